From an optimization exercise on the open Yosys and OpenROAD flow, aimed at small area; shortcuts taken in it are not production practice.
Function was checked by simulation only, so behaviour that the tests miss may differ from the original.
The runs stand in the order in which they began. Some may have run side by side, so a run need not build on the results above it, and the first need not be the original design.
Not every run is shown, and edits may drop behaviour that the tests do not exercise.
The clock port is modelled as an ideal driver, which makes a skipped or thinned clock tree look cheaper than it is; a real chip needs a root buffer or a tree.
No activity file was given, so power comes from the tool's default toggle rates.

==> flow/design.v <==
package u8cw_pkg;
   localparam int unsigned CpWidth = 21;
   typedef struct packed {
      logic [CpWidth-1:0] code_point;
      logic [2:0]         byte_count;
   } point_type;
   typedef struct packed {
      logic [CpWidth-1:0] code_point;
      logic [2:0]         byte_count;
      logic [1:0]         cell_width;
   } result_type;
   localparam int unsigned WideCount  = 121;
   localparam int unsigned AmbigCount = 179;
   localparam logic [WideCount*CpWidth-1:0] WideLo = {
      21'h30000,21'h20000,21'h1faf0,21'h1fae0,21'h1face,21'h1fabf,
      21'h1fa90,21'h1fa80,21'h1fa70,21'h1f947,21'h1f93c,21'h1f90c,
      21'h1f7f0,21'h1f7e0,21'h1f6f4,21'h1f6eb,21'h1f6dc,21'h1f6d5,
      21'h1f6d0,21'h1f6cc,21'h1f680,21'h1f5fb,21'h1f5a4,21'h1f595,
      21'h1f57a,21'h1f550,21'h1f54b,21'h1f4ff,21'h1f442,21'h1f440,
      21'h1f3f8,21'h1f3f4,21'h1f3e0,21'h1f3cf,21'h1f3a0,21'h1f37e,
      21'h1f337,21'h1f32d,21'h1f300,21'h1f260,21'h1f250,21'h1f240,
      21'h1f210,21'h1f200,21'h1f191,21'h1f18e,21'h1f0cf,21'h1f004,
      21'h1b170,21'h1b164,21'h1b155,21'h1b150,21'h1b132,21'h1b000,
      21'h1affd,21'h1aff5,21'h1aff0,21'h18d00,21'h18800,21'h17000,
      21'h16ff0,21'h16fe0,21'h0ffe0,21'h0ff01,21'h0fe68,21'h0fe54,
      21'h0fe30,21'h0fe10,21'h0f900,21'h0ac00,21'h0a960,21'h0a490,
      21'h04e00,21'h03250,21'h03220,21'h031f0,21'h03190,21'h03131,
      21'h03105,21'h03099,21'h03041,21'h03000,21'h02ff0,21'h02f00,
      21'h02e9b,21'h02e80,21'h02b55,21'h02b50,21'h02b1b,21'h027bf,
      21'h027b0,21'h02795,21'h02757,21'h02753,21'h0274e,21'h0274c,
      21'h02728,21'h0270a,21'h02705,21'h026fd,21'h026fa,21'h026f5,
      21'h026f2,21'h026ea,21'h026d4,21'h026ce,21'h026c4,21'h026bd,
      21'h026aa,21'h026a1,21'h02693,21'h0267f,21'h02648,21'h02614,
      21'h025fd,21'h023f3,21'h023f0,21'h023e9,21'h02329,21'h0231a,
      21'h01100
   };
   localparam logic [WideCount*CpWidth-1:0] WideHi = {
      21'h3fffd,21'h2fffd,21'h1faf8,21'h1fae8,21'h1fadb,21'h1fac5,
      21'h1fabd,21'h1fa88,21'h1fa7c,21'h1f9ff,21'h1f945,21'h1f93a,
      21'h1f7f0,21'h1f7eb,21'h1f6fc,21'h1f6ec,21'h1f6df,21'h1f6d7,
      21'h1f6d2,21'h1f6cc,21'h1f6c5,21'h1f64f,21'h1f5a4,21'h1f596,
      21'h1f57a,21'h1f567,21'h1f54e,21'h1f53d,21'h1f4fc,21'h1f440,
      21'h1f43e,21'h1f3f4,21'h1f3f0,21'h1f3d3,21'h1f3ca,21'h1f393,
      21'h1f37c,21'h1f335,21'h1f320,21'h1f265,21'h1f251,21'h1f248,
      21'h1f23b,21'h1f202,21'h1f19a,21'h1f18e,21'h1f0cf,21'h1f004,
      21'h1b2fb,21'h1b167,21'h1b155,21'h1b152,21'h1b132,21'h1b122,
      21'h1affe,21'h1affb,21'h1aff3,21'h18d08,21'h18cd5,21'h187f7,
      21'h16ff1,21'h16fe4,21'h0ffe6,21'h0ff60,21'h0fe6b,21'h0fe66,
      21'h0fe52,21'h0fe19,21'h0faff,21'h0d7a3,21'h0a97c,21'h0a4c6,
      21'h0a48c,21'h04dbf,21'h03247,21'h0321e,21'h031e3,21'h0318e,
      21'h0312f,21'h030ff,21'h03096,21'h0303e,21'h02ffb,21'h02fd5,
      21'h02ef3,21'h02e99,21'h02b55,21'h02b50,21'h02b1c,21'h027bf,
      21'h027b0,21'h02797,21'h02757,21'h02755,21'h0274e,21'h0274c,
      21'h02728,21'h0270b,21'h02705,21'h026fd,21'h026fa,21'h026f5,
      21'h026f3,21'h026ea,21'h026d4,21'h026ce,21'h026c5,21'h026be,
      21'h026ab,21'h026a1,21'h02693,21'h0267f,21'h02653,21'h02615,
      21'h025fe,21'h023f3,21'h023f0,21'h023ec,21'h0232a,21'h0231b,
      21'h0115f
   };
   localparam logic [AmbigCount*CpWidth-1:0] AmbigLo = {
      21'h100000,21'hf0000,21'he0100,21'h1f19b,21'h1f18f,21'h1f170,
      21'h1f130,21'h1f110,21'h1f100,21'h0fffd,21'h0fe00,21'h0e000,
      21'h03248,21'h02b56,21'h02776,21'h0273d,21'h026fe,21'h026fb,
      21'h026f6,21'h026f4,21'h026eb,21'h026e8,21'h026e3,21'h026d5,
      21'h026cf,21'h026c6,21'h026bf,21'h0269e,21'h0266f,21'h0266c,
      21'h02667,21'h02663,21'h02660,21'h02642,21'h02640,21'h0261e,
      21'h0261c,21'h0260e,21'h02609,21'h02605,21'h025ef,21'h025e2,
      21'h025ce,21'h025cb,21'h025c6,21'h025c0,21'h025bc,21'h025b6,
      21'h025b2,21'h025a3,21'h025a0,21'h02592,21'h02580,21'h02550,
      21'h024eb,21'h02460,21'h02312,21'h022bf,21'h022a5,21'h02299,
      21'h02295,21'h02286,21'h02282,21'h0226e,21'h0226a,21'h02264,
      21'h02260,21'h02252,21'h0224c,21'h02248,21'h0223c,21'h02234,
      21'h0222e,21'h02227,21'h02225,21'h02223,21'h0221d,21'h0221a,
      21'h02215,21'h02211,21'h0220f,21'h0220b,21'h02207,21'h02202,
      21'h02200,21'h021e7,21'h021d4,21'h021d2,21'h021b8,21'h02190,
      21'h02189,21'h02170,21'h02160,21'h0215b,21'h02153,21'h0212b,
      21'h02126,21'h02121,21'h02116,21'h02113,21'h02109,21'h02105,
      21'h02103,21'h020ac,21'h02081,21'h0207f,21'h02074,21'h0203e,
      21'h0203b,21'h02035,21'h02032,21'h02030,21'h02024,21'h02020,
      21'h0201c,21'h02018,21'h02013,21'h02010,21'h00451,21'h00410,
      21'h00401,21'h003c3,21'h003b1,21'h003a3,21'h00391,21'h00300,
      21'h002df,21'h002dd,21'h002d8,21'h002d0,21'h002cd,21'h002c9,
      21'h002c7,21'h002c4,21'h00261,21'h00251,21'h001dc,21'h001da,
      21'h001d8,21'h001d6,21'h001d4,21'h001d2,21'h001d0,21'h001ce,
      21'h0016b,21'h00166,21'h00152,21'h0014d,21'h00148,21'h00144,
      21'h0013f,21'h00138,21'h00131,21'h0012b,21'h00126,21'h0011b,
      21'h00113,21'h00111,21'h00101,21'h000fe,21'h000fc,21'h000f7,
      21'h000f2,21'h000f0,21'h000ec,21'h000e8,21'h000e6,21'h000de,
      21'h000d7,21'h000d0,21'h000c6,21'h000bc,21'h000b6,21'h000b0,
      21'h000ad,21'h000aa,21'h000a7,21'h000a4,21'h000a1
   };
   localparam logic [AmbigCount*CpWidth-1:0] AmbigHi = {
      21'h10fffd,21'hffffd,21'he01ef,21'h1f1ac,21'h1f190,21'h1f18d,
      21'h1f169,21'h1f12d,21'h1f10a,21'h0fffd,21'h0fe0f,21'h0f8ff,
      21'h0324f,21'h02b59,21'h0277f,21'h0273d,21'h026ff,21'h026fc,
      21'h026f9,21'h026f4,21'h026f1,21'h026e9,21'h026e3,21'h026e1,
      21'h026d3,21'h026cd,21'h026bf,21'h0269f,21'h0266f,21'h0266d,
      21'h0266a,21'h02665,21'h02661,21'h02642,21'h02640,21'h0261e,
      21'h0261c,21'h0260f,21'h02609,21'h02606,21'h025ef,21'h025e5,
      21'h025d1,21'h025cb,21'h025c8,21'h025c1,21'h025bd,21'h025b7,
      21'h025b3,21'h025a9,21'h025a1,21'h02595,21'h0258f,21'h02573,
      21'h0254b,21'h024e9,21'h02312,21'h022bf,21'h022a5,21'h02299,
      21'h02295,21'h02287,21'h02283,21'h0226f,21'h0226b,21'h02267,
      21'h02261,21'h02252,21'h0224c,21'h02248,21'h0223d,21'h02237,
      21'h0222e,21'h0222c,21'h02225,21'h02223,21'h02220,21'h0221a,
      21'h02215,21'h02211,21'h0220f,21'h0220b,21'h02208,21'h02203,
      21'h02200,21'h021e7,21'h021d4,21'h021d2,21'h021b9,21'h02199,
      21'h02189,21'h02179,21'h0216b,21'h0215e,21'h02154,21'h0212b,
      21'h02126,21'h02122,21'h02116,21'h02113,21'h02109,21'h02105,
      21'h02103,21'h020ac,21'h02084,21'h0207f,21'h02074,21'h0203e,
      21'h0203b,21'h02035,21'h02033,21'h02030,21'h02027,21'h02022,
      21'h0201d,21'h02019,21'h02016,21'h02010,21'h00451,21'h0044f,
      21'h00401,21'h003c9,21'h003c1,21'h003a9,21'h003a1,21'h0036f,
      21'h002df,21'h002dd,21'h002db,21'h002d0,21'h002cd,21'h002cb,
      21'h002c7,21'h002c4,21'h00261,21'h00251,21'h001dc,21'h001da,
      21'h001d8,21'h001d6,21'h001d4,21'h001d2,21'h001d0,21'h001ce,
      21'h0016b,21'h00167,21'h00153,21'h0014d,21'h0014b,21'h00144,
      21'h00142,21'h00138,21'h00133,21'h0012b,21'h00127,21'h0011b,
      21'h00113,21'h00111,21'h00101,21'h000fe,21'h000fc,21'h000fa,
      21'h000f3,21'h000f0,21'h000ed,21'h000ea,21'h000e6,21'h000e1,
      21'h000d8,21'h000d0,21'h000c6,21'h000bf,21'h000ba,21'h000b4,
      21'h000ae,21'h000aa,21'h000a8,21'h000a4,21'h000a1
   };
endpackage
module u8cw_decode (
   input  logic       clock,
   input  logic       reset,
   input  logic       step,
   input  logic [7:0] in_byte,
   output logic       done,
   output u8cw_pkg::point_type point
);
   logic [1:0]         left_ff, left_in;
   logic [u8cw_pkg::CpWidth-1:0] part_ff, part_in;
   logic [2:0]         len_ff, len_in;
   always_comb begin
      left_in = left_ff;
      part_in = part_ff;
      len_in  = len_ff;
      done    = 1'b0;
      point.code_point = {{(u8cw_pkg::CpWidth-8){1'b0}}, in_byte};
      point.byte_count = 3'd1;
      if (left_ff != 2'd0) begin
         part_in = {part_ff[u8cw_pkg::CpWidth-7:0], in_byte[5:0]};
         left_in = left_ff - 2'd1;
         done    = (left_ff == 2'd1);
         point.code_point = part_in;
         point.byte_count = len_ff;
      end else begin
         priority if ((in_byte & 8'hf8) == 8'hf0) begin
            len_in = 3'd4; part_in = {{(u8cw_pkg::CpWidth-3){1'b0}}, in_byte[2:0]}; left_in = 2'd3;
         end else if ((in_byte & 8'hf0) == 8'he0) begin
            len_in = 3'd3; part_in = {{(u8cw_pkg::CpWidth-4){1'b0}}, in_byte[3:0]}; left_in = 2'd2;
         end else if ((in_byte & 8'he0) == 8'hc0) begin
            len_in = 3'd2; part_in = {{(u8cw_pkg::CpWidth-5){1'b0}}, in_byte[4:0]}; left_in = 2'd1;
         end else begin
            len_in = 3'd1; part_in = {{(u8cw_pkg::CpWidth-8){1'b0}}, in_byte};
            done = 1'b1;
         end
      end
   end
   always_ff @(posedge clock) begin
      if (reset) begin
         left_ff <= 2'd0;
         part_ff <= '0;
         len_ff  <= 3'd0;
      end else if (step) begin
         left_ff <= left_in;
         part_ff <= part_in;
         len_ff  <= len_in;
      end
   end
endmodule
module u8cw_width (
   input  logic [u8cw_pkg::CpWidth-1:0] code_point,
   output logic [1:0]         cell_width
);
   logic [u8cw_pkg::WideCount-1:0]  wide_hit;
   logic [u8cw_pkg::AmbigCount-1:0] ambig_hit;
   always_comb begin
      for (int i = 0; i < u8cw_pkg::WideCount; i++)
         wide_hit[i] = (code_point >= u8cw_pkg::WideLo[i*u8cw_pkg::CpWidth +: u8cw_pkg::CpWidth]) &&
                       (code_point <= u8cw_pkg::WideHi[i*u8cw_pkg::CpWidth +: u8cw_pkg::CpWidth]);
      for (int j = 0; j < u8cw_pkg::AmbigCount; j++)
         ambig_hit[j] = (code_point >= u8cw_pkg::AmbigLo[j*u8cw_pkg::CpWidth +: u8cw_pkg::CpWidth]) &&
                        (code_point <= u8cw_pkg::AmbigHi[j*u8cw_pkg::CpWidth +: u8cw_pkg::CpWidth]);
      cell_width = ((|wide_hit) || (|ambig_hit)) ? 2'd2 : 2'd1;
   end
endmodule
module utf8_codepoint_cell_width_core (
   input  logic               clock,
   input  logic               reset,
   input  logic               req_valid,
   output logic               req_ready,
   input  logic [7:0]         req_in_byte,
   output logic               rsp_valid,
   input  logic               rsp_ready,
   output logic [20:0]        rsp_code_point,
   output logic [2:0]         rsp_byte_count,
   output logic [1:0]         rsp_cell_width
);
   logic       take;
   logic       done;
   u8cw_pkg::point_type  point;
   logic [1:0] width;
   logic       vld_ff;
   u8cw_pkg::result_type res_ff;
   assign req_ready = !vld_ff || rsp_ready;
   assign take      = req_valid && req_ready;
   u8cw_decode u_decode (
      .clock   (clock),
      .reset   (reset),
      .step    (take),
      .in_byte (req_in_byte),
      .done    (done),
      .point   (point)
   );
   u8cw_width u_width (
      .code_point (point.code_point),
      .cell_width (width)
   );
   always_ff @(posedge clock) begin
      if (reset) begin
         vld_ff <= 1'b0;
      end else if (req_ready) begin
         vld_ff <= take && done;
      end
   end
   always_ff @(posedge clock) begin
      if (take && done) begin
         res_ff <= {point.code_point, point.byte_count, width};
      end
   end
   assign rsp_valid      = vld_ff;
   assign rsp_code_point = res_ff.code_point;
   assign rsp_byte_count = res_ff.byte_count;
   assign rsp_cell_width = res_ff.cell_width;
endmodule
==> flow/run.sh <==
#!/bin/bash
# synth_recipe.tcl (not shown) runs the flow's synth.tcl, then flattens the netlist and writes it again
# the make line also repeats each setting of config.mk as NAME=value (left out here)
make -C /OpenROAD-flow-scripts/flow DESIGN_CONFIG=/design/flow/config.mk WORK_HOME=/design/flow/orfs CLKGATE_MAP_FILE= SYNTH_SCRIPT=/design/flow/synth_recipe.tcl finish
==> flow/config.mk <==
export PLATFORM = sky130hd
export DESIGN_NAME = utf8_codepoint_cell_width_core
export DESIGN_NICKNAME = utf8_codepoint_cell_width_core
export VERILOG_FILES = /design/flow/design.v
export SDC_FILE = /design/flow/constraint.sdc
export NUM_CORES = 4
export LEC_CHECK = 0
export CAP_MARGIN = 20
export CORE_MARGIN = 2
export CORE_UTILIZATION = 15
export PLACE_DENSITY = 0.3
export SLEW_MARGIN = 20
==> flow/constraint.sdc <==
create_clock -name core_clock -period 10.0 [get_ports {clock}]
set_input_delay 2.0000 -clock core_clock [delete_from_list [all_inputs] [get_ports {clock}]]
set_output_delay 2.0000 -clock core_clock [all_outputs]
set_load 0.01 [all_outputs]
==> metrics.yaml, run 1 <==
sta:
  worst_pin_slew_ns: 1.37
  rsz0062_at_grt: "false"
  fin_skew_ns: 0.0144
  setup_viol: 0
  max-slew-margin-rel: 0.0888
  setup-tns-final_ns: 0
  period_needed_ns: 7.15
  drv_slew: 0
  fmaxAchievable_mhz: 140
  hold_viol_final: 0
  period_share: 0.715
route:
  vias: 20000
  wl_per_cell_um: 60.7
  wirelength_mm: 173
  drc: 0
  dr.pass1.iters: 6
  viasPerCell: 7.04
  antenna_left: 0
  drt_iter0_markers: 3501
place:
  dp_cells: 2820
  gp_congestion: 1.07
  dpl.hpwl_mm: 136
  placement.io_buffers: 39
floorplanning:
  io_pins: 40
  rows: 100
  die_h_um: 278
  design.core.area_mm2: 0.0743
  dieArea_mm2: 0.0772
  start_util: 0.151
  chipWidth_um: 278
power:
  p_per_area_mw_per_mm2: 66.6
  clock_power_share: 0.206
  sw_frac_of_total: 0.556
  ir_drop_mv: 0.0770
  power.switching_mw: 0.520
  intPower_mw: 0.415
  seqPwrFrac: 0.235
  leakage_nw: 4.10
  p_comb_frac: 0.559
logic_synthesis:
  ys_warn_count: 3
  synthArstFlopShare: 0
  avgSynthCellArea_um2: 6.32
  synth_nets: 1792
  ys_seq_elements: 47
  ys_seq_area_frac: 0.107
  synth_ff_type: "edfxtp_1"
  syn_area_mm2: 0.0113
  syn_inst: 1780
  synth_edf_count: 26
  synth.distinct_cells: 93
critical_path:
  worst_setup_path_start_kind: "primary input"
  cp-end-kind: "flop"
  arrival_ns: 7.20
  critPathRequiredTime_ns: 10.05
  crit_type: "primary input to flop"
  crit_fanout: 10
cts:
  cts_root_buf: "clkbuf_16"
  clk_latency_ns: 0.32
  path_clk_slew_ns: 0.08
  cts_setup_buffers: 0
  cts_resized: 0
  htree_levels: 2
  cts_buffer_depth: 2
  postCtsHoldBufs: 0
  cts_buffers: 5
  cts_tree: "done"
  clock_sinks: 47
global_route:
  grt_pass1_vias: 18200
  grt_overflow: 0
  grt_max_degree: 47
  grt_pass1_wl_mm: 217
  grt_use_total: 0.433
  antenna_found_initial: 26
cells_and_area:
  synthToLayoutAreaGrowth_pct: 24.8
  drive_gt1_frac: 0.166
  nNetsFinal: 1870
  fill_cells: 8764
  fin_util: 0.189
  stdcell_count: 2847
  final_common_cell: "buf_4"
  layout_common_cells: "buf_4 (198), nand2_1 (172), nor2_1 (151)"
run_status:
  run_status: "finished clean"
job:
  max_cap_viol_count: 0
min_path:
  min_path_type: "flop to flop"
[worst paths after layout]
kind | startpoint | to | slack, ns | cells after the start
hold / removal | u_decode.len_ff[2] | u_decode.len_ff[2] | 0.48 | 2
setup / recovery | req_in_byte[6] | res_ff[1] | 2.85 | 13
setup reg to reg | u_decode.left_ff[1] | res_ff[1] | 3.94 | 12
hold reg to reg | u_decode.len_ff[2] | u_decode.len_ff[2] | 0.48 | 2
[cells in the mapped netlist (all sizes together) (44+ instances only)]
cell type | number | area (µm²)
clkbuf | 84 | 315
nor3 | 139 | 701
nand3 | 98 | 490
nor2 | 157 | 602
a21oi | 128 | 641
nand2 | 174 | 658
o22ai | 44 | 275
nor4 | 95 | 643
a31oi | 47 | 294
nand4 | 50 | 319
o21ai | 133 | 681
buf | 83 | 428
[layer usage]
metal | vias to the layer above | part of all wire | GRT usage
li1 | 7308 | - | -
met1 | 10400 | 0.40 | 0.549
met2 | 1778 | 0.41 | 0.628
met3 | 538 | 0.10 | 0.121
met4 | 12 | 0.087 | 0.310
met5 | - | 0.00042 | 0
[state kept, by name, summed over array words and instances, names as in the netlist]
signal,flops
res_ff,26
u_decode.part_ff,15
u_decode.len_ff,3
u_decode.left_ff,2
vld_ff,1
[layout make-up]
class                   count  area [µm²]  area share
inverters                  19        71.3     0.00508
repair buffers            238        1850       0.132
well taps                 969        1210      0.0863
flip-flops and latches     47        1200      0.0857
clock buffers               5         125     0.00891
clock inverters             3        27.5     0.00196
multi-input cells        1547        9500       0.677
diodes                     19        47.5     0.00339
[kinds of logic (layout without fill, tap and decap cells)]
group           Yosys count  count (layout)  share of synthesized area
simple gates            884             884                      0.411
compound gates          660             660                      0.407
buf+inv                 186             265                     0.0724
flops                    47              47                      0.107
mux                       2               2                    0.00189
xor+xnor                  1               1                   0.000778
other cells               0              19                          0
[power groups by stage]
stage / clock network (mW) / logic [mW] / registers, mW
global route: 0.204 / 0.505 / 0.221
floorplan: 0 / 0.183 / 0.227
CTS: 0.201 / 0.489 / 0.220
finish: 0.192 / 0.523 / 0.220
global placement: 0 / 0.499 / 0.225
detailed placement: 0 / 0.488 / 0.224
[worst max-delay path: stages]
cell,delay [ns]
clkdlybuf4s50_1,0.68
nor3b_1,0.96
nor2_1,0.11
buf_4,0.24
clkinv_1,0.34
o2111ai_1,0.23
a22o_1,0.24
nand3_1,0.45
o2111ai_1,0.56
nor4_1,0.44
buf_4,0.18
nand4_1,0.19
or4_1,0.54
[metrics by stage]
stage          setup WS (ns)  hold WS, ns  area, µm²  total power [mW]
2_1_floorplan           5.12        0.446      11300             0.411
4_1_cts                 3.17        0.491      14000             0.910
3_5_place_dp            2.84        0.471      13800             0.712
3_3_place_gp            2.45        0.462      13700             0.724
6_report                2.85        0.483      14000             0.935
5_1_grt                 2.98        0.536      14000             0.929
==> run 2, diff against run 1 <==
--- a/flow/design.v
+++ b/flow/design.v
@@ -123,69 +123,1077 @@
    };
 endpackage
 module u8cw_decode (
-   input  logic       clock,
-   input  logic       reset,
-   input  logic       step,
-   input  logic [7:0] in_byte,
-   output logic       done,
-   output u8cw_pkg::point_type point
+   input  logic        clock,
+   input  logic        reset,
+   input  logic        step,
+   input  logic [7:0]  in_byte,
+   output logic        done,
+   output logic [20:0] code_point,
+   output logic [2:0]  byte_count
 );
-   logic [1:0]         left_ff, left_in;
-   logic [u8cw_pkg::CpWidth-1:0] part_ff, part_in;
-   logic [2:0]         len_ff, len_in;
-   always_comb begin
-      left_in = left_ff;
-      part_in = part_ff;
-      len_in  = len_ff;
-      done    = 1'b0;
-      point.code_point = {{(u8cw_pkg::CpWidth-8){1'b0}}, in_byte};
-      point.byte_count = 3'd1;
-      if (left_ff != 2'd0) begin
-         part_in = {part_ff[u8cw_pkg::CpWidth-7:0], in_byte[5:0]};
-         left_in = left_ff - 2'd1;
-         done    = (left_ff == 2'd1);
-         point.code_point = part_in;
-         point.byte_count = len_ff;
-      end else begin
-         priority if ((in_byte & 8'hf8) == 8'hf0) begin
-            len_in = 3'd4; part_in = {{(u8cw_pkg::CpWidth-3){1'b0}}, in_byte[2:0]}; left_in = 2'd3;
-         end else if ((in_byte & 8'hf0) == 8'he0) begin
-            len_in = 3'd3; part_in = {{(u8cw_pkg::CpWidth-4){1'b0}}, in_byte[3:0]}; left_in = 2'd2;
-         end else if ((in_byte & 8'he0) == 8'hc0) begin
-            len_in = 3'd2; part_in = {{(u8cw_pkg::CpWidth-5){1'b0}}, in_byte[4:0]}; left_in = 2'd1;
-         end else begin
-            len_in = 3'd1; part_in = {{(u8cw_pkg::CpWidth-8){1'b0}}, in_byte};
-            done = 1'b1;
-         end
-      end
-   end
+   logic [1:0]  left_ff;
+   logic [1:0]  len_ff;    
+   logic [20:0] part_ff;
+   logic        lead2, lead3, lead4, open;
+   assign open  = (left_ff != 2'd0);
+   assign lead4 = (in_byte[7:3] == 5'b11110);
+   assign lead3 = (in_byte[7:4] == 4'b1110);
+   assign lead2 = (in_byte[7:5] == 3'b110);
+   assign done  = open ? (left_ff == 2'd1) : !(lead2 || lead3 || lead4);
    always_ff @(posedge clock) begin
-      if (reset) begin
+      if (reset)
          left_ff <= 2'd0;
-         part_ff <= '0;
-         len_ff  <= 3'd0;
-      end else if (step) begin
-         left_ff <= left_in;
-         part_ff <= part_in;
-         len_ff  <= len_in;
+      else if (step)
+         left_ff <= open ? left_ff - 2'd1 : {lead4 || lead3, lead4 || lead2};
+   end
+   always_ff @(posedge clock) begin
+      if (step) begin
+         if (open) begin
+            part_ff <= {part_ff[14:0], in_byte[5:0]};
+         end else begin
+            len_ff  <= {lead3 || lead2, !(lead4 || lead2)};
+            part_ff <= {13'd0,
+                        in_byte[7:6] & {2{!(lead2 || lead3 || lead4)}},
+                        in_byte[5] & !(lead3 || lead4),
+                        in_byte[4] & !(lead3 || lead4),
+                        in_byte[3] & !lead4,
+                        in_byte[2:0]};
+         end
       end
    end
+   assign code_point = part_ff;
+   assign byte_count = {len_ff == 2'd0, len_ff};
 endmodule
 module u8cw_width (
-   input  logic [u8cw_pkg::CpWidth-1:0] code_point,
-   output logic [1:0]         cell_width
+   input  logic [20:0] code_point,
+   output logic [1:0]  cell_width
 );
-   logic [u8cw_pkg::WideCount-1:0]  wide_hit;
-   logic [u8cw_pkg::AmbigCount-1:0] ambig_hit;
-   always_comb begin
-      for (int i = 0; i < u8cw_pkg::WideCount; i++)
-         wide_hit[i] = (code_point >= u8cw_pkg::WideLo[i*u8cw_pkg::CpWidth +: u8cw_pkg::CpWidth]) &&
-                       (code_point <= u8cw_pkg::WideHi[i*u8cw_pkg::CpWidth +: u8cw_pkg::CpWidth]);
-      for (int j = 0; j < u8cw_pkg::AmbigCount; j++)
-         ambig_hit[j] = (code_point >= u8cw_pkg::AmbigLo[j*u8cw_pkg::CpWidth +: u8cw_pkg::CpWidth]) &&
-                        (code_point <= u8cw_pkg::AmbigHi[j*u8cw_pkg::CpWidth +: u8cw_pkg::CpWidth]);
-      cell_width = ((|wide_hit) || (|ambig_hit)) ? 2'd2 : 2'd1;
-   end
+  logic w;
+  logic new_n23, new_n24, new_n25, new_n26, new_n27, new_n28, new_n29,
+    new_n30, new_n31, new_n32, new_n33, new_n34, new_n35, new_n36, new_n37,
+    new_n38, new_n39, new_n40, new_n41, new_n42, new_n43, new_n44, new_n45,
+    new_n46, new_n47, new_n48, new_n49, new_n50, new_n51, new_n52, new_n53,
+    new_n54, new_n55, new_n56, new_n57, new_n58, new_n59, new_n60, new_n61,
+    new_n62, new_n63, new_n64, new_n65, new_n66, new_n67, new_n68, new_n69,
+    new_n70, new_n71, new_n72, new_n73, new_n74, new_n75, new_n76, new_n77,
+    new_n78, new_n79, new_n80, new_n81, new_n82, new_n83, new_n84, new_n85,
+    new_n86, new_n87, new_n88, new_n89, new_n90, new_n91, new_n92, new_n93,
+    new_n94, new_n95, new_n96, new_n97, new_n98, new_n99, new_n100,
+    new_n101, new_n102, new_n103, new_n104, new_n105, new_n106, new_n107,
+    new_n108, new_n109, new_n110, new_n111, new_n112, new_n113, new_n114,
+    new_n115, new_n116, new_n117, new_n118, new_n119, new_n120, new_n121,
+    new_n122, new_n123, new_n124, new_n125, new_n126, new_n127, new_n128,
+    new_n129, new_n130, new_n131, new_n132, new_n133, new_n134, new_n135,
+    new_n136, new_n137, new_n138, new_n139, new_n140, new_n141, new_n142,
+    new_n143, new_n144, new_n145, new_n146, new_n147, new_n148, new_n149,
+    new_n150, new_n151, new_n152, new_n153, new_n154, new_n155, new_n156,
+    new_n157, new_n158, new_n159, new_n160, new_n161, new_n162, new_n163,
+    new_n164, new_n165, new_n166, new_n167, new_n168, new_n169, new_n170,
+    new_n171, new_n172, new_n173, new_n174, new_n175, new_n176, new_n177,
+    new_n178, new_n179, new_n180, new_n181, new_n182, new_n183, new_n184,
+    new_n185, new_n186, new_n187, new_n188, new_n189, new_n190, new_n191,
+    new_n192, new_n193, new_n194, new_n195, new_n196, new_n197, new_n198,
+    new_n199, new_n200, new_n201, new_n202, new_n203, new_n204, new_n205,
+    new_n206, new_n207, new_n208, new_n209, new_n210, new_n211, new_n212,
+    new_n213, new_n214, new_n215, new_n216, new_n217, new_n218, new_n219,
+    new_n220, new_n221, new_n222, new_n223, new_n224, new_n225, new_n226,
+    new_n227, new_n228, new_n229, new_n230, new_n231, new_n232, new_n233,
+    new_n234, new_n235, new_n236, new_n237, new_n238, new_n239, new_n240,
+    new_n241, new_n242, new_n243, new_n244, new_n245, new_n246, new_n247,
+    new_n248, new_n249, new_n250, new_n251, new_n252, new_n253, new_n254,
+    new_n255, new_n256, new_n257, new_n258, new_n259, new_n260, new_n261,
+    new_n262, new_n263, new_n264, new_n265, new_n266, new_n267, new_n268,
+    new_n269, new_n270, new_n271, new_n272, new_n273, new_n274, new_n275,
+    new_n276, new_n277, new_n278, new_n279, new_n280, new_n281, new_n282,
+    new_n283, new_n284, new_n285, new_n286, new_n287, new_n288, new_n289,
+    new_n290, new_n291, new_n292, new_n293, new_n294, new_n295, new_n296,
+    new_n297, new_n298, new_n299, new_n300, new_n301, new_n302, new_n303,
+    new_n304, new_n305, new_n306, new_n307, new_n308, new_n309, new_n310,
+    new_n311, new_n312, new_n313, new_n314, new_n315, new_n316, new_n317,
+    new_n318, new_n319, new_n320, new_n321, new_n322, new_n323, new_n324,
+    new_n325, new_n326, new_n327, new_n328, new_n329, new_n330, new_n331,
+    new_n332, new_n333, new_n334, new_n335, new_n336, new_n337, new_n338,
+    new_n339, new_n340, new_n341, new_n342, new_n343, new_n344, new_n345,
+    new_n346, new_n347, new_n348, new_n349, new_n350, new_n351, new_n352,
+    new_n353, new_n354, new_n355, new_n356, new_n357, new_n358, new_n359,
+    new_n360, new_n361, new_n362, new_n363, new_n364, new_n365, new_n366,
+    new_n367, new_n368, new_n369, new_n370, new_n371, new_n372, new_n373,
+    new_n374, new_n375, new_n376, new_n377, new_n378, new_n379, new_n380,
+    new_n381, new_n382, new_n383, new_n384, new_n385, new_n386, new_n387,
+    new_n388, new_n389, new_n390, new_n391, new_n392, new_n393, new_n394,
+    new_n395, new_n396, new_n397, new_n398, new_n399, new_n400, new_n401,
+    new_n402, new_n403, new_n404, new_n405, new_n406, new_n407, new_n408,
+    new_n409, new_n410, new_n411, new_n412, new_n413, new_n414, new_n415,
+    new_n416, new_n417, new_n418, new_n419, new_n420, new_n421, new_n422,
+    new_n423, new_n424, new_n425, new_n426, new_n427, new_n428, new_n429,
+    new_n430, new_n431, new_n432, new_n433, new_n434, new_n435, new_n436,
+    new_n437, new_n438, new_n439, new_n440, new_n441, new_n442, new_n443,
+    new_n444, new_n445, new_n446, new_n447, new_n448, new_n449, new_n450,
+    new_n451, new_n452, new_n453, new_n454, new_n455, new_n456, new_n457,
+    new_n458, new_n459, new_n460, new_n461, new_n462, new_n463, new_n464,
+    new_n465, new_n466, new_n467, new_n468, new_n469, new_n470, new_n471,
+    new_n472, new_n473, new_n474, new_n475, new_n476, new_n477, new_n478,
+    new_n479, new_n480, new_n481, new_n482, new_n483, new_n484, new_n485,
+    new_n486, new_n487, new_n488, new_n489, new_n490, new_n491, new_n492,
+    new_n493, new_n494, new_n495, new_n496, new_n497, new_n498, new_n499,
+    new_n500, new_n501, new_n502, new_n503, new_n504, new_n505, new_n506,
+    new_n507, new_n508, new_n509, new_n510, new_n511, new_n512, new_n513,
+    new_n514, new_n515, new_n516, new_n517, new_n518, new_n519, new_n520,
+    new_n521, new_n522, new_n523, new_n524, new_n525, new_n526, new_n527,
+    new_n528, new_n529, new_n530, new_n531, new_n532, new_n533, new_n534,
+    new_n535, new_n536, new_n537, new_n538, new_n539, new_n540, new_n541,
+    new_n542, new_n543, new_n544, new_n545, new_n546, new_n547, new_n548,
+    new_n549, new_n550, new_n551, new_n552, new_n553, new_n554, new_n555,
+    new_n556, new_n557, new_n558, new_n559, new_n560, new_n561, new_n562,
+    new_n563, new_n564, new_n565, new_n566, new_n567, new_n568, new_n569,
+    new_n570, new_n571, new_n572, new_n573, new_n574, new_n575, new_n576,
+    new_n577, new_n578, new_n579, new_n580, new_n581, new_n582, new_n583,
+    new_n584, new_n585, new_n586, new_n587, new_n588, new_n589, new_n590,
+    new_n591, new_n592, new_n593, new_n594, new_n595, new_n596, new_n597,
+    new_n598, new_n599, new_n600, new_n601, new_n602, new_n603, new_n604,
+    new_n605, new_n606, new_n607, new_n608, new_n609, new_n610, new_n611,
+    new_n612, new_n613, new_n614, new_n615, new_n616, new_n617, new_n618,
+    new_n619, new_n620, new_n621, new_n622, new_n623, new_n624, new_n625,
+    new_n626, new_n627, new_n628, new_n629, new_n630, new_n631, new_n632,
+    new_n633, new_n634, new_n635, new_n636, new_n637, new_n638, new_n639,
+    new_n640, new_n641, new_n642, new_n643, new_n644, new_n645, new_n646,
+    new_n647, new_n648, new_n649, new_n650, new_n651, new_n652, new_n653,
+    new_n654, new_n655, new_n656, new_n657, new_n658, new_n659, new_n660,
+    new_n661, new_n662, new_n663, new_n664, new_n665, new_n666, new_n667,
+    new_n668, new_n669, new_n670, new_n671, new_n672, new_n673, new_n674,
+    new_n675, new_n676, new_n677, new_n678, new_n679, new_n680, new_n681,
+    new_n682, new_n683, new_n684, new_n685, new_n686, new_n687, new_n688,
+    new_n689, new_n690, new_n691, new_n692, new_n693, new_n694, new_n695,
+    new_n696, new_n697, new_n698, new_n699, new_n700, new_n701, new_n702,
+    new_n703, new_n704, new_n705, new_n706, new_n707, new_n708, new_n709,
+    new_n710, new_n711, new_n712, new_n713, new_n714, new_n715, new_n716,
+    new_n717, new_n718, new_n719, new_n720, new_n721, new_n722, new_n723,
+    new_n724, new_n725, new_n726, new_n727, new_n728, new_n729, new_n730,
+    new_n731, new_n732, new_n733, new_n734, new_n735, new_n736, new_n737,
+    new_n738, new_n739, new_n740, new_n741, new_n742, new_n743, new_n744,
+    new_n745, new_n746, new_n747, new_n748, new_n749, new_n750, new_n751,
+    new_n752, new_n753, new_n754, new_n755, new_n756, new_n757, new_n758,
+    new_n759, new_n760, new_n761, new_n762, new_n763, new_n764, new_n765,
+    new_n766, new_n767, new_n768, new_n769, new_n770, new_n771, new_n772,
+    new_n773, new_n774, new_n775, new_n776, new_n777, new_n778, new_n779,
+    new_n780, new_n781, new_n782, new_n783, new_n784, new_n785, new_n786,
+    new_n787, new_n788, new_n789, new_n790, new_n791, new_n792, new_n793,
+    new_n794, new_n795, new_n796, new_n797, new_n798, new_n799, new_n800,
+    new_n801, new_n802, new_n803, new_n804, new_n805, new_n806, new_n807,
+    new_n808, new_n809, new_n810, new_n811, new_n812, new_n813, new_n814,
+    new_n815, new_n816, new_n817, new_n818, new_n819, new_n820, new_n821,
+    new_n822, new_n823, new_n824, new_n825, new_n826, new_n827, new_n828,
+    new_n829, new_n830, new_n831, new_n832, new_n833, new_n834, new_n835,
+    new_n836, new_n837, new_n838, new_n839, new_n840, new_n841, new_n842,
+    new_n843, new_n844, new_n845, new_n846, new_n847, new_n848, new_n849,
+    new_n850, new_n851, new_n852, new_n853, new_n854, new_n855, new_n856,
+    new_n857, new_n858, new_n859, new_n860, new_n861, new_n862, new_n863,
+    new_n864, new_n865, new_n866, new_n867, new_n868, new_n869, new_n870,
+    new_n871, new_n872, new_n873, new_n874, new_n875, new_n876, new_n877,
+    new_n878, new_n879, new_n880, new_n881, new_n882, new_n883, new_n884,
+    new_n885, new_n886, new_n887, new_n888, new_n889, new_n890, new_n891,
+    new_n892, new_n893, new_n894, new_n895, new_n896, new_n897, new_n898,
+    new_n899, new_n900, new_n901, new_n902, new_n903, new_n904, new_n905,
+    new_n906, new_n907, new_n908, new_n909, new_n910, new_n911, new_n912,
+    new_n913, new_n914, new_n915, new_n916, new_n917, new_n918;
+  assign new_n23 = ~code_point[5] & ~code_point[4];
+  assign new_n24 = code_point[9] & ~new_n23;
+  assign new_n25 = ~code_point[1] & code_point[0];
+  assign new_n26 = ~code_point[9] & new_n25;
+  assign new_n27 = ~code_point[4] & ~code_point[2];
+  assign new_n28 = ~code_point[5] & ~code_point[3];
+  assign new_n29 = new_n27 & new_n28;
+  assign new_n30 = new_n26 & new_n29;
+  assign new_n31 = ~new_n24 & ~new_n30;
+  assign new_n32 = code_point[3] & ~code_point[2];
+  assign new_n33 = ~code_point[3] & code_point[2];
+  assign new_n34 = code_point[1] & code_point[0];
+  assign new_n35 = ~new_n33 & ~new_n34;
+  assign new_n36 = ~new_n32 & new_n35;
+  assign new_n37 = ~code_point[1] & ~code_point[0];
+  assign new_n38 = code_point[2] & ~new_n37;
+  assign new_n39 = ~code_point[5] & ~new_n38;
+  assign new_n40 = ~new_n36 & new_n39;
+  assign new_n41 = code_point[7] & ~new_n40;
+  assign new_n42 = ~new_n31 & ~new_n41;
+  assign new_n43 = ~code_point[9] & ~code_point[8];
+  assign new_n44 = ~code_point[8] & ~code_point[7];
+  assign new_n45 = ~new_n43 & ~new_n44;
+  assign new_n46 = code_point[3] & code_point[0];
+  assign new_n47 = ~code_point[4] & code_point[2];
+  assign new_n48 = new_n46 & new_n47;
+  assign new_n49 = code_point[2] & code_point[1];
+  assign new_n50 = ~code_point[7] & ~new_n49;
+  assign new_n51 = new_n48 & ~new_n50;
+  assign new_n52 = new_n45 & new_n51;
+  assign new_n53 = code_point[4] & code_point[3];
+  assign new_n54 = new_n38 & new_n53;
+  assign new_n55 = code_point[3] & code_point[2];
+  assign new_n56 = ~code_point[4] & ~new_n55;
+  assign new_n57 = code_point[9] & new_n56;
+  assign new_n58 = ~new_n54 & ~new_n57;
+  assign new_n59 = code_point[3] & code_point[1];
+  assign new_n60 = code_point[0] & new_n59;
+  assign new_n61 = ~code_point[8] & code_point[7];
+  assign new_n62 = code_point[5] & new_n61;
+  assign new_n63 = ~new_n60 & new_n62;
+  assign new_n64 = ~new_n58 & new_n63;
+  assign new_n65 = ~new_n52 & ~new_n64;
+  assign new_n66 = ~new_n42 & new_n65;
+  assign new_n67 = ~code_point[7] & code_point[5];
+  assign new_n68 = new_n55 & new_n67;
+  assign new_n69 = ~code_point[6] & new_n53;
+  assign new_n70 = new_n68 & new_n69;
+  assign new_n71 = code_point[8] & code_point[7];
+  assign new_n72 = ~code_point[5] & new_n71;
+  assign new_n73 = ~new_n70 & ~new_n72;
+  assign new_n74 = new_n34 & ~new_n73;
+  assign new_n75 = new_n66 & new_n74;
+  assign new_n76 = code_point[6] & ~new_n66;
+  assign new_n77 = code_point[4] & code_point[2];
+  assign new_n78 = new_n37 & new_n77;
+  assign new_n79 = ~code_point[3] & ~code_point[2];
+  assign new_n80 = code_point[4] & ~code_point[1];
+  assign new_n81 = new_n79 & ~new_n80;
+  assign new_n82 = code_point[4] & ~code_point[3];
+  assign new_n83 = code_point[2] & ~code_point[0];
+  assign new_n84 = ~new_n82 & new_n83;
+  assign new_n85 = ~new_n81 & ~new_n84;
+  assign new_n86 = ~code_point[4] & new_n55;
+  assign new_n87 = ~code_point[7] & code_point[4];
+  assign new_n88 = code_point[3] & ~code_point[1];
+  assign new_n89 = new_n87 & ~new_n88;
+  assign new_n90 = ~new_n86 & ~new_n89;
+  assign new_n91 = new_n85 & new_n90;
+  assign new_n92 = new_n78 & new_n91;
+  assign new_n93 = code_point[6] & ~new_n60;
+  assign new_n94 = ~code_point[5] & new_n56;
+  assign new_n95 = new_n93 & new_n94;
+  assign new_n96 = ~code_point[9] & ~code_point[0];
+  assign new_n97 = ~code_point[2] & new_n96;
+  assign new_n98 = code_point[5] & ~new_n97;
+  assign new_n99 = ~code_point[9] & ~code_point[7];
+  assign new_n100 = ~new_n77 & ~new_n99;
+  assign new_n101 = ~new_n98 & new_n100;
+  assign new_n102 = ~new_n95 & ~new_n101;
+  assign new_n103 = ~new_n92 & new_n102;
+  assign new_n104 = code_point[1] & ~code_point[0];
+  assign new_n105 = new_n53 & new_n104;
+  assign new_n106 = ~code_point[9] & ~new_n105;
+  assign new_n107 = ~code_point[2] & ~new_n106;
+  assign new_n108 = code_point[7] & code_point[4];
+  assign new_n109 = ~code_point[2] & ~code_point[1];
+  assign new_n110 = new_n108 & ~new_n109;
+  assign new_n111 = code_point[6] & code_point[5];
+  assign new_n112 = ~code_point[4] & ~code_point[3];
+  assign new_n113 = new_n111 & ~new_n112;
+  assign new_n114 = ~new_n110 & new_n113;
+  assign new_n115 = ~new_n107 & new_n114;
+  assign new_n116 = new_n49 & new_n53;
+  assign new_n117 = code_point[5] & new_n116;
+  assign new_n118 = code_point[7] & code_point[5];
+  assign new_n119 = ~new_n37 & new_n118;
+  assign new_n120 = code_point[7] & code_point[3];
+  assign new_n121 = ~code_point[9] & ~new_n120;
+  assign new_n122 = ~new_n119 & new_n121;
+  assign new_n123 = ~new_n117 & new_n122;
+  assign new_n124 = ~code_point[6] & ~new_n123;
+  assign new_n125 = ~new_n115 & ~new_n124;
+  assign new_n126 = new_n103 & new_n125;
+  assign new_n127 = code_point[8] & ~new_n126;
+  assign new_n128 = ~new_n76 & ~new_n127;
+  assign new_n129 = ~new_n75 & new_n128;
+  assign new_n130 = code_point[10] & ~new_n129;
+  assign new_n131 = code_point[11] & ~code_point[8];
+  assign new_n132 = code_point[9] & code_point[8];
+  assign new_n133 = new_n67 & new_n132;
+  assign new_n134 = code_point[4] & new_n133;
+  assign new_n135 = ~new_n131 & ~new_n134;
+  assign new_n136 = code_point[2] & ~code_point[1];
+  assign new_n137 = code_point[5] & code_point[4];
+  assign new_n138 = ~code_point[0] & new_n137;
+  assign new_n139 = new_n136 & ~new_n138;
+  assign new_n140 = ~new_n119 & ~new_n139;
+  assign new_n141 = ~new_n135 & ~new_n140;
+  assign new_n142 = new_n83 & new_n141;
+  assign new_n143 = code_point[5] & ~code_point[4];
+  assign new_n144 = code_point[1] & new_n143;
+  assign new_n145 = ~code_point[2] & ~new_n144;
+  assign new_n146 = code_point[6] & ~new_n145;
+  assign new_n147 = ~new_n142 & ~new_n146;
+  assign new_n148 = code_point[4] & new_n131;
+  assign new_n149 = code_point[1] & new_n148;
+  assign new_n150 = code_point[7] & ~code_point[5];
+  assign new_n151 = new_n132 & new_n150;
+  assign new_n152 = ~new_n34 & new_n151;
+  assign new_n153 = ~new_n149 & ~new_n152;
+  assign new_n154 = code_point[4] & new_n118;
+  assign new_n155 = code_point[9] & ~code_point[8];
+  assign new_n156 = code_point[10] & ~code_point[1];
+  assign new_n157 = new_n155 & ~new_n156;
+  assign new_n158 = new_n154 & new_n157;
+  assign new_n159 = code_point[8] & ~code_point[4];
+  assign new_n160 = ~code_point[11] & ~code_point[9];
+  assign new_n161 = new_n67 & new_n160;
+  assign new_n162 = new_n159 & new_n161;
+  assign new_n163 = ~new_n158 & ~new_n162;
+  assign new_n164 = new_n153 & new_n163;
+  assign new_n165 = ~new_n147 & ~new_n164;
+  assign new_n166 = code_point[6] & new_n141;
+  assign new_n167 = ~code_point[4] & ~new_n34;
+  assign new_n168 = new_n151 & ~new_n167;
+  assign new_n169 = ~code_point[6] & ~code_point[4];
+  assign new_n170 = ~code_point[6] & new_n67;
+  assign new_n171 = code_point[11] & new_n34;
+  assign new_n172 = new_n170 & new_n171;
+  assign new_n173 = ~new_n169 & ~new_n172;
+  assign new_n174 = ~new_n168 & new_n173;
+  assign new_n175 = ~new_n133 & new_n169;
+  assign new_n176 = ~new_n38 & ~new_n175;
+  assign new_n177 = ~new_n174 & new_n176;
+  assign new_n178 = ~new_n166 & ~new_n177;
+  assign new_n179 = ~new_n165 & new_n178;
+  assign new_n180 = code_point[3] & ~new_n179;
+  assign new_n181 = ~code_point[7] & ~code_point[6];
+  assign new_n182 = ~code_point[7] & ~code_point[0];
+  assign new_n183 = ~code_point[8] & code_point[6];
+  assign new_n184 = ~new_n182 & ~new_n183;
+  assign new_n185 = new_n49 & ~new_n184;
+  assign new_n186 = ~new_n181 & ~new_n185;
+  assign new_n187 = new_n94 & ~new_n186;
+  assign new_n188 = code_point[6] & new_n137;
+  assign new_n189 = ~new_n45 & ~new_n188;
+  assign new_n190 = ~new_n187 & ~new_n189;
+  assign new_n191 = code_point[11] & ~new_n190;
+  assign new_n192 = new_n77 & new_n151;
+  assign new_n193 = code_point[4] & ~new_n83;
+  assign new_n194 = new_n181 & ~new_n193;
+  assign new_n195 = ~code_point[11] & code_point[6];
+  assign new_n196 = new_n108 & new_n195;
+  assign new_n197 = ~new_n194 & ~new_n196;
+  assign new_n198 = ~new_n78 & new_n132;
+  assign new_n199 = code_point[5] & ~code_point[3];
+  assign new_n200 = ~code_point[0] & new_n109;
+  assign new_n201 = new_n199 & ~new_n200;
+  assign new_n202 = new_n198 & new_n201;
+  assign new_n203 = ~new_n197 & new_n202;
+  assign new_n204 = ~new_n192 & ~new_n203;
+  assign new_n205 = ~new_n191 & new_n204;
+  assign new_n206 = ~new_n180 & new_n205;
+  assign new_n207 = ~new_n130 & new_n206;
+  assign new_n208 = code_point[13] & ~new_n207;
+  assign new_n209 = ~code_point[1] & new_n79;
+  assign new_n210 = new_n87 & ~new_n209;
+  assign new_n211 = ~code_point[2] & new_n82;
+  assign new_n212 = code_point[5] & new_n211;
+  assign new_n213 = code_point[7] & ~code_point[4];
+  assign new_n214 = new_n49 & new_n213;
+  assign new_n215 = ~new_n212 & ~new_n214;
+  assign new_n216 = ~new_n210 & new_n215;
+  assign new_n217 = ~code_point[11] & ~new_n216;
+  assign new_n218 = code_point[3] & new_n150;
+  assign new_n219 = new_n27 & new_n218;
+  assign new_n220 = ~code_point[3] & ~new_n49;
+  assign new_n221 = ~code_point[7] & new_n143;
+  assign new_n222 = ~new_n220 & new_n221;
+  assign new_n223 = ~new_n219 & ~new_n222;
+  assign new_n224 = ~new_n217 & new_n223;
+  assign new_n225 = code_point[6] & new_n155;
+  assign new_n226 = ~new_n224 & new_n225;
+  assign new_n227 = ~code_point[10] & ~code_point[8];
+  assign new_n228 = ~new_n23 & ~new_n70;
+  assign new_n229 = ~code_point[3] & ~code_point[1];
+  assign new_n230 = code_point[0] & ~new_n229;
+  assign new_n231 = ~code_point[2] & ~new_n230;
+  assign new_n232 = ~code_point[1] & new_n96;
+  assign new_n233 = ~new_n88 & ~new_n181;
+  assign new_n234 = ~new_n232 & ~new_n233;
+  assign new_n235 = ~new_n231 & new_n234;
+  assign new_n236 = ~code_point[1] & ~new_n181;
+  assign new_n237 = code_point[7] & code_point[6];
+  assign new_n238 = code_point[3] & ~new_n237;
+  assign new_n239 = ~new_n236 & new_n238;
+  assign new_n240 = ~new_n235 & ~new_n239;
+  assign new_n241 = ~new_n228 & ~new_n240;
+  assign new_n242 = code_point[6] & ~new_n46;
+  assign new_n243 = code_point[2] & new_n23;
+  assign new_n244 = ~new_n242 & new_n243;
+  assign new_n245 = ~code_point[9] & ~new_n244;
+  assign new_n246 = ~new_n241 & ~new_n245;
+  assign new_n247 = new_n227 & ~new_n246;
+  assign new_n248 = ~code_point[10] & new_n160;
+  assign new_n249 = new_n23 & new_n181;
+  assign new_n250 = new_n38 & new_n143;
+  assign new_n251 = ~new_n249 & ~new_n250;
+  assign new_n252 = code_point[0] & new_n67;
+  assign new_n253 = new_n55 & ~new_n252;
+  assign new_n254 = ~new_n60 & ~new_n253;
+  assign new_n255 = ~new_n251 & ~new_n254;
+  assign new_n256 = ~new_n154 & ~new_n255;
+  assign new_n257 = new_n248 & ~new_n256;
+  assign new_n258 = code_point[3] & new_n137;
+  assign new_n259 = code_point[6] & new_n160;
+  assign new_n260 = ~new_n258 & new_n259;
+  assign new_n261 = new_n71 & new_n260;
+  assign new_n262 = ~code_point[11] & new_n227;
+  assign new_n263 = code_point[7] & new_n262;
+  assign new_n264 = ~new_n260 & new_n263;
+  assign new_n265 = ~new_n261 & ~new_n264;
+  assign new_n266 = ~new_n257 & new_n265;
+  assign new_n267 = ~new_n247 & new_n266;
+  assign new_n268 = ~new_n226 & new_n267;
+  assign new_n269 = code_point[14] & ~new_n268;
+  assign new_n270 = code_point[10] & new_n237;
+  assign new_n271 = new_n258 & new_n270;
+  assign new_n272 = ~code_point[11] & ~new_n271;
+  assign new_n273 = code_point[10] & ~code_point[4];
+  assign new_n274 = ~code_point[14] & ~code_point[12];
+  assign new_n275 = code_point[11] & new_n274;
+  assign new_n276 = ~new_n273 & new_n275;
+  assign new_n277 = new_n132 & ~new_n276;
+  assign new_n278 = ~new_n272 & new_n277;
+  assign new_n279 = ~new_n269 & ~new_n278;
+  assign new_n280 = ~new_n208 & new_n279;
+  assign new_n281 = code_point[15] & ~new_n280;
+  assign new_n282 = code_point[3] & ~new_n49;
+  assign new_n283 = new_n143 & ~new_n282;
+  assign new_n284 = ~new_n55 & new_n137;
+  assign new_n285 = ~new_n68 & ~new_n284;
+  assign new_n286 = code_point[4] & ~new_n220;
+  assign new_n287 = new_n285 & new_n286;
+  assign new_n288 = ~new_n283 & ~new_n287;
+  assign new_n289 = new_n237 & ~new_n288;
+  assign new_n290 = new_n43 & ~new_n289;
+  assign new_n291 = code_point[11] & code_point[10];
+  assign new_n292 = ~new_n55 & ~new_n59;
+  assign new_n293 = code_point[8] & ~new_n46;
+  assign new_n294 = new_n292 & new_n293;
+  assign new_n295 = new_n249 & new_n294;
+  assign new_n296 = new_n291 & ~new_n295;
+  assign new_n297 = ~new_n290 & new_n296;
+  assign new_n298 = new_n274 & ~new_n297;
+  assign new_n299 = ~code_point[13] & ~new_n298;
+  assign new_n300 = ~new_n34 & new_n81;
+  assign new_n301 = ~code_point[3] & ~code_point[0];
+  assign new_n302 = ~code_point[2] & new_n301;
+  assign new_n303 = new_n25 & new_n82;
+  assign new_n304 = code_point[6] & ~code_point[5];
+  assign new_n305 = ~code_point[7] & new_n304;
+  assign new_n306 = ~new_n303 & new_n305;
+  assign new_n307 = ~new_n302 & new_n306;
+  assign new_n308 = ~new_n170 & ~new_n307;
+  assign new_n309 = ~new_n300 & ~new_n308;
+  assign new_n310 = ~code_point[7] & code_point[6];
+  assign new_n311 = new_n27 & new_n310;
+  assign new_n312 = new_n248 & ~new_n311;
+  assign new_n313 = ~new_n309 & new_n312;
+  assign new_n314 = ~code_point[14] & ~new_n262;
+  assign new_n315 = ~new_n313 & new_n314;
+  assign new_n316 = code_point[12] & ~new_n315;
+  assign new_n317 = ~code_point[3] & code_point[0];
+  assign new_n318 = new_n87 & new_n317;
+  assign new_n319 = code_point[13] & new_n46;
+  assign new_n320 = ~new_n23 & ~new_n319;
+  assign new_n321 = ~new_n318 & new_n320;
+  assign new_n322 = new_n49 & ~new_n321;
+  assign new_n323 = new_n271 & new_n322;
+  assign new_n324 = ~new_n37 & new_n47;
+  assign new_n325 = new_n198 & ~new_n324;
+  assign new_n326 = code_point[7] & new_n111;
+  assign new_n327 = new_n291 & new_n326;
+  assign new_n328 = ~new_n325 & new_n327;
+  assign new_n329 = ~code_point[15] & ~new_n112;
+  assign new_n330 = ~new_n209 & new_n329;
+  assign new_n331 = code_point[13] & ~new_n327;
+  assign new_n332 = ~new_n330 & ~new_n331;
+  assign new_n333 = ~new_n328 & new_n332;
+  assign new_n334 = ~new_n323 & new_n333;
+  assign new_n335 = ~new_n316 & ~new_n334;
+  assign new_n336 = ~new_n299 & ~new_n335;
+  assign new_n337 = ~new_n281 & new_n336;
+  assign new_n338 = code_point[16] & ~new_n337;
+  assign new_n339 = ~code_point[15] & ~code_point[14];
+  assign new_n340 = ~new_n25 & ~new_n83;
+  assign new_n341 = new_n199 & ~new_n340;
+  assign new_n342 = ~new_n85 & new_n341;
+  assign new_n343 = ~new_n25 & new_n211;
+  assign new_n344 = code_point[5] & code_point[2];
+  assign new_n345 = new_n60 & new_n344;
+  assign new_n346 = ~new_n343 & ~new_n345;
+  assign new_n347 = ~new_n342 & new_n346;
+  assign new_n348 = code_point[6] & new_n53;
+  assign new_n349 = new_n347 & new_n348;
+  assign new_n350 = new_n79 & new_n104;
+  assign new_n351 = ~new_n105 & ~new_n350;
+  assign new_n352 = code_point[5] & ~new_n351;
+  assign new_n353 = ~code_point[6] & ~new_n347;
+  assign new_n354 = ~new_n352 & ~new_n353;
+  assign new_n355 = ~new_n349 & new_n354;
+  assign new_n356 = code_point[9] & ~new_n355;
+  assign new_n357 = code_point[9] & ~new_n83;
+  assign new_n358 = ~code_point[6] & ~new_n357;
+  assign new_n359 = ~new_n25 & ~new_n358;
+  assign new_n360 = code_point[10] & ~new_n37;
+  assign new_n361 = new_n23 & ~new_n360;
+  assign new_n362 = ~new_n359 & new_n361;
+  assign new_n363 = code_point[9] & ~code_point[5];
+  assign new_n364 = code_point[13] & code_point[10];
+  assign new_n365 = ~new_n111 & new_n364;
+  assign new_n366 = ~new_n363 & new_n365;
+  assign new_n367 = ~new_n362 & ~new_n366;
+  assign new_n368 = ~new_n356 & new_n367;
+  assign new_n369 = new_n44 & ~new_n368;
+  assign new_n370 = code_point[13] & ~code_point[10];
+  assign new_n371 = code_point[5] & code_point[3];
+  assign new_n372 = ~new_n213 & new_n371;
+  assign new_n373 = new_n28 & ~new_n193;
+  assign new_n374 = ~new_n372 & ~new_n373;
+  assign new_n375 = code_point[9] & ~new_n181;
+  assign new_n376 = ~new_n374 & new_n375;
+  assign new_n377 = ~new_n170 & ~new_n237;
+  assign new_n378 = code_point[7] & ~code_point[0];
+  assign new_n379 = ~code_point[4] & ~new_n378;
+  assign new_n380 = ~code_point[2] & ~new_n82;
+  assign new_n381 = ~new_n379 & new_n380;
+  assign new_n382 = ~new_n377 & new_n381;
+  assign new_n383 = ~new_n48 & ~new_n382;
+  assign new_n384 = ~new_n376 & new_n383;
+  assign new_n385 = ~code_point[1] & ~new_n384;
+  assign new_n386 = code_point[7] & code_point[1];
+  assign new_n387 = ~new_n44 & new_n82;
+  assign new_n388 = ~new_n386 & ~new_n387;
+  assign new_n389 = ~new_n28 & ~new_n388;
+  assign new_n390 = new_n71 & new_n143;
+  assign new_n391 = ~new_n389 & ~new_n390;
+  assign new_n392 = ~code_point[4] & ~code_point[1];
+  assign new_n393 = ~code_point[3] & new_n392;
+  assign new_n394 = ~code_point[6] & ~new_n55;
+  assign new_n395 = new_n53 & ~new_n344;
+  assign new_n396 = ~new_n394 & ~new_n395;
+  assign new_n397 = ~new_n393 & new_n396;
+  assign new_n398 = ~new_n391 & ~new_n397;
+  assign new_n399 = ~code_point[5] & ~code_point[1];
+  assign new_n400 = code_point[8] & ~code_point[6];
+  assign new_n401 = ~new_n399 & new_n400;
+  assign new_n402 = code_point[7] & ~new_n392;
+  assign new_n403 = ~new_n34 & new_n402;
+  assign new_n404 = ~new_n401 & ~new_n403;
+  assign new_n405 = new_n55 & ~new_n404;
+  assign new_n406 = code_point[0] & new_n49;
+  assign new_n407 = ~new_n37 & ~new_n406;
+  assign new_n408 = code_point[8] & new_n169;
+  assign new_n409 = ~new_n407 & new_n408;
+  assign new_n410 = ~code_point[0] & new_n23;
+  assign new_n411 = ~code_point[8] & ~new_n59;
+  assign new_n412 = new_n410 & ~new_n411;
+  assign new_n413 = code_point[8] & ~code_point[7];
+  assign new_n414 = ~code_point[5] & ~new_n413;
+  assign new_n415 = new_n25 & new_n79;
+  assign new_n416 = ~new_n67 & new_n415;
+  assign new_n417 = ~new_n414 & new_n416;
+  assign new_n418 = ~new_n412 & ~new_n417;
+  assign new_n419 = ~new_n409 & new_n418;
+  assign new_n420 = ~new_n405 & new_n419;
+  assign new_n421 = ~new_n398 & new_n420;
+  assign new_n422 = ~new_n385 & new_n421;
+  assign new_n423 = new_n370 & ~new_n422;
+  assign new_n424 = ~code_point[10] & code_point[9];
+  assign new_n425 = code_point[13] & ~code_point[5];
+  assign new_n426 = new_n49 & new_n394;
+  assign new_n427 = code_point[6] & new_n55;
+  assign new_n428 = code_point[1] & new_n79;
+  assign new_n429 = ~new_n182 & new_n428;
+  assign new_n430 = ~new_n427 & ~new_n429;
+  assign new_n431 = ~new_n426 & new_n430;
+  assign new_n432 = new_n425 & ~new_n431;
+  assign new_n433 = ~code_point[8] & ~code_point[0];
+  assign new_n434 = new_n399 & new_n433;
+  assign new_n435 = ~new_n111 & ~new_n434;
+  assign new_n436 = code_point[2] & ~new_n435;
+  assign new_n437 = ~new_n432 & ~new_n436;
+  assign new_n438 = code_point[4] & ~new_n437;
+  assign new_n439 = code_point[5] & ~code_point[2];
+  assign new_n440 = code_point[3] & new_n169;
+  assign new_n441 = ~new_n439 & ~new_n440;
+  assign new_n442 = code_point[13] & new_n87;
+  assign new_n443 = ~new_n61 & ~new_n150;
+  assign new_n444 = ~new_n442 & new_n443;
+  assign new_n445 = ~new_n441 & ~new_n444;
+  assign new_n446 = ~new_n438 & ~new_n445;
+  assign new_n447 = new_n424 & ~new_n446;
+  assign new_n448 = ~new_n46 & new_n99;
+  assign new_n449 = code_point[7] & new_n86;
+  assign new_n450 = ~new_n448 & ~new_n449;
+  assign new_n451 = new_n227 & ~new_n450;
+  assign new_n452 = code_point[3] & ~code_point[0];
+  assign new_n453 = code_point[10] & ~new_n452;
+  assign new_n454 = ~code_point[11] & new_n425;
+  assign new_n455 = new_n33 & new_n454;
+  assign new_n456 = code_point[13] & ~new_n344;
+  assign new_n457 = ~code_point[9] & code_point[7];
+  assign new_n458 = new_n143 & new_n457;
+  assign new_n459 = new_n456 & new_n458;
+  assign new_n460 = ~new_n455 & ~new_n459;
+  assign new_n461 = ~new_n453 & ~new_n460;
+  assign new_n462 = ~new_n451 & ~new_n461;
+  assign new_n463 = code_point[1] & ~new_n462;
+  assign new_n464 = new_n43 & new_n392;
+  assign new_n465 = ~new_n26 & ~new_n464;
+  assign new_n466 = new_n33 & ~new_n465;
+  assign new_n467 = ~code_point[2] & new_n99;
+  assign new_n468 = ~new_n29 & ~new_n467;
+  assign new_n469 = ~new_n466 & new_n468;
+  assign new_n470 = ~new_n27 & ~new_n77;
+  assign new_n471 = new_n399 & new_n470;
+  assign new_n472 = code_point[8] & ~new_n471;
+  assign new_n473 = ~code_point[10] & ~new_n472;
+  assign new_n474 = ~new_n469 & new_n473;
+  assign new_n475 = ~code_point[13] & ~code_point[9];
+  assign new_n476 = ~code_point[8] & ~code_point[5];
+  assign new_n477 = ~new_n475 & ~new_n476;
+  assign new_n478 = ~new_n79 & new_n87;
+  assign new_n479 = ~new_n477 & new_n478;
+  assign new_n480 = ~new_n474 & ~new_n479;
+  assign new_n481 = ~new_n463 & new_n480;
+  assign new_n482 = code_point[6] & ~new_n481;
+  assign new_n483 = code_point[2] & ~new_n53;
+  assign new_n484 = ~code_point[1] & new_n454;
+  assign new_n485 = ~new_n483 & new_n484;
+  assign new_n486 = ~new_n289 & ~new_n485;
+  assign new_n487 = new_n132 & ~new_n486;
+  assign new_n488 = ~code_point[6] & ~code_point[5];
+  assign new_n489 = ~code_point[4] & new_n475;
+  assign new_n490 = new_n488 & new_n489;
+  assign new_n491 = new_n199 & new_n370;
+  assign new_n492 = new_n378 & new_n491;
+  assign new_n493 = ~new_n490 & ~new_n492;
+  assign new_n494 = ~new_n109 & ~new_n493;
+  assign new_n495 = code_point[1] & new_n182;
+  assign new_n496 = new_n155 & ~new_n495;
+  assign new_n497 = code_point[7] & ~new_n104;
+  assign new_n498 = ~code_point[5] & ~code_point[2];
+  assign new_n499 = new_n53 & new_n498;
+  assign new_n500 = ~new_n497 & new_n499;
+  assign new_n501 = new_n496 & new_n500;
+  assign new_n502 = ~new_n289 & new_n501;
+  assign new_n503 = ~new_n494 & ~new_n502;
+  assign new_n504 = ~new_n487 & new_n503;
+  assign new_n505 = ~new_n482 & new_n504;
+  assign new_n506 = ~new_n447 & new_n505;
+  assign new_n507 = ~new_n423 & new_n506;
+  assign new_n508 = ~new_n369 & new_n507;
+  assign new_n509 = code_point[12] & ~new_n248;
+  assign new_n510 = new_n60 & new_n87;
+  assign new_n511 = new_n262 & new_n510;
+  assign new_n512 = new_n509 & new_n511;
+  assign new_n513 = new_n508 & new_n512;
+  assign new_n514 = ~code_point[12] & ~new_n508;
+  assign new_n515 = ~code_point[12] & ~code_point[9];
+  assign new_n516 = ~code_point[10] & new_n515;
+  assign new_n517 = code_point[8] & code_point[2];
+  assign new_n518 = ~code_point[8] & new_n32;
+  assign new_n519 = ~new_n517 & ~new_n518;
+  assign new_n520 = ~new_n23 & ~new_n137;
+  assign new_n521 = new_n452 & ~new_n520;
+  assign new_n522 = code_point[1] & new_n23;
+  assign new_n523 = code_point[4] & code_point[0];
+  assign new_n524 = new_n28 & new_n523;
+  assign new_n525 = ~new_n522 & ~new_n524;
+  assign new_n526 = ~new_n521 & new_n525;
+  assign new_n527 = ~new_n519 & ~new_n526;
+  assign new_n528 = code_point[8] & ~code_point[1];
+  assign new_n529 = new_n499 & new_n528;
+  assign new_n530 = new_n55 & ~new_n116;
+  assign new_n531 = code_point[4] & ~code_point[2];
+  assign new_n532 = code_point[8] & new_n59;
+  assign new_n533 = new_n531 & new_n532;
+  assign new_n534 = ~new_n530 & ~new_n533;
+  assign new_n535 = code_point[5] & ~new_n534;
+  assign new_n536 = ~new_n529 & ~new_n535;
+  assign new_n537 = ~new_n527 & new_n536;
+  assign new_n538 = ~code_point[7] & ~new_n537;
+  assign new_n539 = ~new_n25 & new_n344;
+  assign new_n540 = new_n82 & new_n539;
+  assign new_n541 = new_n25 & new_n371;
+  assign new_n542 = new_n104 & new_n498;
+  assign new_n543 = new_n301 & new_n528;
+  assign new_n544 = ~new_n542 & ~new_n543;
+  assign new_n545 = ~new_n541 & new_n544;
+  assign new_n546 = ~new_n540 & new_n545;
+  assign new_n547 = ~code_point[7] & ~new_n546;
+  assign new_n548 = new_n59 & new_n425;
+  assign new_n549 = new_n27 & new_n199;
+  assign new_n550 = new_n34 & new_n549;
+  assign new_n551 = ~new_n548 & ~new_n550;
+  assign new_n552 = code_point[8] & ~new_n28;
+  assign new_n553 = new_n136 & new_n552;
+  assign new_n554 = new_n167 & new_n372;
+  assign new_n555 = ~new_n553 & ~new_n554;
+  assign new_n556 = new_n551 & new_n555;
+  assign new_n557 = ~new_n322 & new_n556;
+  assign new_n558 = ~new_n547 & new_n557;
+  assign new_n559 = ~code_point[6] & ~new_n558;
+  assign new_n560 = ~new_n538 & ~new_n559;
+  assign new_n561 = new_n516 & ~new_n560;
+  assign new_n562 = new_n88 & ~new_n433;
+  assign new_n563 = ~new_n88 & ~new_n400;
+  assign new_n564 = ~code_point[12] & ~code_point[10];
+  assign new_n565 = new_n23 & new_n564;
+  assign new_n566 = ~new_n563 & new_n565;
+  assign new_n567 = ~new_n562 & new_n566;
+  assign new_n568 = new_n48 & new_n522;
+  assign new_n569 = code_point[7] & ~new_n568;
+  assign new_n570 = new_n248 & new_n400;
+  assign new_n571 = ~new_n569 & new_n570;
+  assign new_n572 = ~new_n567 & ~new_n571;
+  assign new_n573 = new_n229 & ~new_n520;
+  assign new_n574 = ~code_point[0] & new_n456;
+  assign new_n575 = new_n573 & new_n574;
+  assign new_n576 = ~code_point[7] & ~new_n575;
+  assign new_n577 = ~new_n572 & ~new_n576;
+  assign new_n578 = ~code_point[13] & ~new_n413;
+  assign new_n579 = new_n79 & new_n169;
+  assign new_n580 = new_n413 & new_n425;
+  assign new_n581 = new_n248 & new_n580;
+  assign new_n582 = new_n579 & new_n581;
+  assign new_n583 = ~new_n578 & ~new_n582;
+  assign new_n584 = code_point[12] & ~new_n583;
+  assign new_n585 = code_point[13] & new_n564;
+  assign new_n586 = ~code_point[13] & new_n60;
+  assign new_n587 = ~new_n585 & ~new_n586;
+  assign new_n588 = new_n61 & new_n439;
+  assign new_n589 = ~new_n587 & new_n588;
+  assign new_n590 = code_point[8] & new_n515;
+  assign new_n591 = new_n108 & new_n590;
+  assign new_n592 = new_n573 & new_n591;
+  assign new_n593 = ~code_point[16] & ~new_n592;
+  assign new_n594 = ~new_n589 & new_n593;
+  assign new_n595 = ~new_n584 & new_n594;
+  assign new_n596 = ~new_n577 & new_n595;
+  assign new_n597 = ~new_n561 & new_n596;
+  assign new_n598 = new_n83 & new_n88;
+  assign new_n599 = ~code_point[8] & ~new_n452;
+  assign new_n600 = ~new_n136 & new_n599;
+  assign new_n601 = ~new_n598 & ~new_n600;
+  assign new_n602 = ~code_point[6] & ~new_n317;
+  assign new_n603 = ~new_n601 & new_n602;
+  assign new_n604 = code_point[8] & ~new_n59;
+  assign new_n605 = ~new_n498 & ~new_n604;
+  assign new_n606 = ~code_point[9] & ~new_n605;
+  assign new_n607 = new_n132 & ~new_n292;
+  assign new_n608 = ~new_n350 & ~new_n607;
+  assign new_n609 = ~new_n606 & new_n608;
+  assign new_n610 = ~new_n603 & new_n609;
+  assign new_n611 = new_n213 & ~new_n610;
+  assign new_n612 = ~new_n61 & ~new_n378;
+  assign new_n613 = ~code_point[6] & ~new_n109;
+  assign new_n614 = new_n82 & ~new_n433;
+  assign new_n615 = ~new_n613 & new_n614;
+  assign new_n616 = ~new_n612 & new_n615;
+  assign new_n617 = ~new_n109 & ~new_n150;
+  assign new_n618 = code_point[0] & ~new_n617;
+  assign new_n619 = ~new_n49 & new_n150;
+  assign new_n620 = ~code_point[8] & ~new_n619;
+  assign new_n621 = ~new_n618 & new_n620;
+  assign new_n622 = ~new_n616 & ~new_n621;
+  assign new_n623 = code_point[9] & ~new_n622;
+  assign new_n624 = ~code_point[4] & code_point[3];
+  assign new_n625 = ~new_n517 & ~new_n624;
+  assign new_n626 = new_n515 & ~new_n625;
+  assign new_n627 = ~new_n61 & ~new_n626;
+  assign new_n628 = new_n488 & ~new_n627;
+  assign new_n629 = new_n400 & new_n457;
+  assign new_n630 = new_n181 & new_n227;
+  assign new_n631 = ~new_n629 & ~new_n630;
+  assign new_n632 = ~new_n509 & new_n631;
+  assign new_n633 = new_n61 & new_n399;
+  assign new_n634 = new_n317 & new_n633;
+  assign new_n635 = new_n549 & new_n590;
+  assign new_n636 = ~code_point[9] & new_n44;
+  assign new_n637 = code_point[10] & ~new_n636;
+  assign new_n638 = ~new_n635 & ~new_n637;
+  assign new_n639 = ~new_n634 & new_n638;
+  assign new_n640 = new_n632 & new_n639;
+  assign new_n641 = ~new_n628 & new_n640;
+  assign new_n642 = ~new_n623 & new_n641;
+  assign new_n643 = ~new_n611 & new_n642;
+  assign new_n644 = ~code_point[13] & ~new_n643;
+  assign new_n645 = code_point[4] & new_n433;
+  assign new_n646 = ~code_point[5] & ~new_n645;
+  assign new_n647 = new_n77 & ~new_n452;
+  assign new_n648 = ~new_n44 & ~new_n647;
+  assign new_n649 = ~new_n317 & ~new_n648;
+  assign new_n650 = code_point[1] & ~new_n452;
+  assign new_n651 = new_n99 & ~new_n650;
+  assign new_n652 = ~code_point[12] & ~new_n87;
+  assign new_n653 = ~new_n303 & new_n652;
+  assign new_n654 = ~new_n651 & new_n653;
+  assign new_n655 = ~new_n649 & new_n654;
+  assign new_n656 = ~new_n646 & ~new_n655;
+  assign new_n657 = ~code_point[5] & ~new_n523;
+  assign new_n658 = ~new_n116 & new_n657;
+  assign new_n659 = new_n71 & ~new_n658;
+  assign new_n660 = ~new_n49 & ~new_n109;
+  assign new_n661 = ~code_point[5] & code_point[4];
+  assign new_n662 = new_n43 & new_n661;
+  assign new_n663 = new_n660 & new_n662;
+  assign new_n664 = ~new_n659 & ~new_n663;
+  assign new_n665 = ~new_n656 & new_n664;
+  assign new_n666 = ~code_point[13] & ~new_n665;
+  assign new_n667 = code_point[2] & ~new_n564;
+  assign new_n668 = ~code_point[3] & ~new_n667;
+  assign new_n669 = ~new_n148 & ~new_n159;
+  assign new_n670 = ~code_point[9] & code_point[2];
+  assign new_n671 = code_point[10] & new_n670;
+  assign new_n672 = new_n118 & ~new_n424;
+  assign new_n673 = ~new_n671 & new_n672;
+  assign new_n674 = ~new_n669 & new_n673;
+  assign new_n675 = ~new_n668 & new_n674;
+  assign new_n676 = new_n209 & new_n410;
+  assign new_n677 = new_n44 & new_n248;
+  assign new_n678 = new_n676 & new_n677;
+  assign new_n679 = ~new_n675 & ~new_n678;
+  assign new_n680 = ~new_n509 & ~new_n679;
+  assign new_n681 = ~new_n413 & new_n542;
+  assign new_n682 = ~new_n61 & ~new_n542;
+  assign new_n683 = new_n585 & ~new_n682;
+  assign new_n684 = ~new_n681 & new_n683;
+  assign new_n685 = ~new_n680 & ~new_n684;
+  assign new_n686 = ~new_n666 & new_n685;
+  assign new_n687 = code_point[6] & ~new_n686;
+  assign new_n688 = code_point[7] & code_point[2];
+  assign new_n689 = ~code_point[7] & ~code_point[2];
+  assign new_n690 = code_point[4] & new_n689;
+  assign new_n691 = ~new_n688 & ~new_n690;
+  assign new_n692 = ~code_point[3] & ~new_n691;
+  assign new_n693 = ~new_n218 & ~new_n692;
+  assign new_n694 = new_n26 & ~new_n693;
+  assign new_n695 = ~code_point[4] & ~new_n109;
+  assign new_n696 = new_n378 & new_n488;
+  assign new_n697 = ~new_n695 & new_n696;
+  assign new_n698 = new_n99 & new_n624;
+  assign new_n699 = ~new_n37 & new_n150;
+  assign new_n700 = new_n211 & new_n699;
+  assign new_n701 = ~new_n698 & ~new_n700;
+  assign new_n702 = ~new_n697 & new_n701;
+  assign new_n703 = ~new_n694 & new_n702;
+  assign new_n704 = new_n564 & ~new_n703;
+  assign new_n705 = ~new_n79 & new_n108;
+  assign new_n706 = ~new_n59 & new_n488;
+  assign new_n707 = new_n705 & new_n706;
+  assign new_n708 = ~new_n70 & ~new_n707;
+  assign new_n709 = new_n248 & new_n340;
+  assign new_n710 = ~new_n708 & new_n709;
+  assign new_n711 = ~new_n704 & ~new_n710;
+  assign new_n712 = ~code_point[8] & ~new_n711;
+  assign new_n713 = ~new_n687 & ~new_n712;
+  assign new_n714 = ~new_n644 & new_n713;
+  assign new_n715 = new_n597 & new_n714;
+  assign new_n716 = ~new_n514 & new_n715;
+  assign new_n717 = ~new_n513 & new_n716;
+  assign new_n718 = new_n339 & ~new_n717;
+  assign new_n719 = new_n274 & new_n364;
+  assign new_n720 = ~new_n112 & ~new_n528;
+  assign new_n721 = new_n344 & ~new_n720;
+  assign new_n722 = code_point[7] & ~new_n721;
+  assign new_n723 = ~new_n34 & new_n143;
+  assign new_n724 = ~code_point[8] & new_n82;
+  assign new_n725 = ~new_n723 & ~new_n724;
+  assign new_n726 = code_point[2] & ~new_n725;
+  assign new_n727 = ~new_n344 & new_n520;
+  assign new_n728 = ~new_n317 & ~new_n727;
+  assign new_n729 = ~new_n23 & new_n317;
+  assign new_n730 = ~new_n433 & ~new_n729;
+  assign new_n731 = ~new_n728 & new_n730;
+  assign new_n732 = ~new_n726 & ~new_n731;
+  assign new_n733 = code_point[1] & ~new_n732;
+  assign new_n734 = code_point[6] & new_n23;
+  assign new_n735 = new_n33 & new_n734;
+  assign new_n736 = new_n137 & new_n220;
+  assign new_n737 = ~code_point[7] & ~new_n736;
+  assign new_n738 = ~new_n735 & new_n737;
+  assign new_n739 = ~new_n733 & new_n738;
+  assign new_n740 = ~new_n722 & ~new_n739;
+  assign new_n741 = ~new_n28 & ~new_n543;
+  assign new_n742 = ~new_n399 & ~new_n741;
+  assign new_n743 = ~new_n83 & ~new_n344;
+  assign new_n744 = new_n88 & ~new_n689;
+  assign new_n745 = new_n743 & new_n744;
+  assign new_n746 = ~code_point[1] & ~new_n378;
+  assign new_n747 = ~new_n59 & ~new_n746;
+  assign new_n748 = ~new_n531 & ~new_n747;
+  assign new_n749 = ~new_n745 & new_n748;
+  assign new_n750 = ~new_n742 & ~new_n749;
+  assign new_n751 = ~new_n25 & new_n498;
+  assign new_n752 = ~new_n317 & new_n751;
+  assign new_n753 = ~new_n688 & ~new_n752;
+  assign new_n754 = ~code_point[8] & ~new_n53;
+  assign new_n755 = ~new_n753 & new_n754;
+  assign new_n756 = code_point[8] & ~new_n91;
+  assign new_n757 = ~new_n755 & ~new_n756;
+  assign new_n758 = ~new_n750 & new_n757;
+  assign new_n759 = ~code_point[6] & ~new_n758;
+  assign new_n760 = ~new_n67 & new_n83;
+  assign new_n761 = code_point[6] & ~new_n760;
+  assign new_n762 = ~new_n150 & ~new_n252;
+  assign new_n763 = ~new_n761 & new_n762;
+  assign new_n764 = new_n159 & ~new_n763;
+  assign new_n765 = new_n213 & new_n350;
+  assign new_n766 = new_n29 & ~new_n182;
+  assign new_n767 = ~new_n765 & ~new_n766;
+  assign new_n768 = ~new_n764 & new_n767;
+  assign new_n769 = ~new_n759 & new_n768;
+  assign new_n770 = ~new_n740 & new_n769;
+  assign new_n771 = code_point[9] & ~new_n770;
+  assign new_n772 = ~new_n79 & new_n188;
+  assign new_n773 = new_n55 & new_n734;
+  assign new_n774 = ~new_n772 & ~new_n773;
+  assign new_n775 = new_n99 & ~new_n774;
+  assign new_n776 = ~code_point[15] & ~new_n775;
+  assign new_n777 = new_n86 & new_n699;
+  assign new_n778 = new_n43 & ~new_n777;
+  assign new_n779 = ~new_n776 & ~new_n778;
+  assign new_n780 = code_point[5] & new_n139;
+  assign new_n781 = new_n109 & new_n410;
+  assign new_n782 = new_n93 & ~new_n781;
+  assign new_n783 = ~code_point[2] & new_n144;
+  assign new_n784 = ~new_n32 & ~new_n199;
+  assign new_n785 = ~new_n660 & new_n784;
+  assign new_n786 = ~new_n783 & ~new_n785;
+  assign new_n787 = new_n782 & new_n786;
+  assign new_n788 = ~new_n780 & new_n787;
+  assign new_n789 = ~new_n69 & ~new_n661;
+  assign new_n790 = ~code_point[6] & ~code_point[2];
+  assign new_n791 = ~new_n670 & ~new_n790;
+  assign new_n792 = ~new_n660 & ~new_n791;
+  assign new_n793 = ~new_n789 & new_n792;
+  assign new_n794 = code_point[5] & new_n169;
+  assign new_n795 = ~new_n59 & ~new_n350;
+  assign new_n796 = new_n794 & ~new_n795;
+  assign new_n797 = new_n55 & new_n723;
+  assign new_n798 = ~new_n395 & ~new_n797;
+  assign new_n799 = ~new_n796 & new_n798;
+  assign new_n800 = ~new_n793 & new_n799;
+  assign new_n801 = ~new_n788 & new_n800;
+  assign new_n802 = new_n71 & ~new_n801;
+  assign new_n803 = ~new_n779 & ~new_n802;
+  assign new_n804 = ~new_n771 & new_n803;
+  assign new_n805 = new_n719 & ~new_n804;
+  assign new_n806 = ~code_point[11] & ~new_n805;
+  assign new_n807 = ~new_n150 & new_n364;
+  assign new_n808 = new_n132 & new_n807;
+  assign new_n809 = ~new_n200 & ~new_n289;
+  assign new_n810 = ~new_n452 & ~new_n809;
+  assign new_n811 = code_point[5] & ~new_n810;
+  assign new_n812 = code_point[6] & ~new_n811;
+  assign new_n813 = new_n181 & ~new_n676;
+  assign new_n814 = ~new_n812 & ~new_n813;
+  assign new_n815 = new_n808 & ~new_n814;
+  assign new_n816 = code_point[15] & code_point[14];
+  assign new_n817 = code_point[12] & new_n816;
+  assign new_n818 = ~code_point[10] & ~new_n132;
+  assign new_n819 = ~code_point[7] & new_n155;
+  assign new_n820 = ~new_n794 & new_n819;
+  assign new_n821 = ~new_n818 & ~new_n820;
+  assign new_n822 = code_point[13] & ~new_n821;
+  assign new_n823 = new_n817 & ~new_n822;
+  assign new_n824 = ~new_n815 & new_n823;
+  assign new_n825 = ~new_n34 & new_n790;
+  assign new_n826 = code_point[15] & ~new_n111;
+  assign new_n827 = new_n413 & ~new_n826;
+  assign new_n828 = ~new_n825 & new_n827;
+  assign new_n829 = ~new_n54 & new_n828;
+  assign new_n830 = ~code_point[15] & new_n44;
+  assign new_n831 = ~new_n370 & ~new_n830;
+  assign new_n832 = new_n274 & ~new_n831;
+  assign new_n833 = ~new_n829 & new_n832;
+  assign new_n834 = code_point[13] & ~new_n515;
+  assign new_n835 = new_n339 & ~new_n834;
+  assign new_n836 = code_point[11] & ~new_n835;
+  assign new_n837 = ~new_n833 & new_n836;
+  assign new_n838 = ~new_n824 & new_n837;
+  assign new_n839 = ~new_n806 & ~new_n838;
+  assign new_n840 = ~code_point[3] & new_n23;
+  assign new_n841 = code_point[3] & ~new_n519;
+  assign new_n842 = ~new_n840 & ~new_n841;
+  assign new_n843 = new_n516 & ~new_n842;
+  assign new_n844 = new_n79 & new_n585;
+  assign new_n845 = ~code_point[13] & new_n143;
+  assign new_n846 = ~new_n844 & ~new_n845;
+  assign new_n847 = ~code_point[8] & ~new_n846;
+  assign new_n848 = ~new_n591 & ~new_n847;
+  assign new_n849 = ~new_n843 & new_n848;
+  assign new_n850 = new_n34 & new_n339;
+  assign new_n851 = ~new_n849 & new_n850;
+  assign new_n852 = ~code_point[15] & ~code_point[13];
+  assign new_n853 = code_point[8] & new_n852;
+  assign new_n854 = new_n291 & new_n515;
+  assign new_n855 = new_n853 & new_n854;
+  assign new_n856 = ~new_n406 & new_n840;
+  assign new_n857 = code_point[15] & ~code_point[11];
+  assign new_n858 = new_n719 & new_n857;
+  assign new_n859 = ~new_n856 & new_n858;
+  assign new_n860 = ~new_n855 & ~new_n859;
+  assign new_n861 = code_point[7] & ~new_n860;
+  assign new_n862 = code_point[10] & new_n817;
+  assign new_n863 = code_point[11] & new_n862;
+  assign new_n864 = ~code_point[8] & new_n211;
+  assign new_n865 = ~new_n344 & ~new_n864;
+  assign new_n866 = new_n34 & ~new_n865;
+  assign new_n867 = new_n285 & ~new_n866;
+  assign new_n868 = new_n863 & ~new_n867;
+  assign new_n869 = ~new_n861 & ~new_n868;
+  assign new_n870 = ~new_n851 & new_n869;
+  assign new_n871 = code_point[6] & ~new_n870;
+  assign new_n872 = new_n148 & new_n488;
+  assign new_n873 = ~new_n292 & new_n872;
+  assign new_n874 = new_n132 & ~new_n488;
+  assign new_n875 = new_n578 & new_n874;
+  assign new_n876 = ~new_n579 & new_n875;
+  assign new_n877 = ~new_n873 & ~new_n876;
+  assign new_n878 = new_n862 & ~new_n877;
+  assign new_n879 = ~code_point[4] & new_n34;
+  assign new_n880 = ~new_n229 & ~new_n879;
+  assign new_n881 = ~code_point[6] & ~new_n880;
+  assign new_n882 = new_n59 & new_n310;
+  assign new_n883 = new_n329 & ~new_n882;
+  assign new_n884 = ~new_n881 & new_n883;
+  assign new_n885 = new_n132 & ~new_n884;
+  assign new_n886 = ~code_point[4] & ~new_n452;
+  assign new_n887 = ~code_point[11] & new_n229;
+  assign new_n888 = ~new_n886 & ~new_n887;
+  assign new_n889 = ~new_n83 & new_n304;
+  assign new_n890 = ~new_n888 & new_n889;
+  assign new_n891 = ~new_n885 & ~new_n890;
+  assign new_n892 = ~code_point[14] & ~new_n857;
+  assign new_n893 = new_n585 & new_n892;
+  assign new_n894 = ~new_n891 & new_n893;
+  assign new_n895 = ~new_n878 & ~new_n894;
+  assign new_n896 = ~new_n871 & new_n895;
+  assign new_n897 = ~new_n839 & new_n896;
+  assign new_n898 = ~new_n718 & new_n897;
+  assign new_n899 = ~new_n338 & new_n898;
+  assign new_n900 = ~code_point[17] & ~new_n899;
+  assign new_n901 = ~code_point[20] & ~new_n900;
+  assign new_n902 = code_point[20] & ~code_point[17];
+  assign new_n903 = ~code_point[16] & new_n902;
+  assign new_n904 = ~new_n901 & ~new_n903;
+  assign new_n905 = new_n248 & new_n274;
+  assign new_n906 = new_n108 & new_n111;
+  assign new_n907 = new_n853 & ~new_n906;
+  assign new_n908 = new_n905 & new_n907;
+  assign new_n909 = ~code_point[16] & ~new_n908;
+  assign new_n910 = code_point[19] & code_point[17];
+  assign new_n911 = ~new_n909 & new_n910;
+  assign new_n912 = code_point[18] & ~new_n911;
+  assign new_n913 = code_point[19] & ~code_point[18];
+  assign new_n914 = new_n49 & new_n808;
+  assign new_n915 = new_n271 & new_n914;
+  assign new_n916 = new_n863 & new_n915;
+  assign new_n917 = ~new_n913 & ~new_n916;
+  assign new_n918 = ~new_n912 & new_n917;
+  assign w = ~new_n904 & new_n918;
+  assign cell_width = {w, !w};
 endmodule
 module utf8_codepoint_cell_width_core (
    input  logic               clock,
@@ -199,40 +1207,29 @@
    output logic [2:0]         rsp_byte_count,
    output logic [1:0]         rsp_cell_width
 );
-   logic       take;
-   logic       done;
-   u8cw_pkg::point_type  point;
-   logic [1:0] width;
-   logic       vld_ff;
-   u8cw_pkg::result_type res_ff;
+   logic take;
+   logic done;
+   logic vld_ff;
    assign req_ready = !vld_ff || rsp_ready;
    assign take      = req_valid && req_ready;
    u8cw_decode u_decode (
-      .clock   (clock),
-      .reset   (reset),
-      .step    (take),
-      .in_byte (req_in_byte),
-      .done    (done),
-      .point   (point)
+      .clock      (clock),
+      .reset      (reset),
+      .step       (take),
+      .in_byte    (req_in_byte),
+      .done       (done),
+      .code_point (rsp_code_point),
+      .byte_count (rsp_byte_count)
    );
    u8cw_width u_width (
-      .code_point (point.code_point),
-      .cell_width (width)
+      .code_point (rsp_code_point),
+      .cell_width (rsp_cell_width)
    );
    always_ff @(posedge clock) begin
-      if (reset) begin
+      if (reset)
          vld_ff <= 1'b0;
-      end else if (req_ready) begin
+      else if (req_ready)
          vld_ff <= take && done;
-      end
-   end
-   always_ff @(posedge clock) begin
-      if (take && done) begin
-         res_ff <= {point.code_point, point.byte_count, width};
-      end
    end
-   assign rsp_valid      = vld_ff;
-   assign rsp_code_point = res_ff.code_point;
-   assign rsp_byte_count = res_ff.byte_count;
-   assign rsp_cell_width = res_ff.cell_width;
+   assign rsp_valid = vld_ff;
 endmodule
--- a/flow/config.mk
+++ b/flow/config.mk
@@ -5,8 +5,9 @@
 export SDC_FILE = /design/flow/constraint.sdc
 export NUM_CORES = 4
 export LEC_CHECK = 0
+export ABC_AREA = 1
 export CAP_MARGIN = 20
 export CORE_MARGIN = 2
-export CORE_UTILIZATION = 15
-export PLACE_DENSITY = 0.3
+export CORE_UTILIZATION = 40
+export PLACE_DENSITY = 0.6
 export SLEW_MARGIN = 20
==> run 2 against run 1 <==
Die area fell by 85%. Area after synthesis fell by 61%. Combinational power down 49%. Total power is 48% lower. Global-route usage is 1.0 points higher. Design area down 65%. Worst hold slack improved by 0.044 ns. Register-to-register slack gained 4.2 ns. Synthesized cell count down 53%. Non-clock buffer count down 189. Highest routed layer is now met4.
==> metrics.yaml, run 2 <==
run_status:
  run_status: "finished clean"
cts:
  clock_sinks: 26
  path_clk_slew_ns: 0.09
  postCtsHoldBufs: 0
  cts_buffers: 3
  htree_levels: 1
  clk_latency_ns: 0.28
  cts_resized: 0
  cts_tree: "done"
  cts_root_buf: "clkbuf_8"
  cts_buffer_depth: 2
  cts_setup_buffers: 0
route:
  antenna_left: 0
  drc: 0
  dr.pass1.iters: 13
  vias: 6788
  viasPerCell: 6.91
  wirelength_mm: 26.0
  drt_iter0_markers: 1536
  wl_per_cell_um: 26.5
global_route:
  grt_pass1_wl_mm: 38.4
  grt_pass1_vias: 6228
  grt_use_total: 0.444
  grt_overflow: 0
  antenna_found_initial: 2
  grt_max_degree: 33
sta:
  fin_skew_ns: 0.00345
  period_share: 0.624
  timing.hold.ws_ns: 0.527
  drv_slew: 0
  worst_pin_slew_ns: 0.863
  setup-tns-final_ns: 0
  rsz0062_at_grt: "false"
  fmaxAchievable_mhz: 160
  hold_viol_final: 0
  period_needed_ns: 6.24
  max-slew-margin-rel: 0.424
  setup_viol: 0
power:
  ir_drop_mv: 0.0827
  p_per_area_mw_per_mm2: 99.5
  total_power_mw: 0.489
  leakage_nw: 2.35
logic_synthesis:
  synth_top_area_cell: "nand2_1"
  ys_warn_count: 2
  syn_area_mm2: 0.00441
  avgSynthCellArea_um2: 5.31
  synth_edf_count: 23
  ys_seq_elements: 26
  synth_top_area_frac: 0.238
  synth.distinct_cells: 38
  synth_nets: 855
  ys_top_cells_by_area: "nand2_1 (24%), edfxtp_1 (16%), nand3_1 (9.9%), nor2_1 (9.8%), o21ai_0 (6.6%)"
  synth_most_common_cell: "nand2_1"
  synth_ff_type: "edfxtp_1"
  synthArstFlopShare: 0
  syn_inst: 831
  ys_seq_area_frac: 0.170
  yosys-top-cells-count: "nand2_1 (280), nor2_1 (115), nand3_1 (87)"
cells_and_area:
  regMostFlops: "u_decode.part_ff"
  n_antenna_cell: 0
  largest_reg_flops: 21
  layout_common_cells: "nand2_1 (280), nor2_1 (114), nand3_1 (87)"
  reg_top3: "u_decode.part_ff x21, u_decode.left_ff x2, u_decode.len_ff x2"
  final_common_cell: "nand2_1"
  synthToLayoutAreaGrowth_pct: 11.4
  drive_gt1_frac: 0.0486
  nNetsFinal: 868
critical_path:
  arrival_ns: 4.24
  critPathRequiredTime_ns: 8.00
  crit_fanout: 32
  cp-end-kind: "output pin"
  crit_type: "flop to output pin"
  worst_setup_path_start_kind: "flop"
floorplanning:
  rows: 38
  io_pins: 40
  design.core.area_mm2: 0.0108
  start_util: 0.409
  dieArea_mm2: 0.0119
  die_h_um: 109
  chipWidth_um: 109
place:
  gp_congestion: 1.18
  dpl.hpwl_mm: 18.6
  placement.io_buffers: 39
job:
  max_cap_viol_count: 0
min_path:
  min_path_type: "flop to flop"
==> run 2: layer usage <==
metal | global-route usage | wire length, µm | share of wire
met2 | 0.627 | 10200 | 0.39
met5 | 0 | 0 | 0
met4 | 0.278 | 2560 | 0.098
met1 | 0.543 | 8770 | 0.34
met3 | 0.201 | 4510 | 0.17
==> run 2: layout make-up <==
cell class / count / area [µm²]
Fill cell: 1178 / 5880
Timing Repair Buffer: 49 / 465
Clock inverter: 1 / 30.0
Sequential cell: 26 / 751
Tap cell: 140 / 175
Multi-Input combinational cell: 685 / 3160
Inverter: 79 / 297
Clock buffer: 3 / 41.3
==> run 2: report_power, final <==
part | switching [mW] | internal [mW] | leakage [nW]
combinational | 0.195 | 0.0695 | 2.06
sequential | 0.00972 | 0.126 | 0.253
clock | 0.0350 | 0.0536 | 0.0357
total | 0.240 | 0.249 | 2.35
==> run 2: kinds of logic after synthesis <==
family | Yosys count | share of synthesized area
AND/OR/NAND/NOR | 528 | 0.498
flip-flops | 26 | 0.170
adder cells (fa/ha/maj) | 12 | 0.0340
buffers and inverters | 120 | 0.115
AO/OA/AOI/OAI | 145 | 0.183
==> run 2: worst paths after layout <==
| kind | startpoint | to | slack, ns | cells past startpoint |
|---|---|---|---|---|
| max reg2reg | u_decode.part_ff[6] | u_decode.part_ff[12] | 8.11 | 3 |
| min | u_decode.left_ff[1] | u_decode.left_ff[1] | 0.53 | 2 |
| max | u_decode.part_ff[7] | rsp_cell_width[1] | 3.76 | 18 |
| min reg2reg | u_decode.left_ff[1] | u_decode.left_ff[1] | 0.53 | 2 |
==> run 2: critical path, stage by stage (launching register included) <==
cell	delay, ns
edfxtp_1	0.33
buf_4	0.43
inv_2	0.34
nand2_1	0.38
nand2_1	0.22
a21oi_1	0.40
nand3_1	0.13
nand2_1	0.09
nand2_1	0.18
nand2_1	0.12
nand2_1	0.06
nand2_1	0.05
nand3_1	0.07
nor2_1	0.13
nand3_1	0.14
nand2_1	0.10
nand3_2	0.09
a21oi_2	0.13
clkdlybuf4s50_1	0.54
==> run 2: stage by stage <==
stage / utilization / area [µm²] / worst slack [ns] / std cells
floorplan: - / 4410 / 5.44 / 831
detailed placement: 0.449 / 4840 / 4.44 / 979
CTS: 0.455 / 4910 / 4.13 / 983
global route: 0.455 / 4910 / 3.75 / 983
global placement: 0.449 / 4840 / 4.37 / 979
finish: 0.455 / 4910 / 3.76 / 983
==> run 3: too many edits to list; what changed since run 2 <==
flow/design.v: 1235 -> 1100 lines; modules unchanged: 1
  u8cw_decode: edited, 42 -> 47 lines
  u8cw_width: edited, 1031 -> 891 lines, shown in part
==> module u8cw_decode as of run 3 <==
module u8cw_decode (
   input  logic        clock,
   input  logic        reset,
   input  logic        step,
   input  logic [7:0]  in_byte,
   output logic        done,
   output logic [20:0] code_point,
   output logic [2:0]  byte_count
);
   logic [1:0]  left_ff;   
   logic [1:0]  len_ff;    
   logic [20:0] part_ff;   
   logic        lead2, lead3, lead4, open, single;
   logic        shift, load, hold;
   logic [20:0] part_shift, part_load;
   logic [1:0]  left_load, len_load;
   assign open   = (left_ff != 2'd0);
   assign lead4  = (in_byte[7:3] == 5'b11110);
   assign lead3  = (in_byte[7:4] == 4'b1110);
   assign lead2  = (in_byte[7:5] == 3'b110);
   assign single = !(lead2 || lead3 || lead4);
   assign done   = open ? (left_ff == 2'd1) : single;
   assign shift = step && open;
   assign load  = step && !open;
   assign hold  = !step;
   assign part_shift = {part_ff[14:0], in_byte[5:0]};
   assign part_load  = {13'd0,
                        in_byte[7:6] & {2{single}},
                        in_byte[5] & !(lead3 || lead4),
                        in_byte[4] & !(lead3 || lead4),
                        in_byte[3] & !lead4,
                        in_byte[2:0]};
   assign left_load  = {lead4 || lead3, lead4 || lead2};
   assign len_load   = {lead3 || lead2, !(lead4 || lead2)};
   always_ff @(posedge clock) begin
      part_ff <= ({21{shift}} & part_shift)
               | ({21{load}}  & part_load)
               | ({21{hold}}  & part_ff);
      len_ff  <= ({2{load}}   & len_load)
               | ({2{!load}}  & len_ff);
      left_ff <= {2{!reset}} & (({2{shift}} & (left_ff - 2'd1))
                              | ({2{load}}  & left_load)
                              | ({2{hold}}  & left_ff));
   end
   assign code_point = part_ff;
   assign byte_count = {len_ff == 2'd0, len_ff};
endmodule
==> module u8cw_width as of run 3, first 27 of 891 lines <==
module u8cw_width (
   input  logic [20:0] code_point,
   output logic [1:0]  cell_width
);
  logic w;
  logic new_n23, new_n24, new_n25, new_n26, new_n27, new_n28, new_n29,
    new_n30, new_n31, new_n32, new_n33, new_n34, new_n35, new_n36, new_n37,
    new_n38, new_n39, new_n40, new_n41, new_n42, new_n43, new_n44, new_n45,
    new_n46, new_n47, new_n48, new_n49, new_n50, new_n51, new_n52, new_n53,
    new_n54, new_n55, new_n56, new_n57, new_n58, new_n59, new_n60, new_n61,
    new_n62, new_n63, new_n64, new_n65, new_n66, new_n67, new_n68, new_n69,
    new_n70, new_n71, new_n72, new_n73, new_n74, new_n75, new_n76, new_n77,
    new_n78, new_n79, new_n80, new_n81, new_n82, new_n83, new_n84, new_n85,
    new_n86, new_n87, new_n88, new_n89, new_n90, new_n91, new_n92, new_n93,
    new_n94, new_n95, new_n96, new_n97, new_n98, new_n99, new_n100,
    new_n101, new_n102, new_n103, new_n104, new_n105, new_n106, new_n107,
    new_n108, new_n109, new_n110, new_n111, new_n112, new_n113, new_n114,
    new_n115, new_n116, new_n117, new_n118, new_n119, new_n120, new_n121,
    new_n122, new_n123, new_n124, new_n125, new_n126, new_n127, new_n128,
    new_n129, new_n130, new_n131, new_n132, new_n133, new_n134, new_n135,
    new_n136, new_n137, new_n138, new_n139, new_n140, new_n141, new_n142,
    new_n143, new_n144, new_n145, new_n146, new_n147, new_n148, new_n149,
    new_n150, new_n151, new_n152, new_n153, new_n154, new_n155, new_n156,
    new_n157, new_n158, new_n159, new_n160, new_n161, new_n162, new_n163,
    new_n164, new_n165, new_n166, new_n167, new_n168, new_n169, new_n170,
    new_n171, new_n172, new_n173, new_n174, new_n175, new_n176, new_n177,
    new_n178, new_n179, new_n180, new_n181, new_n182, new_n183, new_n184,
removed: flow/run.sh
==> flow/flow/run.sh (new file) <==
#!/bin/bash
# Own layout flow: the standard synthesis, then an area-only re-map of its
# combinational logic (registers untouched), then the standard layout steps
# with small port buffers and a small clock tree.
# Each tool writes its full output to a log file of its own in this folder.
set -euo pipefail
W=$(pwd)
F=$W/flow
R=$W/orfs/results/$FLOW_PLATFORM/utf8_codepoint_cell_width_core/base

# 1. standard synthesis, unchanged
bash standard.sh synth > $W/log_1_standard_synth.txt 2>&1
cp $R/1_2_yosys.v $W/std_1_2_yosys.v

# 2. re-map the combinational logic for area (registers kept as they are):
#    try a few ABC mapping scripts and keep the smallest netlist
export REMAP_LIB=$FLOW_HOME/platforms/$FLOW_PLATFORM/lib/sky130_fd_sc_hd__tt_025C_1v80.lib
export REMAP_IN=$W/std_1_2_yosys.v
export REMAP_MID=$W/remap_mid.v
export REMAP_DONT_USE=$(sed -n '/^export DONT_USE_CELLS/,/^[^ ]*$/p' \
   $FLOW_HOME/platforms/$FLOW_PLATFORM/config.mk | grep -o 'sky130_fd_sc_hd__[a-z0-9_]*' | tr '\n' ' ')
yosys -c $F/remap1.tcl > $W/log_2_remap1.txt 2>&1
best=""; best_area=""
for s in $F/map_*.abc; do
   n=$(basename $s .abc)
   export REMAP_SCRIPT=$s REMAP_OUT=$W/remap_$n.v REMAP_STAT=$W/remap_$n.stat.txt
   if yosys -c $F/remap2.tcl > $W/log_3_remap2_$n.txt 2>&1; then
      a=$(grep 'Chip area' $REMAP_STAT | awk '{print $NF}')
      echo "$n $a" >> $W/remap_areas.txt
      if [[ -z "$best" ]] || awk "BEGIN{exit !($a < $best_area)}"; then best=$n; best_area=$a; fi
   fi
done
echo "chosen $best $best_area" >> $W/remap_areas.txt
cp $W/remap_$best.v $R/1_2_yosys.v

# 3. the standard layout from the re-mapped netlist; ports get the smallest
#    buffer, and the clock tree uses small buffers and no dummy loads
export BUFFER_PORTS_ARGS="-buffer_cell sky130_fd_sc_hd__buf_1"
export CTS_ARGS="-sink_clustering_enable -repair_clock_nets -dont_use_dummy_load -root_buf sky130_fd_sc_hd__clkbuf_8 -buf_list sky130_fd_sc_hd__clkbuf_8"
bash standard.sh finish > $W/log_4_standard_layout.txt 2>&1
test -f $W/out/final.def
==> flow/flow/map_a.abc (new file) <==
strash
dch
map -a
topo
==> flow/flow/map_b.abc (new file) <==
strash
&get -n
&dch
&nf -p -R 1000
&put
topo
==> flow/flow/map_c.abc (new file) <==
strash
&get -n
&nf -p -R 1000
&put
topo
==> flow/flow/map_d.abc (new file) <==
strash
amap
topo
==> flow/flow/map_e.abc (new file) <==
strash
dch
map -a
strash
dch
map -a
topo
==> flow/flow/map_f.abc (new file) <==
strash
dch
map -a
strash
dch
map -a
strash
dch
map -a
topo
==> flow/flow/remap1.tcl (new file) <==
# Stage 1 of the re-map: read the standard synthesis netlist with every
# sequential cell as a black box and every other cell as its logic function,
# flatten that logic into generic gates and write it out. The registers
# (instances, names and cell types) are left exactly as they are.
yosys -import
read_liberty -ignore_miss_func $::env(REMAP_LIB)
read_verilog $::env(REMAP_IN)
hierarchy -top $::env(FLOW_TOP)
blackbox {sky130_fd_sc_hd__*df*}
flatten
yosys rename -hide w:*.*
opt_clean -purge
write_verilog -noattr $::env(REMAP_MID)
==> flow/flow/remap2.tcl (new file) <==
# Stage 2 of the re-map: map the generic logic to cells with an area-only ABC
# script, then finish the netlist as the standard synthesis does (tie cells,
# buffers on pass-through wires, flat names).
yosys -import
read_liberty -lib $::env(REMAP_LIB)
read_verilog $::env(REMAP_MID)
hierarchy -top $::env(FLOW_TOP)
yosys rename -hide w:_*_
techmap
opt_clean -purge
set dont {}
foreach c $::env(REMAP_DONT_USE) { lappend dont -dont_use $c }
abc -liberty $::env(REMAP_LIB) {*}$dont -script $::env(REMAP_SCRIPT)
opt_clean -purge
splitnets
opt_clean -purge
hilomap -singleton -hicell sky130_fd_sc_hd__conb_1 HI -locell sky130_fd_sc_hd__conb_1 LO
insbuf -buf sky130_fd_sc_hd__buf_4 A X
opt_clean -purge
tee -o $::env(REMAP_STAT) stat -liberty $::env(REMAP_LIB)
check -assert -mapped
write_verilog -noattr -nohex -nodec $::env(REMAP_OUT)
==> flow/standard.sh (new file) <==
#!/bin/bash
# synth_recipe.tcl (not shown) runs the flow's synth.tcl, then flattens the netlist and writes it again
# the make line also repeats each setting of config.mk as NAME=value (left out here)
make -C /OpenROAD-flow-scripts/flow DESIGN_CONFIG=/design/flow/config.mk WORK_HOME=/design/flow/orfs CLKGATE_MAP_FILE= SYNTH_SCRIPT=/design/flow/synth_recipe.tcl "${@:-finish}"
--- a/flow/config.mk
+++ b/flow/config.mk
@@ -6,8 +6,9 @@
 export NUM_CORES = 4
 export LEC_CHECK = 0
 export ABC_AREA = 1
-export CAP_MARGIN = 20
+export CAP_MARGIN = 10
 export CORE_MARGIN = 2
-export CORE_UTILIZATION = 40
-export PLACE_DENSITY = 0.6
-export SLEW_MARGIN = 20
+export CORE_UTILIZATION = 25
+export GPL_TIMING_DRIVEN = 0
+export PLACE_DENSITY = 0.4
+export SLEW_MARGIN = 10
==> run 3 against run 2 <==
Maximum frequency shrank 20%. Register-to-register slack lost 0.58 ns. Die area rose by 16%. Largest cell class unchanged. Highest routed layer unchanged.
==> metrics.yaml, run 3 <==
power:
  sw_frac_of_total: 0.536
  clock_power_share: 0.124
  intPower_mw: 0.210
  power.switching_mw: 0.242
  leakage_nw: 1.08
  p_per_area_mw_per_mm2: 123
  p_comb_frac: 0.506
  seqPwrFrac: 0.370
  ir_drop_mv: 0.0767
sta:
  setup-tns-final_ns: 0
  hold_viol_final: 0
  fmaxAchievable_mhz: 128
  rsz0062_at_grt: "false"
  drv_slew: 0
  setup_viol: 0
  max-slew-margin-rel: 0.117
  fin_skew_ns: 0.0125
  worst_pin_slew_ns: 1.32
  timing.hold.ws_ns: 0.531
  period_share: 0.784
  period_needed_ns: 7.84
critical_path:
  crit_fanout: 27
  r2r_slack_ns: 7.53
  r2r-start: "u_decode.part_ff[8]"
  r2r_cells: 2
  critPathRequiredTime_ns: 8.00
  cp-end-kind: "output pin"
  crit_type: "flop to output pin"
  worst_setup_path_start_kind: "flop"
  worstReg2RegEnd: "u_decode.part_ff[8]"
  arrival_ns: 5.84
cts:
  cts_setup_buffers: 0
  cts_root_buf: "clkbuf_8"
  clock_sinks: 26
  cts_buffers: 3
  cts_tree: "done"
  cts_buffer_depth: 2
  cts_resized: 0
  clk_latency_ns: 0.27
  htree_levels: 1
  postCtsHoldBufs: 0
  path_clk_slew_ns: 0.09
min_path:
  min_from: "u_decode.left_ff[1]"
  min_path_type: "flop to flop"
  min_to: "u_decode.left_ff[1]"
  hold_depth: 2
job:
  max_cap_viol_count: 0
route:
  vias: 5078
  wirelength_mm: 18.8
  dr.pass1.iters: 6
  wl_per_cell_um: 25.5
  antenna_left: 0
  drt_iter0_markers: 848
  viasPerCell: 6.88
  drc: 0
floorplanning:
  start_util: 0.256
  rows: 41
  design.core.area_mm2: 0.0126
  chipWidth_um: 118
  dieArea_mm2: 0.0138
  die_h_um: 118
  io_pins: 40
place:
  dpl.hpwl_mm: 12.5
  placement.io_buffers: 39
  dp_cells: 735
  gp_congestion: 1.10
global_route:
  grt_pass1_vias: 4664
  grt_pass1_wl_mm: 28.7
  grt_max_degree: 38
  grt_use_total: 0.262
  antenna_found_initial: 0
  grt_overflow: 0
cells_and_area:
  multi_input_area_mm2: 0.00260
  regArea_um2: 577
  drive_gt1_frac: 0.0159
  synthToLayoutAreaGrowth_pct: 13.5
  fill_cells: 1454
  n_antenna_cell: 0
  stdcell_count: 738
  final_common_cell: "nor2_1"
  layout_common_cells: "nor2_1 (93), nand2_1 (80), o21ai_0 (56)"
  nNetsFinal: 580
run_status:
  run_status: "finished clean"
logic_synthesis:
  synth_nets: 535
  syn_area_mm2: 0.00322
  ys_warn_count: 2
  syn_inst: 523
  avgSynthCellArea_um2: 6.17
run 3: worst max-delay path by stage:
stage | from | endpoint | slack [ns] | cells past startpoint
floorplan | u_decode.part_ff[4] | rsp_cell_width[0] | 4.09 | 17
global placement | u_decode.part_ff[4] | rsp_cell_width[0] | 2.10 | 16
detailed placement | flop | rsp_cell_width[0] | 2.83 | 16
CTS | flop | rsp_cell_width[0] | 2.51 | 16
global route | u_decode.part_ff[8] | rsp_cell_width[0] | 1.95 | 15
finish | u_decode.part_ff[8] | rsp_cell_width[0] | 2.16 | 16
run 3: per-stage QoR:
step	util	total power, mW	worst slack, ns	cell area (µm²)
CTS	0.290	0.436	2.51	3660
finish	0.290	0.452	2.16	3660
detailed placement	0.287	0.379	2.83	3620
global route	0.290	0.474	1.95	3660
floorplan	-	0.285	4.09	3220
global placement	0.284	0.388	2.10	3590
run 3: power by group through the flow:
stage	logic [mW]	registers [mW]	clock network, mW
2_1_floorplan	0.138	0.147	0
3_3_place_gp	0.220	0.168	0
3_5_place_dp	0.214	0.165	0
4_1_cts	0.215	0.163	0.0584
5_1_grt	0.242	0.167	0.0648
6_report	0.229	0.167	0.0563
run 3: layer usage:
layer  share of wire  wire length [µm]  up-vias  GRT usage
li1                -                 -     2145          -
met4           0.066              1250        0      0.137
met5               0                 0        -          0
met2            0.42              7820      464      0.376
met1            0.38              7250     2343      0.356
met3            0.13              2510      126     0.0698
run 3: worst max-delay path, cell delays in order (launching register included):
cell and delay, ns:
dfxtp_1 1.17, clkinv_1 0.84, nor2_1 0.85, a21boi_0 0.46, o22ai_1 0.17, a21oi_1 0.20, a311oi_1 0.06, o21ai_0 0.10
a32oi_1 0.08, o311ai_0 0.64, a221oi_1 0.18, o22ai_1 0.25, nand2_1 0.08, o311ai_0 0.13, a21oi_1 0.15, clkinv_1 0.06
buf_1 0.14
run 3: layout make-up:
| cell class | count | share of cell area |
|---|---|---|
| inverter | 14 | 0.0144 |
| clock buffer | 3 | 0.0113 |
| sequential | 26 | 0.158 |
| multi-input combinational | 483 | 0.711 |
| timing repair buffer | 40 | 0.0475 |
| tap | 172 | 0.0588 |
==> run 4, diff against run 3 <==
--- a/flow/flow/run.sh
+++ b/flow/flow/run.sh
@@ -36,6 +36,6 @@
 # 3. the standard layout from the re-mapped netlist; ports get the smallest
 #    buffer, and the clock tree uses small buffers and no dummy loads
 export BUFFER_PORTS_ARGS="-buffer_cell sky130_fd_sc_hd__buf_1"
-export CTS_ARGS="-sink_clustering_enable -repair_clock_nets -dont_use_dummy_load -root_buf sky130_fd_sc_hd__clkbuf_8 -buf_list sky130_fd_sc_hd__clkbuf_8"
+export CTS_ARGS="-sink_clustering_enable -repair_clock_nets -dont_use_dummy_load -sink_clustering_size 30 -sink_clustering_max_diameter 500 -root_buf sky130_fd_sc_hd__clkbuf_8 -buf_list sky130_fd_sc_hd__clkbuf_8"
 bash standard.sh finish > $W/log_4_standard_layout.txt 2>&1
 test -f $W/out/final.def
==> run 4 against run 3 <==
Still clean. Register-to-register slack barely moved. Total power did not move. Worst hold slack did not move. Area after synthesis did not move. Non-clock buffer count did not move. Die area did not move. Largest power group unchanged. Highest routed layer unchanged.
==> metrics.yaml, run 4 <==
run_status:
  run_status: "finished clean"
cts:
  cts_buffers: 3
  cts_setup_buffers: 0
  cts_root_buf: "clkbuf_8"
  path_clk_slew_ns: 0.09
  postCtsHoldBufs: 0
  clk_latency_ns: 0.27
  cts_resized: 0
  cts_tree: "done"
  cts_buffer_depth: 2
  clock_sinks: 26
  htree_levels: 1
sta:
  setup_viol: 0
  hold_viol_final: 0
  period_needed_ns: 7.84
  fmaxAchievable_mhz: 128
  max-slew-margin-rel: 0.117
  period_share: 0.784
  rsz0062_at_grt: "false"
  fin_skew_ns: 0.0125
  drv_slew: 0
  setup-tns-final_ns: 0
  worst_pin_slew_ns: 1.32
place:
  dpl_cell_area_mm2: 0.00362
  placement.io_buffers: 39
  dpl.hpwl_mm: 12.5
  gp_congestion: 1.10
critical_path:
  path_cells: "clkinv_1, nor2_1, a21boi_0, o22ai_1, a21oi_1, a311oi_1, o21ai_0, a32oi_1, o311ai_0, a221oi_1, o22ai_1, nand2_1, o311ai_0, a21oi_1, clkinv_1, buf_1"
  cp-end-kind: "output pin"
  cpPeakStageDelay_ns: 1.17
  cp_slowest_cell: "dfxtp_1"
  crit_type: "flop to output pin"
  arrival_ns: 5.84
  worst_setup_path_start_kind: "flop"
  critPathRequiredTime_ns: 8.00
  crit_fanout: 27
  r2r_cells: 2
route:
  antenna_left: 0
  wl_per_cell_um: 25.5
  drc: 0
  drt_iter0_markers: 848
  viasPerCell: 6.88
  vias: 5078
  dr.pass1.iters: 6
  wirelength_mm: 18.8
logic_synthesis:
  avgSynthCellArea_um2: 6.17
  synth_nets: 535
  syn_inst: 523
  syn_area_mm2: 0.00322
  ys_warn_count: 2
cells_and_area:
  synthToLayoutAreaGrowth_pct: 13.5
  layout_common_cells: "nor2_1 (93), nand2_1 (80), o21ai_0 (56)"
  final_common_cell: "nor2_1"
  fill_cells: 1454
  design_area_mm2: 0.00366
  n_antenna_cell: 0
  drive_gt1_frac: 0.0159
  nNetsFinal: 580
power:
  leakage_nw: 1.08
  power.switching_mw: 0.242
  clock_power_share: 0.124
  ir_drop_mv: 0.0767
  seqPwrFrac: 0.370
  p_comb_frac: 0.506
  intPower_mw: 0.210
  p_per_area_mw_per_mm2: 123
  sw_frac_of_total: 0.536
floorplanning:
  io_pins: 40
  dieArea_mm2: 0.0138
  chipWidth_um: 118
  die_h_um: 118
  rows: 41
  start_util: 0.256
  design.core.area_mm2: 0.0126
global_route:
  antenna_found_initial: 0
  grt_pass1_vias: 4664
  grt_max_degree: 38
  grt_overflow: 0
  grt_pass1_wl_mm: 28.7
  grt_use_total: 0.262
job:
  max_cap_viol_count: 0
min_path:
  min_path_type: "flop to flop"
  hold_depth: 2
run 4: layer usage:
metal / share of wire / vias to the layer above / wire, µm / global-route usage
met2: 0.42 / 464 / 7820 / 0.376
met3: 0.13 / 126 / 2510 / 0.0698
met5: 0 / - / 0 / 0
met4: 0.066 / 0 / 1250 / 0.137
met1: 0.38 / 2343 / 7250 / 0.356
li1: - / 2145 / - / -
run 4: layout make-up:
class	instances	area (µm²)	share of cell area
Clock buffer	3	41.3	0.0113
Inverter	14	52.6	0.0144
Multi-Input combinational cell	483	2600	0.711
Sequential cell	26	577	0.158
Tap cell	172	215	0.0588
Timing Repair Buffer	40	174	0.0475
run 4: per-stage QoR:
step	total power [mW]	hold slack, ns	util	setup WS [ns]	cells
3_5_place_dp	0.379	0.511	0.287	2.83	735
2_1_floorplan	0.285	0.470	-	4.09	523
4_1_cts	0.436	0.526	0.290	2.51	738
6_report	0.452	0.531	0.290	2.16	738
5_1_grt	0.474	0.535	0.290	1.95	738
3_3_place_gp	0.388	0.504	0.284	2.10	734
run 4: path summary, 6_finish.rpt:
check / from / end / slack (ns)
setup reg to reg: u_decode.part_ff[8] / u_decode.part_ff[8] / 7.53
hold reg to reg: u_decode.left_ff[1] / u_decode.left_ff[1] / 0.53
setup / recovery: u_decode.part_ff[8] / rsp_cell_width[0] / 2.16
hold / removal: u_decode.left_ff[1] / u_decode.left_ff[1] / 0.53
run 4: worst max-delay path: cells and delay by family (launching register included):
family,cells,cell delay (ns)
AOI/OAI and AO/OA,11,2.42
buffers and inverters,3,1.04
DFF,1,1.17
and+or+nand+nor,2,0.93
run 4: power groups by stage:
stage / Clock, mW / Combinational [mW] / Sequential, mW
finish: 0.0563 / 0.229 / 0.167
global route: 0.0648 / 0.242 / 0.167
CTS: 0.0584 / 0.215 / 0.163
detailed placement: 0 / 0.214 / 0.165
global placement: 0 / 0.220 / 0.168
floorplan: 0 / 0.138 / 0.147
==> run 5, diff against run 4 <==
==> flow/design.v (replaced) <==
package u8cw_pkg;
   localparam int unsigned CpWidth = 21;
   typedef struct packed {
      logic [CpWidth-1:0] code_point;
      logic [2:0]         byte_count;
   } point_type;
   typedef struct packed {
      logic [CpWidth-1:0] code_point;
      logic [2:0]         byte_count;
      logic [1:0]         cell_width;
   } result_type;
   localparam int unsigned WideCount  = 121;
   localparam int unsigned AmbigCount = 179;
   localparam logic [WideCount*CpWidth-1:0] WideLo = {
      21'h30000,21'h20000,21'h1faf0,21'h1fae0,21'h1face,21'h1fabf,
      21'h1fa90,21'h1fa80,21'h1fa70,21'h1f947,21'h1f93c,21'h1f90c,
      21'h1f7f0,21'h1f7e0,21'h1f6f4,21'h1f6eb,21'h1f6dc,21'h1f6d5,
      21'h1f6d0,21'h1f6cc,21'h1f680,21'h1f5fb,21'h1f5a4,21'h1f595,
      21'h1f57a,21'h1f550,21'h1f54b,21'h1f4ff,21'h1f442,21'h1f440,
      21'h1f3f8,21'h1f3f4,21'h1f3e0,21'h1f3cf,21'h1f3a0,21'h1f37e,
      21'h1f337,21'h1f32d,21'h1f300,21'h1f260,21'h1f250,21'h1f240,
      21'h1f210,21'h1f200,21'h1f191,21'h1f18e,21'h1f0cf,21'h1f004,
      21'h1b170,21'h1b164,21'h1b155,21'h1b150,21'h1b132,21'h1b000,
      21'h1affd,21'h1aff5,21'h1aff0,21'h18d00,21'h18800,21'h17000,
      21'h16ff0,21'h16fe0,21'h0ffe0,21'h0ff01,21'h0fe68,21'h0fe54,
      21'h0fe30,21'h0fe10,21'h0f900,21'h0ac00,21'h0a960,21'h0a490,
      21'h04e00,21'h03250,21'h03220,21'h031f0,21'h03190,21'h03131,
      21'h03105,21'h03099,21'h03041,21'h03000,21'h02ff0,21'h02f00,
      21'h02e9b,21'h02e80,21'h02b55,21'h02b50,21'h02b1b,21'h027bf,
      21'h027b0,21'h02795,21'h02757,21'h02753,21'h0274e,21'h0274c,
      21'h02728,21'h0270a,21'h02705,21'h026fd,21'h026fa,21'h026f5,
      21'h026f2,21'h026ea,21'h026d4,21'h026ce,21'h026c4,21'h026bd,
      21'h026aa,21'h026a1,21'h02693,21'h0267f,21'h02648,21'h02614,
      21'h025fd,21'h023f3,21'h023f0,21'h023e9,21'h02329,21'h0231a,
      21'h01100
   };
   localparam logic [WideCount*CpWidth-1:0] WideHi = {
      21'h3fffd,21'h2fffd,21'h1faf8,21'h1fae8,21'h1fadb,21'h1fac5,
      21'h1fabd,21'h1fa88,21'h1fa7c,21'h1f9ff,21'h1f945,21'h1f93a,
      21'h1f7f0,21'h1f7eb,21'h1f6fc,21'h1f6ec,21'h1f6df,21'h1f6d7,
      21'h1f6d2,21'h1f6cc,21'h1f6c5,21'h1f64f,21'h1f5a4,21'h1f596,
      21'h1f57a,21'h1f567,21'h1f54e,21'h1f53d,21'h1f4fc,21'h1f440,
      21'h1f43e,21'h1f3f4,21'h1f3f0,21'h1f3d3,21'h1f3ca,21'h1f393,
      21'h1f37c,21'h1f335,21'h1f320,21'h1f265,21'h1f251,21'h1f248,
      21'h1f23b,21'h1f202,21'h1f19a,21'h1f18e,21'h1f0cf,21'h1f004,
      21'h1b2fb,21'h1b167,21'h1b155,21'h1b152,21'h1b132,21'h1b122,
      21'h1affe,21'h1affb,21'h1aff3,21'h18d08,21'h18cd5,21'h187f7,
      21'h16ff1,21'h16fe4,21'h0ffe6,21'h0ff60,21'h0fe6b,21'h0fe66,
      21'h0fe52,21'h0fe19,21'h0faff,21'h0d7a3,21'h0a97c,21'h0a4c6,
      21'h0a48c,21'h04dbf,21'h03247,21'h0321e,21'h031e3,21'h0318e,
      21'h0312f,21'h030ff,21'h03096,21'h0303e,21'h02ffb,21'h02fd5,
      21'h02ef3,21'h02e99,21'h02b55,21'h02b50,21'h02b1c,21'h027bf,
      21'h027b0,21'h02797,21'h02757,21'h02755,21'h0274e,21'h0274c,
      21'h02728,21'h0270b,21'h02705,21'h026fd,21'h026fa,21'h026f5,
      21'h026f3,21'h026ea,21'h026d4,21'h026ce,21'h026c5,21'h026be,
      21'h026ab,21'h026a1,21'h02693,21'h0267f,21'h02653,21'h02615,
      21'h025fe,21'h023f3,21'h023f0,21'h023ec,21'h0232a,21'h0231b,
      21'h0115f
   };
   localparam logic [AmbigCount*CpWidth-1:0] AmbigLo = {
      21'h100000,21'hf0000,21'he0100,21'h1f19b,21'h1f18f,21'h1f170,
      21'h1f130,21'h1f110,21'h1f100,21'h0fffd,21'h0fe00,21'h0e000,
      21'h03248,21'h02b56,21'h02776,21'h0273d,21'h026fe,21'h026fb,
      21'h026f6,21'h026f4,21'h026eb,21'h026e8,21'h026e3,21'h026d5,
      21'h026cf,21'h026c6,21'h026bf,21'h0269e,21'h0266f,21'h0266c,
      21'h02667,21'h02663,21'h02660,21'h02642,21'h02640,21'h0261e,
      21'h0261c,21'h0260e,21'h02609,21'h02605,21'h025ef,21'h025e2,
      21'h025ce,21'h025cb,21'h025c6,21'h025c0,21'h025bc,21'h025b6,
      21'h025b2,21'h025a3,21'h025a0,21'h02592,21'h02580,21'h02550,
      21'h024eb,21'h02460,21'h02312,21'h022bf,21'h022a5,21'h02299,
      21'h02295,21'h02286,21'h02282,21'h0226e,21'h0226a,21'h02264,
      21'h02260,21'h02252,21'h0224c,21'h02248,21'h0223c,21'h02234,
      21'h0222e,21'h02227,21'h02225,21'h02223,21'h0221d,21'h0221a,
      21'h02215,21'h02211,21'h0220f,21'h0220b,21'h02207,21'h02202,
      21'h02200,21'h021e7,21'h021d4,21'h021d2,21'h021b8,21'h02190,
      21'h02189,21'h02170,21'h02160,21'h0215b,21'h02153,21'h0212b,
      21'h02126,21'h02121,21'h02116,21'h02113,21'h02109,21'h02105,
      21'h02103,21'h020ac,21'h02081,21'h0207f,21'h02074,21'h0203e,
      21'h0203b,21'h02035,21'h02032,21'h02030,21'h02024,21'h02020,
      21'h0201c,21'h02018,21'h02013,21'h02010,21'h00451,21'h00410,
      21'h00401,21'h003c3,21'h003b1,21'h003a3,21'h00391,21'h00300,
      21'h002df,21'h002dd,21'h002d8,21'h002d0,21'h002cd,21'h002c9,
      21'h002c7,21'h002c4,21'h00261,21'h00251,21'h001dc,21'h001da,
      21'h001d8,21'h001d6,21'h001d4,21'h001d2,21'h001d0,21'h001ce,
      21'h0016b,21'h00166,21'h00152,21'h0014d,21'h00148,21'h00144,
      21'h0013f,21'h00138,21'h00131,21'h0012b,21'h00126,21'h0011b,
      21'h00113,21'h00111,21'h00101,21'h000fe,21'h000fc,21'h000f7,
      21'h000f2,21'h000f0,21'h000ec,21'h000e8,21'h000e6,21'h000de,
      21'h000d7,21'h000d0,21'h000c6,21'h000bc,21'h000b6,21'h000b0,
      21'h000ad,21'h000aa,21'h000a7,21'h000a4,21'h000a1
   };
   localparam logic [AmbigCount*CpWidth-1:0] AmbigHi = {
      21'h10fffd,21'hffffd,21'he01ef,21'h1f1ac,21'h1f190,21'h1f18d,
      21'h1f169,21'h1f12d,21'h1f10a,21'h0fffd,21'h0fe0f,21'h0f8ff,
      21'h0324f,21'h02b59,21'h0277f,21'h0273d,21'h026ff,21'h026fc,
      21'h026f9,21'h026f4,21'h026f1,21'h026e9,21'h026e3,21'h026e1,
      21'h026d3,21'h026cd,21'h026bf,21'h0269f,21'h0266f,21'h0266d,
      21'h0266a,21'h02665,21'h02661,21'h02642,21'h02640,21'h0261e,
      21'h0261c,21'h0260f,21'h02609,21'h02606,21'h025ef,21'h025e5,
      21'h025d1,21'h025cb,21'h025c8,21'h025c1,21'h025bd,21'h025b7,
      21'h025b3,21'h025a9,21'h025a1,21'h02595,21'h0258f,21'h02573,
      21'h0254b,21'h024e9,21'h02312,21'h022bf,21'h022a5,21'h02299,
      21'h02295,21'h02287,21'h02283,21'h0226f,21'h0226b,21'h02267,
      21'h02261,21'h02252,21'h0224c,21'h02248,21'h0223d,21'h02237,
      21'h0222e,21'h0222c,21'h02225,21'h02223,21'h02220,21'h0221a,
      21'h02215,21'h02211,21'h0220f,21'h0220b,21'h02208,21'h02203,
      21'h02200,21'h021e7,21'h021d4,21'h021d2,21'h021b9,21'h02199,
      21'h02189,21'h02179,21'h0216b,21'h0215e,21'h02154,21'h0212b,
      21'h02126,21'h02122,21'h02116,21'h02113,21'h02109,21'h02105,
      21'h02103,21'h020ac,21'h02084,21'h0207f,21'h02074,21'h0203e,
      21'h0203b,21'h02035,21'h02033,21'h02030,21'h02027,21'h02022,
      21'h0201d,21'h02019,21'h02016,21'h02010,21'h00451,21'h0044f,
      21'h00401,21'h003c9,21'h003c1,21'h003a9,21'h003a1,21'h0036f,
      21'h002df,21'h002dd,21'h002db,21'h002d0,21'h002cd,21'h002cb,
      21'h002c7,21'h002c4,21'h00261,21'h00251,21'h001dc,21'h001da,
      21'h001d8,21'h001d6,21'h001d4,21'h001d2,21'h001d0,21'h001ce,
      21'h0016b,21'h00167,21'h00153,21'h0014d,21'h0014b,21'h00144,
      21'h00142,21'h00138,21'h00133,21'h0012b,21'h00127,21'h0011b,
      21'h00113,21'h00111,21'h00101,21'h000fe,21'h000fc,21'h000fa,
      21'h000f3,21'h000f0,21'h000ed,21'h000ea,21'h000e6,21'h000e1,
      21'h000d8,21'h000d0,21'h000c6,21'h000bf,21'h000ba,21'h000b4,
      21'h000ae,21'h000aa,21'h000a8,21'h000a4,21'h000a1
   };
endpackage
module u8cw_decode (
   input  logic        clock,
   input  logic        reset,
   input  logic        step,
   input  logic [7:0]  in_byte,
   output logic        done,
   output logic [20:0] code_point,
   output logic [2:0]  byte_count
);
   logic [1:0]  left_ff;   
   logic [1:0]  len_ff;    
   logic [20:0] part_ff;   
   logic        lead2, lead3, lead4, open, single;
   logic        shift, load, hold;
   logic [20:0] part_shift, part_load;
   logic [1:0]  left_load, len_load;
   assign open   = (left_ff != 2'd0);
   assign lead4  = (in_byte[7:3] == 5'b11110);
   assign lead3  = (in_byte[7:4] == 4'b1110);
   assign lead2  = (in_byte[7:5] == 3'b110);
   assign single = !(lead2 || lead3 || lead4);
   assign done   = open ? (left_ff == 2'd1) : single;
   assign shift = step && open;
   assign load  = step && !open;
   assign hold  = !step;
   assign part_shift = {part_ff[14:0], in_byte[5:0]};
   assign part_load  = {13'd0,
                        in_byte[7:6] & {2{single}},
                        in_byte[5] & !(lead3 || lead4),
                        in_byte[4] & !(lead3 || lead4),
                        in_byte[3] & !lead4,
                        in_byte[2:0]};
   assign left_load  = {lead4 || lead3, lead4 || lead2};
   assign len_load   = {lead3 || lead2, !(lead4 || lead2)};
   always_ff @(posedge clock) begin
      part_ff <= ({21{shift}} & part_shift)
               | ({21{load}}  & part_load)
               | ({21{hold}}  & part_ff);
      len_ff  <= ({2{load}}   & len_load)
               | ({2{!load}}  & len_ff);
      left_ff <= {2{!reset}} & (({2{shift}} & (left_ff - 2'd1))
                              | ({2{load}}  & left_load)
                              | ({2{hold}}  & left_ff));
   end
   assign code_point = part_ff;
   assign byte_count = {len_ff == 2'd0, len_ff};
endmodule
module u8cw_width (
   input  logic [20:0] code_point,
   output logic [1:0]  cell_width
);
  logic w;
  logic new_n23, new_n24, new_n25, new_n26, new_n27, new_n28, new_n29,
    new_n30, new_n31, new_n32, new_n33, new_n34, new_n35, new_n36, new_n37,
    new_n38, new_n39, new_n40, new_n41, new_n42, new_n43, new_n44, new_n45,
    new_n46, new_n47, new_n48, new_n49, new_n50, new_n51, new_n52, new_n53,
    new_n54, new_n55, new_n56, new_n57, new_n58, new_n59, new_n60, new_n61,
    new_n62, new_n63, new_n64, new_n65, new_n66, new_n67, new_n68, new_n69,
    new_n70, new_n71, new_n72, new_n73, new_n74, new_n75, new_n76, new_n77,
    new_n78, new_n79, new_n80, new_n81, new_n82, new_n83, new_n84, new_n85,
    new_n86, new_n87, new_n88, new_n89, new_n90, new_n91, new_n92, new_n93,
    new_n94, new_n95, new_n96, new_n97, new_n98, new_n99, new_n100,
    new_n101, new_n102, new_n103, new_n104, new_n105, new_n106, new_n107,
    new_n108, new_n109, new_n110, new_n111, new_n112, new_n113, new_n114,
    new_n115, new_n116, new_n117, new_n118, new_n119, new_n120, new_n121,
    new_n122, new_n123, new_n124, new_n125, new_n126, new_n127, new_n128,
    new_n129, new_n130, new_n131, new_n132, new_n133, new_n134, new_n135,
    new_n136, new_n137, new_n138, new_n139, new_n140, new_n141, new_n142,
    new_n143, new_n144, new_n145, new_n146, new_n147, new_n148, new_n149,
    new_n150, new_n151, new_n152, new_n153, new_n154, new_n155, new_n156,
    new_n157, new_n158, new_n159, new_n160, new_n161, new_n162, new_n163,
    new_n164, new_n165, new_n166, new_n167, new_n168, new_n169, new_n170,
    new_n171, new_n172, new_n173, new_n174, new_n175, new_n176, new_n177,
    new_n178, new_n179, new_n180, new_n181, new_n182, new_n183, new_n184,
    new_n185, new_n186, new_n187, new_n188, new_n189, new_n190, new_n191,
    new_n192, new_n193, new_n194, new_n195, new_n196, new_n197, new_n198,
    new_n199, new_n200, new_n201, new_n202, new_n203, new_n204, new_n205,
    new_n206, new_n207, new_n208, new_n209, new_n210, new_n211, new_n212,
    new_n213, new_n214, new_n215, new_n216, new_n217, new_n218, new_n219,
    new_n220, new_n221, new_n222, new_n223, new_n224, new_n225, new_n226,
    new_n227, new_n228, new_n229, new_n230, new_n231, new_n232, new_n233,
    new_n234, new_n235, new_n236, new_n237, new_n238, new_n239, new_n240,
    new_n241, new_n242, new_n243, new_n244, new_n245, new_n246, new_n247,
    new_n248, new_n249, new_n250, new_n251, new_n252, new_n253, new_n254,
    new_n255, new_n256, new_n257, new_n258, new_n259, new_n260, new_n261,
    new_n262, new_n263, new_n264, new_n265, new_n266, new_n267, new_n268,
    new_n269, new_n270, new_n271, new_n272, new_n273, new_n274, new_n275,
    new_n276, new_n277, new_n278, new_n279, new_n280, new_n281, new_n282,
    new_n283, new_n284, new_n285, new_n286, new_n287, new_n288, new_n289,
    new_n290, new_n291, new_n292, new_n293, new_n294, new_n295, new_n296,
    new_n297, new_n298, new_n299, new_n300, new_n301, new_n302, new_n303,
    new_n304, new_n305, new_n306, new_n307, new_n308, new_n309, new_n310,
    new_n311, new_n312, new_n313, new_n314, new_n315, new_n316, new_n317,
    new_n318, new_n319, new_n320, new_n321, new_n322, new_n323, new_n324,
    new_n325, new_n326, new_n327, new_n328, new_n329, new_n330, new_n331,
    new_n332, new_n333, new_n334, new_n335, new_n336, new_n337, new_n338,
    new_n339, new_n340, new_n341, new_n342, new_n343, new_n344, new_n345,
    new_n346, new_n347, new_n348, new_n349, new_n350, new_n351, new_n352,
    new_n353, new_n354, new_n355, new_n356, new_n357, new_n358, new_n359,
    new_n360, new_n361, new_n362, new_n363, new_n364, new_n365, new_n366,
    new_n367, new_n368, new_n369, new_n370, new_n371, new_n372, new_n373,
    new_n374, new_n375, new_n376, new_n377, new_n378, new_n379, new_n380,
    new_n381, new_n382, new_n383, new_n384, new_n385, new_n386, new_n387,
    new_n388, new_n389, new_n390, new_n391, new_n392, new_n393, new_n394,
    new_n395, new_n396, new_n397, new_n398, new_n399, new_n400, new_n401,
    new_n402, new_n403, new_n404, new_n405, new_n406, new_n407, new_n408,
    new_n409, new_n410, new_n411, new_n412, new_n413, new_n414, new_n415,
    new_n416, new_n417, new_n418, new_n419, new_n420, new_n421, new_n422,
    new_n423, new_n424, new_n425, new_n426, new_n427, new_n428, new_n429,
    new_n430, new_n431, new_n432, new_n433, new_n434, new_n435, new_n436,
    new_n437, new_n438, new_n439, new_n440, new_n441, new_n442, new_n443,
    new_n444, new_n445, new_n446, new_n447, new_n448, new_n449, new_n450,
    new_n451, new_n452, new_n453, new_n454, new_n455, new_n456, new_n457,
    new_n458, new_n459, new_n460, new_n461, new_n462, new_n463, new_n464,
    new_n465, new_n466, new_n467, new_n468, new_n469, new_n470, new_n471,
    new_n472, new_n473, new_n474, new_n475, new_n476, new_n477, new_n478,
    new_n479, new_n480, new_n481, new_n482, new_n483, new_n484, new_n485,
    new_n486, new_n487, new_n488, new_n489, new_n490, new_n491, new_n492,
    new_n493, new_n494, new_n495, new_n496, new_n497, new_n498, new_n499,
    new_n500, new_n501, new_n502, new_n503, new_n504, new_n505, new_n506,
    new_n507, new_n508, new_n509, new_n510, new_n511, new_n512, new_n513,
    new_n514, new_n515, new_n516, new_n517, new_n518, new_n519, new_n520,
    new_n521, new_n522, new_n523, new_n524, new_n525, new_n526, new_n527,
    new_n528, new_n529, new_n530, new_n531, new_n532, new_n533, new_n534,
    new_n535, new_n536, new_n537, new_n538, new_n539, new_n540, new_n541,
    new_n542, new_n543, new_n544, new_n545, new_n546, new_n547, new_n548,
    new_n549, new_n550, new_n551, new_n552, new_n553, new_n554, new_n555,
    new_n556, new_n557, new_n558, new_n559, new_n560, new_n561, new_n562,
    new_n563, new_n564, new_n565, new_n566, new_n567, new_n568, new_n569,
    new_n570, new_n571, new_n572, new_n573, new_n574, new_n575, new_n576,
    new_n577, new_n578, new_n579, new_n580, new_n581, new_n582, new_n583,
    new_n584, new_n585, new_n586, new_n587, new_n588, new_n589, new_n590,
    new_n591, new_n592, new_n593, new_n594, new_n595, new_n596, new_n597,
    new_n598, new_n599, new_n600, new_n601, new_n602, new_n603, new_n604,
    new_n605, new_n606, new_n607, new_n608, new_n609, new_n610, new_n611,
    new_n612, new_n613, new_n614, new_n615, new_n616, new_n617, new_n618,
    new_n619, new_n620, new_n621, new_n622, new_n623, new_n624, new_n625,
    new_n626, new_n627, new_n628, new_n629, new_n630, new_n631, new_n632,
    new_n633, new_n634, new_n635, new_n636, new_n637, new_n638, new_n639,
    new_n640, new_n641, new_n642, new_n643, new_n644, new_n645, new_n646,
    new_n647, new_n648, new_n649, new_n650, new_n651, new_n652, new_n653,
    new_n654, new_n655, new_n656, new_n657, new_n658, new_n659, new_n660,
    new_n661, new_n662, new_n663, new_n664, new_n665, new_n666, new_n667,
    new_n668, new_n669, new_n670, new_n671, new_n672, new_n673, new_n674,
    new_n675, new_n676, new_n677, new_n678, new_n679, new_n680, new_n681,
    new_n682, new_n683, new_n684, new_n685, new_n686, new_n687, new_n688,
    new_n689, new_n690, new_n691, new_n692, new_n693, new_n694, new_n695,
    new_n696, new_n697, new_n698, new_n699, new_n700, new_n701, new_n702,
    new_n703, new_n704, new_n705, new_n706, new_n707, new_n708, new_n709,
    new_n710, new_n711, new_n712, new_n713, new_n714, new_n715, new_n716,
    new_n717, new_n718, new_n719, new_n720, new_n721, new_n722, new_n723,
    new_n724, new_n725, new_n726, new_n727, new_n728, new_n729, new_n730,
    new_n731, new_n732, new_n733, new_n734, new_n735, new_n736, new_n737,
    new_n738, new_n739, new_n740, new_n741, new_n742, new_n743, new_n744,
    new_n745, new_n746, new_n747, new_n748, new_n749, new_n750, new_n751,
    new_n752, new_n753, new_n754, new_n755, new_n756, new_n757, new_n758,
    new_n759, new_n760, new_n761, new_n762, new_n763;
  assign new_n23 = code_point[8] & ~code_point[7];
  assign new_n24 = code_point[6] & ~code_point[5];
  assign new_n25 = code_point[1] & code_point[0];
  assign new_n26 = code_point[2] & new_n25;
  assign new_n27 = ~code_point[2] & ~new_n25;
  assign new_n28 = ~new_n26 & ~new_n27;
  assign new_n29 = new_n24 & new_n28;
  assign new_n30 = code_point[3] & new_n29;
  assign new_n31 = code_point[2] & code_point[1];
  assign new_n32 = ~code_point[6] & code_point[5];
  assign new_n33 = code_point[6] & ~code_point[4];
  assign new_n34 = code_point[4] & ~code_point[1];
  assign new_n35 = ~new_n25 & ~new_n34;
  assign new_n36 = ~new_n33 & new_n35;
  assign new_n37 = code_point[3] & ~code_point[2];
  assign new_n38 = new_n36 & new_n37;
  assign new_n39 = ~new_n32 & ~new_n38;
  assign new_n40 = ~new_n31 & ~new_n39;
  assign new_n41 = ~new_n30 & ~new_n40;
  assign new_n42 = new_n23 & ~new_n41;
  assign new_n43 = ~code_point[5] & code_point[4];
  assign new_n44 = ~code_point[3] & new_n43;
  assign new_n45 = ~code_point[1] & ~code_point[0];
  assign new_n46 = code_point[2] & ~new_n45;
  assign new_n47 = ~code_point[6] & ~new_n25;
  assign new_n48 = new_n46 & new_n47;
  assign new_n49 = new_n44 & new_n48;
  assign new_n50 = code_point[5] & code_point[4];
  assign new_n51 = ~code_point[7] & ~new_n50;
  assign new_n52 = ~new_n33 & new_n51;
  assign new_n53 = ~new_n49 & ~new_n52;
  assign new_n54 = code_point[10] & ~new_n53;
  assign new_n55 = ~code_point[8] & ~code_point[7];
  assign new_n56 = code_point[8] & code_point[5];
  assign new_n57 = ~new_n55 & ~new_n56;
  assign new_n58 = ~code_point[10] & code_point[5];
  assign new_n59 = ~new_n57 & ~new_n58;
  assign new_n60 = ~code_point[3] & code_point[2];
  assign new_n61 = ~code_point[6] & ~code_point[4];
  assign new_n62 = new_n45 & new_n61;
  assign new_n63 = new_n60 & new_n62;
  assign new_n64 = code_point[7] & code_point[6];
  assign new_n65 = code_point[4] & code_point[3];
  assign new_n66 = new_n64 & new_n65;
  assign new_n67 = ~new_n27 & new_n66;
  assign new_n68 = ~new_n63 & ~new_n67;
  assign new_n69 = new_n59 & ~new_n68;
  assign new_n70 = ~code_point[3] & new_n23;
  assign new_n71 = code_point[5] & ~code_point[4];
  assign new_n72 = code_point[6] & ~new_n71;
  assign new_n73 = new_n70 & ~new_n72;
  assign new_n74 = ~code_point[9] & ~new_n73;
  assign new_n75 = ~new_n69 & new_n74;
  assign new_n76 = ~new_n54 & new_n75;
  assign new_n77 = ~new_n42 & new_n76;
  assign new_n78 = ~code_point[3] & ~new_n31;
  assign new_n79 = code_point[3] & code_point[2];
  assign new_n80 = ~code_point[4] & code_point[1];
  assign new_n81 = new_n79 & new_n80;
  assign new_n82 = ~new_n78 & ~new_n81;
  assign new_n83 = new_n24 & ~new_n82;
  assign new_n84 = ~code_point[5] & ~code_point[4];
  assign new_n85 = new_n64 & ~new_n84;
  assign new_n86 = ~new_n83 & new_n85;
  assign new_n87 = ~code_point[3] & ~new_n45;
  assign new_n88 = new_n86 & new_n87;
  assign new_n89 = ~new_n45 & new_n79;
  assign new_n90 = new_n32 & ~new_n89;
  assign new_n91 = code_point[3] & code_point[0];
  assign new_n92 = code_point[4] & new_n91;
  assign new_n93 = ~code_point[1] & new_n92;
  assign new_n94 = ~new_n90 & ~new_n93;
  assign new_n95 = ~code_point[2] & ~code_point[0];
  assign new_n96 = ~code_point[3] & ~code_point[1];
  assign new_n97 = new_n95 & new_n96;
  assign new_n98 = ~code_point[7] & ~new_n97;
  assign new_n99 = ~new_n94 & new_n98;
  assign new_n100 = ~code_point[10] & code_point[8];
  assign new_n101 = ~code_point[3] & ~code_point[2];
  assign new_n102 = new_n43 & ~new_n101;
  assign new_n103 = new_n100 & ~new_n102;
  assign new_n104 = ~new_n30 & new_n103;
  assign new_n105 = ~new_n99 & new_n104;
  assign new_n106 = ~new_n88 & new_n105;
  assign new_n107 = code_point[4] & ~code_point[2];
  assign new_n108 = new_n24 & new_n107;
  assign new_n109 = code_point[3] & ~new_n108;
  assign new_n110 = ~new_n64 & ~new_n84;
  assign new_n111 = ~code_point[2] & ~code_point[1];
  assign new_n112 = ~code_point[0] & new_n111;
  assign new_n113 = ~new_n110 & ~new_n112;
  assign new_n114 = new_n109 & new_n113;
  assign new_n115 = ~code_point[10] & new_n114;
  assign new_n116 = ~code_point[7] & ~code_point[6];
  assign new_n117 = new_n84 & new_n116;
  assign new_n118 = ~code_point[3] & ~new_n95;
  assign new_n119 = ~new_n111 & ~new_n118;
  assign new_n120 = new_n117 & ~new_n119;
  assign new_n121 = code_point[6] & ~new_n84;
  assign new_n122 = new_n50 & new_n79;
  assign new_n123 = new_n55 & ~new_n122;
  assign new_n124 = ~new_n121 & new_n123;
  assign new_n125 = ~new_n120 & new_n124;
  assign new_n126 = ~new_n115 & new_n125;
  assign new_n127 = code_point[4] & ~new_n97;
  assign new_n128 = new_n56 & ~new_n79;
  assign new_n129 = new_n64 & new_n128;
  assign new_n130 = ~new_n127 & new_n129;
  assign new_n131 = ~code_point[5] & new_n111;
  assign new_n132 = ~new_n33 & ~new_n131;
  assign new_n133 = ~code_point[10] & ~code_point[7];
  assign new_n134 = new_n78 & new_n133;
  assign new_n135 = ~new_n132 & new_n134;
  assign new_n136 = ~code_point[8] & ~code_point[6];
  assign new_n137 = code_point[10] & new_n136;
  assign new_n138 = ~code_point[11] & code_point[9];
  assign new_n139 = ~new_n137 & new_n138;
  assign new_n140 = ~new_n135 & new_n139;
  assign new_n141 = ~new_n130 & new_n140;
  assign new_n142 = ~new_n126 & new_n141;
  assign new_n143 = ~new_n106 & new_n142;
  assign new_n144 = ~new_n77 & ~new_n143;
  assign new_n145 = ~code_point[8] & code_point[7];
  assign new_n146 = new_n25 & new_n79;
  assign new_n147 = ~code_point[5] & new_n33;
  assign new_n148 = new_n146 & new_n147;
  assign new_n149 = ~code_point[10] & ~new_n148;
  assign new_n150 = new_n145 & ~new_n149;
  assign new_n151 = ~code_point[1] & code_point[0];
  assign new_n152 = new_n101 & new_n151;
  assign new_n153 = ~code_point[5] & new_n152;
  assign new_n154 = code_point[10] & ~code_point[8];
  assign new_n155 = ~code_point[9] & new_n154;
  assign new_n156 = ~new_n153 & new_n155;
  assign new_n157 = ~new_n150 & ~new_n156;
  assign new_n158 = ~code_point[2] & new_n25;
  assign new_n159 = ~code_point[4] & ~new_n78;
  assign new_n160 = ~new_n158 & new_n159;
  assign new_n161 = code_point[4] & new_n101;
  assign new_n162 = new_n25 & new_n161;
  assign new_n163 = ~new_n160 & ~new_n162;
  assign new_n164 = ~new_n37 & ~new_n60;
  assign new_n165 = ~code_point[4] & ~code_point[1];
  assign new_n166 = ~new_n164 & ~new_n165;
  assign new_n167 = code_point[5] & ~new_n166;
  assign new_n168 = code_point[2] & ~code_point[0];
  assign new_n169 = new_n34 & new_n168;
  assign new_n170 = ~new_n37 & ~new_n169;
  assign new_n171 = ~code_point[5] & ~new_n170;
  assign new_n172 = ~new_n167 & ~new_n171;
  assign new_n173 = new_n163 & new_n172;
  assign new_n174 = code_point[4] & ~new_n25;
  assign new_n175 = ~new_n64 & new_n174;
  assign new_n176 = ~new_n116 & ~new_n174;
  assign new_n177 = new_n79 & ~new_n176;
  assign new_n178 = ~new_n175 & new_n177;
  assign new_n179 = ~code_point[9] & ~new_n178;
  assign new_n180 = new_n45 & new_n79;
  assign new_n181 = ~new_n179 & ~new_n180;
  assign new_n182 = ~new_n173 & new_n181;
  assign new_n183 = ~new_n157 & ~new_n182;
  assign new_n184 = ~new_n144 & ~new_n183;
  assign new_n185 = new_n50 & new_n89;
  assign new_n186 = ~new_n114 & ~new_n185;
  assign new_n187 = code_point[0] & new_n32;
  assign new_n188 = ~new_n186 & ~new_n187;
  assign new_n189 = ~new_n147 & ~new_n188;
  assign new_n190 = ~new_n83 & ~new_n189;
  assign new_n191 = ~new_n51 & ~new_n116;
  assign new_n192 = ~code_point[10] & code_point[9];
  assign new_n193 = ~code_point[8] & new_n192;
  assign new_n194 = new_n191 & new_n193;
  assign new_n195 = ~new_n190 & new_n194;
  assign new_n196 = code_point[11] & ~new_n195;
  assign new_n197 = ~new_n184 & ~new_n196;
  assign new_n198 = ~code_point[9] & new_n100;
  assign new_n199 = new_n61 & ~new_n89;
  assign new_n200 = ~code_point[6] & ~code_point[5];
  assign new_n201 = code_point[7] & ~new_n200;
  assign new_n202 = code_point[3] & code_point[1];
  assign new_n203 = new_n187 & new_n202;
  assign new_n204 = ~new_n201 & ~new_n203;
  assign new_n205 = ~new_n199 & ~new_n204;
  assign new_n206 = ~code_point[7] & ~code_point[4];
  assign new_n207 = ~code_point[0] & new_n31;
  assign new_n208 = new_n24 & ~new_n207;
  assign new_n209 = new_n206 & ~new_n208;
  assign new_n210 = ~new_n205 & ~new_n209;
  assign new_n211 = ~code_point[7] & ~new_n79;
  assign new_n212 = ~new_n71 & new_n211;
  assign new_n213 = code_point[11] & ~new_n212;
  assign new_n214 = ~new_n210 & ~new_n213;
  assign new_n215 = new_n198 & ~new_n214;
  assign new_n216 = code_point[15] & code_point[14];
  assign new_n217 = code_point[6] & ~new_n111;
  assign new_n218 = ~new_n207 & ~new_n217;
  assign new_n219 = code_point[5] & ~new_n218;
  assign new_n220 = ~code_point[11] & ~code_point[10];
  assign new_n221 = new_n23 & new_n220;
  assign new_n222 = ~new_n61 & new_n221;
  assign new_n223 = ~new_n219 & new_n222;
  assign new_n224 = new_n216 & ~new_n223;
  assign new_n225 = ~new_n215 & new_n224;
  assign new_n226 = ~new_n197 & new_n225;
  assign new_n227 = new_n64 & new_n122;
  assign new_n228 = ~code_point[8] & ~new_n227;
  assign new_n229 = code_point[6] & new_n34;
  assign new_n230 = ~new_n36 & ~new_n229;
  assign new_n231 = new_n101 & ~new_n230;
  assign new_n232 = code_point[6] & ~new_n60;
  assign new_n233 = ~new_n24 & ~new_n32;
  assign new_n234 = ~new_n232 & new_n233;
  assign new_n235 = ~code_point[3] & code_point[0];
  assign new_n236 = new_n229 & new_n235;
  assign new_n237 = ~new_n191 & ~new_n236;
  assign new_n238 = ~new_n234 & new_n237;
  assign new_n239 = ~new_n231 & new_n238;
  assign new_n240 = ~code_point[9] & ~new_n239;
  assign new_n241 = ~new_n228 & ~new_n240;
  assign new_n242 = code_point[15] & new_n220;
  assign new_n243 = ~new_n241 & new_n242;
  assign new_n244 = ~code_point[14] & ~new_n243;
  assign new_n245 = code_point[13] & code_point[12];
  assign new_n246 = ~new_n244 & new_n245;
  assign new_n247 = ~new_n226 & new_n246;
  assign new_n248 = code_point[18] & ~code_point[16];
  assign new_n249 = new_n59 & new_n64;
  assign new_n250 = code_point[9] & new_n249;
  assign new_n251 = code_point[13] & code_point[11];
  assign new_n252 = new_n250 & new_n251;
  assign new_n253 = code_point[12] & new_n216;
  assign new_n254 = ~code_point[15] & code_point[10];
  assign new_n255 = code_point[6] & new_n254;
  assign new_n256 = ~code_point[12] & ~code_point[9];
  assign new_n257 = code_point[8] & code_point[7];
  assign new_n258 = new_n256 & new_n257;
  assign new_n259 = new_n255 & new_n258;
  assign new_n260 = ~new_n253 & ~new_n259;
  assign new_n261 = new_n31 & new_n65;
  assign new_n262 = ~new_n260 & new_n261;
  assign new_n263 = new_n252 & new_n262;
  assign new_n264 = ~new_n248 & ~new_n263;
  assign new_n265 = ~code_point[14] & ~code_point[12];
  assign new_n266 = ~code_point[13] & new_n265;
  assign new_n267 = ~code_point[15] & ~code_point[11];
  assign new_n268 = new_n266 & new_n267;
  assign new_n269 = new_n50 & new_n64;
  assign new_n270 = new_n198 & ~new_n269;
  assign new_n271 = new_n268 & new_n270;
  assign new_n272 = ~new_n264 & ~new_n271;
  assign new_n273 = code_point[17] & ~new_n272;
  assign new_n274 = code_point[4] & code_point[1];
  assign new_n275 = ~code_point[3] & ~new_n274;
  assign new_n276 = ~new_n46 & new_n275;
  assign new_n277 = code_point[14] & new_n276;
  assign new_n278 = ~code_point[15] & ~new_n277;
  assign new_n279 = code_point[11] & code_point[10];
  assign new_n280 = new_n65 & new_n250;
  assign new_n281 = ~new_n279 & ~new_n280;
  assign new_n282 = new_n117 & new_n186;
  assign new_n283 = ~code_point[8] & ~new_n86;
  assign new_n284 = ~new_n282 & ~new_n283;
  assign new_n285 = ~code_point[9] & ~new_n284;
  assign new_n286 = ~new_n281 & ~new_n285;
  assign new_n287 = new_n266 & ~new_n286;
  assign new_n288 = code_point[4] & new_n265;
  assign new_n289 = code_point[15] & ~new_n288;
  assign new_n290 = ~new_n146 & ~new_n169;
  assign new_n291 = ~new_n289 & new_n290;
  assign new_n292 = new_n252 & new_n291;
  assign new_n293 = ~new_n287 & ~new_n292;
  assign new_n294 = ~new_n278 & ~new_n293;
  assign new_n295 = ~new_n273 & ~new_n294;
  assign new_n296 = ~new_n247 & new_n295;
  assign new_n297 = ~code_point[20] & ~new_n296;
  assign new_n298 = ~code_point[3] & ~code_point[0];
  assign new_n299 = ~new_n91 & ~new_n298;
  assign new_n300 = ~new_n37 & new_n299;
  assign new_n301 = ~new_n200 & ~new_n300;
  assign new_n302 = ~code_point[7] & ~new_n301;
  assign new_n303 = ~new_n45 & new_n60;
  assign new_n304 = new_n200 & new_n303;
  assign new_n305 = code_point[7] & ~new_n101;
  assign new_n306 = new_n45 & ~new_n305;
  assign new_n307 = ~new_n304 & ~new_n306;
  assign new_n308 = ~new_n302 & new_n307;
  assign new_n309 = code_point[6] & code_point[5];
  assign new_n310 = code_point[8] & ~new_n309;
  assign new_n311 = ~new_n131 & new_n310;
  assign new_n312 = ~code_point[4] & ~code_point[3];
  assign new_n313 = ~new_n65 & ~new_n312;
  assign new_n314 = ~new_n37 & new_n116;
  assign new_n315 = new_n313 & ~new_n314;
  assign new_n316 = new_n311 & new_n315;
  assign new_n317 = ~new_n308 & new_n316;
  assign new_n318 = ~code_point[6] & ~new_n151;
  assign new_n319 = ~code_point[8] & ~code_point[5];
  assign new_n320 = ~code_point[11] & new_n319;
  assign new_n321 = ~new_n145 & ~new_n320;
  assign new_n322 = new_n232 & new_n313;
  assign new_n323 = ~code_point[2] & ~new_n235;
  assign new_n324 = new_n206 & new_n323;
  assign new_n325 = ~new_n322 & ~new_n324;
  assign new_n326 = ~new_n321 & ~new_n325;
  assign new_n327 = ~code_point[6] & ~code_point[2];
  assign new_n328 = ~code_point[7] & code_point[4];
  assign new_n329 = new_n56 & new_n328;
  assign new_n330 = ~new_n327 & new_n329;
  assign new_n331 = ~new_n78 & new_n330;
  assign new_n332 = ~new_n326 & ~new_n331;
  assign new_n333 = ~new_n318 & ~new_n332;
  assign new_n334 = code_point[1] & new_n43;
  assign new_n335 = ~code_point[2] & new_n334;
  assign new_n336 = new_n235 & new_n335;
  assign new_n337 = code_point[1] & new_n37;
  assign new_n338 = ~new_n152 & ~new_n337;
  assign new_n339 = new_n71 & ~new_n338;
  assign new_n340 = ~code_point[11] & new_n261;
  assign new_n341 = new_n24 & ~new_n101;
  assign new_n342 = code_point[11] & ~code_point[4];
  assign new_n343 = ~new_n341 & ~new_n342;
  assign new_n344 = ~new_n340 & new_n343;
  assign new_n345 = ~new_n339 & new_n344;
  assign new_n346 = ~new_n336 & new_n345;
  assign new_n347 = new_n145 & ~new_n346;
  assign new_n348 = ~new_n333 & ~new_n347;
  assign new_n349 = ~new_n317 & new_n348;
  assign new_n350 = new_n254 & ~new_n349;
  assign new_n351 = code_point[6] & ~new_n79;
  assign new_n352 = ~new_n26 & new_n351;
  assign new_n353 = new_n71 & ~new_n352;
  assign new_n354 = code_point[6] & new_n162;
  assign new_n355 = ~code_point[8] & ~new_n191;
  assign new_n356 = ~new_n354 & new_n355;
  assign new_n357 = ~new_n353 & new_n356;
  assign new_n358 = ~new_n26 & new_n312;
  assign new_n359 = code_point[2] & ~code_point[1];
  assign new_n360 = new_n92 & new_n359;
  assign new_n361 = ~new_n358 & ~new_n360;
  assign new_n362 = new_n249 & ~new_n361;
  assign new_n363 = code_point[11] & ~new_n362;
  assign new_n364 = ~new_n357 & new_n363;
  assign new_n365 = ~new_n43 & ~new_n71;
  assign new_n366 = new_n116 & ~new_n365;
  assign new_n367 = code_point[3] & ~new_n111;
  assign new_n368 = new_n366 & new_n367;
  assign new_n369 = code_point[12] & ~new_n368;
  assign new_n370 = ~new_n364 & new_n369;
  assign new_n371 = ~code_point[6] & code_point[0];
  assign new_n372 = code_point[7] & new_n122;
  assign new_n373 = ~code_point[5] & code_point[3];
  assign new_n374 = ~code_point[7] & code_point[2];
  assign new_n375 = ~code_point[10] & new_n374;
  assign new_n376 = new_n373 & new_n375;
  assign new_n377 = ~new_n372 & ~new_n376;
  assign new_n378 = ~code_point[8] & code_point[1];
  assign new_n379 = new_n220 & new_n378;
  assign new_n380 = code_point[8] & ~code_point[1];
  assign new_n381 = new_n254 & ~new_n380;
  assign new_n382 = ~new_n379 & ~new_n381;
  assign new_n383 = ~code_point[12] & ~new_n382;
  assign new_n384 = ~new_n377 & new_n383;
  assign new_n385 = code_point[3] & new_n71;
  assign new_n386 = ~new_n378 & ~new_n385;
  assign new_n387 = ~new_n79 & ~new_n386;
  assign new_n388 = new_n43 & new_n164;
  assign new_n389 = ~code_point[10] & ~new_n388;
  assign new_n390 = ~new_n387 & new_n389;
  assign new_n391 = ~code_point[15] & ~code_point[7];
  assign new_n392 = new_n337 & new_n391;
  assign new_n393 = ~code_point[11] & ~code_point[8];
  assign new_n394 = code_point[7] & new_n393;
  assign new_n395 = ~new_n164 & new_n394;
  assign new_n396 = ~new_n392 & ~new_n395;
  assign new_n397 = ~new_n365 & ~new_n396;
  assign new_n398 = new_n390 & new_n397;
  assign new_n399 = ~new_n384 & ~new_n398;
  assign new_n400 = new_n371 & ~new_n399;
  assign new_n401 = ~new_n55 & ~new_n86;
  assign new_n402 = code_point[4] & new_n128;
  assign new_n403 = ~new_n401 & ~new_n402;
  assign new_n404 = ~code_point[6] & new_n84;
  assign new_n405 = new_n97 & new_n404;
  assign new_n406 = ~new_n97 & new_n309;
  assign new_n407 = ~new_n191 & ~new_n406;
  assign new_n408 = ~new_n405 & new_n407;
  assign new_n409 = code_point[12] & ~new_n408;
  assign new_n410 = new_n38 & new_n319;
  assign new_n411 = new_n279 & ~new_n410;
  assign new_n412 = ~new_n409 & new_n411;
  assign new_n413 = ~new_n403 & new_n412;
  assign new_n414 = ~new_n400 & ~new_n413;
  assign new_n415 = ~new_n370 & new_n414;
  assign new_n416 = code_point[2] & ~new_n202;
  assign new_n417 = new_n50 & new_n416;
  assign new_n418 = ~code_point[4] & new_n112;
  assign new_n419 = code_point[3] & ~code_point[0];
  assign new_n420 = new_n71 & new_n419;
  assign new_n421 = ~new_n418 & ~new_n420;
  assign new_n422 = ~new_n417 & new_n421;
  assign new_n423 = new_n136 & ~new_n422;
  assign new_n424 = code_point[1] & ~code_point[0];
  assign new_n425 = ~code_point[5] & new_n424;
  assign new_n426 = code_point[7] & new_n25;
  assign new_n427 = ~new_n425 & ~new_n426;
  assign new_n428 = ~code_point[3] & ~new_n427;
  assign new_n429 = ~code_point[7] & ~new_n373;
  assign new_n430 = new_n45 & ~new_n429;
  assign new_n431 = ~new_n428 & ~new_n430;
  assign new_n432 = new_n322 & ~new_n431;
  assign new_n433 = ~code_point[4] & new_n309;
  assign new_n434 = code_point[7] & ~code_point[2];
  assign new_n435 = ~new_n378 & ~new_n434;
  assign new_n436 = ~new_n101 & ~new_n435;
  assign new_n437 = new_n433 & new_n436;
  assign new_n438 = ~new_n432 & ~new_n437;
  assign new_n439 = ~new_n423 & new_n438;
  assign new_n440 = new_n432 & new_n437;
  assign new_n441 = ~new_n57 & new_n220;
  assign new_n442 = ~new_n440 & new_n441;
  assign new_n443 = ~new_n439 & new_n442;
  assign new_n444 = code_point[11] & ~new_n380;
  assign new_n445 = ~code_point[11] & ~new_n154;
  assign new_n446 = new_n168 & new_n391;
  assign new_n447 = ~new_n445 & new_n446;
  assign new_n448 = ~new_n444 & new_n447;
  assign new_n449 = ~new_n379 & ~new_n448;
  assign new_n450 = ~new_n34 & ~new_n80;
  assign new_n451 = code_point[10] & ~new_n450;
  assign new_n452 = new_n328 & new_n419;
  assign new_n453 = new_n312 & ~new_n374;
  assign new_n454 = ~new_n452 & ~new_n453;
  assign new_n455 = ~new_n451 & new_n454;
  assign new_n456 = new_n200 & ~new_n455;
  assign new_n457 = ~new_n449 & new_n456;
  assign new_n458 = ~new_n96 & ~new_n202;
  assign new_n459 = code_point[5] & ~new_n25;
  assign new_n460 = ~new_n458 & new_n459;
  assign new_n461 = ~code_point[8] & ~code_point[4];
  assign new_n462 = new_n460 & new_n461;
  assign new_n463 = ~code_point[11] & ~new_n462;
  assign new_n464 = new_n351 & ~new_n463;
  assign new_n465 = ~code_point[5] & code_point[2];
  assign new_n466 = ~new_n458 & new_n465;
  assign new_n467 = code_point[10] & ~new_n466;
  assign new_n468 = code_point[8] & ~new_n450;
  assign new_n469 = ~new_n274 & new_n371;
  assign new_n470 = ~new_n468 & new_n469;
  assign new_n471 = ~new_n467 & new_n470;
  assign new_n472 = ~new_n390 & new_n471;
  assign new_n473 = ~new_n464 & ~new_n472;
  assign new_n474 = code_point[3] & new_n151;
  assign new_n475 = ~new_n46 & ~new_n112;
  assign new_n476 = ~new_n474 & new_n475;
  assign new_n477 = code_point[8] & new_n43;
  assign new_n478 = ~new_n476 & new_n477;
  assign new_n479 = code_point[11] & ~new_n478;
  assign new_n480 = new_n391 & ~new_n479;
  assign new_n481 = ~new_n473 & new_n480;
  assign new_n482 = ~new_n457 & ~new_n481;
  assign new_n483 = ~new_n443 & new_n482;
  assign new_n484 = new_n415 & new_n483;
  assign new_n485 = ~new_n350 & new_n484;
  assign new_n486 = code_point[9] & ~new_n485;
  assign new_n487 = ~code_point[11] & ~code_point[9];
  assign new_n488 = code_point[7] & code_point[4];
  assign new_n489 = ~code_point[12] & ~code_point[7];
  assign new_n490 = new_n158 & new_n489;
  assign new_n491 = ~new_n488 & ~new_n490;
  assign new_n492 = new_n200 & ~new_n491;
  assign new_n493 = new_n24 & new_n169;
  assign new_n494 = ~code_point[12] & new_n26;
  assign new_n495 = new_n433 & new_n494;
  assign new_n496 = ~new_n493 & ~new_n495;
  assign new_n497 = ~new_n492 & new_n496;
  assign new_n498 = new_n100 & ~new_n497;
  assign new_n499 = ~code_point[10] & new_n116;
  assign new_n500 = ~code_point[0] & ~new_n380;
  assign new_n501 = ~code_point[2] & new_n151;
  assign new_n502 = ~new_n500 & ~new_n501;
  assign new_n503 = new_n71 & ~new_n502;
  assign new_n504 = ~code_point[8] & code_point[5];
  assign new_n505 = new_n95 & new_n504;
  assign new_n506 = new_n28 & new_n334;
  assign new_n507 = ~new_n505 & ~new_n506;
  assign new_n508 = ~new_n503 & new_n507;
  assign new_n509 = new_n499 & ~new_n508;
  assign new_n510 = ~new_n498 & ~new_n509;
  assign new_n511 = ~code_point[3] & ~new_n510;
  assign new_n512 = ~new_n23 & new_n34;
  assign new_n513 = new_n84 & new_n151;
  assign new_n514 = ~new_n512 & ~new_n513;
  assign new_n515 = ~new_n29 & new_n514;
  assign new_n516 = ~new_n327 & ~new_n328;
  assign new_n517 = code_point[8] & ~new_n516;
  assign new_n518 = ~new_n366 & ~new_n517;
  assign new_n519 = ~code_point[10] & ~new_n518;
  assign new_n520 = ~new_n515 & new_n519;
  assign new_n521 = code_point[5] & new_n62;
  assign new_n522 = code_point[6] & ~code_point[0];
  assign new_n523 = code_point[1] & ~new_n33;
  assign new_n524 = ~new_n522 & new_n523;
  assign new_n525 = ~new_n274 & new_n522;
  assign new_n526 = new_n254 & ~new_n525;
  assign new_n527 = ~new_n524 & new_n526;
  assign new_n528 = ~new_n521 & ~new_n527;
  assign new_n529 = ~code_point[4] & new_n380;
  assign new_n530 = code_point[5] & ~code_point[2];
  assign new_n531 = code_point[7] & ~new_n43;
  assign new_n532 = ~new_n530 & new_n531;
  assign new_n533 = ~new_n529 & new_n532;
  assign new_n534 = ~new_n528 & new_n533;
  assign new_n535 = ~new_n520 & ~new_n534;
  assign new_n536 = new_n276 & new_n417;
  assign new_n537 = code_point[15] & ~new_n461;
  assign new_n538 = ~code_point[3] & ~new_n55;
  assign new_n539 = ~new_n537 & new_n538;
  assign new_n540 = ~new_n536 & ~new_n539;
  assign new_n541 = ~new_n87 & new_n540;
  assign new_n542 = ~new_n535 & new_n541;
  assign new_n543 = new_n61 & new_n111;
  assign new_n544 = ~new_n84 & ~new_n154;
  assign new_n545 = ~new_n543 & new_n544;
  assign new_n546 = new_n191 & new_n545;
  assign new_n547 = new_n50 & ~new_n416;
  assign new_n548 = new_n28 & new_n547;
  assign new_n549 = ~new_n31 & new_n64;
  assign new_n550 = ~new_n112 & new_n549;
  assign new_n551 = code_point[10] & ~new_n550;
  assign new_n552 = ~new_n548 & ~new_n551;
  assign new_n553 = ~new_n546 & ~new_n552;
  assign new_n554 = new_n80 & new_n101;
  assign new_n555 = new_n201 & ~new_n554;
  assign new_n556 = new_n101 & new_n309;
  assign new_n557 = ~new_n555 & new_n556;
  assign new_n558 = ~new_n553 & ~new_n557;
  assign new_n559 = new_n46 & new_n84;
  assign new_n560 = new_n136 & ~new_n559;
  assign new_n561 = ~new_n254 & ~new_n560;
  assign new_n562 = code_point[6] & new_n374;
  assign new_n563 = ~new_n55 & ~new_n562;
  assign new_n564 = ~new_n309 & ~new_n545;
  assign new_n565 = ~new_n563 & new_n564;
  assign new_n566 = ~new_n561 & ~new_n565;
  assign new_n567 = ~new_n558 & new_n566;
  assign new_n568 = ~code_point[6] & ~new_n80;
  assign new_n569 = ~new_n64 & ~new_n327;
  assign new_n570 = ~new_n568 & new_n569;
  assign new_n571 = new_n274 & new_n327;
  assign new_n572 = ~new_n26 & new_n319;
  assign new_n573 = ~new_n571 & ~new_n572;
  assign new_n574 = ~new_n570 & new_n573;
  assign new_n575 = new_n61 & new_n475;
  assign new_n576 = code_point[6] & new_n58;
  assign new_n577 = code_point[10] & ~new_n309;
  assign new_n578 = ~new_n576 & ~new_n577;
  assign new_n579 = ~new_n575 & new_n578;
  assign new_n580 = ~new_n574 & ~new_n579;
  assign new_n581 = code_point[0] & new_n84;
  assign new_n582 = new_n374 & new_n581;
  assign new_n583 = ~new_n254 & ~new_n582;
  assign new_n584 = ~new_n71 & ~new_n200;
  assign new_n585 = new_n359 & new_n584;
  assign new_n586 = ~new_n24 & new_n111;
  assign new_n587 = new_n32 & ~new_n95;
  assign new_n588 = code_point[1] & ~new_n587;
  assign new_n589 = ~new_n586 & ~new_n588;
  assign new_n590 = ~new_n585 & new_n589;
  assign new_n591 = ~new_n583 & new_n590;
  assign new_n592 = ~new_n580 & ~new_n591;
  assign new_n593 = ~new_n128 & ~new_n261;
  assign new_n594 = new_n56 & new_n274;
  assign new_n595 = ~new_n593 & ~new_n594;
  assign new_n596 = new_n552 & new_n595;
  assign new_n597 = new_n540 & ~new_n596;
  assign new_n598 = ~new_n592 & ~new_n597;
  assign new_n599 = ~new_n567 & ~new_n598;
  assign new_n600 = ~new_n542 & new_n599;
  assign new_n601 = ~new_n511 & new_n600;
  assign new_n602 = new_n487 & ~new_n601;
  assign new_n603 = ~code_point[4] & ~new_n202;
  assign new_n604 = ~code_point[7] & ~new_n31;
  assign new_n605 = ~new_n603 & new_n604;
  assign new_n606 = new_n255 & ~new_n605;
  assign new_n607 = code_point[0] & new_n60;
  assign new_n608 = new_n499 & new_n607;
  assign new_n609 = ~new_n606 & ~new_n608;
  assign new_n610 = new_n60 & ~new_n206;
  assign new_n611 = code_point[5] & ~new_n424;
  assign new_n612 = ~new_n610 & new_n611;
  assign new_n613 = ~code_point[4] & ~new_n373;
  assign new_n614 = code_point[7] & ~new_n613;
  assign new_n615 = ~new_n34 & ~new_n614;
  assign new_n616 = ~new_n612 & new_n615;
  assign new_n617 = new_n393 & ~new_n616;
  assign new_n618 = ~new_n609 & new_n617;
  assign new_n619 = ~code_point[5] & ~new_n44;
  assign new_n620 = new_n82 & new_n619;
  assign new_n621 = code_point[8] & new_n32;
  assign new_n622 = new_n24 & ~new_n45;
  assign new_n623 = ~new_n621 & ~new_n622;
  assign new_n624 = ~new_n48 & new_n623;
  assign new_n625 = ~new_n620 & new_n624;
  assign new_n626 = new_n34 & new_n95;
  assign new_n627 = ~code_point[9] & ~new_n626;
  assign new_n628 = ~new_n625 & new_n627;
  assign new_n629 = ~code_point[5] & new_n168;
  assign new_n630 = ~code_point[7] & new_n24;
  assign new_n631 = ~new_n305 & ~new_n630;
  assign new_n632 = ~new_n629 & ~new_n631;
  assign new_n633 = ~new_n23 & new_n261;
  assign new_n634 = ~new_n70 & ~new_n633;
  assign new_n635 = ~new_n632 & new_n634;
  assign new_n636 = ~new_n43 & new_n145;
  assign new_n637 = code_point[6] & code_point[4];
  assign new_n638 = new_n220 & ~new_n637;
  assign new_n639 = ~new_n636 & new_n638;
  assign new_n640 = ~new_n635 & new_n639;
  assign new_n641 = ~new_n628 & new_n640;
  assign new_n642 = code_point[12] & code_point[10];
  assign new_n643 = code_point[9] & code_point[8];
  assign new_n644 = ~new_n642 & ~new_n643;
  assign new_n645 = code_point[14] & ~new_n644;
  assign new_n646 = ~new_n265 & ~new_n645;
  assign new_n647 = ~new_n641 & new_n646;
  assign new_n648 = ~new_n618 & ~new_n647;
  assign new_n649 = ~new_n602 & new_n648;
  assign new_n650 = ~new_n486 & new_n649;
  assign new_n651 = code_point[13] & ~new_n650;
  assign new_n652 = new_n55 & new_n487;
  assign new_n653 = ~new_n220 & ~new_n652;
  assign new_n654 = ~code_point[9] & new_n23;
  assign new_n655 = ~new_n337 & ~new_n474;
  assign new_n656 = new_n547 & new_n655;
  assign new_n657 = ~new_n460 & new_n656;
  assign new_n658 = ~new_n161 & ~new_n335;
  assign new_n659 = code_point[0] & ~new_n658;
  assign new_n660 = ~code_point[12] & ~new_n659;
  assign new_n661 = ~new_n657 & new_n660;
  assign new_n662 = new_n24 & new_n101;
  assign new_n663 = new_n424 & new_n662;
  assign new_n664 = new_n79 & ~new_n151;
  assign new_n665 = ~new_n87 & new_n147;
  assign new_n666 = ~new_n664 & new_n665;
  assign new_n667 = ~new_n663 & ~new_n666;
  assign new_n668 = ~new_n153 & new_n667;
  assign new_n669 = new_n661 & new_n668;
  assign new_n670 = code_point[6] & ~new_n661;
  assign new_n671 = ~code_point[13] & ~new_n670;
  assign new_n672 = ~new_n669 & new_n671;
  assign new_n673 = ~code_point[12] & ~new_n354;
  assign new_n674 = ~code_point[5] & ~new_n61;
  assign new_n675 = ~new_n673 & new_n674;
  assign new_n676 = ~new_n672 & ~new_n675;
  assign new_n677 = new_n654 & ~new_n676;
  assign new_n678 = ~new_n80 & ~new_n298;
  assign new_n679 = ~new_n92 & new_n678;
  assign new_n680 = new_n312 & new_n424;
  assign new_n681 = code_point[2] & new_n64;
  assign new_n682 = ~new_n680 & new_n681;
  assign new_n683 = ~new_n679 & new_n682;
  assign new_n684 = ~code_point[8] & ~new_n683;
  assign new_n685 = ~new_n97 & ~new_n684;
  assign new_n686 = code_point[8] & ~new_n488;
  assign new_n687 = new_n121 & new_n152;
  assign new_n688 = ~new_n686 & ~new_n687;
  assign new_n689 = ~new_n685 & new_n688;
  assign new_n690 = ~code_point[4] & new_n119;
  assign new_n691 = ~new_n121 & ~new_n404;
  assign new_n692 = ~new_n690 & new_n691;
  assign new_n693 = ~new_n51 & ~new_n692;
  assign new_n694 = code_point[9] & ~new_n693;
  assign new_n695 = ~new_n689 & new_n694;
  assign new_n696 = code_point[9] & ~new_n655;
  assign new_n697 = new_n26 & new_n65;
  assign new_n698 = ~new_n626 & ~new_n697;
  assign new_n699 = ~new_n696 & new_n698;
  assign new_n700 = new_n64 & new_n319;
  assign new_n701 = ~new_n699 & new_n700;
  assign new_n702 = ~new_n153 & ~new_n691;
  assign new_n703 = ~code_point[13] & code_point[10];
  assign new_n704 = ~new_n702 & new_n703;
  assign new_n705 = ~new_n701 & ~new_n704;
  assign new_n706 = ~new_n695 & new_n705;
  assign new_n707 = new_n366 & new_n424;
  assign new_n708 = new_n605 & new_n707;
  assign new_n709 = code_point[13] & ~new_n708;
  assign new_n710 = ~new_n706 & ~new_n709;
  assign new_n711 = new_n31 & ~new_n313;
  assign new_n712 = code_point[8] & ~code_point[0];
  assign new_n713 = ~new_n711 & new_n712;
  assign new_n714 = new_n685 & ~new_n713;
  assign new_n715 = code_point[13] & new_n667;
  assign new_n716 = ~new_n299 & ~new_n359;
  assign new_n717 = ~new_n180 & ~new_n716;
  assign new_n718 = new_n61 & ~new_n717;
  assign new_n719 = code_point[0] & ~new_n164;
  assign new_n720 = ~new_n458 & new_n719;
  assign new_n721 = ~code_point[9] & ~new_n56;
  assign new_n722 = ~new_n236 & new_n721;
  assign new_n723 = ~new_n84 & ~new_n319;
  assign new_n724 = ~new_n31 & ~new_n723;
  assign new_n725 = new_n555 & ~new_n724;
  assign new_n726 = new_n722 & new_n725;
  assign new_n727 = ~new_n720 & new_n726;
  assign new_n728 = ~new_n718 & new_n727;
  assign new_n729 = ~new_n715 & new_n728;
  assign new_n730 = ~new_n714 & new_n729;
  assign new_n731 = ~code_point[13] & new_n711;
  assign new_n732 = ~new_n173 & ~new_n731;
  assign new_n733 = new_n71 & new_n654;
  assign new_n734 = ~new_n732 & new_n733;
  assign new_n735 = ~new_n730 & ~new_n734;
  assign new_n736 = ~new_n710 & new_n735;
  assign new_n737 = ~code_point[12] & ~new_n736;
  assign new_n738 = ~code_point[15] & ~new_n737;
  assign new_n739 = ~new_n677 & new_n738;
  assign new_n740 = ~new_n653 & ~new_n739;
  assign new_n741 = code_point[20] & ~new_n263;
  assign new_n742 = new_n61 & new_n101;
  assign new_n743 = new_n201 & new_n643;
  assign new_n744 = ~new_n742 & new_n743;
  assign new_n745 = ~code_point[11] & ~new_n744;
  assign new_n746 = ~new_n260 & ~new_n745;
  assign new_n747 = new_n186 & new_n198;
  assign new_n748 = new_n580 & new_n747;
  assign new_n749 = code_point[13] & ~new_n279;
  assign new_n750 = ~new_n748 & new_n749;
  assign new_n751 = code_point[15] & ~new_n750;
  assign new_n752 = ~code_point[14] & ~new_n751;
  assign new_n753 = ~new_n746 & ~new_n752;
  assign new_n754 = ~new_n741 & ~new_n753;
  assign new_n755 = ~new_n740 & new_n754;
  assign new_n756 = ~new_n651 & new_n755;
  assign new_n757 = ~code_point[17] & ~code_point[16];
  assign new_n758 = ~new_n756 & new_n757;
  assign new_n759 = ~new_n297 & ~new_n758;
  assign new_n760 = code_point[19] & ~code_point[18];
  assign new_n761 = code_point[19] & new_n273;
  assign new_n762 = code_point[18] & ~new_n761;
  assign new_n763 = ~new_n760 & ~new_n762;
  assign w = ~new_n759 & new_n763;
  assign cell_width = {w, !w};
endmodule
module utf8_codepoint_cell_width_core (
   input  logic               clock,
   input  logic               reset,
   input  logic               req_valid,
   output logic               req_ready,
   input  logic [7:0]         req_in_byte,
   output logic               rsp_valid,
   input  logic               rsp_ready,
   output logic [20:0]        rsp_code_point,
   output logic [2:0]         rsp_byte_count,
   output logic [1:0]         rsp_cell_width
);
   logic take;
   logic done;
   logic vld_ff;
   assign req_ready = !vld_ff || rsp_ready;
   assign take      = req_valid && req_ready;
   u8cw_decode u_decode (
      .clock      (clock),
      .reset      (reset),
      .step       (take),
      .in_byte    (req_in_byte),
      .done       (done),
      .code_point (rsp_code_point),
      .byte_count (rsp_byte_count)
   );
   u8cw_width u_width (
      .code_point (rsp_code_point),
      .cell_width (rsp_cell_width)
   );
   always_ff @(posedge clock) begin
      if (reset)
         vld_ff <= 1'b0;
      else if (req_ready)
         vld_ff <= take && done;
   end
   assign rsp_valid = vld_ff;
endmodule
--- a/flow/flow/run.sh
+++ b/flow/flow/run.sh
@@ -36,6 +36,6 @@
 # 3. the standard layout from the re-mapped netlist; ports get the smallest
 #    buffer, and the clock tree uses small buffers and no dummy loads
 export BUFFER_PORTS_ARGS="-buffer_cell sky130_fd_sc_hd__buf_1"
-export CTS_ARGS="-sink_clustering_enable -repair_clock_nets -dont_use_dummy_load -sink_clustering_size 30 -sink_clustering_max_diameter 500 -root_buf sky130_fd_sc_hd__clkbuf_8 -buf_list sky130_fd_sc_hd__clkbuf_8"
+export CTS_ARGS="-sink_clustering_enable -repair_clock_nets -dont_use_dummy_load -root_buf sky130_fd_sc_hd__clkbuf_8 -buf_list sky130_fd_sc_hd__clkbuf_8"
 bash standard.sh finish > $W/log_4_standard_layout.txt 2>&1
 test -f $W/out/final.def
==> flow/flow/map_g.abc (new file) <==
strash
dch
map -a
strash
dch
map -a
strash
dch
map -a
strash
dch
map -a
topo
==> flow/flow/map_h.abc (new file) <==
strash
dch
map -a
strash
&get -n
&dch
&nf -p -R 1000
&put
topo
==> run 5 against run 4 <==
Still clean. Register-to-register slack improved by 0.12 ns. Total power down 0.74%. Clock power rose by 8.2%. Maximum frequency rose by 4.7%. Largest power group unchanged.
==> metrics.yaml, run 5 <==
sta:
  period_share: 0.749
  max-slew-margin-rel: 0.302
  setup_viol: 0
  setup-tns-final_ns: 0
  period_needed_ns: 7.49
  drv_slew: 0
  worst_pin_slew_ns: 1.04
  rsz0062_at_grt: "false"
  hold_viol_final: 0
  fin_ws_ns: 2.51
  fin_skew_ns: 0.00561
  timing.hold.ws_ns: 0.500
  fmaxAchievable_mhz: 133
logic_synthesis:
  ys_warn_count: 2
  synth_nets: 563
  avgSynthCellArea_um2: 5.74
  syn_area_mm2: 0.00316
  syn_inst: 551
route:
  wl_per_cell_um: 25.2
  drc: 0
  antenna_left: 0
  wirelength_mm: 19.3
  vias: 4887
  dr.pass1.iters: 6
  drt_iter0_markers: 773
  viasPerCell: 6.38
min_path:
  min_path_type: "flop to flop"
floorplanning:
  rows: 41
  io_pins: 40
  dieArea_mm2: 0.0136
  design.core.area_mm2: 0.0125
  die_h_um: 116
  chipWidth_um: 116
  start_util: 0.254
job:
  max_cap_viol_count: 0
place:
  dpl_cell_area_mm2: 0.00352
  dp_cells: 762
  dpl.hpwl_mm: 14.1
  gp_congestion: 1.04
  placement.io_buffers: 39
  preCtsSetupSlack_ns: 3.23
critical_path:
  crit_fanout: 18
  worst_setup_path_start_kind: "flop"
  critPathRequiredTime_ns: 8.00
  crit_type: "flop to output pin"
  arrival_ns: 5.49
  cp-end-kind: "output pin"
global_route:
  antenna_found_initial: 0
  grt_use_total: 0.283
  grt_pass1_vias: 4522
  grt_pass1_wl_mm: 28.4
  grt_overflow: 0
  grt_max_degree: 24
cts:
  cts_buffer_depth: 2
  htree_levels: 1
  cts_resized: 0
  clock_sinks: 26
  cts_tree: "done"
  postCtsHoldBufs: 0
  cts_setup_buffers: 0
  cts_root_buf: "clkbuf_8"
  path_clk_slew_ns: 0.09
  cts_buffers: 3
  clk_latency_ns: 0.28
cells_and_area:
  fin_util: 0.286
  design_area_mm2: 0.00357
  fill_cells: 1452
  nNetsFinal: 607
  layout_common_cells: "nor2_1 (117), clkinv_1 (89), nand2_1 (58)"
  drive_gt1_frac: 0.0101
  final_common_cell: "nor2_1"
  stdcell_count: 766
  synthToLayoutAreaGrowth_pct: 12.8
power:
  p_per_area_mw_per_mm2: 126
  leakage_nw: 1.05
  ir_drop_mv: 0.0615
  total_power_mw: 0.449
run_status:
  run_status: "finished clean"
==> run 5: path summary, 6_finish.rpt <==
| kind | startpoint | slack [ns] | cells after the start | end |
|---|---|---|---|---|
| min reg2reg | u_decode.left_ff[1] | 0.50 | 2 | u_decode.left_ff[1] |
| max reg2reg | u_decode.part_ff[8] | 7.65 | 2 | u_decode.part_ff[8] |
| max | u_decode.part_ff[6] | 2.51 | 15 | rsp_cell_width[0] |
| min | u_decode.left_ff[1] | 0.50 | 2 | u_decode.left_ff[1] |
==> run 5: layer usage <==
layer	track usage	up-vias	share of wire
met2	0.425	432	0.41
met3	0.0555	113	0.13
met4	0.172	0	0.071
met1	0.373	2228	0.38
li1	-	2114	-
met5	0	-	0
==> run 5: cell type report <==
type                       instances  area (µm²)  share of cell area
multi-input combinational        436        2260               0.633
inverter                          89         334              0.0937
sequential                        26         571               0.160
clock buffer                       3        41.3              0.0116
tap                              172         215              0.0603
antenna                            1        2.50            0.000702
timing repair buffer              39         146              0.0410
==> run 5: critical path: stages (launching register included) <==
cell and delay, ns:
dfxtp_1 0.93, clkinv_1 0.89, nor2_1 1.05, clkinv_1 0.39, nor3_1 0.36, clkinv_1 0.15
a22oi_1 0.23, nor4_1 0.15, a21oi_1 0.16, nand3_1 0.08, o21ai_0 0.19, a31oi_1 0.15
o211ai_1 0.20, a21oi_1 0.10, clkinv_1 0.05, buf_1 0.14
==> run 5: power by group <==
group | switching [mW] | internal, mW | total (mW)
Combinational | 0.182 | 0.0610 | 0.243
Clock | 0.0338 | 0.0271 | 0.0609
Sequential | 0.0310 | 0.113 | 0.144
==> run 6, diff against run 5 <==
==> flow/design.v (replaced) <==
package u8cw_pkg;
   localparam int unsigned CpWidth = 21;
   typedef struct packed {
      logic [CpWidth-1:0] code_point;
      logic [2:0]         byte_count;
   } point_type;
   typedef struct packed {
      logic [CpWidth-1:0] code_point;
      logic [2:0]         byte_count;
      logic [1:0]         cell_width;
   } result_type;
   localparam int unsigned WideCount  = 121;
   localparam int unsigned AmbigCount = 179;
   localparam logic [WideCount*CpWidth-1:0] WideLo = {
      21'h30000,21'h20000,21'h1faf0,21'h1fae0,21'h1face,21'h1fabf,
      21'h1fa90,21'h1fa80,21'h1fa70,21'h1f947,21'h1f93c,21'h1f90c,
      21'h1f7f0,21'h1f7e0,21'h1f6f4,21'h1f6eb,21'h1f6dc,21'h1f6d5,
      21'h1f6d0,21'h1f6cc,21'h1f680,21'h1f5fb,21'h1f5a4,21'h1f595,
      21'h1f57a,21'h1f550,21'h1f54b,21'h1f4ff,21'h1f442,21'h1f440,
      21'h1f3f8,21'h1f3f4,21'h1f3e0,21'h1f3cf,21'h1f3a0,21'h1f37e,
      21'h1f337,21'h1f32d,21'h1f300,21'h1f260,21'h1f250,21'h1f240,
      21'h1f210,21'h1f200,21'h1f191,21'h1f18e,21'h1f0cf,21'h1f004,
      21'h1b170,21'h1b164,21'h1b155,21'h1b150,21'h1b132,21'h1b000,
      21'h1affd,21'h1aff5,21'h1aff0,21'h18d00,21'h18800,21'h17000,
      21'h16ff0,21'h16fe0,21'h0ffe0,21'h0ff01,21'h0fe68,21'h0fe54,
      21'h0fe30,21'h0fe10,21'h0f900,21'h0ac00,21'h0a960,21'h0a490,
      21'h04e00,21'h03250,21'h03220,21'h031f0,21'h03190,21'h03131,
      21'h03105,21'h03099,21'h03041,21'h03000,21'h02ff0,21'h02f00,
      21'h02e9b,21'h02e80,21'h02b55,21'h02b50,21'h02b1b,21'h027bf,
      21'h027b0,21'h02795,21'h02757,21'h02753,21'h0274e,21'h0274c,
      21'h02728,21'h0270a,21'h02705,21'h026fd,21'h026fa,21'h026f5,
      21'h026f2,21'h026ea,21'h026d4,21'h026ce,21'h026c4,21'h026bd,
      21'h026aa,21'h026a1,21'h02693,21'h0267f,21'h02648,21'h02614,
      21'h025fd,21'h023f3,21'h023f0,21'h023e9,21'h02329,21'h0231a,
      21'h01100
   };
   localparam logic [WideCount*CpWidth-1:0] WideHi = {
      21'h3fffd,21'h2fffd,21'h1faf8,21'h1fae8,21'h1fadb,21'h1fac5,
      21'h1fabd,21'h1fa88,21'h1fa7c,21'h1f9ff,21'h1f945,21'h1f93a,
      21'h1f7f0,21'h1f7eb,21'h1f6fc,21'h1f6ec,21'h1f6df,21'h1f6d7,
      21'h1f6d2,21'h1f6cc,21'h1f6c5,21'h1f64f,21'h1f5a4,21'h1f596,
      21'h1f57a,21'h1f567,21'h1f54e,21'h1f53d,21'h1f4fc,21'h1f440,
      21'h1f43e,21'h1f3f4,21'h1f3f0,21'h1f3d3,21'h1f3ca,21'h1f393,
      21'h1f37c,21'h1f335,21'h1f320,21'h1f265,21'h1f251,21'h1f248,
      21'h1f23b,21'h1f202,21'h1f19a,21'h1f18e,21'h1f0cf,21'h1f004,
      21'h1b2fb,21'h1b167,21'h1b155,21'h1b152,21'h1b132,21'h1b122,
      21'h1affe,21'h1affb,21'h1aff3,21'h18d08,21'h18cd5,21'h187f7,
      21'h16ff1,21'h16fe4,21'h0ffe6,21'h0ff60,21'h0fe6b,21'h0fe66,
      21'h0fe52,21'h0fe19,21'h0faff,21'h0d7a3,21'h0a97c,21'h0a4c6,
      21'h0a48c,21'h04dbf,21'h03247,21'h0321e,21'h031e3,21'h0318e,
      21'h0312f,21'h030ff,21'h03096,21'h0303e,21'h02ffb,21'h02fd5,
      21'h02ef3,21'h02e99,21'h02b55,21'h02b50,21'h02b1c,21'h027bf,
      21'h027b0,21'h02797,21'h02757,21'h02755,21'h0274e,21'h0274c,
      21'h02728,21'h0270b,21'h02705,21'h026fd,21'h026fa,21'h026f5,
      21'h026f3,21'h026ea,21'h026d4,21'h026ce,21'h026c5,21'h026be,
      21'h026ab,21'h026a1,21'h02693,21'h0267f,21'h02653,21'h02615,
      21'h025fe,21'h023f3,21'h023f0,21'h023ec,21'h0232a,21'h0231b,
      21'h0115f
   };
   localparam logic [AmbigCount*CpWidth-1:0] AmbigLo = {
      21'h100000,21'hf0000,21'he0100,21'h1f19b,21'h1f18f,21'h1f170,
      21'h1f130,21'h1f110,21'h1f100,21'h0fffd,21'h0fe00,21'h0e000,
      21'h03248,21'h02b56,21'h02776,21'h0273d,21'h026fe,21'h026fb,
      21'h026f6,21'h026f4,21'h026eb,21'h026e8,21'h026e3,21'h026d5,
      21'h026cf,21'h026c6,21'h026bf,21'h0269e,21'h0266f,21'h0266c,
      21'h02667,21'h02663,21'h02660,21'h02642,21'h02640,21'h0261e,
      21'h0261c,21'h0260e,21'h02609,21'h02605,21'h025ef,21'h025e2,
      21'h025ce,21'h025cb,21'h025c6,21'h025c0,21'h025bc,21'h025b6,
      21'h025b2,21'h025a3,21'h025a0,21'h02592,21'h02580,21'h02550,
      21'h024eb,21'h02460,21'h02312,21'h022bf,21'h022a5,21'h02299,
      21'h02295,21'h02286,21'h02282,21'h0226e,21'h0226a,21'h02264,
      21'h02260,21'h02252,21'h0224c,21'h02248,21'h0223c,21'h02234,
      21'h0222e,21'h02227,21'h02225,21'h02223,21'h0221d,21'h0221a,
      21'h02215,21'h02211,21'h0220f,21'h0220b,21'h02207,21'h02202,
      21'h02200,21'h021e7,21'h021d4,21'h021d2,21'h021b8,21'h02190,
      21'h02189,21'h02170,21'h02160,21'h0215b,21'h02153,21'h0212b,
      21'h02126,21'h02121,21'h02116,21'h02113,21'h02109,21'h02105,
      21'h02103,21'h020ac,21'h02081,21'h0207f,21'h02074,21'h0203e,
      21'h0203b,21'h02035,21'h02032,21'h02030,21'h02024,21'h02020,
      21'h0201c,21'h02018,21'h02013,21'h02010,21'h00451,21'h00410,
      21'h00401,21'h003c3,21'h003b1,21'h003a3,21'h00391,21'h00300,
      21'h002df,21'h002dd,21'h002d8,21'h002d0,21'h002cd,21'h002c9,
      21'h002c7,21'h002c4,21'h00261,21'h00251,21'h001dc,21'h001da,
      21'h001d8,21'h001d6,21'h001d4,21'h001d2,21'h001d0,21'h001ce,
      21'h0016b,21'h00166,21'h00152,21'h0014d,21'h00148,21'h00144,
      21'h0013f,21'h00138,21'h00131,21'h0012b,21'h00126,21'h0011b,
      21'h00113,21'h00111,21'h00101,21'h000fe,21'h000fc,21'h000f7,
      21'h000f2,21'h000f0,21'h000ec,21'h000e8,21'h000e6,21'h000de,
      21'h000d7,21'h000d0,21'h000c6,21'h000bc,21'h000b6,21'h000b0,
      21'h000ad,21'h000aa,21'h000a7,21'h000a4,21'h000a1
   };
   localparam logic [AmbigCount*CpWidth-1:0] AmbigHi = {
      21'h10fffd,21'hffffd,21'he01ef,21'h1f1ac,21'h1f190,21'h1f18d,
      21'h1f169,21'h1f12d,21'h1f10a,21'h0fffd,21'h0fe0f,21'h0f8ff,
      21'h0324f,21'h02b59,21'h0277f,21'h0273d,21'h026ff,21'h026fc,
      21'h026f9,21'h026f4,21'h026f1,21'h026e9,21'h026e3,21'h026e1,
      21'h026d3,21'h026cd,21'h026bf,21'h0269f,21'h0266f,21'h0266d,
      21'h0266a,21'h02665,21'h02661,21'h02642,21'h02640,21'h0261e,
      21'h0261c,21'h0260f,21'h02609,21'h02606,21'h025ef,21'h025e5,
      21'h025d1,21'h025cb,21'h025c8,21'h025c1,21'h025bd,21'h025b7,
      21'h025b3,21'h025a9,21'h025a1,21'h02595,21'h0258f,21'h02573,
      21'h0254b,21'h024e9,21'h02312,21'h022bf,21'h022a5,21'h02299,
      21'h02295,21'h02287,21'h02283,21'h0226f,21'h0226b,21'h02267,
      21'h02261,21'h02252,21'h0224c,21'h02248,21'h0223d,21'h02237,
      21'h0222e,21'h0222c,21'h02225,21'h02223,21'h02220,21'h0221a,
      21'h02215,21'h02211,21'h0220f,21'h0220b,21'h02208,21'h02203,
      21'h02200,21'h021e7,21'h021d4,21'h021d2,21'h021b9,21'h02199,
      21'h02189,21'h02179,21'h0216b,21'h0215e,21'h02154,21'h0212b,
      21'h02126,21'h02122,21'h02116,21'h02113,21'h02109,21'h02105,
      21'h02103,21'h020ac,21'h02084,21'h0207f,21'h02074,21'h0203e,
      21'h0203b,21'h02035,21'h02033,21'h02030,21'h02027,21'h02022,
      21'h0201d,21'h02019,21'h02016,21'h02010,21'h00451,21'h0044f,
      21'h00401,21'h003c9,21'h003c1,21'h003a9,21'h003a1,21'h0036f,
      21'h002df,21'h002dd,21'h002db,21'h002d0,21'h002cd,21'h002cb,
      21'h002c7,21'h002c4,21'h00261,21'h00251,21'h001dc,21'h001da,
      21'h001d8,21'h001d6,21'h001d4,21'h001d2,21'h001d0,21'h001ce,
      21'h0016b,21'h00167,21'h00153,21'h0014d,21'h0014b,21'h00144,
      21'h00142,21'h00138,21'h00133,21'h0012b,21'h00127,21'h0011b,
      21'h00113,21'h00111,21'h00101,21'h000fe,21'h000fc,21'h000fa,
      21'h000f3,21'h000f0,21'h000ed,21'h000ea,21'h000e6,21'h000e1,
      21'h000d8,21'h000d0,21'h000c6,21'h000bf,21'h000ba,21'h000b4,
      21'h000ae,21'h000aa,21'h000a8,21'h000a4,21'h000a1
   };
endpackage
module u8cw_decode (
   input  logic        clock,
   input  logic        reset,
   input  logic        step,
   input  logic [7:0]  in_byte,
   output logic        done,
   output logic [20:0] code_point,
   output logic [2:0]  byte_count
);
   logic [1:0]  left_ff;   
   logic [1:0]  len_ff;    
   logic [20:0] part_ff;   
   logic        lead2, lead3, lead4, open, single;
   logic        shift, load, hold;
   logic [20:0] part_shift, part_load;
   logic [1:0]  left_load, len_load;
   assign open   = (left_ff != 2'd0);
   assign lead4  = (in_byte[7:3] == 5'b11110);
   assign lead3  = (in_byte[7:4] == 4'b1110);
   assign lead2  = (in_byte[7:5] == 3'b110);
   assign single = !(lead2 || lead3 || lead4);
   assign done   = open ? (left_ff == 2'd1) : single;
   assign shift = step && open;
   assign load  = step && !open;
   assign hold  = !step;
   assign part_shift = {part_ff[14:0], in_byte[5:0]};
   assign part_load  = {13'd0,
                        in_byte[7:6] & {2{single}},
                        in_byte[5] & !(lead3 || lead4),
                        in_byte[4] & !(lead3 || lead4),
                        in_byte[3] & !lead4,
                        in_byte[2:0]};
   assign left_load  = {lead4 || lead3, lead4 || lead2};
   assign len_load   = {lead3 || lead2, !(lead4 || lead2)};
   always_ff @(posedge clock) begin
      part_ff <= ({21{shift}} & part_shift)
               | ({21{load}}  & part_load)
               | ({21{hold}}  & part_ff);
      len_ff  <= ({2{load}}   & len_load)
               | ({2{!load}}  & len_ff);
      left_ff <= {2{!reset}} & (({2{shift}} & (left_ff - 2'd1))
                              | ({2{load}}  & left_load)
                              | ({2{hold}}  & left_ff));
   end
   assign code_point = part_ff;
   assign byte_count = {len_ff == 2'd0, len_ff};
endmodule
module u8cw_width (
   input  logic [20:0] code_point,
   output logic [1:0]  cell_width
);
  logic w;
  logic new_n23, new_n24, new_n25, new_n26, new_n27, new_n28, new_n29,
    new_n30, new_n31, new_n32, new_n33, new_n34, new_n35, new_n36, new_n37,
    new_n38, new_n39, new_n40, new_n41, new_n42, new_n43, new_n44, new_n45,
    new_n46, new_n47, new_n48, new_n49, new_n50, new_n51, new_n52, new_n53,
    new_n54, new_n55, new_n56, new_n57, new_n58, new_n59, new_n60, new_n61,
    new_n62, new_n63, new_n64, new_n65, new_n66, new_n67, new_n68, new_n69,
    new_n70, new_n71, new_n72, new_n73, new_n74, new_n75, new_n76, new_n77,
    new_n78, new_n79, new_n80, new_n81, new_n82, new_n83, new_n84, new_n85,
    new_n86, new_n87, new_n88, new_n89, new_n90, new_n91, new_n92, new_n93,
    new_n94, new_n95, new_n96, new_n97, new_n98, new_n99, new_n100,
    new_n101, new_n102, new_n103, new_n104, new_n105, new_n106, new_n107,
    new_n108, new_n109, new_n110, new_n111, new_n112, new_n113, new_n114,
    new_n115, new_n116, new_n117, new_n118, new_n119, new_n120, new_n121,
    new_n122, new_n123, new_n124, new_n125, new_n126, new_n127, new_n128,
    new_n129, new_n130, new_n131, new_n132, new_n133, new_n134, new_n135,
    new_n136, new_n137, new_n138, new_n139, new_n140, new_n141, new_n142,
    new_n143, new_n144, new_n145, new_n146, new_n147, new_n148, new_n149,
    new_n150, new_n151, new_n152, new_n153, new_n154, new_n155, new_n156,
    new_n157, new_n158, new_n159, new_n160, new_n161, new_n162, new_n163,
    new_n164, new_n165, new_n166, new_n167, new_n168, new_n169, new_n170,
    new_n171, new_n172, new_n173, new_n174, new_n175, new_n176, new_n177,
    new_n178, new_n179, new_n180, new_n181, new_n182, new_n183, new_n184,
    new_n185, new_n186, new_n187, new_n188, new_n189, new_n190, new_n191,
    new_n192, new_n193, new_n194, new_n195, new_n196, new_n197, new_n198,
    new_n199, new_n200, new_n201, new_n202, new_n203, new_n204, new_n205,
    new_n206, new_n207, new_n208, new_n209, new_n210, new_n211, new_n212,
    new_n213, new_n214, new_n215, new_n216, new_n217, new_n218, new_n219,
    new_n220, new_n221, new_n222, new_n223, new_n224, new_n225, new_n226,
    new_n227, new_n228, new_n229, new_n230, new_n231, new_n232, new_n233,
    new_n234, new_n235, new_n236, new_n237, new_n238, new_n239, new_n240,
    new_n241, new_n242, new_n243, new_n244, new_n245, new_n246, new_n247,
    new_n248, new_n249, new_n250, new_n251, new_n252, new_n253, new_n254,
    new_n255, new_n256, new_n257, new_n258, new_n259, new_n260, new_n261,
    new_n262, new_n263, new_n264, new_n265, new_n266, new_n267, new_n268,
    new_n269, new_n270, new_n271, new_n272, new_n273, new_n274, new_n275,
    new_n276, new_n277, new_n278, new_n279, new_n280, new_n281, new_n282,
    new_n283, new_n284, new_n285, new_n286, new_n287, new_n288, new_n289,
    new_n290, new_n291, new_n292, new_n293, new_n294, new_n295, new_n296,
    new_n297, new_n298, new_n299, new_n300, new_n301, new_n302, new_n303,
    new_n304, new_n305, new_n306, new_n307, new_n308, new_n309, new_n310,
    new_n311, new_n312, new_n313, new_n314, new_n315, new_n316, new_n317,
    new_n318, new_n319, new_n320, new_n321, new_n322, new_n323, new_n324,
    new_n325, new_n326, new_n327, new_n328, new_n329, new_n330, new_n331,
    new_n332, new_n333, new_n334, new_n335, new_n336, new_n337, new_n338,
    new_n339, new_n340, new_n341, new_n342, new_n343, new_n344, new_n345,
    new_n346, new_n347, new_n348, new_n349, new_n350, new_n351, new_n352,
    new_n353, new_n354, new_n355, new_n356, new_n357, new_n358, new_n359,
    new_n360, new_n361, new_n362, new_n363, new_n364, new_n365, new_n366,
    new_n367, new_n368, new_n369, new_n370, new_n371, new_n372, new_n373,
    new_n374, new_n375, new_n376, new_n377, new_n378, new_n379, new_n380,
    new_n381, new_n382, new_n383, new_n384, new_n385, new_n386, new_n387,
    new_n388, new_n389, new_n390, new_n391, new_n392, new_n393, new_n394,
    new_n395, new_n396, new_n397, new_n398, new_n399, new_n400, new_n401,
    new_n402, new_n403, new_n404, new_n405, new_n406, new_n407, new_n408,
    new_n409, new_n410, new_n411, new_n412, new_n413, new_n414, new_n415,
    new_n416, new_n417, new_n418, new_n419, new_n420, new_n421, new_n422,
    new_n423, new_n424, new_n425, new_n426, new_n427, new_n428, new_n429,
    new_n430, new_n431, new_n432, new_n433, new_n434, new_n435, new_n436,
    new_n437, new_n438, new_n439, new_n440, new_n441, new_n442, new_n443,
    new_n444, new_n445, new_n446, new_n447, new_n448, new_n449, new_n450,
    new_n451, new_n452, new_n453, new_n454, new_n455, new_n456, new_n457,
    new_n458, new_n459, new_n460, new_n461, new_n462, new_n463, new_n464,
    new_n465, new_n466, new_n467, new_n468, new_n469, new_n470, new_n471,
    new_n472, new_n473, new_n474, new_n475, new_n476, new_n477, new_n478,
    new_n479, new_n480, new_n481, new_n482, new_n483, new_n484, new_n485,
    new_n486, new_n487, new_n488, new_n489, new_n490, new_n491, new_n492,
    new_n493, new_n494, new_n495, new_n496, new_n497, new_n498, new_n499,
    new_n500, new_n501, new_n502, new_n503, new_n504, new_n505, new_n506,
    new_n507, new_n508, new_n509, new_n510, new_n511, new_n512, new_n513,
    new_n514, new_n515, new_n516, new_n517, new_n518, new_n519, new_n520,
    new_n521, new_n522, new_n523, new_n524, new_n525, new_n526, new_n527,
    new_n528, new_n529, new_n530, new_n531, new_n532, new_n533, new_n534,
    new_n535, new_n536, new_n537, new_n538, new_n539, new_n540, new_n541,
    new_n542, new_n543, new_n544, new_n545, new_n546, new_n547, new_n548,
    new_n549, new_n550, new_n551, new_n552, new_n553, new_n554, new_n555,
    new_n556, new_n557, new_n558, new_n559, new_n560, new_n561, new_n562,
    new_n563, new_n564, new_n565, new_n566, new_n567, new_n568, new_n569,
    new_n570, new_n571, new_n572, new_n573, new_n574, new_n575, new_n576,
    new_n577, new_n578, new_n579, new_n580, new_n581, new_n582, new_n583,
    new_n584, new_n585, new_n586, new_n587, new_n588, new_n589, new_n590,
    new_n591, new_n592, new_n593, new_n594, new_n595, new_n596, new_n597,
    new_n598, new_n599, new_n600, new_n601, new_n602, new_n603, new_n604,
    new_n605, new_n606, new_n607, new_n608, new_n609, new_n610, new_n611,
    new_n612, new_n613, new_n614, new_n615, new_n616, new_n617, new_n618,
    new_n619, new_n620, new_n621, new_n622, new_n623, new_n624, new_n625,
    new_n626, new_n627, new_n628, new_n629, new_n630, new_n631, new_n632,
    new_n633, new_n634, new_n635, new_n636, new_n637, new_n638, new_n639,
    new_n640, new_n641, new_n642, new_n643, new_n644, new_n645, new_n646,
    new_n647, new_n648, new_n649, new_n650, new_n651, new_n652, new_n653,
    new_n654, new_n655, new_n656, new_n657, new_n658, new_n659, new_n660,
    new_n661, new_n662, new_n663, new_n664, new_n665, new_n666, new_n667,
    new_n668, new_n669, new_n670, new_n671, new_n672, new_n673, new_n674,
    new_n675, new_n676, new_n677, new_n678, new_n679, new_n680, new_n681,
    new_n682, new_n683, new_n684, new_n685, new_n686, new_n687, new_n688,
    new_n689, new_n690, new_n691, new_n692, new_n693, new_n694, new_n695,
    new_n696, new_n697, new_n698, new_n699, new_n700, new_n701, new_n702,
    new_n703, new_n704, new_n705, new_n706, new_n707, new_n708, new_n709,
    new_n710, new_n711, new_n712, new_n713, new_n714, new_n715, new_n716,
    new_n717, new_n718, new_n719, new_n720, new_n721, new_n722, new_n723,
    new_n724, new_n725, new_n726, new_n727, new_n728, new_n729, new_n730,
    new_n731, new_n732, new_n733, new_n734, new_n735, new_n736, new_n737,
    new_n738, new_n739, new_n740, new_n741, new_n742, new_n743, new_n744,
    new_n745, new_n746, new_n747, new_n748, new_n749, new_n750, new_n751,
    new_n752, new_n753;
  assign new_n23 = code_point[18] & ~code_point[16];
  assign new_n24 = code_point[6] & code_point[5];
  assign new_n25 = ~code_point[6] & ~code_point[5];
  assign new_n26 = code_point[7] & ~new_n25;
  assign new_n27 = code_point[9] & code_point[8];
  assign new_n28 = new_n26 & new_n27;
  assign new_n29 = new_n24 & new_n28;
  assign new_n30 = code_point[11] & code_point[10];
  assign new_n31 = code_point[13] & new_n30;
  assign new_n32 = new_n29 & new_n31;
  assign new_n33 = code_point[15] & code_point[14];
  assign new_n34 = code_point[12] & new_n33;
  assign new_n35 = code_point[7] & code_point[6];
  assign new_n36 = ~code_point[12] & new_n35;
  assign new_n37 = ~code_point[9] & code_point[8];
  assign new_n38 = ~code_point[15] & code_point[10];
  assign new_n39 = new_n37 & new_n38;
  assign new_n40 = new_n36 & new_n39;
  assign new_n41 = ~new_n34 & ~new_n40;
  assign new_n42 = code_point[4] & code_point[1];
  assign new_n43 = code_point[3] & code_point[2];
  assign new_n44 = new_n42 & new_n43;
  assign new_n45 = ~new_n41 & new_n44;
  assign new_n46 = new_n32 & new_n45;
  assign new_n47 = ~new_n23 & ~new_n46;
  assign new_n48 = ~code_point[15] & ~code_point[10];
  assign new_n49 = ~code_point[11] & new_n37;
  assign new_n50 = new_n48 & new_n49;
  assign new_n51 = ~code_point[14] & ~code_point[12];
  assign new_n52 = ~code_point[13] & new_n51;
  assign new_n53 = code_point[5] & code_point[4];
  assign new_n54 = new_n35 & new_n53;
  assign new_n55 = new_n52 & ~new_n54;
  assign new_n56 = new_n50 & new_n55;
  assign new_n57 = ~new_n47 & ~new_n56;
  assign new_n58 = code_point[17] & ~new_n57;
  assign new_n59 = ~code_point[1] & ~code_point[0];
  assign new_n60 = code_point[5] & ~new_n59;
  assign new_n61 = ~code_point[2] & ~new_n60;
  assign new_n62 = new_n35 & ~new_n61;
  assign new_n63 = code_point[2] & ~new_n59;
  assign new_n64 = code_point[5] & ~new_n63;
  assign new_n65 = ~code_point[2] & ~code_point[0];
  assign new_n66 = ~code_point[1] & new_n65;
  assign new_n67 = ~code_point[5] & code_point[4];
  assign new_n68 = code_point[5] & ~code_point[4];
  assign new_n69 = ~new_n67 & ~new_n68;
  assign new_n70 = ~new_n66 & new_n69;
  assign new_n71 = ~new_n64 & new_n70;
  assign new_n72 = ~new_n62 & ~new_n71;
  assign new_n73 = code_point[3] & ~new_n72;
  assign new_n74 = ~code_point[5] & ~code_point[4];
  assign new_n75 = ~code_point[6] & code_point[0];
  assign new_n76 = ~new_n74 & new_n75;
  assign new_n77 = code_point[6] & ~code_point[5];
  assign new_n78 = ~code_point[4] & new_n77;
  assign new_n79 = ~new_n76 & ~new_n78;
  assign new_n80 = new_n73 & new_n79;
  assign new_n81 = code_point[2] & code_point[1];
  assign new_n82 = ~code_point[3] & ~new_n81;
  assign new_n83 = code_point[3] & code_point[1];
  assign new_n84 = code_point[2] & new_n83;
  assign new_n85 = ~new_n82 & ~new_n84;
  assign new_n86 = new_n78 & new_n85;
  assign new_n87 = ~code_point[7] & ~code_point[5];
  assign new_n88 = ~code_point[7] & ~code_point[4];
  assign new_n89 = ~new_n87 & ~new_n88;
  assign new_n90 = ~code_point[7] & ~code_point[6];
  assign new_n91 = new_n89 & ~new_n90;
  assign new_n92 = ~code_point[10] & code_point[9];
  assign new_n93 = ~code_point[8] & new_n92;
  assign new_n94 = new_n91 & new_n93;
  assign new_n95 = ~new_n86 & new_n94;
  assign new_n96 = ~new_n80 & new_n95;
  assign new_n97 = ~code_point[10] & new_n37;
  assign new_n98 = ~code_point[7] & ~new_n43;
  assign new_n99 = ~new_n68 & new_n98;
  assign new_n100 = new_n97 & ~new_n99;
  assign new_n101 = code_point[11] & ~new_n100;
  assign new_n102 = ~new_n96 & new_n101;
  assign new_n103 = code_point[5] & code_point[2];
  assign new_n104 = code_point[1] & ~code_point[0];
  assign new_n105 = new_n103 & new_n104;
  assign new_n106 = ~code_point[2] & ~code_point[1];
  assign new_n107 = new_n24 & ~new_n106;
  assign new_n108 = ~code_point[6] & ~code_point[4];
  assign new_n109 = code_point[8] & ~code_point[7];
  assign new_n110 = ~new_n108 & new_n109;
  assign new_n111 = ~new_n107 & new_n110;
  assign new_n112 = ~new_n105 & new_n111;
  assign new_n113 = code_point[6] & ~new_n73;
  assign new_n114 = ~code_point[3] & ~code_point[1];
  assign new_n115 = new_n65 & new_n114;
  assign new_n116 = code_point[1] & code_point[0];
  assign new_n117 = code_point[2] & new_n116;
  assign new_n118 = ~new_n65 & ~new_n106;
  assign new_n119 = ~new_n117 & new_n118;
  assign new_n120 = new_n77 & new_n119;
  assign new_n121 = code_point[3] & new_n68;
  assign new_n122 = new_n63 & new_n121;
  assign new_n123 = ~code_point[7] & code_point[5];
  assign new_n124 = ~new_n84 & new_n123;
  assign new_n125 = ~new_n122 & new_n124;
  assign new_n126 = ~new_n120 & ~new_n125;
  assign new_n127 = ~new_n115 & ~new_n126;
  assign new_n128 = ~new_n113 & new_n127;
  assign new_n129 = new_n82 & ~new_n89;
  assign new_n130 = ~code_point[8] & ~new_n129;
  assign new_n131 = code_point[5] & ~code_point[3];
  assign new_n132 = new_n35 & ~new_n59;
  assign new_n133 = new_n131 & new_n132;
  assign new_n134 = ~code_point[8] & ~code_point[5];
  assign new_n135 = ~new_n106 & new_n134;
  assign new_n136 = ~code_point[3] & ~code_point[2];
  assign new_n137 = new_n67 & ~new_n136;
  assign new_n138 = code_point[9] & ~new_n137;
  assign new_n139 = ~new_n135 & new_n138;
  assign new_n140 = ~new_n133 & new_n139;
  assign new_n141 = ~new_n130 & new_n140;
  assign new_n142 = ~new_n128 & new_n141;
  assign new_n143 = ~new_n112 & ~new_n142;
  assign new_n144 = ~code_point[10] & ~new_n143;
  assign new_n145 = new_n104 & new_n136;
  assign new_n146 = ~code_point[4] & new_n25;
  assign new_n147 = code_point[3] & new_n53;
  assign new_n148 = code_point[2] & new_n147;
  assign new_n149 = ~new_n146 & ~new_n148;
  assign new_n150 = ~new_n145 & ~new_n149;
  assign new_n151 = ~new_n73 & ~new_n150;
  assign new_n152 = ~code_point[10] & ~new_n151;
  assign new_n153 = code_point[6] & ~new_n74;
  assign new_n154 = ~code_point[8] & ~code_point[7];
  assign new_n155 = code_point[9] & new_n154;
  assign new_n156 = ~new_n153 & new_n155;
  assign new_n157 = ~new_n152 & new_n156;
  assign new_n158 = ~new_n59 & ~new_n116;
  assign new_n159 = ~new_n63 & ~new_n66;
  assign new_n160 = ~code_point[6] & new_n159;
  assign new_n161 = new_n87 & ~new_n104;
  assign new_n162 = ~code_point[6] & ~new_n103;
  assign new_n163 = ~new_n161 & ~new_n162;
  assign new_n164 = ~code_point[3] & ~new_n90;
  assign new_n165 = code_point[4] & new_n164;
  assign new_n166 = ~new_n163 & new_n165;
  assign new_n167 = ~new_n160 & new_n166;
  assign new_n168 = ~new_n61 & ~new_n77;
  assign new_n169 = code_point[2] & ~code_point[0];
  assign new_n170 = code_point[6] & ~new_n169;
  assign new_n171 = code_point[3] & new_n88;
  assign new_n172 = ~new_n170 & new_n171;
  assign new_n173 = ~new_n168 & new_n172;
  assign new_n174 = ~new_n167 & ~new_n173;
  assign new_n175 = new_n158 & ~new_n174;
  assign new_n176 = code_point[6] & ~code_point[4];
  assign new_n177 = ~code_point[3] & ~code_point[0];
  assign new_n178 = ~code_point[1] & new_n177;
  assign new_n179 = ~new_n35 & ~new_n178;
  assign new_n180 = code_point[4] & ~code_point[3];
  assign new_n181 = code_point[8] & code_point[5];
  assign new_n182 = ~new_n180 & new_n181;
  assign new_n183 = new_n118 & new_n182;
  assign new_n184 = ~new_n179 & new_n183;
  assign new_n185 = new_n89 & ~new_n184;
  assign new_n186 = ~new_n176 & ~new_n185;
  assign new_n187 = code_point[10] & ~new_n147;
  assign new_n188 = code_point[0] & new_n83;
  assign new_n189 = code_point[6] & new_n188;
  assign new_n190 = ~new_n187 & ~new_n189;
  assign new_n191 = ~code_point[3] & code_point[0];
  assign new_n192 = ~code_point[5] & new_n106;
  assign new_n193 = new_n191 & new_n192;
  assign new_n194 = ~code_point[8] & ~new_n193;
  assign new_n195 = ~new_n190 & new_n194;
  assign new_n196 = ~new_n186 & ~new_n195;
  assign new_n197 = ~new_n175 & new_n196;
  assign new_n198 = code_point[2] & new_n74;
  assign new_n199 = ~new_n179 & new_n198;
  assign new_n200 = ~code_point[10] & ~new_n199;
  assign new_n201 = ~code_point[9] & ~new_n200;
  assign new_n202 = ~new_n197 & new_n201;
  assign new_n203 = ~new_n59 & new_n67;
  assign new_n204 = code_point[3] & new_n59;
  assign new_n205 = ~new_n203 & ~new_n204;
  assign new_n206 = code_point[2] & ~new_n205;
  assign new_n207 = new_n74 & new_n82;
  assign new_n208 = code_point[6] & ~new_n207;
  assign new_n209 = ~new_n206 & new_n208;
  assign new_n210 = code_point[7] & ~new_n209;
  assign new_n211 = code_point[5] & ~new_n43;
  assign new_n212 = code_point[4] & ~new_n136;
  assign new_n213 = ~new_n188 & ~new_n212;
  assign new_n214 = new_n211 & ~new_n213;
  assign new_n215 = code_point[7] & ~new_n136;
  assign new_n216 = code_point[7] & code_point[5];
  assign new_n217 = ~new_n116 & ~new_n216;
  assign new_n218 = ~new_n215 & new_n217;
  assign new_n219 = ~new_n214 & ~new_n218;
  assign new_n220 = ~new_n210 & new_n219;
  assign new_n221 = code_point[10] & ~code_point[8];
  assign new_n222 = ~new_n87 & new_n221;
  assign new_n223 = ~new_n155 & new_n222;
  assign new_n224 = ~new_n220 & new_n223;
  assign new_n225 = ~code_point[5] & new_n119;
  assign new_n226 = ~code_point[6] & ~new_n225;
  assign new_n227 = ~code_point[4] & ~code_point[3];
  assign new_n228 = code_point[3] & ~code_point[0];
  assign new_n229 = new_n42 & new_n228;
  assign new_n230 = ~new_n227 & ~new_n229;
  assign new_n231 = ~new_n120 & new_n230;
  assign new_n232 = ~new_n226 & new_n231;
  assign new_n233 = new_n77 & ~new_n230;
  assign new_n234 = ~code_point[7] & new_n37;
  assign new_n235 = ~new_n84 & new_n234;
  assign new_n236 = ~new_n233 & new_n235;
  assign new_n237 = ~new_n232 & new_n236;
  assign new_n238 = code_point[4] & ~new_n115;
  assign new_n239 = ~new_n43 & ~new_n238;
  assign new_n240 = new_n29 & new_n239;
  assign new_n241 = ~code_point[11] & ~new_n240;
  assign new_n242 = ~new_n237 & new_n241;
  assign new_n243 = ~new_n224 & new_n242;
  assign new_n244 = ~new_n202 & new_n243;
  assign new_n245 = ~new_n157 & new_n244;
  assign new_n246 = ~new_n144 & new_n245;
  assign new_n247 = ~new_n102 & ~new_n246;
  assign new_n248 = ~code_point[5] & ~new_n108;
  assign new_n249 = code_point[6] & code_point[2];
  assign new_n250 = new_n104 & new_n249;
  assign new_n251 = new_n248 & ~new_n250;
  assign new_n252 = new_n90 & new_n188;
  assign new_n253 = ~new_n88 & ~new_n252;
  assign new_n254 = ~new_n251 & ~new_n253;
  assign new_n255 = new_n26 & ~new_n108;
  assign new_n256 = new_n97 & ~new_n122;
  assign new_n257 = ~new_n255 & new_n256;
  assign new_n258 = ~new_n254 & new_n257;
  assign new_n259 = new_n33 & ~new_n258;
  assign new_n260 = ~new_n247 & new_n259;
  assign new_n261 = ~code_point[3] & ~new_n42;
  assign new_n262 = ~new_n63 & new_n261;
  assign new_n263 = ~code_point[12] & ~new_n262;
  assign new_n264 = code_point[14] & ~new_n263;
  assign new_n265 = ~code_point[15] & ~new_n264;
  assign new_n266 = ~code_point[11] & ~code_point[10];
  assign new_n267 = new_n43 & new_n54;
  assign new_n268 = ~code_point[8] & ~new_n267;
  assign new_n269 = ~new_n169 & ~new_n176;
  assign new_n270 = ~new_n116 & new_n269;
  assign new_n271 = ~new_n103 & ~new_n270;
  assign new_n272 = code_point[4] & ~code_point[1];
  assign new_n273 = ~code_point[2] & ~new_n272;
  assign new_n274 = ~code_point[6] & ~new_n273;
  assign new_n275 = ~code_point[3] & ~new_n274;
  assign new_n276 = ~new_n271 & new_n275;
  assign new_n277 = ~new_n25 & ~new_n91;
  assign new_n278 = ~new_n276 & new_n277;
  assign new_n279 = ~code_point[9] & ~new_n278;
  assign new_n280 = ~new_n268 & ~new_n279;
  assign new_n281 = new_n266 & ~new_n280;
  assign new_n282 = ~code_point[14] & ~new_n281;
  assign new_n283 = code_point[13] & code_point[12];
  assign new_n284 = ~new_n282 & new_n283;
  assign new_n285 = new_n87 & new_n108;
  assign new_n286 = ~new_n73 & new_n285;
  assign new_n287 = code_point[8] & ~new_n286;
  assign new_n288 = ~code_point[5] & new_n82;
  assign new_n289 = code_point[7] & new_n153;
  assign new_n290 = ~new_n288 & new_n289;
  assign new_n291 = ~code_point[9] & ~new_n290;
  assign new_n292 = ~new_n287 & new_n291;
  assign new_n293 = new_n29 & new_n147;
  assign new_n294 = ~code_point[11] & ~new_n293;
  assign new_n295 = code_point[10] & ~new_n294;
  assign new_n296 = ~new_n292 & new_n295;
  assign new_n297 = new_n52 & ~new_n296;
  assign new_n298 = code_point[2] & new_n53;
  assign new_n299 = new_n188 & new_n298;
  assign new_n300 = ~code_point[12] & ~new_n299;
  assign new_n301 = code_point[4] & code_point[2];
  assign new_n302 = new_n59 & new_n301;
  assign new_n303 = code_point[15] & ~code_point[4];
  assign new_n304 = ~new_n302 & ~new_n303;
  assign new_n305 = new_n300 & new_n304;
  assign new_n306 = new_n32 & new_n305;
  assign new_n307 = ~new_n297 & ~new_n306;
  assign new_n308 = ~new_n284 & new_n307;
  assign new_n309 = ~new_n265 & ~new_n308;
  assign new_n310 = ~new_n260 & new_n309;
  assign new_n311 = ~new_n58 & ~new_n310;
  assign new_n312 = ~code_point[20] & ~new_n311;
  assign new_n313 = ~code_point[1] & code_point[0];
  assign new_n314 = ~code_point[6] & ~new_n313;
  assign new_n315 = code_point[6] & ~new_n227;
  assign new_n316 = ~code_point[4] & ~code_point[2];
  assign new_n317 = ~code_point[7] & ~new_n191;
  assign new_n318 = new_n316 & new_n317;
  assign new_n319 = ~new_n315 & ~new_n318;
  assign new_n320 = ~new_n212 & ~new_n319;
  assign new_n321 = ~code_point[8] & code_point[7];
  assign new_n322 = ~code_point[11] & new_n134;
  assign new_n323 = ~new_n321 & ~new_n322;
  assign new_n324 = new_n320 & ~new_n323;
  assign new_n325 = ~code_point[6] & ~code_point[2];
  assign new_n326 = new_n53 & new_n109;
  assign new_n327 = ~new_n325 & new_n326;
  assign new_n328 = ~new_n82 & new_n327;
  assign new_n329 = ~new_n324 & ~new_n328;
  assign new_n330 = ~new_n314 & ~new_n329;
  assign new_n331 = new_n106 & new_n191;
  assign new_n332 = ~new_n83 & ~new_n331;
  assign new_n333 = new_n211 & ~new_n332;
  assign new_n334 = ~code_point[11] & ~new_n333;
  assign new_n335 = ~code_point[4] & ~new_n334;
  assign new_n336 = code_point[4] & new_n116;
  assign new_n337 = new_n288 & new_n336;
  assign new_n338 = new_n77 & ~new_n316;
  assign new_n339 = ~code_point[6] & code_point[4];
  assign new_n340 = new_n84 & new_n339;
  assign new_n341 = ~new_n338 & ~new_n340;
  assign new_n342 = ~new_n337 & new_n341;
  assign new_n343 = ~new_n335 & new_n342;
  assign new_n344 = new_n321 & ~new_n343;
  assign new_n345 = code_point[8] & ~new_n192;
  assign new_n346 = ~new_n174 & new_n345;
  assign new_n347 = ~new_n344 & ~new_n346;
  assign new_n348 = ~new_n330 & new_n347;
  assign new_n349 = new_n38 & ~new_n348;
  assign new_n350 = ~new_n154 & ~new_n290;
  assign new_n351 = code_point[8] & code_point[4];
  assign new_n352 = new_n211 & new_n351;
  assign new_n353 = ~new_n350 & ~new_n352;
  assign new_n354 = new_n98 & new_n176;
  assign new_n355 = code_point[10] & code_point[8];
  assign new_n356 = code_point[0] & new_n53;
  assign new_n357 = ~new_n227 & ~new_n356;
  assign new_n358 = new_n355 & ~new_n357;
  assign new_n359 = ~new_n354 & ~new_n358;
  assign new_n360 = ~new_n117 & ~new_n359;
  assign new_n361 = new_n87 & ~new_n337;
  assign new_n362 = ~new_n339 & ~new_n361;
  assign new_n363 = ~new_n360 & new_n362;
  assign new_n364 = new_n353 & ~new_n363;
  assign new_n365 = code_point[11] & ~new_n364;
  assign new_n366 = new_n90 & ~new_n106;
  assign new_n367 = ~new_n69 & new_n366;
  assign new_n368 = code_point[3] & new_n367;
  assign new_n369 = code_point[12] & ~new_n368;
  assign new_n370 = ~new_n365 & new_n369;
  assign new_n371 = code_point[3] & ~new_n298;
  assign new_n372 = ~new_n192 & new_n371;
  assign new_n373 = ~new_n136 & ~new_n372;
  assign new_n374 = ~code_point[7] & new_n373;
  assign new_n375 = new_n48 & new_n87;
  assign new_n376 = ~new_n373 & ~new_n375;
  assign new_n377 = ~code_point[11] & ~code_point[8];
  assign new_n378 = ~code_point[10] & ~code_point[1];
  assign new_n379 = ~new_n43 & ~new_n378;
  assign new_n380 = new_n377 & ~new_n379;
  assign new_n381 = code_point[8] & ~code_point[2];
  assign new_n382 = ~new_n355 & ~new_n381;
  assign new_n383 = new_n83 & ~new_n382;
  assign new_n384 = ~new_n380 & ~new_n383;
  assign new_n385 = ~code_point[15] & ~new_n378;
  assign new_n386 = new_n53 & ~new_n385;
  assign new_n387 = ~code_point[12] & new_n76;
  assign new_n388 = ~new_n386 & new_n387;
  assign new_n389 = ~new_n384 & new_n388;
  assign new_n390 = ~new_n376 & new_n389;
  assign new_n391 = ~new_n374 & new_n390;
  assign new_n392 = new_n24 & ~new_n115;
  assign new_n393 = new_n115 & new_n146;
  assign new_n394 = ~new_n91 & ~new_n393;
  assign new_n395 = ~new_n392 & new_n394;
  assign new_n396 = code_point[12] & ~new_n395;
  assign new_n397 = code_point[1] & new_n134;
  assign new_n398 = new_n228 & new_n397;
  assign new_n399 = new_n30 & ~new_n398;
  assign new_n400 = ~new_n353 & new_n399;
  assign new_n401 = ~new_n396 & new_n400;
  assign new_n402 = ~new_n391 & ~new_n401;
  assign new_n403 = ~new_n370 & new_n402;
  assign new_n404 = ~code_point[7] & code_point[4];
  assign new_n405 = new_n228 & new_n404;
  assign new_n406 = ~code_point[4] & code_point[1];
  assign new_n407 = ~new_n272 & ~new_n406;
  assign new_n408 = code_point[7] & ~code_point[3];
  assign new_n409 = ~code_point[10] & ~new_n136;
  assign new_n410 = ~new_n408 & new_n409;
  assign new_n411 = ~new_n407 & ~new_n410;
  assign new_n412 = ~new_n405 & ~new_n411;
  assign new_n413 = new_n266 & new_n397;
  assign new_n414 = code_point[10] & new_n322;
  assign new_n415 = code_point[11] & ~code_point[1];
  assign new_n416 = ~new_n134 & new_n415;
  assign new_n417 = ~new_n414 & ~new_n416;
  assign new_n418 = ~code_point[7] & new_n169;
  assign new_n419 = ~new_n417 & new_n418;
  assign new_n420 = ~new_n413 & ~new_n419;
  assign new_n421 = ~new_n412 & ~new_n420;
  assign new_n422 = code_point[2] & ~code_point[1];
  assign new_n423 = ~new_n43 & ~new_n422;
  assign new_n424 = ~new_n351 & ~new_n423;
  assign new_n425 = code_point[10] & ~new_n424;
  assign new_n426 = code_point[5] & code_point[3];
  assign new_n427 = code_point[10] & ~code_point[3];
  assign new_n428 = ~new_n426 & ~new_n427;
  assign new_n429 = ~code_point[1] & ~new_n428;
  assign new_n430 = ~code_point[8] & new_n406;
  assign new_n431 = ~new_n429 & ~new_n430;
  assign new_n432 = ~code_point[11] & code_point[0];
  assign new_n433 = ~new_n103 & new_n432;
  assign new_n434 = ~new_n431 & new_n433;
  assign new_n435 = ~new_n425 & new_n434;
  assign new_n436 = ~code_point[6] & ~new_n435;
  assign new_n437 = ~code_point[7] & ~new_n436;
  assign new_n438 = ~new_n421 & ~new_n437;
  assign new_n439 = ~code_point[3] & ~new_n159;
  assign new_n440 = code_point[3] & ~code_point[2];
  assign new_n441 = ~code_point[1] & new_n440;
  assign new_n442 = ~new_n439 & ~new_n441;
  assign new_n443 = code_point[11] & new_n351;
  assign new_n444 = ~new_n442 & new_n443;
  assign new_n445 = new_n104 & new_n440;
  assign new_n446 = ~new_n114 & ~new_n445;
  assign new_n447 = code_point[5] & new_n377;
  assign new_n448 = ~new_n446 & new_n447;
  assign new_n449 = code_point[6] & ~new_n448;
  assign new_n450 = ~new_n444 & new_n449;
  assign new_n451 = ~code_point[15] & ~new_n53;
  assign new_n452 = ~new_n450 & new_n451;
  assign new_n453 = ~new_n438 & new_n452;
  assign new_n454 = code_point[5] & ~code_point[2];
  assign new_n455 = new_n406 & ~new_n454;
  assign new_n456 = new_n24 & new_n455;
  assign new_n457 = ~new_n83 & new_n298;
  assign new_n458 = ~code_point[4] & ~code_point[0];
  assign new_n459 = new_n106 & new_n458;
  assign new_n460 = ~new_n457 & ~new_n459;
  assign new_n461 = new_n68 & new_n228;
  assign new_n462 = new_n460 & ~new_n461;
  assign new_n463 = ~code_point[6] & ~new_n462;
  assign new_n464 = ~new_n456 & ~new_n463;
  assign new_n465 = new_n154 & ~new_n464;
  assign new_n466 = ~code_point[5] & ~code_point[0];
  assign new_n467 = ~new_n114 & new_n466;
  assign new_n468 = ~new_n83 & ~new_n467;
  assign new_n469 = new_n154 & ~new_n468;
  assign new_n470 = new_n158 & ~new_n316;
  assign new_n471 = code_point[7] & new_n181;
  assign new_n472 = ~new_n459 & new_n471;
  assign new_n473 = ~new_n470 & new_n472;
  assign new_n474 = ~new_n469 & ~new_n473;
  assign new_n475 = new_n320 & ~new_n455;
  assign new_n476 = ~new_n474 & new_n475;
  assign new_n477 = ~new_n465 & ~new_n476;
  assign new_n478 = new_n266 & ~new_n477;
  assign new_n479 = ~new_n453 & ~new_n478;
  assign new_n480 = new_n403 & new_n479;
  assign new_n481 = ~new_n349 & new_n480;
  assign new_n482 = code_point[9] & ~new_n481;
  assign new_n483 = ~code_point[11] & ~code_point[9];
  assign new_n484 = new_n35 & ~new_n81;
  assign new_n485 = new_n460 & new_n484;
  assign new_n486 = code_point[10] & ~new_n485;
  assign new_n487 = new_n53 & new_n119;
  assign new_n488 = new_n460 & new_n487;
  assign new_n489 = ~new_n486 & ~new_n488;
  assign new_n490 = ~new_n44 & ~new_n182;
  assign new_n491 = ~new_n42 & ~new_n43;
  assign new_n492 = new_n182 & ~new_n491;
  assign new_n493 = ~new_n490 & ~new_n492;
  assign new_n494 = new_n489 & new_n493;
  assign new_n495 = new_n131 & new_n302;
  assign new_n496 = ~code_point[15] & ~code_point[3];
  assign new_n497 = ~new_n154 & new_n496;
  assign new_n498 = ~code_point[4] & new_n408;
  assign new_n499 = ~new_n497 & ~new_n498;
  assign new_n500 = ~new_n495 & new_n499;
  assign new_n501 = ~new_n494 & new_n500;
  assign new_n502 = code_point[6] & new_n117;
  assign new_n503 = new_n134 & ~new_n502;
  assign new_n504 = ~new_n35 & ~new_n108;
  assign new_n505 = ~new_n274 & new_n504;
  assign new_n506 = ~new_n503 & ~new_n505;
  assign new_n507 = new_n108 & new_n159;
  assign new_n508 = code_point[10] & ~new_n24;
  assign new_n509 = ~code_point[10] & new_n24;
  assign new_n510 = ~new_n508 & ~new_n509;
  assign new_n511 = ~new_n507 & new_n510;
  assign new_n512 = ~new_n506 & ~new_n511;
  assign new_n513 = code_point[0] & new_n285;
  assign new_n514 = ~new_n38 & ~new_n513;
  assign new_n515 = new_n60 & ~new_n65;
  assign new_n516 = new_n314 & new_n515;
  assign new_n517 = code_point[6] & new_n192;
  assign new_n518 = ~new_n53 & ~new_n77;
  assign new_n519 = new_n422 & new_n518;
  assign new_n520 = ~new_n517 & ~new_n519;
  assign new_n521 = ~new_n516 & new_n520;
  assign new_n522 = ~new_n514 & ~new_n521;
  assign new_n523 = ~new_n512 & ~new_n522;
  assign new_n524 = ~new_n501 & ~new_n523;
  assign new_n525 = ~new_n59 & new_n198;
  assign new_n526 = ~code_point[8] & ~code_point[6];
  assign new_n527 = ~new_n525 & new_n526;
  assign new_n528 = ~new_n38 & ~new_n527;
  assign new_n529 = ~new_n24 & new_n154;
  assign new_n530 = new_n87 & new_n249;
  assign new_n531 = ~new_n529 & ~new_n530;
  assign new_n532 = new_n106 & new_n108;
  assign new_n533 = ~new_n74 & ~new_n221;
  assign new_n534 = ~new_n532 & new_n533;
  assign new_n535 = ~new_n531 & ~new_n534;
  assign new_n536 = new_n91 & new_n534;
  assign new_n537 = ~new_n535 & ~new_n536;
  assign new_n538 = ~new_n489 & new_n537;
  assign new_n539 = new_n136 & new_n406;
  assign new_n540 = new_n26 & ~new_n539;
  assign new_n541 = new_n24 & new_n136;
  assign new_n542 = ~new_n540 & new_n541;
  assign new_n543 = ~new_n538 & ~new_n542;
  assign new_n544 = ~new_n528 & ~new_n543;
  assign new_n545 = ~new_n524 & ~new_n544;
  assign new_n546 = ~code_point[8] & new_n422;
  assign new_n547 = ~new_n116 & ~new_n298;
  assign new_n548 = ~new_n546 & new_n547;
  assign new_n549 = code_point[7] & ~new_n336;
  assign new_n550 = ~new_n38 & ~new_n458;
  assign new_n551 = code_point[6] & new_n59;
  assign new_n552 = ~new_n550 & ~new_n551;
  assign new_n553 = new_n549 & new_n552;
  assign new_n554 = ~new_n548 & new_n553;
  assign new_n555 = new_n523 & new_n554;
  assign new_n556 = new_n501 & new_n555;
  assign new_n557 = ~code_point[4] & ~new_n422;
  assign new_n558 = new_n158 & new_n557;
  assign new_n559 = ~code_point[8] & ~code_point[0];
  assign new_n560 = ~new_n301 & new_n559;
  assign new_n561 = ~new_n558 & ~new_n560;
  assign new_n562 = new_n439 & new_n467;
  assign new_n563 = ~new_n408 & ~new_n562;
  assign new_n564 = new_n561 & ~new_n563;
  assign new_n565 = ~new_n381 & ~new_n404;
  assign new_n566 = ~new_n68 & ~new_n404;
  assign new_n567 = ~new_n458 & new_n566;
  assign new_n568 = ~new_n134 & ~new_n567;
  assign new_n569 = new_n120 & new_n568;
  assign new_n570 = ~code_point[6] & ~code_point[1];
  assign new_n571 = ~new_n191 & new_n570;
  assign new_n572 = ~new_n568 & new_n571;
  assign new_n573 = ~new_n569 & ~new_n572;
  assign new_n574 = ~new_n565 & ~new_n573;
  assign new_n575 = new_n131 & ~new_n561;
  assign new_n576 = ~new_n337 & ~new_n575;
  assign new_n577 = ~new_n574 & new_n576;
  assign new_n578 = ~new_n564 & new_n577;
  assign new_n579 = ~new_n170 & new_n351;
  assign new_n580 = new_n251 & new_n579;
  assign new_n581 = new_n164 & ~new_n580;
  assign new_n582 = ~code_point[10] & ~new_n581;
  assign new_n583 = ~new_n578 & new_n582;
  assign new_n584 = ~new_n556 & ~new_n583;
  assign new_n585 = new_n545 & new_n584;
  assign new_n586 = new_n483 & ~new_n585;
  assign new_n587 = new_n25 & ~new_n85;
  assign new_n588 = ~code_point[4] & ~new_n115;
  assign new_n589 = ~code_point[8] & ~new_n588;
  assign new_n590 = new_n66 & new_n180;
  assign new_n591 = ~new_n24 & ~new_n590;
  assign new_n592 = ~new_n589 & new_n591;
  assign new_n593 = ~new_n587 & new_n592;
  assign new_n594 = new_n215 & ~new_n225;
  assign new_n595 = ~new_n77 & ~new_n109;
  assign new_n596 = ~new_n43 & ~new_n595;
  assign new_n597 = new_n44 & new_n595;
  assign new_n598 = ~new_n596 & ~new_n597;
  assign new_n599 = ~new_n594 & new_n598;
  assign new_n600 = ~code_point[9] & code_point[3];
  assign new_n601 = new_n203 & new_n600;
  assign new_n602 = ~new_n67 & new_n321;
  assign new_n603 = code_point[6] & code_point[4];
  assign new_n604 = new_n266 & ~new_n603;
  assign new_n605 = ~new_n602 & new_n604;
  assign new_n606 = ~new_n601 & new_n605;
  assign new_n607 = ~new_n599 & new_n606;
  assign new_n608 = ~new_n593 & new_n607;
  assign new_n609 = code_point[12] & code_point[10];
  assign new_n610 = ~new_n27 & ~new_n609;
  assign new_n611 = code_point[14] & ~new_n610;
  assign new_n612 = ~new_n51 & ~new_n611;
  assign new_n613 = code_point[1] & new_n37;
  assign new_n614 = new_n191 & new_n613;
  assign new_n615 = ~new_n612 & new_n614;
  assign new_n616 = new_n608 & new_n615;
  assign new_n617 = ~new_n608 & new_n612;
  assign new_n618 = ~new_n454 & new_n498;
  assign new_n619 = ~new_n68 & ~new_n570;
  assign new_n620 = ~new_n83 & ~new_n619;
  assign new_n621 = ~new_n35 & ~new_n620;
  assign new_n622 = ~new_n618 & ~new_n621;
  assign new_n623 = new_n103 & new_n188;
  assign new_n624 = ~new_n622 & ~new_n623;
  assign new_n625 = new_n191 & new_n410;
  assign new_n626 = ~code_point[6] & ~new_n625;
  assign new_n627 = new_n68 & new_n104;
  assign new_n628 = new_n377 & ~new_n627;
  assign new_n629 = ~new_n528 & new_n628;
  assign new_n630 = ~new_n626 & new_n629;
  assign new_n631 = ~new_n624 & new_n630;
  assign new_n632 = ~new_n617 & ~new_n631;
  assign new_n633 = ~new_n616 & new_n632;
  assign new_n634 = ~new_n586 & new_n633;
  assign new_n635 = ~new_n482 & new_n634;
  assign new_n636 = code_point[13] & ~new_n635;
  assign new_n637 = new_n154 & new_n483;
  assign new_n638 = ~new_n266 & ~new_n637;
  assign new_n639 = ~new_n191 & ~new_n228;
  assign new_n640 = ~code_point[1] & new_n639;
  assign new_n641 = ~new_n440 & ~new_n640;
  assign new_n642 = ~code_point[4] & ~new_n641;
  assign new_n643 = ~new_n145 & ~new_n642;
  assign new_n644 = new_n77 & ~new_n643;
  assign new_n645 = code_point[4] & new_n639;
  assign new_n646 = ~new_n177 & new_n406;
  assign new_n647 = ~new_n178 & ~new_n646;
  assign new_n648 = ~new_n645 & new_n647;
  assign new_n649 = new_n249 & ~new_n648;
  assign new_n650 = ~code_point[8] & ~new_n649;
  assign new_n651 = ~new_n146 & ~new_n153;
  assign new_n652 = new_n65 & new_n406;
  assign new_n653 = ~new_n106 & ~new_n408;
  assign new_n654 = ~new_n652 & ~new_n653;
  assign new_n655 = new_n651 & new_n654;
  assign new_n656 = ~new_n590 & new_n655;
  assign new_n657 = ~new_n650 & new_n656;
  assign new_n658 = ~new_n81 & new_n134;
  assign new_n659 = new_n132 & new_n658;
  assign new_n660 = new_n89 & ~new_n339;
  assign new_n661 = code_point[8] & ~new_n660;
  assign new_n662 = ~new_n659 & ~new_n661;
  assign new_n663 = ~new_n408 & ~new_n662;
  assign new_n664 = ~new_n89 & new_n153;
  assign new_n665 = new_n331 & new_n664;
  assign new_n666 = ~new_n663 & ~new_n665;
  assign new_n667 = ~new_n657 & new_n666;
  assign new_n668 = code_point[9] & ~new_n667;
  assign new_n669 = new_n644 & ~new_n668;
  assign new_n670 = new_n65 & ~new_n227;
  assign new_n671 = new_n367 & new_n670;
  assign new_n672 = code_point[13] & ~new_n671;
  assign new_n673 = ~new_n669 & new_n672;
  assign new_n674 = ~new_n74 & new_n84;
  assign new_n675 = ~new_n67 & ~new_n84;
  assign new_n676 = code_point[8] & ~code_point[0];
  assign new_n677 = ~new_n675 & new_n676;
  assign new_n678 = ~new_n674 & new_n677;
  assign new_n679 = ~new_n650 & ~new_n678;
  assign new_n680 = ~new_n422 & ~new_n639;
  assign new_n681 = new_n422 & new_n639;
  assign new_n682 = new_n108 & ~new_n681;
  assign new_n683 = ~new_n680 & new_n682;
  assign new_n684 = new_n191 & ~new_n325;
  assign new_n685 = new_n470 & new_n684;
  assign new_n686 = new_n116 & new_n440;
  assign new_n687 = ~code_point[9] & ~new_n686;
  assign new_n688 = ~new_n658 & new_n687;
  assign new_n689 = new_n540 & new_n688;
  assign new_n690 = ~new_n685 & new_n689;
  assign new_n691 = ~new_n683 & new_n690;
  assign new_n692 = ~new_n679 & new_n691;
  assign new_n693 = ~new_n146 & ~new_n603;
  assign new_n694 = ~new_n331 & ~new_n693;
  assign new_n695 = ~code_point[13] & ~new_n694;
  assign new_n696 = new_n508 & new_n695;
  assign new_n697 = code_point[3] & new_n117;
  assign new_n698 = ~new_n66 & ~new_n697;
  assign new_n699 = new_n67 & new_n321;
  assign new_n700 = ~new_n698 & new_n699;
  assign new_n701 = ~new_n695 & new_n700;
  assign new_n702 = ~new_n696 & ~new_n701;
  assign new_n703 = ~new_n692 & new_n702;
  assign new_n704 = ~new_n668 & new_n703;
  assign new_n705 = ~code_point[12] & ~new_n704;
  assign new_n706 = ~new_n673 & new_n705;
  assign new_n707 = ~code_point[12] & ~new_n68;
  assign new_n708 = ~new_n337 & new_n707;
  assign new_n709 = code_point[12] & ~new_n248;
  assign new_n710 = ~code_point[13] & ~code_point[3];
  assign new_n711 = new_n81 & new_n710;
  assign new_n712 = code_point[5] & ~new_n686;
  assign new_n713 = ~new_n711 & new_n712;
  assign new_n714 = ~new_n709 & ~new_n713;
  assign new_n715 = ~new_n708 & new_n714;
  assign new_n716 = code_point[1] & new_n426;
  assign new_n717 = code_point[4] & ~code_point[2];
  assign new_n718 = ~new_n466 & new_n717;
  assign new_n719 = ~new_n716 & new_n718;
  assign new_n720 = ~new_n640 & new_n719;
  assign new_n721 = new_n300 & ~new_n720;
  assign new_n722 = ~new_n193 & new_n721;
  assign new_n723 = ~new_n644 & new_n722;
  assign new_n724 = code_point[6] & ~new_n721;
  assign new_n725 = ~code_point[13] & ~new_n724;
  assign new_n726 = ~new_n723 & new_n725;
  assign new_n727 = ~new_n715 & ~new_n726;
  assign new_n728 = new_n234 & ~new_n727;
  assign new_n729 = ~code_point[15] & ~new_n728;
  assign new_n730 = ~new_n706 & new_n729;
  assign new_n731 = ~new_n638 & ~new_n730;
  assign new_n732 = code_point[20] & ~new_n46;
  assign new_n733 = new_n108 & new_n136;
  assign new_n734 = new_n28 & ~new_n733;
  assign new_n735 = ~code_point[11] & ~new_n734;
  assign new_n736 = ~new_n41 & ~new_n735;
  assign new_n737 = ~new_n73 & new_n97;
  assign new_n738 = new_n512 & new_n737;
  assign new_n739 = code_point[13] & ~new_n30;
  assign new_n740 = ~new_n738 & new_n739;
  assign new_n741 = code_point[15] & ~new_n740;
  assign new_n742 = ~code_point[14] & ~new_n741;
  assign new_n743 = ~new_n736 & ~new_n742;
  assign new_n744 = ~new_n732 & ~new_n743;
  assign new_n745 = ~new_n731 & new_n744;
  assign new_n746 = ~new_n636 & new_n745;
  assign new_n747 = ~code_point[17] & ~code_point[16];
  assign new_n748 = ~new_n746 & new_n747;
  assign new_n749 = ~new_n312 & ~new_n748;
  assign new_n750 = ~code_point[19] & code_point[18];
  assign new_n751 = code_point[18] & new_n58;
  assign new_n752 = code_point[19] & ~new_n751;
  assign new_n753 = ~new_n750 & ~new_n752;
  assign w = ~new_n749 & new_n753;
  assign cell_width = {w, !w};
endmodule
module utf8_codepoint_cell_width_core (
   input  logic               clock,
   input  logic               reset,
   input  logic               req_valid,
   output logic               req_ready,
   input  logic [7:0]         req_in_byte,
   output logic               rsp_valid,
   input  logic               rsp_ready,
   output logic [20:0]        rsp_code_point,
   output logic [2:0]         rsp_byte_count,
   output logic [1:0]         rsp_cell_width
);
   logic take;
   logic done;
   logic vld_ff;
   assign req_ready = !vld_ff || rsp_ready;
   assign take      = req_valid && req_ready;
   u8cw_decode u_decode (
      .clock      (clock),
      .reset      (reset),
      .step       (take),
      .in_byte    (req_in_byte),
      .done       (done),
      .code_point (rsp_code_point),
      .byte_count (rsp_byte_count)
   );
   u8cw_width u_width (
      .code_point (rsp_code_point),
      .cell_width (rsp_cell_width)
   );
   always_ff @(posedge clock) begin
      if (reset)
         vld_ff <= 1'b0;
      else if (req_ready)
         vld_ff <= take && done;
   end
   assign rsp_valid = vld_ff;
endmodule
==> flow/flow/map_i.abc (new file) <==
strash
dch
map -a
strash
dch
map -a
strash
&get -n
&dch
&nf -p -R 1000
&put
topo
==> flow/flow/map_j.abc (new file) <==
strash
&get -n
&dch
&nf -p -R 1000
&put
strash
dch
map -a
topo
==> flow/flow/map_k.abc (new file) <==
strash
dch -f
map -a
strash
dch -f
map -a
topo
==> run 6 against run 5 <==
Clock power about the same. Sequential share of layout area up 0.19 points. Non-clock buffer count stayed put. Maximum frequency shrank 12%. Flip-flop and latch count unchanged. Highest routed layer unchanged. Synthesized cell count fell by 1.1%. Largest cell class unchanged. Utilization grew 0.50 points. Die area decreased by 1.0%. Register-to-register slack lost 0.06 ns. Worst setup slack worse by 1.1 ns.
==> metrics.yaml, run 6 <==
critical_path:
  crit_type: "flop to output pin"
  critPathRequiredTime_ns: 8.00
  worstSetupStartpoint: "u_decode.part_ff[5]"
  r2r_cells: 2
  cp.depth: 17
  cpPeakStageDelay_ns: 0.99
  worst_setup_path_start_kind: "flop"
  worst-path-buf-inv: 4
  cp-end-kind: "output pin"
  path_cells: "clkinv_1, nor2_1, clkinv_1, nor2_1, a21oi_1, a31oi_1, a31oi_1, a2111oi_0, o2111ai_1, o2111ai_1, nand3_1, o2111ai_1, o21ai_0, a211oi_1, o21ai_0, clkinv_1, buf_1"
  r2r_slack_ns: 7.59
  crit_fanout: 20
  cp_slowest_cell: "clkinv_1"
  r2r-start: "u_decode.part_ff[5]"
  worstReg2RegEnd: "u_decode.part_ff[5]"
  cpLargestDelayFamily: "compound AO/OA/AOI/OAI gates"
  crit_path_end: "rsp_cell_width[1]"
  arrival_ns: 6.56
route:
  drc: 0
  wirelength_mm: 20.8
  dr.pass1.iters: 8
  viasPerCell: 6.52
  wl_per_cell_um: 27.5
  drt_iter0_markers: 744
  antenna_left: 0
  vias: 4920
sta:
  period_share: 0.856
  setup-tns-final_ns: 0
  fmaxAchievable_mhz: 117
  max-slew-margin-rel: 0.260
  setup_viol: 0
  rsz0062_at_grt: "false"
  worst_pin_slew_ns: 1.11
  timing.hold.ws_ns: 0.517
  period_needed_ns: 8.56
  hold_viol_final: 0
  fin_skew_ns: 0.0134
  fin_ws_ns: 1.44
  drv_slew: 0
floorplanning:
  chipWidth_um: 116
  rows: 40
  io_pins: 40
  start_util: 0.258
  design.core.area_mm2: 0.0121
  die_h_um: 116
  dieArea_mm2: 0.0134
cts:
  cts_tree: "done"
  path_clk_slew_ns: 0.10
  cts_buffers: 3
  cts_root_buf: "clkbuf_8"
  cts_setup_buffers: 0
  clock_sinks: 26
  htree_levels: 1
  cts_resized: 0
  clk_latency_ns: 0.28
  cts_buffer_depth: 2
  postCtsHoldBufs: 0
place:
  dpl_cell_area_mm2: 0.00348
  gp_congestion: 1.07
  placement.io_buffers: 39
  dp_cells: 752
  dpl.hpwl_mm: 15.3
  preCtsSetupSlack_ns: 2.19
power:
  sw_frac_of_total: 0.556
  p_comb_frac: 0.557
  total_power_mw: 0.465
  power.switching_mw: 0.259
  p_per_area_mw_per_mm2: 132
  seqPwrFrac: 0.312
  leakage_nw: 1.05
  intPower_mw: 0.207
  ir_drop_mv: 0.0580
  clock_power_share: 0.131
cells_and_area:
  final_common_cell: "nor2_1"
  fin_util: 0.291
  stdcell_count: 755
  synthToLayoutAreaGrowth_pct: 12.7
  multi_input_area_mm2: 0.00229
  n_antenna_cell: 0
  design_area_mm2: 0.00353
  regArea_um2: 571
  nNetsFinal: 601
  fill_cells: 1468
  layout_common_cells: "nor2_1 (116), clkinv_1 (72), nand2_1 (67)"
  drive_gt1_frac: 0.0119
logic_synthesis:
  synth_nets: 557
  avgSynthCellArea_um2: 5.74
  syn_inst: 545
  syn_area_mm2: 0.00313
  ys_warn_count: 2
job:
  max_cap_viol_count: 0
run_status:
  run_status: "finished clean"
min_path:
  min_path_type: "flop to flop"
global_route:
  antenna_found_initial: 0
  grt_max_degree: 25
  grt_pass1_wl_mm: 30.4
  grt_overflow: 0
  grt_pass1_vias: 4606
  grt_use_total: 0.310
## run 6: final cells by class
| cell class | count | area share |
|---|---|---|
| repair buffers | 39 | 0.0415 |
| flip-flops and latches | 26 | 0.162 |
| inverters | 72 | 0.0767 |
| multi-input cells | 447 | 0.649 |
| clock buffers | 3 | 0.0117 |
| well taps | 168 | 0.0596 |
## run 6: tightest hold or removal path, stage by stage (launching register included)
cell and delay (ns):
dfxtp_1 0.33, clkinv_1 0.06, o22ai_1 0.08
## run 6: worst min path at each step
stage / to / from / slack [ns] / cells past startpoint
3_3_place_gp: u_decode.part_ff[16] / u_decode.part_ff[16] / 0.50 / 2
3_5_place_dp: u_decode.part_ff[16] / u_decode.part_ff[16] / 0.50 / 2
4_1_cts: u_decode.part_ff[16] / u_decode.part_ff[16] / 0.52 / 2
6_report: u_decode.part_ff[16] / u_decode.part_ff[16] / 0.52 / 2
5_1_grt: u_decode.part_ff[16] / u_decode.part_ff[16] / 0.54 / 2
2_1_floorplan: u_decode.left_ff[0] / u_decode.left_ff[0] / 0.48 / 2
## run 6: power by group through the flow
| stage | Clock, mW | Combinational (mW) | Sequential, mW |
|---|---|---|---|
| floorplan | 0 | 0.148 | 0.133 |
| global placement | 0 | 0.256 | 0.146 |
| detailed placement | 0 | 0.243 | 0.144 |
| CTS | 0.0643 | 0.244 | 0.142 |
| global route | 0.0691 | 0.272 | 0.144 |
| finish | 0.0608 | 0.259 | 0.145 |
## run 6: layer usage
metal,track usage,up-vias,share of wire
li1,-,2096,-
met1,0.407,2277,0.38
met2,0.460,440,0.41
met3,0.0717,107,0.13
met4,0.193,0,0.078
met5,0,-,0
==> run 7, diff against run 6 <==
--- a/flow/flow/run.sh
+++ b/flow/flow/run.sh
@@ -37,5 +37,6 @@
 #    buffer, and the clock tree uses small buffers and no dummy loads
 export BUFFER_PORTS_ARGS="-buffer_cell sky130_fd_sc_hd__buf_1"
 export CTS_ARGS="-sink_clustering_enable -repair_clock_nets -dont_use_dummy_load -root_buf sky130_fd_sc_hd__clkbuf_8 -buf_list sky130_fd_sc_hd__clkbuf_8"
+export POST_CTS_TCL=$F/post_cts.tcl
 bash standard.sh finish > $W/log_4_standard_layout.txt 2>&1
 test -f $W/out/final.def
==> flow/flow/post_cts.tcl (new file) <==
# Collapse the clock tree to its root buffer: the design has only a couple
# dozen registers, which one strong clock buffer drives within the slew limit.
# Every leaf clock buffer that the root drives is removed and its sinks are
# moved onto the root buffer's output net.
set block [ord::get_db_block]
set clk_net [$block findNet clock]
set root ""
foreach it [$clk_net getITerms] {
   if {[$it isInputSignal] && [string match "sky130_fd_sc_hd__clkbuf_*" [[[$it getInst] getMaster] getName]]} {
      set root [$it getInst]
   }
}
if {$root ne ""} {
   set root_net [[$root findITerm X] getNet]
   set leaves {}
   foreach it [$root_net getITerms] {
      set inst [$it getInst]
      if {$inst ne $root && [$it isInputSignal] && [string match "sky130_fd_sc_hd__clkbuf_*" [[$inst getMaster] getName]]} {
         lappend leaves $inst
      }
   }
   foreach leaf $leaves {
      set out_net [[$leaf findITerm X] getNet]
      foreach it [$out_net getITerms] {
         if {[$it isInputSignal]} {
            $it disconnect
            $it connect $root_net
         }
      }
      puts "post_cts: removed leaf clock buffer [$leaf getName]"
      odb::dbInst_destroy $leaf
      odb::dbNet_destroy $out_net
   }
   # one buffer now drives every register: give it the strength for that
   set strong [[ord::get_db] findMaster sky130_fd_sc_hd__clkbuf_16]
   $root swapMaster $strong
   puts "post_cts: root clock buffer [$root getName] is now [$strong getName]"
   detailed_placement
   estimate_parasitics -placement
   report_check_types -max_slew -max_capacitance -violators
}
==> run 7 against run 6 <==
Design area decreased by 0.46%. Clock skew is 0.0089 ns lower. Worst hold slack gained 0.0052 ns. Global-route usage grew 0.81 points. Utilization down 0.13 points. Critical path type unchanged. Critical endpoint unchanged. Highest routed layer unchanged.
==> metrics.yaml, run 7 <==
logic_synthesis:
  syn_inst: 545
  avgSynthCellArea_um2: 5.74
  syn_area_mm2: 0.00313
  synth_nets: 557
  ys_warn_count: 2
floorplanning:
  design.core.area_mm2: 0.0121
  chipWidth_um: 116
  dieArea_mm2: 0.0134
  rows: 40
  start_util: 0.258
  io_pins: 40
  die_h_um: 116
global_route:
  grt_pass1_vias: 4591
  grt_overflow: 0
  grt_pass1_wl_mm: 30.3
  grt_use_total: 0.318
  grt_max_degree: 27
  antenna_found_initial: 0
min_path:
  min_path_type: "flop to flop"
  min_from: "u_decode.part_ff[16]"
  min_to: "u_decode.part_ff[16]"
  hold_depth: 2
cells_and_area:
  nNetsFinal: 599
  synthToLayoutAreaGrowth_pct: 12.2
  fin_util: 0.290
  layout_common_cells: "nor2_1 (116), clkinv_1 (72), nand2_1 (67)"
  final_common_cell: "nor2_1"
  n_antenna_cell: 0
  drive_gt1_frac: 0.00855
place:
  dpl.hpwl_mm: 15.3
  placement.io_buffers: 39
  gp_congestion: 1.07
  preCtsSetupSlack_ns: 2.19
job:
  max_cap_viol_count: 0
power:
  intPower_mw: 0.198
  seqPwrFrac: 0.321
  ir_drop_mv: 0.0628
  sw_frac_of_total: 0.561
  leakage_nw: 1.04
  clock_power_share: 0.106
  power.switching_mw: 0.253
  p_per_area_mw_per_mm2: 129
  p_comb_frac: 0.573
route:
  dr.pass1.iters: 9
  vias: 4905
  antenna_left: 0
  drc: 0
  viasPerCell: 6.51
  wirelength_mm: 20.8
  drt_iter0_markers: 802
  wl_per_cell_um: 27.6
sta:
  drv_slew: 0
  max-slew-margin-rel: 0.259
  worst_pin_slew_ns: 1.11
  setup-tns-final_ns: 0
  fin_skew_ns: 0.00445
  rsz0062_at_grt: "false"
  period_share: 0.851
  period_needed_ns: 8.51
  hold_viol_final: 0
  setup_viol: 0
  fin_ws_ns: 1.49
  fmaxAchievable_mhz: 117
critical_path:
  cp_slowest_cell: "clkinv_1"
  cpPeakStageDelay_ns: 1.00
  crit_fanout: 20
  cpLargestDelayFamily: "compound AO/OA/AOI/OAI gates"
  worst-path-buf-inv: 4
  r2r_slack_ns: 7.57
  cp-end-kind: "output pin"
  arrival_ns: 6.51
  r2r_cells: 2
  path_cells: "clkinv_1, nor2_1, clkinv_1, nor2_1, a21oi_1, a31oi_1, a31oi_1, a2111oi_0, o2111ai_1, o2111ai_1, nand3_1, o2111ai_1, o21ai_0, a211oi_1, o21ai_0, clkinv_1, buf_1"
  worst_setup_path_start_kind: "flop"
  worstReg2RegEnd: "u_decode.part_ff[5]"
  critPathRequiredTime_ns: 8.00
  r2r-start: "u_decode.part_ff[5]"
  crit_type: "flop to output pin"
cts:
  clock_sinks: 26
  clk_latency_ns: 0.17
  path_clk_slew_ns: 0.11
run_status:
  run_status: "finished clean"
-- run 7: cell types whose count changed in the layout (fill, tap and decap cells not counted), sizes merged --
cell    previous run  this run
clkbuf             3         1
-- run 7: worst register-to-register path: cells and delay by family (launching register included) --
kind / cells / cell delay [ns]
buf+inv: 1 / 1.01
flops: 1 / 0.93
compound gates: 1 / 0.41
-- run 7: through the flow --
step	power, mW	area (µm²)	cells	hold WS (ns)
global route	0.471	3510	753	0.545
floorplan	0.282	3130	545	0.476
finish	0.452	3510	753	0.522
global placement	0.403	3480	752	0.503
detailed placement	0.387	3480	752	0.504
-- run 7: worst max-delay path by stage --
stage                             start           endpoint  slack, ns  cells after the start
floorplan           u_decode.part_ff[4]  rsp_cell_width[1]       4.24                     15
global placement    u_decode.part_ff[5]  rsp_cell_width[1]       1.82                     17
detailed placement  u_decode.part_ff[5]  rsp_cell_width[1]       2.19                     17
global route        u_decode.part_ff[5]  rsp_cell_width[1]       1.43                     17
finish              u_decode.part_ff[5]  rsp_cell_width[1]       1.49                     17
-- run 7: final cells by class --
type | count | area [µm²]
Multi-Input combinational cell | 447 | 2290
Inverter | 72 | 270
Sequential cell | 26 | 571
Fill cell | 1471 | 8600
Timing Repair Buffer | 39 | 146
Clock buffer | 1 | 25.0
Tap cell | 168 | 210
-- run 7: metal layers --
layer,track usage,part of all wire
met5,0,0
met2,0.469,0.41
met1,0.426,0.38
met3,0.0737,0.13
met4,0.182,0.079
-- run 7: power by group through the flow --
stage / Clock [mW] / Combinational, mW / Sequential (mW)
final: 0.0479 / 0.259 / 0.145
after global placement: 0 / 0.256 / 0.146
after detailed placement: 0 / 0.243 / 0.144
after floorplan: 0 / 0.148 / 0.133
after global routing: 0.0542 / 0.272 / 0.144
==> run 8, diff against run 7 <==
==> flow/design.v (replaced) <==
package u8cw_pkg;
   localparam int unsigned CpWidth = 21;
   typedef struct packed {
      logic [CpWidth-1:0] code_point;
      logic [2:0]         byte_count;
   } point_type;
   typedef struct packed {
      logic [CpWidth-1:0] code_point;
      logic [2:0]         byte_count;
      logic [1:0]         cell_width;
   } result_type;
   localparam int unsigned WideCount  = 121;
   localparam int unsigned AmbigCount = 179;
   localparam logic [WideCount*CpWidth-1:0] WideLo = {
      21'h30000,21'h20000,21'h1faf0,21'h1fae0,21'h1face,21'h1fabf,
      21'h1fa90,21'h1fa80,21'h1fa70,21'h1f947,21'h1f93c,21'h1f90c,
      21'h1f7f0,21'h1f7e0,21'h1f6f4,21'h1f6eb,21'h1f6dc,21'h1f6d5,
      21'h1f6d0,21'h1f6cc,21'h1f680,21'h1f5fb,21'h1f5a4,21'h1f595,
      21'h1f57a,21'h1f550,21'h1f54b,21'h1f4ff,21'h1f442,21'h1f440,
      21'h1f3f8,21'h1f3f4,21'h1f3e0,21'h1f3cf,21'h1f3a0,21'h1f37e,
      21'h1f337,21'h1f32d,21'h1f300,21'h1f260,21'h1f250,21'h1f240,
      21'h1f210,21'h1f200,21'h1f191,21'h1f18e,21'h1f0cf,21'h1f004,
      21'h1b170,21'h1b164,21'h1b155,21'h1b150,21'h1b132,21'h1b000,
      21'h1affd,21'h1aff5,21'h1aff0,21'h18d00,21'h18800,21'h17000,
      21'h16ff0,21'h16fe0,21'h0ffe0,21'h0ff01,21'h0fe68,21'h0fe54,
      21'h0fe30,21'h0fe10,21'h0f900,21'h0ac00,21'h0a960,21'h0a490,
      21'h04e00,21'h03250,21'h03220,21'h031f0,21'h03190,21'h03131,
      21'h03105,21'h03099,21'h03041,21'h03000,21'h02ff0,21'h02f00,
      21'h02e9b,21'h02e80,21'h02b55,21'h02b50,21'h02b1b,21'h027bf,
      21'h027b0,21'h02795,21'h02757,21'h02753,21'h0274e,21'h0274c,
      21'h02728,21'h0270a,21'h02705,21'h026fd,21'h026fa,21'h026f5,
      21'h026f2,21'h026ea,21'h026d4,21'h026ce,21'h026c4,21'h026bd,
      21'h026aa,21'h026a1,21'h02693,21'h0267f,21'h02648,21'h02614,
      21'h025fd,21'h023f3,21'h023f0,21'h023e9,21'h02329,21'h0231a,
      21'h01100
   };
   localparam logic [WideCount*CpWidth-1:0] WideHi = {
      21'h3fffd,21'h2fffd,21'h1faf8,21'h1fae8,21'h1fadb,21'h1fac5,
      21'h1fabd,21'h1fa88,21'h1fa7c,21'h1f9ff,21'h1f945,21'h1f93a,
      21'h1f7f0,21'h1f7eb,21'h1f6fc,21'h1f6ec,21'h1f6df,21'h1f6d7,
      21'h1f6d2,21'h1f6cc,21'h1f6c5,21'h1f64f,21'h1f5a4,21'h1f596,
      21'h1f57a,21'h1f567,21'h1f54e,21'h1f53d,21'h1f4fc,21'h1f440,
      21'h1f43e,21'h1f3f4,21'h1f3f0,21'h1f3d3,21'h1f3ca,21'h1f393,
      21'h1f37c,21'h1f335,21'h1f320,21'h1f265,21'h1f251,21'h1f248,
      21'h1f23b,21'h1f202,21'h1f19a,21'h1f18e,21'h1f0cf,21'h1f004,
      21'h1b2fb,21'h1b167,21'h1b155,21'h1b152,21'h1b132,21'h1b122,
      21'h1affe,21'h1affb,21'h1aff3,21'h18d08,21'h18cd5,21'h187f7,
      21'h16ff1,21'h16fe4,21'h0ffe6,21'h0ff60,21'h0fe6b,21'h0fe66,
      21'h0fe52,21'h0fe19,21'h0faff,21'h0d7a3,21'h0a97c,21'h0a4c6,
      21'h0a48c,21'h04dbf,21'h03247,21'h0321e,21'h031e3,21'h0318e,
      21'h0312f,21'h030ff,21'h03096,21'h0303e,21'h02ffb,21'h02fd5,
      21'h02ef3,21'h02e99,21'h02b55,21'h02b50,21'h02b1c,21'h027bf,
      21'h027b0,21'h02797,21'h02757,21'h02755,21'h0274e,21'h0274c,
      21'h02728,21'h0270b,21'h02705,21'h026fd,21'h026fa,21'h026f5,
      21'h026f3,21'h026ea,21'h026d4,21'h026ce,21'h026c5,21'h026be,
      21'h026ab,21'h026a1,21'h02693,21'h0267f,21'h02653,21'h02615,
      21'h025fe,21'h023f3,21'h023f0,21'h023ec,21'h0232a,21'h0231b,
      21'h0115f
   };
   localparam logic [AmbigCount*CpWidth-1:0] AmbigLo = {
      21'h100000,21'hf0000,21'he0100,21'h1f19b,21'h1f18f,21'h1f170,
      21'h1f130,21'h1f110,21'h1f100,21'h0fffd,21'h0fe00,21'h0e000,
      21'h03248,21'h02b56,21'h02776,21'h0273d,21'h026fe,21'h026fb,
      21'h026f6,21'h026f4,21'h026eb,21'h026e8,21'h026e3,21'h026d5,
      21'h026cf,21'h026c6,21'h026bf,21'h0269e,21'h0266f,21'h0266c,
      21'h02667,21'h02663,21'h02660,21'h02642,21'h02640,21'h0261e,
      21'h0261c,21'h0260e,21'h02609,21'h02605,21'h025ef,21'h025e2,
      21'h025ce,21'h025cb,21'h025c6,21'h025c0,21'h025bc,21'h025b6,
      21'h025b2,21'h025a3,21'h025a0,21'h02592,21'h02580,21'h02550,
      21'h024eb,21'h02460,21'h02312,21'h022bf,21'h022a5,21'h02299,
      21'h02295,21'h02286,21'h02282,21'h0226e,21'h0226a,21'h02264,
      21'h02260,21'h02252,21'h0224c,21'h02248,21'h0223c,21'h02234,
      21'h0222e,21'h02227,21'h02225,21'h02223,21'h0221d,21'h0221a,
      21'h02215,21'h02211,21'h0220f,21'h0220b,21'h02207,21'h02202,
      21'h02200,21'h021e7,21'h021d4,21'h021d2,21'h021b8,21'h02190,
      21'h02189,21'h02170,21'h02160,21'h0215b,21'h02153,21'h0212b,
      21'h02126,21'h02121,21'h02116,21'h02113,21'h02109,21'h02105,
      21'h02103,21'h020ac,21'h02081,21'h0207f,21'h02074,21'h0203e,
      21'h0203b,21'h02035,21'h02032,21'h02030,21'h02024,21'h02020,
      21'h0201c,21'h02018,21'h02013,21'h02010,21'h00451,21'h00410,
      21'h00401,21'h003c3,21'h003b1,21'h003a3,21'h00391,21'h00300,
      21'h002df,21'h002dd,21'h002d8,21'h002d0,21'h002cd,21'h002c9,
      21'h002c7,21'h002c4,21'h00261,21'h00251,21'h001dc,21'h001da,
      21'h001d8,21'h001d6,21'h001d4,21'h001d2,21'h001d0,21'h001ce,
      21'h0016b,21'h00166,21'h00152,21'h0014d,21'h00148,21'h00144,
      21'h0013f,21'h00138,21'h00131,21'h0012b,21'h00126,21'h0011b,
      21'h00113,21'h00111,21'h00101,21'h000fe,21'h000fc,21'h000f7,
      21'h000f2,21'h000f0,21'h000ec,21'h000e8,21'h000e6,21'h000de,
      21'h000d7,21'h000d0,21'h000c6,21'h000bc,21'h000b6,21'h000b0,
      21'h000ad,21'h000aa,21'h000a7,21'h000a4,21'h000a1
   };
   localparam logic [AmbigCount*CpWidth-1:0] AmbigHi = {
      21'h10fffd,21'hffffd,21'he01ef,21'h1f1ac,21'h1f190,21'h1f18d,
      21'h1f169,21'h1f12d,21'h1f10a,21'h0fffd,21'h0fe0f,21'h0f8ff,
      21'h0324f,21'h02b59,21'h0277f,21'h0273d,21'h026ff,21'h026fc,
      21'h026f9,21'h026f4,21'h026f1,21'h026e9,21'h026e3,21'h026e1,
      21'h026d3,21'h026cd,21'h026bf,21'h0269f,21'h0266f,21'h0266d,
      21'h0266a,21'h02665,21'h02661,21'h02642,21'h02640,21'h0261e,
      21'h0261c,21'h0260f,21'h02609,21'h02606,21'h025ef,21'h025e5,
      21'h025d1,21'h025cb,21'h025c8,21'h025c1,21'h025bd,21'h025b7,
      21'h025b3,21'h025a9,21'h025a1,21'h02595,21'h0258f,21'h02573,
      21'h0254b,21'h024e9,21'h02312,21'h022bf,21'h022a5,21'h02299,
      21'h02295,21'h02287,21'h02283,21'h0226f,21'h0226b,21'h02267,
      21'h02261,21'h02252,21'h0224c,21'h02248,21'h0223d,21'h02237,
      21'h0222e,21'h0222c,21'h02225,21'h02223,21'h02220,21'h0221a,
      21'h02215,21'h02211,21'h0220f,21'h0220b,21'h02208,21'h02203,
      21'h02200,21'h021e7,21'h021d4,21'h021d2,21'h021b9,21'h02199,
      21'h02189,21'h02179,21'h0216b,21'h0215e,21'h02154,21'h0212b,
      21'h02126,21'h02122,21'h02116,21'h02113,21'h02109,21'h02105,
      21'h02103,21'h020ac,21'h02084,21'h0207f,21'h02074,21'h0203e,
      21'h0203b,21'h02035,21'h02033,21'h02030,21'h02027,21'h02022,
      21'h0201d,21'h02019,21'h02016,21'h02010,21'h00451,21'h0044f,
      21'h00401,21'h003c9,21'h003c1,21'h003a9,21'h003a1,21'h0036f,
      21'h002df,21'h002dd,21'h002db,21'h002d0,21'h002cd,21'h002cb,
      21'h002c7,21'h002c4,21'h00261,21'h00251,21'h001dc,21'h001da,
      21'h001d8,21'h001d6,21'h001d4,21'h001d2,21'h001d0,21'h001ce,
      21'h0016b,21'h00167,21'h00153,21'h0014d,21'h0014b,21'h00144,
      21'h00142,21'h00138,21'h00133,21'h0012b,21'h00127,21'h0011b,
      21'h00113,21'h00111,21'h00101,21'h000fe,21'h000fc,21'h000fa,
      21'h000f3,21'h000f0,21'h000ed,21'h000ea,21'h000e6,21'h000e1,
      21'h000d8,21'h000d0,21'h000c6,21'h000bf,21'h000ba,21'h000b4,
      21'h000ae,21'h000aa,21'h000a8,21'h000a4,21'h000a1
   };
endpackage
module u8cw_decode (
   input  logic        clock,
   input  logic        reset,
   input  logic        step,
   input  logic [7:0]  in_byte,
   output logic        done,
   output logic [20:0] code_point,
   output logic [2:0]  byte_count
);
   logic [1:0]  left_ff;   
   logic [1:0]  len_ff;    
   logic [20:0] part_ff;   
   logic        lead2, lead3, lead4, open, single;
   logic        shift, load, hold;
   logic [20:0] part_shift, part_load;
   logic [1:0]  left_load, len_load;
   assign open   = (left_ff != 2'd0);
   assign lead4  = (in_byte[7:3] == 5'b11110);
   assign lead3  = (in_byte[7:4] == 4'b1110);
   assign lead2  = (in_byte[7:5] == 3'b110);
   assign single = !(lead2 || lead3 || lead4);
   assign done   = open ? (left_ff == 2'd1) : single;
   assign shift = step && open;
   assign load  = step && !open;
   assign hold  = !step;
   assign part_shift = {part_ff[14:0], in_byte[5:0]};
   assign part_load  = {13'd0,
                        in_byte[7:6] & {2{single}},
                        in_byte[5] & !(lead3 || lead4),
                        in_byte[4] & !(lead3 || lead4),
                        in_byte[3] & !lead4,
                        in_byte[2:0]};
   assign left_load  = {lead4 || lead3, lead4 || lead2};
   assign len_load   = {lead3 || lead2, !(lead4 || lead2)};
   always_ff @(posedge clock) begin
      part_ff <= ({21{shift}} & part_shift)
               | ({21{load}}  & part_load)
               | ({21{hold}}  & part_ff);
      len_ff  <= ({2{load}}   & len_load)
               | ({2{!load}}  & len_ff);
      left_ff <= {2{!reset}} & (({2{shift}} & (left_ff - 2'd1))
                              | ({2{load}}  & left_load)
                              | ({2{hold}}  & left_ff));
   end
   assign code_point = part_ff;
   assign byte_count = {len_ff == 2'd0, len_ff};
endmodule
module u8cw_width (
   input  logic [20:0] code_point,
   output logic [1:0]  cell_width
);
  logic w;
  logic new_n23, new_n24, new_n25, new_n26, new_n27, new_n28, new_n29,
    new_n30, new_n31, new_n32, new_n33, new_n34, new_n35, new_n36, new_n37,
    new_n38, new_n39, new_n40, new_n41, new_n42, new_n43, new_n44, new_n45,
    new_n46, new_n47, new_n48, new_n49, new_n50, new_n51, new_n52, new_n53,
    new_n54, new_n55, new_n56, new_n57, new_n58, new_n59, new_n60, new_n61,
    new_n62, new_n63, new_n64, new_n65, new_n66, new_n67, new_n68, new_n69,
    new_n70, new_n71, new_n72, new_n73, new_n74, new_n75, new_n76, new_n77,
    new_n78, new_n79, new_n80, new_n81, new_n82, new_n83, new_n84, new_n85,
    new_n86, new_n87, new_n88, new_n89, new_n90, new_n91, new_n92, new_n93,
    new_n94, new_n95, new_n96, new_n97, new_n98, new_n99, new_n100,
    new_n101, new_n102, new_n103, new_n104, new_n105, new_n106, new_n107,
    new_n108, new_n109, new_n110, new_n111, new_n112, new_n113, new_n114,
    new_n115, new_n116, new_n117, new_n118, new_n119, new_n120, new_n121,
    new_n122, new_n123, new_n124, new_n125, new_n126, new_n127, new_n128,
    new_n129, new_n130, new_n131, new_n132, new_n133, new_n134, new_n135,
    new_n136, new_n137, new_n138, new_n139, new_n140, new_n141, new_n142,
    new_n143, new_n144, new_n145, new_n146, new_n147, new_n148, new_n149,
    new_n150, new_n151, new_n152, new_n153, new_n154, new_n155, new_n156,
    new_n157, new_n158, new_n159, new_n160, new_n161, new_n162, new_n163,
    new_n164, new_n165, new_n166, new_n167, new_n168, new_n169, new_n170,
    new_n171, new_n172, new_n173, new_n174, new_n175, new_n176, new_n177,
    new_n178, new_n179, new_n180, new_n181, new_n182, new_n183, new_n184,
    new_n185, new_n186, new_n187, new_n188, new_n189, new_n190, new_n191,
    new_n192, new_n193, new_n194, new_n195, new_n196, new_n197, new_n198,
    new_n199, new_n200, new_n201, new_n202, new_n203, new_n204, new_n205,
    new_n206, new_n207, new_n208, new_n209, new_n210, new_n211, new_n212,
    new_n213, new_n214, new_n215, new_n216, new_n217, new_n218, new_n219,
    new_n220, new_n221, new_n222, new_n223, new_n224, new_n225, new_n226,
    new_n227, new_n228, new_n229, new_n230, new_n231, new_n232, new_n233,
    new_n234, new_n235, new_n236, new_n237, new_n238, new_n239, new_n240,
    new_n241, new_n242, new_n243, new_n244, new_n245, new_n246, new_n247,
    new_n248, new_n249, new_n250, new_n251, new_n252, new_n253, new_n254,
    new_n255, new_n256, new_n257, new_n258, new_n259, new_n260, new_n261,
    new_n262, new_n263, new_n264, new_n265, new_n266, new_n267, new_n268,
    new_n269, new_n270, new_n271, new_n272, new_n273, new_n274, new_n275,
    new_n276, new_n277, new_n278, new_n279, new_n280, new_n281, new_n282,
    new_n283, new_n284, new_n285, new_n286, new_n287, new_n288, new_n289,
    new_n290, new_n291, new_n292, new_n293, new_n294, new_n295, new_n296,
    new_n297, new_n298, new_n299, new_n300, new_n301, new_n302, new_n303,
    new_n304, new_n305, new_n306, new_n307, new_n308, new_n309, new_n310,
    new_n311, new_n312, new_n313, new_n314, new_n315, new_n316, new_n317,
    new_n318, new_n319, new_n320, new_n321, new_n322, new_n323, new_n324,
    new_n325, new_n326, new_n327, new_n328, new_n329, new_n330, new_n331,
    new_n332, new_n333, new_n334, new_n335, new_n336, new_n337, new_n338,
    new_n339, new_n340, new_n341, new_n342, new_n343, new_n344, new_n345,
    new_n346, new_n347, new_n348, new_n349, new_n350, new_n351, new_n352,
    new_n353, new_n354, new_n355, new_n356, new_n357, new_n358, new_n359,
    new_n360, new_n361, new_n362, new_n363, new_n364, new_n365, new_n366,
    new_n367, new_n368, new_n369, new_n370, new_n371, new_n372, new_n373,
    new_n374, new_n375, new_n376, new_n377, new_n378, new_n379, new_n380,
    new_n381, new_n382, new_n383, new_n384, new_n385, new_n386, new_n387,
    new_n388, new_n389, new_n390, new_n391, new_n392, new_n393, new_n394,
    new_n395, new_n396, new_n397, new_n398, new_n399, new_n400, new_n401,
    new_n402, new_n403, new_n404, new_n405, new_n406, new_n407, new_n408,
    new_n409, new_n410, new_n411, new_n412, new_n413, new_n414, new_n415,
    new_n416, new_n417, new_n418, new_n419, new_n420, new_n421, new_n422,
    new_n423, new_n424, new_n425, new_n426, new_n427, new_n428, new_n429,
    new_n430, new_n431, new_n432, new_n433, new_n434, new_n435, new_n436,
    new_n437, new_n438, new_n439, new_n440, new_n441, new_n442, new_n443,
    new_n444, new_n445, new_n446, new_n447, new_n448, new_n449, new_n450,
    new_n451, new_n452, new_n453, new_n454, new_n455, new_n456, new_n457,
    new_n458, new_n459, new_n460, new_n461, new_n462, new_n463, new_n464,
    new_n465, new_n466, new_n467, new_n468, new_n469, new_n470, new_n471,
    new_n472, new_n473, new_n474, new_n475, new_n476, new_n477, new_n478,
    new_n479, new_n480, new_n481, new_n482, new_n483, new_n484, new_n485,
    new_n486, new_n487, new_n488, new_n489, new_n490, new_n491, new_n492,
    new_n493, new_n494, new_n495, new_n496, new_n497, new_n498, new_n499,
    new_n500, new_n501, new_n502, new_n503, new_n504, new_n505, new_n506,
    new_n507, new_n508, new_n509, new_n510, new_n511, new_n512, new_n513,
    new_n514, new_n515, new_n516, new_n517, new_n518, new_n519, new_n520,
    new_n521, new_n522, new_n523, new_n524, new_n525, new_n526, new_n527,
    new_n528, new_n529, new_n530, new_n531, new_n532, new_n533, new_n534,
    new_n535, new_n536, new_n537, new_n538, new_n539, new_n540, new_n541,
    new_n542, new_n543, new_n544, new_n545, new_n546, new_n547, new_n548,
    new_n549, new_n550, new_n551, new_n552, new_n553, new_n554, new_n555,
    new_n556, new_n557, new_n558, new_n559, new_n560, new_n561, new_n562,
    new_n563, new_n564, new_n565, new_n566, new_n567, new_n568, new_n569,
    new_n570, new_n571, new_n572, new_n573, new_n574, new_n575, new_n576,
    new_n577, new_n578, new_n579, new_n580, new_n581, new_n582, new_n583,
    new_n584, new_n585, new_n586, new_n587, new_n588, new_n589, new_n590,
    new_n591, new_n592, new_n593, new_n594, new_n595, new_n596, new_n597,
    new_n598, new_n599, new_n600, new_n601, new_n602, new_n603, new_n604,
    new_n605, new_n606, new_n607, new_n608, new_n609, new_n610, new_n611,
    new_n612, new_n613, new_n614, new_n615, new_n616, new_n617, new_n618,
    new_n619, new_n620, new_n621, new_n622, new_n623, new_n624, new_n625,
    new_n626, new_n627, new_n628, new_n629, new_n630, new_n631, new_n632,
    new_n633, new_n634, new_n635, new_n636, new_n637, new_n638, new_n639,
    new_n640, new_n641, new_n642, new_n643, new_n644, new_n645, new_n646,
    new_n647, new_n648, new_n649, new_n650, new_n651, new_n652, new_n653,
    new_n654, new_n655, new_n656, new_n657, new_n658, new_n659, new_n660,
    new_n661, new_n662, new_n663, new_n664, new_n665, new_n666, new_n667,
    new_n668, new_n669, new_n670, new_n671, new_n672, new_n673, new_n674,
    new_n675, new_n676, new_n677, new_n678, new_n679, new_n680, new_n681,
    new_n682, new_n683, new_n684, new_n685, new_n686, new_n687, new_n688,
    new_n689, new_n690, new_n691, new_n692, new_n693, new_n694, new_n695,
    new_n696, new_n697, new_n698, new_n699, new_n700, new_n701, new_n702,
    new_n703, new_n704, new_n705, new_n706, new_n707, new_n708, new_n709,
    new_n710, new_n711, new_n712, new_n713, new_n714, new_n715, new_n716,
    new_n717, new_n718, new_n719, new_n720, new_n721, new_n722, new_n723,
    new_n724, new_n725, new_n726, new_n727;
  assign new_n23 = code_point[6] & code_point[5];
  assign new_n24 = code_point[9] & code_point[8];
  assign new_n25 = code_point[7] & new_n24;
  assign new_n26 = new_n23 & new_n25;
  assign new_n27 = code_point[11] & code_point[10];
  assign new_n28 = code_point[13] & new_n27;
  assign new_n29 = new_n26 & new_n28;
  assign new_n30 = code_point[3] & code_point[2];
  assign new_n31 = code_point[8] & ~code_point[7];
  assign new_n32 = code_point[6] & ~code_point[5];
  assign new_n33 = ~new_n31 & ~new_n32;
  assign new_n34 = ~new_n30 & ~new_n33;
  assign new_n35 = code_point[4] & code_point[1];
  assign new_n36 = new_n30 & new_n35;
  assign new_n37 = new_n33 & new_n36;
  assign new_n38 = ~new_n34 & ~new_n37;
  assign new_n39 = code_point[15] & code_point[14];
  assign new_n40 = code_point[12] & new_n39;
  assign new_n41 = code_point[7] & code_point[6];
  assign new_n42 = code_point[10] & new_n41;
  assign new_n43 = ~code_point[15] & code_point[8];
  assign new_n44 = ~code_point[12] & ~code_point[9];
  assign new_n45 = new_n43 & new_n44;
  assign new_n46 = new_n42 & new_n45;
  assign new_n47 = ~new_n40 & ~new_n46;
  assign new_n48 = ~new_n38 & ~new_n47;
  assign new_n49 = new_n29 & new_n48;
  assign new_n50 = code_point[18] & ~code_point[16];
  assign new_n51 = ~new_n49 & ~new_n50;
  assign new_n52 = code_point[5] & code_point[4];
  assign new_n53 = new_n41 & new_n52;
  assign new_n54 = ~code_point[14] & ~code_point[13];
  assign new_n55 = ~code_point[11] & ~code_point[10];
  assign new_n56 = new_n54 & new_n55;
  assign new_n57 = new_n45 & new_n56;
  assign new_n58 = ~new_n53 & new_n57;
  assign new_n59 = ~new_n51 & ~new_n58;
  assign new_n60 = code_point[17] & ~new_n59;
  assign new_n61 = code_point[1] & code_point[0];
  assign new_n62 = code_point[2] & new_n61;
  assign new_n63 = ~code_point[2] & ~new_n61;
  assign new_n64 = ~new_n62 & ~new_n63;
  assign new_n65 = ~code_point[4] & ~new_n61;
  assign new_n66 = code_point[5] & code_point[3];
  assign new_n67 = ~code_point[2] & new_n66;
  assign new_n68 = ~new_n65 & new_n67;
  assign new_n69 = code_point[4] & code_point[2];
  assign new_n70 = code_point[5] & ~code_point[3];
  assign new_n71 = new_n69 & new_n70;
  assign new_n72 = ~code_point[5] & code_point[4];
  assign new_n73 = ~code_point[1] & ~code_point[0];
  assign new_n74 = code_point[2] & ~new_n73;
  assign new_n75 = new_n72 & new_n74;
  assign new_n76 = ~new_n71 & ~new_n75;
  assign new_n77 = ~new_n68 & new_n76;
  assign new_n78 = code_point[7] & ~code_point[3];
  assign new_n79 = ~code_point[6] & ~code_point[5];
  assign new_n80 = new_n78 & new_n79;
  assign new_n81 = ~new_n77 & new_n80;
  assign new_n82 = ~code_point[7] & code_point[4];
  assign new_n83 = ~code_point[6] & ~code_point[2];
  assign new_n84 = ~code_point[4] & ~code_point[3];
  assign new_n85 = new_n83 & ~new_n84;
  assign new_n86 = ~new_n82 & new_n85;
  assign new_n87 = ~code_point[5] & ~code_point[4];
  assign new_n88 = ~new_n73 & ~new_n87;
  assign new_n89 = ~code_point[3] & ~code_point[2];
  assign new_n90 = code_point[7] & ~new_n89;
  assign new_n91 = ~new_n88 & ~new_n90;
  assign new_n92 = new_n86 & new_n91;
  assign new_n93 = code_point[1] & ~code_point[0];
  assign new_n94 = ~code_point[3] & ~new_n93;
  assign new_n95 = ~code_point[4] & ~code_point[0];
  assign new_n96 = code_point[2] & new_n95;
  assign new_n97 = ~new_n94 & ~new_n96;
  assign new_n98 = code_point[6] & ~new_n84;
  assign new_n99 = ~code_point[7] & ~code_point[5];
  assign new_n100 = new_n98 & new_n99;
  assign new_n101 = ~new_n97 & new_n100;
  assign new_n102 = ~new_n92 & ~new_n101;
  assign new_n103 = ~new_n81 & new_n102;
  assign new_n104 = new_n64 & ~new_n103;
  assign new_n105 = code_point[3] & new_n52;
  assign new_n106 = code_point[8] & ~new_n105;
  assign new_n107 = new_n61 & ~new_n106;
  assign new_n108 = new_n30 & new_n52;
  assign new_n109 = code_point[8] & new_n108;
  assign new_n110 = ~new_n107 & ~new_n109;
  assign new_n111 = code_point[6] & ~new_n31;
  assign new_n112 = ~new_n110 & new_n111;
  assign new_n113 = ~code_point[6] & ~code_point[4];
  assign new_n114 = ~new_n72 & ~new_n113;
  assign new_n115 = ~code_point[7] & ~new_n114;
  assign new_n116 = code_point[2] & new_n73;
  assign new_n117 = new_n70 & new_n113;
  assign new_n118 = new_n116 & new_n117;
  assign new_n119 = ~new_n115 & ~new_n118;
  assign new_n120 = ~new_n112 & new_n119;
  assign new_n121 = ~new_n104 & new_n120;
  assign new_n122 = ~new_n30 & ~new_n116;
  assign new_n123 = ~code_point[7] & code_point[3];
  assign new_n124 = new_n87 & ~new_n123;
  assign new_n125 = ~new_n122 & new_n124;
  assign new_n126 = ~code_point[10] & ~new_n125;
  assign new_n127 = ~new_n121 & ~new_n126;
  assign new_n128 = code_point[3] & code_point[1];
  assign new_n129 = code_point[2] & new_n128;
  assign new_n130 = code_point[0] & new_n129;
  assign new_n131 = ~code_point[5] & new_n64;
  assign new_n132 = ~code_point[0] & new_n128;
  assign new_n133 = ~new_n131 & ~new_n132;
  assign new_n134 = code_point[4] & ~new_n133;
  assign new_n135 = code_point[3] & new_n131;
  assign new_n136 = ~new_n32 & ~new_n98;
  assign new_n137 = ~new_n135 & new_n136;
  assign new_n138 = code_point[6] & new_n135;
  assign new_n139 = ~new_n137 & ~new_n138;
  assign new_n140 = ~new_n134 & new_n139;
  assign new_n141 = new_n31 & ~new_n129;
  assign new_n142 = ~new_n140 & new_n141;
  assign new_n143 = ~code_point[2] & ~code_point[1];
  assign new_n144 = ~code_point[5] & new_n143;
  assign new_n145 = ~code_point[3] & code_point[0];
  assign new_n146 = new_n144 & new_n145;
  assign new_n147 = code_point[10] & ~code_point[8];
  assign new_n148 = code_point[7] & code_point[2];
  assign new_n149 = new_n52 & new_n148;
  assign new_n150 = new_n147 & ~new_n149;
  assign new_n151 = ~new_n146 & new_n150;
  assign new_n152 = ~new_n142 & ~new_n151;
  assign new_n153 = ~new_n130 & ~new_n152;
  assign new_n154 = ~new_n127 & ~new_n153;
  assign new_n155 = ~code_point[9] & ~new_n154;
  assign new_n156 = code_point[2] & code_point[1];
  assign new_n157 = ~code_point[3] & ~new_n156;
  assign new_n158 = ~code_point[5] & new_n157;
  assign new_n159 = new_n140 & new_n158;
  assign new_n160 = new_n30 & new_n73;
  assign new_n161 = new_n42 & ~new_n160;
  assign new_n162 = new_n77 & new_n161;
  assign new_n163 = ~new_n159 & new_n162;
  assign new_n164 = code_point[6] & ~new_n87;
  assign new_n165 = ~code_point[8] & ~code_point[7];
  assign new_n166 = code_point[9] & new_n165;
  assign new_n167 = ~new_n164 & new_n166;
  assign new_n168 = ~code_point[8] & code_point[7];
  assign new_n169 = code_point[10] & ~new_n168;
  assign new_n170 = ~new_n167 & new_n169;
  assign new_n171 = ~new_n74 & new_n113;
  assign new_n172 = code_point[3] & ~new_n171;
  assign new_n173 = code_point[4] & ~code_point[1];
  assign new_n174 = new_n172 & ~new_n173;
  assign new_n175 = new_n73 & new_n89;
  assign new_n176 = code_point[5] & ~new_n175;
  assign new_n177 = new_n69 & new_n73;
  assign new_n178 = code_point[6] & ~code_point[3];
  assign new_n179 = code_point[7] & ~new_n178;
  assign new_n180 = ~code_point[7] & code_point[6];
  assign new_n181 = ~code_point[3] & new_n180;
  assign new_n182 = ~new_n179 & ~new_n181;
  assign new_n183 = ~new_n177 & new_n182;
  assign new_n184 = new_n176 & new_n183;
  assign new_n185 = ~new_n174 & new_n184;
  assign new_n186 = new_n72 & ~new_n89;
  assign new_n187 = new_n24 & ~new_n186;
  assign new_n188 = code_point[5] & ~code_point[4];
  assign new_n189 = ~new_n144 & ~new_n188;
  assign new_n190 = code_point[9] & ~code_point[7];
  assign new_n191 = new_n157 & new_n190;
  assign new_n192 = ~new_n189 & new_n191;
  assign new_n193 = ~new_n187 & ~new_n192;
  assign new_n194 = ~new_n138 & ~new_n193;
  assign new_n195 = ~new_n185 & new_n194;
  assign new_n196 = ~code_point[0] & new_n156;
  assign new_n197 = ~code_point[6] & ~new_n196;
  assign new_n198 = code_point[5] & ~new_n143;
  assign new_n199 = ~new_n197 & new_n198;
  assign new_n200 = new_n31 & ~new_n113;
  assign new_n201 = ~new_n199 & new_n200;
  assign new_n202 = new_n55 & ~new_n201;
  assign new_n203 = ~new_n195 & new_n202;
  assign new_n204 = ~new_n170 & ~new_n203;
  assign new_n205 = ~new_n163 & new_n204;
  assign new_n206 = ~new_n30 & new_n188;
  assign new_n207 = ~new_n175 & ~new_n206;
  assign new_n208 = new_n26 & ~new_n207;
  assign new_n209 = new_n113 & new_n143;
  assign new_n210 = code_point[6] & code_point[2];
  assign new_n211 = new_n188 & new_n210;
  assign new_n212 = new_n83 & new_n93;
  assign new_n213 = ~new_n211 & ~new_n212;
  assign new_n214 = ~new_n209 & new_n213;
  assign new_n215 = ~code_point[3] & ~new_n214;
  assign new_n216 = ~code_point[5] & new_n113;
  assign new_n217 = ~new_n215 & new_n216;
  assign new_n218 = code_point[3] & ~new_n73;
  assign new_n219 = ~new_n72 & new_n218;
  assign new_n220 = ~new_n30 & ~new_n219;
  assign new_n221 = ~new_n41 & ~new_n87;
  assign new_n222 = ~new_n220 & ~new_n221;
  assign new_n223 = ~new_n108 & new_n167;
  assign new_n224 = ~new_n222 & new_n223;
  assign new_n225 = ~new_n217 & new_n224;
  assign new_n226 = ~new_n208 & ~new_n225;
  assign new_n227 = ~new_n205 & new_n226;
  assign new_n228 = ~new_n155 & new_n227;
  assign new_n229 = code_point[6] & new_n87;
  assign new_n230 = ~new_n73 & new_n108;
  assign new_n231 = ~new_n222 & ~new_n230;
  assign new_n232 = ~new_n229 & new_n231;
  assign new_n233 = ~code_point[6] & ~new_n87;
  assign new_n234 = code_point[0] & new_n233;
  assign new_n235 = ~new_n129 & ~new_n157;
  assign new_n236 = new_n229 & ~new_n235;
  assign new_n237 = ~new_n234 & ~new_n236;
  assign new_n238 = ~new_n232 & new_n237;
  assign new_n239 = ~code_point[7] & ~code_point[4];
  assign new_n240 = ~code_point[7] & ~new_n23;
  assign new_n241 = ~new_n239 & ~new_n240;
  assign new_n242 = ~code_point[10] & ~code_point[8];
  assign new_n243 = code_point[9] & new_n242;
  assign new_n244 = new_n241 & new_n243;
  assign new_n245 = ~new_n238 & new_n244;
  assign new_n246 = ~code_point[9] & code_point[8];
  assign new_n247 = ~code_point[10] & new_n246;
  assign new_n248 = ~code_point[7] & ~new_n30;
  assign new_n249 = ~new_n188 & new_n248;
  assign new_n250 = new_n247 & ~new_n249;
  assign new_n251 = code_point[11] & ~new_n250;
  assign new_n252 = ~new_n245 & new_n251;
  assign new_n253 = ~new_n228 & ~new_n252;
  assign new_n254 = new_n113 & ~new_n172;
  assign new_n255 = ~new_n79 & ~new_n254;
  assign new_n256 = code_point[7] & new_n255;
  assign new_n257 = new_n32 & ~new_n196;
  assign new_n258 = ~code_point[4] & ~new_n257;
  assign new_n259 = new_n61 & new_n66;
  assign new_n260 = ~new_n258 & ~new_n259;
  assign new_n261 = ~new_n241 & ~new_n260;
  assign new_n262 = new_n247 & ~new_n261;
  assign new_n263 = ~new_n256 & new_n262;
  assign new_n264 = new_n39 & ~new_n263;
  assign new_n265 = ~new_n253 & new_n264;
  assign new_n266 = new_n99 & new_n113;
  assign new_n267 = ~new_n222 & new_n266;
  assign new_n268 = code_point[8] & ~new_n267;
  assign new_n269 = new_n41 & ~new_n87;
  assign new_n270 = ~new_n158 & new_n269;
  assign new_n271 = ~code_point[9] & ~new_n270;
  assign new_n272 = ~new_n268 & new_n271;
  assign new_n273 = new_n27 & ~new_n272;
  assign new_n274 = code_point[4] & code_point[3];
  assign new_n275 = code_point[10] & new_n274;
  assign new_n276 = new_n26 & new_n275;
  assign new_n277 = new_n54 & ~new_n276;
  assign new_n278 = ~new_n273 & new_n277;
  assign new_n279 = code_point[15] & ~code_point[4];
  assign new_n280 = ~new_n177 & ~new_n279;
  assign new_n281 = ~new_n130 & new_n280;
  assign new_n282 = new_n29 & new_n281;
  assign new_n283 = ~new_n278 & ~new_n282;
  assign new_n284 = ~code_point[9] & new_n55;
  assign new_n285 = ~new_n177 & new_n178;
  assign new_n286 = ~new_n61 & ~new_n156;
  assign new_n287 = code_point[4] & new_n286;
  assign new_n288 = new_n285 & new_n287;
  assign new_n289 = ~new_n79 & ~new_n241;
  assign new_n290 = ~new_n288 & new_n289;
  assign new_n291 = ~new_n215 & new_n290;
  assign new_n292 = new_n284 & ~new_n291;
  assign new_n293 = new_n41 & new_n108;
  assign new_n294 = ~code_point[11] & new_n242;
  assign new_n295 = ~new_n293 & new_n294;
  assign new_n296 = ~code_point[14] & ~new_n295;
  assign new_n297 = ~new_n292 & new_n296;
  assign new_n298 = code_point[13] & ~new_n297;
  assign new_n299 = ~code_point[3] & ~new_n35;
  assign new_n300 = ~new_n74 & new_n299;
  assign new_n301 = new_n298 & ~new_n300;
  assign new_n302 = ~new_n283 & ~new_n301;
  assign new_n303 = ~code_point[12] & ~new_n302;
  assign new_n304 = code_point[12] & ~new_n298;
  assign new_n305 = ~code_point[15] & ~code_point[14];
  assign new_n306 = ~new_n304 & ~new_n305;
  assign new_n307 = ~new_n303 & new_n306;
  assign new_n308 = ~new_n265 & new_n307;
  assign new_n309 = ~new_n60 & ~new_n308;
  assign new_n310 = ~code_point[20] & ~new_n309;
  assign new_n311 = new_n65 & ~new_n128;
  assign new_n312 = code_point[3] & ~code_point[0];
  assign new_n313 = ~new_n145 & ~new_n312;
  assign new_n314 = code_point[4] & ~new_n313;
  assign new_n315 = new_n210 & ~new_n314;
  assign new_n316 = ~new_n311 & new_n315;
  assign new_n317 = new_n116 & new_n178;
  assign new_n318 = ~code_point[8] & ~new_n317;
  assign new_n319 = ~new_n316 & new_n318;
  assign new_n320 = ~code_point[2] & new_n95;
  assign new_n321 = new_n78 & ~new_n320;
  assign new_n322 = ~new_n143 & ~new_n321;
  assign new_n323 = ~new_n229 & ~new_n233;
  assign new_n324 = ~new_n92 & ~new_n323;
  assign new_n325 = ~new_n322 & new_n324;
  assign new_n326 = ~new_n319 & new_n325;
  assign new_n327 = new_n143 & new_n145;
  assign new_n328 = new_n164 & new_n327;
  assign new_n329 = ~code_point[8] & ~new_n328;
  assign new_n330 = ~code_point[6] & new_n274;
  assign new_n331 = new_n241 & ~new_n330;
  assign new_n332 = ~new_n329 & ~new_n331;
  assign new_n333 = ~code_point[8] & ~code_point[5];
  assign new_n334 = new_n61 & new_n210;
  assign new_n335 = new_n333 & ~new_n334;
  assign new_n336 = new_n41 & ~new_n156;
  assign new_n337 = new_n218 & new_n336;
  assign new_n338 = new_n335 & new_n337;
  assign new_n339 = ~new_n332 & ~new_n338;
  assign new_n340 = ~new_n326 & new_n339;
  assign new_n341 = code_point[9] & ~new_n340;
  assign new_n342 = ~code_point[0] & ~new_n173;
  assign new_n343 = new_n159 & new_n342;
  assign new_n344 = ~new_n156 & new_n229;
  assign new_n345 = new_n97 & new_n344;
  assign new_n346 = ~new_n343 & ~new_n345;
  assign new_n347 = ~new_n341 & ~new_n346;
  assign new_n348 = new_n115 & new_n233;
  assign new_n349 = ~new_n84 & new_n212;
  assign new_n350 = new_n348 & new_n349;
  assign new_n351 = code_point[13] & ~new_n350;
  assign new_n352 = ~new_n347 & new_n351;
  assign new_n353 = ~code_point[4] & ~new_n129;
  assign new_n354 = code_point[8] & ~code_point[5];
  assign new_n355 = ~code_point[0] & new_n354;
  assign new_n356 = ~new_n36 & new_n355;
  assign new_n357 = ~new_n353 & new_n356;
  assign new_n358 = ~new_n319 & ~new_n357;
  assign new_n359 = ~new_n206 & ~new_n255;
  assign new_n360 = code_point[2] & ~code_point[1];
  assign new_n361 = ~new_n288 & ~new_n360;
  assign new_n362 = new_n145 & ~new_n361;
  assign new_n363 = code_point[1] & new_n84;
  assign new_n364 = ~new_n259 & ~new_n333;
  assign new_n365 = ~new_n363 & new_n364;
  assign new_n366 = ~new_n156 & ~new_n365;
  assign new_n367 = new_n113 & ~new_n360;
  assign new_n368 = new_n313 & new_n367;
  assign new_n369 = ~code_point[9] & code_point[7];
  assign new_n370 = ~new_n368 & new_n369;
  assign new_n371 = ~new_n366 & new_n370;
  assign new_n372 = ~new_n362 & new_n371;
  assign new_n373 = ~new_n359 & new_n372;
  assign new_n374 = ~new_n358 & new_n373;
  assign new_n375 = new_n323 & ~new_n327;
  assign new_n376 = ~code_point[13] & ~new_n375;
  assign new_n377 = ~code_point[2] & new_n73;
  assign new_n378 = ~new_n62 & ~new_n377;
  assign new_n379 = new_n168 & ~new_n378;
  assign new_n380 = ~new_n376 & ~new_n379;
  assign new_n381 = code_point[10] & ~new_n23;
  assign new_n382 = code_point[6] & code_point[4];
  assign new_n383 = ~code_point[5] & ~new_n145;
  assign new_n384 = new_n382 & new_n383;
  assign new_n385 = ~new_n381 & ~new_n384;
  assign new_n386 = ~new_n380 & ~new_n385;
  assign new_n387 = ~new_n341 & ~new_n386;
  assign new_n388 = ~new_n374 & new_n387;
  assign new_n389 = ~code_point[12] & ~new_n388;
  assign new_n390 = ~new_n352 & new_n389;
  assign new_n391 = ~code_point[15] & ~new_n390;
  assign new_n392 = ~code_point[11] & ~code_point[9];
  assign new_n393 = new_n165 & new_n392;
  assign new_n394 = ~new_n55 & ~new_n393;
  assign new_n395 = ~new_n391 & ~new_n394;
  assign new_n396 = code_point[5] & ~new_n128;
  assign new_n397 = ~new_n94 & new_n165;
  assign new_n398 = ~new_n396 & new_n397;
  assign new_n399 = new_n69 & new_n396;
  assign new_n400 = ~code_point[1] & new_n320;
  assign new_n401 = ~new_n399 & ~new_n400;
  assign new_n402 = code_point[8] & code_point[5];
  assign new_n403 = code_point[7] & new_n402;
  assign new_n404 = new_n401 & new_n403;
  assign new_n405 = ~new_n398 & ~new_n404;
  assign new_n406 = code_point[4] & ~new_n89;
  assign new_n407 = new_n98 & ~new_n406;
  assign new_n408 = ~code_point[2] & ~new_n145;
  assign new_n409 = new_n239 & new_n408;
  assign new_n410 = ~new_n407 & ~new_n409;
  assign new_n411 = ~new_n82 & ~new_n188;
  assign new_n412 = ~new_n148 & ~new_n411;
  assign new_n413 = code_point[0] & ~new_n35;
  assign new_n414 = ~new_n93 & ~new_n413;
  assign new_n415 = ~new_n412 & ~new_n414;
  assign new_n416 = ~new_n410 & ~new_n415;
  assign new_n417 = ~new_n405 & new_n416;
  assign new_n418 = new_n188 & new_n312;
  assign new_n419 = ~new_n211 & ~new_n418;
  assign new_n420 = new_n401 & new_n419;
  assign new_n421 = new_n165 & ~new_n420;
  assign new_n422 = ~new_n140 & new_n421;
  assign new_n423 = ~new_n417 & ~new_n422;
  assign new_n424 = new_n55 & ~new_n423;
  assign new_n425 = ~code_point[15] & code_point[10];
  assign new_n426 = code_point[8] & ~new_n144;
  assign new_n427 = ~new_n103 & new_n426;
  assign new_n428 = ~code_point[1] & code_point[0];
  assign new_n429 = ~code_point[6] & ~new_n428;
  assign new_n430 = ~code_point[11] & ~code_point[8];
  assign new_n431 = ~code_point[5] & new_n430;
  assign new_n432 = ~new_n168 & ~new_n431;
  assign new_n433 = ~new_n410 & ~new_n432;
  assign new_n434 = new_n31 & new_n52;
  assign new_n435 = ~new_n83 & new_n434;
  assign new_n436 = ~new_n157 & new_n435;
  assign new_n437 = ~new_n433 & ~new_n436;
  assign new_n438 = ~new_n429 & ~new_n437;
  assign new_n439 = ~code_point[2] & new_n61;
  assign new_n440 = new_n72 & new_n439;
  assign new_n441 = ~code_point[3] & new_n440;
  assign new_n442 = code_point[11] & ~code_point[4];
  assign new_n443 = ~new_n441 & ~new_n442;
  assign new_n444 = ~new_n128 & ~new_n327;
  assign new_n445 = new_n206 & ~new_n444;
  assign new_n446 = ~new_n210 & ~new_n382;
  assign new_n447 = ~new_n36 & new_n446;
  assign new_n448 = ~new_n23 & ~new_n447;
  assign new_n449 = ~new_n445 & ~new_n448;
  assign new_n450 = new_n443 & new_n449;
  assign new_n451 = new_n168 & ~new_n450;
  assign new_n452 = ~new_n438 & ~new_n451;
  assign new_n453 = ~new_n427 & new_n452;
  assign new_n454 = new_n425 & ~new_n453;
  assign new_n455 = ~code_point[4] & ~code_point[1];
  assign new_n456 = code_point[8] & ~new_n455;
  assign new_n457 = new_n413 & ~new_n456;
  assign new_n458 = ~code_point[8] & code_point[4];
  assign new_n459 = new_n312 & new_n458;
  assign new_n460 = ~new_n457 & ~new_n459;
  assign new_n461 = code_point[10] & code_point[2];
  assign new_n462 = new_n158 & new_n461;
  assign new_n463 = ~code_point[1] & ~new_n66;
  assign new_n464 = ~code_point[10] & ~new_n463;
  assign new_n465 = ~new_n129 & ~new_n464;
  assign new_n466 = ~new_n462 & new_n465;
  assign new_n467 = ~new_n460 & ~new_n466;
  assign new_n468 = new_n143 & ~new_n145;
  assign new_n469 = ~code_point[3] & new_n74;
  assign new_n470 = ~new_n468 & ~new_n469;
  assign new_n471 = ~code_point[10] & new_n99;
  assign new_n472 = ~new_n149 & ~new_n471;
  assign new_n473 = ~code_point[15] & ~new_n472;
  assign new_n474 = new_n470 & ~new_n473;
  assign new_n475 = ~new_n470 & new_n473;
  assign new_n476 = ~code_point[10] & ~code_point[1];
  assign new_n477 = ~new_n30 & ~new_n476;
  assign new_n478 = new_n430 & ~new_n477;
  assign new_n479 = ~code_point[10] & code_point[2];
  assign new_n480 = code_point[8] & new_n128;
  assign new_n481 = ~new_n479 & new_n480;
  assign new_n482 = ~new_n478 & ~new_n481;
  assign new_n483 = ~code_point[12] & new_n234;
  assign new_n484 = ~new_n482 & new_n483;
  assign new_n485 = ~new_n475 & new_n484;
  assign new_n486 = ~new_n474 & new_n485;
  assign new_n487 = ~new_n467 & new_n486;
  assign new_n488 = new_n175 & new_n216;
  assign new_n489 = new_n23 & ~new_n175;
  assign new_n490 = ~new_n241 & ~new_n489;
  assign new_n491 = ~new_n488 & new_n490;
  assign new_n492 = code_point[12] & ~new_n491;
  assign new_n493 = ~new_n30 & new_n402;
  assign new_n494 = code_point[4] & new_n493;
  assign new_n495 = ~new_n165 & ~new_n270;
  assign new_n496 = ~new_n494 & ~new_n495;
  assign new_n497 = new_n132 & new_n333;
  assign new_n498 = new_n27 & ~new_n497;
  assign new_n499 = ~new_n496 & new_n498;
  assign new_n500 = ~new_n492 & new_n499;
  assign new_n501 = ~new_n487 & ~new_n500;
  assign new_n502 = ~new_n454 & new_n501;
  assign new_n503 = code_point[0] & new_n149;
  assign new_n504 = ~new_n84 & ~new_n503;
  assign new_n505 = new_n23 & ~new_n62;
  assign new_n506 = new_n169 & new_n505;
  assign new_n507 = ~new_n504 & new_n506;
  assign new_n508 = new_n99 & ~new_n441;
  assign new_n509 = ~new_n41 & ~new_n113;
  assign new_n510 = new_n446 & new_n509;
  assign new_n511 = ~new_n508 & ~new_n510;
  assign new_n512 = ~new_n507 & new_n511;
  assign new_n513 = new_n496 & ~new_n512;
  assign new_n514 = code_point[11] & ~new_n513;
  assign new_n515 = code_point[3] & ~new_n143;
  assign new_n516 = new_n348 & new_n515;
  assign new_n517 = code_point[12] & ~new_n516;
  assign new_n518 = ~new_n514 & new_n517;
  assign new_n519 = code_point[11] & ~new_n470;
  assign new_n520 = new_n255 & ~new_n519;
  assign new_n521 = code_point[8] & new_n72;
  assign new_n522 = code_point[11] & ~new_n521;
  assign new_n523 = ~new_n520 & ~new_n522;
  assign new_n524 = ~new_n61 & new_n430;
  assign new_n525 = new_n445 & new_n524;
  assign new_n526 = ~new_n523 & ~new_n525;
  assign new_n527 = ~new_n73 & ~new_n360;
  assign new_n528 = new_n65 & new_n527;
  assign new_n529 = ~new_n177 & ~new_n528;
  assign new_n530 = new_n461 & ~new_n529;
  assign new_n531 = ~code_point[10] & new_n363;
  assign new_n532 = ~code_point[7] & code_point[2];
  assign new_n533 = new_n531 & ~new_n532;
  assign new_n534 = ~new_n530 & ~new_n533;
  assign new_n535 = new_n333 & ~new_n534;
  assign new_n536 = code_point[11] & new_n160;
  assign new_n537 = ~code_point[6] & ~new_n536;
  assign new_n538 = ~new_n467 & new_n537;
  assign new_n539 = ~new_n535 & new_n538;
  assign new_n540 = ~code_point[5] & new_n531;
  assign new_n541 = code_point[7] & ~new_n540;
  assign new_n542 = ~code_point[15] & ~new_n541;
  assign new_n543 = ~new_n539 & new_n542;
  assign new_n544 = ~new_n526 & new_n543;
  assign new_n545 = ~new_n518 & ~new_n544;
  assign new_n546 = new_n502 & new_n545;
  assign new_n547 = ~new_n424 & new_n546;
  assign new_n548 = code_point[9] & ~new_n547;
  assign new_n549 = ~code_point[10] & new_n177;
  assign new_n550 = code_point[7] & ~code_point[4];
  assign new_n551 = ~new_n43 & ~new_n550;
  assign new_n552 = ~new_n549 & new_n551;
  assign new_n553 = ~code_point[3] & ~new_n552;
  assign new_n554 = new_n336 & new_n401;
  assign new_n555 = code_point[10] & ~new_n554;
  assign new_n556 = new_n52 & new_n64;
  assign new_n557 = new_n401 & new_n556;
  assign new_n558 = ~new_n555 & ~new_n557;
  assign new_n559 = new_n35 & new_n402;
  assign new_n560 = ~new_n36 & ~new_n493;
  assign new_n561 = ~new_n559 & ~new_n560;
  assign new_n562 = new_n558 & new_n561;
  assign new_n563 = ~new_n553 & ~new_n562;
  assign new_n564 = new_n35 & new_n83;
  assign new_n565 = ~new_n180 & ~new_n564;
  assign new_n566 = ~new_n335 & new_n565;
  assign new_n567 = new_n171 & ~new_n377;
  assign new_n568 = ~code_point[10] & ~new_n23;
  assign new_n569 = ~new_n567 & new_n568;
  assign new_n570 = ~new_n566 & ~new_n569;
  assign new_n571 = code_point[0] & new_n266;
  assign new_n572 = ~new_n425 & ~new_n571;
  assign new_n573 = ~new_n401 & ~new_n572;
  assign new_n574 = new_n570 & ~new_n573;
  assign new_n575 = ~code_point[6] & ~new_n286;
  assign new_n576 = ~new_n144 & ~new_n575;
  assign new_n577 = ~new_n79 & ~new_n576;
  assign new_n578 = ~new_n32 & ~new_n52;
  assign new_n579 = new_n360 & new_n578;
  assign new_n580 = ~new_n577 & ~new_n579;
  assign new_n581 = ~new_n572 & ~new_n580;
  assign new_n582 = ~new_n574 & ~new_n581;
  assign new_n583 = ~new_n563 & ~new_n582;
  assign new_n584 = new_n31 & new_n382;
  assign new_n585 = ~code_point[3] & new_n35;
  assign new_n586 = ~new_n584 & ~new_n585;
  assign new_n587 = new_n131 & ~new_n586;
  assign new_n588 = ~new_n78 & ~new_n587;
  assign new_n589 = code_point[8] & ~code_point[2];
  assign new_n590 = ~new_n95 & new_n589;
  assign new_n591 = new_n411 & new_n590;
  assign new_n592 = new_n82 & new_n333;
  assign new_n593 = ~new_n591 & ~new_n592;
  assign new_n594 = ~code_point[6] & ~code_point[1];
  assign new_n595 = ~new_n145 & new_n594;
  assign new_n596 = ~new_n593 & new_n595;
  assign new_n597 = ~code_point[8] & ~code_point[0];
  assign new_n598 = ~new_n69 & new_n597;
  assign new_n599 = ~new_n528 & ~new_n598;
  assign new_n600 = new_n70 & ~new_n599;
  assign new_n601 = ~new_n596 & ~new_n600;
  assign new_n602 = new_n588 & new_n601;
  assign new_n603 = new_n78 & ~new_n521;
  assign new_n604 = ~code_point[10] & ~new_n285;
  assign new_n605 = ~new_n603 & new_n604;
  assign new_n606 = ~new_n602 & new_n605;
  assign new_n607 = ~new_n583 & ~new_n606;
  assign new_n608 = new_n23 & new_n363;
  assign new_n609 = new_n558 & ~new_n608;
  assign new_n610 = ~new_n87 & ~new_n147;
  assign new_n611 = ~new_n209 & new_n610;
  assign new_n612 = new_n241 & new_n611;
  assign new_n613 = ~new_n558 & new_n612;
  assign new_n614 = ~new_n171 & ~new_n233;
  assign new_n615 = ~code_point[8] & ~new_n614;
  assign new_n616 = ~new_n425 & ~new_n615;
  assign new_n617 = code_point[8] & ~new_n210;
  assign new_n618 = new_n240 & ~new_n617;
  assign new_n619 = ~new_n611 & new_n618;
  assign new_n620 = ~new_n616 & ~new_n619;
  assign new_n621 = ~new_n613 & new_n620;
  assign new_n622 = ~new_n609 & new_n621;
  assign new_n623 = ~new_n61 & ~new_n149;
  assign new_n624 = ~new_n414 & ~new_n623;
  assign new_n625 = new_n148 & new_n594;
  assign new_n626 = ~new_n624 & ~new_n625;
  assign new_n627 = ~new_n425 & new_n599;
  assign new_n628 = ~new_n626 & ~new_n627;
  assign new_n629 = new_n582 & new_n628;
  assign new_n630 = new_n563 & new_n629;
  assign new_n631 = ~new_n622 & ~new_n630;
  assign new_n632 = new_n607 & new_n631;
  assign new_n633 = new_n392 & ~new_n632;
  assign new_n634 = code_point[8] & ~code_point[4];
  assign new_n635 = ~new_n175 & ~new_n458;
  assign new_n636 = ~new_n634 & ~new_n635;
  assign new_n637 = new_n79 & ~new_n235;
  assign new_n638 = ~new_n23 & ~new_n637;
  assign new_n639 = ~new_n636 & new_n638;
  assign new_n640 = new_n90 & ~new_n131;
  assign new_n641 = new_n38 & ~new_n640;
  assign new_n642 = ~code_point[9] & new_n218;
  assign new_n643 = new_n79 & ~new_n642;
  assign new_n644 = ~new_n72 & ~new_n168;
  assign new_n645 = ~new_n382 & new_n644;
  assign new_n646 = ~new_n643 & ~new_n645;
  assign new_n647 = new_n55 & ~new_n646;
  assign new_n648 = ~new_n641 & new_n647;
  assign new_n649 = ~new_n639 & new_n648;
  assign new_n650 = ~code_point[14] & ~code_point[12];
  assign new_n651 = code_point[12] & code_point[10];
  assign new_n652 = ~new_n24 & ~new_n651;
  assign new_n653 = code_point[14] & ~new_n652;
  assign new_n654 = ~new_n650 & ~new_n653;
  assign new_n655 = ~new_n649 & new_n654;
  assign new_n656 = ~code_point[12] & code_point[1];
  assign new_n657 = new_n145 & new_n656;
  assign new_n658 = new_n246 & new_n657;
  assign new_n659 = new_n649 & new_n658;
  assign new_n660 = code_point[5] & new_n130;
  assign new_n661 = ~new_n128 & new_n188;
  assign new_n662 = ~new_n594 & ~new_n661;
  assign new_n663 = ~new_n148 & ~new_n662;
  assign new_n664 = code_point[7] & new_n98;
  assign new_n665 = ~new_n663 & ~new_n664;
  assign new_n666 = ~new_n660 & new_n665;
  assign new_n667 = new_n145 & new_n479;
  assign new_n668 = new_n93 & new_n188;
  assign new_n669 = code_point[6] & ~new_n668;
  assign new_n670 = ~new_n667 & ~new_n669;
  assign new_n671 = new_n430 & ~new_n670;
  assign new_n672 = ~new_n616 & new_n671;
  assign new_n673 = ~new_n666 & new_n672;
  assign new_n674 = ~new_n659 & ~new_n673;
  assign new_n675 = ~new_n655 & new_n674;
  assign new_n676 = ~new_n633 & new_n675;
  assign new_n677 = ~new_n548 & new_n676;
  assign new_n678 = code_point[13] & ~new_n677;
  assign new_n679 = code_point[1] & new_n52;
  assign new_n680 = ~new_n314 & ~new_n679;
  assign new_n681 = new_n89 & ~new_n680;
  assign new_n682 = new_n105 & ~new_n378;
  assign new_n683 = ~code_point[12] & ~new_n440;
  assign new_n684 = ~new_n682 & new_n683;
  assign new_n685 = ~new_n681 & new_n684;
  assign new_n686 = ~new_n146 & new_n685;
  assign new_n687 = new_n346 & new_n686;
  assign new_n688 = code_point[6] & ~new_n685;
  assign new_n689 = ~code_point[13] & ~new_n688;
  assign new_n690 = ~new_n687 & new_n689;
  assign new_n691 = code_point[3] & ~new_n439;
  assign new_n692 = code_point[13] & ~code_point[3];
  assign new_n693 = new_n188 & ~new_n692;
  assign new_n694 = ~new_n157 & new_n693;
  assign new_n695 = ~new_n691 & new_n694;
  assign new_n696 = ~code_point[12] & ~new_n695;
  assign new_n697 = code_point[12] & ~new_n32;
  assign new_n698 = ~new_n72 & new_n697;
  assign new_n699 = ~new_n696 & ~new_n698;
  assign new_n700 = ~new_n441 & ~new_n699;
  assign new_n701 = ~new_n690 & new_n700;
  assign new_n702 = new_n31 & new_n284;
  assign new_n703 = ~new_n701 & new_n702;
  assign new_n704 = new_n231 & new_n247;
  assign new_n705 = new_n570 & new_n704;
  assign new_n706 = ~code_point[14] & code_point[13];
  assign new_n707 = ~new_n27 & new_n706;
  assign new_n708 = ~new_n705 & new_n707;
  assign new_n709 = new_n89 & new_n113;
  assign new_n710 = new_n25 & ~new_n79;
  assign new_n711 = ~new_n709 & new_n710;
  assign new_n712 = ~code_point[11] & ~new_n711;
  assign new_n713 = ~new_n47 & ~new_n712;
  assign new_n714 = ~new_n305 & ~new_n713;
  assign new_n715 = ~new_n708 & new_n714;
  assign new_n716 = code_point[20] & ~new_n49;
  assign new_n717 = ~new_n715 & ~new_n716;
  assign new_n718 = ~new_n703 & new_n717;
  assign new_n719 = ~new_n678 & new_n718;
  assign new_n720 = ~new_n395 & new_n719;
  assign new_n721 = ~code_point[17] & ~code_point[16];
  assign new_n722 = ~new_n720 & new_n721;
  assign new_n723 = ~new_n310 & ~new_n722;
  assign new_n724 = code_point[18] & new_n60;
  assign new_n725 = code_point[19] & ~new_n724;
  assign new_n726 = ~code_point[19] & code_point[18];
  assign new_n727 = ~new_n725 & ~new_n726;
  assign w = ~new_n723 & new_n727;
  assign cell_width = {w, !w};
endmodule
module utf8_codepoint_cell_width_core (
   input  logic               clock,
   input  logic               reset,
   input  logic               req_valid,
   output logic               req_ready,
   input  logic [7:0]         req_in_byte,
   output logic               rsp_valid,
   input  logic               rsp_ready,
   output logic [20:0]        rsp_code_point,
   output logic [2:0]         rsp_byte_count,
   output logic [1:0]         rsp_cell_width
);
   logic take;
   logic done;
   logic vld_ff;
   assign req_ready = !vld_ff || rsp_ready;
   assign take      = req_valid && req_ready;
   u8cw_decode u_decode (
      .clock      (clock),
      .reset      (reset),
      .step       (take),
      .in_byte    (req_in_byte),
      .done       (done),
      .code_point (rsp_code_point),
      .byte_count (rsp_byte_count)
   );
   u8cw_width u_width (
      .code_point (rsp_code_point),
      .cell_width (rsp_cell_width)
   );
   always_ff @(posedge clock) begin
      if (reset)
         vld_ff <= 1'b0;
      else if (req_ready)
         vld_ff <= take && done;
   end
   assign rsp_valid = vld_ff;
endmodule
--- a/flow/flow/run.sh
+++ b/flow/flow/run.sh
@@ -1,7 +1,7 @@
 #!/bin/bash
 # Own layout flow: the standard synthesis, then an area-only re-map of its
 # combinational logic (registers untouched), then the standard layout steps
-# with small port buffers and a small clock tree.
+# with small port buffers and a one-buffer clock tree.
 # Each tool writes its full output to a log file of its own in this folder.
 set -euo pipefail
 W=$(pwd)
@@ -34,7 +34,8 @@
 cp $W/remap_$best.v $R/1_2_yosys.v
 
 # 3. the standard layout from the re-mapped netlist; ports get the smallest
-#    buffer, and the clock tree uses small buffers and no dummy loads
+#    buffer, the clock tree uses no dummy loads, and after CTS the tree is
+#    collapsed to one strong root buffer (post_cts.tcl)
 export BUFFER_PORTS_ARGS="-buffer_cell sky130_fd_sc_hd__buf_1"
 export CTS_ARGS="-sink_clustering_enable -repair_clock_nets -dont_use_dummy_load -root_buf sky130_fd_sc_hd__clkbuf_8 -buf_list sky130_fd_sc_hd__clkbuf_8"
 export POST_CTS_TCL=$F/post_cts.tcl
==> flow/flow/map_l.abc (new file) <==
strash
&get -n
&dc2
&dch
&nf -p -R 1000
&put
topo
==> flow/flow/map_m.abc (new file) <==
strash
dch
map -a
strash
dch
map -a
strash
dch
map -a
strash
dch
map -a
strash
dch
map -a
topo
==> flow/flow/map_n.abc (new file) <==
strash
balance
dch
map -a
strash
dch
map -a
topo
==> flow/flow/map_o.abc (new file) <==
strash
dch
amap
strash
dch
map -a
topo
==> flow/flow/map_p.abc (new file) <==
strash
rewrite
dch
map -a
strash
dch
map -a
topo
==> run 8 against run 7 <==
Largest power group unchanged. Via count decreased by 4.5%. Design area decreased by 2.3%. Die area decreased by 2.4%. Clock skew increased by 0.00066 ns. Flip-flop and latch count unchanged. Combinational power decreased by 15%. Non-clock buffer count increased by 1. First-iteration DRC count decreased by 6.9%. Count of clock-buffer cells in the layout unchanged. Worst setup slack improved by 1.4 ns. Register-to-register slack improved by 0.35 ns.
==> metrics.yaml, run 8 <==
floorplanning:
  dieArea_mm2: 0.0131
  die_h_um: 114
  chipWidth_um: 114
  design.core.area_mm2: 0.0120
  io_pins: 40
  rows: 40
  start_util: 0.255
critical_path:
  cp-end-kind: "output pin"
  crit_type: "flop to output pin"
  crit_fanout: 38
  worstSetupStartpoint: "u_decode.part_ff[4]"
  r2r-start: "u_decode.part_ff[4]"
  arrival_ns: 5.13
  r2r_cells: 4
  cpPeakStageDelay_ns: 0.88
  worstReg2RegEnd: "u_decode.part_ff[4]"
  critPathRequiredTime_ns: 8.00
  path_cells: "clkinv_1, nand2_1, o21ai_0, nor4_1, a21oi_1, o41ai_1, a31oi_1, a2111oi_0, a21oi_1, a311oi_1, o41ai_1, a311oi_1, o21a_1, clkinv_1, buf_1"
  worst_setup_path_start_kind: "flop"
  worst-path-buf-inv: 3
  cp_slowest_cell: "dfxtp_2"
  r2r_slack_ns: 7.92
  cpLargestDelayFamily: "compound AO/OA/AOI/OAI gates"
route:
  viasPerCell: 6.92
  wirelength_mm: 17.0
  vias: 4682
  dr.pass1.iters: 6
  antenna_left: 0
  drt_iter0_markers: 747
  drc: 0
  wl_per_cell_um: 25.1
power:
  intPower_mw: 0.199
  clock_power_share: 0.104
  p_comb_frac: 0.513
  power.switching_mw: 0.227
  p_per_area_mw_per_mm2: 124
  leakage_nw: 0.988
  total_power_mw: 0.426
  ir_drop_mv: 0.0705
  seqPwrFrac: 0.382
  sw_frac_of_total: 0.533
min_path:
  min_path_type: "flop to flop"
  min_from: "u_decode.left_ff[1]"
  hold_depth: 2
  min_to: "u_decode.left_ff[1]"
sta:
  max-slew-margin-rel: 0.195
  worst_pin_slew_ns: 1.21
  drv_slew: 0
  setup-tns-final_ns: 0
  fin_ws_ns: 2.87
  setup_viol: 0
  period_share: 0.713
  rsz0062_at_grt: "false"
  hold_viol_final: 0
  fin_skew_ns: 0.00511
  fmaxAchievable_mhz: 140
  period_needed_ns: 7.13
logic_synthesis:
  syn_inst: 489
  avgSynthCellArea_um2: 6.24
  ys_warn_count: 2
  syn_area_mm2: 0.00305
  synth_nets: 501
cells_and_area:
  n_antenna_cell: 0
  synthToLayoutAreaGrowth_pct: 12.3
  fill_cells: 1341
  final_common_cell: "nor2_1"
  design_area_mm2: 0.00343
  drive_gt1_frac: 0.0132
  layout_common_cells: "nor2_1 (77), nand2_1 (69), o21ai_0 (53), a21oi_1 (53), buf_1 (39)"
  nNetsFinal: 544
  fin_util: 0.287
cts:
  clk_latency_ns: 0.16
  clock_sinks: 26
  path_clk_slew_ns: 0.10
place:
  preCtsSetupSlack_ns: 3.14
  dpl.hpwl_mm: 11.6
  gp_congestion: 1.01
  dpl_cell_area_mm2: 0.00340
  placement.io_buffers: 39
global_route:
  grt_pass1_wl_mm: 25.8
  grt_max_degree: 43
  grt_use_total: 0.263
  antenna_found_initial: 0
  grt_pass1_vias: 4239
  grt_overflow: 0
run_status:
  run_status: "finished clean"
job:
  max_cap_viol_count: 0
run 8: through the flow:
| stage | cells | hold slack [ns] |
|---|---|---|
| detailed placement | 676 | 0.500 |
| finish | 677 | 0.516 |
| global placement | 675 | 0.499 |
| floorplan | 489 | 0.468 |
| global route | 677 | 0.546 |
run 8: worst max path at each step:
stage,end,slack [ns],cells past startpoint
after global routing,rsp_cell_width[0],2.57,15
after global placement,rsp_cell_width[0],2.30,15
after detailed placement,rsp_cell_width[0],3.14,15
final,rsp_cell_width[0],2.87,15
after floorplan,rsp_cell_width[0],4.48,14
run 8: metal layers:
layer	global-route usage	vias up	routed length, µm
met1	0.364	2110	6560
met2	0.363	458	6860
li1	-	2008	-
met3	0.0693	106	2350
met4	0.150	0	1250
met5	0	-	0
run 8: worst min-delay path, cell delays in order, from the launching register on:
cell and delay [ns]:
dfxtp_1 0.34, o21ai_0 0.07, a21oi_1 0.06
run 8: power groups by stage:
stage / Sequential, mW / Combinational, mW / Clock, mW
2_1_floorplan: 0.145 / 0.133 / 0
3_3_place_gp: 0.165 / 0.213 / 0
3_5_place_dp: 0.162 / 0.205 / 0
5_1_grt: 0.164 / 0.231 / 0.0540
6_report: 0.163 / 0.219 / 0.0443
run 8: final cells by class:
type                            instances  area (µm²)  area share
Tap cell                              147         184      0.0536
Inverter                               14        52.6      0.0153
Clock buffer                            1        25.0     0.00730
Sequential cell                        26         577       0.168
Multi-Input combinational cell        449        2430       0.708
Timing Repair Buffer                   40         161      0.0471
==> run 9, diff against run 8 <==
--- a/flow/config.mk
+++ b/flow/config.mk
@@ -8,7 +8,7 @@
 export ABC_AREA = 1
 export CAP_MARGIN = 10
 export CORE_MARGIN = 2
-export CORE_UTILIZATION = 25
+export CORE_UTILIZATION = 30
 export GPL_TIMING_DRIVEN = 0
-export PLACE_DENSITY = 0.4
+export PLACE_DENSITY = 0.45
 export SLEW_MARGIN = 10
==> run 9 against run 8 <==
Still clean on timing, DRC and antenna. Clock skew down 0.0022 ns. Die area down 16%. Worst hold slack worse by 0.0052 ns. Utilization up 6.2 points. Sequential share of layout area about the same. Via count up 1.4%. Count of clock-buffer cells in the layout unchanged. First-iteration DRC count up 54%. Global-route usage up 2.3 points. Worst setup slack worse by 0.081 ns. Clock power up 4%. Critical endpoint unchanged. Largest power group unchanged.
==> metrics.yaml, run 9 <==
run_status:
  run_status: "finished clean"
cts:
  clock_sinks: 26
  clk_latency_ns: 0.16
  path_clk_slew_ns: 0.10
power:
  total_power_mw: 0.422
  ir_drop_mv: 0.0944
  leakage_nw: 0.994
  p_per_area_mw_per_mm2: 123
route:
  vias: 4747
  wl_per_cell_um: 23.8
  wirelength_mm: 15.8
  drc: 0
  dr.pass1.iters: 7
  drt_iter0_markers: 1153
  antenna_left: 0
  viasPerCell: 7.16
cells_and_area:
  design_area_mm2: 0.00342
  regArea_um2: 577
  final_common_cell: "nor2_1"
  synthToLayoutAreaGrowth_pct: 12.2
  multi_input_area_mm2: 0.00243
  stdcell_count: 663
  fill_cells: 1158
  n_antenna_cell: 0
  nNetsFinal: 544
  drive_gt1_frac: 0.0132
  layout_common_cells: "nor2_1 (77), nand2_1 (69), o21ai_0 (53), a21oi_1 (53), buf_1 (39)"
sta:
  setup-tns-final_ns: 0
  period_share: 0.721
  hold_viol_final: 0
  period_needed_ns: 7.21
  drv_slew: 0
  worst_pin_slew_ns: 1.23
  fmaxAchievable_mhz: 139
  fin_skew_ns: 0.00291
  max-slew-margin-rel: 0.178
  rsz0062_at_grt: "false"
  setup_viol: 0
floorplanning:
  design.core.area_mm2: 0.00982
  chipWidth_um: 105
  rows: 36
  io_pins: 40
  start_util: 0.311
  die_h_um: 105
  dieArea_mm2: 0.0110
global_route:
  grt_use_total: 0.286
  grt_pass1_vias: 4293
  antenna_found_initial: 0
  grt_overflow: 0
  grt_max_degree: 43
  grt_pass1_wl_mm: 24.6
logic_synthesis:
  ys_warn_count: 2
  syn_inst: 489
  syn_area_mm2: 0.00305
  avgSynthCellArea_um2: 6.24
  synth_nets: 501
place:
  placement.io_buffers: 39
  dp_cells: 662
  dpl.hpwl_mm: 10.7
  gp_congestion: 1.06
  dpl_cell_area_mm2: 0.00339
critical_path:
  worst_setup_path_start_kind: "flop"
  critPathRequiredTime_ns: 8.00
  cp-end-kind: "output pin"
  crit_fanout: 30
  arrival_ns: 5.21
  crit_type: "flop to output pin"
min_path:
  min_path_type: "flop to flop"
job:
  max_cap_viol_count: 0
==> run 9: where the power goes <==
group	internal [mW]	total (mW)	switching (mW)
sequential	0.114	0.162	0.0479
clock	0.0185	0.0460	0.0275
combinational	0.0674	0.214	0.147
==> run 9: through the flow <==
stage          hold slack (ns)  setup WS [ns]  utilization
2_1_floorplan            0.468           4.48            -
3_3_place_gp             0.491           2.64        0.343
3_5_place_dp             0.501           3.21        0.346
5_1_grt                  0.566           2.69        0.349
6_report                 0.511           2.79        0.349
==> run 9: path summary, 6_finish.rpt <==
kind                                      startpoint                    to  slack (ns)  depth (start not counted)
worst max register to register  u_decode.part_ff[10]  u_decode.part_ff[10]        7.89                          2
worst min register to register   u_decode.left_ff[1]   u_decode.left_ff[1]        0.51                          2
worst min-delay path             u_decode.left_ff[1]   u_decode.left_ff[1]        0.51                          2
worst max-delay path                            flop     rsp_cell_width[0]        2.79                         14
==> run 9: final cells by class <==
class | count | area share
Multi-Input combinational cell | 449 | 0.709
Timing Repair Buffer | 40 | 0.0508
Clock buffer | 1 | 0.00731
Tap cell | 133 | 0.0486
Inverter | 14 | 0.0154
Sequential cell | 26 | 0.168
==> run 9: worst max-delay path: stages, from the launching register on <==
cell,delay [ns]
edfxtp_1,1.18
or2_0,0.59
and2_0,0.25
nor2_1,0.13
nor3_1,0.73
a22oi_1,0.20
a41oi_1,0.24
nor4_1,0.09
a211oi_1,0.25
a31oi_1,0.15
o41ai_1,0.61
a311oi_1,0.19
o21a_1,0.24
clkinv_1,0.04
buf_1,0.15
==> run 9: routing by layer <==
metal,vias up,routed length (µm),part of all wire,track usage
met5,-,0,0,0
met4,0,1110,0.070,0.125
met2,483,6510,0.41,0.424
li1,2003,-,-,-
met3,127,2100,0.13,0.0611
met1,2134,6090,0.39,0.396

[afterwards: timing with drivers on the ports]
The flow's constraints put no driver on any port. The routed layouts listed below were extracted and timed again, unchanged, in two steps.
Step 1 (the two cells are an assumption about what drives the block):
set clk [get_ports {clock}]
set_driving_cell -lib_cell sky130_fd_sc_hd__clkbuf_16 $clk
set_driving_cell -lib_cell sky130_fd_sc_hd__buf_2 [delete_from_list [all_inputs] $clk]
Step 2 adds t to the input delays and takes it off the output delays; t is the mean of the earliest and latest rising clock arrival at the registers after step 1. Input paths then give back, and output paths get back, about the clock's delay inside the block.
Three values: ideal, step 1, step 2; two values: the first two.
run	t (ns)	slack for setup (ns)	hold slack, ns	worst setup path after step 2	worst slew at a driven data input, ns
run 1	0.363	2.853 / 2.876 / 2.513	0.483 / 0.483 / 0.483	input to register	0.03
run 2	0.305	3.762 / 3.731 / 4.036	0.527 / 0.527 / 0.527	register to output	0.03
run 3	0.284	2.157 / 2.132 / 2.417	0.531 / 0.531 / 0.531	register to output	0.03
run 4	0.284	2.157 / 2.132 / 2.417	0.531 / 0.531 / 0.531	register to output	0.03
run 5	0.301	2.508 / 2.481 / 2.783	0.500 / 0.500 / 0.500	register to output	0.03
run 6	0.301	1.441 / 1.409 / 1.711	0.517 / 0.517 / 0.517	register to output	0.03
run 7	0.203	1.485 / 1.449 / 1.652	0.522 / 0.522 / 0.522	register to output	0.03
run 8	0.189	2.870 / 2.839 / 3.028	0.516 / 0.516 / 0.516	register to output	0.03
run 9	0.191	2.789 / 2.759 / 2.950	0.511 / 0.511 / 0.511	register to output	0.03
After both steps setup and hold are still met in every run listed. The setup slack of run 1, which loses most, moves by +0.023 ns with the drivers and by -0.340 ns with both steps.
